Background: an optimization exercise with open tools, aiming at small area, a short achievable clock period and few clock cycles per item. Do not read the settings as production practice. RTL that was checked went through simulation tests only; none was proved equivalent to the original. Order is by start time. A run may have started before the one above it ended, and the first run may already hold edits. Some runs may be left out. An edit can pass the tests and still lose a function that they never use. No functional check of the RTL was part of runs 1 to 6, 9 to 12, 14 to 22 and 29. No activity file was given, so power comes from the tool's default toggle rates.

`flow/design.v`:
```
package cma_pkg;
  localparam int CMA_MAX_HALF_WIDTH = 31;
  localparam int CMA_SAMPLE_BITS    = 24;
  localparam int VALUE_W = 24;
  localparam int YEAR_W  = 14;
  localparam int MONTH_W = 4;
  localparam int TAG_W   = YEAR_W + MONTH_W;
  localparam int CFG_W   = 5;
  localparam int TDATA_W = 48;
  localparam int CNT_W   = 6;                  
  localparam int ACC_W   = VALUE_W + CNT_W;    
endpackage
module cma_dline #(
  parameter int W     = 24,
  parameter int NSEG  = 5,
  parameter int LBASE = 1
) (
  input  logic            clk,
  input  logic            step,
  input  logic [NSEG-1:0] sel,
  input  logic [W-1:0]    din,
  output logic [W-1:0]    dout
);
  logic [W-1:0] chain [0:NSEG];
  assign chain[0] = din;
  for (genvar j = 0; j < NSEG; j++) begin : g_seg
    localparam int L = LBASE << j;
    logic [L*W-1:0] sr;
    if (L == 1) begin : g_one
      always_ff @(posedge clk) begin
        if (step) sr <= chain[j];
      end
    end else begin : g_many
      always_ff @(posedge clk) begin
        if (step) sr <= {sr[(L-1)*W-1:0], chain[j]};
      end
    end
    assign chain[j+1] = sel[j] ? sr[L*W-1 -: W] : chain[j];
  end
  always_ff @(posedge clk) begin
    if (step) dout <= chain[NSEG];
  end
endmodule
import cma_pkg::*;
module cma_slot (
  input  logic             clk,
  input  logic             clr,         
  input  logic             step,        
  input  logic             take,        
  input  logic             tlast,
  input  logic [VALUE_W-1:0] x,
  input  logic [VALUE_W-1:0] popv,      
  input  logic [4:0]       h,
  output logic             busy,
  output logic             ended,
  output logic             emit,        
  output logic             last,        
  output logic             user,
  output logic             ended_nx,    
  output logic             done,        
  output logic [ACC_W-1:0] acc_add,
  output logic [ACC_W-1:0] acc_pop,
  output logic [CNT_W-1:0] n
);
  logic [5:0]       t;
  logic [4:0]       f;
  logic             short_q;
  logic             part;
  logic             pv;
  logic [CNT_W-1:0] n0;
  logic [ACC_W-1:0] add0;
  logic [ACC_W-1:0] pop0;
  logic             c_add;
  logic             c_pop;
  logic             ended1;
  logic [4:0]       f1;
  logic             short1;
  assign part   = step && (busy || take);
  assign pv     = ({1'b0, t} > {1'b0, h, 1'b0});
  assign n0     = busy ? n : '0;
  assign add0   = busy ? acc_add : '0;
  assign pop0   = busy ? acc_pop : '0;
  assign c_add  = take && !pv && n0[0];
  assign c_pop  = pv && !take && !n0[0];
  assign ended1 = ended || (take && tlast);
  assign f1     = ended ? f + 5'd1 : 5'd0;
  assign short1 = ended ? short_q : (t < {h, 1'b0});
  assign done   = part && ended1 && (f1 == h);
  assign emit   = part && (t >= {1'b0, h}) && (take || ended);
  assign last   = done;
  assign user   = done && short1;
  assign ended_nx = busy ? (ended1 && !done) : (take && tlast && !done);
  always_ff @(posedge clk) begin
    if (clr) begin
      busy  <= 1'b0;
      ended <= 1'b0;
      t     <= '0;
      f     <= '0;
    end else if (part) begin
      if (done) begin
        busy  <= 1'b0;
        ended <= 1'b0;
        t     <= '0;
        f     <= '0;
      end else begin
        busy  <= 1'b1;
        ended <= ended1;
        t     <= (t == 6'd63) ? t : t + 6'd1;
        f     <= f1;
      end
    end
  end
  always_ff @(posedge clk) begin
    if (part) begin
      short_q <= short1;
      n       <= n0 + CNT_W'(take) - CNT_W'(pv);
      acc_add <= add0 + (take ? ACC_W'(x) : '0) + ACC_W'(c_add);
      acc_pop <= pop0 + (pv ? ACC_W'(popv) : '0) + ACC_W'(c_pop);
    end
  end
endmodule
module cma_divider #(
  parameter int QW = 24,
  parameter int DW = 6,
  parameter int K  = 3,
  parameter int XW = 20
) (
  input  logic             clk,
  input  logic             rst,
  input  logic             en,
  input  logic             in_valid,
  input  logic [QW+DW-1:0] in_num,
  input  logic [DW-1:0]    in_den,
  input  logic [XW-1:0]    in_side,
  output logic             out_valid,
  output logic [QW-1:0]    out_q,
  output logic [XW-1:0]    out_side
);
  localparam int NS = (QW + K - 1) / K;
  logic [NS:0]         v;
  logic [DW-1:0]       r    [0:NS];
  logic [DW-1:0]       d    [0:NS];
  logic [QW-1:0]       b    [0:NS];
  logic [XW-1:0]       s    [0:NS];
  assign v[0] = in_valid;
  assign r[0] = in_num[QW+DW-1:QW];
  assign d[0] = in_den;
  assign b[0] = in_num[QW-1:0];
  assign s[0] = in_side;
  for (genvar g = 0; g < NS; g++) begin : g_st
    localparam int NSTEP = ((g + 1) * K > QW) ? (QW - g * K) : K;
    logic [DW-1:0] rr [0:NSTEP];
    logic [QW-1:0] bb [0:NSTEP];
    assign rr[0] = r[g];
    assign bb[0] = b[g];
    for (genvar k = 0; k < NSTEP; k++) begin : g_step
      logic [DW:0] trial;
      logic [DW:0] diff;
      logic        fits;
      assign trial = {rr[k], bb[k][QW-1]};
      assign diff  = trial - {1'b0, d[g]};
      assign fits  = !diff[DW];
      assign rr[k+1] = fits ? diff[DW-1:0] : trial[DW-1:0];
      assign bb[k+1] = {bb[k][QW-2:0], fits};
    end
    logic          vq;
    logic [DW-1:0] rq;
    logic [DW-1:0] dq;
    logic [QW-1:0] bq;
    logic [XW-1:0] sq;
    always_ff @(posedge clk) begin
      if (rst) begin
        vq <= 1'b0;
      end else if (en) begin
        vq <= v[g];
      end
    end
    always_ff @(posedge clk) begin
      if (en) begin
        rq <= rr[NSTEP];
        dq <= d[g];
        bq <= bb[NSTEP];
        sq <= s[g];
      end
    end
    assign v[g+1] = vq;
    assign r[g+1] = rq;
    assign d[g+1] = dq;
    assign b[g+1] = bq;
    assign s[g+1] = sq;
  end
  assign out_valid = v[NS];
  assign out_q     = b[NS];
  assign out_side  = s[NS];
endmodule
import cma_pkg::*;
module centered_moving_average_unit #(
  parameter int MAX_HALF_WIDTH = CMA_MAX_HALF_WIDTH,
  parameter int SAMPLE_BITS    = CMA_SAMPLE_BITS
) (
  input  logic               clk,
  input  logic               rst,
  input  logic               cfg_wr_en,
  input  logic [CFG_W-1:0]   cfg_wr_data,    
  input  logic               s_axis_tvalid,
  output logic               s_axis_tready,
  input  logic [TDATA_W-1:0] s_axis_tdata,   
  input  logic               s_axis_tlast,   
  output logic               m_axis_tvalid,
  input  logic               m_axis_tready,
  output logic [TDATA_W-1:0] m_axis_tdata,   
  output logic               m_axis_tlast,   
  output logic               m_axis_tuser    
);
  localparam int DIV_K = 3;
  localparam int SIDE_W = TAG_W + 2;
  localparam int RES_W  = VALUE_W + SIDE_W;
  logic [4:0]         h;
  logic               clr;
  logic               in_valid;
  logic [VALUE_W-1:0] in_x;
  logic [TAG_W-1:0]   in_tag;
  logic               in_last;
  logic               acc;
  logic               en;
  logic               skid_valid;
  logic               skid_valid_nx;
  logic               ptr;
  logic [1:0]         s_busy, s_ended, s_emit, s_last, s_user, s_ended_nx, s_done, s_take;
  logic [ACC_W-1:0]   s_add [0:1];
  logic [ACC_W-1:0]   s_pop [0:1];
  logic [CNT_W-1:0]   s_n   [0:1];
  logic               cur_busy, cur_ended, oth_busy;
  logic               take_sample;
  logic               step;
  logic               consume;
  logic               flip;
  logic               ptr_nx;
  logic               cur_ended_nx;
  logic [VALUE_W-1:0] popv;
  logic [TAG_W-1:0]   ctag;
  logic               e_valid;
  logic               e_slot;
  logic               e_last;
  logic               e_user;
  logic               p_valid;
  logic [ACC_W-1:0]   p_num;
  logic [CNT_W-1:0]   p_den;
  logic [SIDE_W-1:0]  p_side;
  logic               d_valid;
  logic [VALUE_W-1:0] d_q;
  logic [SIDE_W-1:0]  d_side;
  logic               arrive;
  logic [RES_W-1:0]   arr_data;
  logic [RES_W-1:0]   skid_data;
  logic [RES_W-1:0]   out_data;
  logic               out_take;
  assign clr = rst || cfg_wr_en;
  assign en  = !skid_valid;
  assign acc = s_axis_tvalid && s_axis_tready && !rst;
  always_ff @(posedge clk) begin
    if (rst) begin
      in_valid <= 1'b0;
    end else begin
      in_valid <= (in_valid && !consume && !cfg_wr_en) || acc;
    end
  end
  always_ff @(posedge clk) begin
    if (s_axis_tready) begin
      in_x    <= s_axis_tdata[VALUE_W-1:0];
      in_tag  <= s_axis_tdata[VALUE_W +: TAG_W];
      in_last <= s_axis_tlast;
    end
  end
  always_ff @(posedge clk) begin
    if (rst) begin
      s_axis_tready <= 1'b1;
    end else begin
      s_axis_tready <= !((in_valid && !consume && !cfg_wr_en) || acc) || (!skid_valid_nx && !cur_ended_nx);
    end
  end
  always_ff @(posedge clk) begin
    if (rst) begin
      h <= '0;
    end else if (cfg_wr_en) begin
      h <= cfg_wr_data;
    end
  end
  assign cur_busy    = ptr ? s_busy[1] : s_busy[0];
  assign cur_ended   = ptr ? s_ended[1] : s_ended[0];
  assign oth_busy    = ptr ? s_busy[0] : s_busy[1];
  assign take_sample = in_valid && !cur_ended;
  assign step        = en && !cfg_wr_en && (take_sample || cur_ended || (!cur_busy && oth_busy));
  assign consume     = step && take_sample;
  assign s_take[0]   = consume && !ptr;
  assign s_take[1]   = consume && ptr;
  assign flip = ptr ? (s_ended_nx[1] && (!s_busy[0] || s_done[0]))
                    : (s_ended_nx[0] && (!s_busy[1] || s_done[1]));
  assign ptr_nx = step ? (ptr ^ flip) : ptr;
  assign cur_ended_nx = step ? (ptr_nx ? s_ended_nx[1] : s_ended_nx[0])
                             : (ptr ? s_ended[1] : s_ended[0]);
  always_ff @(posedge clk) begin
    if (clr) begin
      ptr <= 1'b0;
    end else begin
      ptr <= ptr_nx;
    end
  end
  for (genvar i = 0; i < 2; i++) begin : g_slot
    cma_slot u_slot (
      .clk      (clk),
      .clr      (clr),
      .step     (step),
      .take     (s_take[i]),
      .tlast    (in_last),
      .x        (in_x),
      .popv     (popv),
      .h        (h),
      .busy     (s_busy[i]),
      .ended    (s_ended[i]),
      .emit     (s_emit[i]),
      .last     (s_last[i]),
      .user     (s_user[i]),
      .ended_nx (s_ended_nx[i]),
      .done     (s_done[i]),
      .acc_add  (s_add[i]),
      .acc_pop  (s_pop[i]),
      .n        (s_n[i])
    );
  end
  cma_dline #(.W(VALUE_W), .NSEG(5), .LBASE(2)) u_vline (
    .clk  (clk),
    .step (step),
    .sel  (h),
    .din  (in_x),
    .dout (popv)
  );
  cma_dline #(.W(TAG_W), .NSEG(5), .LBASE(1)) u_tline (
    .clk  (clk),
    .step (step),
    .sel  (h),
    .din  (in_tag),
    .dout (ctag)
  );
  always_ff @(posedge clk) begin
    if (rst) begin
      e_valid <= 1'b0;
    end else if (en) begin
      e_valid <= step && (s_emit[0] || s_emit[1]);
    end
  end
  always_ff @(posedge clk) begin
    if (en) begin
      e_slot <= s_emit[1];
      e_last <= s_emit[1] ? s_last[1] : s_last[0];
      e_user <= s_emit[1] ? s_user[1] : s_user[0];
    end
  end
  always_ff @(posedge clk) begin
    if (rst) begin
      p_valid <= 1'b0;
    end else if (en) begin
      p_valid <= e_valid;
    end
  end
  always_ff @(posedge clk) begin
    if (en) begin
      p_num  <= e_slot ? (s_add[1] - s_pop[1]) : (s_add[0] - s_pop[0]);
      p_den  <= e_slot ? s_n[1] : s_n[0];
      p_side <= {ctag, e_last, e_user};
    end
  end
  cma_divider #(.QW(VALUE_W), .DW(CNT_W), .K(DIV_K), .XW(SIDE_W)) u_div (
    .clk       (clk),
    .rst       (rst),
    .en        (en),
    .in_valid  (p_valid),
    .in_num    (p_num),
    .in_den    (p_den),
    .in_side   (p_side),
    .out_valid (d_valid),
    .out_q     (d_q),
    .out_side  (d_side)
  );
  assign arrive   = en && d_valid;
  assign arr_data = {d_side, d_q};
  assign out_take = !m_axis_tvalid || m_axis_tready;
  assign skid_valid_nx = out_take ? 1'b0 : (skid_valid || arrive);
  always_ff @(posedge clk) begin
    if (rst) begin
      m_axis_tvalid <= 1'b0;
      skid_valid    <= 1'b0;
    end else begin
      skid_valid <= skid_valid_nx;
      if (out_take) begin
        m_axis_tvalid <= skid_valid || arrive;
      end
    end
  end
  always_ff @(posedge clk) begin
    if (out_take) begin
      out_data <= skid_valid ? skid_data : arr_data;
    end
  end
  always_ff @(posedge clk) begin
    if (!out_take && !skid_valid) begin
      skid_data <= arr_data;
    end
  end
  assign m_axis_tdata = {{(TDATA_W - VALUE_W - TAG_W){1'b0}}, out_data[RES_W-1 -: TAG_W], out_data[VALUE_W-1:0]};
  assign m_axis_tlast = out_data[VALUE_W + 1];
  assign m_axis_tuser = out_data[VALUE_W];
endmodule
```
`flow/config.mk`:
```
export PLATFORM = sky130hd
export DESIGN_NAME = centered_moving_average_unit
export DESIGN_NICKNAME = centered_moving_average_unit
export VERILOG_FILES = /design/flow/design.v
export SDC_FILE = /design/flow/constraint.sdc
export NUM_CORES = 4
export LEC_CHECK = 0
export CAP_MARGIN = 20
export CORE_MARGIN = 2
export CORE_UTILIZATION = 40
export SLEW_MARGIN = 20
```
`flow/run.sh`:
```
#!/bin/bash
# synth_recipe.tcl (not shown) runs the flow's synth.tcl, then flattens the netlist and writes it again
# the make line also repeats each setting of config.mk as NAME=value (left out here)
make -C /OpenROAD-flow-scripts/flow DESIGN_CONFIG=/design/flow/config.mk WORK_HOME=/design/flow/orfs CLKGATE_MAP_FILE= SYNTH_SCRIPT=/design/flow/synth_recipe.tcl finish
```
`flow/constraint.sdc`:
```
create_clock -name core_clock -period 5.5 [get_ports {clk}]
set_input_delay 1.1000 -clock core_clock [delete_from_list [all_inputs] [get_ports {clk}]]
set_output_delay 1.1000 -clock core_clock [all_outputs]
set_load 0.01 [all_outputs]
```
==> summary.txt, run 1 <==
status: failed layout checks
layout check failures: negative setup slack
synth-to-layout area growth: 19.4%
Synth Register Bits: 2894
Setup TNS Final: -17.89 ns
Final Hold Fails: 0
commonest non-fill, non-tap cells in the layout: edfxtp_1 (2848), buf_4 (586), clkbuf_16 (308)
Syn Inst Count: 6044
M1 GR Usage: 20.6%
Syn Area/Cell: 18.1 µm²
Core Util, Final: 47.9%
post-synthesis compound-gate area fraction: 4.93%
reg2reg start: u_div.g_st[4].dq[2]
Routed Antenna Nets: 0
Seq/Total Area, Yosys: 79.0%
Final Wtd Congestion: 0.858
met2 usage: 21.0%
fin worst setup slack: -0.638 ns
first-pass GRT wire length: 307 mm
r2r endpoint: u_div.g_st[5].rq[2]
Die H: 527 µm
largest net degree at the start of global routing: 208
GRT Residual Overflow: 0
Cell Area, Synth: 109000 µm²
PwrDens: 513 nW/µm²
Critical Path AT: 6.69 ns
Num CTS Buffers: 302
H-Tree Depth: 5
Via density: 4.93
RSZ-0062 raised after global routing: yes
crit path max-delay cell type: edfxtp_1
Pre-antenna DRT Iters: 6
max incr delay on CP: 0.40 ns
Req. time, crit path: 6.05 ns
Max Clock Skew: 0.115 ns
Int Pwr: 0.0497 W
Min Clock Period, post-route: 6.14 ns
count of cell types in the netlist: 86
main combinational cell family by area after synthesis: compound AO/OA/AOI/OAI gates
hold_ws: 0.367 ns
CTS Sinks: 2894
critical path class: flip-flop to flip-flop
Ys Warns: 30
Max Slew Vio Count: 0
chip width: 527 µm
Fill cells: 22700
vias in the first global route: 53000
Switching Fraction: 25.8%
EDFF count, synth: 2848
DR WL/cell: 18.6 µm
FFs w/ async S/R, synth: 0%
ratio of final minimum period to clock period: 112%
WL final: 201 mm
minimum setup slack after placement: -1.28 ns
combinational group share of total power: 30.1%
initial antenna violation count: 17
Initial Util: 40.1%
most used cell, CP: a21o_1
post-DP HPWL: 123 mm
num ports: 111
CP startpoint: u_div.g_st[4].dq[2]
measured slew at the worst slew-check pin: 1.06 ns
delay-heaviest family, CP: compound AO/OA/AOI/OAI gates
clock latency on the worst-skew pair: 0.90 ns
FMAX: 163 MHz
Vias: 53300
depth of the most critical reg-to-reg path: 28
worst min path class: flip-flop to flip-flop
ys flop type: edfxtp_1
Initial DRC Count: 4193
final setup vio count: 47
DRC Markers: 0
clock network power share: 29.8%
CTS root buf: clkbuf_16
Tot Pwr: 0.0670 W
full die area: 278000 µm²
most common cell after layout, fill and taps aside: edfxtp_1
IO Port Bufs: 98
reg2reg setup slack: -0.64 ns
Worst VDD drop: 0.565 mV
post-synthesis adder-cell area fraction: 4.45%
post-synthesis simple-gate area fraction: 4.48%
mux contribution to synthesized area: 3.95%
crit path to: u_div.g_st[5].rq[2]
proportion of layout cells with a drive suffix above 1: 22.3%
xor and xnor fraction of the mapped netlist area: 1.78%
net switching power: 0.0173 W
Startpoint Class: flip-flop
Critical path buffers and inverters: 2
# rows: 192
GR Layer Usage met3: 2.33%
Sequential Power Share: 40.2%
Max-slew headroom: 29.4%
Longest Clk Path Bufs: 4
total of max-cap violations: 0
area of the core: 273000 µm²
crit path max fanout: 6
CP Capture Type: flip-flop
total track usage: 14.1%
Clock transition at path regs: 0.06 ns
gr busiest metal: met2
Crit path depth: 28
static leakage: 47.2 nW
CTS tree: done
Layout Nets: 7412
==> final cells by class <==
type	count	area [µm²]	area share, %
Antenna cell	3	7.51	0.00575
Clock buffer	366	7950	6.08
Clock inverter	171	1790	1.37
Inverter	297	1140	0.870
Multi-Input combinational cell	2760	22700	17.4
Sequential cell	2894	86500	66.2
Tap cell	3589	4490	3.44
Timing Repair Buffer	730	6060	4.64
==> worst register-to-register path: cells and delay by family (launching register included) <==
family                   cells  cell delay [ns]
flip-flops                   1             0.40
AND/OR/NAND/NOR              8             1.38
buffers and inverters        2             0.24
multiplexers                 3             0.93
AO/OA/AOI/OAI               12             2.02
adder cells (fa/ha/maj)      3             0.89
==> power groups by stage <==
stage          Clock (W)  Combinational, W  Sequential (W)
2_1_floorplan          0           0.00931          0.0283
3_3_place_gp           0            0.0148          0.0273
3_5_place_dp           0            0.0152          0.0274
4_1_cts           0.0206            0.0188          0.0269
5_1_grt           0.0214            0.0220          0.0271
6_report          0.0200            0.0202          0.0269
==> cell families after synthesis <==
family	Yosys count
AO/OA/AOI/OAI	831
buffers and inverters	395
multiplexers	389
adder cells (fa/ha/maj)	368
other	1
AND/OR/NAND/NOR	944
XOR/XNOR	222
flip-flops	2894
==> synth_stat cells, types with 65 or more instances <==
master	n	area share [%]
edfxtp_1	2848	78
xor2_1	76	0.61
xnor2_1	146	1.2
nor2_1	200	0.69
ha_1	333	3.8
o21ai_0	148	0.68
nand3_1	70	0.32
a21o_1	109	0.75
and2_1	189	1.1
mux2_2	299	3.1
a21oi_1	253	1.2
nand2_1	161	0.55
mux2i_1	65	0.59
clkbuf_1	72	0.25
inv_1	281	0.96
==> metal layers <==
metal  up-vias  part of all wire (%)  wire, µm
li1      25100                     -         -
met3       400                   4.3      8610
met4        14                   3.7      7480
met1     26700                    48     96700
met5         -                 0.057       115
met2      1083                    44     87800
==> flip-flops by register name, indices dropped and copies added (netlist names), 30 cells and up <==
register               cells
u_div.g_st.dq             42
u_vline.g_seg.sr        1488
out_data                  44
skid_data                 44
g_slot.u_slot.acc_pop     60
u_div.g_st.sq            160
u_div.g_st.bq            192
p_num                     30
g_slot.u_slot.acc_add     60
u_tline.g_seg.sr         558
u_div.g_st.rq             42
==> metrics by stage <==
step	area (µm²)	instances
6_report	131000	10800
5_1_grt	131000	10800
3_3_place_gp	119000	10100
4_1_cts	130000	10800
3_5_place_dp	119000	10100
2_1_floorplan	109000	6049
==> worst min path at each step <==
stage	start	endpoint	slack, ns	cells past startpoint
3_5_place_dp	u_tline.dout[16]	p_side[18]	0.40	0
6_report	u_vline.g_seg[4].sr[219]	u_vline.g_seg[4].sr[243]	0.37	0
3_3_place_gp	u_tline.g_seg[2].sr[11]	u_tline.g_seg[2].sr[29]	0.40	0
2_1_floorplan	e_user	p_side[0]	0.40	0
5_1_grt	u_tline.g_seg[4].sr[115]	u_tline.g_seg[4].sr[133]	0.37	0
4_1_cts	u_vline.g_seg[4].sr[219]	u_vline.g_seg[4].sr[243]	0.37	0
==> what timing repair did <==
action,4_1_cts,5_1_grt
hold buffers,0,0
setup buffers,94,46
pin swaps,148,98
hold endpoints to repair,0,0
gates resized for setup,233,76
setup endpoints to repair,50,52
==> run 2: changes to the inputs <==
--- a/flow/config.mk
+++ b/flow/config.mk
@@ -5,7 +5,9 @@
 export SDC_FILE = /design/flow/constraint.sdc
 export NUM_CORES = 4
 export LEC_CHECK = 0
+export ABC_CLOCK_PERIOD_IN_PS = 2500
 export CAP_MARGIN = 20
 export CORE_MARGIN = 2
 export CORE_UTILIZATION = 40
+export SETUP_SLACK_MARGIN = 3.0
 export SLEW_MARGIN = 20
==> run 2 against run 1 <==
  * Count of clock-buffer cells in the layout is the same
  * Still fails the layout checks on negative setup slack
  * Clock power is essentially flat
  * Critical path depth grew 1
  * Worst setup slack gained 0.029 ns
  * Highest routed layer unchanged
  * First-iteration DRC count grew 2.7%
  * Sequential cell count is the same
  * Global-route usage grew 0.19 points
  * Clock skew shrank 0.0047 ns
  * Worst hold slack is essentially flat
  * Synthesized cell count is the same
  * Final cell count grew 1.0%
==> summary.txt, run 2 <==
CTS root buf: clkbuf_16
vias in the first global route: 53500
reg2reg start: u_div.g_st[4].dq[0]
Die H: 527 µm
Syn Area/Cell: 18.1 µm²
Final Wtd Congestion: 0.858
Seq/Total Area, Yosys: 79.0%
clock latency on the worst-skew pair: 0.89 ns
CP Capture Type: flip-flop
EDFF count, synth: 2848
CTS Sinks: 2894
worst min path class: flip-flop to flip-flop
post-DP HPWL: 123 mm
critical path class: flip-flop to flip-flop
Min Clock Period, post-route: 6.11 ns
WL final: 206 mm
Req. time, crit path: 6.05 ns
total of max-cap violations: 0
max incr delay on CP: 0.43 ns
biggest regs: u_vline.g_seg.sr: 1488 flops, u_tline.g_seg.sr: 558 flops, u_div.g_st.bq: 192 flops
Reg with most FFs: u_vline.g_seg.sr
Num CTS Buffers: 302
delay-heaviest family, CP: compound AO/OA/AOI/OAI gates
Longest Clk Path Bufs: 4
DRC Markers: 0
Ys Warns: 30
crit path max-delay cell type: edfxtp_1
PwrDens: 505 nW/µm²
commonest non-fill, non-tap cells in the layout: edfxtp_1 (2848), buf_4 (616), clkbuf_16 (311)
crit path max fanout: 6
Crit path depth: 29
Via density: 4.96
depth of the most critical reg-to-reg path: 29
Vias: 54200
Worst VDD drop: 0.562 mV
synth-to-layout area growth: 22.1%
largest area contributor in the netlist: edfxtp_1
RSZ-0062 raised after global routing: yes
total track usage: 14.2%
r2r endpoint: u_div.g_st[5].rq[2]
Critical Path AT: 6.66 ns
FFs w/ async S/R, synth: 0%
count of cell types in the netlist: 86
fin worst setup slack: -0.608 ns
Max Clock Skew: 0.110 ns
initial antenna violation count: 17
most frequent cell after synthesis: edfxtp_1
IO Port Bufs: 98
synth top area cells: edfxtp_1 (78%), ha_1 (3.8%), mux2_2 (3.1%)
Initial Util: 40.1%
Clock transition at path regs: 0.06 ns
Layout Nets: 7527
final setup vio count: 50
most common cell after layout, fill and taps aside: edfxtp_1
chip width: 527 µm
# rows: 192
layout check failures: negative setup slack
Initial DRC Count: 4306
Startpoint Class: flip-flop
area of the core: 273000 µm²
Pre-antenna DRT Iters: 6
top cell type's share of synthesized area: 78.2%
Max-slew headroom: 26.2%
Syn Inst Count: 6044
Final Hold Fails: 0
reg2reg setup slack: -0.61 ns
DR WL/cell: 18.9 µm
ratio of final minimum period to clock period: 111%
status: failed layout checks
CTS tree: done
num ports: 111
Max Slew Vio Count: 0
Synth Register Bits: 2894
GRT Residual Overflow: 0
Largest register FFs: 1488
CTS Hold Bufs: 0
crit path to: u_div.g_st[5].rq[2]
Critical path buffers and inverters: 2
Core Util, Final: 48.9%
CP startpoint: u_div.g_st[4].dq[0]
ys flop type: edfxtp_1
FMAX: 164 MHz
first-pass GRT wire length: 311 mm
Cell Area, Synth: 109000 µm²
largest net degree at the start of global routing: 208
measured slew at the worst slew-check pin: 1.11 ns
H-Tree Depth: 5
Routed Antenna Nets: 0
static leakage: 48.2 nW
synth cell count leaders: edfxtp_1 (2848), ha_1 (333), mux2_2 (299)
proportion of layout cells with a drive suffix above 1: 26.9%
Tot Pwr: 0.0675 W
full die area: 278000 µm²
-- run 2: per-layer routing --
metal | GRT usage, % | vias up | wire [µm]
met5 | 0 | - | 56
met4 | 5.58 | 8 | 7450
met3 | 2.33 | 409 | 9430
met2 | 21.4 | 1204 | 91900
met1 | 20.8 | 27200 | 97200
li1 | - | 25300 | -
-- run 2: what timing repair did --
item                        CTS  global route
cloned                        0             3
setup buffers               142           103
setup endpoints to repair  2915          2982
pin swaps                   265           200
resized for setup           499           258
-- run 2: where the power goes --
part           leakage [nW]  internal [W]  total, W  switching (W)
Clock                  4.73        0.0117    0.0200        0.00831
Combinational          16.0        0.0120    0.0206        0.00860
Sequential             27.4        0.0264    0.0269       0.000565
-- run 2: cell families after synthesis --
family,Yosys count,synth area share (%)
DFF,2894,79.0
and+or+nand+nor,944,4.48
AOI/OAI and AO/OA,831,4.93
buffers and inverters,395,1.39
muxes,389,3.95
adders and majority gates,368,4.45
xor gates and xnor gates,222,1.78
other,1,0.00343
-- run 2: worst min-delay path by stage --
stage                        startpoint                        to  slack (ns)  depth (start not counted)
6_report       u_vline.g_seg[4].sr[219]  u_vline.g_seg[4].sr[243]        0.37                          0
3_5_place_dp           u_tline.dout[16]                p_side[18]        0.40                          0
3_3_place_gp    u_tline.g_seg[2].sr[11]   u_tline.g_seg[2].sr[29]        0.40                          0
2_1_floorplan                    e_user                 p_side[0]        0.40                          0
4_1_cts        u_vline.g_seg[4].sr[219]  u_vline.g_seg[4].sr[243]        0.37                          0
5_1_grt        u_tline.g_seg[4].sr[115]  u_tline.g_seg[4].sr[133]        0.37                          0
-- run 2: worst register-to-register path, delay by kind of cell (launching register included) --
family / cells / cell delay (ns)
compound gates: 12 / 1.79
fa+ha+maj: 4 / 1.21
buf+inv: 2 / 0.32
flops: 1 / 0.43
mux: 3 / 0.90
simple gates: 8 / 1.21
-- run 2: layout make-up --
class	instances	area, µm²
Fill cell	22300	139000
Tap cell	3589	4490
Sequential cell	2894	86500
Inverter	297	1180
Clock inverter	171	1790
Clock buffer	366	7950
Timing Repair Buffer	845	7390
Antenna cell	1	2.50
Multi-Input combinational cell	2760	24300
-- run 2: metrics by stage --
step | hold WS, ns | std cells | area (µm²) | TNS, ns | worst slack, ns
3_5_place_dp | 0.405 | 10100 | 119000 | -53.06 | -1.28
6_report | 0.367 | 10900 | 134000 | -19.39 | -0.608
4_1_cts | 0.370 | 10800 | 132000 | -17.72 | -0.670
5_1_grt | 0.373 | 10900 | 134000 | -33.09 | -0.913
3_3_place_gp | 0.400 | 10100 | 119000 | -46.18 | -1.14
2_1_floorplan | 0.400 | 6049 | 109000 | - | -46.03
==> run 3: changes to the inputs <==
--- a/flow/design.v
+++ b/flow/design.v
@@ -119,10 +119,61 @@
     end
   end
 endmodule
+module cma_ksub #(
+  parameter int W = 8
+) (
+  input  logic [W-1:0] a,
+  input  logic [W-1:0] b,
+  output logic         ge,
+  output logic [W-1:0] d
+);
+  localparam int L = $clog2(W + 1);
+  logic [W:0] G [0:L];
+  logic [W:0] P [0:L];
+  assign G[0] = {a & ~b, 1'b1};
+  assign P[0] = {~(a ^ b), 1'b0};
+  for (genvar l = 0; l < L; l++) begin : g_l
+    for (genvar i = 0; i <= W; i++) begin : g_i
+      if (i >= (1 << l)) begin : g_c
+        assign G[l+1][i] = G[l][i] | (P[l][i] & G[l][i - (1 << l)]);
+        assign P[l+1][i] = P[l][i] & P[l][i - (1 << l)];
+      end else begin : g_n
+        assign G[l+1][i] = G[l][i];
+        assign P[l+1][i] = P[l][i];
+      end
+    end
+  end
+  assign d  = ~(a ^ b) ^ G[L][W-1:0];
+  assign ge = G[L][W];
+endmodule
+module cma_divstage #(
+  parameter int QW = 24,
+  parameter int DW = 6
+) (
+  input  logic [DW-1:0] r_in,
+  input  logic [QW-1:0] b_in,
+  input  logic [DW-1:0] den,
+  input  logic [DW+1:0] den3,
+  output logic [DW-1:0] r_out,
+  output logic [QW-1:0] b_out
+);
+  logic [DW+1:0] v;
+  logic [DW+1:0] d1;
+  logic [DW:0]   d2;
+  logic [DW+1:0] d3;
+  logic          g1;
+  logic          g2;
+  logic          g3;
+  assign v = {r_in, b_in[QW-1:QW-2]};
+  cma_ksub #(.W(DW+2)) u_s1 (.a(v),         .b({2'b00, den}), .ge(g1), .d(d1));
+  cma_ksub #(.W(DW+1)) u_s2 (.a(v[DW+1:1]), .b({1'b0, den}),  .ge(g2), .d(d2));
+  cma_ksub #(.W(DW+2)) u_s3 (.a(v),         .b(den3),         .ge(g3), .d(d3));
+  assign r_out = g3 ? d3[DW-1:0] : g2 ? {d2[DW-2:0], v[0]} : g1 ? d1[DW-1:0] : v[DW-1:0];
+  assign b_out = {b_in[QW-3:0], g2, g3 || (g1 && !g2)};
+endmodule
 module cma_divider #(
   parameter int QW = 24,
   parameter int DW = 6,
-  parameter int K  = 3,
   parameter int XW = 20
 ) (
   input  logic             clk,
@@ -131,41 +182,40 @@
   input  logic             in_valid,
   input  logic [QW+DW-1:0] in_num,
   input  logic [DW-1:0]    in_den,
+  input  logic [DW+1:0]    in_den3,
   input  logic [XW-1:0]    in_side,
   output logic             out_valid,
   output logic [QW-1:0]    out_q,
   output logic [XW-1:0]    out_side
 );
-  localparam int NS = (QW + K - 1) / K;
-  logic [NS:0]         v;
-  logic [DW-1:0]       r    [0:NS];
-  logic [DW-1:0]       d    [0:NS];
-  logic [QW-1:0]       b    [0:NS];
-  logic [XW-1:0]       s    [0:NS];
-  assign v[0] = in_valid;
-  assign r[0] = in_num[QW+DW-1:QW];
-  assign d[0] = in_den;
-  assign b[0] = in_num[QW-1:0];
-  assign s[0] = in_side;
+  localparam int NS = QW / 2;
+  logic [NS:0]   v;
+  logic [DW-1:0] r  [0:NS];
+  logic [DW-1:0] d  [0:NS];
+  logic [DW+1:0] d3 [0:NS];
+  logic [QW-1:0] b  [0:NS];
+  logic [XW-1:0] s  [0:NS];
+  assign v[0]  = in_valid;
+  assign r[0]  = in_num[QW+DW-1:QW];
+  assign d[0]  = in_den;
+  assign d3[0] = in_den3;
+  assign b[0]  = in_num[QW-1:0];
+  assign s[0]  = in_side;
   for (genvar g = 0; g < NS; g++) begin : g_st
-    localparam int NSTEP = ((g + 1) * K > QW) ? (QW - g * K) : K;
-    logic [DW-1:0] rr [0:NSTEP];
-    logic [QW-1:0] bb [0:NSTEP];
-    assign rr[0] = r[g];
-    assign bb[0] = b[g];
-    for (genvar k = 0; k < NSTEP; k++) begin : g_step
-      logic [DW:0] trial;
-      logic [DW:0] diff;
-      logic        fits;
-      assign trial = {rr[k], bb[k][QW-1]};
-      assign diff  = trial - {1'b0, d[g]};
-      assign fits  = !diff[DW];
-      assign rr[k+1] = fits ? diff[DW-1:0] : trial[DW-1:0];
-      assign bb[k+1] = {bb[k][QW-2:0], fits};
-    end
+    logic [DW-1:0] rn;
+    logic [QW-1:0] bn;
+    cma_divstage #(.QW(QW), .DW(DW)) u_stage (
+      .r_in  (r[g]),
+      .b_in  (b[g]),
+      .den   (d[g]),
+      .den3  (d3[g]),
+      .r_out (rn),
+      .b_out (bn)
+    );
     logic          vq;
     logic [DW-1:0] rq;
     logic [DW-1:0] dq;
+    logic [DW+1:0] d3q;
     logic [QW-1:0] bq;
     logic [XW-1:0] sq;
     always_ff @(posedge clk) begin
@@ -177,17 +227,19 @@
     end
     always_ff @(posedge clk) begin
       if (en) begin
-        rq <= rr[NSTEP];
-        dq <= d[g];
-        bq <= bb[NSTEP];
-        sq <= s[g];
+        rq  <= rn;
+        dq  <= d[g];
+        d3q <= d3[g];
+        bq  <= bn;
+        sq  <= s[g];
       end
     end
-    assign v[g+1] = vq;
-    assign r[g+1] = rq;
-    assign d[g+1] = dq;
-    assign b[g+1] = bq;
-    assign s[g+1] = sq;
+    assign v[g+1]  = vq;
+    assign r[g+1]  = rq;
+    assign d[g+1]  = dq;
+    assign d3[g+1] = d3q;
+    assign b[g+1]  = bq;
+    assign s[g+1]  = sq;
   end
   assign out_valid = v[NS];
   assign out_q     = b[NS];
@@ -212,7 +264,6 @@
   output logic               m_axis_tlast,   
   output logic               m_axis_tuser    
 );
-  localparam int DIV_K = 3;
   localparam int SIDE_W = TAG_W + 2;
   localparam int RES_W  = VALUE_W + SIDE_W;
   logic [4:0]         h;
@@ -246,6 +297,7 @@
   logic               p_valid;
   logic [ACC_W-1:0]   p_num;
   logic [CNT_W-1:0]   p_den;
+  logic [CNT_W+1:0]   p_den3;
   logic [SIDE_W-1:0]  p_side;
   logic               d_valid;
   logic [VALUE_W-1:0] d_q;
@@ -367,16 +419,18 @@
     if (en) begin
       p_num  <= e_slot ? (s_add[1] - s_pop[1]) : (s_add[0] - s_pop[0]);
       p_den  <= e_slot ? s_n[1] : s_n[0];
+      p_den3 <= e_slot ? ({2'b00, s_n[1]} + {1'b0, s_n[1], 1'b0}) : ({2'b00, s_n[0]} + {1'b0, s_n[0], 1'b0});
       p_side <= {ctag, e_last, e_user};
     end
   end
-  cma_divider #(.QW(VALUE_W), .DW(CNT_W), .K(DIV_K), .XW(SIDE_W)) u_div (
+  cma_divider #(.QW(VALUE_W), .DW(CNT_W), .XW(SIDE_W)) u_div (
     .clk       (clk),
     .rst       (rst),
     .en        (en),
     .in_valid  (p_valid),
     .in_num    (p_num),
     .in_den    (p_den),
+    .in_den3   (p_den3),
     .in_side   (p_side),
     .out_valid (d_valid),
     .out_q     (d_q),
==> run 3 against run 2 <==
  * Largest cell class unchanged
  * Non-clock buffer count down 1
  * Highest routed layer unchanged
  * Register-to-register slack better by 1.3 ns
  * Sequential power up 12%
  * Critical path depth down 4
  * Global-route usage down 0.064 points
  * Worst hold slack better by 0.016 ns
  * Critical path type unchanged
  * Die area up 11%
  * Design area up 13%
  * Now clean on timing, DRC and antenna
==> summary.txt, run 3 <==
commonest non-fill, non-tap cells in the layout: edfxtp_1 (3156), buf_4 (409), clkbuf_16 (372)
measured slew at the worst slew-check pin: 0.868 ns
Clock transition at path regs: 0.06 ns
largest net degree at the start of global routing: 148
ys flop type: edfxtp_1
r2r endpoint: g_slot[1].u_slot.acc_add[26]
area of the core: 302000 µm²
status: timing/DRC/antenna clean
biggest regs: u_vline.g_seg.sr: 1488 flops, u_tline.g_seg.sr: 558 flops, u_div.g_st.bq: 288 flops
CTS root buf: clkbuf_16
synth cell count leaders: edfxtp_1 (3156), ha_1 (453), inv_1 (419)
Req. time, crit path: 6.22 ns
Longest Clk Path Bufs: 4
delay-heaviest family, CP: compound AO/OA/AOI/OAI gates
CTS Hold Bufs: 0
Syn Inst Count: 6857
gr busiest metal: met2
CTS Sinks: 3206
fin area: 151000 µm²
post-DP HPWL: 129 mm
CP Capture Type: flip-flop
Max Clock Skew: 0.0720 ns
post-synthesis adder-cell area fraction: 4.90%
count of cell types in the netlist: 89
Seq/Total Area, Yosys: 78.9%
post-placement cell count: 10900
total track usage: 14.2%
H-Tree Depth: 5
synth top area cells: edfxtp_1 (78%), ha_1 (4.7%), mux2_2 (2.8%)
mux contribution to synthesized area: 3.36%
Vias: 60700
Worst VDD drop: 0.247 mV
WL final: 234 mm
most common cell after layout, fill and taps aside: edfxtp_1
Cell Area, Synth: 121000 µm²
Pre-antenna DRT Iters: 6
num ports: 111
chip width: 555 µm
# rows: 202
reg2reg start: h[1]
Syn Area/Cell: 17.7 µm²
Core Util, Final: 49.9%
CTS tree: done
total of max-cap violations: 0
PwrDens: 415 nW/µm²
GR Layer Usage met3: 2.14%
destination of the worst hold path: u_vline.g_seg[4].sr[160]
worst min path class: flip-flop to flip-flop
Final Hold Fails: 0
EDFF count, synth: 3156
FMAX: 207 MHz
proportion of layout cells with a drive suffix above 1: 27.4%
Largest register FFs: 1488
critical path class: flip-flop to flip-flop
clock latency on the worst-skew pair: 0.89 ns
max incr delay on CP: 0.42 ns
ratio of final minimum period to clock period: 88.0%
vias in the first global route: 59100
Initial Util: 40.2%
static leakage: 55.3 nW
post-synthesis compound-gate area fraction: 5.14%
Tot Pwr: 0.0625 W
IO Port Bufs: 98
DR WL/cell: 19.2 µm
beginning of the worst hold path: u_vline.g_seg[4].sr[136]
GRT Residual Overflow: 0
top cell type's share of synthesized area: 78.1%
met2 usage: 21.4%
Critical Path AT: 5.56 ns
Startpoint Class: flip-flop
Placed Instance Area: 128000 µm²
Final Wtd Congestion: 0.836
RSZ-0062 raised after global routing: yes
Synth Register Bits: 3206
xor and xnor fraction of the mapped netlist area: 1.62%
largest area contributor in the netlist: edfxtp_1
Die H: 555 µm
first-pass GRT wire length: 343 mm
Ys Warns: 26
Max Slew Vio Count: 0
most frequent cell after synthesis: edfxtp_1
depth of the most critical reg-to-reg path: 25
crit path max fanout: 4
Critical path buffers and inverters: 5
Layout Nets: 8481
Reg with most FFs: u_vline.g_seg.sr
M1 GR Usage: 20.9%
Max-slew headroom: 42.1%
Via density: 4.98
Finished Layout Cells: 12200
synth-to-layout area growth: 24.2%
FFs w/ async S/R, synth: 0%
reg2reg setup slack: 0.66 ns
full die area: 308000 µm²
Setup TNS Final: 0 ns
hold depth: 0
DRC Markers: 0
Routed Antenna Nets: 0
Initial DRC Count: 4691
final setup vio count: 0
crit path max-delay cell type: a221o_2
Num CTS Buffers: 328
main combinational cell family by area after synthesis: compound AO/OA/AOI/OAI gates
post-synthesis simple-gate area fraction: 4.45%
Min Clock Period, post-route: 4.84 ns
initial antenna violation count: 12
-- run 3: cells by family after synthesis --
family                     count (synthesis)
buffers and inverters                    519
other                                      1
adders and majority gates                467
and+or+nand+nor                         1086
AOI/OAI and AO/OA                        983
xor gates and xnor gates                 225
muxes                                    370
DFF                                     3206
-- run 3: layout make-up --
class	count	area (µm²)
Multi-Input combinational cell	3148	28400
Clock buffer	384	8520
Timing Repair inverter	2	27.5
Timing Repair Buffer	844	9270
Inverter	425	1640
Sequential cell	3206	95800
Tap cell	3978	4980
Fill cell	24500	152000
Antenna cell	4	10.0
Clock inverter	203	2080
-- run 3: timing repair --
item	4_1_cts	5_1_grt
gates resized for setup	1175	559
setup buffers	350	212
cloned	35	64
pin swaps	285	336
endpoints found under the setup margin	2649	2252
-- run 3: metrics by stage --
step	setup WS, ns	hold WS [ns]
3_5_place_dp	-0.202	0.405
3_3_place_gp	-0.176	0.400
4_1_cts	0.575	0.387
2_1_floorplan	-33.12	0.400
5_1_grt	0.391	0.395
6_report	0.661	0.384
-- run 3: power breakdown --
| part | switching, W | leakage (nW) | internal (W) |
|---|---|---|---|
| logic | 0.00517 | 19.6 | 0.00524 |
| clock network | 0.00917 | 5.13 | 0.0127 |
| registers | 0.000921 | 30.6 | 0.0293 |
| total | 0.0153 | 55.3 | 0.0473 |
-- run 3: how the worst max path moves through the flow --
stage,from,depth (start not counted),endpoint
2_1_floorplan,cfg_wr_en,8,g_slot[1].u_slot.t[2]
3_3_place_gp,cfg_wr_en,19,g_slot[1].u_slot.acc_pop[24]
3_5_place_dp,cfg_wr_en,19,g_slot[1].u_slot.acc_pop[24]
4_1_cts,h[1],25,g_slot[1].u_slot.acc_add[26]
5_1_grt,h[1],25,g_slot[1].u_slot.acc_add[26]
6_report,h[1],25,g_slot[1].u_slot.acc_add[26]
-- run 3: worst register-to-register path, cell delays in order, from the launching register on --
cell      delay [ns]
dfxtp_2         0.33
inv_2           0.05
ha_4            0.25
inv_2           0.03
nor2_1          0.08
o21a_1          0.11
o21a_1          0.10
o21ai_1         0.05
nand2b_1        0.09
o31a_1          0.29
inv_1           0.08
ha_2            0.18
and3_4          0.14
fa_2            0.38
inv_2           0.08
fa_2            0.19
nor2b_1         0.05
o21a_1          0.18
o311a_1         0.36
a311o_1         0.39
a221o_2         0.42
a31o_4          0.27
a221oi_4        0.25
buf_4           0.16
o21ai_1         0.05
a21oi_1         0.12
-- run 3: routing by layer --
metal  up-vias  routed length, µm  part of all wire [%]
li1      28300                  -                     -
met1     30600             111000                    47
met2      1277             105000                    45
met3       495              10500                   4.5
met4         2               7820                   3.3
met5         -                 13                0.0056
==> run 4: changes to the inputs <==
--- a/flow/config.mk
+++ b/flow/config.mk
@@ -9,5 +9,4 @@
 export CAP_MARGIN = 20
 export CORE_MARGIN = 2
 export CORE_UTILIZATION = 40
-export SETUP_SLACK_MARGIN = 3.0
 export SLEW_MARGIN = 20
==> run 4 against run 3 <==
  * Still clean
  * Routed wire length fell by 11%
  * Count of clock-buffer cells in the layout stayed put
  * Clock power barely moved
  * Via count decreased by 6.7%
  * Critical endpoint unchanged
  * Largest cell class unchanged
==> summary.txt, run 4 <==
status: timing/DRC/antenna clean
GRT Residual Overflow: 0
Clock transition at path regs: 0.06 ns
Vias: 56700
synth cell count leaders: edfxtp_1 (3156), ha_1 (453), inv_1 (419)
CTS tree: done
crit path max fanout: 4
full die area: 308000 µm²
Startpoint Class: flip-flop
post-DP HPWL: 129 mm
total of max-cap violations: 0
measured slew at the worst slew-check pin: 1.16 ns
total track usage: 13.1%
Ys Warns: 26
Syn Area/Cell: 17.7 µm²
Reg with most FFs: u_vline.g_seg.sr
DR WL/cell: 18.0 µm
Final Wtd Congestion: 0.836
Final Hold Fails: 0
most frequent cell after synthesis: edfxtp_1
synth top area cells: edfxtp_1 (78%), ha_1 (4.7%), mux2_2 (2.8%)
Fill cells: 25700
critical path class: flip-flop to flip-flop
delay-heaviest family, CP: compound AO/OA/AOI/OAI gates
Max Clock Skew: 0.0660 ns
Req. time, crit path: 6.21 ns
Tot Pwr: 0.0590 W
ratio of final minimum period to clock period: 92.7%
DRC Markers: 0
Syn Inst Count: 6857
num ports: 111
synth-to-layout area growth: 14.2%
largest net degree at the start of global routing: 204
crit path max-delay cell type: fa_1
first-pass GRT wire length: 319 mm
static leakage: 49.6 nW
EDFF count, synth: 3156
Critical Path AT: 5.81 ns
clock latency on the worst-skew pair: 0.88 ns
chip width: 555 µm
post_cts resized: 0
Worst VDD drop: 0.245 mV
Num CTS Buffers: 328
proportion of layout cells with a drive suffix above 1: 12.1%
IO Port Bufs: 98
Longest Clk Path Bufs: 4
WL final: 208 mm
top cell type's share of synthesized area: 78.1%
FMAX: 196 MHz
# rows: 202
most common cell after layout, fill and taps aside: edfxtp_1
Initial Util: 40.2%
largest area contributor in the netlist: edfxtp_1
H-Tree Depth: 5
Post-CTS Setup Repair Bufs: 0
Pre-antenna DRT Iters: 5
final setup vio count: 0
Die H: 555 µm
Min Clock Period, post-route: 5.10 ns
vias in the first global route: 55900
CTS root buf: clkbuf_16
Layout Nets: 7821
Finished Layout Cells: 11500
Cell Area, Synth: 121000 µm²
CTS Hold Bufs: 0
post-placement cell count: 10900
Routed Antenna Nets: 0
ys flop type: edfxtp_1
CTS Sinks: 3206
Critical path buffers and inverters: 5
Max Slew Vio Count: 0
Seq/Total Area, Yosys: 78.9%
CP Capture Type: flip-flop
Synth Register Bits: 3206
Initial DRC Count: 4875
biggest regs: u_vline.g_seg.sr: 1488 flops, u_tline.g_seg.sr: 558 flops, u_div.g_st.bq: 288 flops
RSZ-0062 raised after global routing: no
Largest register FFs: 1488
Via density: 4.91
FFs w/ async S/R, synth: 0%
count of cell types in the netlist: 89
PwrDens: 426 nW/µm²
max incr delay on CP: 0.44 ns
initial antenna violation count: 15
worst min path class: flip-flop to flip-flop
commonest non-fill, non-tap cells in the layout: edfxtp_1 (3156), ha_1 (453), inv_1 (416)
Max-slew headroom: 22.5%
area of the core: 302000 µm²
## run 4: per-layer routing
| layer | share of wire [%] | vias to the layer above | global-route usage, % |
|---|---|---|---|
| met5 | 0 | - | 0 |
| met4 | 3.1 | 0 | 4.63 |
| met3 | 4.5 | 411 | 2.17 |
| met2 | 43 | 1133 | 19.3 |
| met1 | 49 | 28300 | 19.6 |
| li1 | - | 26900 | - |
## run 4: kinds of logic (layout without fill, tap and decap cells)
family / after synthesis / in the layout / share of synthesized area (%)
xor+xnor: 225 / 225 / 1.62
compound gates: 983 / 983 / 5.14
flops: 3206 / 3206 / 78.9
mux: 370 / 370 / 3.36
other cells: 1 / 11 / 0.00309
simple gates: 1086 / 1086 / 4.45
fa+ha+maj: 467 / 467 / 4.90
buf+inv: 519 / 1209 / 1.63
## run 4: power by group
group	switching, W	total [W]	leakage, nW	internal (W)
clock	0.00911	0.0218	5.13	0.0127
sequential	0.000876	0.0302	30.6	0.0293
combinational	0.00388	0.00701	13.9	0.00313
## run 4: stage by stage
step	hold WS [ns]	worst slack (ns)	util [%]	setup TNS (ns)	area [µm²]
final	0.383	0.400	45.9	0	139000
after global routing	0.395	0.0431	45.9	0	139000
after CTS	0.387	0.326	45.9	0	139000
after detailed placement	0.405	-0.202	42.4	-1.05	128000
after global placement	0.400	-0.176	42.4	-0.734	128000
after floorplan	0.400	-33.12	-	-	121000
## run 4: worst paths after layout
kind | endpoint | slack (ns) | depth (start not counted) | from
min reg2reg | u_vline.g_seg[4].sr[84] | 0.38 | 0 | u_vline.g_seg[4].sr[60]
max reg2reg | g_slot[1].u_slot.acc_add[26] | 0.40 | 25 | h[1]
min | u_vline.g_seg[4].sr[84] | 0.38 | 0 | u_vline.g_seg[4].sr[60]
max | g_slot[1].u_slot.acc_add[26] | 0.40 | 25 | h[1]
## run 4: cell type report
class | count | area (µm²) | area share [%]
Timing Repair Buffer | 197 | 1990 | 1.43
Antenna cell | 5 | 12.5 | 0.00902
Inverter | 425 | 1600 | 1.16
Multi-Input combinational cell | 3137 | 23700 | 17.1
Clock buffer | 384 | 8520 | 6.15
Sequential cell | 3206 | 95800 | 69.1
Clock inverter | 203 | 2080 | 1.50
Tap cell | 3978 | 4980 | 3.59
==> run 5: changes to the inputs <==
--- a/flow/design.v
+++ b/flow/design.v
@@ -41,81 +41,128 @@
     if (step) dout <= chain[NSEG];
   end
 endmodule
+module cma_kadd #(
+  parameter int W = 30
+) (
+  input  logic [W-1:0] a,
+  input  logic [W-1:0] b,
+  input  logic         ci,
+  output logic [W-1:0] s
+);
+  localparam int L = $clog2(W + 1);
+  logic [W:0] G [0:L];
+  logic [W:0] P [0:L];
+  assign G[0] = {a & b, ci};
+  assign P[0] = {a ^ b, 1'b0};
+  for (genvar l = 0; l < L; l++) begin : g_l
+    for (genvar i = 0; i <= W; i++) begin : g_i
+      if (i >= (1 << l)) begin : g_c
+        assign G[l+1][i] = G[l][i] | (P[l][i] & G[l][i - (1 << l)]);
+        assign P[l+1][i] = P[l][i] & P[l][i - (1 << l)];
+      end else begin : g_n
+        assign G[l+1][i] = G[l][i];
+        assign P[l+1][i] = P[l][i];
+      end
+    end
+  end
+  assign s = (a ^ b) ^ G[L][W-1:0];
+endmodule
 import cma_pkg::*;
 module cma_slot (
-  input  logic             clk,
-  input  logic             clr,         
-  input  logic             step,        
-  input  logic             take,        
-  input  logic             tlast,
+  input  logic               clk,
+  input  logic               rst,
+  input  logic               cfg,         
+  input  logic               cfg_h0,      
+  input  logic               step,        
+  input  logic               take,        
+  input  logic               tlast,       
   input  logic [VALUE_W-1:0] x,
-  input  logic [VALUE_W-1:0] popv,      
-  input  logic [4:0]       h,
-  output logic             busy,
-  output logic             ended,
-  output logic             emit,        
-  output logic             last,        
-  output logic             user,
-  output logic             ended_nx,    
-  output logic             done,        
-  output logic [ACC_W-1:0] acc_add,
-  output logic [ACC_W-1:0] acc_pop,
-  output logic [CNT_W-1:0] n
+  input  logic [VALUE_W-1:0] popv,        
+  input  logic [4:0]         h,
+  input  logic               h0,          
+  output logic               busy,
+  output logic               ended,
+  output logic               emit,        
+  output logic               user,        
+  output logic               ended_nx,    
+  output logic               done,        
+  output logic [ACC_W-1:0]   acc_add,
+  output logic [ACC_W-1:0]   acc_pop,
+  output logic [CNT_W-1:0]   n
 );
   logic [5:0]       t;
   logic [4:0]       f;
   logic             short_q;
+  logic             pv;        
+  logic             ge2h;      
+  logic             em;        
+  logic             fdone;     
   logic             part;
-  logic             pv;
   logic [CNT_W-1:0] n0;
   logic [ACC_W-1:0] add0;
   logic [ACC_W-1:0] pop0;
   logic             c_add;
   logic             c_pop;
-  logic             ended1;
   logic [4:0]       f1;
-  logic             short1;
+  logic [6:0]       t1;
+  logic [ACC_W-1:0] add_nx;
+  logic [ACC_W-1:0] pop_nx;
   assign part   = step && (busy || take);
-  assign pv     = ({1'b0, t} > {1'b0, h, 1'b0});
   assign n0     = busy ? n : '0;
   assign add0   = busy ? acc_add : '0;
   assign pop0   = busy ? acc_pop : '0;
-  assign c_add  = take && !pv && n0[0];
-  assign c_pop  = pv && !take && !n0[0];
-  assign ended1 = ended || (take && tlast);
+  assign c_add  = !ended && !pv && n0[0];
+  assign c_pop  = ended && pv && !n0[0];
   assign f1     = ended ? f + 5'd1 : 5'd0;
-  assign short1 = ended ? short_q : (t < {h, 1'b0});
-  assign done   = part && ended1 && (f1 == h);
-  assign emit   = part && (t >= {1'b0, h}) && (take || ended);
-  assign last   = done;
-  assign user   = done && short1;
-  assign ended_nx = busy ? (ended1 && !done) : (take && tlast && !done);
+  assign t1     = {1'b0, t} + 7'd1;
+  assign done   = part && (ended ? fdone : (tlast && h0));
+  assign emit   = part && em;
+  assign user   = done && (ended ? short_q : !ge2h);
+  assign ended_nx = part ? ((ended || tlast) && !done) : ended;
+  cma_kadd #(.W(ACC_W)) u_add (.a(add0), .b(ACC_W'(x)), .ci(c_add), .s(add_nx));
+  cma_kadd #(.W(ACC_W)) u_pop (.a(pop0), .b(pv ? ACC_W'(popv) : '0), .ci(c_pop), .s(pop_nx));
   always_ff @(posedge clk) begin
-    if (clr) begin
+    if (rst || cfg) begin
       busy  <= 1'b0;
       ended <= 1'b0;
       t     <= '0;
       f     <= '0;
+      pv    <= 1'b0;
+      ge2h  <= rst || cfg_h0;
+      em    <= rst || cfg_h0;
+      fdone <= 1'b0;
     end else if (part) begin
       if (done) begin
         busy  <= 1'b0;
         ended <= 1'b0;
         t     <= '0;
         f     <= '0;
+        pv    <= 1'b0;
+        ge2h  <= h0;
+        em    <= h0;
+        fdone <= 1'b0;
       end else begin
         busy  <= 1'b1;
-        ended <= ended1;
-        t     <= (t == 6'd63) ? t : t + 6'd1;
+        ended <= ended || tlast;
+        t     <= (t == 6'd63) ? t : t1[5:0];
         f     <= f1;
+        pv    <= ge2h;
+        ge2h  <= (t1 >= {1'b0, h, 1'b0});
+        em    <= (t1 >= {2'b00, h});
+        fdone <= (f1 + 5'd1 == h);
       end
     end
   end
   always_ff @(posedge clk) begin
     if (part) begin
-      short_q <= short1;
-      n       <= n0 + CNT_W'(take) - CNT_W'(pv);
-      acc_add <= add0 + (take ? ACC_W'(x) : '0) + ACC_W'(c_add);
-      acc_pop <= pop0 + (pv ? ACC_W'(popv) : '0) + ACC_W'(c_pop);
+      short_q <= ended ? short_q : !ge2h;
+      n       <= n0 + CNT_W'(!ended) - CNT_W'(pv);
+      acc_pop <= pop_nx;
+    end
+  end
+  always_ff @(posedge clk) begin
+    if (part && !ended) begin
+      acc_add <= add_nx;
     end
   end
 endmodule
@@ -277,7 +324,8 @@
   logic               skid_valid;
   logic               skid_valid_nx;
   logic               ptr;
-  logic [1:0]         s_busy, s_ended, s_emit, s_last, s_user, s_ended_nx, s_done, s_take;
+  logic [1:0]         s_busy, s_ended, s_emit, s_user, s_ended_nx, s_done, s_take;
+  logic               h0;
   logic [ACC_W-1:0]   s_add [0:1];
   logic [ACC_W-1:0]   s_pop [0:1];
   logic [CNT_W-1:0]   s_n   [0:1];
@@ -296,6 +344,7 @@
   logic               e_user;
   logic               p_valid;
   logic [ACC_W-1:0]   p_num;
+  logic [ACC_W-1:0]   p_dif [0:1];
   logic [CNT_W-1:0]   p_den;
   logic [CNT_W+1:0]   p_den3;
   logic [SIDE_W-1:0]  p_side;
@@ -333,16 +382,18 @@
   end
   always_ff @(posedge clk) begin
     if (rst) begin
-      h <= '0;
+      h  <= '0;
+      h0 <= 1'b1;
     end else if (cfg_wr_en) begin
-      h <= cfg_wr_data;
+      h  <= cfg_wr_data;
+      h0 <= (cfg_wr_data == '0);
     end
   end
   assign cur_busy    = ptr ? s_busy[1] : s_busy[0];
   assign cur_ended   = ptr ? s_ended[1] : s_ended[0];
   assign oth_busy    = ptr ? s_busy[0] : s_busy[1];
   assign take_sample = in_valid && !cur_ended;
-  assign step        = en && !cfg_wr_en && (take_sample || cur_ended || (!cur_busy && oth_busy));
+  assign step        = en && (in_valid || cur_ended || (!cur_busy && oth_busy));
   assign consume     = step && take_sample;
   assign s_take[0]   = consume && !ptr;
   assign s_take[1]   = consume && ptr;
@@ -361,17 +412,19 @@
   for (genvar i = 0; i < 2; i++) begin : g_slot
     cma_slot u_slot (
       .clk      (clk),
-      .clr      (clr),
+      .rst      (rst),
+      .cfg      (cfg_wr_en),
+      .cfg_h0   (cfg_wr_data == '0),
       .step     (step),
       .take     (s_take[i]),
       .tlast    (in_last),
       .x        (in_x),
       .popv     (popv),
       .h        (h),
+      .h0       (h0),
       .busy     (s_busy[i]),
       .ended    (s_ended[i]),
       .emit     (s_emit[i]),
-      .last     (s_last[i]),
       .user     (s_user[i]),
       .ended_nx (s_ended_nx[i]),
       .done     (s_done[i]),
@@ -404,10 +457,13 @@
   always_ff @(posedge clk) begin
     if (en) begin
       e_slot <= s_emit[1];
-      e_last <= s_emit[1] ? s_last[1] : s_last[0];
+      e_last <= s_emit[1] ? s_done[1] : s_done[0];
       e_user <= s_emit[1] ? s_user[1] : s_user[0];
     end
   end
+  for (genvar i = 0; i < 2; i++) begin : g_dif
+    cma_ksub #(.W(ACC_W)) u_dif (.a(s_add[i]), .b(s_pop[i]), .ge(), .d(p_dif[i]));
+  end
   always_ff @(posedge clk) begin
     if (rst) begin
       p_valid <= 1'b0;
@@ -417,7 +473,7 @@
   end
   always_ff @(posedge clk) begin
     if (en) begin
-      p_num  <= e_slot ? (s_add[1] - s_pop[1]) : (s_add[0] - s_pop[0]);
+      p_num  <= e_slot ? p_dif[1] : p_dif[0];
       p_den  <= e_slot ? s_n[1] : s_n[0];
       p_den3 <= e_slot ? ({2'b00, s_n[1]} + {1'b0, s_n[1], 1'b0}) : ({2'b00, s_n[0]} + {1'b0, s_n[0], 1'b0});
       p_side <= {ctag, e_last, e_user};
==> run 5 against run 4 <==
  * Still clean
  * Worst setup slack improved by 0.73 ns
  * Core utilization down 0.076 points
  * Design area about the same
  * Sequential share of layout area is 0.22 points higher
  * Critical path depth shrank 12
  * Die area increased by 0.14%
  * Maximum frequency rose by 17%
  * Non-clock buffer count fell by 39
  * Global-route usage grew 0.54 points
  * Routed wire length rose by 3.9%
==> summary.txt, run 5 <==
status: timing/DRC/antenna clean
CP startpoint: g_slot[0].u_slot.busy
total of max-cap violations: 0
crit path to: g_slot[0].u_slot.acc_pop[25]
Seq/Total Area, Yosys: 79.0%
main combinational cell family by area after synthesis: compound AO/OA/AOI/OAI gates
PwrDens: 417 nW/µm²
post_cts resized: 0
initial antenna violation count: 13
Switching Fraction: 23.1%
Sequential Power Share: 52.3%
CTS tree: done
Clock transition at path regs: 0.06 ns
FMAX: 229 MHz
Max-slew headroom: 24.6%
depth of the most critical reg-to-reg path: 13
Longest Clk Path Bufs: 4
Via density: 4.94
largest net degree at the start of global routing: 226
Req. time, crit path: 6.13 ns
net switching power: 0.0133 W
IO Port Bufs: 98
Reg with most FFs: u_vline.g_seg.sr
proportion of layout cells with a drive suffix above 1: 11.8%
Core Util, Final: 45.8%
WL final: 216 mm
Final Wtd Congestion: 0.863
area of the core: 303000 µm²
static leakage: 50.1 nW
full die area: 308000 µm²
ratio of final minimum period to clock period: 79.4%
Largest register FFs: 1488
post-synthesis simple-gate area fraction: 4.31%
Setup TNS Final: 0 ns
Cell Area, Synth: 122000 µm²
synth cell count leaders: edfxtp_1 (3160), ha_1 (457), inv_1 (414)
Ys Warns: 33
FFs w/ async S/R, synth: 0%
Worst VDD drop: 0.306 mV
biggest regs: u_vline.g_seg.sr: 1488 flops, u_tline.g_seg.sr: 558 flops, u_div.g_st.bq: 288 flops
CTS Sinks: 3215
combinational group share of total power: 9.9%
Pre-antenna DRT Iters: 6
Startpoint Class: flip-flop
post-synthesis adder-cell area fraction: 4.84%
num ports: 111
Num CTS Buffers: 329
commonest non-fill, non-tap cells in the layout: edfxtp_1 (3160), ha_1 (457), inv_1 (412)
Post-CTS Setup Repair Bufs: 0
Initial DRC Count: 4556
DRC Markers: 0
Syn Area/Cell: 17.7 µm²
Syn Inst Count: 6849
CTS Hold Bufs: 0
most common cell after layout, fill and taps aside: edfxtp_1
DR WL/cell: 18.8 µm
Synth Register Bits: 3215
worst min path class: flip-flop to flip-flop
# rows: 202
r2r endpoint: g_slot[0].u_slot.acc_pop[25]
mux contribution to synthesized area: 3.39%
GR Layer Usage met3: 2.00%
critical path class: flip-flop to flip-flop
measured slew at the worst slew-check pin: 1.12 ns
Final Hold Fails: 0
Min Clock Period, post-route: 4.37 ns
vias in the first global route: 56500
first-pass GRT wire length: 329 mm
chip width: 555 µm
Max Clock Skew: 0.0891 ns
ys flop type: edfxtp_1
Vias: 56800
xor and xnor fraction of the mapped netlist area: 1.77%
reg2reg start: g_slot[0].u_slot.busy
met2 usage: 21.0%
largest area contributor in the netlist: edfxtp_1
CTS root buf: clkbuf_16
Layout Nets: 7770
count of cell types in the netlist: 82
reg2reg setup slack: 1.13 ns
Die H: 555 µm
post-synthesis compound-gate area fraction: 5.10%
synth top area cells: edfxtp_1 (78%), ha_1 (4.7%), mux2_2 (2.8%)
final setup vio count: 0
Critical Path AT: 4.99 ns
H-Tree Depth: 5
gr busiest metal: met2
Max Slew Vio Count: 0
CP Capture Type: flip-flop
GRT Residual Overflow: 0
clock network power share: 37.8%
Int Pwr: 0.0445 W
most frequent cell after synthesis: edfxtp_1
RSZ-0062 raised after global routing: no
fin worst setup slack: 1.13 ns
synth-to-layout area growth: 14.0%
total track usage: 13.6%
clock latency on the worst-skew pair: 0.91 ns
M1 GR Usage: 19.7%
post-DP HPWL: 135 mm
Routed Antenna Nets: 0
EDFF count, synth: 3160
Initial Util: 40.2%
top cell type's share of synthesized area: 78.1%
crit path max fanout: 18
minimum setup slack after placement: 1.24 ns
run 5: kinds of logic after synthesis:
family / after synthesis
compound gates: 976
xor+xnor: 246
fa+ha+maj: 465
buf+inv: 518
flops: 3215
mux: 374
other cells: 1
simple gates: 1054
run 5: layout make-up:
class | count | area [µm²]
diodes | 6 | 15.0
clock buffers | 411 | 8690
clock inverters | 189 | 2000
fillers | 25500 | 164000
inverters | 421 | 1590
multi-input cells | 3121 | 23600
flip-flops and latches | 3215 | 96000
well taps | 3978 | 4980
repair buffers | 158 | 1640
run 5: power by group through the flow:
| stage | registers (W) | clock network, W | logic (W) |
|---|---|---|---|
| after floorplan | 0.0311 | 0 | 0.00416 |
| after global placement | 0.0307 | 0 | 0.00567 |
| after detailed placement | 0.0308 | 0 | 0.00576 |
| after CTS | 0.0303 | 0.0226 | 0.00580 |
| after global routing | 0.0304 | 0.0235 | 0.00650 |
| final | 0.0302 | 0.0219 | 0.00573 |
run 5: worst min-delay path by stage:
stage	cells after the start	slack [ns]	start	end
floorplan	0	0.40	e_user	p_side[0]
global placement	0	0.40	u_div.g_st[7].sq[17]	u_div.g_st[8].sq[17]
detailed placement	0	0.40	u_tline.dout[17]	p_side[19]
CTS	0	0.34	u_vline.g_seg[4].sr[439]	u_vline.g_seg[4].sr[463]
global route	0	0.36	u_vline.g_seg[4].sr[439]	u_vline.g_seg[4].sr[463]
finish	0	0.36	u_vline.g_seg[4].sr[439]	u_vline.g_seg[4].sr[463]
run 5: critical path: stages, from the launching register on:
cell,delay [ns]
dfxtp_2,0.46
buf_4,0.33
nand2_1,0.25
nand3_1,0.17
fa_1,0.23
nor2b_1,0.07
o31a_1,0.28
o211ai_2,0.28
a211oi_1,0.20
o311ai_1,0.60
a211oi_1,0.29
o41ai_2,0.57
a21oi_1,0.18
mux2i_1,0.15
run 5: metal layers:
metal  share of wire, %  routed length, µm
met4                2.9               6250
met3                4.2               9150
met1                 48             103000
met2                 45              97400
met5             0.0056                 12
run 5: stage by stage:
step	instance area (µm²)	power, W	hold WS [ns]	std cells
after floorplan	122000	0.0352	0.400	6854
after global placement	128000	0.0364	0.400	10900
after detailed placement	128000	0.0365	0.405	10900
after CTS	138000	0.0587	0.338	11500
after global routing	139000	0.0605	0.356	11500
final	139000	0.0578	0.360	11500
==> run 6: changes to the inputs <==
--- a/flow/config.mk
+++ b/flow/config.mk
@@ -9,4 +9,5 @@
 export CAP_MARGIN = 20
 export CORE_MARGIN = 2
 export CORE_UTILIZATION = 40
+export SETUP_SLACK_MARGIN = 2.9
 export SLEW_MARGIN = 20
==> run 6 against run 5 <==
  * Clock skew grew 0.0037 ns
  * Synthesized cell count is the same
  * Sequential share of layout area shrank 7.8 points
  * Synthesized area is the same
  * Critical endpoint is now g_slot[0].u_slot.acc_pop[27]
  * Still clean on timing, DRC and antenna
==> summary.txt, run 6 <==
status: timing/DRC/antenna clean
largest area contributor in the netlist: edfxtp_1
max incr delay on CP: 0.49 ns
hold_ws: 0.350 ns
Setup TNS Final: 0 ns
DRC Markers: 0
commonest non-fill, non-tap cells in the layout: edfxtp_1 (3160), clkbuf_16 (493), buf_4 (379)
Seq/Total Area, Yosys: 79.0%
num ports: 111
# rows: 202
synth cell count leaders: edfxtp_1 (3160), ha_1 (457), inv_1 (414)
Syn Area/Cell: 17.7 µm²
worst min path class: flip-flop to flip-flop
CTS tree: done
post-DP HPWL: 135 mm
clock latency on the worst-skew pair: 0.92 ns
ys flop type: edfxtp_1
most frequent cell after synthesis: edfxtp_1
Pre-antenna DRT Iters: 6
Sequential Power Share: 49.6%
total track usage: 14.7%
proportion of layout cells with a drive suffix above 1: 28.7%
area of the core: 303000 µm²
fin area: 156000 µm²
Synth Register Bits: 3215
EDFF count, synth: 3160
vias in the first global route: 58800
delay-heaviest family, CP: compound AO/OA/AOI/OAI gates
count of cell types in the netlist: 82
DR WL/cell: 21.4 µm
Longest Clk Path Bufs: 4
Layout Nets: 8668
crit-path cells: buf_12 > nand2_2 > fa_2 > nor2b_4 > o31a_1 > o211ai_4 > a211oi_4 > o311ai_4 > a211oi_4 > o41ai_4 > buf_6 > a21oi_4 > mux2i_1
first-pass GRT wire length: 351 mm
Final Wtd Congestion: 0.863
GRT Residual Overflow: 0
Cell Area, Synth: 122000 µm²
Req. time, crit path: 6.26 ns
WL final: 266 mm
Initial Util: 40.2%
H-Tree Depth: 5
Critical Path AT: 4.17 ns
Routed Antenna Nets: 0
Via density: 5.06
Startpoint Class: flip-flop
Initial DRC Count: 4895
Largest register FFs: 1488
synth top area cells: edfxtp_1 (78%), ha_1 (4.7%), mux2_2 (2.8%)
Switching Fraction: 24.0%
Syn Inst Count: 6849
Core Util, Final: 51.6%
critical path class: flip-flop to flip-flop
Max Clock Skew: 0.0929 ns
Min Clock Period, post-route: 3.41 ns
most used cell, CP: a211oi_4
total of max-cap violations: 0
final setup vio count: 0
Ys Warns: 33
measured slew at the worst slew-check pin: 1.16 ns
Critical path buffers and inverters: 2
PwrDens: 391 nW/µm²
synth-to-layout area growth: 28.5%
crit path max-delay cell type: dfxtp_4
CTS Sinks: 3215
Max Slew Vio Count: 0
Clock transition at path regs: 0.06 ns
full die area: 308000 µm²
Die H: 555 µm
largest net degree at the start of global routing: 137
crit path max fanout: 5
FMAX: 293 MHz
CTS root buf: clkbuf_16
Final Hold Fails: 0
Max-slew headroom: 22.2%
clock network power share: 36.1%
Tot Pwr: 0.0611 W
ratio of final minimum period to clock period: 62.0%
biggest regs: u_vline.g_seg.sr: 1488 flops, u_tline.g_seg.sr: 558 flops, u_div.g_st.bq: 288 flops
most common cell after layout, fill and taps aside: edfxtp_1
static leakage: 57.8 nW
Reg with most FFs: u_vline.g_seg.sr
Placed Instance Area: 128000 µm²
Worst VDD drop: 0.306 mV
net switching power: 0.0147 W
top cell type's share of synthesized area: 78.1%
CP Capture Type: flip-flop
initial antenna violation count: 11
Int Pwr: 0.0464 W
IO Port Bufs: 98
Vias: 62800
combinational group share of total power: 14.3%
CTS Hold Bufs: 0
Num CTS Buffers: 329
FFs w/ async S/R, synth: 0%
RSZ-0062 raised after global routing: yes
chip width: 555 µm
[run 6: cell counts after synthesis]
Identical to the previous run, type by type.
[run 6: logic make-up after synthesis]
kind of cell,share of synthesized area [%]
DFF,79.0
and+or+nand+nor,4.31
AOI/OAI and AO/OA,5.10
buffers and inverters,1.63
adders and majority gates,4.84
muxes,3.39
xor gates and xnor gates,1.77
other,0.00308
[run 6: final cells by class]
| cell class | count | area, µm² |
|---|---|---|
| inverter | 421 | 1700 |
| timing repair buffer | 1045 | 14800 |
| fill | 23700 | 146000 |
| tap | 3978 | 4980 |
| clock inverter | 189 | 2000 |
| antenna | 5 | 12.5 |
| timing repair inverter | 3 | 26.3 |
| multi-input combinational | 3129 | 28000 |
| sequential | 3215 | 96000 |
| clock buffer | 411 | 8690 |
[run 6: metrics by stage]
step / worst slack (ns) / std cells
floorplan: -40.33 / 6854
global placement: 1.24 / 10900
detailed placement: 1.24 / 10900
CTS: 2.12 / 11700
global route: 2.04 / 12400
finish: 2.09 / 12400
[run 6: path summary, 6_finish.rpt]
path | startpoint | to | slack [ns] | cells after the start
worst min register to register | u_vline.g_seg[4].sr[439] | u_vline.g_seg[4].sr[463] | 0.35 | 0
worst min-delay path | u_vline.g_seg[4].sr[439] | u_vline.g_seg[4].sr[463] | 0.35 | 0
worst max-delay path | g_slot[0].u_slot.busy | g_slot[0].u_slot.acc_pop[27] | 2.09 | 13
worst max register to register | g_slot[0].u_slot.busy | g_slot[0].u_slot.acc_pop[27] | 2.09 | 13
[run 6: repair_timing]
| item | 4_1_cts | 5_1_grt |
|---|---|---|
| gates cloned | 42 | 280 |
| setup endpoints to repair | 2952 | 2518 |
| setup buffers | 205 | 373 |
| resized for setup | 934 | 798 |
| pin swaps | 179 | 333 |
[run 6: layer usage]
metal	up-vias	GRT usage (%)	wire, µm
li1	28700	-	-
met1	32000	21.1	121000
met2	1530	23.1	124000
met3	472	1.98	12000
met4	2	4.84	8360
met5	-	0	13
[run 6: worst reg2reg max path, delay by kind of cell, from the launching register on]
| family | cells | cell delay, ns |
|---|---|---|
| multiplexers | 1 | 0.23 |
| adder cells (fa/ha/maj) | 1 | 0.45 |
| AO/OA/AOI/OAI | 7 | 1.49 |
| flip-flops | 1 | 0.49 |
| buffers and inverters | 2 | 0.35 |
| AND/OR/NAND/NOR | 2 | 0.23 |
[run 6: power by group through the flow]
| stage | combinational (W) | sequential, W | clock, W |
|---|---|---|---|
| after floorplan | 0.00416 | 0.0311 | 0 |
| final | 0.00872 | 0.0303 | 0.0221 |
| after global routing | 0.00950 | 0.0304 | 0.0236 |
| after detailed placement | 0.00576 | 0.0308 | 0 |
| after CTS | 0.00667 | 0.0302 | 0.0226 |
| after global placement | 0.00567 | 0.0307 | 0 |
==> run 7: changes to the inputs <==
--- a/flow/design.v
+++ b/flow/design.v
@@ -86,8 +86,8 @@
   output logic               user,        
   output logic               ended_nx,    
   output logic               done,        
-  output logic [ACC_W-1:0]   acc_add,
-  output logic [ACC_W-1:0]   acc_pop,
+  output logic [ACC_W-1:0]   cs_s,
+  output logic [ACC_W-1:0]   cs_c,
   output logic [CNT_W-1:0]   n
 );
   logic [5:0]       t;
@@ -99,28 +99,38 @@
   logic             fdone;     
   logic             part;
   logic [CNT_W-1:0] n0;
-  logic [ACC_W-1:0] add0;
-  logic [ACC_W-1:0] pop0;
-  logic             c_add;
-  logic             c_pop;
+  logic [ACC_W-1:0] b_s;
+  logic [ACC_W-1:0] b_c;
+  logic [ACC_W-1:0] opa;
+  logic [ACC_W-1:0] opb;
+  logic [ACC_W-1:0] s1;
+  logic [ACC_W-1:0] c1;
+  logic [ACC_W-1:0] s2;
+  logic [ACC_W-1:0] c2;
+  logic             up;        
+  logic             dn;        
   logic [4:0]       f1;
   logic [6:0]       t1;
-  logic [ACC_W-1:0] add_nx;
-  logic [ACC_W-1:0] pop_nx;
   assign part   = step && (busy || take);
   assign n0     = busy ? n : '0;
-  assign add0   = busy ? acc_add : '0;
-  assign pop0   = busy ? acc_pop : '0;
-  assign c_add  = !ended && !pv && n0[0];
-  assign c_pop  = ended && pv && !n0[0];
+  assign b_s    = busy ? cs_s : '0;
+  assign b_c    = busy ? cs_c : '0;
+  assign up     = !ended && !pv && n0[0];
+  assign dn     = ended && pv && !n0[0];
+  assign opa    = ended ? '0 : ACC_W'(x);
+  assign opb    = pv ? ~(ACC_W'(popv)) : '1;
+  assign s1     = b_s ^ b_c ^ opa;
+  assign c1     = {(b_s[ACC_W-2:0] & b_c[ACC_W-2:0]) | (b_s[ACC_W-2:0] & opa[ACC_W-2:0]) |
+                   (b_c[ACC_W-2:0] & opa[ACC_W-2:0]), !dn};
+  assign s2     = s1 ^ c1 ^ opb;
+  assign c2     = {(s1[ACC_W-2:0] & c1[ACC_W-2:0]) | (s1[ACC_W-2:0] & opb[ACC_W-2:0]) |
+                   (c1[ACC_W-2:0] & opb[ACC_W-2:0]), up};
   assign f1     = ended ? f + 5'd1 : 5'd0;
   assign t1     = {1'b0, t} + 7'd1;
   assign done   = part && (ended ? fdone : (tlast && h0));
   assign emit   = part && em;
   assign user   = done && (ended ? short_q : !ge2h);
   assign ended_nx = part ? ((ended || tlast) && !done) : ended;
-  cma_kadd #(.W(ACC_W)) u_add (.a(add0), .b(ACC_W'(x)), .ci(c_add), .s(add_nx));
-  cma_kadd #(.W(ACC_W)) u_pop (.a(pop0), .b(pv ? ACC_W'(popv) : '0), .ci(c_pop), .s(pop_nx));
   always_ff @(posedge clk) begin
     if (rst || cfg) begin
       busy  <= 1'b0;
@@ -157,12 +167,8 @@
     if (part) begin
       short_q <= ended ? short_q : !ge2h;
       n       <= n0 + CNT_W'(!ended) - CNT_W'(pv);
-      acc_pop <= pop_nx;
-    end
-  end
-  always_ff @(posedge clk) begin
-    if (part && !ended) begin
-      acc_add <= add_nx;
+      cs_s    <= s2;
+      cs_c    <= c2;
     end
   end
 endmodule
@@ -326,8 +332,8 @@
   logic               ptr;
   logic [1:0]         s_busy, s_ended, s_emit, s_user, s_ended_nx, s_done, s_take;
   logic               h0;
-  logic [ACC_W-1:0]   s_add [0:1];
-  logic [ACC_W-1:0]   s_pop [0:1];
+  logic [ACC_W-1:0]   s_cs  [0:1];
+  logic [ACC_W-1:0]   s_cc  [0:1];
   logic [CNT_W-1:0]   s_n   [0:1];
   logic               cur_busy, cur_ended, oth_busy;
   logic               take_sample;
@@ -342,9 +348,17 @@
   logic               e_slot;
   logic               e_last;
   logic               e_user;
+  localparam int LO_W = ACC_W / 2;
+  localparam int HI_W = ACC_W - LO_W;
+  logic               a_valid;
+  logic [LO_W:0]      a_lo;
+  logic [HI_W-1:0]    a_hi;
+  logic [CNT_W-1:0]   a_den;
+  logic [SIDE_W-1:0]  a_side;
+  logic [ACC_W-1:0]   sel_s;
+  logic [ACC_W-1:0]   sel_c;
   logic               p_valid;
   logic [ACC_W-1:0]   p_num;
-  logic [ACC_W-1:0]   p_dif [0:1];
   logic [CNT_W-1:0]   p_den;
   logic [CNT_W+1:0]   p_den3;
   logic [SIDE_W-1:0]  p_side;
@@ -428,8 +442,8 @@
       .user     (s_user[i]),
       .ended_nx (s_ended_nx[i]),
       .done     (s_done[i]),
-      .acc_add  (s_add[i]),
-      .acc_pop  (s_pop[i]),
+      .cs_s     (s_cs[i]),
+      .cs_c     (s_cc[i]),
       .n        (s_n[i])
     );
   end
@@ -461,22 +475,27 @@
       e_user <= s_emit[1] ? s_user[1] : s_user[0];
     end
   end
-  for (genvar i = 0; i < 2; i++) begin : g_dif
-    cma_ksub #(.W(ACC_W)) u_dif (.a(s_add[i]), .b(s_pop[i]), .ge(), .d(p_dif[i]));
-  end
+  assign sel_s = e_slot ? s_cs[1] : s_cs[0];
+  assign sel_c = e_slot ? s_cc[1] : s_cc[0];
   always_ff @(posedge clk) begin
     if (rst) begin
+      a_valid <= 1'b0;
       p_valid <= 1'b0;
     end else if (en) begin
-      p_valid <= e_valid;
+      a_valid <= e_valid;
+      p_valid <= a_valid;
     end
   end
   always_ff @(posedge clk) begin
     if (en) begin
-      p_num  <= e_slot ? p_dif[1] : p_dif[0];
-      p_den  <= e_slot ? s_n[1] : s_n[0];
-      p_den3 <= e_slot ? ({2'b00, s_n[1]} + {1'b0, s_n[1], 1'b0}) : ({2'b00, s_n[0]} + {1'b0, s_n[0], 1'b0});
-      p_side <= {ctag, e_last, e_user};
+      a_lo   <= {1'b0, sel_s[LO_W-1:0]} + {1'b0, sel_c[LO_W-1:0]};
+      a_hi   <= sel_s[ACC_W-1:LO_W] + sel_c[ACC_W-1:LO_W];
+      a_den  <= e_slot ? s_n[1] : s_n[0];
+      a_side <= {ctag, e_last, e_user};
+      p_num  <= {a_hi + HI_W'(a_lo[LO_W]), a_lo[LO_W-1:0]};
+      p_den  <= a_den;
+      p_den3 <= {2'b00, a_den} + {1'b0, a_den, 1'b0};
+      p_side <= a_side;
     end
   end
   cma_divider #(.QW(VALUE_W), .DW(CNT_W), .XW(SIDE_W)) u_div (
--- a/flow/config.mk
+++ b/flow/config.mk
@@ -9,5 +9,6 @@
 export CAP_MARGIN = 20
 export CORE_MARGIN = 2
 export CORE_UTILIZATION = 40
-export SETUP_SLACK_MARGIN = 2.9
+export SETUP_SLACK_MARGIN = 2.6
 export SLEW_MARGIN = 20
+export TNS_END_PERCENT = 10
==> run 7 against run 6 <==
  * Still clean on timing, DRC and antenna
  * Routed wire length decreased by 28%
  * Via count shrank 18%
  * Global-route usage fell by 2.5 points
  * Core utilization shrank 5.4 points
  * Non-clock buffer count shrank 862
  * Count of clock-buffer cells in the layout is 3 lower
  * Final cell count is 13% lower
  * Critical path type is now flip-flop to output port
  * Critical endpoint is now s_axis_tready
  * Largest power group unchanged
  * Highest routed layer is now met4
==> summary.txt, run 7 <==
Synth Register Bits: 3273
area of the core: 300000 µm²
IO Port Bufs: 98
synth cell count leaders: edfxtp_1 (3217), ha_1 (345), inv_1 (317)
synth-to-layout area growth: 15.1%
synth top area cells: edfxtp_1 (80%), ha_1 (3.6%), mux2_4 (2.3%)
# rows: 201
delay-heaviest family, CP: buffers and inverters
sequential cell area: 97700 µm²
CTS tree: done
top cell type's share of synthesized area: 80.3%
Startpoint Class: flip-flop
Max Clock Skew: 0.0858 ns
DR WL/cell: 17.9 µm
worst min path class: flip-flop to flip-flop
final setup vio count: 0
Critical path buffers and inverters: 1
proportion of layout cells with a drive suffix above 1: 13.8%
post-DP HPWL: 113 mm
Seq/Total Area, Yosys: 81.3%
Max Slew Vio Count: 0
Layout Nets: 7020
Switching Fraction: 22.6%
Max-slew headroom: 29.7%
Sequential Power Share: 51.5%
Num CTS Buffers: 334
largest net degree at the start of global routing: 164
combinational group share of total power: 10.5%
Critical Path AT: 1.87 ns
Placed Instance Area: 127000 µm²
max incr delay on CP: 0.58 ns
Fill cells: 24800
commonest non-fill, non-tap cells in the layout: edfxtp_1 (3217), clkbuf_16 (348), ha_1 (341)
Min Clock Period, post-route: 2.97 ns
PwrDens: 433 nW/µm²
Clock transition at path regs: 0.06 ns
Int Pwr: 0.0463 W
H-Tree Depth: 5
clock network power share: 38.0%
Largest register FFs: 1488
chip width: 552 µm
ys flop type: edfxtp_1
RSZ-0062 raised after global routing: yes
most frequent cell after synthesis: edfxtp_1
total of max-cap violations: 0
count of cell types in the netlist: 71
Final Wtd Congestion: 0.797
EDFF count, synth: 3217
net switching power: 0.0135 W
Cell Area, Synth: 120000 µm²
full die area: 305000 µm²
first-pass GRT wire length: 297 mm
Longest Clk Path Bufs: 4
crit path max fanout: 2
Initial DRC Count: 4369
CTS Sinks: 3273
ratio of final minimum period to clock period: 54.1%
crit path max-delay cell type: clkdlybuf4s50_1
status: timing/DRC/antenna clean
CTS Hold Bufs: 0
fin area: 138000 µm²
Die H: 552 µm
Final Hold Fails: 0
area of the multi-input gates: 21000 µm²
CP Capture Type: output port
largest area contributor in the netlist: edfxtp_1
DRC Markers: 0
vias in the first global route: 51800
FFs w/ async S/R, synth: 0%
static leakage: 49.3 nW
biggest regs: u_vline.g_seg.sr: 1488 flops, u_tline.g_seg.sr: 558 flops, u_div.g_st.bq: 288 flops
Initial Util: 40.1%
critical path class: flip-flop to output port
GRT Residual Overflow: 0
Via density: 4.79
Req. time, crit path: 4.40 ns
total track usage: 12.2%
CTS root buf: clkbuf_16
Syn Area/Cell: 19.8 µm²
FMAX: 336 MHz
clock latency on the worst-skew pair: 0.89 ns
Routed Antenna Nets: 0
Worst VDD drop: 0.255 mV
num ports: 111
Syn Inst Count: 6087
Setup TNS Final: 0 ns
Ys Warns: 26
WL final: 192 mm
most common cell after layout, fill and taps aside: edfxtp_1
initial antenna violation count: 12
Vias: 51500
Reg with most FFs: u_vline.g_seg.sr
measured slew at the worst slew-check pin: 1.05 ns
Pre-antenna DRT Iters: 7
crit-path cells: clkdlybuf4s50_1
[run 7: power by group through the flow]
stage | Combinational, W | Clock (W) | Sequential [W]
finish | 0.00629 | 0.0227 | 0.0308
global route | 0.00703 | 0.0244 | 0.0310
CTS | 0.00630 | 0.0235 | 0.0309
detailed placement | 0.00620 | 0 | 0.0314
global placement | 0.00607 | 0 | 0.0313
floorplan | 0.00464 | 0 | 0.0316
[run 7: layout make-up]
class | count | share of cell area [%]
inverters | 323 | 0.893
clock inverters | 192 | 1.63
multi-input cells | 2400 | 15.2
well taps | 3958 | 3.58
flip-flops and latches | 3273 | 70.6
repair buffers | 183 | 1.70
diodes | 3 | 0.00543
clock buffers | 408 | 6.37
[run 7: logic make-up (layout without fill, tap and decap cells)]
family                   count (synthesis)  in the layout  synth area share, %
buffers and inverters                  419           1106                 1.40
other                                    1              9              0.00312
AND/OR/NAND/NOR                        764            764                 3.18
adder cells (fa/ha/maj)                446            446                 5.27
XOR/XNOR                               173            173                 1.27
AO/OA/AOI/OAI                          618            618                 3.43
multiplexers                           393            393                 4.19
flip-flops                            3273           3273                 81.3
[run 7: what timing repair did]
item / in CTS / in global routing
resized for setup: 25 / 27
gates cloned: 9 / 8
setup endpoints to repair: 2329 / 2041
setup buffers: 5 / 3
pin swaps: 0 / 3
[run 7: path summary, 6_finish.rpt]
check | startpoint | endpoint | slack [ns] | depth (start not counted)
setup / recovery | s_axis_tready | s_axis_tready | 2.53 | 1
hold / removal | u_vline.g_seg[4].sr[412] | u_vline.g_seg[4].sr[436] | 0.35 | 0
setup reg to reg | e_slot | a_hi[14] | 2.53 | 11
hold reg to reg | u_vline.g_seg[4].sr[412] | u_vline.g_seg[4].sr[436] | 0.35 | 0
[run 7: per-layer routing]
layer | vias to the layer above | share of wire [%] | routed length, µm | GRT usage, %
met5 | - | 0 | 0 | 0
met4 | 0 | 2.9 | 5540 | 4.20
met3 | 364 | 4.1 | 7840 | 1.98
met2 | 938 | 43 | 83300 | 17.9
met1 | 25900 | 50 | 95500 | 18.5
li1 | 24200 | - | - | -
[run 7: stage by stage]
step | hold slack (ns) | utilization (%) | instances | total power, W | setup WS [ns]
floorplan | 0.400 | - | 6092 | 0.0363 | -38.87
global placement | 0.400 | 42.2 | 10100 | 0.0374 | 1.81
detailed placement | 0.405 | 42.2 | 10100 | 0.0376 | 1.69
CTS | 0.360 | 46.1 | 10700 | 0.0606 | 2.38
global route | 0.364 | 46.2 | 10700 | 0.0625 | 2.32
finish | 0.351 | 46.2 | 10700 | 0.0599 | 2.53
Testbench counts for the RTL of run 7, summed over its fixed seeds: cycles 15,462, items 13,361.
==> run 8: changes to the inputs <==
--- a/flow/config.mk
+++ b/flow/config.mk
@@ -9,6 +9,6 @@
 export CAP_MARGIN = 20
 export CORE_MARGIN = 2
 export CORE_UTILIZATION = 40
-export SETUP_SLACK_MARGIN = 2.6
+export SETUP_SLACK_MARGIN = 2.9
 export SLEW_MARGIN = 20
 export TNS_END_PERCENT = 10
==> run 8 against run 7 <==
  * Still clean
  * Sequential share of layout area decreased by 0.65 points
  * Synthesized cell count did not move
  * Count of clock-buffer cells in the layout unchanged
  * Critical path depth up 10
  * Via count is 0.76% higher
  * Final cell count rose by 0.58%
  * Design area up 0.94%
  * Sequential power is essentially flat
  * Worst hold slack got worse by 0.0021 ns
  * Largest cell class unchanged
==> summary.txt, run 8 <==
status: timing/DRC/antenna clean
total of max-cap violations: 0
Clock transition at path regs: 0.06 ns
Min Clock Period, post-route: 2.86 ns
Seq/Total Area, Yosys: 81.3%
Final Wtd Congestion: 0.797
Critical Path AT: 3.50 ns
biggest regs: u_vline.g_seg.sr: 1488 flops, u_tline.g_seg.sr: 558 flops, u_div.g_st.bq: 288 flops
full die area: 305000 µm²
most common cell after layout, fill and taps aside: edfxtp_1
Req. time, crit path: 6.13 ns
# rows: 201
num ports: 111
FFs w/ async S/R, synth: 0%
Max Clock Skew: 0.0870 ns
initial antenna violation count: 13
crit path max fanout: 7
post-placement cell count: 10100
Fill cells: 24700
fin worst setup slack: 2.64 ns
Cell Area, Synth: 120000 µm²
Vias: 51900
Synth Register Bits: 3273
vias in the first global route: 52100
post-DP HPWL: 113 mm
H-Tree Depth: 5
Reg with most FFs: u_vline.g_seg.sr
final setup vio count: 0
Via density: 4.80
ratio of final minimum period to clock period: 52.0%
area of the core: 300000 µm²
Num CTS Buffers: 334
Ys Warns: 26
Die H: 552 µm
Layout Nets: 7083
EDFF count, synth: 3217
CP Capture Type: flip-flop
WL final: 195 mm
synth-to-layout area growth: 16.1%
commonest non-fill, non-tap cells in the layout: edfxtp_1 (3217), clkbuf_16 (345), ha_1 (321)
Syn Inst Count: 6087
Initial DRC Count: 4417
Largest register FFs: 1488
largest area contributor in the netlist: edfxtp_1
Max Slew Vio Count: 0
Final Hold Fails: 0
Longest Clk Path Bufs: 4
Syn Area/Cell: 19.8 µm²
CTS tree: done
FMAX: 349 MHz
most frequent cell after synthesis: edfxtp_1
minimum setup slack after placement: 1.69 ns
synth cell count leaders: edfxtp_1 (3217), ha_1 (345), inv_1 (317)
GRT Residual Overflow: 0
PwrDens: 430 nW/µm²
measured slew at the worst slew-check pin: 1.02 ns
ys flop type: edfxtp_1
DRC Markers: 0
Worst VDD drop: 0.255 mV
clock latency on the worst-skew pair: 0.89 ns
total track usage: 12.3%
Finished Layout Cells: 10800
chip width: 552 µm
largest net degree at the start of global routing: 164
static leakage: 49.9 nW
Startpoint Class: flip-flop
critical path class: flip-flop to flip-flop
proportion of layout cells with a drive suffix above 1: 15.8%
Routed Antenna Nets: 0
DR WL/cell: 18.1 µm
Initial Util: 40.1%
Max-slew headroom: 32.0%
IO Port Bufs: 98
synth top area cells: edfxtp_1 (80%), ha_1 (3.6%), mux2_4 (2.3%)
top cell type's share of synthesized area: 80.3%
count of cell types in the netlist: 71
worst min path class: flip-flop to flip-flop
Pre-antenna DRT Iters: 7
first-pass GRT wire length: 299 mm
RSZ-0062 raised after global routing: yes
CTS Sinks: 3273
Core Util, Final: 46.6%
CTS root buf: clkbuf_16
Setup TNS Final: 0 ns
run 8: cell counts after synthesis:
No cell type changed its count.
run 8: metal layers:
layer  up-vias  part of all wire, %  GRT usage, %
li1      24400                    -             -
met1     26300                   50          18.7
met5         -               0.0046             0
met2       882                   44          18.2
met4         2                  2.8          4.22
met3       362                  3.7          1.95
run 8: final timing paths:
kind	start	to	slack (ns)	cells past startpoint
worst min-delay path	u_vline.g_seg[4].sr[412]	u_vline.g_seg[4].sr[436]	0.35	0
worst min register to register	u_vline.g_seg[4].sr[412]	u_vline.g_seg[4].sr[436]	0.35	0
worst max-delay path	e_slot	a_lo[14]	2.64	11
worst max register to register	e_slot	a_lo[14]	2.64	11
run 8: cell type report:
cell class,instances,area (µm²),share of cell area (%)
Antenna cell,2,5.00,0.00358
Clock buffer,408,8810,6.31
Clock inverter,192,2250,1.61
Inverter,323,1270,0.912
Multi-Input combinational cell,2400,21500,15.4
Sequential cell,3273,97700,70.0
Tap cell,3958,4950,3.55
Timing Repair Buffer,246,3090,2.22
run 8: repair_timing:
item	4_1_cts	5_1_grt
setup buffers	26	41
gates cloned	17	4
hold buffers	0	0
pin swaps	9	40
setup endpoints to repair	2731	2168
gates resized for setup	142	133
run 8: stage by stage:
| stage | total power [W] | hold WS (ns) | cell area (µm²) |
|---|---|---|---|
| floorplan | 0.0363 | 0.400 | 120000 |
| global placement | 0.0374 | 0.400 | 127000 |
| detailed placement | 0.0376 | 0.405 | 127000 |
| CTS | 0.0606 | 0.360 | 139000 |
| global route | 0.0628 | 0.363 | 140000 |
| finish | 0.0601 | 0.349 | 140000 |
run 8: cells by family after synthesis:
group / Yosys count / share of synthesized area [%]
xor gates and xnor gates: 173 / 1.27
buffers and inverters: 419 / 1.40
other: 1 / 0.00312
AOI/OAI and AO/OA: 618 / 3.43
and+or+nand+nor: 764 / 3.18
muxes: 393 / 4.19
adders and majority gates: 446 / 5.27
DFF: 3273 / 81.3
run 8: report_power, final:
group / switching (W) / internal (W)
Combinational: 0.00354 / 0.00303
Clock: 0.00921 / 0.0135
Sequential: 0.000900 / 0.0299
run 8: critical path: stages, from the launching register on:
cell	delay [ns]
edfxtp_1	0.42
buf_6	0.14
buf_12	0.14
bufbuf_16	0.27
mux2_2	0.30
ha_4	0.23
nor2b_1	0.14
o31a_1	0.34
o21a_1	0.25
o21ai_2	0.21
o21ai_2	0.08
xor2_1	0.14
==> run 9: changes to the inputs <==
--- a/flow/design.v
+++ b/flow/design.v
@@ -17,6 +17,8 @@
 ) (
   input  logic            clk,
   input  logic            step,
+  input  logic            tail,
+  input  logic [5:0]      tpos,
   input  logic [NSEG-1:0] sel,
   input  logic [W-1:0]    din,
   output logic [W-1:0]    dout
@@ -25,20 +27,28 @@
   assign chain[0] = din;
   for (genvar j = 0; j < NSEG; j++) begin : g_seg
     localparam int L = LBASE << j;
-    logic [L*W-1:0] sr;
-    if (L == 1) begin : g_one
+    logic [7:0] start;
+    logic [7:0] hold;
+    logic [W-1:0] qv [0:L-1];
+    if (j == 0) begin : g_s0
+      assign start = '0;
+    end else begin : g_sj
+      assign start = 8'(LBASE) * 8'(sel[j-1:0]);
+    end
+    assign hold = {2'b00, tpos} - start;
+    for (genvar k = 0; k < L; k++) begin : g_st
+      logic         sh;
+      logic [W-1:0] q;
+      assign sh = step || (tail && (hold[7] || (hold <= 8'(k))));
       always_ff @(posedge clk) begin
-        if (step) sr <= chain[j];
-      end
-    end else begin : g_many
-      always_ff @(posedge clk) begin
-        if (step) sr <= {sr[(L-1)*W-1:0], chain[j]};
+        if (sh) q <= (k == 0) ? chain[j] : qv[(k == 0) ? 0 : k-1];
       end
+      assign qv[k] = q;
     end
-    assign chain[j+1] = sel[j] ? sr[L*W-1 -: W] : chain[j];
+    assign chain[j+1] = sel[j] ? qv[L-1] : chain[j];
   end
   always_ff @(posedge clk) begin
-    if (step) dout <= chain[NSEG];
+    if (step || tail) dout <= chain[NSEG];
   end
 endmodule
 module cma_kadd #(
@@ -73,8 +83,7 @@
   input  logic               rst,
   input  logic               cfg,         
   input  logic               cfg_h0,      
-  input  logic               step,        
-  input  logic               take,        
+  input  logic               part,        
   input  logic               tlast,       
   input  logic [VALUE_W-1:0] x,
   input  logic [VALUE_W-1:0] popv,        
@@ -88,16 +97,15 @@
   output logic               done,        
   output logic [ACC_W-1:0]   cs_s,
   output logic [ACC_W-1:0]   cs_c,
-  output logic [CNT_W-1:0]   n
+  output logic [CNT_W-1:0]   n,
+  output logic [5:0]         t
 );
-  logic [5:0]       t;
   logic [4:0]       f;
   logic             short_q;
   logic             pv;        
   logic             ge2h;      
   logic             em;        
   logic             fdone;     
-  logic             part;
   logic [CNT_W-1:0] n0;
   logic [ACC_W-1:0] b_s;
   logic [ACC_W-1:0] b_c;
@@ -111,7 +119,6 @@
   logic             dn;        
   logic [4:0]       f1;
   logic [6:0]       t1;
-  assign part   = step && (busy || take);
   assign n0     = busy ? n : '0;
   assign b_s    = busy ? cs_s : '0;
   assign b_c    = busy ? cs_c : '0;
@@ -330,7 +337,7 @@
   logic               skid_valid;
   logic               skid_valid_nx;
   logic               ptr;
-  logic [1:0]         s_busy, s_ended, s_emit, s_user, s_ended_nx, s_done, s_take;
+  logic [1:0]         s_busy, s_ended, s_emit, s_user, s_ended_nx, s_done, s_part;
   logic               h0;
   logic [ACC_W-1:0]   s_cs  [0:1];
   logic [ACC_W-1:0]   s_cc  [0:1];
@@ -338,6 +345,9 @@
   logic               cur_busy, cur_ended, oth_busy;
   logic               take_sample;
   logic               step;
+  logic               tail;
+  logic [5:0]         cur_t;
+  logic [5:0]         s_t [0:1];
   logic               consume;
   logic               flip;
   logic               ptr_nx;
@@ -355,8 +365,8 @@
   logic [HI_W-1:0]    a_hi;
   logic [CNT_W-1:0]   a_den;
   logic [SIDE_W-1:0]  a_side;
-  logic [ACC_W-1:0]   sel_s;
-  logic [ACC_W-1:0]   sel_c;
+  logic [LO_W:0]      lo_sum [0:1];
+  logic [HI_W-1:0]    hi_sum [0:1];
   logic               p_valid;
   logic [ACC_W-1:0]   p_num;
   logic [CNT_W-1:0]   p_den;
@@ -409,12 +419,14 @@
   assign take_sample = in_valid && !cur_ended;
   assign step        = en && (in_valid || cur_ended || (!cur_busy && oth_busy));
   assign consume     = step && take_sample;
-  assign s_take[0]   = consume && !ptr;
-  assign s_take[1]   = consume && ptr;
+  assign s_part[0] = en && (!ptr ? (in_valid || (s_busy[0] && s_ended[0])) : s_busy[0]);
+  assign s_part[1] = en && ( ptr ? (in_valid || (s_busy[1] && s_ended[1])) : s_busy[1]);
+  assign tail = en && oth_busy && cur_busy && !cur_ended && !in_valid;
+  assign cur_t = ptr ? s_t[1] : s_t[0];
   assign flip = ptr ? (s_ended_nx[1] && (!s_busy[0] || s_done[0]))
                     : (s_ended_nx[0] && (!s_busy[1] || s_done[1]));
-  assign ptr_nx = step ? (ptr ^ flip) : ptr;
-  assign cur_ended_nx = step ? (ptr_nx ? s_ended_nx[1] : s_ended_nx[0])
+  assign ptr_nx = (step || tail) ? (ptr ^ flip) : ptr;
+  assign cur_ended_nx = (step || tail) ? (ptr_nx ? s_ended_nx[1] : s_ended_nx[0])
                              : (ptr ? s_ended[1] : s_ended[0]);
   always_ff @(posedge clk) begin
     if (clr) begin
@@ -429,8 +441,7 @@
       .rst      (rst),
       .cfg      (cfg_wr_en),
       .cfg_h0   (cfg_wr_data == '0),
-      .step     (step),
-      .take     (s_take[i]),
+      .part     (s_part[i]),
       .tlast    (in_last),
       .x        (in_x),
       .popv     (popv),
@@ -444,12 +455,15 @@
       .done     (s_done[i]),
       .cs_s     (s_cs[i]),
       .cs_c     (s_cc[i]),
-      .n        (s_n[i])
+      .n        (s_n[i]),
+      .t        (s_t[i])
     );
   end
   cma_dline #(.W(VALUE_W), .NSEG(5), .LBASE(2)) u_vline (
     .clk  (clk),
     .step (step),
+    .tail (tail),
+    .tpos (cur_t),
     .sel  (h),
     .din  (in_x),
     .dout (popv)
@@ -457,6 +471,8 @@
   cma_dline #(.W(TAG_W), .NSEG(5), .LBASE(1)) u_tline (
     .clk  (clk),
     .step (step),
+    .tail (tail),
+    .tpos (cur_t),
     .sel  (h),
     .din  (in_tag),
     .dout (ctag)
@@ -465,7 +481,7 @@
     if (rst) begin
       e_valid <= 1'b0;
     end else if (en) begin
-      e_valid <= step && (s_emit[0] || s_emit[1]);
+      e_valid <= s_emit[0] || s_emit[1];
     end
   end
   always_ff @(posedge clk) begin
@@ -475,8 +491,10 @@
       e_user <= s_emit[1] ? s_user[1] : s_user[0];
     end
   end
-  assign sel_s = e_slot ? s_cs[1] : s_cs[0];
-  assign sel_c = e_slot ? s_cc[1] : s_cc[0];
+  for (genvar i = 0; i < 2; i++) begin : g_half
+    assign lo_sum[i] = {1'b0, s_cs[i][LO_W-1:0]} + {1'b0, s_cc[i][LO_W-1:0]};
+    assign hi_sum[i] = s_cs[i][ACC_W-1:LO_W] + s_cc[i][ACC_W-1:LO_W];
+  end
   always_ff @(posedge clk) begin
     if (rst) begin
       a_valid <= 1'b0;
@@ -488,8 +506,8 @@
   end
   always_ff @(posedge clk) begin
     if (en) begin
-      a_lo   <= {1'b0, sel_s[LO_W-1:0]} + {1'b0, sel_c[LO_W-1:0]};
-      a_hi   <= sel_s[ACC_W-1:LO_W] + sel_c[ACC_W-1:LO_W];
+      a_lo   <= e_slot ? lo_sum[1] : lo_sum[0];
+      a_hi   <= e_slot ? hi_sum[1] : hi_sum[0];
       a_den  <= e_slot ? s_n[1] : s_n[0];
       a_side <= {ctag, e_last, e_user};
       p_num  <= {a_hi + HI_W'(a_lo[LO_W]), a_lo[LO_W-1:0]};
==> run 9 against run 8 <==
  * Critical endpoint is now u_vline.g_seg[4].g_st[26].q[16]
  * Sequential share of layout area is 3.2 points lower
  * Worst setup slack worse by 0.67 ns
  * First-iteration DRC count is 11% higher
  * Routed wire length is 23% higher
==> summary.txt, run 9 <==
critical path class: flip-flop to flip-flop
synth cell count leaders: edfxtp_1 (3217), ha_1 (383), inv_1 (333)
largest net degree at the start of global routing: 209
Req. time, crit path: 6.08 ns
CTS root buf: clkbuf_16
area of the core: 308000 µm²
synth-to-layout area growth: 18.3%
total track usage: 14.7%
Initial DRC Count: 4909
H-Tree Depth: 5
status: timing/DRC/antenna clean
Final Wtd Congestion: 0.851
proportion of layout cells with a drive suffix above 1: 18.1%
Max Slew Vio Count: 0
Longest Clk Path Bufs: 4
crit path max-delay cell type: dfxtp_4
clock network power share: 34.1%
most used cell, CP: buf_6
WL final: 240 mm
count of cell types in the netlist: 95
most common cell after layout, fill and taps aside: edfxtp_1
RSZ-0062 raised after global routing: yes
Routed Antenna Nets: 0
depth of the most critical reg-to-reg path: 17
CTS Hold Bufs: 0
net switching power: 0.0159 W
Startpoint Class: flip-flop
# rows: 204
Ys Warns: 41
static leakage: 51.9 nW
Syn Inst Count: 6732
num ports: 111
beginning of the worst hold path: u_vline.g_seg[4].g_st[13].q[4]
synth top area cells: edfxtp_1 (78%), ha_1 (3.9%), fa_1 (1.7%)
Int Pwr: 0.0478 W
chip width: 560 µm
combinational group share of total power: 15.1%
initial antenna violation count: 17
Seq/Total Area, Yosys: 79.1%
Layout Nets: 7970
Largest register FFs: 1488
EDFF count, synth: 3217
Syn Area/Cell: 18.4 µm²
CTS tree: done
max incr delay on CP: 0.38 ns
CTS Sinks: 3273
r2r endpoint: u_vline.g_seg[4].g_st[26].q[16]
PwrDens: 436 nW/µm²
Max Clock Skew: 0.116 ns
ys flop type: edfxtp_1
Switching Fraction: 25.0%
full die area: 314000 µm²
Clock transition at path regs: 0.06 ns
GRT Residual Overflow: 0
biggest regs: u_vline.g_seg.g_st.q: 1488 flops, u_tline.g_seg.g_st.q: 558 flops, u_div.g_st.bq: 288 flops
reg2reg start: ptr
total of max-cap violations: 0
CP Capture Type: flip-flop
Sequential Power Share: 50.7%
Die H: 560 µm
Final Hold Fails: 0
DRC Markers: 0
largest area contributor in the netlist: edfxtp_1
vias in the first global route: 58300
measured slew at the worst slew-check pin: 1.04 ns
commonest non-fill, non-tap cells in the layout: edfxtp_1 (3217), ha_1 (374), clkbuf_16 (352)
Num CTS Buffers: 332
Setup TNS Final: 0 ns
post-DP HPWL: 149 mm
Initial Util: 40.1%
Cell Area, Synth: 124000 µm²
Vias: 58800
Pre-antenna DRT Iters: 6
reg2reg setup slack: 1.97 ns
destination of the worst hold path: u_vline.g_seg[4].g_st[14].q[4]
crit path max fanout: 7
Core Util, Final: 47.5%
Synth Register Bits: 3273
most frequent cell after synthesis: edfxtp_1
FMAX: 283 MHz
FFs w/ async S/R, synth: 0%
DR WL/cell: 20.3 µm
Reg with most FFs: u_vline.g_seg.g_st.q
worst min path class: flip-flop to flip-flop
Critical Path AT: 4.11 ns
top cell type's share of synthesized area: 78.1%
crit-path cells: mux2i_2 > buf_6 > clkinvlp_4 > buf_12 > ha_4 > nor2b_4 > o21a_4 > buf_6 > o21ai_4 > buf_6 > a2111oi_4 > buf_4 > nand3_4 > a21oi_4 > buf_4 > buf_12 > buf_16
clock latency on the worst-skew pair: 0.96 ns
Via density: 4.97
ratio of final minimum period to clock period: 64.2%
Min Clock Period, post-route: 3.53 ns
Max-slew headroom: 30.7%
first-pass GRT wire length: 354 mm
Worst VDD drop: 0.276 mV
hold depth: 0
IO Port Bufs: 98
final setup vio count: 0
## run 9: changes by cell type in the layout (fill, tap and decap cells not counted), sizes merged, moves of 31 or more
cell,previous run,this run
dlygate4sd2,45,0
clkdlybuf4s50,52,98
nand3,38,69
nor2,146,273
buf,135,360
nand2,203,289
nand2b,14,54
o22ai,18,52
a31oi,8,44
ha,345,383
a21oi,129,181
mux2,327,278
## run 9: worst max path at each step
stage | from | end | slack [ns] | cells past startpoint
after floorplan | skid_valid | u_tline.g_seg[3].g_st[6].q[0] | -9.83 | 4
after global placement | h[1] | u_vline.g_seg[4].g_st[18].q[4] | 1.02 | 8
after detailed placement | h[1] | u_vline.g_seg[4].g_st[18].q[7] | 0.98 | 8
after CTS | ptr | u_tline.g_seg[3].g_st[4].q[10] | 2.06 | 13
after global routing | ptr | u_tline.g_seg[4].g_st[0].q[15] | 1.90 | 15
final | ptr | u_vline.g_seg[4].g_st[26].q[16] | 1.97 | 17
## run 9: final cells by class
type                    instances  area (µm²)
repair inverters                2        15.0
repair buffers                475        5620
fillers                     25400      162000
flip-flops and latches       3273       97800
inverters                     340        1340
diodes                          6        15.0
clock buffers                 411        8810
well taps                    4120        5150
multi-input cells            2999       25700
clock inverters               187        1830
## run 9: stage by stage
step | instances | hold WS, ns | power, W | worst slack, ns | cell area [µm²]
after CTS | 11700 | 0.303 | 0.0641 | 2.06 | 144000
final | 11800 | 0.317 | 0.0637 | 1.97 | 146000
after global placement | 10900 | 0.400 | 0.0413 | 1.02 | 131000
after detailed placement | 10900 | 0.405 | 0.0416 | 0.975 | 131000
after global routing | 11800 | 0.314 | 0.0666 | 1.90 | 146000
after floorplan | 6737 | 0.400 | 0.0387 | -9.83 | 124000
## run 9: power by group through the flow
stage                     registers (W)  logic (W)  clock network [W]
after detailed placement         0.0328    0.00878                  0
final                            0.0323    0.00965             0.0218
after global routing             0.0326     0.0107             0.0234
after CTS                        0.0324    0.00933             0.0224
after global placement           0.0328    0.00855                  0
after floorplan                  0.0323    0.00641                  0
## run 9: logic make-up (layout without fill, tap and decap cells)
kind of cell    after synthesis  in the layout  synth area share [%]
simple gates               1109           1110                  4.43
flops                      3273           3273                  79.1
compound gates              843            850                  4.60
xor+xnor                    199            199                  1.42
mux                         346            346                  3.40
fa+ha+maj                   488            488                  5.58
buf+inv                     473           1415                  1.51
other cells                   1             12               0.00303
## run 9: worst max-delay path: cells and delay by family (launching register included)
family,cells,cell delay [ns]
and+or+nand+nor,2,0.26
muxes,1,0.23
buffers and inverters,9,1.26
adders and majority gates,1,0.25
AOI/OAI and AO/OA,4,0.84
DFF,1,0.38
## run 9: timing repair
| item | 4_1_cts | 5_1_grt |
|---|---|---|
| setup endpoints to repair | 3140 | 3139 |
| hold endpoints to repair | 0 | 0 |
| gates resized for setup | 235 | 207 |
| setup buffers | 106 | 89 |
| cloned | 33 | 32 |
| pin swaps | 40 | 36 |
## run 9: layer usage
metal	vias up	GRT usage, %	routed length (µm)
li1	27200	-	-
met1	29500	20.8	107000
met2	1627	23.2	112000
met3	423	2.06	13100
met4	0	5.07	7930
met5	-	0	0
==> run 10: changes to the inputs <==
--- a/flow/design.v
+++ b/flow/design.v
@@ -18,7 +18,7 @@
   input  logic            clk,
   input  logic            step,
   input  logic            tail,
-  input  logic [5:0]      tpos,
+  input  logic [5:0]      tpos_nx,
   input  logic [NSEG-1:0] sel,
   input  logic [W-1:0]    din,
   output logic [W-1:0]    dout
@@ -27,19 +27,23 @@
   assign chain[0] = din;
   for (genvar j = 0; j < NSEG; j++) begin : g_seg
     localparam int L = LBASE << j;
-    logic [7:0] start;
-    logic [7:0] hold;
+    logic [6:0] start;
+    logic [6:0] hd;
+    logic [5:0] hold;
     logic [W-1:0] qv [0:L-1];
     if (j == 0) begin : g_s0
       assign start = '0;
     end else begin : g_sj
-      assign start = 8'(LBASE) * 8'(sel[j-1:0]);
+      assign start = 7'(LBASE) * 7'(sel[j-1:0]);
+    end
+    assign hd = {1'b0, tpos_nx} - start;
+    always_ff @(posedge clk) begin
+      hold <= hd[6] ? '0 : hd[5:0];
     end
-    assign hold = {2'b00, tpos} - start;
     for (genvar k = 0; k < L; k++) begin : g_st
       logic         sh;
       logic [W-1:0] q;
-      assign sh = step || (tail && (hold[7] || (hold <= 8'(k))));
+      assign sh = step || (tail && (hold <= 6'(k)));
       always_ff @(posedge clk) begin
         if (sh) q <= (k == 0) ? chain[j] : qv[(k == 0) ? 0 : k-1];
       end
@@ -98,7 +102,8 @@
   output logic [ACC_W-1:0]   cs_s,
   output logic [ACC_W-1:0]   cs_c,
   output logic [CNT_W-1:0]   n,
-  output logic [5:0]         t
+  output logic [5:0]         t,
+  output logic [5:0]         t_nx        
 );
   logic [4:0]       f;
   logic             short_q;
@@ -138,6 +143,7 @@
   assign emit   = part && em;
   assign user   = done && (ended ? short_q : !ge2h);
   assign ended_nx = part ? ((ended || tlast) && !done) : ended;
+  assign t_nx     = (rst || cfg || (part && done)) ? '0 : !part ? t : (t == 6'd63) ? t : t1[5:0];
   always_ff @(posedge clk) begin
     if (rst || cfg) begin
       busy  <= 1'b0;
@@ -346,8 +352,9 @@
   logic               take_sample;
   logic               step;
   logic               tail;
-  logic [5:0]         cur_t;
+  logic [5:0]         cur_t_nx;
   logic [5:0]         s_t [0:1];
+  logic [5:0]         s_t_nx [0:1];
   logic               consume;
   logic               flip;
   logic               ptr_nx;
@@ -422,7 +429,7 @@
   assign s_part[0] = en && (!ptr ? (in_valid || (s_busy[0] && s_ended[0])) : s_busy[0]);
   assign s_part[1] = en && ( ptr ? (in_valid || (s_busy[1] && s_ended[1])) : s_busy[1]);
   assign tail = en && oth_busy && cur_busy && !cur_ended && !in_valid;
-  assign cur_t = ptr ? s_t[1] : s_t[0];
+  assign cur_t_nx = ptr_nx ? s_t_nx[1] : s_t_nx[0];
   assign flip = ptr ? (s_ended_nx[1] && (!s_busy[0] || s_done[0]))
                     : (s_ended_nx[0] && (!s_busy[1] || s_done[1]));
   assign ptr_nx = (step || tail) ? (ptr ^ flip) : ptr;
@@ -456,14 +463,15 @@
       .cs_s     (s_cs[i]),
       .cs_c     (s_cc[i]),
       .n        (s_n[i]),
-      .t        (s_t[i])
+      .t        (s_t[i]),
+      .t_nx     (s_t_nx[i])
     );
   end
   cma_dline #(.W(VALUE_W), .NSEG(5), .LBASE(2)) u_vline (
     .clk  (clk),
     .step (step),
     .tail (tail),
-    .tpos (cur_t),
+    .tpos_nx (cur_t_nx),
     .sel  (h),
     .din  (in_x),
     .dout (popv)
@@ -472,7 +480,7 @@
     .clk  (clk),
     .step (step),
     .tail (tail),
-    .tpos (cur_t),
+    .tpos_nx (cur_t_nx),
     .sel  (h),
     .din  (in_tag),
     .dout (ctag)
==> run 10 against run 9 <==
  * Count of clock-buffer cells in the layout fell by 12
  * Critical path type unchanged
  * Still clean on timing, DRC and antenna
  * Critical endpoint is now u_vline.g_seg[4].hold[0]
  * Die area down 0.11%
  * Combinational power about the same
==> summary.txt, run 10 <==
H-Tree Depth: 5
CTS Hold Bufs: 0
status: timing/DRC/antenna clean
measured slew at the worst slew-check pin: 1.05 ns
post-DP HPWL: 143 mm
proportion of layout cells with a drive suffix above 1: 20.1%
total of max-cap violations: 0
first-pass GRT wire length: 340 mm
Clock transition at path regs: 0.06 ns
Num CTS Buffers: 334
Reg with most FFs: u_vline.g_seg.g_st.q
total track usage: 14.0%
final setup vio count: 0
Critical path buffers and inverters: 6
worst min path class: flip-flop to flip-flop
Critical Path AT: 3.99 ns
Final Wtd Congestion: 0.856
ys flop type: edfxtp_1
full die area: 313000 µm²
ratio of final minimum period to clock period: 58.2%
Max-slew headroom: 30.1%
largest area contributor in the netlist: edfxtp_1
IO Port Bufs: 98
Fill cells: 25300
PwrDens: 446 nW/µm²
Longest Clk Path Bufs: 4
static leakage: 51.8 nW
Largest register FFs: 1488
CP startpoint: ptr
Syn Area/Cell: 18.6 µm²
reg2reg start: ptr
CTS tree: done
EDFF count, synth: 3217
Ys Warns: 42
commonest non-fill, non-tap cells in the layout: edfxtp_1 (3217), ha_1 (348), clkbuf_16 (348)
synth top area cells: edfxtp_1 (78%), ha_1 (3.9%), mux2_2 (2.4%)
xor and xnor fraction of the mapped netlist area: 1.45%
Seq/Total Area, Yosys: 80.0%
Cell Area, Synth: 123000 µm²
count of cell types in the netlist: 89
top cell type's share of synthesized area: 78.2%
Routed Antenna Nets: 0
delay-heaviest family, CP: simple AND/OR/NAND/NOR gates
Max Slew Vio Count: 0
Syn Inst Count: 6628
Final Hold Fails: 0
FMAX: 313 MHz
WL final: 232 mm
Startpoint Class: flip-flop
RSZ-0062 raised after global routing: yes
Die H: 560 µm
FFs w/ async S/R, synth: 0%
mux contribution to synthesized area: 2.90%
crit-path cells: buf_4 > nand2_1 > a2bb2oi_4 > clkinv_4 > buf_12 > buf_4 > and4_1 > nor3_4 > mux2i_4 > buf_6 > inv_8 > ha_4 > a21o_4 > a21oi_4 > nor2b_4 > nor3_4 > nor2_1
synth cell count leaders: edfxtp_1 (3217), ha_1 (383), inv_1 (335)
clock latency on the worst-skew pair: 0.95 ns
initial antenna violation count: 31
# rows: 204
Via density: 4.91
Max Clock Skew: 0.115 ns
post-synthesis adder-cell area fraction: 5.58%
main combinational cell family by area after synthesis: adder cells
Synth Register Bits: 3327
Vias: 57600
Req. time, crit path: 6.29 ns
area of the core: 308000 µm²
CTS Sinks: 3327
chip width: 560 µm
Pre-antenna DRT Iters: 6
synth-to-layout area growth: 18.8%
max incr delay on CP: 0.36 ns
GRT Residual Overflow: 0
CTS root buf: clkbuf_16
post-synthesis simple-gate area fraction: 4.07%
Worst VDD drop: 0.356 mV
post-synthesis compound-gate area fraction: 4.43%
beginning of the worst hold path: u_div.g_st[7].sq[10]
DRC Markers: 0
most frequent cell after synthesis: edfxtp_1
crit path max-delay cell type: dfxtp_4
critical path class: flip-flop to flip-flop
Layout Nets: 7867
biggest regs: u_vline.g_seg.g_st.q: 1488 flops, u_tline.g_seg.g_st.q: 558 flops, u_div.g_st.bq: 288 flops
DR WL/cell: 19.8 µm
Min Clock Period, post-route: 3.20 ns
vias in the first global route: 57500
num ports: 111
crit path max fanout: 5
hold_ws: 0.362 ns
most common cell after layout, fill and taps aside: edfxtp_1
largest net degree at the start of global routing: 189
Setup TNS Final: 0 ns
Initial DRC Count: 4581
Initial Util: 40.1%
CP Capture Type: flip-flop
## run 10: changes by cell type after synthesis, sizes merged, moves of 33 or more
cell	previous run	this run
dfxtp	56	110
nand2	289	190
nor2	272	175
nand2b	54	101
nor3	55	88
o211ai	10	45
o22ai	50	6
## run 10: path summary, 6_finish.rpt
kind	endpoint	slack [ns]	cells past startpoint
max reg2reg	u_vline.g_seg[4].hold[0]	2.30	17
min	u_div.g_st[8].sq[10]	0.36	0
max	u_vline.g_seg[4].hold[0]	2.30	17
min reg2reg	u_div.g_st[8].sq[10]	0.36	0
## run 10: stage by stage
step | power, W | cells | setup slack, ns | utilization, % | cell area, µm²
after floorplan | 0.0385 | 6633 | -10.12 | - | 124000
after global placement | 0.0409 | 10800 | 0.559 | 42.3 | 130000
after detailed placement | 0.0411 | 10800 | 0.657 | 42.3 | 130000
after CTS | 0.0642 | 11500 | 2.32 | 46.6 | 143000
after global routing | 0.0683 | 11700 | 2.17 | 47.6 | 147000
final | 0.0654 | 11700 | 2.30 | 47.6 | 147000
## run 10: what timing repair did
item                        CTS  global route
gates resized for setup     202           335
setup buffers                82           151
gates cloned                 24            27
pin swaps                    39           107
setup endpoints to repair  2988          2206
## run 10: worst register-to-register path: cells and delay by family (launching register included)
kind,cells,cell delay (ns)
adders and majority gates,1,0.20
and+or+nand+nor,6,1.00
muxes,1,0.13
DFF,1,0.36
AOI/OAI and AO/OA,3,0.61
buffers and inverters,6,0.75
## run 10: logic make-up after synthesis
| family | Yosys count |
|---|---|
| buffers and inverters | 491 |
| flip-flops | 3327 |
| AO/OA/AOI/OAI | 835 |
| multiplexers | 321 |
| other | 1 |
| adder cells (fa/ha/maj) | 488 |
| XOR/XNOR | 204 |
| AND/OR/NAND/NOR | 961 |
## run 10: layout make-up
class | count | area (µm²) | area share [%]
clock inverters | 218 | 2440 | 1.67
inverters | 357 | 1450 | 0.985
well taps | 4120 | 5150 | 3.52
clock buffers | 399 | 8710 | 5.94
multi-input cells | 2843 | 25500 | 17.4
diodes | 8 | 20.0 | 0.0137
repair buffers | 452 | 4440 | 3.03
repair inverters | 5 | 41.3 | 0.0282
flip-flops and latches | 3327 | 98800 | 67.4
## run 10: per-layer routing
| metal | vias to the layer above | share of wire, % | GRT usage, % |
|---|---|---|---|
| met5 | - | 0.0056 | 0 |
| met4 | 2 | 3.1 | 4.74 |
| met3 | 427 | 6.1 | 2.61 |
| met2 | 1600 | 47 | 22.3 |
| met1 | 28800 | 44 | 19.4 |
| li1 | 26700 | - | - |
## run 10: report_power, final
part           total (W)  switching [W]  internal [W]
sequential        0.0326        0.00125        0.0314
combinational     0.0100        0.00544       0.00460
clock             0.0227        0.00951        0.0132
==> run 11: changes to the inputs <==
--- a/flow/config.mk
+++ b/flow/config.mk
@@ -8,7 +8,7 @@
 export ABC_CLOCK_PERIOD_IN_PS = 2500
 export CAP_MARGIN = 20
 export CORE_MARGIN = 2
-export CORE_UTILIZATION = 40
+export CORE_UTILIZATION = 55
 export SETUP_SLACK_MARGIN = 2.9
 export SLEW_MARGIN = 20
 export TNS_END_PERCENT = 10
==> run 11 against run 10 <==
  * Design area fell by 2.0%
  * Routed wire length is 3.9% lower
  * Sequential cell count stayed put
  * Maximum frequency increased by 0.57%
  * Global-route usage up 5.1 points
  * Via count is 1.5% lower
  * Total power down 1.4%
  * Sequential share of layout area increased by 1.3 points
  * Critical path depth grew 1
  * Count of clock-buffer cells in the layout grew 9
  * Die area fell by 27%
  * Critical path type unchanged
==> summary.txt, run 11 <==
synth-to-layout area growth: 16.4%
vias in the first global route: 55900
WL final: 223 mm
largest area contributor in the netlist: edfxtp_1
Vias: 56700
Largest register FFs: 1488
# rows: 173
EDFF count, synth: 3217
measured slew at the worst slew-check pin: 1.12 ns
ratio of final minimum period to clock period: 57.8%
total track usage: 19.1%
Max Clock Skew: 0.0659 ns
most frequent cell after synthesis: edfxtp_1
CTS Hold Bufs: 0
Max Slew Vio Count: 0
Reg with most FFs: u_vline.g_seg.g_st.q
Routed Antenna Nets: 0
total of max-cap violations: 0
Sequential Power Share: 50.6%
Critical Path AT: 4.03 ns
synth top area cells: edfxtp_1 (78%), ha_1 (3.9%), mux2_2 (2.4%)
Initial Util: 55.4%
synth cell count leaders: edfxtp_1 (3217), ha_1 (383), inv_1 (335)
FFs w/ async S/R, synth: 0%
crit-path cells: buf_6 > buf_6 > nand2b_4 > a2bb2oi_4 > clkinv_4 > a21o_1 > o21ai_4 > nand2_8 > mux2i_1 > buf_4 > ha_4 > inv_4 > fa_2 > a21o_4 > buf_6 > a21oi_4 > nand3_2 > o21ai_1
count of cell types in the netlist: 89
reg2reg start: ptr
Clock transition at path regs: 0.06 ns
hold_ws: 0.378 ns
mux contribution to synthesized area: 2.90%
Cell Area, Synth: 123000 µm²
DRC Markers: 0
clock network power share: 34.4%
ys flop type: edfxtp_1
beginning of the worst hold path: u_vline.g_seg[4].g_st[9].q[0]
max incr delay on CP: 0.39 ns
Syn Inst Count: 6628
num ports: 111
FMAX: 314 MHz
static leakage: 51.3 nW
fin area: 144000 µm²
crit path max-delay cell type: dfxtp_4
proportion of layout cells with a drive suffix above 1: 18.8%
Ys Warns: 42
most common cell after layout, fill and taps aside: edfxtp_1
final setup vio count: 0
Pre-antenna DRT Iters: 6
most used cell, CP: buf_6
Min Clock Period, post-route: 3.18 ns
Int Pwr: 0.0490 W
combinational group share of total power: 14.9%
GRT Residual Overflow: 0
Via density: 5.39
post-synthesis adder-cell area fraction: 5.58%
net switching power: 0.0155 W
Req. time, crit path: 6.35 ns
Initial DRC Count: 4167
Syn Area/Cell: 18.6 µm²
initial antenna violation count: 23
crit path max fanout: 6
RSZ-0062 raised after global routing: yes
post-DP HPWL: 141 mm
Longest Clk Path Bufs: 4
worst min path class: flip-flop to flip-flop
commonest non-fill, non-tap cells in the layout: edfxtp_1 (3217), clkbuf_16 (355), ha_1 (353)
main combinational cell family by area after synthesis: adder cells
CP Capture Type: flip-flop
CTS tree: done
clock latency on the worst-skew pair: 0.93 ns
Startpoint Class: flip-flop
top cell type's share of synthesized area: 78.2%
area of the core: 223000 µm²
CP startpoint: ptr
first-pass GRT wire length: 330 mm
IO Port Bufs: 98
Setup TNS Final: 0 ns
Layout Nets: 7826
Switching Fraction: 24.1%
Final Wtd Congestion: 0.832
Die H: 478 µm
Seq/Total Area, Yosys: 80.0%
critical path class: flip-flop to flip-flop
Worst VDD drop: 0.367 mV
post-synthesis simple-gate area fraction: 4.07%
H-Tree Depth: 5
Num CTS Buffers: 345
biggest regs: u_vline.g_seg.g_st.q: 1488 flops, u_tline.g_seg.g_st.q: 558 flops, u_div.g_st.bq: 288 flops
chip width: 478 µm
Max-slew headroom: 25.1%
Fill cells: 15300
largest net degree at the start of global routing: 198
full die area: 228000 µm²
DR WL/cell: 21.2 µm
xor and xnor fraction of the mapped netlist area: 1.45%
post-synthesis compound-gate area fraction: 4.43%
Placed Instance Area: 129000 µm²
PwrDens: 449 nW/µm²
Final Hold Fails: 0
CTS root buf: clkbuf_16
status: timing/DRC/antenna clean
CTS Sinks: 3327
Synth Register Bits: 3327
## run 11: cell types whose count changed in the layout (fill, tap and decap cells not counted), moves of 8 or more
cell       before  now
clkinv_16      11    0
buf_4         276  254
buf_12         29   13
clkinv_1       70   78
## run 11: logic make-up after synthesis
kind of cell / Yosys count
DFF: 3327
and+or+nand+nor: 961
AOI/OAI and AO/OA: 835
buffers and inverters: 491
adders and majority gates: 488
muxes: 321
xor gates and xnor gates: 204
other: 1
## run 11: worst paths after layout
| kind | slack (ns) | endpoint | depth (start not counted) |
|---|---|---|---|
| hold reg to reg | 0.38 | u_vline.g_seg[4].g_st[10].q[0] | 0 |
| hold / removal | 0.38 | u_vline.g_seg[4].g_st[10].q[0] | 0 |
| setup reg to reg | 2.32 | u_tline.g_seg[4].hold[4] | 18 |
| setup / recovery | 2.32 | u_tline.g_seg[4].hold[4] | 18 |
## run 11: power groups by stage
stage               Combinational, W  Sequential [W]  Clock [W]
floorplan                    0.00591          0.0326          0
global placement             0.00776          0.0331          0
detailed placement           0.00792          0.0332          0
CTS                          0.00818          0.0327     0.0228
global route                  0.0106          0.0329     0.0238
finish                       0.00963          0.0326     0.0222
## run 11: routing by layer
layer | global-route usage (%) | vias to the layer above | wire length [µm]
li1 | - | 26600 | -
met5 | 0 | - | 0
met1 | 28.0 | 28400 | 102000
met3 | 2.87 | 430 | 10500
met2 | 29.4 | 1316 | 103000
met4 | 6.78 | 0 | 7560
## run 11: area by class of cell
class                           count  area (µm²)  area share [%]
Clock inverter                    194        1830            1.27
Multi-Input combinational cell   2838       25100            17.4
Clock buffer                      408        9010            6.27
Tap cell                         2975        3720            2.59
Sequential cell                  3327       98800            68.7
Timing Repair inverter              2        11.3         0.00783
Inverter                          357        1430           0.993
Timing Repair Buffer              408        3830            2.66
Antenna cell                       12        30.0          0.0209
## run 11: critical path, delay by kind of cell, from the launching register on
| family | cells | cell delay [ns] |
|---|---|---|
| AO/OA/AOI/OAI | 6 | 1.17 |
| buffers and inverters | 6 | 0.65 |
| adder cells (fa/ha/maj) | 2 | 0.50 |
| flip-flops | 1 | 0.39 |
| AND/OR/NAND/NOR | 3 | 0.25 |
| multiplexers | 1 | 0.17 |
## run 11: repair_timing
item / 4_1_cts / 5_1_grt
pin swaps: 43 / 100
gates resized for setup: 192 / 235
setup endpoints to repair: 2530 / 2250
gates cloned: 19 / 15
setup buffers: 86 / 116
## run 11: metrics by stage
step / utilization, % / cells / setup slack, ns / power (W)
floorplan: - / 6633 / -10.12 / 0.0385
global placement: 57.8 / 9671 / 0.806 / 0.0408
detailed placement: 57.8 / 9671 / 0.724 / 0.0411
CTS: 63.5 / 10400 / 2.37 / 0.0637
global route: 64.5 / 10500 / 2.19 / 0.0673
finish: 64.5 / 10500 / 2.32 / 0.0645
==> run 12: changes to the inputs <==
--- a/flow/design.v
+++ b/flow/design.v
@@ -17,8 +17,6 @@
 ) (
   input  logic            clk,
   input  logic            step,
-  input  logic            tail,
-  input  logic [5:0]      tpos_nx,
   input  logic [NSEG-1:0] sel,
   input  logic [W-1:0]    din,
   output logic [W-1:0]    dout
@@ -27,32 +25,20 @@
   assign chain[0] = din;
   for (genvar j = 0; j < NSEG; j++) begin : g_seg
     localparam int L = LBASE << j;
-    logic [6:0] start;
-    logic [6:0] hd;
-    logic [5:0] hold;
-    logic [W-1:0] qv [0:L-1];
-    if (j == 0) begin : g_s0
-      assign start = '0;
-    end else begin : g_sj
-      assign start = 7'(LBASE) * 7'(sel[j-1:0]);
-    end
-    assign hd = {1'b0, tpos_nx} - start;
-    always_ff @(posedge clk) begin
-      hold <= hd[6] ? '0 : hd[5:0];
-    end
-    for (genvar k = 0; k < L; k++) begin : g_st
-      logic         sh;
-      logic [W-1:0] q;
-      assign sh = step || (tail && (hold <= 6'(k)));
+    logic [L*W-1:0] sr;
+    if (L == 1) begin : g_one
+      always_ff @(posedge clk) begin
+        if (step) sr <= chain[j];
+      end
+    end else begin : g_many
       always_ff @(posedge clk) begin
-        if (sh) q <= (k == 0) ? chain[j] : qv[(k == 0) ? 0 : k-1];
+        if (step) sr <= {sr[(L-1)*W-1:0], chain[j]};
       end
-      assign qv[k] = q;
     end
-    assign chain[j+1] = sel[j] ? qv[L-1] : chain[j];
+    assign chain[j+1] = sel[j] ? sr[L*W-1 -: W] : chain[j];
   end
   always_ff @(posedge clk) begin
-    if (step || tail) dout <= chain[NSEG];
+    if (step) dout <= chain[NSEG];
   end
 endmodule
 module cma_kadd #(
@@ -101,10 +87,9 @@
   output logic               done,        
   output logic [ACC_W-1:0]   cs_s,
   output logic [ACC_W-1:0]   cs_c,
-  output logic [CNT_W-1:0]   n,
-  output logic [5:0]         t,
-  output logic [5:0]         t_nx        
+  output logic [CNT_W-1:0]   n
 );
+  logic [5:0]       t;
   logic [4:0]       f;
   logic             short_q;
   logic             pv;        
@@ -143,7 +128,6 @@
   assign emit   = part && em;
   assign user   = done && (ended ? short_q : !ge2h);
   assign ended_nx = part ? ((ended || tlast) && !done) : ended;
-  assign t_nx     = (rst || cfg || (part && done)) ? '0 : !part ? t : (t == 6'd63) ? t : t1[5:0];
   always_ff @(posedge clk) begin
     if (rst || cfg) begin
       busy  <= 1'b0;
@@ -351,10 +335,6 @@
   logic               cur_busy, cur_ended, oth_busy;
   logic               take_sample;
   logic               step;
-  logic               tail;
-  logic [5:0]         cur_t_nx;
-  logic [5:0]         s_t [0:1];
-  logic [5:0]         s_t_nx [0:1];
   logic               consume;
   logic               flip;
   logic               ptr_nx;
@@ -426,14 +406,14 @@
   assign take_sample = in_valid && !cur_ended;
   assign step        = en && (in_valid || cur_ended || (!cur_busy && oth_busy));
   assign consume     = step && take_sample;
-  assign s_part[0] = en && (!ptr ? (in_valid || (s_busy[0] && s_ended[0])) : s_busy[0]);
-  assign s_part[1] = en && ( ptr ? (in_valid || (s_busy[1] && s_ended[1])) : s_busy[1]);
-  assign tail = en && oth_busy && cur_busy && !cur_ended && !in_valid;
-  assign cur_t_nx = ptr_nx ? s_t_nx[1] : s_t_nx[0];
+  assign s_part[0] = en && (!ptr ? (in_valid || (s_busy[0] && s_ended[0]))
+                                 : (s_busy[0] && (in_valid || s_ended[1] || !s_busy[1])));
+  assign s_part[1] = en && ( ptr ? (in_valid || (s_busy[1] && s_ended[1]))
+                                 : (s_busy[1] && (in_valid || s_ended[0] || !s_busy[0])));
   assign flip = ptr ? (s_ended_nx[1] && (!s_busy[0] || s_done[0]))
                     : (s_ended_nx[0] && (!s_busy[1] || s_done[1]));
-  assign ptr_nx = (step || tail) ? (ptr ^ flip) : ptr;
-  assign cur_ended_nx = (step || tail) ? (ptr_nx ? s_ended_nx[1] : s_ended_nx[0])
+  assign ptr_nx = step ? (ptr ^ flip) : ptr;
+  assign cur_ended_nx = step ? (ptr_nx ? s_ended_nx[1] : s_ended_nx[0])
                              : (ptr ? s_ended[1] : s_ended[0]);
   always_ff @(posedge clk) begin
     if (clr) begin
@@ -462,16 +442,12 @@
       .done     (s_done[i]),
       .cs_s     (s_cs[i]),
       .cs_c     (s_cc[i]),
-      .n        (s_n[i]),
-      .t        (s_t[i]),
-      .t_nx     (s_t_nx[i])
+      .n        (s_n[i])
     );
   end
   cma_dline #(.W(VALUE_W), .NSEG(5), .LBASE(2)) u_vline (
     .clk  (clk),
     .step (step),
-    .tail (tail),
-    .tpos_nx (cur_t_nx),
     .sel  (h),
     .din  (in_x),
     .dout (popv)
@@ -479,8 +455,6 @@
   cma_dline #(.W(TAG_W), .NSEG(5), .LBASE(1)) u_tline (
     .clk  (clk),
     .step (step),
-    .tail (tail),
-    .tpos_nx (cur_t_nx),
     .sel  (h),
     .din  (in_tag),
     .dout (ctag)
@@ -489,7 +463,7 @@
     if (rst) begin
       e_valid <= 1'b0;
     end else if (en) begin
-      e_valid <= s_emit[0] || s_emit[1];
+      e_valid <= step && (s_emit[0] || s_emit[1]);
     end
   end
   always_ff @(posedge clk) begin
--- a/flow/config.mk
+++ b/flow/config.mk
@@ -8,7 +8,7 @@
 export ABC_CLOCK_PERIOD_IN_PS = 2500
 export CAP_MARGIN = 20
 export CORE_MARGIN = 2
-export CORE_UTILIZATION = 55
+export CORE_UTILIZATION = 40
 export SETUP_SLACK_MARGIN = 2.9
 export SLEW_MARGIN = 20
 export TNS_END_PERCENT = 10
==> run 12 against run 11 <==
  * Clock skew decreased by 0.014 ns
  * Total power is 0.52% lower
  * Worst setup slack better by 0.40 ns
  * Still clean on timing, DRC and antenna
  * Global-route usage down 6.6 points
  * Sequential cell count down 54
  * Combinational power grew 2%
  * Design area down 1.9%
==> summary.txt, run 12 <==
ys flop type: edfxtp_1
count of cell types in the netlist: 74
Synth Register Bits: 3273
critical path class: flip-flop to output port
proportion of layout cells with a drive suffix above 1: 17.4%
PwrDens: 455 nW/µm²
chip width: 555 µm
most common cell after layout, fill and taps aside: edfxtp_1
Die H: 555 µm
beginning of the worst hold path: u_div.g_st[8].bq[9]
Clock transition at path regs: 0.06 ns
total of max-cap violations: 0
Max-slew headroom: 32.3%
initial antenna violation count: 8
Largest register FFs: 1488
Routed Antenna Nets: 0
FFs w/ async S/R, synth: 0%
post-DP HPWL: 113 mm
top cell type's share of synthesized area: 79.7%
# rows: 202
H-Tree Depth: 5
Via density: 4.79
Longest Clk Path Bufs: 4
largest area contributor in the netlist: edfxtp_1
Vias: 52900
Setup TNS Final: 0 ns
CP Capture Type: output port
fin area: 141000 µm²
synth cell count leaders: edfxtp_1 (3217), ha_1 (374), inv_1 (320)
DRC Markers: 0
IO Port Bufs: 98
Syn Area/Cell: 19.5 µm²
num ports: 111
largest net degree at the start of global routing: 193
max incr delay on CP: 0.53 ns
most frequent cell after synthesis: edfxtp_1
Critical Path AT: 1.68 ns
Startpoint Class: flip-flop
CP startpoint: out_data[26]
worst min path class: flip-flop to flip-flop
synth-to-layout area growth: 16.3%
Cell Area, Synth: 121000 µm²
vias in the first global route: 52800
Fill cells: 25200
clock latency on the worst-skew pair: 0.86 ns
Worst VDD drop: 0.290 mV
ratio of final minimum period to clock period: 50.6%
commonest non-fill, non-tap cells in the layout: edfxtp_1 (3217), ha_1 (345), clkbuf_16 (342)
CTS tree: done
crit path max fanout: 1
DR WL/cell: 17.9 µm
synth top area cells: edfxtp_1 (80%), ha_1 (3.9%), mux2_4 (2.3%)
Req. time, crit path: 4.40 ns
EDFF count, synth: 3217
GRT Residual Overflow: 0
Pre-antenna DRT Iters: 7
Placed Instance Area: 128000 µm²
Core Util, Final: 46.6%
Critical path buffers and inverters: 1
RSZ-0062 raised after global routing: yes
Ys Warns: 30
CTS Sinks: 3273
FMAX: 360 MHz
area of the core: 302000 µm²
status: timing/DRC/antenna clean
crit-path cells: clkdlybuf4s50_1
Initial DRC Count: 4445
full die area: 308000 µm²
Seq/Total Area, Yosys: 80.6%
Layout Nets: 7332
Initial Util: 40.1%
Min Clock Period, post-route: 2.78 ns
total track usage: 12.5%
Num CTS Buffers: 338
Max Slew Vio Count: 0
final setup vio count: 0
Max Clock Skew: 0.0516 ns
crit path max-delay cell type: clkdlybuf4s50_1
first-pass GRT wire length: 304 mm
Reg with most FFs: u_vline.g_seg.sr
WL final: 198 mm
delay-heaviest family, CP: buffers and inverters
reg2reg start: h[0]
Final Wtd Congestion: 0.815
Syn Inst Count: 6222
Final Hold Fails: 0
static leakage: 50.1 nW
CTS root buf: clkbuf_16
measured slew at the worst slew-check pin: 1.01 ns
biggest regs: u_vline.g_seg.sr: 1488 flops, u_tline.g_seg.sr: 558 flops, u_div.g_st.bq: 288 flops
==> run 12: cell types whose count changed after synthesis, moves of 25 or more <==
| cell | previous run | this run |
|---|---|---|
| a22oi_1 | 35 | 4 |
| a21o_1 | 61 | 35 |
| mux2_4 | 0 | 185 |
| nor3_1 | 85 | 51 |
| or2_2 | 29 | 4 |
| dfxtp_1 | 110 | 56 |
| mux2_2 | 265 | 122 |
| clkbuf_1 | 95 | 53 |
| a31oi_1 | 47 | 21 |
| nand2b_1 | 101 | 56 |
==> run 12: stage by stage <==
step / cells / hold WS [ns] / total power (W) / setup slack (ns)
floorplan: 6227 / 0.400 / 0.0407 / -52.50
global placement: 10300 / 0.400 / 0.0408 / 2.04
detailed placement: 10300 / 0.405 / 0.0411 / 1.96
CTS: 10900 / 0.372 / 0.0638 / 2.62
global route: 11000 / 0.375 / 0.0672 / 2.62
finish: 11000 / 0.372 / 0.0641 / 2.72
==> run 12: path summary, 6_finish.rpt <==
kind | to | cells after the start | slack, ns
worst max-delay path | m_axis_tdata[24] | 1 | 2.72
worst min-delay path | u_div.g_st[9].bq[11] | 0 | 0.37
worst max register to register | u_vline.dout[12] | 6 | 2.73
worst min register to register | u_div.g_st[9].bq[11] | 0 | 0.37
==> run 12: area by class of cell <==
cell class / instances / area, µm² / area share, %
Sequential cell: 3273 / 97700 / 69.3
Clock buffer: 422 / 8860 / 6.28
Multi-Input combinational cell: 2546 / 22900 / 16.3
Tap cell: 3978 / 4980 / 3.53
Clock inverter: 176 / 1930 / 1.37
Antenna cell: 2 / 5.00 / 0.00355
Timing Repair Buffer: 311 / 3250 / 2.31
Inverter: 326 / 1280 / 0.912
==> run 12: cell families after synthesis <==
| kind of cell | after synthesis | synth area share (%) |
|---|---|---|
| other | 1 | 0.00309 |
| xor gates and xnor gates | 180 | 1.31 |
| AOI/OAI and AO/OA | 679 | 3.69 |
| muxes | 383 | 4.05 |
| adders and majority gates | 477 | 5.56 |
| DFF | 3273 | 80.6 |
| and+or+nand+nor | 819 | 3.42 |
| buffers and inverters | 410 | 1.36 |
==> run 12: layer usage <==
metal,up-vias,wire (µm),global-route usage [%]
li1,25000,-,-
met1,26600,96000,18.5
met2,926,88300,18.7
met3,375,7910,2.02
met4,2,5730,4.12
met5,-,18,0
==> run 12: repair_timing <==
item	in CTS	in global routing
setup buffers	12	132
pin swaps	4	88
hold buffers	0	0
resized for setup	75	251
gates cloned	6	2
endpoints found under the setup margin	2769	2727
==> run 12: power by group <==
group | switching, W | leakage [nW] | total (W) | internal [W]
Sequential | 0.00121 | 31.8 | 0.0322 | 0.0310
Combinational | 0.00505 | 13.1 | 0.00979 | 0.00474
Clock | 0.00923 | 5.21 | 0.0222 | 0.0129
==> run 13: changes to the inputs <==
--- a/flow/design.v
+++ b/flow/design.v
@@ -10,13 +10,14 @@
   localparam int CNT_W   = 6;                  
   localparam int ACC_W   = VALUE_W + CNT_W;    
 endpackage
-module cma_dline #(
+module cma_vline #(
   parameter int W     = 24,
   parameter int NSEG  = 5,
-  parameter int LBASE = 1
+  parameter int LBASE = 2
 ) (
   input  logic            clk,
   input  logic            step,
+  input  logic            tail,
   input  logic [NSEG-1:0] sel,
   input  logic [W-1:0]    din,
   output logic [W-1:0]    dout
@@ -25,20 +26,77 @@
   assign chain[0] = din;
   for (genvar j = 0; j < NSEG; j++) begin : g_seg
     localparam int L = LBASE << j;
-    logic [L*W-1:0] sr;
-    if (L == 1) begin : g_one
+    logic [7:0] start;
+    logic [7:0] first;
+    logic [5:0] hold;
+    logic [W-1:0] qv [0:L-1];
+    if (j == 0) begin : g_s0
+      assign start = '0;
+    end else begin : g_sj
+      assign start = 8'(LBASE) * 8'(sel[j-1:0]);
+    end
+    assign first = 8'(sel) - start;
+    always_ff @(posedge clk) begin
+      hold <= first[7] ? '0 : first[5:0];
+    end
+    for (genvar k = 0; k < L; k++) begin : g_st
+      logic         sh;
+      logic [W-1:0] q;
+      assign sh = step || (tail && (hold <= 6'(k)));
+      always_ff @(posedge clk) begin
+        if (sh) q <= (k == 0) ? chain[j] : qv[(k == 0) ? 0 : k-1];
+      end
+      assign qv[k] = q;
+    end
+    assign chain[j+1] = sel[j] ? qv[L-1] : chain[j];
+  end
+  always_ff @(posedge clk) begin
+    if (step || tail) dout <= chain[NSEG];
+  end
+endmodule
+module cma_tline #(
+  parameter int W     = 18,
+  parameter int NSEG  = 5,
+  parameter int LBASE = 1
+) (
+  input  logic            clk,
+  input  logic            step,
+  input  logic            tail,
+  input  logic            clr,
+  input  logic            mark,
+  input  logic [NSEG-1:0] sel,
+  input  logic [W-1:0]    din,
+  output logic [W-1:0]    dout
+);
+  logic [W-1:0] chain [0:NSEG];
+  logic         mchain [0:NSEG];
+  assign chain[0]  = din;
+  assign mchain[0] = mark;
+  for (genvar j = 0; j < NSEG; j++) begin : g_seg
+    localparam int L = LBASE << j;
+    logic [W-1:0] qv [0:L-1];
+    logic         mv [0:L-1];
+    for (genvar k = 0; k < L; k++) begin : g_st
+      logic         q_m;
+      logic [W-1:0] q;
       always_ff @(posedge clk) begin
-        if (step) sr <= chain[j];
+        if (step || (tail && !q_m)) q <= (k == 0) ? chain[j] : qv[(k == 0) ? 0 : k-1];
       end
-    end else begin : g_many
       always_ff @(posedge clk) begin
-        if (step) sr <= {sr[(L-1)*W-1:0], chain[j]};
+        if (clr) begin
+          q_m <= 1'b0;
+        end else if (step) begin
+          q_m <= (k == 0) ? mchain[j] : mv[(k == 0) ? 0 : k-1];
+        end
       end
+      assign qv[k] = q;
+      assign mv[k] = q_m;
     end
-    assign chain[j+1] = sel[j] ? sr[L*W-1 -: W] : chain[j];
+    assign chain[j+1]  = sel[j] ? qv[L-1] : chain[j];
+    assign mchain[j+1] = sel[j] ? mv[L-1] : mchain[j];
   end
   always_ff @(posedge clk) begin
-    if (step) dout <= chain[NSEG];
+    if (step || tail) dout <= chain[NSEG];
   end
 endmodule
 module cma_kadd #(
@@ -335,6 +393,7 @@
   logic               cur_busy, cur_ended, oth_busy;
   logic               take_sample;
   logic               step;
+  logic               tail;
   logic               consume;
   logic               flip;
   logic               ptr_nx;
@@ -406,14 +465,13 @@
   assign take_sample = in_valid && !cur_ended;
   assign step        = en && (in_valid || cur_ended || (!cur_busy && oth_busy));
   assign consume     = step && take_sample;
-  assign s_part[0] = en && (!ptr ? (in_valid || (s_busy[0] && s_ended[0]))
-                                 : (s_busy[0] && (in_valid || s_ended[1] || !s_busy[1])));
-  assign s_part[1] = en && ( ptr ? (in_valid || (s_busy[1] && s_ended[1]))
-                                 : (s_busy[1] && (in_valid || s_ended[0] || !s_busy[0])));
+  assign s_part[0] = en && (!ptr ? (in_valid || (s_busy[0] && s_ended[0])) : s_busy[0]);
+  assign s_part[1] = en && ( ptr ? (in_valid || (s_busy[1] && s_ended[1])) : s_busy[1]);
+  assign tail = en && oth_busy && cur_busy && !cur_ended && !in_valid;
   assign flip = ptr ? (s_ended_nx[1] && (!s_busy[0] || s_done[0]))
                     : (s_ended_nx[0] && (!s_busy[1] || s_done[1]));
-  assign ptr_nx = step ? (ptr ^ flip) : ptr;
-  assign cur_ended_nx = step ? (ptr_nx ? s_ended_nx[1] : s_ended_nx[0])
+  assign ptr_nx = (step || tail) ? (ptr ^ flip) : ptr;
+  assign cur_ended_nx = (step || tail) ? (ptr_nx ? s_ended_nx[1] : s_ended_nx[0])
                              : (ptr ? s_ended[1] : s_ended[0]);
   always_ff @(posedge clk) begin
     if (clr) begin
@@ -445,16 +503,20 @@
       .n        (s_n[i])
     );
   end
-  cma_dline #(.W(VALUE_W), .NSEG(5), .LBASE(2)) u_vline (
+  cma_vline #(.W(VALUE_W), .NSEG(5), .LBASE(2)) u_vline (
     .clk  (clk),
     .step (step),
+    .tail (tail),
     .sel  (h),
     .din  (in_x),
     .dout (popv)
   );
-  cma_dline #(.W(TAG_W), .NSEG(5), .LBASE(1)) u_tline (
+  cma_tline #(.W(TAG_W), .NSEG(5), .LBASE(1)) u_tline (
     .clk  (clk),
     .step (step),
+    .tail (tail),
+    .clr  (clr || ((step || tail) && flip)),
+    .mark (consume),
     .sel  (h),
     .din  (in_tag),
     .dout (ctag)
@@ -463,7 +525,7 @@
     if (rst) begin
       e_valid <= 1'b0;
     end else if (en) begin
-      e_valid <= step && (s_emit[0] || s_emit[1]);
+      e_valid <= s_emit[0] || s_emit[1];
     end
   end
   always_ff @(posedge clk) begin
==> run 13 against run 12 <==
  * Still clean
  * First-iteration DRC count is 1.6% higher
  * Count of clock-buffer cells in the layout fell by 15
  * Worst setup slack better by 0.050 ns
  * Critical path type is now flip-flop to flip-flop
  * Largest cell class unchanged
==> summary.txt, run 13 <==
hold_ws: 0.364 ns
total track usage: 13.5%
synth-to-layout area growth: 16.4%
GRT Residual Overflow: 0
synth top area cells: edfxtp_1 (78%), ha_1 (3.8%), mux2_4 (2.0%)
crit-path cells: buf_4 > nand2_1 > nor2_1 > a21oi_4 > a21oi_4 > nor2_2 > a31oi_2 > buf_4
total of max-cap violations: 0
full die area: 315000 µm²
Syn Inst Count: 6628
delay-heaviest family, CP: compound AO/OA/AOI/OAI gates
Reg with most FFs: u_vline.g_seg.g_st.q
Min Clock Period, post-route: 2.73 ns
Num CTS Buffers: 338
CTS Hold Bufs: 0
Initial DRC Count: 4518
PwrDens: 455 nW/µm²
chip width: 561 µm
RSZ-0062 raised after global routing: yes
vias in the first global route: 56500
commonest non-fill, non-tap cells in the layout: edfxtp_1 (3217), ha_1 (363), clkbuf_16 (346)
crit path max-delay cell type: a21oi_4
Max Clock Skew: 0.0915 ns
most frequent cell after synthesis: edfxtp_1
Via density: 4.85
Critical Path AT: 3.28 ns
Ys Warns: 46
proportion of layout cells with a drive suffix above 1: 17.6%
Max-slew headroom: 33.4%
post-DP HPWL: 137 mm
Synth Register Bits: 3333
crit path max fanout: 24
post-placement cell count: 10800
Longest Clk Path Bufs: 4
Routed Antenna Nets: 0
ys flop type: edfxtp_1
Startpoint Class: flip-flop
Worst VDD drop: 0.279 mV
IO Port Bufs: 98
FMAX: 366 MHz
EDFF count, synth: 3217
Finished Layout Cells: 11600
num ports: 111
ratio of final minimum period to clock period: 49.6%
Vias: 56300
Syn Area/Cell: 18.7 µm²
WL final: 218 mm
CTS Sinks: 3333
static leakage: 51.5 nW
Setup TNS Final: 0 ns
Cell Area, Synth: 124000 µm²
CTS root buf: clkbuf_16
max incr delay on CP: 0.55 ns
DR WL/cell: 18.8 µm
Final Hold Fails: 0
Layout Nets: 7754
FFs w/ async S/R, synth: 0%
Req. time, crit path: 6.04 ns
Pre-antenna DRT Iters: 5
DRC Markers: 0
largest net degree at the start of global routing: 180
worst min path class: flip-flop to flip-flop
critical path class: flip-flop to flip-flop
CP Capture Type: flip-flop
Clock transition at path regs: 0.06 ns
H-Tree Depth: 5
count of cell types in the netlist: 79
Largest register FFs: 1488
Die H: 561 µm
biggest regs: u_vline.g_seg.g_st.q: 1488 flops, u_tline.g_seg.g_st.q: 558 flops, u_div.g_st.bq: 288 flops
Seq/Total Area, Yosys: 79.6%
initial antenna violation count: 15
area of the core: 309000 µm²
CTS tree: done
# rows: 204
synth cell count leaders: edfxtp_1 (3217), ha_1 (381), inv_1 (325)
Final Wtd Congestion: 0.799
Critical path buffers and inverters: 2
final setup vio count: 0
clock latency on the worst-skew pair: 0.94 ns
top cell type's share of synthesized area: 77.8%
status: timing/DRC/antenna clean
Max Slew Vio Count: 0
most common cell after layout, fill and taps aside: edfxtp_1
Fill cells: 25800
measured slew at the worst slew-check pin: 1.00 ns
Initial Util: 40.2%
largest area contributor in the netlist: edfxtp_1
first-pass GRT wire length: 331 mm
## run 13: cell count changes in the layout (fill, tap and decap cells not counted), sizes merged, moves of 9 or more
| cell | before | now |
|---|---|---|
| clkdlybuf4s50 | 73 | 52 |
| o21ai | 167 | 260 |
| dlygate4sd2 | 24 | 40 |
| clkinv | 124 | 140 |
| clkbuf | 424 | 410 |
| nand2 | 203 | 283 |
| nor2 | 168 | 199 |
| a21oi | 190 | 234 |
| inv | 324 | 343 |
| buf | 207 | 246 |
| nor2b | 113 | 122 |
| dfxtp | 56 | 116 |
## run 13: where the power goes
group	internal (W)	switching, W
Sequential	0.0316	0.00130
Clock	0.0130	0.00951
Combinational	0.00488	0.00541
Total	0.0495	0.0162
## run 13: logic make-up after synthesis
group / count (synthesis) / share of synthesized area, %
and+or+nand+nor: 952 / 3.80
DFF: 3333 / 79.6
xor gates and xnor gates: 185 / 1.30
AOI/OAI and AO/OA: 832 / 4.38
buffers and inverters: 454 / 1.44
other: 1 / 0.00302
adders and majority gates: 485 / 5.51
muxes: 386 / 3.92
## run 13: path summary, 6_finish.rpt
path	end	slack, ns	startpoint	cells after the start
max	u_vline.g_seg[1].g_st[2].q[7]	2.77	ptr	8
min	u_vline.g_seg[4].g_st[24].q[10]	0.36	u_vline.g_seg[4].g_st[23].q[10]	0
max reg2reg	u_vline.g_seg[1].g_st[2].q[7]	2.77	ptr	8
min reg2reg	u_vline.g_seg[4].g_st[24].q[10]	0.36	u_vline.g_seg[4].g_st[23].q[10]	0
## run 13: layout make-up
type | count | area [µm²] | share of cell area, %
Inverter | 330 | 1330 | 0.918
Clock inverter | 208 | 2150 | 1.49
Timing Repair Buffer | 346 | 3230 | 2.23
Tap cell | 4120 | 5150 | 3.56
Multi-Input combinational cell | 2859 | 24900 | 17.2
Clock buffer | 407 | 8830 | 6.11
Timing Repair inverter | 2 | 23.8 | 0.0164
Antenna cell | 8 | 20.0 | 0.0138
Sequential cell | 3333 | 99000 | 68.4
## run 13: worst register-to-register path: cells and delay by family (launching register included)
kind / cells / cell delay, ns
flip-flops: 1 / 0.37
AO/OA/AOI/OAI: 3 / 0.87
AND/OR/NAND/NOR: 3 / 0.63
buffers and inverters: 2 / 0.53
## run 13: layer usage
| layer | wire (µm) | global-route usage, % |
|---|---|---|
| met1 | 97100 | 18.3 |
| met2 | 104000 | 22.0 |
| met3 | 9810 | 2.02 |
| met4 | 7650 | 5.06 |
| met5 | 0 | 0 |
## run 13: stage by stage
stage / area [µm²] / power [W] / setup WS, ns / utilization [%]
after floorplan: 125000 / 0.0397 / 1.52 / -
after global placement: 131000 / 0.0422 / 1.54 / 42.4
after detailed placement: 131000 / 0.0425 / 1.49 / 42.4
after CTS: 143000 / 0.0656 / 2.77 / 46.4
after global routing: 145000 / 0.0687 / 2.66 / 46.8
final: 145000 / 0.0657 / 2.77 / 46.8
## run 13: timing repair
item                                     CTS  global route
endpoints found under the hold margin      0             0
endpoints found under the setup margin  2810          1751
cloned                                    11             4
setup buffers                             56            91
pin swaps                                 40            55
resized for setup                        175           162
Testbench counts for the RTL of run 13, summed over its fixed seeds: cycles 15,462, items 13,361.
==> run 14: changes to the inputs <==
--- a/flow/design.v
+++ b/flow/design.v
@@ -142,6 +142,8 @@
   output logic               emit,        
   output logic               user,        
   output logic               ended_nx,    
+  output logic               busy_q,      
+  output logic               ended_q,     
   output logic               done,        
   output logic [ACC_W-1:0]   cs_s,
   output logic [ACC_W-1:0]   cs_c,
@@ -186,6 +188,8 @@
   assign emit   = part && em;
   assign user   = done && (ended ? short_q : !ge2h);
   assign ended_nx = part ? ((ended || tlast) && !done) : ended;
+  assign busy_q   = !(rst || cfg) && (part ? !done : busy);
+  assign ended_q  = !(rst || cfg) && ended_nx;
   always_ff @(posedge clk) begin
     if (rst || cfg) begin
       busy  <= 1'b0;
@@ -376,7 +380,6 @@
   localparam int RES_W  = VALUE_W + SIDE_W;
   logic [4:0]         h;
   logic               clr;
-  logic               in_valid;
   logic [VALUE_W-1:0] in_x;
   logic [TAG_W-1:0]   in_tag;
   logic               in_last;
@@ -390,14 +393,14 @@
   logic [ACC_W-1:0]   s_cs  [0:1];
   logic [ACC_W-1:0]   s_cc  [0:1];
   logic [CNT_W-1:0]   s_n   [0:1];
-  logic               cur_busy, cur_ended, oth_busy;
-  logic               take_sample;
+  logic               f_a, f_t, f_b;
+  logic               cb_nx, ce_nx, ob_nx;
+  logic [1:0]         s_busy_q, s_ended_q;
   logic               step;
   logic               tail;
   logic               consume;
   logic               flip;
   logic               ptr_nx;
-  logic               cur_ended_nx;
   logic [VALUE_W-1:0] popv;
   logic [TAG_W-1:0]   ctag;
   logic               e_valid;
@@ -428,26 +431,21 @@
   logic               out_take;
   assign clr = rst || cfg_wr_en;
   assign en  = !skid_valid;
-  assign acc = s_axis_tvalid && s_axis_tready && !rst;
-  always_ff @(posedge clk) begin
-    if (rst) begin
-      in_valid <= 1'b0;
-    end else begin
-      in_valid <= (in_valid && !consume && !cfg_wr_en) || acc;
-    end
-  end
-  always_ff @(posedge clk) begin
-    if (s_axis_tready) begin
-      in_x    <= s_axis_tdata[VALUE_W-1:0];
-      in_tag  <= s_axis_tdata[VALUE_W +: TAG_W];
-      in_last <= s_axis_tlast;
-    end
-  end
+  assign acc     = s_axis_tvalid && s_axis_tready && !rst;
+  assign in_x    = s_axis_tdata[VALUE_W-1:0];
+  assign in_tag  = s_axis_tdata[VALUE_W +: TAG_W];
+  assign in_last = s_axis_tlast;
   always_ff @(posedge clk) begin
     if (rst) begin
       s_axis_tready <= 1'b1;
+      f_a           <= 1'b0;
+      f_t           <= 1'b0;
+      f_b           <= 1'b0;
     end else begin
-      s_axis_tready <= !((in_valid && !consume && !cfg_wr_en) || acc) || (!skid_valid_nx && !cur_ended_nx);
+      s_axis_tready <= !skid_valid_nx && !ce_nx;
+      f_a           <= ce_nx || (!cb_nx && ob_nx);
+      f_t           <= ob_nx && cb_nx && !ce_nx;
+      f_b           <= cb_nx && ce_nx;
     end
   end
   always_ff @(posedge clk) begin
@@ -459,20 +457,17 @@
       h0 <= (cfg_wr_data == '0);
     end
   end
-  assign cur_busy    = ptr ? s_busy[1] : s_busy[0];
-  assign cur_ended   = ptr ? s_ended[1] : s_ended[0];
-  assign oth_busy    = ptr ? s_busy[0] : s_busy[1];
-  assign take_sample = in_valid && !cur_ended;
-  assign step        = en && (in_valid || cur_ended || (!cur_busy && oth_busy));
-  assign consume     = step && take_sample;
-  assign s_part[0] = en && (!ptr ? (in_valid || (s_busy[0] && s_ended[0])) : s_busy[0]);
-  assign s_part[1] = en && ( ptr ? (in_valid || (s_busy[1] && s_ended[1])) : s_busy[1]);
-  assign tail = en && oth_busy && cur_busy && !cur_ended && !in_valid;
+  assign step    = en && (acc || f_a);
+  assign consume = acc;
+  assign s_part[0] = en && (ptr ? s_busy[0] : (acc || f_b));
+  assign s_part[1] = en && (ptr ? (acc || f_b) : s_busy[1]);
+  assign tail = en && !acc && f_t;
   assign flip = ptr ? (s_ended_nx[1] && (!s_busy[0] || s_done[0]))
                     : (s_ended_nx[0] && (!s_busy[1] || s_done[1]));
-  assign ptr_nx = (step || tail) ? (ptr ^ flip) : ptr;
-  assign cur_ended_nx = (step || tail) ? (ptr_nx ? s_ended_nx[1] : s_ended_nx[0])
-                             : (ptr ? s_ended[1] : s_ended[0]);
+  assign ptr_nx = clr ? 1'b0 : (step || tail) ? (ptr ^ flip) : ptr;
+  assign cb_nx  = ptr_nx ? s_busy_q[1] : s_busy_q[0];
+  assign ce_nx  = ptr_nx ? s_ended_q[1] : s_ended_q[0];
+  assign ob_nx  = ptr_nx ? s_busy_q[0] : s_busy_q[1];
   always_ff @(posedge clk) begin
     if (clr) begin
       ptr <= 1'b0;
@@ -497,6 +492,8 @@
       .emit     (s_emit[i]),
       .user     (s_user[i]),
       .ended_nx (s_ended_nx[i]),
+      .busy_q   (s_busy_q[i]),
+      .ended_q  (s_ended_q[i]),
       .done     (s_done[i]),
       .cs_s     (s_cs[i]),
       .cs_c     (s_cc[i]),
==> run 14 against run 13 <==
  * Combinational power decreased by 5%
  * Critical endpoint is now u_vline.dout[17]
  * Largest cell class unchanged
  * Critical path depth decreased by 2
  * Clock skew decreased by 0.020 ns
  * Final cell count decreased by 0.68%
  * Die area decreased by 1.5%
  * Largest power group unchanged
  * Synthesized cell count decreased by 0.36%
  * Register-to-register slack got worse by 0.08 ns
  * Via count decreased by 1.3%
==> summary.txt, run 14 <==
status: timing/DRC/antenna clean
Vias: 55600
largest net degree at the start of global routing: 161
Pre-antenna DRT Iters: 7
vias in the first global route: 55700
proportion of layout cells with a drive suffix above 1: 16.8%
reg2reg setup slack: 2.69 ns
total track usage: 13.8%
RSZ-0062 raised after global routing: yes
Synth Register Bits: 3292
synth top area cells: edfxtp_1 (78%), ha_1 (3.9%), mux2_2 (2.4%)
Syn Inst Count: 6604
Die H: 557 µm
depth of the most critical reg-to-reg path: 10
Req. time, crit path: 6.15 ns
Via density: 4.82
commonest non-fill, non-tap cells in the layout: edfxtp_1 (3174), ha_1 (361), clkbuf_16 (344)
met2 usage: 21.7%
PwrDens: 454 nW/µm²
full die area: 310000 µm²
chip width: 557 µm
Cell Area, Synth: 122000 µm²
static leakage: 50.4 nW
Critical Path AT: 3.55 ns
FMAX: 345 MHz
count of cell types in the netlist: 75
WL final: 219 mm
beginning of the worst hold path: u_vline.g_seg[2].g_st[3].q[14]
Layout Nets: 7688
measured slew at the worst slew-check pin: 0.979 ns
CP Capture Type: flip-flop
GRT Residual Overflow: 0
Longest Clk Path Bufs: 4
fin area: 143000 µm²
Syn Area/Cell: 18.5 µm²
clock latency on the worst-skew pair: 0.93 ns
ys flop type: edfxtp_1
Final Hold Fails: 0
top cell type's share of synthesized area: 77.9%
max incr delay on CP: 0.73 ns
CTS tree: done
first-pass GRT wire length: 329 mm
total of max-cap violations: 0
Min Clock Period, post-route: 2.90 ns
crit path max-delay cell type: clkdlybuf4s50_1
synth cell count leaders: edfxtp_1 (3174), ha_1 (380), inv_1 (317)
Final Wtd Congestion: 0.830
Clock transition at path regs: 0.06 ns
GR Layer Usage met3: 2.48%
synth-to-layout area growth: 16.5%
Max-slew headroom: 34.6%
Reg with most FFs: u_vline.g_seg.g_st.q
CTS root buf: clkbuf_16
FFs w/ async S/R, synth: 0%
initial antenna violation count: 25
Startpoint Class: input pin
critical path class: input pin to flip-flop
worst min path class: flip-flop to flip-flop
Setup TNS Final: 0 ns
most common cell after layout, fill and taps aside: edfxtp_1
most used cell, CP: mux2_2
IO Port Bufs: 98
hold_ws: 0.364 ns
CTS Hold Bufs: 0
gr busiest metal: met2
Worst VDD drop: 0.330 mV
Fill cells: 25400
DRC Markers: 0
Seq/Total Area, Yosys: 79.8%
# rows: 203
largest area contributor in the netlist: edfxtp_1
Largest register FFs: 1488
area of the multi-input gates: 24300 µm²
crit-path cells: clkdlybuf4s50_1 > mux2_4 > mux2_2 > mux2_2 > mux2_2 > mux2_2
crit path max fanout: 4
CTS Sinks: 3292
Num CTS Buffers: 336
Initial Util: 40.1%
post-DP HPWL: 141 mm
Max Slew Vio Count: 0
num ports: 111
Ys Warns: 46
destination of the worst hold path: u_vline.g_seg[2].g_st[4].q[14]
reg2reg start: g_slot[1].u_slot.cs_s[0]
ratio of final minimum period to clock period: 52.7%
area of the core: 305000 µm²
EDFF count, synth: 3174
H-Tree Depth: 5
r2r endpoint: a_lo[14]
Routed Antenna Nets: 0
DR WL/cell: 19.0 µm
hold depth: 0
biggest regs: u_vline.g_seg.g_st.q: 1488 flops, u_tline.g_seg.g_st.q: 558 flops, u_div.g_st.bq: 288 flops
Max Clock Skew: 0.0717 ns
most frequent cell after synthesis: edfxtp_1
final setup vio count: 0
Placed Instance Area: 129000 µm²
sequential cell area: 97700 µm²
M1 GR Usage: 19.0%
Initial DRC Count: 4336
[run 14: worst max-delay path by stage]
stage                                   from                              to  slack (ns)  depth (start not counted)
detailed placement             s_axis_tvalid  u_vline.g_seg[3].g_st[0].q[13]        0.77                          7
global placement               s_axis_tvalid  u_vline.g_seg[3].g_st[0].q[22]        0.82                          7
CTS                     u_div.g_st[5].d3q[0]             u_div.g_st[6].rq[0]        2.59                          8
finish                      s_axis_tdata[17]                u_vline.dout[17]        2.60                          6
global route        g_slot[1].u_slot.cs_s[0]                        a_lo[12]        2.59                         10
floorplan                         skid_valid   u_vline.g_seg[3].g_st[0].q[0]        1.14                          8
[run 14: per-layer routing]
metal | share of wire (%) | vias up | wire [µm]
met1 | 45 | 27800 | 97300
met5 | 0 | - | 0
met3 | 5.4 | 414 | 11900
met4 | 3.6 | 0 | 7970
met2 | 46 | 1307 | 101000
li1 | - | 26100 | -
[run 14: stage by stage]
step | util (%) | std cells | worst slack [ns] | total power [W]
after CTS | 46.2 | 11400 | 2.59 | 0.0644
after floorplan | - | 6613 | 1.14 | 0.0387
final | 46.7 | 11500 | 2.60 | 0.0647
after global placement | 42.4 | 10800 | 0.821 | 0.0412
after global routing | 46.7 | 11500 | 2.59 | 0.0678
after detailed placement | 42.4 | 10800 | 0.769 | 0.0414
[run 14: power breakdown]
group          internal [W]  switching (W)  total (W)
Clock                0.0132        0.00934     0.0225
Sequential           0.0311        0.00129     0.0324
Combinational       0.00453        0.00523    0.00976
Total                0.0488         0.0159     0.0647
[run 14: worst max-delay path: cells and delay by family]
| family | cells | cell delay, ns |
|---|---|---|
| buffers and inverters | 1 | 0.73 |
| multiplexers | 5 | 1.71 |
[run 14: cell families (layout without fill, tap and decap cells)]
group / count (synthesis) / count (layout) / synth area share, %
other cells: 1 / 17 / 0.00306
buf+inv: 455 / 1269 / 1.47
simple gates: 979 / 979 / 3.91
flops: 3292 / 3292 / 79.8
compound gates: 824 / 824 / 4.33
xor+xnor: 205 / 205 / 1.47
mux: 364 / 364 / 3.40
fa+ha+maj: 484 / 484 / 5.59
[run 14: layout make-up]
cell class / count / share of cell area, %
antenna: 7 / 0.0123
clock buffer: 427 / 6.28
clock inverter: 193 / 1.48
inverter: 322 / 0.884
multi-input combinational: 2866 / 17.1
sequential: 3292 / 68.5
tap: 4100 / 3.60
timing repair buffer: 324 / 2.12
timing repair inverter: 3 / 0.0228
[run 14: timing repair]
item / 4_1_cts / 5_1_grt
endpoints found under the setup margin: 3032 / 1195
cloned: 7 / 2
resized for setup: 130 / 187
pin swaps: 7 / 64
setup buffers: 25 / 83
==> run 15: changes to the inputs <==
--- a/flow/design.v
+++ b/flow/design.v
@@ -9,6 +9,8 @@
   localparam int TDATA_W = 48;
   localparam int CNT_W   = 6;                  
   localparam int ACC_W   = VALUE_W + CNT_W;    
+  localparam int LO_W    = ACC_W / 2;
+  localparam int HI_W    = ACC_W - LO_W;
 endpackage
 module cma_vline #(
   parameter int W     = 24,
@@ -145,8 +147,10 @@
   output logic               busy_q,      
   output logic               ended_q,     
   output logic               done,        
-  output logic [ACC_W-1:0]   cs_s,
-  output logic [ACC_W-1:0]   cs_c,
+  output logic [LO_W-1:0]    lo,
+  output logic [HI_W-1:0]    hi,
+  output logic               ca,
+  output logic               cb,
   output logic [CNT_W-1:0]   n
 );
   logic [5:0]       t;
@@ -157,31 +161,30 @@
   logic             em;        
   logic             fdone;     
   logic [CNT_W-1:0] n0;
-  logic [ACC_W-1:0] b_s;
-  logic [ACC_W-1:0] b_c;
+  logic [LO_W-1:0]  b_lo;
+  logic [HI_W-1:0]  b_hi;
+  logic             b_ca;
+  logic             b_cb;
   logic [ACC_W-1:0] opa;
   logic [ACC_W-1:0] opb;
-  logic [ACC_W-1:0] s1;
-  logic [ACC_W-1:0] c1;
-  logic [ACC_W-1:0] s2;
-  logic [ACC_W-1:0] c2;
+  logic [LO_W+1:0]  lo_full;
+  logic [HI_W-1:0]  hi_nx;
   logic             up;        
   logic             dn;        
   logic [4:0]       f1;
   logic [6:0]       t1;
   assign n0     = busy ? n : '0;
-  assign b_s    = busy ? cs_s : '0;
-  assign b_c    = busy ? cs_c : '0;
+  assign b_lo   = busy ? lo : '0;
+  assign b_hi   = busy ? hi : '0;
+  assign b_ca   = busy && ca;
+  assign b_cb   = busy && cb;
   assign up     = !ended && !pv && n0[0];
   assign dn     = ended && pv && !n0[0];
-  assign opa    = ended ? '0 : ACC_W'(x);
-  assign opb    = pv ? ~(ACC_W'(popv)) : '1;
-  assign s1     = b_s ^ b_c ^ opa;
-  assign c1     = {(b_s[ACC_W-2:0] & b_c[ACC_W-2:0]) | (b_s[ACC_W-2:0] & opa[ACC_W-2:0]) |
-                   (b_c[ACC_W-2:0] & opa[ACC_W-2:0]), !dn};
-  assign s2     = s1 ^ c1 ^ opb;
-  assign c2     = {(s1[ACC_W-2:0] & c1[ACC_W-2:0]) | (s1[ACC_W-2:0] & opb[ACC_W-2:0]) |
-                   (c1[ACC_W-2:0] & opb[ACC_W-2:0]), up};
+  assign opa     = ended ? '0 : ACC_W'(x);
+  assign opb     = pv ? ~(ACC_W'(popv)) : '1;
+  assign lo_full = (LO_W+2)'(b_lo) + (LO_W+2)'(opa[LO_W-1:0]) + (LO_W+2)'(opb[LO_W-1:0]) +
+                   (LO_W+2)'(!dn) + (LO_W+2)'(up);
+  assign hi_nx   = b_hi + opa[ACC_W-1:LO_W] + opb[ACC_W-1:LO_W] + HI_W'(b_ca) + HI_W'(b_cb);
   assign f1     = ended ? f + 5'd1 : 5'd0;
   assign t1     = {1'b0, t} + 7'd1;
   assign done   = part && (ended ? fdone : (tlast && h0));
@@ -226,8 +229,10 @@
     if (part) begin
       short_q <= ended ? short_q : !ge2h;
       n       <= n0 + CNT_W'(!ended) - CNT_W'(pv);
-      cs_s    <= s2;
-      cs_c    <= c2;
+      lo      <= lo_full[LO_W-1:0];
+      hi      <= hi_nx;
+      ca      <= lo_full[LO_W+1] || lo_full[LO_W];
+      cb      <= lo_full[LO_W+1];
     end
   end
 endmodule
@@ -390,8 +395,9 @@
   logic               ptr;
   logic [1:0]         s_busy, s_ended, s_emit, s_user, s_ended_nx, s_done, s_part;
   logic               h0;
-  logic [ACC_W-1:0]   s_cs  [0:1];
-  logic [ACC_W-1:0]   s_cc  [0:1];
+  logic [LO_W-1:0]    s_lo  [0:1];
+  logic [HI_W-1:0]    s_hi  [0:1];
+  logic [1:0]         s_ca, s_cb;
   logic [CNT_W-1:0]   s_n   [0:1];
   logic               f_a, f_t, f_b;
   logic               cb_nx, ce_nx, ob_nx;
@@ -407,14 +413,6 @@
   logic               e_slot;
   logic               e_last;
   logic               e_user;
-  localparam int LO_W = ACC_W / 2;
-  localparam int HI_W = ACC_W - LO_W;
-  logic               a_valid;
-  logic [LO_W:0]      a_lo;
-  logic [HI_W-1:0]    a_hi;
-  logic [CNT_W-1:0]   a_den;
-  logic [SIDE_W-1:0]  a_side;
-  logic [LO_W:0]      lo_sum [0:1];
   logic [HI_W-1:0]    hi_sum [0:1];
   logic               p_valid;
   logic [ACC_W-1:0]   p_num;
@@ -495,8 +493,10 @@
       .busy_q   (s_busy_q[i]),
       .ended_q  (s_ended_q[i]),
       .done     (s_done[i]),
-      .cs_s     (s_cs[i]),
-      .cs_c     (s_cc[i]),
+      .lo       (s_lo[i]),
+      .hi       (s_hi[i]),
+      .ca       (s_ca[i]),
+      .cb       (s_cb[i]),
       .n        (s_n[i])
     );
   end
@@ -533,28 +533,21 @@
     end
   end
   for (genvar i = 0; i < 2; i++) begin : g_half
-    assign lo_sum[i] = {1'b0, s_cs[i][LO_W-1:0]} + {1'b0, s_cc[i][LO_W-1:0]};
-    assign hi_sum[i] = s_cs[i][ACC_W-1:LO_W] + s_cc[i][ACC_W-1:LO_W];
+    assign hi_sum[i] = s_hi[i] + HI_W'(s_ca[i]) + HI_W'(s_cb[i]);
   end
   always_ff @(posedge clk) begin
     if (rst) begin
-      a_valid <= 1'b0;
       p_valid <= 1'b0;
     end else if (en) begin
-      a_valid <= e_valid;
-      p_valid <= a_valid;
+      p_valid <= e_valid;
     end
   end
   always_ff @(posedge clk) begin
     if (en) begin
-      a_lo   <= e_slot ? lo_sum[1] : lo_sum[0];
-      a_hi   <= e_slot ? hi_sum[1] : hi_sum[0];
-      a_den  <= e_slot ? s_n[1] : s_n[0];
-      a_side <= {ctag, e_last, e_user};
-      p_num  <= {a_hi + HI_W'(a_lo[LO_W]), a_lo[LO_W-1:0]};
-      p_den  <= a_den;
-      p_den3 <= {2'b00, a_den} + {1'b0, a_den, 1'b0};
-      p_side <= a_side;
+      p_num  <= e_slot ? {hi_sum[1], s_lo[1]} : {hi_sum[0], s_lo[0]};
+      p_den  <= e_slot ? s_n[1] : s_n[0];
+      p_den3 <= e_slot ? ({2'b00, s_n[1]} + {1'b0, s_n[1], 1'b0}) : ({2'b00, s_n[0]} + {1'b0, s_n[0], 1'b0});
+      p_side <= {ctag, e_last, e_user};
     end
   end
   cma_divider #(.QW(VALUE_W), .DW(CNT_W), .XW(SIDE_W)) u_div (
==> run 15 against run 14 <==
  * Worst hold slack about the same
  * Still clean
  * Count of clock-buffer cells in the layout down 32
  * Largest cell class unchanged
  * Critical endpoint is now g_slot[1].u_slot.cb
  * Highest routed layer unchanged
  * Clock power about the same
  * Via count up 0.92%
==> summary.txt, run 15 <==
num ports: 111
most common cell after layout, fill and taps aside: edfxtp_1
top cell type's share of synthesized area: 77.2%
GRT Residual Overflow: 0
ratio of final minimum period to clock period: 73.5%
Seq/Total Area, Yosys: 79.2%
Critical Path AT: 4.72 ns
total track usage: 14.3%
biggest regs: u_vline.g_seg.g_st.q: 1488 flops, u_tline.g_seg.g_st.q: 558 flops, u_div.g_st.bq: 288 flops
Largest register FFs: 1488
measured slew at the worst slew-check pin: 1.07 ns
static leakage: 50.1 nW
commonest non-fill, non-tap cells in the layout: edfxtp_1 (3061), ha_1 (385), clkbuf_16 (329)
Reg with most FFs: u_vline.g_seg.g_st.q
vias in the first global route: 55700
area of the core: 297000 µm²
FMAX: 247 MHz
beginning of the worst hold path: u_div.g_st[10].sq[1]
crit path max fanout: 3
most frequent cell after synthesis: edfxtp_1
CP Capture Type: flip-flop
Syn Area/Cell: 18.1 µm²
Startpoint Class: flip-flop
Layout Nets: 7810
Synth Register Bits: 3178
synth top area cells: edfxtp_1 (77%), ha_1 (4.5%), mux2_2 (2.9%)
synth-to-layout area growth: 18.7%
FFs w/ async S/R, synth: 0%
largest net degree at the start of global routing: 187
proportion of layout cells with a drive suffix above 1: 21.6%
Tot Pwr: 0.0636 W
critical path class: flip-flop to flip-flop
PwrDens: 450 nW/µm²
full die area: 302000 µm²
Ys Warns: 44
CP startpoint: g_slot[1].u_slot.ended
Critical path buffers and inverters: 3
reg2reg start: g_slot[1].u_slot.ended
worst min path class: flip-flop to flip-flop
Setup TNS Final: 0 ns
final setup vio count: 0
EDFF count, synth: 3061
delay-heaviest family, CP: compound AO/OA/AOI/OAI gates
Max Clock Skew: 0.0747 ns
Num CTS Buffers: 328
initial antenna violation count: 34
Via density: 4.88
Initial Util: 40.1%
total of max-cap violations: 0
Clock transition at path regs: 0.06 ns
Longest Clk Path Bufs: 4
Worst VDD drop: 0.307 mV
CTS Hold Bufs: 0
ys flop type: edfxtp_1
Max Slew Vio Count: 0
Die H: 549 µm
Max-slew headroom: 28.6%
Vias: 56100
first-pass GRT wire length: 332 mm
crit-path cells: inv_4 > nand2_2 > inv_1 > ha_1 > a21o_1 > a21oi_2 > o21a_1 > o31ai_4 > or4_4 > o311ai_2 > xnor2_1 > ha_1 > ha_4 > or4_4 > o21ai_2 > buf_4 > o21bai_1 > a21o_1
largest area contributor in the netlist: edfxtp_1
synth cell count leaders: edfxtp_1 (3061), ha_1 (425), inv_1 (341)
Routed Antenna Nets: 0
Final Hold Fails: 0
RSZ-0062 raised after global routing: yes
WL final: 222 mm
count of cell types in the netlist: 75
Initial DRC Count: 4125
clock latency on the worst-skew pair: 0.92 ns
Fill cells: 24500
Core Util, Final: 47.6%
# rows: 200
CTS tree: done
CTS root buf: clkbuf_16
DR WL/cell: 19.3 µm
chip width: 549 µm
Min Clock Period, post-route: 4.04 ns
Pre-antenna DRT Iters: 6
post-DP HPWL: 142 mm
Req. time, crit path: 6.18 ns
max incr delay on CP: 0.52 ns
Syn Inst Count: 6590
DRC Markers: 0
crit path max-delay cell type: or4_4
H-Tree Depth: 5
CTS Sinks: 3178
Cell Area, Synth: 119000 µm²
Final Wtd Congestion: 0.834
IO Port Bufs: 98
status: timing/DRC/antenna clean
run 15: logic make-up (layout without fill, tap and decap cells):
logic type                 Yosys count  after routing  share of synthesized area (%)
muxes                              406            406                           3.74
AOI/OAI and AO/OA                  851            854                           4.67
other                                1             21                        0.00315
buffers and inverters              466           1422                           1.55
and+or+nand+nor                    996            997                           4.08
adders and majority gates          460            460                           5.06
xor gates and xnor gates           232            232                           1.71
DFF                               3178           3178                           79.2
run 15: area by class of cell:
type / instances / area [µm²] / area share (%)
flip-flops and latches: 3178 / 94300 / 66.7
multi-input cells: 2959 / 25200 / 17.9
clock buffers: 395 / 8540 / 6.04
well taps: 3939 / 4930 / 3.49
repair buffers: 478 / 4430 / 3.14
clock inverters: 203 / 2480 / 1.75
inverters: 345 / 1340 / 0.946
diodes: 11 / 27.5 / 0.0195
repair inverters: 1 / 7.51 / 0.00531
run 15: worst paths after layout:
kind,depth (start not counted),endpoint,slack [ns]
setup / recovery,18,g_slot[1].u_slot.cb,1.46
hold / removal,0,u_div.g_st[11].sq[1],0.36
setup reg to reg,18,g_slot[1].u_slot.cb,1.46
hold reg to reg,0,u_div.g_st[11].sq[1],0.36
run 15: metal layers:
layer | routed length (µm) | track usage [%] | vias to the layer above
met5 | 0 | 0 | -
met4 | 6420 | 4.50 | 0
met3 | 11400 | 2.42 | 368
met2 | 102000 | 22.4 | 1294
met1 | 103000 | 20.5 | 28000
li1 | - | - | 26500
run 15: metrics by stage:
stage	setup WS [ns]	std cells	hold slack, ns	area, µm²
final	1.46	11500	0.364	141000
after detailed placement	-0.0960	10700	0.405	126000
after floorplan	-10.36	6599	0.353	119000
after global placement	-0.103	10700	0.400	126000
after global routing	1.31	11500	0.362	141000
after CTS	1.38	11400	0.353	139000
run 15: power by group:
group          switching [W]  leakage, nW  internal [W]  total [W]
Clock                0.00934         5.32        0.0129     0.0223
Sequential           0.00115         30.4        0.0297     0.0309
Combinational        0.00548         14.3       0.00499     0.0105
run 15: timing repair:
action,4_1_cts,5_1_grt
setup buffers,86,114
resized for setup,260,308
endpoints found under the setup margin,3048,1203
pin swaps,115,122
cloned,9,3
==> run 16: changes to the inputs <==
--- a/flow/design.v
+++ b/flow/design.v
@@ -168,6 +168,10 @@
   logic [ACC_W-1:0] opa;
   logic [ACC_W-1:0] opb;
   logic [LO_W+1:0]  lo_full;
+  logic [LO_W-1:0]  l_s;
+  logic [LO_W:0]    l_c;
+  logic [HI_W-1:0]  h_s;
+  logic [HI_W-1:0]  h_c;
   logic [HI_W-1:0]  hi_nx;
   logic             up;        
   logic             dn;        
@@ -182,9 +186,13 @@
   assign dn     = ended && pv && !n0[0];
   assign opa     = ended ? '0 : ACC_W'(x);
   assign opb     = pv ? ~(ACC_W'(popv)) : '1;
-  assign lo_full = (LO_W+2)'(b_lo) + (LO_W+2)'(opa[LO_W-1:0]) + (LO_W+2)'(opb[LO_W-1:0]) +
-                   (LO_W+2)'(!dn) + (LO_W+2)'(up);
-  assign hi_nx   = b_hi + opa[ACC_W-1:LO_W] + opb[ACC_W-1:LO_W] + HI_W'(b_ca) + HI_W'(b_cb);
+  assign l_s     = b_lo ^ opa[LO_W-1:0] ^ opb[LO_W-1:0];
+  assign l_c     = {(b_lo & opa[LO_W-1:0]) | (b_lo & opb[LO_W-1:0]) | (opa[LO_W-1:0] & opb[LO_W-1:0]), !dn};
+  assign h_s     = b_hi ^ opa[ACC_W-1:LO_W] ^ opb[ACC_W-1:LO_W];
+  assign h_c     = {(b_hi[HI_W-2:0] & opa[ACC_W-2:LO_W]) | (b_hi[HI_W-2:0] & opb[ACC_W-2:LO_W]) |
+                    (opa[ACC_W-2:LO_W] & opb[ACC_W-2:LO_W]), b_ca};
+  cma_kadd #(.W(LO_W+2)) u_lo (.a({2'b00, l_s}), .b({1'b0, l_c}), .ci(up), .s(lo_full));
+  cma_kadd #(.W(HI_W))   u_hi (.a(h_s), .b(h_c), .ci(b_cb), .s(hi_nx));
   assign f1     = ended ? f + 5'd1 : 5'd0;
   assign t1     = {1'b0, t} + 7'd1;
   assign done   = part && (ended ? fdone : (tlast && h0));
@@ -533,7 +541,8 @@
     end
   end
   for (genvar i = 0; i < 2; i++) begin : g_half
-    assign hi_sum[i] = s_hi[i] + HI_W'(s_ca[i]) + HI_W'(s_cb[i]);
+    cma_kadd #(.W(HI_W)) u_hs (.a(s_hi[i]), .b(HI_W'({s_ca[i] && s_cb[i], s_ca[i] ^ s_cb[i]})), .ci(1'b0),
+                               .s(hi_sum[i]));
   end
   always_ff @(posedge clk) begin
     if (rst) begin
==> run 16 against run 15 <==
  * Final cell count down 2.5%
  * Total power down 3.4%
  * Count of clock-buffer cells in the layout up 9
  * Clock power down 3%
  * Critical endpoint is now g_slot[0].u_slot.hi[13]
  * Largest power group unchanged
==> summary.txt, run 16 <==
Longest Clk Path Bufs: 4
DR WL met2: 101 mm
ys flop type: edfxtp_1
post-synthesis adder-cell area fraction: 4.90%
CP Capture Type: flip-flop
CTS Hold Bufs: 0
initial antenna violation count: 16
Sequential Power Share: 50.1%
Setup TNS Final: 0 ns
WL final: 215 mm
post-placement cell count: 10500
num ports: 111
count of cell types in the netlist: 89
Synth Register Bits: 3178
Clock transition at path regs: 0.06 ns
Final Hold Fails: 0
Seq/Total Area, Yosys: 79.3%
Via density: 4.89
commonest non-fill, non-tap cells in the layout: edfxtp_1 (3061), ha_1 (333), clkbuf_16 (332)
Int Pwr: 0.0463 W
DRC Markers: 0
RSZ-0062 raised after global routing: yes
largest net degree at the start of global routing: 169
hold_ws: 0.384 ns
clock network power share: 35.4%
H-Tree Depth: 5
Reg with most FFs: u_vline.g_seg.g_st.q
Layout Nets: 7492
crit path max-delay cell type: fa_1
measured slew at the worst slew-check pin: 0.986 ns
Syn Inst Count: 6459
post-DP HPWL: 141 mm
area of the core: 296000 µm²
GRT Residual Overflow: 0
main combinational cell family by area after synthesis: compound AO/OA/AOI/OAI gates
Die H: 549 µm
crit path max fanout: 4
vias in the first global route: 55500
synth-to-layout area growth: 17.4%
DR top layer: met4
crit-path cells: buf_12 > and2_4 > fa_1 > ha_4 > a21o_1 > or3_1 > o22a_1 > a41o_1 > o41ai_2 > xnor2_1
Tot Pwr: 0.0614 W
final setup vio count: 0
largest area contributor in the netlist: edfxtp_1
# rows: 200
total of max-cap violations: 0
CTS root buf: clkbuf_16
max incr delay on CP: 0.57 ns
Largest register FFs: 1488
status: timing/DRC/antenna clean
FFs w/ async S/R, synth: 0%
Critical Path AT: 3.70 ns
Placed Instance Area: 125000 µm²
Max Clock Skew: 0.0488 ns
xor and xnor fraction of the mapped netlist area: 1.61%
Fill cells: 24600
proportion of layout cells with a drive suffix above 1: 18.9%
Min Clock Period, post-route: 3.08 ns
post-synthesis compound-gate area fraction: 4.92%
ratio of final minimum period to clock period: 55.9%
Num CTS Buffers: 329
Max-slew headroom: 34.2%
Initial Util: 40.1%
fin area: 139000 µm²
Routed Antenna Nets: 0
Switching Fraction: 24.6%
mux contribution to synthesized area: 3.93%
IO Port Bufs: 98
clock latency on the worst-skew pair: 0.90 ns
worst min path class: flip-flop to flip-flop
synth cell count leaders: edfxtp_1 (3061), ha_1 (371), inv_1 (304)
Vias: 54900
PwrDens: 440 nW/µm²
most frequent cell after synthesis: edfxtp_1
Final Wtd Congestion: 0.858
first-pass GRT wire length: 326 mm
Startpoint Class: flip-flop
FMAX: 325 MHz
critical path class: flip-flop to flip-flop
DR WL/cell: 19.2 µm
Req. time, crit path: 6.12 ns
most common cell after layout, fill and taps aside: edfxtp_1
Max Slew Vio Count: 0
biggest regs: u_vline.g_seg.g_st.q: 1488 flops, u_tline.g_seg.g_st.q: 558 flops, u_div.g_st.bq: 288 flops
Pre-antenna DRT Iters: 5
EDFF count, synth: 3061
CTS Sinks: 3178
full die area: 301000 µm²
net switching power: 0.0151 W
total track usage: 14.0%
Finished Layout Cells: 11200
Cell Area, Synth: 119000 µm²
Initial DRC Count: 4204
CTS tree: done
combinational group share of total power: 14.5%
top cell type's share of synthesized area: 77.4%
met3 wire len: 11.5 mm
WL met1: 94.7 mm
static leakage: 49.8 nW
synth top area cells: edfxtp_1 (77%), ha_1 (3.9%), mux2_4 (2.4%)
Ys Warns: 49
chip width: 549 µm
post-synthesis simple-gate area fraction: 3.78%
Syn Area/Cell: 18.4 µm²
Worst VDD drop: 0.327 mV
[run 16: changes by cell type in the layout (fill, tap and decap cells not counted), sizes merged, moves of 22 or more]
cell,delta
a21oi,-67
fa,+24
a21boi,-22
buf,-134
ha,-54
a21o,+33
nor3,-45
o21a,+35
or3,+30
nand2b,-38
mux2i,-33
inv,-29
[run 16: logic make-up after synthesis]
family / after synthesis
mux: 359
flops: 3178
simple gates: 932
xor+xnor: 218
other cells: 1
compound gates: 888
buf+inv: 453
fa+ha+maj: 430
[run 16: metal layers]
layer	track usage [%]	vias up
met5	0	-
met4	5.30	0
met3	2.62	376
met2	22.9	1263
met1	18.6	27400
li1	-	25800
[run 16: worst paths after layout]
path	depth (start not counted)	start	slack, ns	endpoint
setup / recovery	10	g_slot[0].u_slot.busy	2.42	g_slot[0].u_slot.hi[13]
hold / removal	0	u_vline.g_seg[4].g_st[2].q[14]	0.38	u_vline.g_seg[4].g_st[3].q[14]
setup reg to reg	10	g_slot[0].u_slot.busy	2.42	g_slot[0].u_slot.hi[13]
hold reg to reg	0	u_vline.g_seg[4].g_st[2].q[14]	0.38	u_vline.g_seg[4].g_st[3].q[14]
[run 16: area by class of cell]
type	count	area (µm²)	share of cell area, %
Clock buffer	404	8660	6.21
Tap cell	3939	4930	3.53
Timing Repair inverter	1	7.51	0.00538
Timing Repair Buffer	338	3470	2.49
Sequential cell	3178	94300	67.6
Multi-Input combinational cell	2844	24900	17.8
Inverter	311	1220	0.874
Antenna cell	5	12.5	0.00897
Clock inverter	196	2010	1.44
[run 16: critical path: cells and delay by family, from the launching register on]
kind                     cells  cell delay (ns)
XOR/XNOR                     1             0.10
AO/OA/AOI/OAI                4             0.98
AND/OR/NAND/NOR              2             0.45
adder cells (fa/ha/maj)      2             0.78
flip-flops                   1             0.39
buffers and inverters        1             0.14
[run 16: timing repair]
item                       in CTS  in global routing
pin swaps                     111                 60
cloned                         12                  0
setup buffers                 110                 33
setup endpoints to repair    2598               1891
hold endpoints to repair        0                  0
resized for setup             363                112
[run 16: power by group through the flow]
| stage | sequential (W) | clock (W) | combinational [W] |
|---|---|---|---|
| 4_1_cts | 0.0308 | 0.0224 | 0.00868 |
| 3_5_place_dp | 0.0313 | 0 | 0.00827 |
| 3_3_place_gp | 0.0312 | 0 | 0.00810 |
| 5_1_grt | 0.0310 | 0.0234 | 0.00989 |
| 2_1_floorplan | 0.0308 | 0 | 0.00616 |
| 6_report | 0.0308 | 0.0217 | 0.00893 |
[run 16: metrics by stage]
stage / worst slack, ns / utilization (%)
after floorplan: 1.52 / -
after global placement: 0.811 / 42.3
after detailed placement: 0.754 / 42.3
after CTS: 2.43 / 46.8
after global routing: 2.42 / 47.1
final: 2.42 / 47.1
==> run 17: changes to the inputs <==
--- a/flow/design.v
+++ b/flow/design.v
@@ -25,6 +25,7 @@
   output logic [W-1:0]    dout
 );
   logic [W-1:0] chain [0:NSEG];
+  logic [W-1:0] last  [0:NSEG-1];
   assign chain[0] = din;
   for (genvar j = 0; j < NSEG; j++) begin : g_seg
     localparam int L = LBASE << j;
@@ -50,7 +51,17 @@
       end
       assign qv[k] = q;
     end
-    assign chain[j+1] = sel[j] ? qv[L-1] : chain[j];
+    assign last[j] = qv[L-1];
+  end
+  for (genvar m = 1; m <= NSEG; m++) begin : g_pick
+    logic [W-1:0] cm;
+    always_comb begin
+      cm = sel[m-1:0] == '0 ? din : '0;
+      for (int i = 0; i < m; i++) begin
+        if (sel[i] && (((sel[m-1:0] >> i) >> 1) == '0)) cm = cm | last[i];
+      end
+    end
+    assign chain[m] = cm;
   end
   always_ff @(posedge clk) begin
     if (step || tail) dout <= chain[NSEG];
@@ -72,6 +83,8 @@
 );
   logic [W-1:0] chain [0:NSEG];
   logic         mchain [0:NSEG];
+  logic [W-1:0] last   [0:NSEG-1];
+  logic         mlast  [0:NSEG-1];
   assign chain[0]  = din;
   assign mchain[0] = mark;
   for (genvar j = 0; j < NSEG; j++) begin : g_seg
@@ -94,8 +107,24 @@
       assign qv[k] = q;
       assign mv[k] = q_m;
     end
-    assign chain[j+1]  = sel[j] ? qv[L-1] : chain[j];
-    assign mchain[j+1] = sel[j] ? mv[L-1] : mchain[j];
+    assign last[j]  = qv[L-1];
+    assign mlast[j] = mv[L-1];
+  end
+  for (genvar m = 1; m <= NSEG; m++) begin : g_pick
+    logic [W-1:0] cm;
+    logic         mm;
+    always_comb begin
+      cm = sel[m-1:0] == '0 ? din : '0;
+      mm = sel[m-1:0] == '0 ? mark : 1'b0;
+      for (int i = 0; i < m; i++) begin
+        if (sel[i] && (((sel[m-1:0] >> i) >> 1) == '0)) begin
+          cm = cm | last[i];
+          mm = mm | mlast[i];
+        end
+      end
+    end
+    assign chain[m]  = cm;
+    assign mchain[m] = mm;
   end
   always_ff @(posedge clk) begin
     if (step || tail) dout <= chain[NSEG];
==> run 17 against run 16 <==
  * Global-route usage increased by 1.0 points
  * Sequential share of layout area decreased by 0.52 points
  * Clock power decreased by 3%
  * Design area increased by 0.78%
  * Still clean on timing, DRC and antenna
  * Final cell count increased by 4.7%
  * Die area increased by 0.46%
  * Worst hold slack improved by 0.0052 ns
  * Highest routed layer is now met5
  * Register-to-register slack got worse by 0.27 ns
  * Largest power group unchanged
  * Combinational power increased by 14%
  * Clock skew increased by 0.019 ns
  * Core utilization increased by 0.25 points
==> summary.txt, run 17 <==
Longest Clk Path Bufs: 4
hold_ws: 0.390 ns
most common cell after layout, fill and taps aside: edfxtp_1
top cell type's share of synthesized area: 77.0%
reg2reg start: g_slot[1].u_slot.lo[0]
CTS Sinks: 3178
beginning of the worst hold path: u_div.g_st[10].bq[5]
Max Clock Skew: 0.0675 ns
area of the multi-input gates: 25500 µm²
crit-path cells: buf_2 > nor2b_4 > fa_2 > fa_2 > a211oi_4 > o21bai_2 > o311ai_1 > nand3_1 > nor4_4 > o31ai_4 > nor4bb_2 > a221oi_2
synth top area cells: edfxtp_1 (77%), ha_1 (4.0%), dfxtp_1 (2.0%)
Max-slew headroom: 23.2%
Fill cells: 24600
# rows: 200
final setup vio count: 0
Critical Path AT: 4.06 ns
Min Clock Period, post-route: 3.40 ns
WL final: 237 mm
critical path class: input pin to flip-flop
Final Hold Fails: 0
delay-heaviest family, CP: compound AO/OA/AOI/OAI gates
total of max-cap violations: 0
EDFF count, synth: 3061
CP Capture Type: flip-flop
Clock transition at path regs: 0.06 ns
Ys Warns: 52
num ports: 111
Synth Register Bits: 3178
Setup TNS Final: 0 ns
synth-to-layout area growth: 17.7%
reg2reg setup slack: 2.15 ns
chip width: 550 µm
IO Port Bufs: 98
RSZ-0062 raised after global routing: yes
Worst VDD drop: 0.333 mV
FFs w/ async S/R, synth: 0%
biggest regs: u_vline.g_seg.g_st.q: 1488 flops, u_tline.g_seg.g_st.q: 558 flops, u_div.g_st.bq: 288 flops
DR WL/cell: 20.2 µm
Syn Area/Cell: 17.3 µm²
hold depth: 0
CTS root buf: clkbuf_16
Reg with most FFs: u_vline.g_seg.g_st.q
depth of the most critical reg-to-reg path: 11
crit path max-delay cell type: fa_2
Num CTS Buffers: 319
Vias: 59600
status: timing/DRC/antenna clean
destination of the worst hold path: u_div.g_st[11].bq[7]
sequential cell area: 94300 µm²
clock latency on the worst-skew pair: 0.89 ns
Die H: 550 µm
post-placement cell count: 10900
ys flop type: edfxtp_1
largest area contributor in the netlist: edfxtp_1
Critical path buffers and inverters: 1
Startpoint Class: input pin
Final Wtd Congestion: 0.871
crit path max fanout: 5
Cell Area, Synth: 119000 µm²
ratio of final minimum period to clock period: 61.8%
FMAX: 294 MHz
initial antenna violation count: 39
total track usage: 15.0%
r2r endpoint: g_slot[1].u_slot.ca
Via density: 5.08
post-DP HPWL: 150 mm
Finished Layout Cells: 11700
commonest non-fill, non-tap cells in the layout: edfxtp_1 (3061), nand2_1 (535), ha_1 (343)
H-Tree Depth: 5
count of cell types in the netlist: 82
vias in the first global route: 58000
Syn Inst Count: 6918
Largest register FFs: 1488
most used cell, CP: fa_2
first-pass GRT wire length: 350 mm
max incr delay on CP: 0.47 ns
Initial DRC Count: 5962
measured slew at the worst slew-check pin: 1.15 ns
CTS tree: done
static leakage: 49.6 nW
full die area: 303000 µm²
Max Slew Vio Count: 0
Initial Util: 40.2%
Seq/Total Area, Yosys: 79.0%
Pre-antenna DRT Iters: 14
Req. time, crit path: 6.16 ns
proportion of layout cells with a drive suffix above 1: 17.2%
most frequent cell after synthesis: edfxtp_1
GRT Residual Overflow: 0
synth cell count leaders: edfxtp_1 (3061), nand2_1 (551), ha_1 (378)
DRC Markers: 0
largest net degree at the start of global routing: 208
Routed Antenna Nets: 0
CTS Hold Bufs: 0
worst min path class: flip-flop to flip-flop
Layout Nets: 8024
PwrDens: 443 nW/µm²
area of the core: 297000 µm²
## run 17: cell count changes in the layout (fill, tap and decap cells not counted), sizes merged, moves of 36 or more
cell,delta
a21o,+40
nand3,+58
buf,+119
a22oi,+68
a21oi,+50
o211ai,+64
nor2,-36
mux2,-189
nand2,+246
nand2b,+85
a222oi,+43
## run 17: what timing repair did
item                                     CTS  global route
gates cloned                               8            14
setup buffers                             64           165
pin swaps                                 72           120
endpoints found under the setup margin  2890          1397
resized for setup                        217           257
## run 17: final cells by class
type                    count  area share (%)
diodes                     22          0.0392
clock buffers             387            6.00
clock inverters           185            1.29
inverters                 324           0.928
multi-input cells        3244            18.1
flip-flops and latches   3178            67.1
well taps                3939            3.51
repair buffers            460            3.02
repair inverters            1          0.0116
## run 17: stage by stage
step           setup WS (ns)  utilization, %  area (µm²)  power (W)
3_3_place_gp           0.360            42.5      126000     0.0393
6_report                2.10            47.3      141000     0.0623
3_5_place_dp           0.441            42.5      126000     0.0395
5_1_grt                 2.01            47.3      141000     0.0651
4_1_cts                 2.01            46.4      138000     0.0610
2_1_floorplan           1.59               -      120000     0.0369
## run 17: how the worst max path moves through the flow
stage | from | to | slack (ns) | cells after the start
3_3_place_gp | s_axis_tdata[0] | g_slot[1].u_slot.ca | 0.36 | 12
4_1_cts | g_slot[1].u_slot.busy | g_slot[1].u_slot.ca | 2.01 | 11
3_5_place_dp | s_axis_tdata[0] | g_slot[1].u_slot.ca | 0.44 | 12
6_report | s_axis_tdata[0] | g_slot[1].u_slot.ca | 2.10 | 12
5_1_grt | g_slot[1].u_slot.lo[0] | g_slot[1].u_slot.ca | 2.01 | 11
2_1_floorplan | rst | u_vline.g_seg[4].g_st[14].q[0] | 1.59 | 10
## run 17: where the power goes
part	internal, W	switching [W]	leakage, nW
logic	0.00460	0.00565	14.0
registers	0.0298	0.00115	30.6
clock network	0.0123	0.00886	4.98
## run 17: routing by layer
layer / vias up / share of wire [%] / global-route usage (%)
met3: 489 / 6.2 / 2.60
met1: 29600 / 44 / 20.6
li1: 27600 / - / -
met5: - / 0.026 / 0
met2: 1915 / 47 / 24.1
met4: 10 / 3.1 / 5.67
## run 17: cell families (layout without fill, tap and decap cells)
kind of cell	after synthesis	after routing	synth area share (%)
flops	3178	3178	79.0
simple gates	1311	1312	5.23
compound gates	1118	1131	6.33
buf+inv	519	1357	1.68
fa+ha+maj	437	437	4.95
xor+xnor	214	214	1.57
mux	140	140	1.28
other cells	1	32	0.00314
==> run 18: changes to the inputs <==
--- a/flow/design.v
+++ b/flow/design.v
@@ -25,7 +25,6 @@
   output logic [W-1:0]    dout
 );
   logic [W-1:0] chain [0:NSEG];
-  logic [W-1:0] last  [0:NSEG-1];
   assign chain[0] = din;
   for (genvar j = 0; j < NSEG; j++) begin : g_seg
     localparam int L = LBASE << j;
@@ -51,17 +50,7 @@
       end
       assign qv[k] = q;
     end
-    assign last[j] = qv[L-1];
-  end
-  for (genvar m = 1; m <= NSEG; m++) begin : g_pick
-    logic [W-1:0] cm;
-    always_comb begin
-      cm = sel[m-1:0] == '0 ? din : '0;
-      for (int i = 0; i < m; i++) begin
-        if (sel[i] && (((sel[m-1:0] >> i) >> 1) == '0)) cm = cm | last[i];
-      end
-    end
-    assign chain[m] = cm;
+    assign chain[j+1] = sel[j] ? qv[L-1] : chain[j];
   end
   always_ff @(posedge clk) begin
     if (step || tail) dout <= chain[NSEG];
@@ -83,8 +72,6 @@
 );
   logic [W-1:0] chain [0:NSEG];
   logic         mchain [0:NSEG];
-  logic [W-1:0] last   [0:NSEG-1];
-  logic         mlast  [0:NSEG-1];
   assign chain[0]  = din;
   assign mchain[0] = mark;
   for (genvar j = 0; j < NSEG; j++) begin : g_seg
@@ -107,24 +94,8 @@
       assign qv[k] = q;
       assign mv[k] = q_m;
     end
-    assign last[j]  = qv[L-1];
-    assign mlast[j] = mv[L-1];
-  end
-  for (genvar m = 1; m <= NSEG; m++) begin : g_pick
-    logic [W-1:0] cm;
-    logic         mm;
-    always_comb begin
-      cm = sel[m-1:0] == '0 ? din : '0;
-      mm = sel[m-1:0] == '0 ? mark : 1'b0;
-      for (int i = 0; i < m; i++) begin
-        if (sel[i] && (((sel[m-1:0] >> i) >> 1) == '0)) begin
-          cm = cm | last[i];
-          mm = mm | mlast[i];
-        end
-      end
-    end
-    assign chain[m]  = cm;
-    assign mchain[m] = mm;
+    assign chain[j+1]  = sel[j] ? qv[L-1] : chain[j];
+    assign mchain[j+1] = sel[j] ? mv[L-1] : mchain[j];
   end
   always_ff @(posedge clk) begin
     if (step || tail) dout <= chain[NSEG];
@@ -422,6 +393,7 @@
   localparam int RES_W  = VALUE_W + SIDE_W;
   logic [4:0]         h;
   logic               clr;
+  logic               in_valid;
   logic [VALUE_W-1:0] in_x;
   logic [TAG_W-1:0]   in_tag;
   logic               in_last;
@@ -436,14 +408,14 @@
   logic [HI_W-1:0]    s_hi  [0:1];
   logic [1:0]         s_ca, s_cb;
   logic [CNT_W-1:0]   s_n   [0:1];
-  logic               f_a, f_t, f_b;
-  logic               cb_nx, ce_nx, ob_nx;
-  logic [1:0]         s_busy_q, s_ended_q;
+  logic               cur_busy, cur_ended, oth_busy;
+  logic               take_sample;
   logic               step;
   logic               tail;
   logic               consume;
   logic               flip;
   logic               ptr_nx;
+  logic               cur_ended_nx;
   logic [VALUE_W-1:0] popv;
   logic [TAG_W-1:0]   ctag;
   logic               e_valid;
@@ -466,21 +438,26 @@
   logic               out_take;
   assign clr = rst || cfg_wr_en;
   assign en  = !skid_valid;
-  assign acc     = s_axis_tvalid && s_axis_tready && !rst;
-  assign in_x    = s_axis_tdata[VALUE_W-1:0];
-  assign in_tag  = s_axis_tdata[VALUE_W +: TAG_W];
-  assign in_last = s_axis_tlast;
+  assign acc = s_axis_tvalid && s_axis_tready && !rst;
+  always_ff @(posedge clk) begin
+    if (rst) begin
+      in_valid <= 1'b0;
+    end else begin
+      in_valid <= (in_valid && !consume && !cfg_wr_en) || acc;
+    end
+  end
+  always_ff @(posedge clk) begin
+    if (s_axis_tready) begin
+      in_x    <= s_axis_tdata[VALUE_W-1:0];
+      in_tag  <= s_axis_tdata[VALUE_W +: TAG_W];
+      in_last <= s_axis_tlast;
+    end
+  end
   always_ff @(posedge clk) begin
     if (rst) begin
       s_axis_tready <= 1'b1;
-      f_a           <= 1'b0;
-      f_t           <= 1'b0;
-      f_b           <= 1'b0;
     end else begin
-      s_axis_tready <= !skid_valid_nx && !ce_nx;
-      f_a           <= ce_nx || (!cb_nx && ob_nx);
-      f_t           <= ob_nx && cb_nx && !ce_nx;
-      f_b           <= cb_nx && ce_nx;
+      s_axis_tready <= !((in_valid && !consume && !cfg_wr_en) || acc) || (!skid_valid_nx && !cur_ended_nx);
     end
   end
   always_ff @(posedge clk) begin
@@ -492,17 +469,20 @@
       h0 <= (cfg_wr_data == '0);
     end
   end
-  assign step    = en && (acc || f_a);
-  assign consume = acc;
-  assign s_part[0] = en && (ptr ? s_busy[0] : (acc || f_b));
-  assign s_part[1] = en && (ptr ? (acc || f_b) : s_busy[1]);
-  assign tail = en && !acc && f_t;
+  assign cur_busy    = ptr ? s_busy[1] : s_busy[0];
+  assign cur_ended   = ptr ? s_ended[1] : s_ended[0];
+  assign oth_busy    = ptr ? s_busy[0] : s_busy[1];
+  assign take_sample = in_valid && !cur_ended;
+  assign step        = en && (in_valid || cur_ended || (!cur_busy && oth_busy));
+  assign consume     = step && take_sample;
+  assign s_part[0] = en && (!ptr ? (in_valid || (s_busy[0] && s_ended[0])) : s_busy[0]);
+  assign s_part[1] = en && ( ptr ? (in_valid || (s_busy[1] && s_ended[1])) : s_busy[1]);
+  assign tail = en && oth_busy && cur_busy && !cur_ended && !in_valid;
   assign flip = ptr ? (s_ended_nx[1] && (!s_busy[0] || s_done[0]))
                     : (s_ended_nx[0] && (!s_busy[1] || s_done[1]));
-  assign ptr_nx = clr ? 1'b0 : (step || tail) ? (ptr ^ flip) : ptr;
-  assign cb_nx  = ptr_nx ? s_busy_q[1] : s_busy_q[0];
-  assign ce_nx  = ptr_nx ? s_ended_q[1] : s_ended_q[0];
-  assign ob_nx  = ptr_nx ? s_busy_q[0] : s_busy_q[1];
+  assign ptr_nx = (step || tail) ? (ptr ^ flip) : ptr;
+  assign cur_ended_nx = (step || tail) ? (ptr_nx ? s_ended_nx[1] : s_ended_nx[0])
+                             : (ptr ? s_ended[1] : s_ended[0]);
   always_ff @(posedge clk) begin
     if (clr) begin
       ptr <= 1'b0;
@@ -527,9 +507,9 @@
       .emit     (s_emit[i]),
       .user     (s_user[i]),
       .ended_nx (s_ended_nx[i]),
-      .busy_q   (s_busy_q[i]),
-      .ended_q  (s_ended_q[i]),
       .done     (s_done[i]),
+      .busy_q   (),
+      .ended_q  (),
       .lo       (s_lo[i]),
       .hi       (s_hi[i]),
       .ca       (s_ca[i]),
==> run 18 against run 17 <==
  * Maximum frequency down 5.2%
  * Sequential power up 2%
  * Non-clock buffer count down 45
  * Synthesized area down 0.16%
  * Routed wire length down 7.3%
  * Core utilization up 0.27 points
  * Critical path depth down 1
  * Final cell count down 3.0%
==> summary.txt, run 18 <==
synth cell count leaders: edfxtp_1 (3104), ha_1 (371), inv_1 (324)
GRT Residual Overflow: 0
Initial DRC Count: 4344
Tot Pwr: 0.0635 W
EDFF count, synth: 3104
static leakage: 50.2 nW
CTS tree: done
Max-slew headroom: 25.7%
WL final: 220 mm
Fill cells: 24700
initial antenna violation count: 25
Syn Inst Count: 6522
count of cell types in the netlist: 72
CTS Hold Bufs: 0
Syn Area/Cell: 18.3 µm²
most frequent cell after synthesis: edfxtp_1
Final Wtd Congestion: 0.862
Min Clock Period, post-route: 3.59 ns
Synth Register Bits: 3219
Initial Util: 40.2%
Critical Path AT: 4.26 ns
Reg with most FFs: u_vline.g_seg.g_st.q
CP Capture Type: flip-flop
largest area contributor in the netlist: edfxtp_1
Cell Area, Synth: 119000 µm²
measured slew at the worst slew-check pin: 1.11 ns
Final Hold Fails: 0
vias in the first global route: 55100
Max Clock Skew: 0.0791 ns
H-Tree Depth: 5
PwrDens: 450 nW/µm²
IO Port Bufs: 98
top cell type's share of synthesized area: 78.2%
post-DP HPWL: 141 mm
total track usage: 13.9%
Worst VDD drop: 0.265 mV
Vias: 55500
CTS root buf: clkbuf_16
Startpoint Class: flip-flop
chip width: 550 µm
Layout Nets: 7661
Seq/Total Area, Yosys: 80.1%
RSZ-0062 raised after global routing: yes
final setup vio count: 0
Pre-antenna DRT Iters: 5
DR WL/cell: 19.3 µm
Req. time, crit path: 6.17 ns
Num CTS Buffers: 332
ratio of final minimum period to clock period: 65.2%
# rows: 200
Largest register FFs: 1488
worst min path class: flip-flop to flip-flop
commonest non-fill, non-tap cells in the layout: edfxtp_1 (3104), ha_1 (348), clkbuf_16 (346)
ys flop type: edfxtp_1
full die area: 302000 µm²
Max Slew Vio Count: 0
FFs w/ async S/R, synth: 0%
area of the core: 297000 µm²
Clock transition at path regs: 0.06 ns
Setup TNS Final: 0 ns
synth-to-layout area growth: 18.5%
largest net degree at the start of global routing: 191
most common cell after layout, fill and taps aside: edfxtp_1
FMAX: 279 MHz
status: timing/DRC/antenna clean
first-pass GRT wire length: 325 mm
DRC Markers: 0
Longest Clk Path Bufs: 4
Via density: 4.87
clock latency on the worst-skew pair: 0.92 ns
biggest regs: u_vline.g_seg.g_st.q: 1488 flops, u_tline.g_seg.g_st.q: 558 flops, u_div.g_st.bq: 288 flops
Ys Warns: 49
proportion of layout cells with a drive suffix above 1: 19.6%
num ports: 111
Die H: 550 µm
crit path max fanout: 12
synth top area cells: edfxtp_1 (78%), ha_1 (3.9%), mux2_2 (2.9%)
Routed Antenna Nets: 0
CTS Sinks: 3219
total of max-cap violations: 0
critical path class: flip-flop to flip-flop
## run 18: changes by cell type after synthesis, moves of 44 or more
cell      previous run  this run
a21o_1             107        42
a22oi_1             82         5
clkbuf_1           177       104
mux2_2             106       310
mux2i_1             34        78
nand2_1            551       320
nand2b_1           103        14
nand3_1             99        40
nor2_1             180       231
o211ai_1            88        22
## run 18: cells by family after synthesis
group,after synthesis,synth area share [%]
AOI/OAI and AO/OA,845,4.44
xor gates and xnor gates,219,1.62
adders and majority gates,430,4.89
buffers and inverters,457,1.46
DFF,3219,80.1
muxes,388,3.58
other,1,0.00315
and+or+nand+nor,963,3.88
## run 18: worst max-delay path, cell delays in order, from the launching register on
cell,delay (ns)
dfxtp_4,0.37
buf_8,0.17
nor2b_2,0.06
fa_1,0.55
ha_4,0.23
a21o_1,0.18
a311o_1,0.35
a211oi_4,0.28
o211ai_1,0.17
a31o_1,0.27
or4_1,0.49
a31o_1,0.20
## run 18: cell type report
type / count / area [µm²] / area share (%)
Antenna cell: 9 / 22.5 / 0.0159
Clock buffer: 419 / 8870 / 6.28
Clock inverter: 186 / 2090 / 1.48
Inverter: 330 / 1330 / 0.941
Multi-Input combinational cell: 2871 / 24300 / 17.2
Sequential cell: 3219 / 95600 / 67.7
Tap cell: 3939 / 4930 / 3.49
Timing Repair Buffer: 415 / 4160 / 2.94
Timing Repair inverter: 3 / 27.5 / 0.0195
## run 18: path summary, 6_finish.rpt
check                                              startpoint                             to  slack, ns  cells after the start
worst max-delay path                   g_slot[1].u_slot.ended            g_slot[1].u_slot.ca       1.91                     11
worst min-delay path            u_vline.g_seg[4].g_st[2].q[5]  u_vline.g_seg[4].g_st[3].q[5]       0.38                      0
worst max register to register         g_slot[1].u_slot.ended            g_slot[1].u_slot.ca       1.91                     11
worst min register to register  u_vline.g_seg[4].g_st[2].q[5]  u_vline.g_seg[4].g_st[3].q[5]       0.38                      0
## run 18: metal layers
layer,vias to the layer above,GRT usage (%),part of all wire (%)
li1,26100,-,-
met3,377,2.42,5.6
met2,1314,22.0,46
met1,27700,19.6,45
met5,-,0,0.022
met4,8,4.62,2.8
## run 18: power breakdown
part           switching (W)  leakage, nW  internal [W]
logic                0.00526         13.6       0.00447
clock network        0.00919         5.36        0.0131
registers            0.00118         31.2        0.0303
total                 0.0156         50.2        0.0479
## run 18: timing repair
| item | CTS | global route |
|---|---|---|
| resized for setup | 100 | 385 |
| endpoints found under the setup margin | 2828 | 2756 |
| setup buffers | 69 | 124 |
| pin swaps | 36 | 74 |
| gates cloned | 18 | 17 |
## run 18: stage by stage
stage	cell area [µm²]	utilization (%)	instances	worst slack (ns)	hold WS, ns
2_1_floorplan	120000	-	6531	1.39	0.353
3_3_place_gp	126000	42.4	10500	1.19	0.400
3_5_place_dp	126000	42.4	10500	1.10	0.405
4_1_cts	138000	46.6	11200	1.88	0.371
5_1_grt	141000	47.6	11400	1.86	0.383
6_report	141000	47.6	11400	1.91	0.381
==> run 19: changes to the inputs <==
--- a/flow/config.mk
+++ b/flow/config.mk
@@ -9,6 +9,7 @@
 export CAP_MARGIN = 20
 export CORE_MARGIN = 2
 export CORE_UTILIZATION = 40
+export CTS_BUF_LIST = sky130_fd_sc_hd__clkbuf_4 sky130_fd_sc_hd__clkbuf_8
 export SETUP_SLACK_MARGIN = 2.9
 export SLEW_MARGIN = 20
 export TNS_END_PERCENT = 10
==> run 19 against run 18 <==
  * Still clean on timing, DRC and antenna
  * Critical path depth is the same
  * Non-clock buffer count shrank 9
  * Synthesized cell count unchanged
  * Via count grew 1.8%
  * Die area unchanged
  * Core utilization down 0.30 points
  * Global-route usage increased by 0.25 points
  * Critical path type unchanged
  * Critical endpoint unchanged
  * Largest cell class unchanged
  * Largest power group unchanged
==> summary.txt, run 19 <==
status: timing/DRC/antenna clean
Sequential Power Share: 51.6%
crit path max fanout: 12
ys flop type: edfxtp_1
IO Port Bufs: 98
most frequent cell after synthesis: edfxtp_1
FFs w/ async S/R, synth: 0%
Routed Antenna Nets: 0
top cell type's share of synthesized area: 78.2%
Longest Clk Path Bufs: 4
clock network power share: 32.9%
Largest register FFs: 1488
area of the core: 297000 µm²
CTS root buf: clkbuf_8
Int Pwr: 0.0454 W
DR WL/cell: 19.1 µm
Layout Nets: 7849
initial antenna violation count: 22
worst min path class: flip-flop to flip-flop
measured slew at the worst slew-check pin: 1.06 ns
Critical path buffers and inverters: 1
Max-slew headroom: 29.1%
final setup vio count: 0
commonest non-fill, non-tap cells in the layout: edfxtp_1 (3104), clkbuf_8 (537), ha_1 (350)
ratio of final minimum period to clock period: 64.3%
total of max-cap violations: 0
most common cell after layout, fill and taps aside: edfxtp_1
combinational group share of total power: 15.5%
H-Tree Depth: 6
RSZ-0062 raised after global routing: yes
GRT Residual Overflow: 0
delay-heaviest family, CP: compound AO/OA/AOI/OAI gates
Ys Warns: 49
Worst VDD drop: 0.280 mV
Die H: 550 µm
Via density: 4.83
max incr delay on CP: 0.53 ns
Max Clock Skew: 0.0583 ns
Syn Area/Cell: 18.3 µm²
Core Util, Final: 47.3%
CTS Hold Bufs: 0
critical path class: flip-flop to flip-flop
EDFF count, synth: 3104
clock latency on the worst-skew pair: 1.10 ns
Clock transition at path regs: 0.06 ns
Tot Pwr: 0.0610 W
PwrDens: 435 nW/µm²
total track usage: 14.2%
Seq/Total Area, Yosys: 80.1%
WL final: 224 mm
Min Clock Period, post-route: 3.54 ns
CTS tree: done
fin worst setup slack: 1.96 ns
Max Slew Vio Count: 0
synth top area cells: edfxtp_1 (78%), ha_1 (3.9%), mux2_2 (2.9%)
Num CTS Buffers: 529
DRC Markers: 0
Initial DRC Count: 4213
crit-path cells: buf_8 > nor2b_4 > fa_1 > ha_4 > a21o_1 > a311o_1 > a211oi_4 > o211ai_1 > a31o_1 > or4_1 > a31o_1
fin area: 140000 µm²
Switching Fraction: 25.7%
chip width: 550 µm
first-pass GRT wire length: 331 mm
synth-to-layout area growth: 17.7%
Setup TNS Final: 0 ns
CTS Sinks: 3219
Syn Inst Count: 6522
FMAX: 283 MHz
net switching power: 0.0157 W
# rows: 200
Critical Path AT: 4.35 ns
largest net degree at the start of global routing: 191
Final Hold Fails: 0
Placed Instance Area: 126000 µm²
full die area: 302000 µm²
Initial Util: 40.2%
proportion of layout cells with a drive suffix above 1: 22.6%
Synth Register Bits: 3219
most used cell, CP: a31o_1
vias in the first global route: 56900
largest area contributor in the netlist: edfxtp_1
Vias: 56500
Final Wtd Congestion: 0.862
synth cell count leaders: edfxtp_1 (3104), ha_1 (371), inv_1 (324)
Reg with most FFs: u_vline.g_seg.g_st.q
biggest regs: u_vline.g_seg.g_st.q: 1488 flops, u_tline.g_seg.g_st.q: 558 flops, u_div.g_st.bq: 288 flops
crit path max-delay cell type: fa_1
num ports: 111
Req. time, crit path: 6.31 ns
Startpoint Class: flip-flop
minimum setup slack after placement: 1.10 ns
count of cell types in the netlist: 72
Cell Area, Synth: 119000 µm²
post-DP HPWL: 141 mm
Pre-antenna DRT Iters: 6
CP Capture Type: flip-flop
static leakage: 50.4 nW
run 19: area by class of cell:
class                           instances  area (µm²)
Clock inverter                        209        1480
Antenna cell                            5        12.5
Timing Repair inverter                  2        23.8
Tap cell                             3939        4930
Timing Repair Buffer                  406        4100
Sequential cell                      3219       95600
Fill cell                           24900      156000
Multi-Input combinational cell       2872       24200
Clock buffer                          717        8740
Inverter                              330        1330
run 19: cells by family after synthesis:
kind of cell / Yosys count / synth area share (%)
compound gates: 845 / 4.44
xor+xnor: 219 / 1.62
fa+ha+maj: 430 / 4.89
buf+inv: 457 / 1.46
flops: 3219 / 80.1
mux: 388 / 3.58
other cells: 1 / 0.00315
simple gates: 963 / 3.88
run 19: path summary, 6_finish.rpt:
kind	start	to	slack, ns	cells past startpoint
min reg2reg	u_div.g_st[6].sq[15]	u_div.g_st[7].sq[15]	0.37	0
max	g_slot[1].u_slot.ended	g_slot[1].u_slot.ca	1.96	11
max reg2reg	g_slot[1].u_slot.ended	g_slot[1].u_slot.ca	1.96	11
min	u_div.g_st[6].sq[15]	u_div.g_st[7].sq[15]	0.37	0
run 19: power groups by stage:
stage	registers, W	logic, W	clock network, W
floorplan	0.0315	0.00627	0
global placement	0.0319	0.00827	0
detailed placement	0.0320	0.00845	0
CTS	0.0315	0.00869	0.0208
global route	0.0318	0.0105	0.0219
finish	0.0315	0.00946	0.0201
run 19: stage by stage:
| step | hold slack [ns] | std cells |
|---|---|---|
| floorplan | 0.353 | 6531 |
| global placement | 0.400 | 10500 |
| detailed placement | 0.405 | 10500 |
| CTS | 0.351 | 11600 |
| global route | 0.367 | 11700 |
| finish | 0.372 | 11700 |
run 19: routing by layer:
layer	part of all wire, %	global-route usage (%)
met3	6.2	3.06
met1	45	19.4
met5	0.018	0
met4	2.9	5.15
met2	46	22.3
run 19: what timing repair did:
action	CTS	global route
resized for setup	112	374
setup buffers	74	111
endpoints found under the hold margin	0	0
gates cloned	20	14
pin swaps	35	60
endpoints found under the setup margin	2795	2792
==> run 20: changes to the inputs <==
--- a/flow/design.v
+++ b/flow/design.v
@@ -9,8 +9,6 @@
   localparam int TDATA_W = 48;
   localparam int CNT_W   = 6;                  
   localparam int ACC_W   = VALUE_W + CNT_W;    
-  localparam int LO_W    = ACC_W / 2;
-  localparam int HI_W    = ACC_W - LO_W;
 endpackage
 module cma_vline #(
   parameter int W     = 24,
@@ -147,10 +145,8 @@
   output logic               busy_q,      
   output logic               ended_q,     
   output logic               done,        
-  output logic [LO_W-1:0]    lo,
-  output logic [HI_W-1:0]    hi,
-  output logic               ca,
-  output logic               cb,
+  output logic [ACC_W-1:0]   cs_s,
+  output logic [ACC_W-1:0]   cs_c,
   output logic [CNT_W-1:0]   n
 );
   logic [5:0]       t;
@@ -161,38 +157,31 @@
   logic             em;        
   logic             fdone;     
   logic [CNT_W-1:0] n0;
-  logic [LO_W-1:0]  b_lo;
-  logic [HI_W-1:0]  b_hi;
-  logic             b_ca;
-  logic             b_cb;
+  logic [ACC_W-1:0] b_s;
+  logic [ACC_W-1:0] b_c;
   logic [ACC_W-1:0] opa;
   logic [ACC_W-1:0] opb;
-  logic [LO_W+1:0]  lo_full;
-  logic [LO_W-1:0]  l_s;
-  logic [LO_W:0]    l_c;
-  logic [HI_W-1:0]  h_s;
-  logic [HI_W-1:0]  h_c;
-  logic [HI_W-1:0]  hi_nx;
+  logic [ACC_W-1:0] s1;
+  logic [ACC_W-1:0] c1;
+  logic [ACC_W-1:0] s2;
+  logic [ACC_W-1:0] c2;
   logic             up;        
   logic             dn;        
   logic [4:0]       f1;
   logic [6:0]       t1;
   assign n0     = busy ? n : '0;
-  assign b_lo   = busy ? lo : '0;
-  assign b_hi   = busy ? hi : '0;
-  assign b_ca   = busy && ca;
-  assign b_cb   = busy && cb;
+  assign b_s    = busy ? cs_s : '0;
+  assign b_c    = busy ? cs_c : '0;
   assign up     = !ended && !pv && n0[0];
   assign dn     = ended && pv && !n0[0];
-  assign opa     = ended ? '0 : ACC_W'(x);
-  assign opb     = pv ? ~(ACC_W'(popv)) : '1;
-  assign l_s     = b_lo ^ opa[LO_W-1:0] ^ opb[LO_W-1:0];
-  assign l_c     = {(b_lo & opa[LO_W-1:0]) | (b_lo & opb[LO_W-1:0]) | (opa[LO_W-1:0] & opb[LO_W-1:0]), !dn};
-  assign h_s     = b_hi ^ opa[ACC_W-1:LO_W] ^ opb[ACC_W-1:LO_W];
-  assign h_c     = {(b_hi[HI_W-2:0] & opa[ACC_W-2:LO_W]) | (b_hi[HI_W-2:0] & opb[ACC_W-2:LO_W]) |
-                    (opa[ACC_W-2:LO_W] & opb[ACC_W-2:LO_W]), b_ca};
-  cma_kadd #(.W(LO_W+2)) u_lo (.a({2'b00, l_s}), .b({1'b0, l_c}), .ci(up), .s(lo_full));
-  cma_kadd #(.W(HI_W))   u_hi (.a(h_s), .b(h_c), .ci(b_cb), .s(hi_nx));
+  assign opa    = ended ? '0 : ACC_W'(x);
+  assign opb    = pv ? ~(ACC_W'(popv)) : '1;
+  assign s1     = b_s ^ b_c ^ opa;
+  assign c1     = {(b_s[ACC_W-2:0] & b_c[ACC_W-2:0]) | (b_s[ACC_W-2:0] & opa[ACC_W-2:0]) |
+                   (b_c[ACC_W-2:0] & opa[ACC_W-2:0]), !dn};
+  assign s2     = s1 ^ c1 ^ opb;
+  assign c2     = {(s1[ACC_W-2:0] & c1[ACC_W-2:0]) | (s1[ACC_W-2:0] & opb[ACC_W-2:0]) |
+                   (c1[ACC_W-2:0] & opb[ACC_W-2:0]), up};
   assign f1     = ended ? f + 5'd1 : 5'd0;
   assign t1     = {1'b0, t} + 7'd1;
   assign done   = part && (ended ? fdone : (tlast && h0));
@@ -237,10 +226,8 @@
     if (part) begin
       short_q <= ended ? short_q : !ge2h;
       n       <= n0 + CNT_W'(!ended) - CNT_W'(pv);
-      lo      <= lo_full[LO_W-1:0];
-      hi      <= hi_nx;
-      ca      <= lo_full[LO_W+1] || lo_full[LO_W];
-      cb      <= lo_full[LO_W+1];
+      cs_s    <= s2;
+      cs_c    <= c2;
     end
   end
 endmodule
@@ -404,24 +391,31 @@
   logic               ptr;
   logic [1:0]         s_busy, s_ended, s_emit, s_user, s_ended_nx, s_done, s_part;
   logic               h0;
-  logic [LO_W-1:0]    s_lo  [0:1];
-  logic [HI_W-1:0]    s_hi  [0:1];
-  logic [1:0]         s_ca, s_cb;
+  logic [ACC_W-1:0]   s_cs  [0:1];
+  logic [ACC_W-1:0]   s_cc  [0:1];
   logic [CNT_W-1:0]   s_n   [0:1];
-  logic               cur_busy, cur_ended, oth_busy;
-  logic               take_sample;
+  logic               f_a, f_t, f_b;
+  logic               cb_nx, ce_nx, ob_nx;
+  logic [1:0]         s_busy_q, s_ended_q;
   logic               step;
   logic               tail;
   logic               consume;
   logic               flip;
   logic               ptr_nx;
-  logic               cur_ended_nx;
   logic [VALUE_W-1:0] popv;
   logic [TAG_W-1:0]   ctag;
   logic               e_valid;
   logic               e_slot;
   logic               e_last;
   logic               e_user;
+  localparam int LO_W = ACC_W / 2;
+  localparam int HI_W = ACC_W - LO_W;
+  logic               a_valid;
+  logic [LO_W:0]      a_lo;
+  logic [HI_W-1:0]    a_hi;
+  logic [CNT_W-1:0]   a_den;
+  logic [SIDE_W-1:0]  a_side;
+  logic [LO_W:0]      lo_sum [0:1];
   logic [HI_W-1:0]    hi_sum [0:1];
   logic               p_valid;
   logic [ACC_W-1:0]   p_num;
@@ -457,7 +451,7 @@
     if (rst) begin
       s_axis_tready <= 1'b1;
     end else begin
-      s_axis_tready <= !((in_valid && !consume && !cfg_wr_en) || acc) || (!skid_valid_nx && !cur_ended_nx);
+      s_axis_tready <= !((in_valid && !consume && !cfg_wr_en) || acc) || (!skid_valid_nx && !ce_nx);
     end
   end
   always_ff @(posedge clk) begin
@@ -469,20 +463,28 @@
       h0 <= (cfg_wr_data == '0);
     end
   end
-  assign cur_busy    = ptr ? s_busy[1] : s_busy[0];
-  assign cur_ended   = ptr ? s_ended[1] : s_ended[0];
-  assign oth_busy    = ptr ? s_busy[0] : s_busy[1];
-  assign take_sample = in_valid && !cur_ended;
-  assign step        = en && (in_valid || cur_ended || (!cur_busy && oth_busy));
-  assign consume     = step && take_sample;
-  assign s_part[0] = en && (!ptr ? (in_valid || (s_busy[0] && s_ended[0])) : s_busy[0]);
-  assign s_part[1] = en && ( ptr ? (in_valid || (s_busy[1] && s_ended[1])) : s_busy[1]);
-  assign tail = en && oth_busy && cur_busy && !cur_ended && !in_valid;
+  assign step    = en && (in_valid || f_a);
+  assign consume = en && in_valid && !f_b;
+  assign s_part[0] = en && (ptr ? s_busy[0] : (in_valid || f_b));
+  assign s_part[1] = en && (ptr ? (in_valid || f_b) : s_busy[1]);
+  assign tail = en && !in_valid && f_t;
   assign flip = ptr ? (s_ended_nx[1] && (!s_busy[0] || s_done[0]))
                     : (s_ended_nx[0] && (!s_busy[1] || s_done[1]));
-  assign ptr_nx = (step || tail) ? (ptr ^ flip) : ptr;
-  assign cur_ended_nx = (step || tail) ? (ptr_nx ? s_ended_nx[1] : s_ended_nx[0])
-                             : (ptr ? s_ended[1] : s_ended[0]);
+  assign ptr_nx = clr ? 1'b0 : (step || tail) ? (ptr ^ flip) : ptr;
+  assign cb_nx  = ptr_nx ? s_busy_q[1] : s_busy_q[0];
+  assign ce_nx  = ptr_nx ? s_ended_q[1] : s_ended_q[0];
+  assign ob_nx  = ptr_nx ? s_busy_q[0] : s_busy_q[1];
+  always_ff @(posedge clk) begin
+    if (rst) begin
+      f_a <= 1'b0;
+      f_t <= 1'b0;
+      f_b <= 1'b0;
+    end else begin
+      f_a <= ce_nx || (!cb_nx && ob_nx);
+      f_t <= ob_nx && cb_nx && !ce_nx;
+      f_b <= cb_nx && ce_nx;
+    end
+  end
   always_ff @(posedge clk) begin
     if (clr) begin
       ptr <= 1'b0;
@@ -507,13 +509,11 @@
       .emit     (s_emit[i]),
       .user     (s_user[i]),
       .ended_nx (s_ended_nx[i]),
+      .busy_q   (s_busy_q[i]),
+      .ended_q  (s_ended_q[i]),
       .done     (s_done[i]),
-      .busy_q   (),
-      .ended_q  (),
-      .lo       (s_lo[i]),
-      .hi       (s_hi[i]),
-      .ca       (s_ca[i]),
-      .cb       (s_cb[i]),
+      .cs_s     (s_cs[i]),
+      .cs_c     (s_cc[i]),
       .n        (s_n[i])
     );
   end
@@ -550,22 +550,28 @@
     end
   end
   for (genvar i = 0; i < 2; i++) begin : g_half
-    cma_kadd #(.W(HI_W)) u_hs (.a(s_hi[i]), .b(HI_W'({s_ca[i] && s_cb[i], s_ca[i] ^ s_cb[i]})), .ci(1'b0),
-                               .s(hi_sum[i]));
+    assign lo_sum[i] = {1'b0, s_cs[i][LO_W-1:0]} + {1'b0, s_cc[i][LO_W-1:0]};
+    assign hi_sum[i] = s_cs[i][ACC_W-1:LO_W] + s_cc[i][ACC_W-1:LO_W];
   end
   always_ff @(posedge clk) begin
     if (rst) begin
+      a_valid <= 1'b0;
       p_valid <= 1'b0;
     end else if (en) begin
-      p_valid <= e_valid;
+      a_valid <= e_valid;
+      p_valid <= a_valid;
     end
   end
   always_ff @(posedge clk) begin
     if (en) begin
-      p_num  <= e_slot ? {hi_sum[1], s_lo[1]} : {hi_sum[0], s_lo[0]};
-      p_den  <= e_slot ? s_n[1] : s_n[0];
-      p_den3 <= e_slot ? ({2'b00, s_n[1]} + {1'b0, s_n[1], 1'b0}) : ({2'b00, s_n[0]} + {1'b0, s_n[0], 1'b0});
-      p_side <= {ctag, e_last, e_user};
+      a_lo   <= e_slot ? lo_sum[1] : lo_sum[0];
+      a_hi   <= e_slot ? hi_sum[1] : hi_sum[0];
+      a_den  <= e_slot ? s_n[1] : s_n[0];
+      a_side <= {ctag, e_last, e_user};
+      p_num  <= {a_hi + HI_W'(a_lo[LO_W]), a_lo[LO_W-1:0]};
+      p_den  <= a_den;
+      p_den3 <= {2'b00, a_den} + {1'b0, a_den, 1'b0};
+      p_side <= a_side;
     end
   end
   cma_divider #(.QW(VALUE_W), .DW(CNT_W), .XW(SIDE_W)) u_div (
--- a/flow/config.mk
+++ b/flow/config.mk
@@ -9,7 +9,6 @@
 export CAP_MARGIN = 20
 export CORE_MARGIN = 2
 export CORE_UTILIZATION = 40
-export CTS_BUF_LIST = sky130_fd_sc_hd__clkbuf_4 sky130_fd_sc_hd__clkbuf_8
 export SETUP_SLACK_MARGIN = 2.9
 export SLEW_MARGIN = 20
 export TNS_END_PERCENT = 10
==> run 20 against run 19 <==
  * Now fails the layout checks on antenna violations
  * Synthesized cell count increased by 1.9%
  * Largest power group unchanged
  * Via count decreased by 0.48%
  * Count of clock-buffer cells in the layout decreased by 285
==> summary.txt, run 20 <==
# rows: 204
H-Tree Depth: 5
count of cell types in the netlist: 79
Largest register FFs: 1488
GRT Residual Overflow: 0
Switching Fraction: 24.6%
PwrDens: 455 nW/µm²
biggest regs: u_vline.g_seg.g_st.q: 1488 flops, u_tline.g_seg.g_st.q: 558 flops, u_div.g_st.bq: 288 flops
fin area: 144000 µm²
top cell type's share of synthesized area: 78.2%
largest net degree at the start of global routing: 192
vias in the first global route: 56700
worst min path class: flip-flop to flip-flop
Max-slew headroom: 27.8%
Final Hold Fails: 0
CP Capture Type: flip-flop
CTS Sinks: 3336
Cell Area, Synth: 124000 µm²
RSZ-0062 raised after global routing: yes
Synth Register Bits: 3336
reg2reg setup slack: 2.75 ns
final setup vio count: 0
Pre-antenna DRT Iters: 6
Final Wtd Congestion: 0.847
Via density: 4.83
layout check failures: antenna violations
CTS root buf: clkbuf_16
measured slew at the worst slew-check pin: 1.08 ns
combinational group share of total power: 15.8%
Tot Pwr: 0.0654 W
proportion of layout cells with a drive suffix above 1: 17.2%
CP startpoint: g_slot[1].u_slot.cs_c[0]
initial antenna violation count: 20
total track usage: 13.6%
status: failed layout checks
Ys Warns: 46
DR top layer: met5
crit path max fanout: 3
Worst VDD drop: 0.336 mV
Int Pwr: 0.0493 W
FMAX: 364 MHz
Critical Path AT: 3.28 ns
IO Port Bufs: 98
full die area: 313000 µm²
ys flop type: edfxtp_1
most frequent cell after synthesis: edfxtp_1
Vias: 56200
first-pass GRT wire length: 332 mm
net switching power: 0.0161 W
crit path to: a_lo[14]
Layout Nets: 7783
r2r endpoint: a_lo[14]
Seq/Total Area, Yosys: 80.1%
WL met1: 97.1 mm
Reg with most FFs: u_vline.g_seg.g_st.q
Req. time, crit path: 6.02 ns
reg2reg start: g_slot[1].u_slot.cs_c[0]
Max Clock Skew: 0.0919 ns
Placed Instance Area: 130000 µm²
clock network power share: 33.9%
EDFF count, synth: 3217
DR WL met2: 101 mm
synth top area cells: edfxtp_1 (78%), ha_1 (3.8%), mux2_2 (2.4%)
synth cell count leaders: edfxtp_1 (3217), ha_1 (380), inv_1 (326)
Num CTS Buffers: 340
commonest non-fill, non-tap cells in the layout: edfxtp_1 (3217), ha_1 (366), clkbuf_16 (348)
num ports: 111
Syn Area/Cell: 18.6 µm²
FFs w/ async S/R, synth: 0%
Fill cells: 25700
CTS Hold Bufs: 0
static leakage: 50.7 nW
area of the core: 308000 µm²
DRC Markers: 0
WL final: 218 mm
Min Clock Period, post-route: 2.75 ns
post-DP HPWL: 141 mm
synth-to-layout area growth: 16.5%
Routed Antenna Nets: 1
chip width: 560 µm
Initial Util: 40.1%
DR WL/cell: 18.8 µm
Initial DRC Count: 4173
largest area contributor in the netlist: edfxtp_1
Max Slew Vio Count: 0
clock latency on the worst-skew pair: 0.93 ns
Syn Inst Count: 6644
Sequential Power Share: 50.3%
most common cell after layout, fill and taps aside: edfxtp_1
CTS tree: done
Die H: 560 µm
total of max-cap violations: 0
Startpoint Class: flip-flop
Clock transition at path regs: 0.06 ns
critical path class: flip-flop to flip-flop
ratio of final minimum period to clock period: 50.0%
Longest Clk Path Bufs: 4
depth of the most critical reg-to-reg path: 10
met3 wire len: 13.5 mm
==> run 20: critical path, cell delays in order (launching register included) <==
cell and delay (ns):
edfxtp_1 0.40, ha_2 0.21, inv_1 0.07, fa_2 0.21
nor2b_2 0.05, o31a_1 0.33, o211ai_1 0.29, a21oi_2 0.14
a22oi_2 0.19, mux2i_1 0.20, nand4b_1 0.24
==> run 20: what timing repair did <==
action / 4_1_cts / 5_1_grt
setup endpoints to repair: 2492 / 999
gates resized for setup: 196 / 159
setup buffers: 22 / 125
gates cloned: 17 / 1
pin swaps: 26 / 65
==> run 20: how the worst min path moves through the flow <==
stage                     cells after the start                            end                     startpoint  slack, ns
final                                         0           u_div.g_st[3].sq[14]           u_div.g_st[2].sq[14]       0.37
after global routing                          0           u_div.g_st[3].sq[14]           u_div.g_st[2].sq[14]       0.37
after CTS                                     0           u_div.g_st[3].sq[14]           u_div.g_st[2].sq[14]       0.37
after detailed placement                      0                     a_side[10]                u_tline.dout[8]       0.40
after global placement                        0  u_vline.g_seg[4].g_st[7].q[2]  u_vline.g_seg[4].g_st[6].q[2]       0.40
after floorplan                               0       u_vline.g_seg[0].hold[2]                           h[2]       0.40
==> run 20: power groups by stage <==
stage          Clock, W  Sequential [W]  Combinational, W
2_1_floorplan         0          0.0328           0.00656
3_3_place_gp          0          0.0334           0.00860
3_5_place_dp          0          0.0335           0.00878
4_1_cts          0.0229          0.0330           0.00917
5_1_grt          0.0239          0.0332            0.0114
6_report         0.0222          0.0329            0.0103
==> run 20: kinds of logic (layout without fill, tap and decap cells) <==
| family | Yosys count | count (layout) | synth area share (%) |
|---|---|---|---|
| XOR/XNOR | 189 | 189 | 1.34 |
| adder cells (fa/ha/maj) | 484 | 484 | 5.53 |
| other | 1 | 24 | 0.00303 |
| flip-flops | 3336 | 3336 | 80.1 |
| buffers and inverters | 451 | 1297 | 1.43 |
| AND/OR/NAND/NOR | 973 | 974 | 3.89 |
| multiplexers | 387 | 387 | 3.45 |
| AO/OA/AOI/OAI | 823 | 834 | 4.24 |
==> run 20: routing by layer <==
layer / global-route usage (%) / up-vias
met5: 0 / -
met4: 4.67 / 2
met3: 2.86 / 392
met2: 21.6 / 1300
met1: 18.7 / 28100
li1: - / 26500
==> run 20: layout make-up <==
class | count | area [µm²] | share of cell area (%)
multi-input combinational | 2878 | 24400 | 16.9
clock inverter | 181 | 1780 | 1.24
timing repair buffer | 350 | 3150 | 2.19
timing repair inverter | 3 | 32.5 | 0.0226
clock buffer | 432 | 9030 | 6.28
sequential | 3336 | 99000 | 68.8
antenna | 14 | 35.0 | 0.0243
inverter | 331 | 1320 | 0.918
tap | 4120 | 5150 | 3.58
==> run 20: per-stage QoR <==
| stage | setup TNS, ns | setup slack [ns] | hold slack (ns) | util [%] | std cells |
|---|---|---|---|---|---|
| detailed placement | 0 | 1.51 | 0.405 | 42.3 | 10900 |
| finish | 0 | 2.75 | 0.371 | 46.7 | 11600 |
| floorplan | -4.01 | -0.139 | 0.400 | - | 6653 |
| global route | 0 | 2.65 | 0.374 | 46.7 | 11600 |
| global placement | 0 | 1.62 | 0.400 | 42.3 | 10900 |
| CTS | 0 | 2.66 | 0.367 | 46.2 | 11500 |
==> run 21: changes to the inputs <==
--- a/flow/config.mk
+++ b/flow/config.mk
@@ -9,6 +9,7 @@
 export CAP_MARGIN = 20
 export CORE_MARGIN = 2
 export CORE_UTILIZATION = 40
+export CTS_BUF_LIST = sky130_fd_sc_hd__clkbuf_4 sky130_fd_sc_hd__clkbuf_8
 export SETUP_SLACK_MARGIN = 2.9
 export SLEW_MARGIN = 20
-export TNS_END_PERCENT = 10
+export TNS_END_PERCENT = 100
==> run 21 against run 20 <==
  * Now clean on timing, DRC and antenna
  * Combinational power about the same
  * Register-to-register slack got worse by 0.02 ns
  * Final cell count increased by 3.3%
  * Synthesized area unchanged
  * Sequential power about the same
  * Core utilization increased by 0.12 points
  * Count of clock-buffer cells in the layout increased by 321
  * Clock power decreased by 5%
==> summary.txt, run 21 <==
PwrDens: 446 nW/µm²
num ports: 111
Startpoint Class: flip-flop
Cell Area, Synth: 124000 µm²
Final Hold Fails: 0
FFs w/ async S/R, synth: 0%
critical path class: flip-flop to output port
total of max-cap violations: 0
vias in the first global route: 58900
initial antenna violation count: 25
net switching power: 0.0165 W
clock latency on the worst-skew pair: 1.17 ns
CTS root buf: clkbuf_8
Max Clock Skew: 0.124 ns
Req. time, crit path: 4.40 ns
count of cell types in the netlist: 79
synth-to-layout area growth: 16.8%
area of the core: 308000 µm²
Finished Layout Cells: 12000
IO Port Bufs: 98
full die area: 313000 µm²
Max-slew headroom: 22.3%
Initial Util: 40.1%
largest area contributor in the netlist: edfxtp_1
proportion of layout cells with a drive suffix above 1: 22.8%
status: timing/DRC/antenna clean
clock network power share: 32.7%
worst min path class: flip-flop to flip-flop
final setup vio count: 0
Final Wtd Congestion: 0.847
top cell type's share of synthesized area: 78.2%
ys flop type: edfxtp_1
H-Tree Depth: 6
largest net degree at the start of global routing: 192
WL final: 224 mm
FMAX: 353 MHz
Seq/Total Area, Yosys: 80.1%
most frequent cell after synthesis: edfxtp_1
post-DP HPWL: 141 mm
RSZ-0062 raised after global routing: yes
Setup TNS Final: 0 ns
Max Slew Vio Count: 0
Routed Antenna Nets: 0
Syn Area/Cell: 18.6 µm²
hold depth: 0
Num CTS Buffers: 544
Synth Register Bits: 3336
Longest Clk Path Bufs: 4
crit path max fanout: 2
Syn Inst Count: 6644
EDFF count, synth: 3217
Fill cells: 25800
chip width: 560 µm
DRC Markers: 0
Via density: 4.80
reg2reg start: g_slot[1].u_slot.cs_c[0]
Min Clock Period, post-route: 2.83 ns
Int Pwr: 0.0478 W
combinational group share of total power: 16.1%
r2r endpoint: a_lo[14]
CTS Sinks: 3336
Worst VDD drop: 0.320 mV
CTS tree: done
Switching Fraction: 25.6%
Layout Nets: 8028
Sequential Power Share: 51.2%
synth cell count leaders: edfxtp_1 (3217), ha_1 (380), inv_1 (326)
Pre-antenna DRT Iters: 6
Largest register FFs: 1488
Die H: 560 µm
static leakage: 51.3 nW
# rows: 204
post-placement cell count: 10900
reg2reg setup slack: 2.73 ns
measured slew at the worst slew-check pin: 1.16 ns
CTS Hold Bufs: 0
Ys Warns: 46
GRT Residual Overflow: 0
DR WL/cell: 18.6 µm
depth of the most critical reg-to-reg path: 10
beginning of the worst hold path: u_div.g_st[5].sq[18]
Reg with most FFs: u_vline.g_seg.g_st.q
Critical Path AT: 1.73 ns
destination of the worst hold path: u_div.g_st[6].sq[18]
CP Capture Type: output port
Clock transition at path regs: 0.06 ns
Initial DRC Count: 4338
most common cell after layout, fill and taps aside: edfxtp_1
ratio of final minimum period to clock period: 51.4%
synth top area cells: edfxtp_1 (78%), ha_1 (3.8%), mux2_2 (2.4%)
biggest regs: u_vline.g_seg.g_st.q: 1488 flops, u_tline.g_seg.g_st.q: 558 flops, u_div.g_st.bq: 288 flops
first-pass GRT wire length: 339 mm
commonest non-fill, non-tap cells in the layout: edfxtp_1 (3217), clkbuf_8 (554), ha_1 (362)
total track usage: 13.9%
Vias: 57700
-- run 21: changes by cell type in the layout (fill, tap and decap cells not counted), moves of 44 or more --
cell / before / now
dlygate4sd2_1: 45 / 0
buf_2: 0 / 44
clkbuf_4: 0 / 201
clkbuf_16: 348 / 3
clkbuf_1: 82 / 0
clkbuf_8: 3 / 554
-- run 21: critical path: stages (launching register included) --
cell and delay (ns):
dfxtp_2 0.34, buf_12 0.14, buf_8 0.12
-- run 21: timing repair --
action	4_1_cts	5_1_grt
endpoints found under the setup margin	2632	636
hold endpoints to repair	0	0
pin swaps	73	66
cloned	18	6
gates resized for setup	411	134
setup buffers	96	87
-- run 21: final cells by class --
type / count / area (µm²) / share of cell area, %
flip-flops and latches: 3336 / 99000 / 68.6
multi-input cells: 2879 / 24600 / 17.1
clock buffers: 753 / 9110 / 6.32
well taps: 4120 / 5150 / 3.57
repair buffers: 389 / 3410 / 2.37
clock inverters: 204 / 1600 / 1.11
inverters: 331 / 1320 / 0.912
repair inverters: 4 / 40.0 / 0.0278
diodes: 11 / 27.5 / 0.0191
-- run 21: worst max path at each step --
| stage | from | depth (start not counted) | endpoint | slack, ns |
|---|---|---|---|---|
| global route | s_axis_tready | 2 | s_axis_tready | 2.58 |
| CTS | s_axis_tready | 2 | s_axis_tready | 2.52 |
| global placement | skid_valid | 8 | u_vline.g_seg[3].g_st[2].q[0] | 1.62 |
| floorplan | skid_valid | 6 | u_vline.g_seg[4].g_st[20].q[0] | -0.14 |
| detailed placement | skid_valid | 8 | u_vline.g_seg[3].g_st[2].q[0] | 1.51 |
| finish | s_axis_tready | 2 | s_axis_tready | 2.67 |
-- run 21: logic make-up (layout without fill, tap and decap cells) --
logic type	after synthesis	count (layout)	synth area share [%]
simple gates	973	975	3.89
flops	3336	3336	80.1
compound gates	823	834	4.24
fa+ha+maj	484	484	5.53
other cells	1	21	0.00303
xor+xnor	189	189	1.34
buf+inv	451	1681	1.43
mux	387	387	3.45
-- run 21: power groups by stage --
stage	Clock, W	Combinational (W)	Sequential [W]
floorplan	0	0.00656	0.0328
global placement	0	0.00860	0.0334
detailed placement	0	0.00878	0.0335
CTS	0.0218	0.00977	0.0330
global route	0.0229	0.0114	0.0332
finish	0.0210	0.0104	0.0329
-- run 21: routing by layer --
| metal | wire [µm] | up-vias | global-route usage [%] | part of all wire (%) |
|---|---|---|---|---|
| met5 | 46 | - | 0 | 0.021 |
| li1 | - | 27000 | - | - |
| met2 | 103000 | 1598 | 21.9 | 46 |
| met4 | 7180 | 2 | 5.16 | 3.2 |
| met1 | 98800 | 28700 | 18.8 | 44 |
| met3 | 14600 | 418 | 3.06 | 6.5 |
-- run 21: through the flow --
| stage | power, W | setup slack, ns | utilization (%) | hold slack (ns) | cell area (µm²) |
|---|---|---|---|---|---|
| 3_3_place_gp | 0.0420 | 1.62 | 42.3 | 0.400 | 130000 |
| 5_1_grt | 0.0675 | 2.58 | 46.8 | 0.357 | 144000 |
| 2_1_floorplan | 0.0394 | -0.139 | - | 0.400 | 124000 |
| 3_5_place_dp | 0.0423 | 1.51 | 42.3 | 0.405 | 130000 |
| 4_1_cts | 0.0645 | 2.52 | 46.4 | 0.358 | 143000 |
| 6_report | 0.0643 | 2.67 | 46.8 | 0.361 | 144000 |
==> run 22: changes to the inputs <==
--- a/flow/config.mk
+++ b/flow/config.mk
@@ -10,6 +10,6 @@
 export CORE_MARGIN = 2
 export CORE_UTILIZATION = 40
 export CTS_BUF_LIST = sky130_fd_sc_hd__clkbuf_4 sky130_fd_sc_hd__clkbuf_8
-export SETUP_SLACK_MARGIN = 2.9
+export SETUP_SLACK_MARGIN = 3.1
 export SLEW_MARGIN = 20
-export TNS_END_PERCENT = 100
+export TNS_END_PERCENT = 30
==> run 22 against run 21 <==
  * Core utilization is 1.1 points higher
  * Worst setup slack worse by 0.025 ns
  * Final cell count rose by 1.4%
  * Still clean on timing, DRC and antenna
  * Routed wire length is 2.9% higher
  * Synthesized area stayed put
  * Synthesized cell count unchanged
  * Largest power group unchanged
  * Largest cell class unchanged
==> summary.txt, run 22 <==
Worst VDD drop: 0.321 mV
EDFF count, synth: 3217
Longest Clk Path Bufs: 4
hold depth: 0
Req. time, crit path: 4.40 ns
initial antenna violation count: 17
critical path class: flip-flop to output port
minimum setup slack after placement: 1.51 ns
Max-slew headroom: 29.4%
Ys Warns: 46
depth of the most critical reg-to-reg path: 9
CTS tree: done
net switching power: 0.0171 W
Num CTS Buffers: 544
proportion of layout cells with a drive suffix above 1: 26.7%
static leakage: 53.1 nW
Clock transition at path regs: 0.06 ns
Min Clock Period, post-route: 2.85 ns
clock network power share: 31.8%
Routed Antenna Nets: 0
Sequential Power Share: 49.8%
Core Util, Final: 47.9%
CTS root buf: clkbuf_8
Int Pwr: 0.0490 W
Synth Register Bits: 3336
final setup vio count: 0
H-Tree Depth: 6
num ports: 111
largest net degree at the start of global routing: 160
FMAX: 350 MHz
Final Hold Fails: 0
CP Capture Type: output port
Critical Path AT: 1.75 ns
biggest regs: u_vline.g_seg.g_st.q: 1488 flops, u_tline.g_seg.g_st.q: 558 flops, u_div.g_st.bq: 288 flops
crit path max fanout: 3
total of max-cap violations: 0
Pre-antenna DRT Iters: 7
commonest non-fill, non-tap cells in the layout: edfxtp_1 (3217), clkbuf_8 (553), buf_4 (352)
Fill cells: 25400
CTS Sinks: 3336
RSZ-0062 raised after global routing: yes
full die area: 313000 µm²
Initial DRC Count: 4407
Seq/Total Area, Yosys: 80.1%
Cell Area, Synth: 124000 µm²
ys flop type: edfxtp_1
Final Wtd Congestion: 0.847
most common cell after layout, fill and taps aside: edfxtp_1
combinational group share of total power: 18.4%
# rows: 204
Reg with most FFs: u_vline.g_seg.g_st.q
WL final: 230 mm
first-pass GRT wire length: 344 mm
synth cell count leaders: edfxtp_1 (3217), ha_1 (380), inv_1 (326)
Startpoint Class: flip-flop
vias in the first global route: 59700
CTS Hold Bufs: 0
Layout Nets: 8196
Max Slew Vio Count: 0
worst min path class: flip-flop to flip-flop
top cell type's share of synthesized area: 78.2%
clock latency on the worst-skew pair: 1.18 ns
Switching Fraction: 25.9%
Max Clock Skew: 0.135 ns
ratio of final minimum period to clock period: 51.9%
DR WL/cell: 18.9 µm
measured slew at the worst slew-check pin: 1.06 ns
Vias: 58600
Tot Pwr: 0.0661 W
Initial Util: 40.1%
DRC Markers: 0
Die H: 560 µm
Largest register FFs: 1488
largest area contributor in the netlist: edfxtp_1
GRT Residual Overflow: 0
total track usage: 14.1%
Syn Area/Cell: 18.6 µm²
Syn Inst Count: 6644
reg2reg setup slack: 2.70 ns
IO Port Bufs: 98
FFs w/ async S/R, synth: 0%
Setup TNS Final: 0 ns
most frequent cell after synthesis: edfxtp_1
synth top area cells: edfxtp_1 (78%), ha_1 (3.8%), mux2_2 (2.4%)
fin worst setup slack: 2.65 ns
Via density: 4.80
count of cell types in the netlist: 79
post-DP HPWL: 141 mm
area of the core: 308000 µm²
PwrDens: 448 nW/µm²
synth-to-layout area growth: 19.5%
status: timing/DRC/antenna clean
chip width: 560 µm
run 22: changes by cell type in the layout (fill, tap and decap cells not counted), sizes merged:
cell,change
a21o,+2
buf,+165
bufbuf,+1
clkbuf,+1
clkinvlp,+3
inv,-4
run 22: metal layers:
| layer | wire length [µm] | up-vias | track usage [%] |
|---|---|---|---|
| met1 | 100000 | 29200 | 19.1 |
| li1 | - | 27400 | - |
| met3 | 14700 | 419 | 3.19 |
| met5 | 0 | - | 0 |
| met4 | 7250 | 0 | 5.33 |
| met2 | 108000 | 1532 | 22.4 |
run 22: layout make-up:
| class | instances | area, µm² | area share [%] |
|---|---|---|---|
| Antenna cell | 11 | 27.5 | 0.0186 |
| Clock buffer | 753 | 9110 | 6.17 |
| Clock inverter | 204 | 1600 | 1.08 |
| Inverter | 331 | 1340 | 0.908 |
| Multi-Input combinational cell | 2881 | 26100 | 17.7 |
| Sequential cell | 3336 | 99000 | 67.1 |
| Tap cell | 4120 | 5150 | 3.49 |
| Timing Repair Buffer | 556 | 5240 | 3.55 |
| Timing Repair inverter | 3 | 32.5 | 0.0220 |
run 22: per-stage QoR:
stage | cell area [µm²] | hold slack [ns] | instances
2_1_floorplan | 124000 | 0.400 | 6653
3_3_place_gp | 130000 | 0.400 | 10900
3_5_place_dp | 130000 | 0.405 | 10900
4_1_cts | 144000 | 0.358 | 12000
5_1_grt | 148000 | 0.357 | 12200
6_report | 148000 | 0.358 | 12200
run 22: logic make-up after synthesis:
family | count (synthesis) | share of synthesized area [%]
AOI/OAI and AO/OA | 823 | 4.24
xor gates and xnor gates | 189 | 1.34
adders and majority gates | 484 | 5.53
buffers and inverters | 451 | 1.43
DFF | 3336 | 80.1
muxes | 387 | 3.45
other | 1 | 0.00303
and+or+nand+nor | 973 | 3.89
run 22: worst paths after layout:
kind,start,end
setup / recovery,s_axis_tready,s_axis_tready
setup reg to reg,g_slot[0].u_slot.cs_s[1],a_lo[13]
hold / removal,u_div.g_st[2].sq[14],u_div.g_st[3].sq[14]
hold reg to reg,u_div.g_st[2].sq[14],u_div.g_st[3].sq[14]
run 22: power groups by stage:
| stage | registers [W] | logic [W] | clock network [W] |
|---|---|---|---|
| finish | 0.0329 | 0.0121 | 0.0210 |
| global route | 0.0332 | 0.0132 | 0.0229 |
| CTS | 0.0330 | 0.00995 | 0.0218 |
| detailed placement | 0.0335 | 0.00878 | 0 |
| global placement | 0.0334 | 0.00860 | 0 |
| floorplan | 0.0328 | 0.00656 | 0 |
run 22: timing repair:
item	4_1_cts	5_1_grt
resized for setup	548	427
endpoints found under the setup margin	3011	1550
pin swaps	79	138
gates cloned	26	10
setup buffers	147	192
run 22: worst max-delay path: stages (launching register included):
cell     delay [ns]
dfxtp_2        0.34
buf_12         0.14
buf_8          0.12
==> run 23: changes to the inputs <==
--- a/flow/design.v
+++ b/flow/design.v
@@ -395,6 +395,8 @@
   logic [ACC_W-1:0]   s_cc  [0:1];
   logic [CNT_W-1:0]   s_n   [0:1];
   logic               f_a, f_t, f_b;
+  logic               f_a_nx, f_t_nx, in_valid_nx;
+  logic               step_r, tail_r;
   logic               cb_nx, ce_nx, ob_nx;
   logic [1:0]         s_busy_q, s_ended_q;
   logic               step;
@@ -437,7 +439,7 @@
     if (rst) begin
       in_valid <= 1'b0;
     end else begin
-      in_valid <= (in_valid && !consume && !cfg_wr_en) || acc;
+      in_valid <= in_valid_nx;
     end
   end
   always_ff @(posedge clk) begin
@@ -474,15 +476,22 @@
   assign cb_nx  = ptr_nx ? s_busy_q[1] : s_busy_q[0];
   assign ce_nx  = ptr_nx ? s_ended_q[1] : s_ended_q[0];
   assign ob_nx  = ptr_nx ? s_busy_q[0] : s_busy_q[1];
+  assign in_valid_nx = (in_valid && !consume && !cfg_wr_en) || acc;
+  assign f_a_nx      = ce_nx || (!cb_nx && ob_nx);
+  assign f_t_nx      = ob_nx && cb_nx && !ce_nx;
   always_ff @(posedge clk) begin
     if (rst) begin
-      f_a <= 1'b0;
-      f_t <= 1'b0;
-      f_b <= 1'b0;
+      f_a    <= 1'b0;
+      f_t    <= 1'b0;
+      f_b    <= 1'b0;
+      step_r <= 1'b0;
+      tail_r <= 1'b0;
     end else begin
-      f_a <= ce_nx || (!cb_nx && ob_nx);
-      f_t <= ob_nx && cb_nx && !ce_nx;
-      f_b <= cb_nx && ce_nx;
+      f_a    <= f_a_nx;
+      f_t    <= f_t_nx;
+      f_b    <= cb_nx && ce_nx;
+      step_r <= !skid_valid_nx && (in_valid_nx || f_a_nx);
+      tail_r <= !skid_valid_nx && !in_valid_nx && f_t_nx;
     end
   end
   always_ff @(posedge clk) begin
@@ -519,16 +528,16 @@
   end
   cma_vline #(.W(VALUE_W), .NSEG(5), .LBASE(2)) u_vline (
     .clk  (clk),
-    .step (step),
-    .tail (tail),
+    .step (step_r),
+    .tail (tail_r),
     .sel  (h),
     .din  (in_x),
     .dout (popv)
   );
   cma_tline #(.W(TAG_W), .NSEG(5), .LBASE(1)) u_tline (
     .clk  (clk),
-    .step (step),
-    .tail (tail),
+    .step (step_r),
+    .tail (tail_r),
     .clr  (clr || ((step || tail) && flip)),
     .mark (consume),
     .sel  (h),
--- a/flow/config.mk
+++ b/flow/config.mk
@@ -10,6 +10,6 @@
 export CORE_MARGIN = 2
 export CORE_UTILIZATION = 40
 export CTS_BUF_LIST = sky130_fd_sc_hd__clkbuf_4 sky130_fd_sc_hd__clkbuf_8
-export SETUP_SLACK_MARGIN = 3.1
+export SETUP_SLACK_MARGIN = 2.9
 export SLEW_MARGIN = 20
-export TNS_END_PERCENT = 30
+export TNS_END_PERCENT = 10
==> run 23 against run 22 <==
  * Non-clock buffer count shrank 246
  * Critical path depth grew 4
  * Combinational power is 33% lower
  * Routed wire length decreased by 2.2%
  * Core utilization shrank 1.6 points
  * Highest routed layer is now met5
==> summary.txt, run 23 <==
first-pass GRT wire length: 338 mm
most common cell after layout, fill and taps aside: edfxtp_1
vias in the first global route: 58200
count of cell types in the netlist: 77
Longest Clk Path Bufs: 4
Startpoint Class: flip-flop
Ys Warns: 46
hold_ws: 0.363 ns
Synth Register Bits: 3338
largest net degree at the start of global routing: 184
Tot Pwr: 0.0598 W
synth top area cells: edfxtp_1 (78%), ha_1 (3.8%), mux2_4 (2.0%)
Via density: 4.81
crit path max fanout: 27
Die H: 561 µm
Layout Nets: 7906
Reg with most FFs: u_vline.g_seg.g_st.q
WL final: 225 mm
biggest regs: u_vline.g_seg.g_st.q: 1488 flops, u_tline.g_seg.g_st.q: 558 flops, u_div.g_st.bq: 288 flops
CTS Sinks: 3338
most frequent cell after synthesis: edfxtp_1
Sequential Power Share: 52.3%
Worst VDD drop: 0.208 mV
status: timing/DRC/antenna clean
Cell Area, Synth: 124000 µm²
net switching power: 0.0146 W
Seq/Total Area, Yosys: 79.9%
full die area: 314000 µm²
Num CTS Buffers: 532
DRC Markers: 0
Initial Util: 40.2%
static leakage: 50.8 nW
Max Slew Vio Count: 0
synth-to-layout area growth: 15.3%
final setup vio count: 0
WL met1: 99.2 mm
Pre-antenna DRT Iters: 9
DR WL met2: 106 mm
Initial DRC Count: 4510
Syn Inst Count: 6622
area of the core: 309000 µm²
H-Tree Depth: 6
chip width: 561 µm
Critical Path AT: 3.38 ns
clock network power share: 34.1%
combinational group share of total power: 13.5%
Switching Fraction: 24.4%
largest area contributor in the netlist: edfxtp_1
critical path class: flip-flop to flip-flop
top cell type's share of synthesized area: 77.9%
initial antenna violation count: 29
Setup TNS Final: 0 ns
CTS root buf: clkbuf_8
CP Capture Type: flip-flop
Final Wtd Congestion: 0.814
# rows: 204
commonest non-fill, non-tap cells in the layout: edfxtp_1 (3217), clkbuf_8 (554), ha_1 (363)
proportion of layout cells with a drive suffix above 1: 20.6%
ys flop type: edfxtp_1
Max Clock Skew: 0.109 ns
Max-slew headroom: 27.9%
measured slew at the worst slew-check pin: 1.08 ns
GRT Residual Overflow: 0
met3 wire len: 12.6 mm
EDFF count, synth: 3217
Vias: 57200
FMAX: 376 MHz
Largest register FFs: 1488
FFs w/ async S/R, synth: 0%
post-DP HPWL: 144 mm
DR WL/cell: 18.9 µm
clock latency on the worst-skew pair: 1.05 ns
Req. time, crit path: 6.22 ns
num ports: 111
total of max-cap violations: 0
Final Hold Fails: 0
Syn Area/Cell: 18.7 µm²
ratio of final minimum period to clock period: 48.3%
Clock transition at path regs: 0.06 ns
worst min path class: flip-flop to flip-flop
Routed Antenna Nets: 0
DR top layer: met5
IO Port Bufs: 98
synth cell count leaders: edfxtp_1 (3217), ha_1 (381), inv_1 (333)
RSZ-0062 raised after global routing: yes
CTS tree: done
total track usage: 13.9%
Min Clock Period, post-route: 2.66 ns
PwrDens: 418 nW/µm²
Int Pwr: 0.0452 W
-- run 23: worst paths after layout --
kind                                  start                        endpoint  slack (ns)  cells past startpoint
min reg2reg  u_vline.g_seg[3].g_st[12].q[0]  u_vline.g_seg[3].g_st[13].q[0]        0.36                      0
max reg2reg                            h[1]                u_vline.dout[23]        2.84                      6
min          u_vline.g_seg[3].g_st[12].q[0]  u_vline.g_seg[3].g_st[13].q[0]        0.36                      0
max                                    h[1]                u_vline.dout[23]        2.84                      6
-- run 23: metrics by stage --
step | cell area, µm² | utilization [%] | setup slack [ns] | cells
global placement | 131000 | 42.3 | 1.98 | 10800
finish | 143000 | 46.3 | 2.84 | 11900
detailed placement | 131000 | 42.3 | 1.99 | 10800
CTS | 141000 | 45.8 | 2.61 | 11800
floorplan | 124000 | - | -8.60 | 6631
global route | 143000 | 46.3 | 2.76 | 11900
-- run 23: worst max-delay path: stages (launching register included) --
cell     delay (ns)
dfxtp_2        0.42
inv_8          0.27
buf_8          0.33
mux2_2         0.42
mux2_2         0.29
mux2_2         0.37
mux2_2         0.29
-- run 23: cell type report --
| cell class | instances | area [µm²] |
|---|---|---|
| Clock inverter | 199 | 1360 |
| Multi-Input combinational cell | 2840 | 24400 |
| Inverter | 338 | 1310 |
| Timing Repair Buffer | 310 | 2630 |
| Sequential cell | 3338 | 99100 |
| Antenna cell | 15 | 37.5 |
| Fill cell | 26000 | 166000 |
| Tap cell | 4120 | 5150 |
| Timing Repair inverter | 2 | 10.0 |
| Clock buffer | 732 | 8950 |
-- run 23: per-layer routing --
| metal | vias to the layer above | track usage (%) |
|---|---|---|
| li1 | 26700 | - |
| met1 | 28600 | 18.8 |
| met2 | 1456 | 22.2 |
| met3 | 432 | 2.69 |
| met4 | 2 | 5.64 |
| met5 | - | 0 |
-- run 23: logic make-up after synthesis --
kind of cell    after synthesis  share of synthesized area (%)
xor+xnor                    202                           1.43
other cells                   1                        0.00302
flops                      3338                           79.9
compound gates              778                           3.95
fa+ha+maj                   485                           5.52
simple gates                970                           3.83
buf+inv                     454                           1.45
mux                         394                           3.97
-- run 23: timing repair --
action	in CTS	in global routing
gates resized for setup	100	294
hold buffers	0	0
gates cloned	2	3
setup buffers	7	102
endpoints found under the setup margin	931	1045
pin swaps	0	52
-- run 23: power groups by stage --
stage | logic (W) | clock network (W) | registers, W
finish | 0.00809 | 0.0204 | 0.0313
global route | 0.00897 | 0.0223 | 0.0315
CTS | 0.00710 | 0.0212 | 0.0313
detailed placement | 0.00704 | 0 | 0.0318
global placement | 0.00686 | 0 | 0.0318
floorplan | 0.00524 | 0 | 0.0314
Testbench counts for the RTL of run 23, summed over its fixed seeds: cycles 15,462, items 13,361.
==> run 24: changes to the inputs <==
--- a/flow/config.mk
+++ b/flow/config.mk
@@ -10,6 +10,6 @@
 export CORE_MARGIN = 2
 export CORE_UTILIZATION = 40
 export CTS_BUF_LIST = sky130_fd_sc_hd__clkbuf_4 sky130_fd_sc_hd__clkbuf_8
-export SETUP_SLACK_MARGIN = 2.9
+export SETUP_SLACK_MARGIN = 3.2
 export SLEW_MARGIN = 20
 export TNS_END_PERCENT = 10
==> run 24 against run 23 <==
  * Non-clock buffer count grew 137
  * Core utilization up 0.84 points
  * Routed wire length grew 3.4%
  * Worst setup slack improved by 0.023 ns
  * Clock skew fell by 0.0027 ns
==> summary.txt, run 24 <==
Tot Pwr: 0.0609 W
Worst VDD drop: 0.208 mV
crit path max-delay cell type: dfxtp_4
Largest register FFs: 1488
ratio of final minimum period to clock period: 47.9%
Seq/Total Area, Yosys: 79.9%
largest area contributor in the netlist: edfxtp_1
Num CTS Buffers: 532
crit path max fanout: 2
chip width: 561 µm
max incr delay on CP: 0.42 ns
measured slew at the worst slew-check pin: 1.09 ns
Min Clock Period, post-route: 2.63 ns
Die H: 561 µm
ys flop type: edfxtp_1
DRC Markers: 0
largest net degree at the start of global routing: 184
Longest Clk Path Bufs: 4
static leakage: 51.9 nW
CTS Sinks: 3338
xor and xnor fraction of the mapped netlist area: 1.43%
WL final: 233 mm
first-pass GRT wire length: 346 mm
crit-path cells: buf_6
DR WL/cell: 19.4 µm
Final Wtd Congestion: 0.814
critical path class: flip-flop to output port
total track usage: 14.3%
sequential cell area: 99100 µm²
vias in the first global route: 59000
Initial DRC Count: 4611
post-synthesis simple-gate area fraction: 3.83%
proportion of layout cells with a drive suffix above 1: 24.0%
CTS root buf: clkbuf_8
commonest non-fill, non-tap cells in the layout: edfxtp_1 (3217), clkbuf_8 (553), ha_1 (320)
PwrDens: 419 nW/µm²
Routed Antenna Nets: 0
worst min path class: flip-flop to flip-flop
FMAX: 380 MHz
post-synthesis adder-cell area fraction: 5.52%
Max-slew headroom: 27.1%
post-DP HPWL: 144 mm
Syn Inst Count: 6622
Vias: 57900
Final Hold Fails: 0
area of the core: 309000 µm²
Reg with most FFs: u_vline.g_seg.g_st.q
top cell type's share of synthesized area: 77.9%
Cell Area, Synth: 124000 µm²
Layout Nets: 8048
CP startpoint: s_axis_tready
Req. time, crit path: 4.40 ns
CTS tree: done
final setup vio count: 0
Pre-antenna DRT Iters: 7
Max Clock Skew: 0.106 ns
Via density: 4.81
# rows: 204
post-synthesis compound-gate area fraction: 3.94%
Clock transition at path regs: 0.06 ns
crit path to: s_axis_tready
reg2reg setup slack: 2.89 ns
synth top area cells: edfxtp_1 (78%), ha_1 (3.8%), mux2_4 (2.0%)
main combinational cell family by area after synthesis: adder cells
num ports: 111
full die area: 314000 µm²
initial antenna violation count: 27
most frequent cell after synthesis: edfxtp_1
Initial Util: 40.2%
mux contribution to synthesized area: 3.97%
Fill cells: 25700
GRT Residual Overflow: 0
synth cell count leaders: edfxtp_1 (3217), ha_1 (381), inv_1 (333)
Critical Path AT: 1.53 ns
CTS Hold Bufs: 0
total of max-cap violations: 0
depth of the most critical reg-to-reg path: 9
count of cell types in the netlist: 77
r2r endpoint: u_div.g_st[6].rq[0]
biggest regs: u_vline.g_seg.g_st.q: 1488 flops, u_tline.g_seg.g_st.q: 558 flops, u_div.g_st.bq: 288 flops
Setup TNS Final: 0 ns
hold_ws: 0.364 ns
clock latency on the worst-skew pair: 1.05 ns
synth-to-layout area growth: 17.3%
reg2reg start: u_div.g_st[5].d3q[0]
RSZ-0062 raised after global routing: yes
FFs w/ async S/R, synth: 0%
Syn Area/Cell: 18.7 µm²
Ys Warns: 46
H-Tree Depth: 6
IO Port Bufs: 98
status: timing/DRC/antenna clean
Max Slew Vio Count: 0
most common cell after layout, fill and taps aside: edfxtp_1
area of the multi-input gates: 25500 µm²
Synth Register Bits: 3338
Crit path depth: 1
CP Capture Type: output port
EDFF count, synth: 3217
delay-heaviest family, CP: flip-flops
Startpoint Class: flip-flop
Critical path buffers and inverters: 1
## run 24: worst min path at each step
stage                                     from                               to  slack (ns)  depth (start not counted)
6_report        u_vline.g_seg[3].g_st[12].q[0]   u_vline.g_seg[3].g_st[13].q[0]        0.36                          0
5_1_grt         u_vline.g_seg[3].g_st[12].q[0]   u_vline.g_seg[3].g_st[13].q[0]        0.38                          0
4_1_cts        u_vline.g_seg[3].g_st[11].q[15]  u_vline.g_seg[3].g_st[12].q[15]        0.38                          0
3_5_place_dp                   u_tline.dout[6]                        a_side[8]        0.40                          0
3_3_place_gp    u_vline.g_seg[3].g_st[8].q[18]   u_vline.g_seg[3].g_st[9].q[18]        0.40                          0
2_1_floorplan                           e_user                        a_side[0]        0.40                          0
## run 24: metrics by stage
stage | area, µm² | instances | worst slack, ns | util, %
floorplan | 124000 | 6631 | -8.60 | -
global placement | 131000 | 10800 | 1.98 | 42.3
detailed placement | 131000 | 10800 | 1.99 | 42.3
CTS | 143000 | 11900 | 2.73 | 46.3
global route | 146000 | 12000 | 2.76 | 47.2
finish | 146000 | 12000 | 2.87 | 47.2
## run 24: timing repair
| item | 4_1_cts | 5_1_grt |
|---|---|---|
| cloned | 14 | 5 |
| setup buffers | 101 | 136 |
| pin swaps | 25 | 98 |
| setup endpoints to repair | 2369 | 2222 |
| gates resized for setup | 384 | 341 |
## run 24: cell type report
class,count,share of cell area [%]
Clock buffer,732,6.15
Inverter,338,0.912
Multi-Input combinational cell,2843,17.5
Tap cell,4120,3.54
Sequential cell,3338,68.1
Clock inverter,199,0.933
Timing Repair Buffer,447,2.84
Timing Repair inverter,4,0.0189
Antenna cell,12,0.0206
## run 24: logic make-up after synthesis
family | Yosys count
other | 1
buffers and inverters | 454
flip-flops | 3338
AO/OA/AOI/OAI | 778
AND/OR/NAND/NOR | 970
XOR/XNOR | 202
multiplexers | 394
adder cells (fa/ha/maj) | 485
## run 24: where the power goes
| group | internal [W] | switching [W] |
|---|---|---|
| sequential | 0.0303 | 0.000957 |
| clock | 0.0111 | 0.00937 |
| combinational | 0.00447 | 0.00473 |
## run 24: layer usage
layer  GRT usage [%]  up-vias  part of all wire (%)
li1                -    27000                     -
met1            19.1    28900                    43
met2            23.0     1542                    48
met3            2.90      449                   6.0
met4            5.84        0                   3.3
met5               0        -                     0
==> run 25: changes to the inputs <==
--- a/flow/config.mk
+++ b/flow/config.mk
@@ -10,6 +10,6 @@
 export CORE_MARGIN = 2
 export CORE_UTILIZATION = 40
 export CTS_BUF_LIST = sky130_fd_sc_hd__clkbuf_4 sky130_fd_sc_hd__clkbuf_8
-export SETUP_SLACK_MARGIN = 3.2
+export SETUP_SLACK_MARGIN = 2.7
 export SLEW_MARGIN = 20
 export TNS_END_PERCENT = 10
==> run 25 against run 24 <==
  * Total power decreased by 3.4%
  * Register-to-register slack got worse by 0.45 ns
  * Maximum frequency down 14%
  * Worst hold slack lost 0.0027 ns
  * Clock power barely moved
  * Non-clock buffer count is 239 lower
  * Design area is 2.9% lower
  * Sequential cell count unchanged
  * Die area unchanged
  * Sequential power is essentially flat
  * Worst setup slack lost 0.42 ns
  * First-iteration DRC count decreased by 3.3%
  * Largest power group unchanged
==> summary.txt, run 25 <==
Max-slew headroom: 27.8%
status: timing/DRC/antenna clean
full die area: 314000 µm²
Synth Register Bits: 3338
CTS tree: done
total track usage: 13.8%
Longest Clk Path Bufs: 4
Largest register FFs: 1488
Cell Area, Synth: 124000 µm²
Max Slew Vio Count: 0
IO Port Bufs: 98
Fill cells: 26100
CTS Hold Bufs: 0
synth-to-layout area growth: 14.0%
area of the core: 309000 µm²
depth of the most critical reg-to-reg path: 7
DRC Markers: 0
Syn Area/Cell: 18.7 µm²
proportion of layout cells with a drive suffix above 1: 17.6%
Final Wtd Congestion: 0.814
Final Hold Fails: 0
CTS Sinks: 3338
first-pass GRT wire length: 336 mm
Min Clock Period, post-route: 3.06 ns
hold depth: 0
commonest non-fill, non-tap cells in the layout: edfxtp_1 (3217), clkbuf_8 (553), ha_1 (381)
most frequent cell after synthesis: edfxtp_1
synth top area cells: edfxtp_1 (78%), ha_1 (3.8%), mux2_4 (2.0%)
GRT Residual Overflow: 0
met3 wire len: 12.8 mm
Worst VDD drop: 0.208 mV
critical path class: flip-flop to flip-flop
Num CTS Buffers: 532
RSZ-0062 raised after global routing: yes
fin worst setup slack: 2.44 ns
Ys Warns: 46
Max Clock Skew: 0.111 ns
initial antenna violation count: 28
ys flop type: edfxtp_1
final setup vio count: 0
largest net degree at the start of global routing: 184
Initial Util: 40.2%
Finished Layout Cells: 11800
Vias: 56600
PwrDens: 417 nW/µm²
WL final: 221 mm
crit path max fanout: 6
ratio of final minimum period to clock period: 55.6%
Seq/Total Area, Yosys: 79.9%
beginning of the worst hold path: u_vline.g_seg[3].g_st[11].q[15]
# rows: 204
clock latency on the worst-skew pair: 1.05 ns
synth cell count leaders: edfxtp_1 (3217), ha_1 (381), inv_1 (333)
DR WL met2: 104 mm
post-placement cell count: 10800
top cell type's share of synthesized area: 77.9%
Syn Inst Count: 6622
CP Capture Type: flip-flop
Die H: 561 µm
post-DP HPWL: 144 mm
CP startpoint: u_div.g_st[6].d3q[0]
chip width: 561 µm
Req. time, crit path: 6.22 ns
reg2reg start: u_div.g_st[6].d3q[0]
total of max-cap violations: 0
most common cell after layout, fill and taps aside: edfxtp_1
Reg with most FFs: u_vline.g_seg.g_st.q
Critical Path AT: 3.77 ns
Startpoint Class: flip-flop
Via density: 4.80
DR WL/cell: 18.8 µm
Setup TNS Final: 0 ns
Clock transition at path regs: 0.06 ns
Initial DRC Count: 4461
Layout Nets: 7801
biggest regs: u_vline.g_seg.g_st.q: 1488 flops, u_tline.g_seg.g_st.q: 558 flops, u_div.g_st.bq: 288 flops
H-Tree Depth: 6
largest area contributor in the netlist: edfxtp_1
FMAX: 327 MHz
FFs w/ async S/R, synth: 0%
DR top layer: met4
static leakage: 50.1 nW
measured slew at the worst slew-check pin: 1.08 ns
EDFF count, synth: 3217
hold_ws: 0.361 ns
minimum setup slack after placement: 1.99 ns
Tot Pwr: 0.0589 W
WL met1: 97.4 mm
worst min path class: flip-flop to flip-flop
num ports: 111
Routed Antenna Nets: 0
CTS root buf: clkbuf_8
vias in the first global route: 58100
Pre-antenna DRT Iters: 8
count of cell types in the netlist: 77
[run 25: per-layer routing]
layer	track usage, %	up-vias
li1	-	26500
met1	18.6	28200
met2	22.1	1503
met3	2.69	450
met4	5.63	0
met5	0	-
[run 25: final cells by class]
class / instances / area (µm²) / area share, %
Sequential cell: 3338 / 99000 / 70.1
Antenna cell: 17 / 42.5 / 0.0301
Clock inverter: 199 / 1360 / 0.960
Multi-Input combinational cell: 2839 / 23600 / 16.7
Tap cell: 4120 / 5150 / 3.65
Clock buffer: 732 / 8950 / 6.34
Timing Repair Buffer: 208 / 1920 / 1.36
Inverter: 338 / 1290 / 0.916
[run 25: critical path, cell delays in order, from the launching register on]
cell	delay [ns]
edfxtp_1	0.48
ha_1	0.37
o21a_1	0.20
o41ai_1	0.59
o21ai_1	0.36
nor2b_1	0.26
a211o_1	0.29
mux2_2	0.26
[run 25: power by group]
group	switching (W)	internal, W
clock	0.00935	0.0111
sequential	0.000939	0.0303
combinational	0.00394	0.00324
total	0.0142	0.0447
[run 25: logic make-up after synthesis]
| family | after synthesis | synth area share [%] |
|---|---|---|
| flip-flops | 3338 | 79.9 |
| AND/OR/NAND/NOR | 970 | 3.83 |
| AO/OA/AOI/OAI | 778 | 3.95 |
| adder cells (fa/ha/maj) | 485 | 5.52 |
| buffers and inverters | 454 | 1.45 |
| multiplexers | 394 | 3.97 |
| XOR/XNOR | 202 | 1.43 |
| other | 1 | 0.00302 |
[run 25: through the flow]
| stage | util [%] | instance area [µm²] |
|---|---|---|
| after detailed placement | 42.3 | 131000 |
| after floorplan | - | 124000 |
| after global placement | 42.3 | 131000 |
| final | 45.8 | 141000 |
| after CTS | 45.7 | 141000 |
| after global routing | 45.8 | 141000 |
[run 25: path summary, 6_finish.rpt]
path	end	slack, ns
worst min register to register	u_vline.g_seg[3].g_st[12].q[15]	0.36
worst max register to register	u_div.g_st[7].rq[5]	2.44
worst max-delay path	u_div.g_st[7].rq[5]	2.44
worst min-delay path	u_vline.g_seg[3].g_st[12].q[15]	0.36
[run 25: what timing repair did]
action,CTS,global route
pin swaps,0,3
setup endpoints to repair,506,707
setup buffers,2,7
resized for setup,24,33
==> run 26: changes to the inputs <==
--- a/flow/config.mk
+++ b/flow/config.mk
@@ -9,7 +9,9 @@
 export CAP_MARGIN = 20
 export CORE_MARGIN = 2
 export CORE_UTILIZATION = 40
-export CTS_BUF_LIST = sky130_fd_sc_hd__clkbuf_4 sky130_fd_sc_hd__clkbuf_8
-export SETUP_SLACK_MARGIN = 2.7
+export CTS_BUF_LIST = sky130_fd_sc_hd__clkbuf_8 sky130_fd_sc_hd__clkbuf_16
+export CTS_CLUSTER_DIAMETER = 60
+export CTS_CLUSTER_SIZE = 30
+export SETUP_SLACK_MARGIN = 2.9
 export SLEW_MARGIN = 20
 export TNS_END_PERCENT = 10
==> run 26 against run 25 <==
  * Combinational power grew 12%
  * Largest cell class unchanged
  * Highest routed layer unchanged
  * Worst hold slack gained 0.021 ns
  * Worst setup slack gained 0.42 ns
  * Register-to-register slack gained 0.42 ns
  * Total power shrank 6.2%
  * Sequential share of layout area grew 1.0 points
  * Routed wire length shrank 0.83%
  * Via count shrank 2.8%
  * Maximum frequency grew 16%
  * Sequential power is essentially flat
  * Critical path type is now flip-flop to output port
  * Largest power group unchanged
==> summary.txt, run 26 <==
status: timing/DRC/antenna clean
Syn Area/Cell: 18.7 µm²
met2 usage: 22.2%
vias in the first global route: 54700
post-DP HPWL: 144 mm
biggest regs: u_vline.g_seg.g_st.q: 1488 flops, u_tline.g_seg.g_st.q: 558 flops, u_div.g_st.bq: 288 flops
Die H: 561 µm
count of cell types in the netlist: 77
Max Slew Vio Count: 0
crit path max fanout: 1
Initial DRC Count: 4788
most common cell after layout, fill and taps aside: edfxtp_1
reg2reg setup slack: 2.87 ns
first-pass GRT wire length: 328 mm
clock network power share: 28.9%
measured slew at the worst slew-check pin: 1.09 ns
synth top area cells: edfxtp_1 (78%), ha_1 (3.8%), mux2_4 (2.0%)
CTS root buf: clkbuf_16
synth cell count leaders: edfxtp_1 (3217), ha_1 (381), inv_1 (333)
IO Port Bufs: 98
Reg with most FFs: u_vline.g_seg.g_st.q
sequential cell area: 99100 µm²
PwrDens: 396 nW/µm²
static leakage: 48.7 nW
Sequential Power Share: 56.5%
Synth Register Bits: 3338
Clock transition at path regs: 0.10 ns
DR WL/cell: 19.4 µm
crit-path cells: dlygate4sd2_1
most frequent cell after synthesis: edfxtp_1
largest area contributor in the netlist: edfxtp_1
gr busiest metal: met2
GRT Residual Overflow: 0
crit path max-delay cell type: edfxtp_1
Switching Fraction: 25.4%
worst min path class: flip-flop to flip-flop
CTS tree: done
synth-to-layout area growth: 12.4%
largest net degree at the start of global routing: 184
r2r endpoint: u_vline.dout[23]
Startpoint Class: flip-flop
net switching power: 0.0140 W
Max-slew headroom: 27.3%
Longest Clk Path Bufs: 4
proportion of layout cells with a drive suffix above 1: 14.5%
initial antenna violation count: 27
Critical path buffers and inverters: 1
DRC Markers: 0
# rows: 204
top cell type's share of synthesized area: 77.9%
hold depth: 0
beginning of the worst hold path: u_vline.g_seg[2].g_st[5].q[3]
Pre-antenna DRT Iters: 8
clock latency on the worst-skew pair: 0.90 ns
Routed Antenna Nets: 0
EDFF count, synth: 3217
CP Capture Type: output port
destination of the worst hold path: u_vline.g_seg[2].g_st[6].q[3]
Via density: 4.87
chip width: 561 µm
Min Clock Period, post-route: 2.63 ns
ys flop type: edfxtp_1
reg2reg start: h[1]
Worst VDD drop: 0.287 mV
num ports: 111
Critical Path AT: 1.53 ns
Largest register FFs: 1488
RSZ-0062 raised after global routing: yes
Num CTS Buffers: 188
CTS Hold Bufs: 0
H-Tree Depth: 4
area of the core: 309000 µm²
total of max-cap violations: 0
Syn Inst Count: 6622
delay-heaviest family, CP: flip-flops
M1 GR Usage: 18.9%
WL final: 219 mm
full die area: 314000 µm²
final setup vio count: 0
FFs w/ async S/R, synth: 0%
critical path class: flip-flop to output port
Max Clock Skew: 0.0964 ns
Int Pwr: 0.0412 W
Cell Area, Synth: 124000 µm²
CTS Sinks: 3338
Final Wtd Congestion: 0.814
Vias: 55000
Initial Util: 40.2%
ratio of final minimum period to clock period: 47.9%
Final Hold Fails: 0
commonest non-fill, non-tap cells in the layout: edfxtp_1 (3217), ha_1 (364), inv_1 (335)
Setup TNS Final: 0 ns
hold_ws: 0.382 ns
Req. time, crit path: 4.40 ns
combinational group share of total power: 14.6%
GR Layer Usage met3: 1.70%
depth of the most critical reg-to-reg path: 6
Fill cells: 26100
FMAX: 380 MHz
Seq/Total Area, Yosys: 79.9%
max incr delay on CP: 0.37 ns
Layout Nets: 7563
area of the multi-input gates: 24300 µm²
total track usage: 13.5%
Ys Warns: 46
[run 26: cell counts after synthesis]
Identical to the previous run, type by type.
[run 26: metrics by stage]
| step | total power, W | cells | util [%] | area [µm²] | setup slack (ns) |
|---|---|---|---|---|---|
| after floorplan | 0.0366 | 6631 | - | 124000 | -8.60 |
| after global placement | 0.0386 | 10800 | 42.3 | 131000 | 1.98 |
| after detailed placement | 0.0389 | 10800 | 42.3 | 131000 | 1.99 |
| after CTS | 0.0550 | 11200 | 44.6 | 138000 | 2.70 |
| after global routing | 0.0579 | 11300 | 45.2 | 139000 | 2.78 |
| final | 0.0552 | 11300 | 45.2 | 139000 | 2.87 |
[run 26: worst max path at each step]
stage	to	cells after the start	slack, ns	start
2_1_floorplan	a_den[0]	4	-8.60	skid_valid
3_3_place_gp	step_r	7	1.98	rst
3_5_place_dp	step_r	7	1.99	rst
4_1_cts	u_div.g_st[0].rq[3]	9	2.70	p_num[22]
5_1_grt	m_axis_tdata[4]	1	2.78	out_data[4]
6_report	m_axis_tdata[4]	1	2.87	out_data[4]
[run 26: layer usage]
| layer | part of all wire [%] | wire, µm |
|---|---|---|
| met5 | 0 | 0 |
| met1 | 45 | 99600 |
| met4 | 2.6 | 5730 |
| met2 | 48 | 105000 |
| met3 | 4.2 | 9300 |
[run 26: cells by family after synthesis]
family	Yosys count	share of synthesized area, %
buffers and inverters	454	1.45
AO/OA/AOI/OAI	778	3.95
AND/OR/NAND/NOR	970	3.83
flip-flops	3338	79.9
other	1	0.00302
adder cells (fa/ha/maj)	485	5.52
multiplexers	394	3.97
XOR/XNOR	202	1.43
[run 26: timing repair]
| item | in CTS | in global routing |
|---|---|---|
| pin swaps | 0 | 44 |
| setup endpoints to repair | 977 | 796 |
| gates resized for setup | 104 | 207 |
| setup buffers | 6 | 101 |
| gates cloned | 2 | 4 |
[run 26: power by group through the flow]
stage / combinational (W) / sequential (W) / clock, W
3_5_place_dp: 0.00704 / 0.0318 / 0
3_3_place_gp: 0.00686 / 0.0318 / 0
2_1_floorplan: 0.00524 / 0.0314 / 0
6_report: 0.00806 / 0.0312 / 0.0160
5_1_grt: 0.00894 / 0.0314 / 0.0175
4_1_cts: 0.00714 / 0.0313 / 0.0166
[run 26: worst register-to-register path, stage by stage (launching register included)]
cell and delay, ns:
dfxtp_2 0.42, bufinv_16 0.33, buf_12 0.26, mux2_2 0.41, mux2_2 0.29, mux2_2 0.36, mux2_2 0.29
[run 26: layout make-up]
type,instances,share of cell area [%]
well taps,4120,3.70
diodes,17,0.0305
clock inverters,134,1.28
inverters,338,0.947
multi-input cells,2840,17.5
clock buffers,194,3.47
repair buffers,311,2.01
flip-flops and latches,3338,71.1
repair inverters,2,0.00718
==> run 27: changes to the inputs <==
--- a/flow/config.mk
+++ b/flow/config.mk
@@ -11,7 +11,7 @@
 export CORE_UTILIZATION = 40
 export CTS_BUF_LIST = sky130_fd_sc_hd__clkbuf_8 sky130_fd_sc_hd__clkbuf_16
 export CTS_CLUSTER_DIAMETER = 60
-export CTS_CLUSTER_SIZE = 30
+export CTS_CLUSTER_SIZE = 20
 export SETUP_SLACK_MARGIN = 2.9
 export SLEW_MARGIN = 20
 export TNS_END_PERCENT = 10
==> run 27 against run 26 <==
  * Worst hold slack worse by 0.0094 ns
  * Maximum frequency is 0.54% lower
  * Register-to-register slack hardly changed
  * Combinational power is 0.6% lower
  * Clock skew is 0.0056 ns higher
==> summary.txt, run 27 <==
status: timing/DRC/antenna clean
PwrDens: 397 nW/µm²
Clock transition at path regs: 0.08 ns
Die H: 561 µm
Tot Pwr: 0.0553 W
chip width: 561 µm
Ys Warns: 46
CTS root buf: clkbuf_16
most frequent cell after synthesis: edfxtp_1
synth top area cells: edfxtp_1 (78%), ha_1 (3.8%), mux2_4 (2.0%)
Vias: 55100
Pre-antenna DRT Iters: 5
Routed Antenna Nets: 0
crit path max fanout: 32
top cell type's share of synthesized area: 77.9%
vias in the first global route: 55000
Max Slew Vio Count: 0
Cell Area, Synth: 124000 µm²
total track usage: 13.6%
CP Capture Type: flip-flop
biggest regs: u_vline.g_seg.g_st.q: 1488 flops, u_tline.g_seg.g_st.q: 558 flops, u_div.g_st.bq: 288 flops
final setup vio count: 0
Final Hold Fails: 0
# rows: 204
post-DP HPWL: 144 mm
WL final: 219 mm
Via density: 4.87
FFs w/ async S/R, synth: 0%
proportion of layout cells with a drive suffix above 1: 14.0%
Startpoint Class: flip-flop
crit path max-delay cell type: buf_4
measured slew at the worst slew-check pin: 1.06 ns
Seq/Total Area, Yosys: 79.9%
first-pass GRT wire length: 331 mm
Reg with most FFs: u_vline.g_seg.g_st.q
Syn Area/Cell: 18.7 µm²
Critical path buffers and inverters: 3
Syn Inst Count: 6622
Finished Layout Cells: 11300
fin area: 139000 µm²
DRC Markers: 0
CTS Sinks: 3338
Placed Instance Area: 131000 µm²
clock latency on the worst-skew pair: 0.91 ns
FMAX: 378 MHz
largest net degree at the start of global routing: 184
Initial DRC Count: 4741
total of max-cap violations: 0
max incr delay on CP: 0.52 ns
Critical Path AT: 3.38 ns
H-Tree Depth: 4
Synth Register Bits: 3338
DR WL/cell: 19.4 µm
ys flop type: edfxtp_1
EDFF count, synth: 3217
full die area: 314000 µm²
critical path class: flip-flop to flip-flop
synth cell count leaders: edfxtp_1 (3217), ha_1 (381), inv_1 (333)
num ports: 111
RSZ-0062 raised after global routing: yes
Longest Clk Path Bufs: 4
IO Port Bufs: 98
initial antenna violation count: 26
area of the core: 309000 µm²
post-placement cell count: 10800
static leakage: 48.9 nW
Initial Util: 40.2%
Max Clock Skew: 0.102 ns
Req. time, crit path: 6.24 ns
Final Wtd Congestion: 0.814
Min Clock Period, post-route: 2.65 ns
synth-to-layout area growth: 12.3%
GRT Residual Overflow: 0
Worst VDD drop: 0.292 mV
most common cell after layout, fill and taps aside: edfxtp_1
Num CTS Buffers: 219
worst min path class: flip-flop to flip-flop
count of cell types in the netlist: 77
CTS tree: done
ratio of final minimum period to clock period: 48.1%
Fill cells: 26000
Layout Nets: 7584
Max-slew headroom: 29.0%
delay-heaviest family, CP: buffers and inverters
Largest register FFs: 1488
largest area contributor in the netlist: edfxtp_1
crit-path cells: buf_4 > inv_2 > buf_4 > ha_1 > nor2_1 > nor2_1 > o21ai_0
commonest non-fill, non-tap cells in the layout: edfxtp_1 (3217), inv_1 (394), ha_1 (364)
-- run 27: cell counts after synthesis --
No cell type changed its count.
-- run 27: stage by stage --
stage	hold WS [ns]	setup TNS (ns)	util (%)	setup slack (ns)
2_1_floorplan	0.400	-7396.88	-	-8.60
3_3_place_gp	0.400	0	42.3	1.98
3_5_place_dp	0.405	0	42.3	1.99
4_1_cts	0.370	0	44.6	2.73
5_1_grt	0.394	0	45.1	2.75
6_report	0.373	0	45.1	2.85
-- run 27: cell type report --
| cell class | instances | area, µm² | area share (%) |
|---|---|---|---|
| inverters | 338 | 1310 | 0.940 |
| flip-flops and latches | 3338 | 99100 | 71.1 |
| repair inverters | 2 | 10.0 | 0.00719 |
| multi-input cells | 2840 | 24400 | 17.5 |
| well taps | 4120 | 5150 | 3.70 |
| clock inverters | 144 | 1140 | 0.822 |
| diodes | 11 | 27.5 | 0.0198 |
| repair buffers | 301 | 2680 | 1.93 |
| clock buffers | 223 | 5550 | 3.98 |
-- run 27: what timing repair did --
action                                  4_1_cts  5_1_grt
gates cloned                                  3        1
endpoints found under the setup margin     1031      857
gates resized for setup                     113      185
hold buffers                                  0        0
setup buffers                                 6       93
pin swaps                                     2       52
-- run 27: worst paths after layout --
check,startpoint,to,slack [ns],cells after the start
hold / removal,u_vline.g_seg[4].g_st[28].q[10],u_vline.g_seg[4].g_st[29].q[10],0.37,0
setup / recovery,h[3],u_vline.g_seg[3].hold[4],2.85,7
setup reg to reg,h[3],u_vline.g_seg[3].hold[4],2.85,7
hold reg to reg,u_vline.g_seg[4].g_st[28].q[10],u_vline.g_seg[4].g_st[29].q[10],0.37,0
-- run 27: routing by layer --
layer / up-vias / global-route usage (%) / part of all wire, %
met2: 1066 / 22.3 / 48
li1: 25800 / - / -
met5: - / 0 / 0
met4: 0 / 3.79 / 2.8
met1: 27800 / 19.0 / 45
met3: 327 / 1.91 / 4.2
-- run 27: kinds of logic after synthesis --
group,count (synthesis),synth area share [%]
AO/OA/AOI/OAI,778,3.95
XOR/XNOR,202,1.43
adder cells (fa/ha/maj),485,5.52
buffers and inverters,454,1.45
flip-flops,3338,79.9
multiplexers,394,3.97
other,1,0.00302
AND/OR/NAND/NOR,970,3.83
-- run 27: power by group --
part / internal [W] / total, W / leakage, nW / switching (W)
Clock: 0.00771 / 0.0160 / 3.53 / 0.00831
Combinational: 0.00373 / 0.00801 / 13.5 / 0.00427
Sequential: 0.0303 / 0.0312 / 31.8 / 0.000946
==> run 28: changes to the inputs <==
--- a/flow/config.mk
+++ b/flow/config.mk
@@ -9,8 +9,8 @@
 export CAP_MARGIN = 20
 export CORE_MARGIN = 2
 export CORE_UTILIZATION = 40
-export CTS_BUF_LIST = sky130_fd_sc_hd__clkbuf_8 sky130_fd_sc_hd__clkbuf_16
-export CTS_CLUSTER_DIAMETER = 60
+export CTS_BUF_LIST = sky130_fd_sc_hd__clkbuf_4 sky130_fd_sc_hd__clkbuf_8
+export CTS_CLUSTER_DIAMETER = 40
 export CTS_CLUSTER_SIZE = 20
 export SETUP_SLACK_MARGIN = 2.9
 export SLEW_MARGIN = 20
==> run 28 against run 27 <==
  * Sequential cell count unchanged
  * Highest routed layer is now met5
  * Global-route usage up 0.17 points
  * Critical path depth up 3
==> summary.txt, run 28 <==
Max-slew headroom: 27.1%
total track usage: 13.8%
final setup vio count: 0
vias in the first global route: 56800
count of cell types in the netlist: 77
CTS root buf: clkbuf_8
synth cell count leaders: edfxtp_1 (3217), ha_1 (381), inv_1 (333)
main combinational cell family by area after synthesis: adder cells
r2r endpoint: u_div.g_st[0].rq[4]
post-synthesis compound-gate area fraction: 3.94%
post-DP HPWL: 144 mm
Pre-antenna DRT Iters: 6
Fill cells: 25900
full die area: 314000 µm²
commonest non-fill, non-tap cells in the layout: edfxtp_1 (3217), clkbuf_8 (418), ha_1 (367)
Via density: 4.81
ys flop type: edfxtp_1
WL final: 221 mm
Ys Warns: 46
Vias: 56200
worst min path class: flip-flop to flip-flop
reg2reg start: p_num[22]
synth top area cells: edfxtp_1 (78%), ha_1 (3.8%), mux2_4 (2.0%)
Placed Instance Area: 131000 µm²
most common cell after layout, fill and taps aside: edfxtp_1
# rows: 204
hold_ws: 0.389 ns
beginning of the worst hold path: p_side[8]
Clock transition at path regs: 0.08 ns
Final Wtd Congestion: 0.814
crit path max fanout: 6
CTS tree: done
status: timing/DRC/antenna clean
DRC Markers: 0
Reg with most FFs: u_vline.g_seg.g_st.q
most frequent cell after synthesis: edfxtp_1
DR WL/cell: 19.0 µm
post-synthesis simple-gate area fraction: 3.83%
CTS Hold Bufs: 0
Die H: 561 µm
IO Port Bufs: 98
Critical Path AT: 3.43 ns
Tot Pwr: 0.0586 W
Seq/Total Area, Yosys: 79.9%
PwrDens: 414 nW/µm²
top cell type's share of synthesized area: 77.9%
Max Clock Skew: 0.0987 ns
CTS Sinks: 3338
Min Clock Period, post-route: 2.72 ns
fin area: 141000 µm²
measured slew at the worst slew-check pin: 1.09 ns
Max Slew Vio Count: 0
GRT Residual Overflow: 0
Layout Nets: 7727
post-synthesis adder-cell area fraction: 5.52%
reg2reg setup slack: 2.78 ns
hold depth: 0
biggest regs: u_vline.g_seg.g_st.q: 1488 flops, u_tline.g_seg.g_st.q: 558 flops, u_div.g_st.bq: 288 flops
Syn Inst Count: 6622
ratio of final minimum period to clock period: 49.4%
Startpoint Class: flip-flop
Largest register FFs: 1488
H-Tree Depth: 5
first-pass GRT wire length: 334 mm
RSZ-0062 raised after global routing: yes
initial antenna violation count: 28
Req. time, crit path: 6.21 ns
depth of the most critical reg-to-reg path: 10
xor and xnor fraction of the mapped netlist area: 1.43%
static leakage: 49.9 nW
proportion of layout cells with a drive suffix above 1: 18.6%
num ports: 111
area of the core: 309000 µm²
Cell Area, Synth: 124000 µm²
largest area contributor in the netlist: edfxtp_1
Synth Register Bits: 3338
Num CTS Buffers: 409
destination of the worst hold path: u_div.g_st[0].sq[8]
Longest Clk Path Bufs: 4
Core Util, Final: 45.8%
total of max-cap violations: 0
CP Capture Type: flip-flop
synth-to-layout area growth: 14.1%
Syn Area/Cell: 18.7 µm²
chip width: 561 µm
clock latency on the worst-skew pair: 1.02 ns
largest net degree at the start of global routing: 184
FMAX: 368 MHz
Initial Util: 40.2%
FFs w/ async S/R, synth: 0%
EDFF count, synth: 3217
critical path class: flip-flop to flip-flop
Initial DRC Count: 4504
Routed Antenna Nets: 0
Worst VDD drop: 0.241 mV
mux contribution to synthesized area: 3.97%
Final Hold Fails: 0
Setup TNS Final: 0 ns
run 28: logic make-up (layout without fill, tap and decap cells):
group | Yosys count | after routing
flops | 3338 | 3338
buf+inv | 454 | 1358
mux | 394 | 394
simple gates | 970 | 971
other cells | 1 | 33
compound gates | 778 | 778
xor+xnor | 202 | 202
fa+ha+maj | 485 | 485
run 28: final cells by class:
cell class	instances	area (µm²)	share of cell area, %
Sequential cell	3338	99100	70.0
Multi-Input combinational cell	2840	24100	17.0
Clock buffer	446	5960	4.21
Tap cell	4120	5150	3.64
Clock inverter	318	3610	2.55
Timing Repair Buffer	254	2210	1.56
Inverter	338	1310	0.925
Antenna cell	23	57.6	0.0407
Timing Repair inverter	2	10.0	0.00708
run 28: per-stage QoR:
stage,setup slack (ns),instances
final,2.78,11700
after global routing,2.67,11700
after CTS,2.64,11600
after detailed placement,1.99,10800
after global placement,1.98,10800
after floorplan,-8.60,6631
run 28: report_power, final:
part	internal [W]	switching, W
registers	0.0303	0.000941
clock network	0.00972	0.0101
logic	0.00343	0.00412
total	0.0434	0.0151
run 28: worst max-delay path: stages, from the launching register on:
cell,delay [ns]
edfxtp_1,0.41
inv_1,0.06
ha_1,0.34
o21a_1,0.22
nor4_1,0.23
a21oi_1,0.17
a31oi_4,0.30
buf_4,0.16
mux2i_1,0.18
o21ai_0,0.12
mux2_2,0.28
run 28: per-layer routing:
layer,up-vias,global-route usage [%],routed length (µm)
li1,26300,-,-
met1,28000,18.6,97200
met2,1344,22.0,103000
met3,452,2.78,12800
met4,2,5.24,8060
met5,-,0,13
run 28: worst max-delay path by stage:
stage	start	endpoint	slack, ns	cells past startpoint
detailed placement	rst	step_r	1.99	7
CTS	out_data[25]	m_axis_tlast	2.64	1
finish	p_num[22]	u_div.g_st[0].rq[4]	2.78	10
floorplan	skid_valid	a_den[0]	-8.60	4
global route	out_data[25]	m_axis_tlast	2.67	1
global placement	rst	step_r	1.98	7
run 28: repair_timing:
action / CTS / global route
pin swaps: 0 / 32
gates cloned: 2 / 2
setup buffers: 6 / 48
resized for setup: 134 / 159
endpoints found under the setup margin: 979 / 1071
==> run 29: changes to the inputs <==
--- a/flow/design.v
+++ b/flow/design.v
@@ -23,6 +23,7 @@
   output logic [W-1:0]    dout
 );
   logic [W-1:0] chain [0:NSEG];
+  logic [W-1:0] last  [0:NSEG-1];
   assign chain[0] = din;
   for (genvar j = 0; j < NSEG; j++) begin : g_seg
     localparam int L = LBASE << j;
@@ -48,7 +49,17 @@
       end
       assign qv[k] = q;
     end
-    assign chain[j+1] = sel[j] ? qv[L-1] : chain[j];
+    assign last[j] = qv[L-1];
+  end
+  for (genvar m = 1; m <= NSEG; m++) begin : g_pick
+    logic [W-1:0] cm;
+    always_comb begin
+      cm = sel[m-1:0] == '0 ? din : '0;
+      for (int i = 0; i < m; i++) begin
+        if (sel[i] && (((sel[m-1:0] >> i) >> 1) == '0)) cm = cm | last[i];
+      end
+    end
+    assign chain[m] = cm;
   end
   always_ff @(posedge clk) begin
     if (step || tail) dout <= chain[NSEG];
@@ -70,6 +81,8 @@
 );
   logic [W-1:0] chain [0:NSEG];
   logic         mchain [0:NSEG];
+  logic [W-1:0] last   [0:NSEG-1];
+  logic         mlast  [0:NSEG-1];
   assign chain[0]  = din;
   assign mchain[0] = mark;
   for (genvar j = 0; j < NSEG; j++) begin : g_seg
@@ -92,8 +105,24 @@
       assign qv[k] = q;
       assign mv[k] = q_m;
     end
-    assign chain[j+1]  = sel[j] ? qv[L-1] : chain[j];
-    assign mchain[j+1] = sel[j] ? mv[L-1] : mchain[j];
+    assign last[j]  = qv[L-1];
+    assign mlast[j] = mv[L-1];
+  end
+  for (genvar m = 1; m <= NSEG; m++) begin : g_pick
+    logic [W-1:0] cm;
+    logic         mm;
+    always_comb begin
+      cm = sel[m-1:0] == '0 ? din : '0;
+      mm = sel[m-1:0] == '0 ? mark : 1'b0;
+      for (int i = 0; i < m; i++) begin
+        if (sel[i] && (((sel[m-1:0] >> i) >> 1) == '0)) begin
+          cm = cm | last[i];
+          mm = mm | mlast[i];
+        end
+      end
+    end
+    assign chain[m]  = cm;
+    assign mchain[m] = mm;
   end
   always_ff @(posedge clk) begin
     if (step || tail) dout <= chain[NSEG];
--- a/flow/config.mk
+++ b/flow/config.mk
@@ -9,8 +9,8 @@
 export CAP_MARGIN = 20
 export CORE_MARGIN = 2
 export CORE_UTILIZATION = 40
-export CTS_BUF_LIST = sky130_fd_sc_hd__clkbuf_4 sky130_fd_sc_hd__clkbuf_8
-export CTS_CLUSTER_DIAMETER = 40
+export CTS_BUF_LIST = sky130_fd_sc_hd__clkbuf_8 sky130_fd_sc_hd__clkbuf_16
+export CTS_CLUSTER_DIAMETER = 60
 export CTS_CLUSTER_SIZE = 20
 export SETUP_SLACK_MARGIN = 2.9
 export SLEW_MARGIN = 20
==> run 29 against run 28 <==
  * Synthesized cell count up 7.4%
  * Clock skew up 0.021 ns
  * First-iteration DRC count up 30%
  * Largest cell class unchanged
  * Highest routed layer unchanged
==> summary.txt, run 29 <==
Min Clock Period, post-route: 2.80 ns
CP Capture Type: flip-flop
area of the core: 311000 µm²
crit-path cells: buf_4 > ha_1 > buf_4 > a22oi_1 > o211ai_1
Seq/Total Area, Yosys: 79.3%
FMAX: 357 MHz
synth cell count leaders: edfxtp_1 (3217), nand2_1 (577), ha_1 (389)
ys flop type: edfxtp_1
IO Port Bufs: 98
first-pass GRT wire length: 367 mm
Cell Area, Synth: 125000 µm²
Setup TNS Final: 0 ns
largest net degree at the start of global routing: 203
Clock transition at path regs: 0.08 ns
CTS Hold Bufs: 0
Max Clock Skew: 0.119 ns
DR WL/cell: 20.8 µm
Initial Util: 40.1%
crit path max fanout: 49
Routed Antenna Nets: 0
Final Hold Fails: 0
WL final: 245 mm
Crit path depth: 5
depth of the most critical reg-to-reg path: 5
FFs w/ async S/R, synth: 0%
reg2reg setup slack: 2.70 ns
initial antenna violation count: 21
Final Wtd Congestion: 0.850
most frequent cell after synthesis: edfxtp_1
Switching Fraction: 25.8%
status: timing/DRC/antenna clean
Pre-antenna DRT Iters: 9
GRT Residual Overflow: 0
clock latency on the worst-skew pair: 0.97 ns
vias in the first global route: 59700
Critical path buffers and inverters: 2
synth top area cells: edfxtp_1 (77%), ha_1 (3.9%), dfxtp_1 (1.9%)
total of max-cap violations: 0
total track usage: 15.2%
delay-heaviest family, CP: buffers and inverters
Syn Inst Count: 7109
combinational group share of total power: 15.4%
Placed Instance Area: 132000 µm²
post-DP HPWL: 157 mm
post-placement cell count: 11300
Longest Clk Path Bufs: 4
synth-to-layout area growth: 12.8%
top cell type's share of synthesized area: 77.3%
H-Tree Depth: 4
CP startpoint: h[1]
Finished Layout Cells: 11800
hold depth: 0
commonest non-fill, non-tap cells in the layout: edfxtp_1 (3217), nand2_1 (564), inv_1 (379)
Sequential Power Share: 55.2%
crit path max-delay cell type: buf_4
DRC Markers: 0
Req. time, crit path: 6.15 ns
r2r endpoint: u_vline.g_seg[3].g_st[0].q[3]
Die H: 563 µm
count of cell types in the netlist: 75
proportion of layout cells with a drive suffix above 1: 11.5%
Critical Path AT: 3.45 ns
Num CTS Buffers: 233
# rows: 205
clock network power share: 29.4%
measured slew at the worst slew-check pin: 1.18 ns
max incr delay on CP: 0.68 ns
Int Pwr: 0.0443 W
PwrDens: 424 nW/µm²
CTS root buf: clkbuf_16
most used cell, CP: buf_4
Reg with most FFs: u_vline.g_seg.g_st.q
ratio of final minimum period to clock period: 50.9%
Synth Register Bits: 3338
EDFF count, synth: 3217
reg2reg start: h[1]
biggest regs: u_vline.g_seg.g_st.q: 1488 flops, u_tline.g_seg.g_st.q: 558 flops, u_div.g_st.bq: 288 flops
beginning of the worst hold path: u_vline.g_seg[3].g_st[8].q[21]
Ys Warns: 49
Initial DRC Count: 5872
critical path class: flip-flop to flip-flop
fin area: 141000 µm²
CTS Sinks: 3338
chip width: 563 µm
Vias: 59600
largest area contributor in the netlist: edfxtp_1
most common cell after layout, fill and taps aside: edfxtp_1
destination of the worst hold path: u_vline.g_seg[3].g_st[9].q[21]
Startpoint Class: flip-flop
Worst VDD drop: 0.303 mV
Syn Area/Cell: 17.6 µm²
Via density: 5.05
final setup vio count: 0
RSZ-0062 raised after global routing: yes
num ports: 111
full die area: 317000 µm²
Fill cells: 26600
Layout Nets: 8034
static leakage: 50.1 nW
Max-slew headroom: 21.0%
worst min path class: flip-flop to flip-flop
Largest register FFs: 1488
CTS tree: done
net switching power: 0.0154 W
Max Slew Vio Count: 0
## run 29: changes by cell type after synthesis, sizes merged, moves of 55 or more
cell / delta
clkbuf: +87
o21a: -56
mux2: -200
a21o: +84
o211ai: +55
nand2: +321
a21oi: +65
## run 29: power groups by stage
stage          Combinational, W  Sequential [W]  Clock, W
2_1_floorplan           0.00632          0.0329         0
3_3_place_gp            0.00837          0.0335         0
3_5_place_dp            0.00855          0.0336         0
4_1_cts                 0.00880          0.0330    0.0182
5_1_grt                  0.0103          0.0333    0.0190
6_report                0.00920          0.0330    0.0176
## run 29: how the worst max path moves through the flow
stage	endpoint	slack, ns
final	u_vline.g_seg[3].g_st[0].q[3]	2.70
after detailed placement	g_slot[0].u_slot.t[4]	1.95
after global placement	g_slot[0].u_slot.t[2]	2.05
after CTS	m_axis_tdata[28]	2.73
after global routing	u_div.g_st[7].rq[0]	2.65
after floorplan	tail_r	-8.93
## run 29: final cells by class
class	count	area [µm²]	share of cell area (%)
flip-flops and latches	3338	99100	70.3
repair inverters	2	10.0	0.00710
diodes	3	7.51	0.00533
multi-input cells	3248	24900	17.6
clock inverters	166	1740	1.24
repair buffers	313	2830	2.01
inverters	346	1330	0.943
clock buffers	238	5920	4.20
well taps	4140	5180	3.68
## run 29: cell families (layout without fill, tap and decap cells)
| kind of cell | after synthesis | after routing | share of synthesized area, % |
|---|---|---|---|
| AOI/OAI and AO/OA | 1021 | 1022 | 5.35 |
| and+or+nand+nor | 1266 | 1268 | 4.66 |
| buffers and inverters | 535 | 1065 | 1.63 |
| other | 1 | 13 | 0.00300 |
| muxes | 218 | 218 | 1.85 |
| DFF | 3338 | 3338 | 79.3 |
| xor gates and xnor gates | 237 | 237 | 1.66 |
| adders and majority gates | 493 | 493 | 5.56 |
## run 29: timing repair
action	4_1_cts	5_1_grt
pin swaps	18	46
cloned	7	1
endpoints found under the setup margin	1519	782
setup buffers	28	63
resized for setup	149	116
## run 29: metal layers
layer	vias up	share of wire [%]	GRT usage (%)
li1	27500	-	-
met1	29800	43	20.5
met2	1819	46	24.5
met3	425	7.9	3.71
met4	6	2.9	4.29
met5	-	0.013	0
## run 29: through the flow
| step | hold WS (ns) | power [W] | setup WS, ns | util (%) |
|---|---|---|---|---|
| floorplan | 0.370 | 0.0392 | -8.93 | - |
| global placement | 0.400 | 0.0418 | 2.05 | 42.2 |
| detailed placement | 0.405 | 0.0421 | 1.95 | 42.2 |
| CTS | 0.358 | 0.0600 | 2.73 | 44.9 |
| global route | 0.370 | 0.0626 | 2.65 | 45.3 |
| finish | 0.349 | 0.0598 | 2.70 | 45.3 |
==> run 30: changes to the inputs <==
--- a/flow/design.v
+++ b/flow/design.v
@@ -23,7 +23,6 @@
   output logic [W-1:0]    dout
 );
   logic [W-1:0] chain [0:NSEG];
-  logic [W-1:0] last  [0:NSEG-1];
   assign chain[0] = din;
   for (genvar j = 0; j < NSEG; j++) begin : g_seg
     localparam int L = LBASE << j;
@@ -49,17 +48,7 @@
       end
       assign qv[k] = q;
     end
-    assign last[j] = qv[L-1];
-  end
-  for (genvar m = 1; m <= NSEG; m++) begin : g_pick
-    logic [W-1:0] cm;
-    always_comb begin
-      cm = sel[m-1:0] == '0 ? din : '0;
-      for (int i = 0; i < m; i++) begin
-        if (sel[i] && (((sel[m-1:0] >> i) >> 1) == '0)) cm = cm | last[i];
-      end
-    end
-    assign chain[m] = cm;
+    assign chain[j+1] = sel[j] ? qv[L-1] : chain[j];
   end
   always_ff @(posedge clk) begin
     if (step || tail) dout <= chain[NSEG];
@@ -81,8 +70,6 @@
 );
   logic [W-1:0] chain [0:NSEG];
   logic         mchain [0:NSEG];
-  logic [W-1:0] last   [0:NSEG-1];
-  logic         mlast  [0:NSEG-1];
   assign chain[0]  = din;
   assign mchain[0] = mark;
   for (genvar j = 0; j < NSEG; j++) begin : g_seg
@@ -105,24 +92,8 @@
       assign qv[k] = q;
       assign mv[k] = q_m;
     end
-    assign last[j]  = qv[L-1];
-    assign mlast[j] = mv[L-1];
-  end
-  for (genvar m = 1; m <= NSEG; m++) begin : g_pick
-    logic [W-1:0] cm;
-    logic         mm;
-    always_comb begin
-      cm = sel[m-1:0] == '0 ? din : '0;
-      mm = sel[m-1:0] == '0 ? mark : 1'b0;
-      for (int i = 0; i < m; i++) begin
-        if (sel[i] && (((sel[m-1:0] >> i) >> 1) == '0)) begin
-          cm = cm | last[i];
-          mm = mm | mlast[i];
-        end
-      end
-    end
-    assign chain[m]  = cm;
-    assign mchain[m] = mm;
+    assign chain[j+1]  = sel[j] ? qv[L-1] : chain[j];
+    assign mchain[j+1] = sel[j] ? mv[L-1] : mchain[j];
   end
   always_ff @(posedge clk) begin
     if (step || tail) dout <= chain[NSEG];
--- a/flow/config.mk
+++ b/flow/config.mk
@@ -8,7 +8,7 @@
 export ABC_CLOCK_PERIOD_IN_PS = 2500
 export CAP_MARGIN = 20
 export CORE_MARGIN = 2
-export CORE_UTILIZATION = 40
+export CORE_UTILIZATION = 55
 export CTS_BUF_LIST = sky130_fd_sc_hd__clkbuf_8 sky130_fd_sc_hd__clkbuf_16
 export CTS_CLUSTER_DIAMETER = 60
 export CTS_CLUSTER_SIZE = 20
==> run 30 against run 29 <==
  * Sequential cell count unchanged
  * Clock power down 7%
  * Core utilization up 16 points
  * Design area down 1.9%
  * Largest cell class unchanged
  * Still clean on timing, DRC and antenna
  * Critical endpoint is now m_axis_tdata[27]
  * Total power down 7.1%
  * Combinational power down 13%
  * Global-route usage up 3.1 points
==> summary.txt, run 30 <==
status: timing/DRC/antenna clean
Max Clock Skew: 0.0379 ns
CTS Sinks: 3338
commonest non-fill, non-tap cells in the layout: edfxtp_1 (3217), inv_1 (387), ha_1 (361)
worst min path class: flip-flop to flip-flop
Final Wtd Congestion: 0.826
ys flop type: edfxtp_1
CP Capture Type: output port
GR Layer Usage met3: 3.68%
max incr delay on CP: 0.53 ns
delay-heaviest family, CP: buffers and inverters
clock latency on the worst-skew pair: 0.87 ns
static leakage: 49.0 nW
GRT Residual Overflow: 0
Setup TNS Final: 0 ns
Ys Warns: 46
Cell Area, Synth: 124000 µm²
synth top area cells: edfxtp_1 (78%), ha_1 (3.8%), mux2_4 (2.0%)
most common cell after layout, fill and taps aside: edfxtp_1
largest net degree at the start of global routing: 143
# rows: 174
hold_ws: 0.409 ns
vias in the first global route: 53800
Vias: 54700
CTS tree: done
Largest register FFs: 1488
full die area: 229000 µm²
EDFF count, synth: 3217
Tot Pwr: 0.0555 W
Seq/Total Area, Yosys: 79.9%
Initial DRC Count: 4404
Fill cells: 16000
IO Port Bufs: 98
Worst VDD drop: 0.323 mV
Layout Nets: 7580
most frequent cell after synthesis: edfxtp_1
total of max-cap violations: 0
CTS root buf: clkbuf_16
Reg with most FFs: u_vline.g_seg.g_st.q
M1 GR Usage: 26.3%
fin area: 138000 µm²
met2 usage: 28.7%
Longest Clk Path Bufs: 3
FMAX: 354 MHz
Initial Util: 55.2%
final setup vio count: 0
Synth Register Bits: 3338
RSZ-0062 raised after global routing: yes
FFs w/ async S/R, synth: 0%
Pre-antenna DRT Iters: 6
Finished Layout Cells: 10200
total track usage: 18.3%
Die H: 479 µm
area of the core: 224000 µm²
synth cell count leaders: edfxtp_1 (3217), ha_1 (381), inv_1 (333)
Req. time, crit path: 4.40 ns
Routed Antenna Nets: 0
DRC Markers: 0
Min Clock Period, post-route: 2.82 ns
Max-slew headroom: 5.97%
WL final: 212 mm
biggest regs: u_vline.g_seg.g_st.q: 1488 flops, u_tline.g_seg.g_st.q: 558 flops, u_div.g_st.bq: 288 flops
crit path max fanout: 1
synth-to-layout area growth: 11.5%
crit-path cells: clkdlybuf4s50_1
proportion of layout cells with a drive suffix above 1: 14.1%
measured slew at the worst slew-check pin: 1.40 ns
Via density: 5.37
chip width: 479 µm
Startpoint Class: flip-flop
gr busiest metal: met2
first-pass GRT wire length: 319 mm
initial antenna violation count: 23
ratio of final minimum period to clock period: 51.4%
Syn Area/Cell: 18.7 µm²
top cell type's share of synthesized area: 77.9%
Placed Instance Area: 129000 µm²
num ports: 111
largest area contributor in the netlist: edfxtp_1
critical path class: flip-flop to output port
PwrDens: 402 nW/µm²
Num CTS Buffers: 215
post-DP HPWL: 138 mm
Critical path buffers and inverters: 1
count of cell types in the netlist: 77
Critical Path AT: 1.72 ns
CTS Hold Bufs: 0
Syn Inst Count: 6622
DR WL/cell: 20.9 µm
Final Hold Fails: 0
Clock transition at path regs: 0.08 ns
post-placement cell count: 9696
Max Slew Vio Count: 0
H-Tree Depth: 4
reg2reg setup slack: 2.68 ns
crit path max-delay cell type: clkdlybuf4s50_1
## run 30: cells by family after synthesis
group,Yosys count,share of synthesized area (%)
other,1,0.00302
and+or+nand+nor,970,3.83
xor gates and xnor gates,202,1.43
DFF,3338,79.9
buffers and inverters,454,1.45
muxes,394,3.97
AOI/OAI and AO/OA,778,3.95
adders and majority gates,485,5.52
## run 30: final cells by class
type	count	area, µm²	share of cell area [%]
flip-flops and latches	3338	99000	71.6
multi-input cells	2845	24500	17.7
clock buffers	220	5480	3.96
well taps	2992	3740	2.71
repair buffers	295	2720	1.97
clock inverters	145	1410	1.02
inverters	338	1310	0.946
diodes	14	35.0	0.0253
repair inverters	3	21.3	0.0154
## run 30: per-stage QoR
step,setup slack (ns),util [%]
after floorplan,-8.60,-
after global placement,1.78,57.5
after detailed placement,1.74,57.5
after CTS,2.55,60.8
after global routing,2.58,61.6
final,2.68,61.6
## run 30: per-layer routing
| layer | up-vias | share of wire (%) |
|---|---|---|
| met5 | - | 0.013 |
| met4 | 6 | 2.7 |
| met3 | 325 | 5.3 |
| met2 | 1083 | 46 |
| met1 | 27400 | 46 |
| li1 | 25900 | - |
## run 30: report_power, final
group          internal [W]  leakage [nW]  switching (W)
registers            0.0303          31.8       0.000996
logic               0.00378          13.6        0.00421
clock network       0.00783          3.60        0.00842
## run 30: worst paths after layout
path / start / depth (start not counted) / endpoint
setup / recovery: out_data[29] / 1 / m_axis_tdata[27]
hold / removal: p_num[0] / 0 / u_div.g_st[0].bq[2]
setup reg to reg: h[0] / 6 / u_vline.dout[3]
hold reg to reg: p_num[0] / 0 / u_div.g_st[0].bq[2]
## run 30: what timing repair did
action / CTS / global route
gates resized for setup: 75 / 205
gates cloned: 4 / 6
setup buffers: 4 / 101
setup endpoints to repair: 1685 / 1508
pin swaps: 1 / 60
Testbench counts for the RTL of run 30, summed over its fixed seeds: cycles 15,462, items 13,361.
==> run 31: changes to the inputs <==
--- a/flow/config.mk
+++ b/flow/config.mk
@@ -8,10 +8,10 @@
 export ABC_CLOCK_PERIOD_IN_PS = 2500
 export CAP_MARGIN = 20
 export CORE_MARGIN = 2
-export CORE_UTILIZATION = 55
+export CORE_UTILIZATION = 40
 export CTS_BUF_LIST = sky130_fd_sc_hd__clkbuf_8 sky130_fd_sc_hd__clkbuf_16
 export CTS_CLUSTER_DIAMETER = 60
 export CTS_CLUSTER_SIZE = 20
-export SETUP_SLACK_MARGIN = 2.9
+export SETUP_SLACK_MARGIN = 3.0
 export SLEW_MARGIN = 20
 export TNS_END_PERCENT = 10
==> run 31 against run 30 <==
  * Non-clock buffer count increased by 70
  * Sequential share of layout area is 0.98 points lower
  * Synthesized cell count unchanged
  * Design area increased by 1.4%
  * Global-route usage down 4.6 points
  * Count of clock-buffer cells in the layout rose by 3
  * Clock skew increased by 0.065 ns
  * Worst setup slack improved by 0.15 ns
  * Worst hold slack got worse by 0.036 ns
  * Final cell count is 12% higher
  * Critical path depth up 5
  * Largest cell class unchanged
==> summary.txt, run 31 <==
CTS Sinks: 3338
top cell type's share of synthesized area: 77.9%
fin area: 140000 µm²
H-Tree Depth: 4
IO Port Bufs: 98
Placed Instance Area: 131000 µm²
ys flop type: edfxtp_1
max incr delay on CP: 0.63 ns
Int Pwr: 0.0421 W
worst min path class: flip-flop to flip-flop
measured slew at the worst slew-check pin: 1.06 ns
clock latency on the worst-skew pair: 0.91 ns
PwrDens: 398 nW/µm²
most frequent cell after synthesis: edfxtp_1
area of the core: 309000 µm²
ratio of final minimum period to clock period: 48.6%
FFs w/ async S/R, synth: 0%
minimum setup slack after placement: 1.99 ns
EDFF count, synth: 3217
Layout Nets: 7650
Final Wtd Congestion: 0.814
Initial DRC Count: 4678
clock network power share: 28.7%
proportion of layout cells with a drive suffix above 1: 15.6%
net switching power: 0.0137 W
total track usage: 13.7%
most common cell after layout, fill and taps aside: edfxtp_1
count of cell types in the netlist: 77
biggest regs: u_vline.g_seg.g_st.q: 1488 flops, u_tline.g_seg.g_st.q: 558 flops, u_div.g_st.bq: 288 flops
area of the multi-input gates: 24700 µm²
critical path class: input pin to flip-flop
Max-slew headroom: 29.4%
Largest register FFs: 1488
Critical Path AT: 3.43 ns
Critical path buffers and inverters: 2
Req. time, crit path: 6.25 ns
Initial Util: 40.2%
Worst VDD drop: 0.292 mV
crit-path cells: clkdlybuf4s50_1 > buf_4 > or2_2 > nor3_1 > nand4_1 > o31ai_1
CP Capture Type: flip-flop
Max Clock Skew: 0.103 ns
Routed Antenna Nets: 0
WL final: 221 mm
static leakage: 49.3 nW
Reg with most FFs: u_vline.g_seg.g_st.q
Fill cells: 26000
combinational group share of total power: 15.3%
FMAX: 374 MHz
Pre-antenna DRT Iters: 5
sequential cell area: 99100 µm²
synth top area cells: edfxtp_1 (78%), ha_1 (3.8%), mux2_4 (2.0%)
full die area: 314000 µm²
Setup TNS Final: 0 ns
Ys Warns: 46
CTS root buf: clkbuf_16
post-DP HPWL: 144 mm
# rows: 204
vias in the first global route: 55200
Max Slew Vio Count: 0
largest area contributor in the netlist: edfxtp_1
delay-heaviest family, CP: simple AND/OR/NAND/NOR gates
Min Clock Period, post-route: 2.67 ns
Cell Area, Synth: 124000 µm²
Clock transition at path regs: 0.08 ns
GRT Residual Overflow: 0
Switching Fraction: 24.5%
chip width: 561 µm
Num CTS Buffers: 219
Synth Register Bits: 3338
Final Hold Fails: 0
synth cell count leaders: edfxtp_1 (3217), ha_1 (381), inv_1 (333)
Die H: 561 µm
Syn Inst Count: 6622
final setup vio count: 0
Tot Pwr: 0.0558 W
RSZ-0062 raised after global routing: yes
first-pass GRT wire length: 332 mm
num ports: 111
DR WL/cell: 19.4 µm
fin worst setup slack: 2.83 ns
Vias: 55400
commonest non-fill, non-tap cells in the layout: edfxtp_1 (3217), inv_1 (378), ha_1 (351)
CTS tree: done
status: timing/DRC/antenna clean
Sequential Power Share: 56.0%
initial antenna violation count: 25
largest net degree at the start of global routing: 184
Via density: 4.87
DRC Markers: 0
synth-to-layout area growth: 13.1%
reg2reg setup slack: 2.88 ns
Startpoint Class: input pin
Seq/Total Area, Yosys: 79.9%
crit path max fanout: 26
Longest Clk Path Bufs: 4
Syn Area/Cell: 18.7 µm²
crit path max-delay cell type: nor3_1
total of max-cap violations: 0
## run 31: cell types whose count changed in the layout (fill, tap and decap cells not counted), sizes merged, moves of 2 or more
cell,before,now
buf,196,268
bufinv,9,5
clkbuf,221,226
clkdlybuf4s15,0,8
clkdlybuf4s50,86,52
clkinv,30,34
diode,14,12
dlygate4sd2,6,33
dlymetal6s2s,5,0
inv,440,438
## run 31: path summary, 6_finish.rpt
path	from	to	cells past startpoint
worst max-delay path	cfg_wr_en	g_slot[0].u_slot.fdone	6
worst min-delay path	u_vline.g_seg[4].g_st[28].q[10]	u_vline.g_seg[4].g_st[29].q[10]	0
worst max register to register	u_div.g_st[2].bq[22]	u_div.g_st[3].rq[3]	9
worst min register to register	u_vline.g_seg[4].g_st[28].q[10]	u_vline.g_seg[4].g_st[29].q[10]	0
## run 31: area by class of cell
type                    instances  share of cell area, %
flip-flops and latches       3338                   70.6
multi-input cells            2841                   17.6
clock buffers                 223                   3.96
repair buffers                365                   2.32
well taps                    4120                   3.68
diodes                         12                 0.0214
inverters                     338                  0.937
repair inverters                3                 0.0134
clock inverters               144                  0.816
## run 31: what timing repair did
| item | CTS | global route |
|---|---|---|
| setup buffers | 36 | 126 |
| pin swaps | 6 | 73 |
| resized for setup | 163 | 247 |
| hold buffers | 0 | 0 |
| endpoints found under the setup margin | 1628 | 1164 |
| cloned | 5 | 2 |
## run 31: cell families (layout without fill, tap and decap cells)
logic type               count (synthesis)  after routing  share of synthesized area, %
buffers and inverters                  454           1073                          1.45
AND/OR/NAND/NOR                        970            971                          3.83
XOR/XNOR                               202            202                          1.43
other                                    1             22                       0.00302
adder cells (fa/ha/maj)                485            485                          5.52
flip-flops                            3338           3338                          79.9
AO/OA/AOI/OAI                          778            779                          3.95
multiplexers                           394            394                          3.97
## run 31: per-stage QoR
stage | hold WS [ns] | cells | utilization, %
global route | 0.394 | 11400 | 45.4
global placement | 0.400 | 10800 | 42.3
CTS | 0.370 | 11200 | 44.8
detailed placement | 0.405 | 10800 | 42.3
floorplan | 0.400 | 6631 | -
finish | 0.372 | 11400 | 45.4
## run 31: power by group through the flow
stage	combinational, W	clock (W)	sequential [W]
2_1_floorplan	0.00524	0	0.0314
3_3_place_gp	0.00686	0	0.0318
3_5_place_dp	0.00704	0	0.0318
4_1_cts	0.00728	0.0167	0.0313
5_1_grt	0.00941	0.0175	0.0315
6_report	0.00853	0.0160	0.0312
## run 31: per-layer routing
metal | share of wire (%) | global-route usage [%] | vias to the layer above
met5 | 0 | 0 | -
met4 | 2.8 | 3.90 | 0
met3 | 4.4 | 1.92 | 319
met2 | 48 | 22.4 | 1096
met1 | 45 | 19.1 | 28000
li1 | - | - | 26000
==> run 32: changes to the inputs <==
--- a/flow/config.mk
+++ b/flow/config.mk
@@ -9,9 +9,9 @@
 export CAP_MARGIN = 20
 export CORE_MARGIN = 2
 export CORE_UTILIZATION = 40
-export CTS_BUF_LIST = sky130_fd_sc_hd__clkbuf_8 sky130_fd_sc_hd__clkbuf_16
+export CTS_BUF_LIST = sky130_fd_sc_hd__clkbuf_8
 export CTS_CLUSTER_DIAMETER = 60
 export CTS_CLUSTER_SIZE = 20
-export SETUP_SLACK_MARGIN = 3.0
+export SETUP_SLACK_MARGIN = 2.9
 export SLEW_MARGIN = 20
 export TNS_END_PERCENT = 10
==> run 32 against run 31 <==
  * Critical path depth rose by 3
  * Maximum frequency fell by 2.0%
  * Total power fell by 8.3%
  * Design area fell by 2.6%
  * Die area did not move
  * Non-clock buffer count fell by 79
  * Largest power group unchanged
  * First-iteration DRC count fell by 2.5%
  * Register-to-register slack got worse by 0.11 ns
  * Sequential power barely moved
  * Critical endpoint is now u_div.g_st[0].rq[2]
  * Core utilization fell by 1.2 points
  * Combinational power fell by 7.6%
  * Largest cell class unchanged
==> summary.txt, run 32 <==
status: timing/DRC/antenna clean
synth top area cells: edfxtp_1 (78%), ha_1 (3.8%), mux2_4 (2.0%)
Placed Instance Area: 131000 µm²
FFs w/ async S/R, synth: 0%
WL final: 219 mm
Tot Pwr: 0.0512 W
PwrDens: 374 nW/µm²
Syn Area/Cell: 18.7 µm²
combinational group share of total power: 15.4%
CP Capture Type: flip-flop
RSZ-0062 raised after global routing: yes
Max Slew Vio Count: 0
measured slew at the worst slew-check pin: 1.06 ns
Min Clock Period, post-route: 2.73 ns
Sequential Power Share: 61.0%
Ys Warns: 46
total track usage: 13.5%
count of cell types in the netlist: 77
Synth Register Bits: 3338
Num CTS Buffers: 219
ratio of final minimum period to clock period: 49.6%
static leakage: 47.7 nW
Worst VDD drop: 0.263 mV
vias in the first global route: 54800
Initial DRC Count: 4562
full die area: 314000 µm²
Switching Fraction: 25.4%
Via density: 4.86
CTS tree: done
most common cell after layout, fill and taps aside: edfxtp_1
CTS Hold Bufs: 0
hold_ws: 0.383 ns
Clock transition at path regs: 0.11 ns
initial antenna violation count: 29
Int Pwr: 0.0382 W
DRC Markers: 0
Initial Util: 40.2%
commonest non-fill, non-tap cells in the layout: edfxtp_1 (3217), inv_1 (393), ha_1 (366)
chip width: 561 µm
first-pass GRT wire length: 327 mm
largest area contributor in the netlist: edfxtp_1
num ports: 111
CTS Sinks: 3338
top cell type's share of synthesized area: 77.9%
crit path max fanout: 6
proportion of layout cells with a drive suffix above 1: 13.9%
Final Wtd Congestion: 0.814
Setup TNS Final: 0 ns
largest net degree at the start of global routing: 184
Die H: 561 µm
synth-to-layout area growth: 10.2%
Largest register FFs: 1488
Syn Inst Count: 6622
Critical Path AT: 3.41 ns
EDFF count, synth: 3217
Vias: 54900
# rows: 204
synth cell count leaders: edfxtp_1 (3217), ha_1 (381), inv_1 (333)
DR WL/cell: 19.4 µm
most frequent cell after synthesis: edfxtp_1
worst min path class: flip-flop to flip-flop
Longest Clk Path Bufs: 4
final setup vio count: 0
GRT Residual Overflow: 0
Max Clock Skew: 0.121 ns
net switching power: 0.0130 W
Final Hold Fails: 0
Cell Area, Synth: 124000 µm²
ys flop type: edfxtp_1
area of the core: 309000 µm²
Fill cells: 26300
clock network power share: 23.6%
FMAX: 367 MHz
Max-slew headroom: 29.2%
Seq/Total Area, Yosys: 79.9%
biggest regs: u_vline.g_seg.g_st.q: 1488 flops, u_tline.g_seg.g_st.q: 558 flops, u_div.g_st.bq: 288 flops
Reg with most FFs: u_vline.g_seg.g_st.q
Layout Nets: 7568
post-DP HPWL: 144 mm
CTS root buf: clkbuf_8
Startpoint Class: flip-flop
total of max-cap violations: 0
critical path class: flip-flop to flip-flop
Pre-antenna DRT Iters: 6
IO Port Bufs: 98
Req. time, crit path: 6.18 ns
clock latency on the worst-skew pair: 1.05 ns
Routed Antenna Nets: 0
fin area: 137000 µm²
H-Tree Depth: 4
[run 32: cell families (layout without fill, tap and decap cells)]
kind of cell               count (synthesis)  count (layout)  synth area share [%]
other                                      1              27               0.00302
buffers and inverters                    454             993                  1.45
and+or+nand+nor                          970             970                  3.83
xor gates and xnor gates                 202             202                  1.43
muxes                                    394             394                  3.97
adders and majority gates                485             485                  5.52
AOI/OAI and AO/OA                        778             778                  3.95
DFF                                     3338            3338                  79.9
[run 32: timing repair]
action / CTS / global route
pin swaps: 0 / 44
gates cloned: 1 / 4
setup endpoints to repair: 1076 / 1271
setup buffers: 6 / 76
resized for setup: 146 / 199
[run 32: path summary, 6_finish.rpt]
kind / from / endpoint / slack [ns] / cells after the start
setup / recovery: p_num[22] / u_div.g_st[0].rq[2] / 2.77 / 9
hold / removal: u_div.g_st[3].bq[0] / u_div.g_st[4].bq[2] / 0.38 / 0
setup reg to reg: p_num[22] / u_div.g_st[0].rq[2] / 2.77 / 9
hold reg to reg: u_div.g_st[3].bq[0] / u_div.g_st[4].bq[2] / 0.38 / 0
[run 32: cell type report]
| class | count | area [µm²] | share of cell area [%] |
|---|---|---|---|
| diodes | 17 | 42.5 | 0.0311 |
| clock buffers | 222 | 3060 | 2.24 |
| clock inverters | 145 | 1150 | 0.840 |
| inverters | 338 | 1310 | 0.962 |
| multi-input cells | 2839 | 24300 | 17.8 |
| flip-flops and latches | 3338 | 99100 | 72.5 |
| well taps | 4120 | 5150 | 3.77 |
| repair buffers | 286 | 2570 | 1.88 |
| repair inverters | 2 | 10.0 | 0.00733 |
[run 32: stage by stage]
step	std cells	setup slack, ns	utilization [%]
final	11300	2.77	44.3
after global routing	11300	2.65	44.3
after CTS	11200	2.63	43.8
after detailed placement	10800	1.99	42.3
after global placement	10800	1.98	42.3
after floorplan	6631	-8.60	-
[run 32: power groups by stage]
stage	logic, W	clock network (W)	registers (W)
6_report	0.00788	0.0121	0.0312
5_1_grt	0.00876	0.0135	0.0314
4_1_cts	0.00711	0.0127	0.0313
3_5_place_dp	0.00704	0	0.0318
3_3_place_gp	0.00686	0	0.0318
2_1_floorplan	0.00524	0	0.0314
[run 32: critical path, stage by stage, from the launching register on]
cell and delay [ns]:
edfxtp_1 0.43, inv_1 0.07, ha_1 0.34, o21a_1 0.21
nor4_1 0.22, a21oi_1 0.17, a31oi_4 0.30, mux2_2 0.36
o21ai_0 0.20, o21ai_0 0.12
[run 32: layer usage]
layer	part of all wire, %	vias up	global-route usage [%]	wire length, µm
met4	3.4	0	4.36	7390
met2	47	1133	21.9	103000
met3	4.8	349	2.10	10500
met5	0	-	0	0
li1	-	25800	-	-
met1	45	27700	18.7	98400
==> run 33: changes to the inputs <==
--- a/flow/config.mk
+++ b/flow/config.mk
@@ -10,8 +10,8 @@
 export CORE_MARGIN = 2
 export CORE_UTILIZATION = 40
 export CTS_BUF_LIST = sky130_fd_sc_hd__clkbuf_8
-export CTS_CLUSTER_DIAMETER = 60
-export CTS_CLUSTER_SIZE = 20
+export CTS_CLUSTER_DIAMETER = 45
+export CTS_CLUSTER_SIZE = 16
 export SETUP_SLACK_MARGIN = 2.9
 export SLEW_MARGIN = 20
 export TNS_END_PERCENT = 10
==> run 33 against run 32 <==
  * Sequential share of layout area shrank 1.9 points
  * Final cell count grew 2.3%
  * First-iteration DRC count shrank 3.3%
  * Highest routed layer is now met5
  * Combinational power shrank 2%
  * Die area is the same
  * Design area grew 2.7%
  * Clock skew shrank 0.023 ns
  * Synthesized cell count is the same
  * Total power grew 11%
==> summary.txt, run 33 <==
status: timing/DRC/antenna clean
crit path max fanout: 6
final setup vio count: 0
Reg with most FFs: u_vline.g_seg.g_st.q
post-DP HPWL: 144 mm
Num CTS Buffers: 359
area of the multi-input gates: 24200 µm²
minimum setup slack after placement: 1.99 ns
largest area contributor in the netlist: edfxtp_1
measured slew at the worst slew-check pin: 0.995 ns
Startpoint Class: flip-flop
FFs w/ async S/R, synth: 0%
Initial Util: 40.2%
initial antenna violation count: 28
Longest Clk Path Bufs: 4
Synth Register Bits: 3338
max incr delay on CP: 0.42 ns
CTS Sinks: 3338
commonest non-fill, non-tap cells in the layout: edfxtp_1 (3217), clkbuf_8 (371), ha_1 (366)
first-pass GRT wire length: 333 mm
Routed Antenna Nets: 0
num ports: 111
Die H: 561 µm
Initial DRC Count: 4410
Via density: 4.84
most common cell after layout, fill and taps aside: edfxtp_1
Req. time, crit path: 6.20 ns
synth cell count leaders: edfxtp_1 (3217), ha_1 (381), inv_1 (333)
static leakage: 49.2 nW
top cell type's share of synthesized area: 77.9%
Clock transition at path regs: 0.09 ns
Pre-antenna DRT Iters: 7
CTS Hold Bufs: 0
Layout Nets: 7694
count of cell types in the netlist: 77
Ys Warns: 46
Max Slew Vio Count: 0
Syn Inst Count: 6622
critical path class: flip-flop to flip-flop
GRT Residual Overflow: 0
Vias: 56000
ratio of final minimum period to clock period: 48.7%
largest net degree at the start of global routing: 184
DR WL/cell: 19.2 µm
Max Clock Skew: 0.0978 ns
clock latency on the worst-skew pair: 1.00 ns
Worst VDD drop: 0.246 mV
proportion of layout cells with a drive suffix above 1: 17.4%
CTS root buf: clkbuf_8
synth-to-layout area growth: 13.1%
vias in the first global route: 56300
CP Capture Type: flip-flop
full die area: 314000 µm²
Critical Path AT: 3.38 ns
total track usage: 13.7%
ys flop type: edfxtp_1
Min Clock Period, post-route: 2.68 ns
Cell Area, Synth: 124000 µm²
biggest regs: u_vline.g_seg.g_st.q: 1488 flops, u_tline.g_seg.g_st.q: 558 flops, u_div.g_st.bq: 288 flops
crit-path cells: inv_1 > ha_1 > o21ai_0 > nand2b_1 > o41ai_4 > o21ai_2 > nor2b_1 > a211o_1 > mux2_2
crit path max-delay cell type: edfxtp_1
Final Hold Fails: 0
Fill cells: 26000
total of max-cap violations: 0
Largest register FFs: 1488
sequential cell area: 99100 µm²
most frequent cell after synthesis: edfxtp_1
fin worst setup slack: 2.82 ns
Syn Area/Cell: 18.7 µm²
CTS tree: done
IO Port Bufs: 98
Final Wtd Congestion: 0.814
FMAX: 373 MHz
Seq/Total Area, Yosys: 79.9%
hold_ws: 0.373 ns
WL final: 222 mm
chip width: 561 µm
# rows: 204
worst min path class: flip-flop to flip-flop
area of the core: 309000 µm²
RSZ-0062 raised after global routing: yes
synth top area cells: edfxtp_1 (78%), ha_1 (3.8%), mux2_4 (2.0%)
PwrDens: 404 nW/µm²
EDFF count, synth: 3217
H-Tree Depth: 5
Max-slew headroom: 33.5%
DRC Markers: 0
[run 33: cell counts after synthesis]
Identical to the previous run, type by type.
[run 33: timing repair]
item / CTS / global route
gates resized for setup: 98 / 228
endpoints found under the setup margin: 1053 / 1297
setup buffers: 5 / 64
cloned: 2 / 2
pin swaps: 0 / 39
[run 33: power breakdown]
group / switching, W / internal [W]
Clock: 0.00929 / 0.00841
Combinational: 0.00418 / 0.00352
Sequential: 0.000945 / 0.0303
Total: 0.0144 / 0.0422
[run 33: logic make-up after synthesis]
family / synth area share, %
compound gates: 3.95
xor+xnor: 1.43
fa+ha+maj: 5.52
buf+inv: 1.45
flops: 79.9
mux: 3.97
other cells: 0.00302
simple gates: 3.83
[run 33: path summary, 6_finish.rpt]
check                                       from                              to  slack [ns]  cells after the start
setup / recovery             u_div.g_st[4].dq[2]             u_div.g_st[5].rq[5]        2.82                      9
hold / removal    u_vline.g_seg[4].g_st[13].q[0]  u_vline.g_seg[4].g_st[14].q[0]        0.37                      0
setup reg to reg             u_div.g_st[4].dq[2]             u_div.g_st[5].rq[5]        2.82                      9
hold reg to reg   u_vline.g_seg[4].g_st[13].q[0]  u_vline.g_seg[4].g_st[14].q[0]        0.37                      0
[run 33: layer usage]
layer / vias to the layer above / part of all wire (%) / GRT usage (%)
met3: 440 / 5.1 / 2.50
li1: 26200 / - / -
met2: 1301 / 47 / 22.0
met4: 2 / 3.5 / 5.14
met5: - / 0.0050 / 0
met1: 28000 / 44 / 18.7
[run 33: area by class of cell]
class | count | area share [%]
antenna | 18 | 0.0321
sequential | 3338 | 70.6
tap | 4120 | 3.67
multi-input combinational | 2839 | 17.3
timing repair inverter | 2 | 0.00713
inverter | 338 | 0.933
clock buffer | 371 | 3.64
clock inverter | 270 | 2.11
timing repair buffer | 272 | 1.74
[run 33: worst max-delay path: cells and delay by family, from the launching register on]
family / cells / cell delay, ns
multiplexers: 1 / 0.26
buffers and inverters: 1 / 0.09
AO/OA/AOI/OAI: 4 / 0.92
AND/OR/NAND/NOR: 2 / 0.41
flip-flops: 1 / 0.42
adder cells (fa/ha/maj): 1 / 0.33
[run 33: through the flow]
step	utilization [%]	cell area (µm²)	power [W]	cells	setup TNS [ns]
floorplan	-	124000	0.0366	6631	-7396.88
global placement	42.3	131000	0.0386	10800	0
detailed placement	42.3	131000	0.0389	10800	0
CTS	45.0	139000	0.0567	11500	0
global route	45.5	140000	0.0594	11600	0
finish	45.5	140000	0.0566	11600	0
==> run 34: changes to the inputs <==
--- a/flow/config.mk
+++ b/flow/config.mk
@@ -10,8 +10,8 @@
 export CORE_MARGIN = 2
 export CORE_UTILIZATION = 40
 export CTS_BUF_LIST = sky130_fd_sc_hd__clkbuf_8
-export CTS_CLUSTER_DIAMETER = 45
-export CTS_CLUSTER_SIZE = 16
+export CTS_CLUSTER_DIAMETER = 40
+export CTS_CLUSTER_SIZE = 20
 export SETUP_SLACK_MARGIN = 2.9
 export SLEW_MARGIN = 20
 export TNS_END_PERCENT = 10
==> run 34 against run 33 <==
  * Via count increased by 0.53%
  * Clock power increased by 11%
  * Design area increased by 0.74%
  * Synthesized area unchanged
  * Routed wire length decreased by 0.21%
  * Worst hold slack improved by 0.016 ns
  * Core utilization increased by 0.34 points
  * Sequential share of layout area decreased by 0.52 points
==> summary.txt, run 34 <==
full die area: 314000 µm²
proportion of layout cells with a drive suffix above 1: 18.3%
chip width: 561 µm
vias in the first global route: 56800
CTS tree: done
measured slew at the worst slew-check pin: 1.10 ns
Setup TNS Final: 0 ns
Final Wtd Congestion: 0.814
post-DP HPWL: 144 mm
synth top area cells: edfxtp_1 (78%), ha_1 (3.8%), mux2_4 (2.0%)
H-Tree Depth: 5
post-placement cell count: 10800
critical path class: flip-flop to flip-flop
Pre-antenna DRT Iters: 6
Seq/Total Area, Yosys: 79.9%
final setup vio count: 0
Req. time, crit path: 6.21 ns
xor and xnor fraction of the mapped netlist area: 1.43%
FMAX: 368 MHz
first-pass GRT wire length: 334 mm
Num CTS Buffers: 409
count of cell types in the netlist: 77
CTS Sinks: 3338
static leakage: 49.9 nW
Initial DRC Count: 4627
crit path max fanout: 6
Max Slew Vio Count: 0
synth-to-layout area growth: 14.0%
largest net degree at the start of global routing: 184
main combinational cell family by area after synthesis: adder cells
commonest non-fill, non-tap cells in the layout: edfxtp_1 (3217), clkbuf_8 (418), ha_1 (367)
total of max-cap violations: 0
Vias: 56300
total track usage: 13.8%
Routed Antenna Nets: 0
post-synthesis adder-cell area fraction: 5.52%
Syn Inst Count: 6622
Min Clock Period, post-route: 2.72 ns
Ys Warns: 46
Layout Nets: 7727
Initial Util: 40.2%
Largest register FFs: 1488
DR WL/cell: 18.9 µm
most common cell after layout, fill and taps aside: edfxtp_1
EDFF count, synth: 3217
Fill cells: 25900
GR Layer Usage met3: 2.77%
# rows: 204
post-synthesis compound-gate area fraction: 3.94%
PwrDens: 413 nW/µm²
Max-slew headroom: 26.6%
Synth Register Bits: 3338
Worst VDD drop: 0.241 mV
gr busiest metal: met2
initial antenna violation count: 28
CTS root buf: clkbuf_8
num ports: 111
area of the core: 309000 µm²
CP Capture Type: flip-flop
WL final: 221 mm
met2 usage: 22.0%
Critical Path AT: 3.43 ns
FFs w/ async S/R, synth: 0%
Syn Area/Cell: 18.7 µm²
Max Clock Skew: 0.0989 ns
Finished Layout Cells: 11700
biggest regs: u_vline.g_seg.g_st.q: 1488 flops, u_tline.g_seg.g_st.q: 558 flops, u_div.g_st.bq: 288 flops
Die H: 561 µm
synth cell count leaders: edfxtp_1 (3217), ha_1 (381), inv_1 (333)
mux contribution to synthesized area: 3.97%
M1 GR Usage: 18.6%
largest area contributor in the netlist: edfxtp_1
CTS Hold Bufs: 0
Longest Clk Path Bufs: 4
IO Port Bufs: 98
ratio of final minimum period to clock period: 49.4%
post-synthesis simple-gate area fraction: 3.83%
worst min path class: flip-flop to flip-flop
ys flop type: edfxtp_1
Reg with most FFs: u_vline.g_seg.g_st.q
RSZ-0062 raised after global routing: yes
Via density: 4.82
Clock transition at path regs: 0.08 ns
top cell type's share of synthesized area: 77.9%
Cell Area, Synth: 124000 µm²
status: timing/DRC/antenna clean
DRC Markers: 0
Final Hold Fails: 0
Startpoint Class: flip-flop
GRT Residual Overflow: 0
clock latency on the worst-skew pair: 1.02 ns
Tot Pwr: 0.0584 W
most frequent cell after synthesis: edfxtp_1
-- run 34: worst paths after layout --
check | slack (ns) | cells after the start | start | end
setup / recovery | 2.78 | 10 | p_num[22] | u_div.g_st[0].rq[4]
setup reg to reg | 2.78 | 10 | p_num[22] | u_div.g_st[0].rq[4]
hold / removal | 0.39 | 0 | p_side[8] | u_div.g_st[0].sq[8]
hold reg to reg | 0.39 | 0 | p_side[8] | u_div.g_st[0].sq[8]
-- run 34: stage by stage --
stage	setup slack [ns]	util, %	hold slack, ns	area [µm²]
after global routing	2.67	45.8	0.374	141000
after floorplan	-8.60	-	0.400	124000
after detailed placement	1.99	42.3	0.405	131000
final	2.78	45.8	0.389	141000
after CTS	2.64	45.5	0.364	140000
after global placement	1.98	42.3	0.400	131000
-- run 34: per-layer routing --
layer | vias to the layer above | routed length [µm]
li1 | 26400 | -
met3 | 454 | 12900
met4 | 2 | 8060
met5 | - | 13
met1 | 28100 | 97000
met2 | 1314 | 103000
-- run 34: area by class of cell --
type	instances	area [µm²]	share of cell area [%]
Antenna cell	23	57.6	0.0407
Clock inverter	347	3720	2.63
Sequential cell	3338	99100	70.1
Timing Repair inverter	2	10.0	0.00708
Tap cell	4120	5150	3.65
Inverter	338	1310	0.926
Timing Repair Buffer	254	2210	1.56
Multi-Input combinational cell	2840	24100	17.0
Clock buffer	417	5740	4.06
-- run 34: worst max-delay path, stage by stage, from the launching register on --
cell	delay (ns)
edfxtp_1	0.41
inv_1	0.06
ha_1	0.34
o21a_1	0.22
nor4_1	0.23
a21oi_1	0.17
a31oi_4	0.30
buf_4	0.16
mux2i_1	0.18
o21ai_0	0.12
mux2_2	0.28
-- run 34: kinds of logic (layout without fill, tap and decap cells) --
family | Yosys count | count (layout)
buffers and inverters | 454 | 1358
adders and majority gates | 485 | 485
DFF | 3338 | 3338
xor gates and xnor gates | 202 | 202
muxes | 394 | 394
and+or+nand+nor | 970 | 971
other | 1 | 33
AOI/OAI and AO/OA | 778 | 778
-- run 34: power by group --
group / switching (W) / internal [W] / total, W
combinational: 0.00412 / 0.00343 / 0.00755
sequential: 0.000940 / 0.0303 / 0.0312
clock: 0.0101 / 0.00953 / 0.0196
total: 0.0151 / 0.0433 / 0.0584
-- run 34: repair_timing --
| action | in CTS | in global routing |
|---|---|---|
| pin swaps | 0 | 32 |
| resized for setup | 134 | 158 |
| endpoints found under the setup margin | 979 | 1076 |
| setup buffers | 6 | 48 |
| gates cloned | 2 | 2 |
==> run 35: changes to the inputs <==
--- a/flow/config.mk
+++ b/flow/config.mk
@@ -9,9 +9,9 @@
 export CAP_MARGIN = 20
 export CORE_MARGIN = 2
 export CORE_UTILIZATION = 40
-export CTS_BUF_LIST = sky130_fd_sc_hd__clkbuf_8
-export CTS_CLUSTER_DIAMETER = 40
-export CTS_CLUSTER_SIZE = 20
+export CTS_BUF_LIST = sky130_fd_sc_hd__clkbuf_8 sky130_fd_sc_hd__clkbuf_16
+export CTS_CLUSTER_DIAMETER = 60
+export CTS_CLUSTER_SIZE = 24
 export SETUP_SLACK_MARGIN = 2.9
 export SLEW_MARGIN = 20
 export TNS_END_PERCENT = 10
==> run 35 against run 34 <==
  * Still clean on timing, DRC and antenna
  * Register-to-register slack gained 0.07 ns
  * Clock power decreased by about 20%
  * Total power is 5.8% lower
  * Core utilization is 0.74 points lower
  * Highest routed layer is now met4
==> summary.txt, run 35 <==
status: timing/DRC/antenna clean
Reg with most FFs: u_vline.g_seg.g_st.q
largest net degree at the start of global routing: 184
post-DP HPWL: 144 mm
Longest Clk Path Bufs: 4
Seq/Total Area, Yosys: 79.9%
Ys Warns: 46
static leakage: 48.7 nW
Req. time, crit path: 6.25 ns
proportion of layout cells with a drive suffix above 1: 14.1%
Core Util, Final: 45.1%
Pre-antenna DRT Iters: 6
most frequent cell after synthesis: edfxtp_1
worst min path class: flip-flop to flip-flop
Critical Path AT: 3.40 ns
measured slew at the worst slew-check pin: 1.06 ns
total track usage: 13.6%
post-synthesis adder-cell area fraction: 5.52%
Synth Register Bits: 3338
num ports: 111
synth-to-layout area growth: 12.2%
first-pass GRT wire length: 330 mm
Largest register FFs: 1488
EDFF count, synth: 3217
Startpoint Class: flip-flop
Syn Area/Cell: 18.7 µm²
Initial Util: 40.2%
full die area: 314000 µm²
Clock transition at path regs: 0.09 ns
RSZ-0062 raised after global routing: yes
Vias: 55100
FMAX: 377 MHz
WL final: 219 mm
CTS root buf: clkbuf_16
Worst VDD drop: 0.287 mV
H-Tree Depth: 4
Tot Pwr: 0.0550 W
GRT Residual Overflow: 0
destination of the worst hold path: u_vline.g_seg[4].g_st[28].q[8]
critical path class: flip-flop to flip-flop
CTS Hold Bufs: 0
reg2reg setup slack: 2.85 ns
CTS tree: done
DRC Markers: 0
ratio of final minimum period to clock period: 48.2%
PwrDens: 395 nW/µm²
Final Wtd Congestion: 0.814
reg2reg start: h[3]
Syn Inst Count: 6622
DR WL/cell: 19.4 µm
CP Capture Type: flip-flop
Final Hold Fails: 0
synth cell count leaders: edfxtp_1 (3217), ha_1 (381), inv_1 (333)
r2r endpoint: u_vline.g_seg[3].hold[4]
FFs w/ async S/R, synth: 0%
beginning of the worst hold path: u_vline.g_seg[4].g_st[27].q[8]
area of the multi-input gates: 24400 µm²
main combinational cell family by area after synthesis: adder cells
Finished Layout Cells: 11300
xor and xnor fraction of the mapped netlist area: 1.43%
hold_ws: 0.372 ns
Initial DRC Count: 4706
synth top area cells: edfxtp_1 (78%), ha_1 (3.8%), mux2_4 (2.0%)
Setup TNS Final: 0 ns
area of the core: 309000 µm²
ys flop type: edfxtp_1
Cell Area, Synth: 124000 µm²
Max-slew headroom: 29.6%
hold depth: 0
IO Port Bufs: 98
depth of the most critical reg-to-reg path: 7
count of cell types in the netlist: 77
crit path max fanout: 32
commonest non-fill, non-tap cells in the layout: edfxtp_1 (3217), inv_1 (367), ha_1 (364)
final setup vio count: 0
total of max-cap violations: 0
Max Clock Skew: 0.111 ns
Die H: 561 µm
most common cell after layout, fill and taps aside: edfxtp_1
sequential cell area: 99100 µm²
Num CTS Buffers: 200
Min Clock Period, post-route: 2.65 ns
Routed Antenna Nets: 0
Via density: 4.88
chip width: 561 µm
top cell type's share of synthesized area: 77.9%
Max Slew Vio Count: 0
mux contribution to synthesized area: 3.97%
Fill cells: 26100
post-synthesis compound-gate area fraction: 3.94%
Layout Nets: 7568
# rows: 204
largest area contributor in the netlist: edfxtp_1
vias in the first global route: 54800
clock latency on the worst-skew pair: 0.91 ns
CTS Sinks: 3338
post-synthesis simple-gate area fraction: 3.83%
initial antenna violation count: 27
biggest regs: u_vline.g_seg.g_st.q: 1488 flops, u_tline.g_seg.g_st.q: 558 flops, u_div.g_st.bq: 288 flops
post-placement cell count: 10800
-- run 35: power by group --
part	total, W	internal (W)	switching [W]	leakage (nW)
sequential	0.0312	0.0303	0.000942	31.8
combinational	0.00806	0.00375	0.00430	13.5
clock	0.0157	0.00727	0.00841	3.31
-- run 35: per-stage QoR --
step           setup WS [ns]  area [µm²]
2_1_floorplan          -8.60      124000
3_3_place_gp            1.98      131000
3_5_place_dp            1.99      131000
4_1_cts                 2.72      137000
5_1_grt                 2.75      139000
6_report                2.85      139000
-- run 35: area by class of cell --
| cell class | count | share of cell area (%) |
|---|---|---|
| sequential | 3338 | 71.2 |
| clock inverter | 135 | 0.905 |
| antenna | 8 | 0.0144 |
| timing repair buffer | 303 | 1.94 |
| inverter | 338 | 0.954 |
| multi-input combinational | 2840 | 17.5 |
| timing repair inverter | 3 | 0.0135 |
| tap | 4120 | 3.71 |
| clock buffer | 209 | 3.72 |
-- run 35: worst max path at each step --
| stage | depth (start not counted) | start | endpoint |
|---|---|---|---|
| floorplan | 4 | skid_valid | a_den[0] |
| global placement | 7 | rst | step_r |
| detailed placement | 7 | rst | step_r |
| CTS | 8 | u_div.g_st[1].d3q[0] | u_div.g_st[2].rq[3] |
| global route | 10 | g_slot[1].u_slot.cs_s[0] | a_lo[14] |
| finish | 7 | h[3] | u_vline.g_seg[3].hold[4] |
-- run 35: cell families after synthesis --
logic type                 count (synthesis)
DFF                                     3338
other                                      1
xor gates and xnor gates                 202
AOI/OAI and AO/OA                        778
muxes                                    394
and+or+nand+nor                          970
buffers and inverters                    454
adders and majority gates                485
-- run 35: routing by layer --
layer	wire length (µm)	global-route usage [%]	vias to the layer above
met5	0	0	-
met2	104000	22.4	1086
met4	5820	3.69	0
met3	9420	1.78	338
li1	-	-	25800
met1	99700	19.0	27800
-- run 35: repair_timing --
item                                    in CTS  in global routing
endpoints found under the setup margin    1053                858
pin swaps                                    1                 44
resized for setup                          112                204
setup buffers                                6                 95
gates cloned                                 3                  2
-- run 35: critical path: stages (launching register included) --
cell and delay, ns:
dfxtp_1 0.47, buf_4 0.26, inv_2 0.26, buf_4 0.52, ha_1 0.38, nor2_1 0.13, nor2_1 0.08, o21ai_0 0.37

-- afterwards: timing with drivers on the ports --
No port has a modelled driver above. Below, the same layouts with a new extraction and two added sets of constraints. Step 1, drivers: a clkbuf_16 drives clk and a buf_2 each remaining input, both assumed. Step 2 adds t to the input delays and takes it off the output delays; t is the mean of the earliest and latest rising clock arrival at the registers after step 1. Input paths then give back, and output paths get back, about the clock's delay inside the block. Three values: ideal ports, drivers, drivers and shift; two values: the first two.
| run | t (ns) | setup WS [ns] | worst setup path after step 2 | worst register clock-pin slew, ns |
|---|---|---|---|---|
| run 1 | 0.927 | -0.638 / -0.638 / -0.638 | register to register | 0.07 / 0.07 |
| run 2 | 0.938 | -0.608 / -0.608 / -0.608 | register to register | 0.07 / 0.07 |
| run 3 | 0.951 | 0.661 / 0.661 / 0.415 | input to register | 0.07 / 0.07 |
| run 4 | 0.941 | 0.400 / 0.400 / -0.246 | input to register | 0.07 / 0.07 |
| run 5 | 0.976 | 1.132 / 1.132 / 1.132 | register to register | 0.07 / 0.07 |
| run 6 | 0.988 | 2.090 / 2.090 / 2.062 | input to register | 0.07 / 0.07 |
| run 7 | 0.935 | 2.527 / 2.438 / 2.267 | input to register | 0.08 / 0.08 |
| run 8 | 0.932 | 2.639 / 2.639 / 2.265 | input to register | 0.08 / 0.08 |
| run 9 | 1.002 | 1.969 / 1.969 / 1.969 | register to register | 0.07 / 0.07 |
| run 10 | 0.985 | 2.301 / 2.301 / 1.350 | input to register | 0.07 / 0.07 |
| run 11 | 0.997 | 2.319 / 2.319 / 1.478 | input to register | 0.07 / 0.07 |
| run 12 | 0.944 | 2.719 / 2.629 / 2.181 | input to register | 0.07 / 0.07 |
| run 13 | 0.977 | 2.769 / 2.769 / 2.292 | input to register | 0.07 / 0.07 |
| run 14 | 0.992 | 2.599 / 2.671 / 1.680 | input to register | 0.07 / 0.07 |
| run 15 | 0.986 | 1.459 / 1.459 / 0.626 | input to register | 0.07 / 0.07 |
| run 16 | 0.960 | 2.424 / 2.424 / 1.566 | input to register | 0.07 / 0.07 |
| run 17 | 0.930 | 2.101 / 2.030 / 1.100 | input to register | 0.07 / 0.07 |
| run 18 | 0.965 | 1.915 / 1.915 / 1.915 | register to register | 0.07 / 0.07 |
| run 19 | 1.171 | 1.964 / 1.964 / 1.964 | register to register | 0.07 / 0.07 |
| run 20 | 0.961 | 2.749 / 2.739 / 2.019 | input to register | 0.07 / 0.07 |
| run 21 | 1.195 | 2.671 / 2.569 / 1.851 | input to register | 0.08 / 0.08 |
| run 22 | 1.204 | 2.646 / 2.543 / 1.854 | input to register | 0.08 / 0.08 |
| run 23 | 1.065 | 2.842 / 2.768 / 1.986 | input to register | 0.07 / 0.07 |
| run 24 | 1.065 | 2.865 / 2.779 / 1.995 | input to register | 0.07 / 0.07 |
| run 25 | 1.067 | 2.443 / 2.443 / 1.965 | input to register | 0.07 / 0.07 |
| run 26 | 0.944 | 2.867 / 2.777 / 2.017 | input to register | 0.12 / 0.12 |
| run 27 | 0.956 | 2.853 / 2.780 / 1.975 | input to register | 0.09 / 0.09 |
| run 28 | 1.068 | 2.781 / 2.728 / 2.038 | input to register | 0.11 / 0.11 |
| run 29 | 0.992 | 2.699 / 2.699 / 2.023 | input to register | 0.09 / 0.09 |
| run 30 | 0.943 | 2.676 / 2.587 / 1.872 | input to register | 0.08 / 0.08 |
| run 31 | 0.957 | 2.826 / 2.785 / 1.941 | input to register | 0.09 / 0.09 |
| run 32 | 1.083 | 2.772 / 2.688 / 2.001 | input to register | 0.12 / 0.12 |
| run 33 | 1.042 | 2.820 / 2.742 / 2.014 | input to register | 0.10 / 0.10 |
| run 34 | 1.067 | 2.781 / 2.729 / 2.027 | input to register | 0.11 / 0.11 |
| run 35 | 0.960 | 2.847 / 2.761 / 1.966 | input to register | 0.10 / 0.10 |
Met with ideal ports but missed after step 2: setup timing in run 4. The setup slack of run 17, which loses most, moves by -0.071 ns with the drivers and by -1.001 ns with both steps.
